What follows belongs to an exercise in optimizing a design on an open flow for small area, a short achievable clock period and few clock cycles per item; a production flow would make more cautious choices.
Where RTL was checked, it was by simulation tests only, not by an equivalence proof against the original.
Order is by start time. A run may have started before the one above it ended, and the first run may already hold edits.
The series may have gaps, and a smaller design here may also do less where the tests do not look.
For runs 2, 4, 5, 7, 8 and 29, only the layout was checked, not whether the RTL still works.
Power is estimated from default activity; no workload was simulated.

==> flow/design.v <==
package conv_pkg;
  localparam int TAP_COUNT = 9;
  localparam int MA_TREE_SIZE = 16;
  localparam int TREE_DEPTH = $clog2(MA_TREE_SIZE);
  localparam int PIXEL_WIDTH = 8;
  localparam int WEIGHT_WIDTH = 8;
  localparam int PRODUCT_WIDTH = PIXEL_WIDTH + WEIGHT_WIDTH;
  localparam int PAD_WIDTH = 4;
  localparam int ACC_WIDTH = PRODUCT_WIDTH + PAD_WIDTH;
  localparam int RESULT_WIDTH = 16;
  localparam int TAP_INDEX_WIDTH = 4;
  typedef logic signed [PIXEL_WIDTH-1:0] pixel_t;
  typedef logic signed [WEIGHT_WIDTH-1:0] weight_t;
  typedef logic signed [PRODUCT_WIDTH-1:0] product_t;
  typedef logic signed [ACC_WIDTH-1:0] acc_t;
  typedef logic signed [RESULT_WIDTH-1:0] result_t;
  typedef logic [TAP_INDEX_WIDTH-1:0] tap_index_t;
endpackage
module kernel_loader (
  input  logic                                         clock,
  input  logic                                         reset,
  input  conv_pkg::weight_t                            weight_in,
  input  conv_pkg::tap_index_t                         weight_addr,
  input  logic                                         weight_strobe,
  output conv_pkg::weight_t [conv_pkg::TAP_COUNT-1:0]  taps
);
  conv_pkg::weight_t weights [conv_pkg::TAP_COUNT];
  logic              addr_in_range;
  assign addr_in_range =
    (weight_addr < conv_pkg::TAP_INDEX_WIDTH'(conv_pkg::TAP_COUNT));
  always_ff @(posedge clock or negedge reset) begin
    if (!reset) begin
      for (int t = 0; t < conv_pkg::TAP_COUNT; t++) begin
        weights[t] <= '0;
      end
    end else if (weight_strobe && addr_in_range) begin
      weights[weight_addr] <= weight_in;
    end
  end
  genvar t;
  generate
    for (t = 0; t < conv_pkg::TAP_COUNT; t++) begin : g_tap
      assign taps[t] = weights[t];
    end
  endgenerate
endmodule
module window_shifter #(
  parameter int image_width = 8
) (
  input  logic                                        clock,
  input  logic                                        reset,
  input  conv_pkg::pixel_t                            pixel_in,
  input  logic                                        pixel_strobe,
  output conv_pkg::pixel_t [conv_pkg::TAP_COUNT-1:0]  window,
  output logic                                        window_valid
);
  localparam int WINDOW_DIM = 3;
  localparam int COL_WIDTH = (image_width > 1) ? $clog2(image_width) : 1;
  typedef enum logic {
    fill_rows,
    streaming
  } fill_state_t;
  fill_state_t state;
  logic [COL_WIDTH-1:0] col;
  logic [1:0]           row;
  logic                 last_col;
  logic                 window_done;
  conv_pkg::pixel_t line_near [image_width];
  conv_pkg::pixel_t line_far  [image_width];
  conv_pkg::pixel_t near_out;
  conv_pkg::pixel_t far_out;
  conv_pkg::pixel_t win [WINDOW_DIM][WINDOW_DIM];
  assign near_out = line_near[col];
  assign far_out  = line_far[col];
  assign last_col = (col == COL_WIDTH'(image_width - 1));
  assign window_done = (row == 2'd2) && (col >= COL_WIDTH'(WINDOW_DIM - 1));
  always_ff @(posedge clock) begin
    if (pixel_strobe) begin
      line_far[col]  <= near_out;
      line_near[col] <= pixel_in;
    end
  end
  always_ff @(posedge clock or negedge reset) begin
    if (!reset) begin
      for (int r = 0; r < WINDOW_DIM; r++) begin
        for (int c = 0; c < WINDOW_DIM; c++) begin
          win[r][c] <= '0;
        end
      end
    end else if (pixel_strobe) begin
      for (int r = 0; r < WINDOW_DIM; r++) begin
        win[r][0] <= win[r][1];
        win[r][1] <= win[r][2];
      end
      win[0][2] <= far_out;
      win[1][2] <= near_out;
      win[2][2] <= pixel_in;
    end
  end
  always_ff @(posedge clock or negedge reset) begin
    if (!reset) begin
      col          <= '0;
      row          <= '0;
      state        <= fill_rows;
      window_valid <= 1'b0;
    end else begin
      window_valid <= 1'b0;
      if (pixel_strobe) begin
        col <= last_col ? '0 : col + 1'b1;
        if (last_col && (row != 2'd2)) begin
          row <= row + 1'b1;
        end
        case (state)
          fill_rows: begin
            if (window_done) begin
              state        <= streaming;
              window_valid <= 1'b1;
            end
          end
          streaming: begin
            window_valid <= 1'b1;
          end
          default: begin
            state <= fill_rows;
          end
        endcase
      end
    end
  end
  genvar r, c;
  generate
    for (r = 0; r < WINDOW_DIM; r++) begin : g_row
      for (c = 0; c < WINDOW_DIM; c++) begin : g_col
        assign window[r * WINDOW_DIM + c] = win[r][c];
      end
    end
  endgenerate
endmodule
module mult_adder (
  input  logic                                         clock,
  input  logic                                         reset,
  input  conv_pkg::pixel_t  [conv_pkg::TAP_COUNT-1:0]  in,
  input  conv_pkg::weight_t [conv_pkg::TAP_COUNT-1:0]  kernel,
  output conv_pkg::acc_t                               sum,
  output logic                                         carry
);
  localparam int NODE_COUNT  = 2 * conv_pkg::MA_TREE_SIZE - 1;
  localparam int LEAF_BASE   = conv_pkg::MA_TREE_SIZE - 1;
  localparam int PRODUCT_MSB = conv_pkg::PRODUCT_WIDTH - 1;
  localparam int ACC_MSB     = conv_pkg::ACC_WIDTH - 1;
  conv_pkg::acc_t tree       [NODE_COUNT];
  logic           tree_carry [NODE_COUNT];
  genvar i;
  generate
    for (i = 0; i < conv_pkg::MA_TREE_SIZE; i++) begin : g_leaf
      if (i < conv_pkg::TAP_COUNT) begin : g_tap
        conv_pkg::product_t product;
        always_ff @(posedge clock or negedge reset) begin
          if (!reset) begin
            product <= '0;
          end else begin
            product <= $signed(in[i]) * $signed(kernel[i]);
          end
        end
        assign tree[LEAF_BASE + i] = {{conv_pkg::PAD_WIDTH{product[PRODUCT_MSB]}}, product};
      end else begin : g_unused
        assign tree[LEAF_BASE + i] = '0;
      end
      assign tree_carry[LEAF_BASE + i] = 1'b0;
    end
  endgenerate
  genvar n;
  generate
    for (n = 0; n < LEAF_BASE; n++) begin : g_node
      conv_pkg::acc_t operand_a;
      conv_pkg::acc_t operand_b;
      conv_pkg::acc_t next_sum;
      logic           next_overflow;
      conv_pkg::acc_t node_sum;
      logic           node_carry;
      assign operand_a = tree[2 * n + 1];
      assign operand_b = tree[2 * n + 2];
      assign next_sum  = operand_a + operand_b;
      assign next_overflow = (operand_a[ACC_MSB] == operand_b[ACC_MSB]) &&
                             (next_sum[ACC_MSB] != operand_a[ACC_MSB]);
      always_ff @(posedge clock or negedge reset) begin
        if (!reset) begin
          node_sum   <= '0;
          node_carry <= 1'b0;
        end else begin
          node_sum   <= next_sum;
          node_carry <= next_overflow | tree_carry[2 * n + 1] | tree_carry[2 * n + 2];
        end
      end
      assign tree[n]       = node_sum;
      assign tree_carry[n] = node_carry;
    end
  endgenerate
  assign sum   = tree[0];
  assign carry = tree_carry[0];
endmodule
module conv_result (
  input  logic              clock,
  input  logic              reset,
  input  conv_pkg::acc_t    sum,
  input  logic              carry,
  input  logic              tree_valid,
  input  conv_pkg::result_t bias_in,
  input  logic              relu_enable,
  output conv_pkg::result_t result_out,
  output logic              result_valid,
  output logic              overflow
);
  localparam int WIDE = conv_pkg::ACC_WIDTH + 1;
  localparam logic signed [WIDE-1:0] SAT_HIGH =
    WIDE'((2 ** (conv_pkg::RESULT_WIDTH - 1)) - 1);
  localparam logic signed [WIDE-1:0] SAT_LOW = -SAT_HIGH - 1;
  logic signed [WIDE-1:0] sum_wide;
  logic signed [WIDE-1:0] bias_wide;
  logic signed [WIDE-1:0] biased;
  logic signed [WIDE-1:0] rectified;
  conv_pkg::result_t      saturated;
  logic                   clipped;
  assign sum_wide  = {sum[conv_pkg::ACC_WIDTH-1], sum};
  assign bias_wide = {{(WIDE - conv_pkg::RESULT_WIDTH){bias_in[conv_pkg::RESULT_WIDTH-1]}},
                      bias_in};
  assign biased    = sum_wide + bias_wide;
  assign rectified = (relu_enable && biased[WIDE-1]) ? '0 : biased;
  always_comb begin
    clipped   = 1'b0;
    saturated = rectified[conv_pkg::RESULT_WIDTH-1:0];
    if (rectified > SAT_HIGH) begin
      clipped   = 1'b1;
      saturated = SAT_HIGH[conv_pkg::RESULT_WIDTH-1:0];
    end else if (rectified < SAT_LOW) begin
      clipped   = 1'b1;
      saturated = SAT_LOW[conv_pkg::RESULT_WIDTH-1:0];
    end
  end
  always_ff @(posedge clock or negedge reset) begin
    if (!reset) begin
      result_out   <= '0;
      result_valid <= 1'b0;
      overflow     <= 1'b0;
    end else begin
      result_out   <= saturated;
      result_valid <= tree_valid;
      overflow     <= tree_valid && (carry || clipped);
    end
  end
endmodule
module conv_engine #(
  parameter int image_width = 8
) (
  input  logic                 clock,
  input  logic                 reset,
  input  conv_pkg::pixel_t     pixel_in,
  input  logic                 pixel_strobe,
  input  conv_pkg::weight_t    weight_in,
  input  conv_pkg::tap_index_t weight_addr,
  input  logic                 weight_strobe,
  input  conv_pkg::result_t    bias_in,
  input  logic                 relu_enable,
  output conv_pkg::result_t    result_out,
  output logic                 result_valid,
  output logic                 overflow
);
  localparam int VALID_DELAY = 1 + conv_pkg::TREE_DEPTH;
  conv_pkg::weight_t [conv_pkg::TAP_COUNT-1:0] taps;
  conv_pkg::pixel_t  [conv_pkg::TAP_COUNT-1:0] window;
  logic                                        window_valid;
  conv_pkg::acc_t                              sum;
  logic                                        carry;
  logic [VALID_DELAY-1:0]                      valid_pipe;
  logic                                        tree_valid;
  kernel_loader kernel_loader_inst (
    .clock         (clock),
    .reset         (reset),
    .weight_in     (weight_in),
    .weight_addr   (weight_addr),
    .weight_strobe (weight_strobe),
    .taps          (taps)
  );
  window_shifter #(
    .image_width (image_width)
  ) window_shifter_inst (
    .clock        (clock),
    .reset        (reset),
    .pixel_in     (pixel_in),
    .pixel_strobe (pixel_strobe),
    .window       (window),
    .window_valid (window_valid)
  );
  mult_adder mult_adder_inst (
    .clock  (clock),
    .reset  (reset),
    .in     (window),
    .kernel (taps),
    .sum    (sum),
    .carry  (carry)
  );
  always_ff @(posedge clock or negedge reset) begin
    if (!reset) begin
      valid_pipe <= '0;
    end else begin
      valid_pipe <= {valid_pipe[VALID_DELAY-2:0], window_valid};
    end
  end
  assign tree_valid = valid_pipe[VALID_DELAY-1];
  conv_result conv_result_inst (
    .clock        (clock),
    .reset        (reset),
    .sum          (sum),
    .carry        (carry),
    .tree_valid   (tree_valid),
    .bias_in      (bias_in),
    .relu_enable  (relu_enable),
    .result_out   (result_out),
    .result_valid (result_valid),
    .overflow     (overflow)
  );
endmodule
==> flow/run.sh <==
#!/bin/bash
# synth_recipe.tcl (not shown) runs the flow's synth.tcl, then flattens the netlist and writes it again
# the make line also repeats each setting of config.mk as NAME=value (left out here)
make -C /OpenROAD-flow-scripts/flow DESIGN_CONFIG=/design/flow/config.mk WORK_HOME=/design/flow/orfs CLKGATE_MAP_FILE= SYNTH_SCRIPT=/design/flow/synth_recipe.tcl finish
==> flow/config.mk <==
export PLATFORM = sky130hd
export DESIGN_NAME = conv_engine
export DESIGN_NICKNAME = conv_engine
export VERILOG_FILES = /design/flow/design.v
export SDC_FILE = /design/flow/constraint.sdc
export NUM_CORES = 4
export LEC_CHECK = 0
export CAP_MARGIN = 20
export CORE_MARGIN = 2
export CORE_UTILIZATION = 40
export SLEW_MARGIN = 20
==> flow/constraint.sdc <==
create_clock -name core_clock -period 5.5 [get_ports {clock}]
set_input_delay 1.1000 -clock core_clock [delete_from_list [all_inputs] [get_ports {clock}]]
set_output_delay 1.1000 -clock core_clock [all_outputs]
set_load 0.01 [all_outputs]
==> results of run 1 <==
sequential cells by signal, summed over array words and instances, names as in the netlist:
name	flops
window_shifter_inst.win	72
window_shifter_inst.line_near	64
conv_result_inst.result_valid	1
window_shifter_inst.line_far	64
mult_adder_inst.g_node.node_carry	8
window_shifter_inst.window_valid	1
valid_pipe	5
kernel_loader_inst.weights	72
conv_result_inst.result_out	16
mult_adder_inst.g_leaf.g_tap.product	144
window_shifter_inst.col	3
window_shifter_inst.state	1
window_shifter_inst.row	2
conv_result_inst.overflow	1
mult_adder_inst.g_node.node_sum	196
cell type report:
| type | instances | area, um2 |
|---|---|---|
| Multi-Input combinational cell | 2966 | 28930 |
| Timing Repair Buffer | 89 | 853.3 |
| Antenna cell | 1 | 2.502 |
| Sequential cell | 650 | 16910 |
| Inverter | 742 | 2785 |
| Fill cell | 11293 | 67320 |
| Clock buffer | 99 | 2067 |
| Clock inverter | 36 | 660.6 |
| Tap cell | 1625 | 2033 |
logic make-up after synthesis:
kind of cell,count (synthesis)
muxes,175
DFF,650
adders and majority gates,924
and+or+nand+nor,1144
xor gates and xnor gates,253
buffers and inverters,815
AOI/OAI and AO/OA,470
layer usage:
metal  up-vias  wire, um  track usage
li1      14518         -            -
met1     15194     47490       0.2298
met2       405     49840       0.2917
met3       125      3593      0.02232
met4         0      2549      0.04681
met5         -         0            0
path summary, 6_finish.rpt:
path / to / slack, ps
setup / recovery: mult_adder_inst.g_leaf[8].g_tap.product[14] / 480
hold / removal: mult_adder_inst.g_node[2].node_sum[5] / 340
setup reg to reg: mult_adder_inst.g_leaf[8].g_tap.product[14] / 480
hold reg to reg: mult_adder_inst.g_node[2].node_sum[5] / 340
max in group asynchronous: mult_adder_inst.g_node[3].node_sum[2] / 3980
min in group asynchronous: mult_adder_inst.g_leaf[8].g_tap.product[14] / 460
cells in the final DEF, fill, tap and decap left out, types with 27 or more instances in the layout:
cell	count
nand3_1	55
mux2_2	132
ha_1	420
clkbuf_16	75
nor3_1	58
nor2b_1	40
a21oi_1	113
edfxtp_1	128
nand2b_1	65
buf_4	29
o21a_1	27
inv_1	740
xor2_1	45
nor2_1	212
o21ai_0	93
a21o_1	43
dfrtp_1	522
mux4_2	32
and2_1	361
nand2_1	280
fa_1	504
xnor2_1	208
clkdlybuf4s50_1	56
through the flow:
step	hold slack [ps]	util	setup WS, ps	area [um2]
after floorplan	331.2	-	867.5	48880
after global placement	333.9	0.4237	583.0	51500
after detailed placement	334.7	0.4237	548.2	51500
after CTS	342.9	0.4461	481.0	54230
after global routing	344.1	0.4461	126.4	54230
final	343.9	0.4462	475.9	54230
worst register-to-register path: stages (launching register included):
cell	delay (ps)
dfrtp_1	490
and2_1	250
fa_1	530
inv_1	60
fa_1	510
inv_1	50
fa_1	470
fa_1	490
ha_1	350
o21ai_0	140
a21boi_0	300
o21ai_0	150
a21boi_0	250
o21ai_0	140
a21boi_0	340
nor4_1	80
a311o_1	320
==> impl_metrics.toml, run 1 <==
[sta]
setup_tns_ps = 0
relSlewSlack = 0.2772
grt_setup_unrepaired = "no"
finalSetupViolCount = 0
finalHoldViolCount = 0
fmax_ghz = 0.1990
final_max_slew_viol_count = 0
finalCritPeriodShare = 0.9135
skew_ps = 53.97
worst_pin_slew_ps = 1081
finalCriticalPeriod_ps = 5024

[min_path]
hold_class = "register to register"
holdCritStartpoint = "mult_adder_inst.g_node[5].node_sum[5]"
min_path_cells = 0

[grt]
grt_first_pass_wirelength_um = 170300
grt_max_degree = 101
grt.total_usage = 0.1712
grt_pass1_vias = 31450
grt.overflow.total = 0
antenna_found_initial = 9

[cts]
clkTransAtPathRegs_ps = 60
cts_setup_buffers = 0
cts_buffers = 75
insertion_delay_ps = 690
cts_buffer_depth = 3
ctsRootBufferMaster = "clkbuf_16"
clock-sinks = 650
ctsHoldBuffers = 0
ctsResizeCount = 0
cts_tree = "done"
htree_levels = 3

[critical_path]
crit_type = "register to register"
required_ps = 6040
crit_top_cell = "fa_1"
critPathLaunchType = "register"
rr_worst_depth = 16
crit_chain = "and2_1, fa_1, inv_1, fa_1, inv_1, fa_1, fa_1, ha_1, o21ai_0, a21boi_0, o21ai_0, a21boi_0, o21ai_0, a21boi_0, nor4_1, a311o_1"
path_depth = 16
cp-end-kind = "register"
slowest_delay_ps = 530
crit_buf_inv = 2
crit_fanout = 10
crit_slowest_cell = "fa_1"
crit_arrival_ps = 5570
regToRegStartpoint = "window_shifter_inst.win[8][7]"
cp-startpoint = "window_shifter_inst.win[8][7]"
path_delay_family = "adder cells"

[synthesis]
synth_mux_area_frac = 0.04741
syn-instance-count = 4431
synth_compound_area_frac = 0.06586
synth_area_um2 = 48880
synth_comb_area_leader = "adder cells"
syn-num-nets = 5396
synth_edf_count = 128
ys_seq_elements = 650
synthDistinctLibCells = 70
synth_fa_ha_area_frac = 0.3139
synth.most_common_cell = "inv_1"
yosysTopAreaCell = "dfrtp_1"
yosysSeqAreaShare = 0.3459
synth-simple-area-share = 0.1188
yosys-top-cells-count = "inv_1 (740), dfrtp_1 (522), fa_1 (504)"
netlist_top_cells_area = "dfrtp_1 (27%), fa_1 (21%), ha_1 (11%)"
synth-xor-area-share = 0.04533
synth.avg_cell_area_um2 = 11.03
synthArstFlopShare = 0.8031
synth_flop_cell = "dfrtp_1"
yosys_warnings = 9
synth.top_cell.area_share = 0.2672

[routing]
vias = 30242
totalWireLength_um = 103500
drcViolationCount = 0
via_per_inst = 4.871
drtIter0Drc = 1564
final_antenna_net_count = 0
routedWlPerCell_um = 16.67
drt_first_pass_iters = 4

[die]
io_pins = 59
die_h_um = 353.6
dieArea_um2 = 125000
start_util = 0.4021
rows = 128
fp.dieW_um = 353.6
core_um2 = 121600

[placed_design]
dp_cells = 6072
place_hpwl_um = 80540
port_buffers = 58
place_congestion = 0.8267

[final_layout]
drive_gt1_frac = 0.07748
fin_nets = 5489
finalNonFillerCells = 6208
synthToLayoutAreaGrowth_pct = 10.95

[flow_run]
cap_violations = 0

[status]
status = "finished clean"
Testbench counts, summed over its fixed seeds: cycles 16,432, results 16,240.
Power of run 1 is left out: the tool's default activity adds up to more than one toggle a clock period on the data nets, which glitch-free logic cannot reach.
## Run 2: large edit since run 1, in outline
flow/design.v: 322 -> 1482 lines; modules unchanged: 0
  kernel_loader: edited, 28 -> 16 lines
  window_shifter: edited, 92 -> 38 lines
  mult_adder: edited, 63 -> 1315 lines, shown in part
  conv_result: edited, 50 -> 30 lines
  conv_engine: edited, 71 -> 65 lines
==> module kernel_loader as of run 2 <==
module kernel_loader (
  input  logic                clock,
  input  logic                reset,
  input  logic signed [7:0]   weight_in,
  input  logic        [3:0]   weight_addr,
  input  logic                weight_strobe,
  output logic [8:0][7:0]     w
);
  always_ff @(posedge clock or negedge reset) begin
    if (!reset) begin
      for (int t = 0; t < 9; t++) w[t] <= '0;
    end else if (weight_strobe && (weight_addr < 4'd9)) begin
      w[weight_addr] <= weight_in;
    end
  end
endmodule
==> module window_shifter as of run 2 <==
module window_shifter (
  input  logic                clock,
  input  logic                reset,
  input  logic signed [7:0]   pixel_in,
  input  logic                pixel_strobe,
  output logic [8:0][7:0]     p,
  output logic                window_valid
);
  logic              strobe_r;
  logic signed [7:0] pix_r;
  logic signed [7:0] hist [1:18];
  logic [4:0]        count;
  always_ff @(posedge clock or negedge reset) begin
    if (!reset) strobe_r <= 1'b0;
    else        strobe_r <= pixel_strobe;
  end
  always_ff @(posedge clock) pix_r <= pixel_in;
  always_ff @(posedge clock) begin
    if (strobe_r) begin
      hist[1] <= pix_r;
      for (int d = 1; d < 18; d++) hist[d + 1] <= hist[d];
    end
  end
  always_ff @(posedge clock or negedge reset) begin
    if (!reset) count <= '0;
    else if (strobe_r && (count != 5'd18)) count <= count + 1'b1;
  end
  assign window_valid = strobe_r && (count == 5'd18);
  assign p[0] = hist[18];
  assign p[1] = hist[17];
  assign p[2] = hist[16];
  assign p[3] = hist[10];
  assign p[4] = hist[9];
  assign p[5] = hist[8];
  assign p[6] = hist[2];
  assign p[7] = hist[1];
  assign p[8] = pix_r;
endmodule
==> module mult_adder, changes in run 2, first 45 of 1376 lines <==
@@ -1,63 +1,1315 @@
 module mult_adder (
-  input  logic                                         clock,
-  input  logic                                         reset,
-  input  conv_pkg::pixel_t  [conv_pkg::TAP_COUNT-1:0]  in,
-  input  conv_pkg::weight_t [conv_pkg::TAP_COUNT-1:0]  kernel,
-  output conv_pkg::acc_t                               sum,
-  output logic                                         carry
+  input  logic                clock,
+  input  logic [8:0][7:0]     p,
+  input  logic [8:0][7:0]     w,
+  input  logic signed [15:0]  bias,
+  output logic        [18:0]  row_a,
+  output logic        [18:0]  row_b
 );
-  localparam int NODE_COUNT  = 2 * conv_pkg::MA_TREE_SIZE - 1;
-  localparam int LEAF_BASE   = conv_pkg::MA_TREE_SIZE - 1;
-  localparam int PRODUCT_MSB = conv_pkg::PRODUCT_WIDTH - 1;
-  localparam int ACC_MSB     = conv_pkg::ACC_WIDTH - 1;
-  conv_pkg::acc_t tree       [NODE_COUNT];
-  logic           tree_carry [NODE_COUNT];
-  genvar i;
-  generate
-    for (i = 0; i < conv_pkg::MA_TREE_SIZE; i++) begin : g_leaf
-      if (i < conv_pkg::TAP_COUNT) begin : g_tap
-        conv_pkg::product_t product;
-        always_ff @(posedge clock or negedge reset) begin
-          if (!reset) begin
-            product <= '0;
-          end else begin
-            product <= $signed(in[i]) * $signed(kernel[i]);
-          end
-        end
-        assign tree[LEAF_BASE + i] = {{conv_pkg::PAD_WIDTH{product[PRODUCT_MSB]}}, product};
-      end else begin : g_unused
-        assign tree[LEAF_BASE + i] = '0;
-      end
-      assign tree_carry[LEAF_BASE + i] = 1'b0;
-    end
-  endgenerate
-  genvar n;
-  generate
-    for (n = 0; n < LEAF_BASE; n++) begin : g_node
-      conv_pkg::acc_t operand_a;
-      conv_pkg::acc_t operand_b;
==> module conv_result as of run 2 <==
module conv_result (
  input  logic              clock,
  input  logic              reset,
  input  logic [18:0]       row_a,
  input  logic [18:0]       row_b,
  input  logic              valid,
  input  logic              relu_enable,
  output logic signed [15:0] result_out,
  output logic              result_valid,
  output logic              overflow
);
  logic signed [18:0] s;
  logic               zero;
  logic               clip;
  logic signed [15:0] sat;
  assign s    = row_a + row_b;
  assign zero = relu_enable && s[18];
  assign clip = !zero && (s[18:15] != 4'b0000) && (s[18:15] != 4'b1111);
  assign sat  = zero ? 16'sd0 : clip ? {s[18], {15{!s[18]}}} : s[15:0];
  always_ff @(posedge clock) result_out <= sat;
  always_ff @(posedge clock or negedge reset) begin
    if (!reset) begin
      result_valid <= 1'b0;
      overflow     <= 1'b0;
    end else begin
      result_valid <= valid;
      overflow     <= valid && clip;
    end
  end
endmodule
==> module conv_engine as of run 2 <==
module conv_engine (
  input  logic                 clock,
  input  logic                 reset,
  input  conv_pkg::pixel_t     pixel_in,
  input  logic                 pixel_strobe,
  input  conv_pkg::weight_t    weight_in,
  input  conv_pkg::tap_index_t weight_addr,
  input  logic                 weight_strobe,
  input  conv_pkg::result_t    bias_in,
  input  logic                 relu_enable,
  output conv_pkg::result_t    result_out,
  output logic                 result_valid,
  output logic                 overflow
);
  logic [8:0][7:0]    w;
  logic [8:0][7:0]    p;
  logic               window_valid;
  logic signed [15:0] bias_r;
  logic               relu_r;
  logic        [18:0] row_a, row_b;
  logic               v1;
  kernel_loader kernel_loader_inst (
    .clock         (clock),
    .reset         (reset),
    .weight_in     (weight_in),
    .weight_addr   (weight_addr),
    .weight_strobe (weight_strobe),
    .w             (w)
  );
  window_shifter window_shifter_inst (
    .clock        (clock),
    .reset        (reset),
    .pixel_in     (pixel_in),
    .pixel_strobe (pixel_strobe),
    .p            (p),
    .window_valid (window_valid)
  );
  always_ff @(posedge clock) begin
    bias_r <= bias_in;
    relu_r <= relu_enable;
  end
  mult_adder mult_adder_inst (
    .clock (clock),
    .p     (p),
    .w     (w),
    .bias  (bias_r),
    .row_a (row_a),
    .row_b (row_b)
  );
  always_ff @(posedge clock or negedge reset) begin
    if (!reset) v1 <= 1'b0;
    else        v1 <= window_valid;
  end
  conv_result conv_result_inst (
    .clock        (clock),
    .reset        (reset),
    .row_a        (row_a),
    .row_b        (row_b),
    .valid        (v1),
    .relu_enable  (relu_r),
    .result_out   (result_out),
    .result_valid (result_valid),
    .overflow     (overflow)
  );
endmodule
==> run 2 against run 1 <==
Net effect: first-iteration DRC count rose by 59%; final area decreased by 41%; cell count decreased by 35%; utilization down 1.1 points; critical path type unchanged; wire length decreased by 14%; sequential share of layout area fell by 3.5 points; area after synthesis shrank 40%; flip-flop and latch count down 303; register-to-register slack got worse by 130 ps; still clean.
==> impl_metrics.toml, run 2 <==
[routing]
drcViolationCount = 0
via_per_inst = 5.729
drtIter0Drc = 2485
vias = 23242
routedWlPerCell_um = 21.89
final_antenna_net_count = 0
drt_first_pass_iters = 16
totalWireLength_um = 88800

[final_layout]
top_regs = "window_shifter_inst.hist x144, kernel_loader_inst.w x72"
fin_util = 0.4355
regMostFlops = "window_shifter_inst.hist"
final_common_cell = "inv_1"
largest_reg_flops = 144
diodes = 0
finalNonFillerCells = 4057
final_cell_mix = "inv_1 (322), fa_1 (315), nand2_1 (285)"
synthToLayoutAreaGrowth_pct = 7.797
drive_gt1_frac = 0.05972
fin_nets = 3453

[critical_path]
endpoint = "conv_result_inst.result_out[8]"
r2r_end = "conv_result_inst.result_out[8]"
critPathLaunchType = "register"
crit_chain = "fa_1, inv_1, fa_1, fa_1, inv_1, fa_1, inv_1, fa_1, inv_1, ha_1, nand4_1, nor2_1, nor4bb_2, or3_1, o211a_2, a21oi_1, a311oi_1"
crit_top_cell = "fa_1"
slowest_delay_ps = 540
rr_worst_depth = 17
regToRegStartpoint = "mult_adder_inst.q1_602"
crit_fanout = 9
crit_arrival_ps = 5650
cp-end-kind = "register"
crit_slowest_cell = "fa_1"
r2r_setup_slack_ps = 340
required_ps = 5990
crit_type = "register to register"
cp-startpoint = "mult_adder_inst.q1_602"

[die]
dieArea_um2 = 76010
die_h_um = 275.7
io_pins = 59
rows = 99
core_um2 = 73080
fp.dieW_um = 275.7
start_util = 0.4040

[cts]
insertion_delay_ps = 600
ctsRootBufferMaster = "clkbuf_16"
cts_buffer_depth = 3
clock-sinks = 347
cts_buffers = 43
htree_levels = 2
clkTransAtPathRegs_ps = 60
cts_tree = "done"
cts_setup_buffers = 0

[sta]
grt_setup_unrepaired = "no"
finalCritPeriodShare = 0.9379
finalCriticalPeriod_ps = 5158
worst_pin_slew_ps = 1149
skew_ps = 36.88
final_max_slew_viol_count = 0
layout_setup_ws_ps = 341.6
setup_tns_ps = 0
relSlewSlack = 0.2316
finalHoldViolCount = 0
finalSetupViolCount = 0
fmax_ghz = 0.1939

[synthesis]
synth_edf_count = 144
yosys-top-cells-count = "inv_1 (322), fa_1 (315), nand2_1 (285)"
synth_area_um2 = 29530
yosysSeqAreaShare = 0.2978
yosys_warnings = 6
synth_flop_cell = "edfxtp_1"
synthDistinctLibCells = 73
syn-instance-count = 3236
synthArstFlopShare = 0.2334
netlist_top_cells_area = "fa_1 (21%), edfxtp_1 (15%), dfxtp_1 (8.3%)"
syn-num-nets = 3626
synth.most_common_cell = "inv_1"
ys_seq_elements = 347
yosysTopAreaCell = "fa_1"
synth.top_cell.area_share = 0.2136
synth.avg_cell_area_um2 = 9.125

[grt]
grt_pass1_vias = 21244
grt_max_degree = 64
grt.overflow.total = 0
grt_first_pass_wirelength_um = 134600
grt.total_usage = 0.2350
antenna_found_initial = 6

[flow_run]
cap_violations = 0

[placed_design]
port_buffers = 58
place_ws_ps = 308.1
place_congestion = 0.9449
place_hpwl_um = 64970
dp_cells = 3976

[min_path]
hold_class = "register to register"
min_path_cells = 0

[status]
status = "finished clean"
## run 2: changes by cell type in the layout (fill, tap and decap cells not counted), sizes merged, moves of 70 or more
cell / delta
o21ai: +86
dfxtp: +122
a21oi: +121
o22ai: +103
inv: -419
fa: -189
a22oi: +70
and2: -337
dfrtp: -441
ha: -386
xnor2: -179
## run 2: area by class of cell
type | instances | area [um2]
well taps | 959 | 1200
clock buffers | 59 | 1250
multi-input cells | 2250 | 18280
fillers | 7079 | 41250
flip-flops and latches | 347 | 8797
clock inverters | 21 | 239.0
repair buffers | 88 | 810.8
inverters | 333 | 1250
## run 2: logic make-up after synthesis
| family | Yosys count | share of synthesized area |
|---|---|---|
| and+or+nand+nor | 745 | 0.1131 |
| DFF | 347 | 0.2978 |
| adders and majority gates | 417 | 0.2510 |
| AOI/OAI and AO/OA | 910 | 0.1947 |
| xor gates and xnor gates | 86 | 0.02614 |
| buffers and inverters | 639 | 0.08322 |
| muxes | 92 | 0.03398 |
## run 2: how the worst min path moves through the flow
stage / from / slack [ps] / endpoint
3_3_place_gp: v1 / 370 / conv_result_inst.result_valid
5_1_grt: v1 / 400 / conv_result_inst.result_valid
2_1_floorplan: v1 / 350 / conv_result_inst.result_valid
3_5_place_dp: v1 / 370 / conv_result_inst.result_valid
4_1_cts: v1 / 380 / conv_result_inst.result_valid
6_report: v1 / 380 / conv_result_inst.result_valid
## run 2: per-layer routing
layer,GRT usage,up-vias,wire (um)
met2,0.3486,949,38570
met4,0.08630,2,3400
met3,0.03575,150,6771
met5,0,-,13
li1,-,10778,-
met1,0.3466,11363,40040
## run 2: timing repair
item | CTS | global route
gates resized for setup | 0 | 2
hold buffers | 0 | 0
endpoints found under the setup margin | 0 | 7
## run 2: metrics by stage
stage                     hold WS [ps]  instance area, um2
after floorplan                  353.8               29530
after global placement           371.1               30320
after detailed placement         369.3               30320
after CTS                        379.6               31810
after global routing             395.8               31830
final                            378.6               31830
## run 2: worst max-delay path, delay by kind of cell, from the launching register on
| family | cells | cell delay (ps) |
|---|---|---|
| fa+ha+maj | 6 | 2870 |
| simple gates | 4 | 1020 |
| flops | 1 | 310 |
| compound gates | 3 | 670 |
| buf+inv | 4 | 200 |
Power of run 2 is left out for the same reason.
==> inputs of run 3 (changes only) <==
--- a/flow/design.v
+++ b/flow/design.v
@@ -72,93 +72,280 @@
 endmodule
 module mult_adder (
   input  logic                clock,
+  input  logic                reset,
+  input  logic                valid_in,
   input  logic [8:0][7:0]     p,
   input  logic [8:0][7:0]     w,
   input  logic signed [15:0]  bias,
   output logic        [18:0]  row_a,
-  output logic        [18:0]  row_b
+  output logic        [18:0]  row_b,
+  output logic                valid_out
 );
+  logic [3:0] valid;
+  assign valid[0] = valid_in;
+  always_ff @(posedge clock or negedge reset) begin
+    if (!reset) valid[3:1] <= '0;
+    else        valid[3:1] <= valid[2:0];
+  end
+  assign valid_out = valid[3];
+  logic q1_401;
+  logic q1_402;
+  logic q1_403;
+  logic q1_404;
+  logic q1_405;
+  logic q1_406;
+  logic q1_407;
+  logic q1_408;
+  logic q1_409;
+  logic q1_410;
+  logic q1_411;
+  logic q1_412;
+  logic q1_413;
+  logic q1_414;
+  logic q1_415;
+  logic q1_416;
+  logic q1_417;
+  logic q1_418;
+  logic q1_419;
+  logic q1_420;
+  logic q1_421;
+  logic q1_422;
+  logic q1_423;
+  logic q1_424;
+  logic q1_425;
+  logic q1_426;
+  logic q1_427;
+  logic q1_428;
+  logic q1_429;
+  logic q1_430;
+  logic q1_431;
+  logic q1_432;
+  logic q1_433;
+  logic q1_434;
+  logic q1_435;
+  logic q1_436;
+  logic q1_437;
+  logic q1_438;
+  logic q1_439;
+  logic q1_440;
+  logic q1_441;
+  logic q1_442;
+  logic q1_443;
+  logic q1_444;
+  logic q1_445;
+  logic q1_446;
+  logic q1_447;
+  logic q1_448;
+  logic q1_449;
+  logic q1_450;
+  logic q1_451;
+  logic q1_452;
+  logic q1_453;
+  logic q1_454;
+  logic q1_455;
+  logic q1_456;
+  logic q1_457;
+  logic q1_458;
+  logic q1_459;
+  logic q1_460;
+  logic q1_461;
+  logic q1_462;
+  logic q1_463;
+  logic q1_464;
+  logic q1_465;
+  logic q1_466;
+  logic q1_467;
+  logic q1_468;
+  logic q1_469;
+  logic q1_470;
+  logic q1_471;
+  logic q1_472;
+  logic q1_473;
+  logic q1_474;
+  logic q1_475;
+  logic q1_476;
+  logic q1_477;
+  logic q1_478;
+  logic q1_479;
+  logic q1_480;
+  logic q1_481;
+  logic q1_482;
+  logic q1_483;
+  logic q1_484;
+  logic q1_485;
+  logic q1_486;
+  logic q1_487;
+  logic q1_488;
+  logic q1_489;
+  logic q1_490;
+  logic q1_491;
+  logic q1_492;
+  logic q1_493;
+  logic q1_494;
+  logic q1_495;
+  logic q1_496;
+  logic q1_497;
+  logic q1_498;
+  logic q1_499;
+  logic q1_500;
+  logic q1_501;
+  logic q1_502;
+  logic q1_503;
+  logic q1_504;
+  logic q1_505;
+  logic q1_506;
+  logic q1_507;
+  logic q1_508;
+  logic q1_509;
+  logic q1_510;
+  logic q1_511;
+  logic q1_512;
+  logic q1_513;
+  logic q1_514;
+  logic q1_515;
+  logic q1_516;
+  logic q1_517;
+  logic q1_518;
+  logic q1_519;
+  logic q1_520;
+  logic q1_521;
+  logic q1_522;
+  logic q1_523;
+  logic q1_524;
+  logic q1_525;
+  logic q1_526;
+  logic q1_527;
+  logic q1_528;
+  logic q1_529;
+  logic q1_530;
+  logic q1_531;
+  logic q1_532;
+  logic q1_533;
+  logic q1_534;
+  logic q1_535;
+  logic q1_536;
+  logic q1_537;
+  logic q1_538;
+  logic q1_539;
+  logic q1_540;
+  logic q1_541;
+  logic q1_542;
+  logic q1_543;
+  logic q1_544;
+  logic q1_545;
+  logic q1_546;
+  logic q1_547;
+  logic q1_548;
+  logic q1_549;
+  logic q1_550;
+  logic q1_551;
+  logic q1_552;
+  logic q1_553;
+  logic q1_554;
+  logic q1_555;
+  logic q1_556;
+  logic q1_557;
+  logic q1_558;
   logic q1_559;
   logic q1_560;
-  logic q1_561;
-  logic q1_562;
-  logic q1_563;
-  logic q1_564;
-  logic q1_565;
-  logic q1_566;
-  logic q1_567;
-  logic q1_568;
-  logic q1_569;
-  logic q1_570;
-  logic q1_571;
-  logic q1_572;
-  logic q1_573;
-  logic q1_574;
-  logic q1_575;
-  logic q1_576;
-  logic q1_577;
-  logic q1_578;
-  logic q1_579;
-  logic q1_580;
-  logic q1_581;
-  logic q1_582;
-  logic q1_583;
-  logic q1_584;
-  logic q1_585;
-  logic q1_586;
-  logic q1_587;
-  logic q1_588;
-  logic q1_589;
-  logic q1_590;
-  logic q1_591;
-  logic q1_592;
-  logic q1_593;
-  logic q1_594;
-  logic q1_595;
-  logic q1_596;
-  logic q1_597;
-  logic q1_598;
-  logic q1_599;
-  logic q1_600;
-  logic q1_601;
-  logic q1_602;
-  logic q1_603;
-  logic q1_604;
-  logic q1_605;
-  logic q1_606;
-  logic q1_607;
-  logic q1_608;
-  logic q1_609;
-  logic q1_610;
-  logic q1_611;
-  logic q1_612;
-  logic q1_613;
-  logic q1_614;
-  logic q1_615;
-  logic q1_616;
-  logic q1_617;
-  logic q1_618;
-  logic q1_619;
-  logic q1_620;
-  logic q1_621;
-  logic q1_622;
-  logic q1_623;
-  logic q1_624;
-  logic q1_625;
-  logic q1_626;
-  logic q1_627;
-  logic q1_628;
-  logic q1_629;
-  logic q1_630;
-  logic q1_631;
-  logic q1_632;
-  logic q1_633;
-  logic q1_634;
-  logic q1_635;
-  logic q1_636;
-  logic q1_637;
-  logic q1_638;
-  logic q1_639;
+  logic q2_789;
+  logic q2_790;
+  logic q2_791;
+  logic q2_792;
+  logic q2_793;
+  logic q2_794;
+  logic q2_795;
+  logic q2_796;
+  logic q2_797;
+  logic q2_798;
+  logic q2_799;
+  logic q2_800;
+  logic q2_801;
+  logic q2_802;
+  logic q2_803;
+  logic q2_804;
+  logic q2_805;
+  logic q2_806;
+  logic q2_807;
+  logic q2_808;
+  logic q2_809;
+  logic q2_810;
+  logic q2_811;
+  logic q2_812;
+  logic q2_813;
+  logic q2_814;
+  logic q2_815;
+  logic q2_816;
+  logic q2_817;
+  logic q2_818;
+  logic q2_819;
+  logic q2_820;
+  logic q2_821;
+  logic q2_822;
+  logic q2_823;
+  logic q2_824;
+  logic q2_825;
+  logic q2_826;
+  logic q2_827;
+  logic q2_828;
+  logic q2_829;
+  logic q2_830;
+  logic q2_831;
+  logic q2_832;
+  logic q2_833;
+  logic q2_834;
+  logic q2_835;
+  logic q2_836;
+  logic q2_837;
+  logic q2_838;
+  logic q2_839;
+  logic q2_840;
+  logic q2_841;
+  logic q2_842;
+  logic q2_843;
+  logic q2_844;
+  logic q2_845;
+  logic q2_846;
+  logic q2_847;
+  logic q2_848;
+  logic q2_849;
+  logic q2_850;
+  logic q2_851;
+  logic q2_852;
+  logic q2_853;
+  logic q2_854;
+  logic q3_923;
+  logic q3_924;
+  logic q3_925;
+  logic q3_926;
+  logic q3_927;
+  logic q3_928;
+  logic q3_929;
+  logic q3_930;
+  logic q3_931;
+  logic q3_932;
+  logic q3_933;
+  logic q3_934;
+  logic q3_935;
+  logic q3_936;
+  logic q3_937;
+  logic q3_938;
+  logic q3_939;
+  logic q3_940;
+  logic q3_941;
+  logic q3_942;
+  logic q3_943;
+  logic q3_944;
+  logic q3_945;
+  logic q3_946;
+  logic q3_947;
+  logic q3_948;
+  logic q3_949;
+  logic q3_950;
+  logic q3_951;
+  logic q3_952;
+  logic q3_953;
+  logic q3_954;
   wire neg0_0 = w[0][1];
   wire one0_0 = w[0][0] ^ 1'b0;
   wire two0_0 = (w[0][1] & ~w[0][0] & ~1'b0) | (~w[0][1] & w[0][0] & 1'b0);
@@ -991,399 +1178,578 @@
   wire c398 = (s235 & s237) | (s235 & s239) | (s237 & s239);
   wire s399 = c236 ^ c238 ^ c240;
   wire c400 = (c236 & c238) | (c236 & c240) | (c238 & c240);
-  wire s401 = c242 ^ c244 ^ s245;
-  wire c402 = (c242 & c244) | (c242 & s245) | (c244 & s245);
-  wire s403 = c246 ^ c248 ^ c250;
-  wire c404 = (c246 & c248) | (c246 & c250) | (c248 & c250);
-  wire s405 = s251 ^ s253 ^ s255;
-  wire c406 = (s251 & s253) | (s251 & s255) | (s253 & s255);
-  wire s407 = c252 ^ c254 ^ c256;
-  wire c408 = (c252 & c254) | (c252 & c256) | (c254 & c256);
-  wire s409 = c258 ^ s259 ^ s261;
-  wire c410 = (c258 & s259) | (c258 & s261) | (s259 & s261);
-  wire s411 = s263 ^ s265 ^ s267;
-  wire c412 = (s263 & s265) | (s263 & s267) | (s265 & s267);
-  wire s413 = c260 ^ c262 ^ c264;
-  wire c414 = (c260 & c262) | (c260 & c264) | (c262 & c264);
-  wire s415 = c266 ^ c268 ^ s269;
-  wire c416 = (c266 & c268) | (c266 & s269) | (c268 & s269);
-  wire s417 = s271 ^ s273 ^ s275;
-  wire c418 = (s271 & s273) | (s271 & s275) | (s273 & s275);
-  wire s419 = c270 ^ c272 ^ c274;
-  wire c420 = (c270 & c272) | (c270 & c274) | (c272 & c274);
-  wire s421 = c276 ^ c278 ^ c280;
-  wire c422 = (c276 & c278) | (c276 & c280) | (c278 & c280);
-  wire s423 = s281 ^ s283 ^ s285;
-  wire c424 = (s281 & s283) | (s281 & s285) | (s283 & s285);
-  wire s425 = s287 ^ s289 ^ s291;
-  wire c426 = (s287 & s289) | (s287 & s291) | (s289 & s291);
-  wire s427 = c282 ^ c284 ^ c286;
-  wire c428 = (c282 & c284) | (c282 & c286) | (c284 & c286);
-  wire s429 = c288 ^ c290 ^ c292;
-  wire c430 = (c288 & c290) | (c288 & c292) | (c290 & c292);
-  wire s431 = c294 ^ s295 ^ s297;
-  wire c432 = (c294 & s295) | (c294 & s297) | (s295 & s297);
-  wire s433 = s299 ^ s301 ^ s303;
-  wire c434 = (s299 & s301) | (s299 & s303) | (s301 & s303);
-  wire s435 = s305 ^ s307 ^ s309;
-  wire c436 = (s305 & s307) | (s305 & s309) | (s307 & s309);
-  wire s437 = c296 ^ c298 ^ c300;
-  wire c438 = (c296 & c298) | (c296 & c300) | (c298 & c300);
-  wire s439 = c302 ^ c304 ^ c306;
-  wire c440 = (c302 & c304) | (c302 & c306) | (c304 & c306);
-  wire s441 = c308 ^ c310 ^ s311;
-  wire c442 = (c308 & c310) | (c308 & s311) | (c310 & s311);
-  wire s443 = s313 ^ s315 ^ s317;
-  wire c444 = (s313 & s315) | (s313 & s317) | (s315 & s317);
-  wire s445 = s319 ^ s321 ^ s323;
-  wire c446 = (s319 & s321) | (s319 & s323) | (s321 & s323);
-  wire s447 = c312 ^ c314 ^ c316;
-  wire c448 = (c312 & c314) | (c312 & c316) | (c314 & c316);
-  wire s449 = c318 ^ c320 ^ c322;
-  wire c450 = (c318 & c320) | (c318 & c322) | (c320 & c322);
-  wire s451 = c324 ^ c326 ^ c328;
-  wire c452 = (c324 & c326) | (c324 & c328) | (c326 & c328);
-  wire s453 = s329 ^ s331 ^ s333;
-  wire c454 = (s329 & s331) | (s329 & s333) | (s331 & s333);
-  wire s455 = s335 ^ s337 ^ s339;
-  wire c456 = (s335 & s337) | (s335 & s339) | (s337 & s339);
-  wire s457 = c330 ^ c332 ^ c334;
-  wire c458 = (c330 & c332) | (c330 & c334) | (c332 & c334);
-  wire s459 = c336 ^ c338 ^ c340;
-  wire c460 = (c336 & c338) | (c336 & c340) | (c338 & c340);
-  wire s461 = c342 ^ c344 ^ s345;
-  wire c462 = (c342 & c344) | (c342 & s345) | (c344 & s345);
-  wire s463 = s347 ^ s349 ^ s351;
-  wire c464 = (s347 & s349) | (s347 & s351) | (s349 & s351);
-  wire s465 = s353 ^ s355 ^ s357;
-  wire c466 = (s353 & s355) | (s353 & s357) | (s355 & s357);
-  wire s467 = c346 ^ c348 ^ c350;
-  wire c468 = (c346 & c348) | (c346 & c350) | (c348 & c350);
-  wire s469 = c352 ^ c354 ^ c356;
-  wire c470 = (c352 & c354) | (c352 & c356) | (c354 & c356);
-  wire s471 = c358 ^ s359 ^ s361;
-  wire c472 = (c358 & s359) | (c358 & s361) | (s359 & s361);
-  wire s473 = s363 ^ s365 ^ s367;
-  wire c474 = (s363 & s365) | (s363 & s367) | (s365 & s367);
-  wire s475 = c360 ^ c362 ^ c364;
-  wire c476 = (c360 & c362) | (c360 & c364) | (c362 & c364);
-  wire s477 = c366 ^ c368 ^ c370;
-  wire c478 = (c366 & c368) | (c366 & c370) | (c368 & c370);
-  wire s479 = s371 ^ s373 ^ s375;
-  wire c480 = (s371 & s373) | (s371 & s375) | (s373 & s375);
-  wire s481 = c372 ^ c374 ^ c376;
-  wire c482 = (c372 & c374) | (c372 & c376) | (c374 & c376);
-  wire s483 = c378 ^ c380 ^ s381;
-  wire c484 = (c378 & c380) | (c378 & s381) | (c380 & s381);
-  wire s485 = s383 ^ s385 ^ s387;
-  wire c486 = (s383 & s385) | (s383 & s387) | (s385 & s387);
-  wire s487 = c382 ^ c384 ^ c386;
-  wire c488 = (c382 & c384) | (c382 & c386) | (c384 & c386);
-  wire s489 = c388 ^ s389 ^ s391;
-  wire c490 = (c388 & s389) | (c388 & s391) | (s389 & s391);
-  wire s491 = c390 ^ c392 ^ c394;
-  wire c492 = (c390 & c392) | (c390 & c394) | (c392 & c394);
-  wire s493 = c396 ^ c398 ^ s399;
-  wire c494 = (c396 & c398) | (c396 & s399) | (c398 & s399);
-  wire s495 = s401 ^ s247 ^ s249;
-  wire c496 = (s401 & s247) | (s401 & s249) | (s247 & s249);
-  wire s497 = c402 ^ s403 ^ s405;
-  wire c498 = (c402 & s403) | (c402 & s405) | (s403 & s405);
-  wire s499 = c404 ^ c406 ^ s407;
-  wire c500 = (c404 & c406) | (c404 & s407) | (c406 & s407);
-  wire s501 = c408 ^ c410 ^ c412;
-  wire c502 = (c408 & c410) | (c408 & c412) | (c410 & c412);
-  wire s503 = s413 ^ s415 ^ s417;
-  wire c504 = (s413 & s415) | (s413 & s417) | (s415 & s417);
-  wire s505 = c414 ^ c416 ^ c418;
-  wire c506 = (c414 & c416) | (c414 & c418) | (c416 & c418);
-  wire s507 = s419 ^ s421 ^ s423;
-  wire c508 = (s419 & s421) | (s419 & s423) | (s421 & s423);
-  wire s509 = c420 ^ c422 ^ c424;
-  wire c510 = (c420 & c422) | (c420 & c424) | (c422 & c424);
-  wire s511 = c426 ^ s427 ^ s429;
-  wire c512 = (c426 & s427) | (c426 & s429) | (s427 & s429);
-  wire s513 = s431 ^ s433 ^ s435;
-  wire c514 = (s431 & s433) | (s431 & s435) | (s433 & s435);
-  wire s515 = c428 ^ c430 ^ c432;
-  wire c516 = (c428 & c430) | (c428 & c432) | (c430 & c432);
-  wire s517 = c434 ^ c436 ^ s437;
-  wire c518 = (c434 & c436) | (c434 & s437) | (c436 & s437);
-  wire s519 = s439 ^ s441 ^ s443;
-  wire c520 = (s439 & s441) | (s439 & s443) | (s441 & s443);
-  wire s521 = s445 ^ s325 ^ s327;
-  wire c522 = (s445 & s325) | (s445 & s327) | (s325 & s327);
-  wire s523 = c438 ^ c440 ^ c442;
-  wire c524 = (c438 & c440) | (c438 & c442) | (c440 & c442);
-  wire s525 = c444 ^ c446 ^ s447;
-  wire c526 = (c444 & c446) | (c444 & s447) | (c446 & s447);
-  wire s527 = s449 ^ s451 ^ s453;
-  wire c528 = (s449 & s451) | (s449 & s453) | (s451 & s453);
-  wire s529 = s455 ^ s341 ^ s343;
-  wire c530 = (s455 & s341) | (s455 & s343) | (s341 & s343);
-  wire s531 = c448 ^ c450 ^ c452;
-  wire c532 = (c448 & c450) | (c448 & c452) | (c450 & c452);
-  wire s533 = c454 ^ c456 ^ s457;
-  wire c534 = (c454 & c456) | (c454 & s457) | (c456 & s457);
-  wire s535 = s459 ^ s461 ^ s463;
-  wire c536 = (s459 & s461) | (s459 & s463) | (s461 & s463);
-  wire s537 = c458 ^ c460 ^ c462;
-  wire c538 = (c458 & c460) | (c458 & c462) | (c460 & c462);
-  wire s539 = c464 ^ c466 ^ s467;
-  wire c540 = (c464 & c466) | (c464 & s467) | (c466 & s467);
-  wire s541 = s469 ^ s471 ^ s473;
-  wire c542 = (s469 & s471) | (s469 & s473) | (s471 & s473);
-  wire s543 = c468 ^ c470 ^ c472;
-  wire c544 = (c468 & c470) | (c468 & c472) | (c470 & c472);
-  wire s545 = c474 ^ s475 ^ s477;
-  wire c546 = (c474 & s475) | (c474 & s477) | (s475 & s477);
-  wire s547 = s479 ^ s377 ^ s379;
-  wire c548 = (s479 & s377) | (s479 & s379) | (s377 & s379);
-  wire s549 = c476 ^ c478 ^ c480;
-  wire c550 = (c476 & c478) | (c476 & c480) | (c478 & c480);
-  wire s551 = s481 ^ s483 ^ s485;
-  wire c552 = (s481 & s483) | (s481 & s485) | (s483 & s485);
-  wire s553 = c482 ^ c484 ^ c486;
-  wire c554 = (c482 & c484) | (c482 & c486) | (c484 & c486);
-  wire s555 = s487 ^ s489 ^ s393;
-  wire c556 = (s487 & s489) | (s487 & s393) | (s489 & s393);
-  wire s557 = c488 ^ c490 ^ s491;
-  wire c558 = (c488 & c490) | (c488 & s491) | (c490 & s491);
-  wire s640 = q1_592 ^ q1_593;
-  wire c641 = q1_592 & q1_593;
-  wire s642 = q1_600 ^ q1_601 ^ q1_602;
-  wire c643 = (q1_600 & q1_601) | (q1_600 & q1_602) | (q1_601 & q1_602);
-  wire s644 = q1_574 ^ q1_575;
-  wire c645 = q1_574 & q1_575;
-  wire s646 = q1_580 ^ q1_581;
-  wire c647 = q1_580 & q1_581;
-  wire s648 = q1_585 ^ q1_586 ^ q1_587;
-  wire c649 = (q1_585 & q1_586) | (q1_585 & q1_587) | (q1_586 & q1_587);
-  wire s650 = q1_588 ^ q1_589;
-  wire c651 = q1_588 & q1_589;
-  wire s652 = s640 ^ q1_594 ^ q1_595;
-  wire c653 = (s640 & q1_594) | (s640 & q1_595) | (q1_594 & q1_595);
-  wire s654 = q1_596 ^ q1_597 ^ q1_598;
-  wire c655 = (q1_596 & q1_597) | (q1_596 & q1_598) | (q1_597 & q1_598);
-  wire s656 = q1_599 ^ bias[8];
-  wire c657 = q1_599 & bias[8];
-  wire s658 = c641 ^ s642 ^ q1_603;
-  wire c659 = (c641 & s642) | (c641 & q1_603) | (s642 & q1_603);
-  wire s660 = q1_604 ^ q1_605 ^ q1_606;
-  wire c661 = (q1_604 & q1_605) | (q1_604 & q1_606) | (q1_605 & q1_606);
-  wire s662 = q1_607 ^ bias[9] ^ 1'b1;
-  wire c663 = (q1_607 & bias[9]) | (q1_607 & 1'b1) | (bias[9] & 1'b1);
-  wire s664 = c643 ^ q1_608 ^ q1_609;
-  wire c665 = (c643 & q1_608) | (c643 & q1_609) | (q1_608 & q1_609);
-  wire s666 = q1_610 ^ q1_611 ^ q1_612;
-  wire c667 = (q1_610 & q1_611) | (q1_610 & q1_612) | (q1_611 & q1_612);
-  wire s668 = q1_613 ^ q1_614 ^ bias[10];
-  wire c669 = (q1_613 & q1_614) | (q1_613 & bias[10]) | (q1_614 & bias[10]);
-  wire s670 = q1_615 ^ q1_616 ^ q1_617;
-  wire c671 = (q1_615 & q1_616) | (q1_615 & q1_617) | (q1_616 & q1_617);
-  wire s672 = q1_618 ^ q1_619 ^ q1_620;
-  wire c673 = (q1_618 & q1_619) | (q1_618 & q1_620) | (q1_619 & q1_620);
-  wire s674 = q1_621 ^ q1_622 ^ q1_623;
-  wire c675 = (q1_621 & q1_622) | (q1_621 & q1_623) | (q1_622 & q1_623);
-  wire s676 = q1_565 ^ q1_566;
-  wire c677 = q1_565 & q1_566;
-  wire s678 = q1_569 ^ q1_570 ^ q1_571;
-  wire c679 = (q1_569 & q1_570) | (q1_569 & q1_571) | (q1_570 & q1_571);
-  wire s680 = q1_572 ^ q1_573;
-  wire c681 = q1_572 & q1_573;
-  wire s682 = s644 ^ q1_576 ^ q1_577;
-  wire c683 = (s644 & q1_576) | (s644 & q1_577) | (q1_576 & q1_577);
-  wire s684 = q1_578 ^ q1_579 ^ bias[5];
-  wire c685 = (q1_578 & q1_579) | (q1_578 & bias[5]) | (q1_579 & bias[5]);
-  wire s686 = c645 ^ s646 ^ q1_582;
-  wire c687 = (c645 & s646) | (c645 & q1_582) | (s646 & q1_582);
-  wire s688 = q1_583 ^ q1_584 ^ bias[6];
-  wire c689 = (q1_583 & q1_584) | (q1_583 & bias[6]) | (q1_584 & bias[6]);
-  wire s690 = c647 ^ s648 ^ s650;
-  wire c691 = (c647 & s648) | (c647 & s650) | (s648 & s650);
-  wire s692 = q1_590 ^ q1_591 ^ bias[7];
-  wire c693 = (q1_590 & q1_591) | (q1_590 & bias[7]) | (q1_591 & bias[7]);
-  wire s694 = c649 ^ c651 ^ s652;
-  wire c695 = (c649 & c651) | (c649 & s652) | (c651 & s652);
-  wire s696 = s654 ^ s656 ^ 1'b1;
-  wire c697 = (s654 & s656) | (s654 & 1'b1) | (s656 & 1'b1);
-  wire s698 = c653 ^ c655 ^ c657;
-  wire c699 = (c653 & c655) | (c653 & c657) | (c655 & c657);
-  wire s700 = s658 ^ s660 ^ s662;
-  wire c701 = (s658 & s660) | (s658 & s662) | (s660 & s662);
-  wire s702 = c659 ^ c661 ^ c663;
-  wire c703 = (c659 & c661) | (c659 & c663) | (c661 & c663);
-  wire s704 = s664 ^ s666 ^ s668;
-  wire c705 = (s664 & s666) | (s664 & s668) | (s666 & s668);
-  wire s706 = c665 ^ c667 ^ c669;
-  wire c707 = (c665 & c667) | (c665 & c669) | (c667 & c669);
-  wire s708 = s670 ^ s672 ^ bias[11];
-  wire c709 = (s670 & s672) | (s670 & bias[11]) | (s672 & bias[11]);
-  wire s710 = c671 ^ c673 ^ s674;
-  wire c711 = (c671 & c673) | (c671 & s674) | (c673 & s674);
-  wire s712 = q1_624 ^ q1_625 ^ bias[12];
-  wire c713 = (q1_624 & q1_625) | (q1_624 & bias[12]) | (q1_625 & bias[12]);
-  wire s714 = c675 ^ q1_626 ^ q1_627;
-  wire c715 = (c675 & q1_626) | (c675 & q1_627) | (q1_626 & q1_627);
-  wire s716 = q1_628 ^ q1_629 ^ bias[13];
-  wire c717 = (q1_628 & q1_629) | (q1_628 & bias[13]) | (q1_629 & bias[13]);
-  wire s718 = q1_630 ^ q1_631 ^ q1_632;
-  wire c719 = (q1_630 & q1_631) | (q1_630 & q1_632) | (q1_631 & q1_632);
-  wire s720 = q1_633 ^ q1_634 ^ bias[14];
-  wire c721 = (q1_633 & q1_634) | (q1_633 & bias[14]) | (q1_634 & bias[14]);
-  wire s722 = q1_635 ^ q1_636 ^ q1_637;
-  wire c723 = (q1_635 & q1_636) | (q1_635 & q1_637) | (q1_636 & q1_637);
-  wire s724 = ~bias[15] ^ 1'b1;
-  wire c725 = ~bias[15] & 1'b1;
-  wire s726 = q1_562 ^ q1_563;
-  wire c727 = q1_562 & q1_563;
-  wire s728 = s676 ^ q1_567 ^ q1_568;
-  wire c729 = (s676 & q1_567) | (s676 & q1_568) | (q1_567 & q1_568);
-  wire s730 = c677 ^ s678 ^ s680;
-  wire c731 = (c677 & s678) | (c677 & s680) | (s678 & s680);
-  wire s732 = c679 ^ c681 ^ s682;
-  wire c733 = (c679 & c681) | (c679 & s682) | (c681 & s682);
-  wire s734 = c683 ^ c685 ^ s686;
-  wire c735 = (c683 & c685) | (c683 & s686) | (c685 & s686);
-  wire s736 = c687 ^ c689 ^ s690;
-  wire c737 = (c687 & c689) | (c687 & s690) | (c689 & s690);
-  wire s738 = c691 ^ c693 ^ s694;
-  wire c739 = (c691 & c693) | (c691 & s694) | (c693 & s694);
-  wire s740 = c695 ^ c697 ^ s698;
-  wire c741 = (c695 & c697) | (c695 & s698) | (c697 & s698);
-  wire s742 = c699 ^ c701 ^ s702;
-  wire c743 = (c699 & c701) | (c699 & s702) | (c701 & s702);
-  wire s744 = c703 ^ c705 ^ s706;
-  wire c745 = (c703 & c705) | (c703 & s706) | (c705 & s706);
-  wire s746 = c707 ^ c709 ^ s710;
-  wire c747 = (c707 & c709) | (c707 & s710) | (c709 & s710);
-  wire s748 = c711 ^ c713 ^ s714;
-  wire c749 = (c711 & c713) | (c711 & s714) | (c713 & s714);
-  wire s750 = c715 ^ c717 ^ s718;
-  wire c751 = (c715 & c717) | (c715 & s718) | (c717 & s718);
-  wire s752 = c719 ^ c721 ^ s722;
-  wire c753 = (c719 & c721) | (c719 & s722) | (c721 & s722);
-  wire s754 = c723 ^ c725 ^ q1_638;
-  wire c755 = (c723 & c725) | (c723 & q1_638) | (c725 & q1_638);
-  wire s756 = q1_559 ^ q1_560;
-  wire c757 = q1_559 & q1_560;
-  wire s758 = q1_561 ^ bias[1];
-  wire c759 = q1_561 & bias[1];
-  wire s760 = s726 ^ q1_564 ^ bias[2];
-  wire c761 = (s726 & q1_564) | (s726 & bias[2]) | (q1_564 & bias[2]);
-  wire s762 = c727 ^ s728 ^ bias[3];
-  wire c763 = (c727 & s728) | (c727 & bias[3]) | (s728 & bias[3]);
-  wire s764 = c729 ^ s730 ^ bias[4];
-  wire c765 = (c729 & s730) | (c729 & bias[4]) | (s730 & bias[4]);
-  wire s766 = c731 ^ s732 ^ s684;
-  wire c767 = (c731 & s732) | (c731 & s684) | (s732 & s684);
-  wire s768 = c733 ^ s734 ^ s688;
-  wire c769 = (c733 & s734) | (c733 & s688) | (s734 & s688);
-  wire s770 = c735 ^ s736 ^ s692;
-  wire c771 = (c735 & s736) | (c735 & s692) | (s736 & s692);
-  wire s772 = c737 ^ s738 ^ s696;
-  wire c773 = (c737 & s738) | (c737 & s696) | (s738 & s696);
-  wire s774 = c739 ^ s740 ^ s700;
-  wire c775 = (c739 & s740) | (c739 & s700) | (s740 & s700);
-  wire s776 = c741 ^ s742 ^ s704;
-  wire c777 = (c741 & s742) | (c741 & s704) | (s742 & s704);
-  wire s778 = c743 ^ s744 ^ s708;
-  wire c779 = (c743 & s744) | (c743 & s708) | (s744 & s708);
-  wire s780 = c745 ^ s746 ^ s712;
-  wire c781 = (c745 & s746) | (c745 & s712) | (s746 & s712);
-  wire s782 = c747 ^ s748 ^ s716;
-  wire c783 = (c747 & s748) | (c747 & s716) | (s748 & s716);
-  wire s784 = c749 ^ s750 ^ s720;
-  wire c785 = (c749 & s750) | (c749 & s720) | (s750 & s720);
-  wire s786 = c751 ^ s752 ^ s724;
-  wire c787 = (c751 & s752) | (c751 & s724) | (s752 & s724);
-  wire s788 = c753 ^ s754 ^ q1_639;
-  wire c789 = (c753 & s754) | (c753 & q1_639) | (s754 & q1_639);
+  wire s561 = q1_401 ^ q1_402 ^ bias[0];
+  wire c562 = (q1_401 & q1_402) | (q1_401 & bias[0]) | (q1_402 & bias[0]);
+  wire s563 = q1_403 ^ q1_404 ^ q1_405;
+  wire c564 = (q1_403 & q1_404) | (q1_403 & q1_405) | (q1_404 & q1_405);
+  wire s565 = q1_406 ^ q1_407 ^ bias[1];
+  wire c566 = (q1_406 & q1_407) | (q1_406 & bias[1]) | (q1_407 & bias[1]);
+  wire s567 = q1_408 ^ q1_409 ^ q1_410;
+  wire c568 = (q1_408 & q1_409) | (q1_408 & q1_410) | (q1_409 & q1_410);
+  wire s569 = q1_411 ^ q1_412 ^ q1_413;
+  wire c570 = (q1_411 & q1_412) | (q1_411 & q1_413) | (q1_412 & q1_413);
+  wire s571 = q1_415 ^ q1_416 ^ q1_417;
+  wire c572 = (q1_415 & q1_416) | (q1_415 & q1_417) | (q1_416 & q1_417);
+  wire s573 = q1_418 ^ q1_419 ^ q1_420;
+  wire c574 = (q1_418 & q1_419) | (q1_418 & q1_420) | (q1_419 & q1_420);
+  wire s575 = q1_421 ^ q1_422 ^ q1_423;
+  wire c576 = (q1_421 & q1_422) | (q1_421 & q1_423) | (q1_422 & q1_423);
+  wire s577 = q1_424 ^ q1_425 ^ q1_426;
+  wire c578 = (q1_424 & q1_425) | (q1_424 & q1_426) | (q1_425 & q1_426);
+  wire s579 = q1_427 ^ q1_428 ^ q1_429;
+  wire c580 = (q1_427 & q1_428) | (q1_427 & q1_429) | (q1_428 & q1_429);
+  wire s581 = q1_430 ^ q1_431 ^ q1_432;
+  wire c582 = (q1_430 & q1_431) | (q1_430 & q1_432) | (q1_431 & q1_432);
+  wire s583 = q1_433 ^ q1_434 ^ bias[4];
+  wire c584 = (q1_433 & q1_434) | (q1_433 & bias[4]) | (q1_434 & bias[4]);
+  wire s585 = q1_435 ^ q1_436 ^ q1_437;
+  wire c586 = (q1_435 & q1_436) | (q1_435 & q1_437) | (q1_436 & q1_437);
+  wire s587 = q1_438 ^ q1_439 ^ q1_440;
+  wire c588 = (q1_438 & q1_439) | (q1_438 & q1_440) | (q1_439 & q1_440);
+  wire s589 = q1_441 ^ q1_442 ^ q1_443;
+  wire c590 = (q1_441 & q1_442) | (q1_441 & q1_443) | (q1_442 & q1_443);
+  wire s591 = q1_444 ^ q1_445 ^ q1_446;
+  wire c592 = (q1_444 & q1_445) | (q1_444 & q1_446) | (q1_445 & q1_446);
+  wire s593 = q1_448 ^ q1_449 ^ q1_450;
+  wire c594 = (q1_448 & q1_449) | (q1_448 & q1_450) | (q1_449 & q1_450);
+  wire s595 = q1_451 ^ q1_452 ^ q1_453;
+  wire c596 = (q1_451 & q1_452) | (q1_451 & q1_453) | (q1_452 & q1_453);
+  wire s597 = q1_454 ^ q1_455 ^ q1_456;
+  wire c598 = (q1_454 & q1_455) | (q1_454 & q1_456) | (q1_455 & q1_456);
+  wire s599 = q1_457 ^ q1_458 ^ q1_459;
+  wire c600 = (q1_457 & q1_458) | (q1_457 & q1_459) | (q1_458 & q1_459);
+  wire s601 = q1_460 ^ q1_461 ^ q1_462;
+  wire c602 = (q1_460 & q1_461) | (q1_460 & q1_462) | (q1_461 & q1_462);
+  wire s603 = q1_463 ^ q1_464 ^ q1_465;
+  wire c604 = (q1_463 & q1_464) | (q1_463 & q1_465) | (q1_464 & q1_465);
+  wire s605 = q1_466 ^ q1_467 ^ q1_468;
+  wire c606 = (q1_466 & q1_467) | (q1_466 & q1_468) | (q1_467 & q1_468);
+  wire s607 = q1_469 ^ q1_470 ^ q1_471;
+  wire c608 = (q1_469 & q1_470) | (q1_469 & q1_471) | (q1_470 & q1_471);
+  wire s609 = q1_472 ^ q1_473 ^ q1_474;
+  wire c610 = (q1_472 & q1_473) | (q1_472 & q1_474) | (q1_473 & q1_474);
+  wire s611 = q1_475 ^ q1_476 ^ q1_477;
+  wire c612 = (q1_475 & q1_476) | (q1_475 & q1_477) | (q1_476 & q1_477);
+  wire s613 = q1_478 ^ q1_479 ^ bias[7];
+  wire c614 = (q1_478 & q1_479) | (q1_478 & bias[7]) | (q1_479 & bias[7]);
+  wire s615 = q1_480 ^ q1_481 ^ q1_482;
+  wire c616 = (q1_480 & q1_481) | (q1_480 & q1_482) | (q1_481 & q1_482);
+  wire s617 = q1_483 ^ q1_484 ^ q1_485;
+  wire c618 = (q1_483 & q1_484) | (q1_483 & q1_485) | (q1_484 & q1_485);
+  wire s619 = q1_486 ^ q1_487 ^ q1_488;
+  wire c620 = (q1_486 & q1_487) | (q1_486 & q1_488) | (q1_487 & q1_488);
+  wire s621 = q1_489 ^ q1_490 ^ q1_491;
+  wire c622 = (q1_489 & q1_490) | (q1_489 & q1_491) | (q1_490 & q1_491);
+  wire s623 = q1_492 ^ q1_493 ^ q1_494;
+  wire c624 = (q1_492 & q1_493) | (q1_492 & q1_494) | (q1_493 & q1_494);
+  wire s625 = q1_495 ^ q1_496 ^ bias[8];
+  wire c626 = (q1_495 & q1_496) | (q1_495 & bias[8]) | (q1_496 & bias[8]);
+  wire s627 = q1_497 ^ q1_498 ^ q1_499;
+  wire c628 = (q1_497 & q1_498) | (q1_497 & q1_499) | (q1_498 & q1_499);
+  wire s629 = q1_500 ^ q1_501 ^ q1_502;
+  wire c630 = (q1_500 & q1_501) | (q1_500 & q1_502) | (q1_501 & q1_502);
+  wire s631 = q1_503 ^ q1_504 ^ q1_505;
+  wire c632 = (q1_503 & q1_504) | (q1_503 & q1_505) | (q1_504 & q1_505);
+  wire s633 = q1_506 ^ q1_507 ^ q1_508;
+  wire c634 = (q1_506 & q1_507) | (q1_506 & q1_508) | (q1_507 & q1_508);
+  wire s635 = q1_509 ^ q1_510 ^ q1_511;
+  wire c636 = (q1_509 & q1_510) | (q1_509 & q1_511) | (q1_510 & q1_511);
+  wire s637 = q1_512 ^ q1_513 ^ q1_514;
+  wire c638 = (q1_512 & q1_513) | (q1_512 & q1_514) | (q1_513 & q1_514);
+  wire s639 = q1_515 ^ q1_516 ^ q1_517;
+  wire c640 = (q1_515 & q1_516) | (q1_515 & q1_517) | (q1_516 & q1_517);
+  wire s641 = q1_518 ^ q1_519 ^ q1_520;
+  wire c642 = (q1_518 & q1_519) | (q1_518 & q1_520) | (q1_519 & q1_520);
+  wire s643 = q1_521 ^ q1_522 ^ q1_523;
+  wire c644 = (q1_521 & q1_522) | (q1_521 & q1_523) | (q1_522 & q1_523);
+  wire s645 = q1_525 ^ q1_526 ^ q1_527;
+  wire c646 = (q1_525 & q1_526) | (q1_525 & q1_527) | (q1_526 & q1_527);
+  wire s647 = q1_528 ^ q1_529 ^ q1_530;
+  wire c648 = (q1_528 & q1_529) | (q1_528 & q1_530) | (q1_529 & q1_530);
+  wire s649 = q1_531 ^ q1_532 ^ q1_533;
+  wire c650 = (q1_531 & q1_532) | (q1_531 & q1_533) | (q1_532 & q1_533);
+  wire s651 = q1_534 ^ q1_535 ^ bias[11];
+  wire c652 = (q1_534 & q1_535) | (q1_534 & bias[11]) | (q1_535 & bias[11]);
+  wire s653 = q1_536 ^ q1_537 ^ q1_538;
+  wire c654 = (q1_536 & q1_537) | (q1_536 & q1_538) | (q1_537 & q1_538);
+  wire s655 = q1_539 ^ q1_540 ^ q1_541;
+  wire c656 = (q1_539 & q1_540) | (q1_539 & q1_541) | (q1_540 & q1_541);
+  wire s657 = q1_542 ^ q1_543 ^ q1_544;
+  wire c658 = (q1_542 & q1_543) | (q1_542 & q1_544) | (q1_543 & q1_544);
+  wire s659 = q1_545 ^ q1_546 ^ q1_547;
+  wire c660 = (q1_545 & q1_546) | (q1_545 & q1_547) | (q1_546 & q1_547);
+  wire s661 = q1_548 ^ q1_549 ^ q1_550;
+  wire c662 = (q1_548 & q1_549) | (q1_548 & q1_550) | (q1_549 & q1_550);
+  wire s663 = q1_552 ^ q1_553 ^ q1_554;
+  wire c664 = (q1_552 & q1_553) | (q1_552 & q1_554) | (q1_553 & q1_554);
+  wire s665 = q1_555 ^ q1_556 ^ bias[14];
+  wire c666 = (q1_555 & q1_556) | (q1_555 & bias[14]) | (q1_556 & bias[14]);
+  wire s667 = q1_557 ^ q1_558 ^ q1_559;
+  wire c668 = (q1_557 & q1_558) | (q1_557 & q1_559) | (q1_558 & q1_559);
+  wire s669 = c562 ^ s563 ^ s565;
+  wire c670 = (c562 & s563) | (c562 & s565) | (s563 & s565);
+  wire s671 = c564 ^ c566 ^ s567;
+  wire c672 = (c564 & c566) | (c564 & s567) | (c566 & s567);
+  wire s673 = s569 ^ q1_414 ^ bias[2];
+  wire c674 = (s569 & q1_414) | (s569 & bias[2]) | (q1_414 & bias[2]);
+  wire s675 = c568 ^ c570 ^ s571;
+  wire c676 = (c568 & c570) | (c568 & s571) | (c570 & s571);
+  wire s677 = s573 ^ s575 ^ bias[3];
+  wire c678 = (s573 & s575) | (s573 & bias[3]) | (s575 & bias[3]);
+  wire s679 = c572 ^ c574 ^ c576;
+  wire c680 = (c572 & c574) | (c572 & c576) | (c574 & c576);
+  wire s681 = s577 ^ s579 ^ s581;
+  wire c682 = (s577 & s579) | (s577 & s581) | (s579 & s581);
+  wire s683 = c578 ^ c580 ^ c582;
+  wire c684 = (c578 & c580) | (c578 & c582) | (c580 & c582);
+  wire s685 = c584 ^ s585 ^ s587;
+  wire c686 = (c584 & s585) | (c584 & s587) | (s585 & s587);
+  wire s687 = s589 ^ s591 ^ q1_447;
+  wire c688 = (s589 & s591) | (s589 & q1_447) | (s591 & q1_447);
+  wire s689 = c586 ^ c588 ^ c590;
+  wire c690 = (c586 & c588) | (c586 & c590) | (c588 & c590);
+  wire s691 = c592 ^ s593 ^ s595;
+  wire c692 = (c592 & s593) | (c592 & s595) | (s593 & s595);
+  wire s693 = s597 ^ s599 ^ s601;
+  wire c694 = (s597 & s599) | (s597 & s601) | (s599 & s601);
+  wire s695 = c594 ^ c596 ^ c598;
+  wire c696 = (c594 & c596) | (c594 & c598) | (c596 & c598);
+  wire s697 = c600 ^ c602 ^ s603;
+  wire c698 = (c600 & c602) | (c600 & s603) | (c602 & s603);
+  wire s699 = s605 ^ s607 ^ s609;
+  wire c700 = (s605 & s607) | (s605 & s609) | (s607 & s609);
+  wire s701 = c604 ^ c606 ^ c608;
+  wire c702 = (c604 & c606) | (c604 & c608) | (c606 & c608);
+  wire s703 = c610 ^ c612 ^ c614;
+  wire c704 = (c610 & c612) | (c610 & c614) | (c612 & c614);
+  wire s705 = s615 ^ s617 ^ s619;
+  wire c706 = (s615 & s617) | (s615 & s619) | (s617 & s619);
+  wire s707 = s621 ^ s623 ^ s625;
+  wire c708 = (s621 & s623) | (s621 & s625) | (s623 & s625);
+  wire s709 = c616 ^ c618 ^ c620;
+  wire c710 = (c616 & c618) | (c616 & c620) | (c618 & c620);
+  wire s711 = c622 ^ c624 ^ c626;
+  wire c712 = (c622 & c624) | (c622 & c626) | (c624 & c626);
+  wire s713 = s627 ^ s629 ^ s631;
+  wire c714 = (s627 & s629) | (s627 & s631) | (s629 & s631);
+  wire s715 = s633 ^ s635 ^ bias[9];
+  wire c716 = (s633 & s635) | (s633 & bias[9]) | (s635 & bias[9]);
+  wire s717 = c628 ^ c630 ^ c632;
+  wire c718 = (c628 & c630) | (c628 & c632) | (c630 & c632);
+  wire s719 = c634 ^ c636 ^ s637;
+  wire c720 = (c634 & c636) | (c634 & s637) | (c636 & s637);
+  wire s721 = s639 ^ s641 ^ s643;
+  wire c722 = (s639 & s641) | (s639 & s643) | (s641 & s643);
+  wire s723 = c638 ^ c640 ^ c642;
+  wire c724 = (c638 & c640) | (c638 & c642) | (c640 & c642);
+  wire s725 = c644 ^ s645 ^ s647;
+  wire c726 = (c644 & s645) | (c644 & s647) | (s645 & s647);
+  wire s727 = c646 ^ c648 ^ c650;
+  wire c728 = (c646 & c648) | (c646 & c650) | (c648 & c650);
+  wire s729 = c652 ^ s653 ^ s655;
+  wire c730 = (c652 & s653) | (c652 & s655) | (s653 & s655);
+  wire s731 = c654 ^ c656 ^ c658;
+  wire c732 = (c654 & c656) | (c654 & c658) | (c656 & c658);
+  wire s733 = s659 ^ s661 ^ q1_551;
+  wire c734 = (s659 & s661) | (s659 & q1_551) | (s661 & q1_551);
+  wire s735 = c660 ^ c662 ^ s663;
+  wire c736 = (c660 & c662) | (c660 & s663) | (c662 & s663);
+  wire s737 = c664 ^ c666 ^ s667;
+  wire c738 = (c664 & c666) | (c664 & s667) | (c666 & s667);
+  wire s739 = c670 ^ s671 ^ s673;
+  wire c740 = (c670 & s671) | (c670 & s673) | (s671 & s673);
+  wire s741 = c672 ^ c674 ^ s675;
+  wire c742 = (c672 & c674) | (c672 & s675) | (c674 & s675);
+  wire s743 = c676 ^ c678 ^ s679;
+  wire c744 = (c676 & c678) | (c676 & s679) | (c678 & s679);
+  wire s745 = c680 ^ c682 ^ s683;
+  wire c746 = (c680 & c682) | (c680 & s683) | (c682 & s683);
+  wire s747 = s685 ^ s687 ^ bias[5];
+  wire c748 = (s685 & s687) | (s685 & bias[5]) | (s687 & bias[5]);
+  wire s749 = c684 ^ c686 ^ c688;
+  wire c750 = (c684 & c686) | (c684 & c688) | (c686 & c688);
+  wire s751 = s689 ^ s691 ^ s693;
+  wire c752 = (s689 & s691) | (s689 & s693) | (s691 & s693);
+  wire s753 = c690 ^ c692 ^ c694;
+  wire c754 = (c690 & c692) | (c690 & c694) | (c692 & c694);
+  wire s755 = s695 ^ s697 ^ s699;
+  wire c756 = (s695 & s697) | (s695 & s699) | (s697 & s699);
+  wire s757 = c696 ^ c698 ^ c700;
+  wire c758 = (c696 & c698) | (c696 & c700) | (c698 & c700);
+  wire s759 = s701 ^ s703 ^ s705;
+  wire c760 = (s701 & s703) | (s701 & s705) | (s703 & s705);
+  wire s761 = c702 ^ c704 ^ c706;
+  wire c762 = (c702 & c704) | (c702 & c706) | (c704 & c706);
+  wire s763 = c708 ^ s709 ^ s711;
+  wire c764 = (c708 & s709) | (c708 & s711) | (s709 & s711);
+  wire s765 = s713 ^ s715 ^ 1'b1;
+  wire c766 = (s713 & s715) | (s713 & 1'b1) | (s715 & 1'b1);
+  wire s767 = c710 ^ c712 ^ c714;
+  wire c768 = (c710 & c712) | (c710 & c714) | (c712 & c714);
+  wire s769 = c716 ^ s717 ^ s719;
+  wire c770 = (c716 & s717) | (c716 & s719) | (s717 & s719);
+  wire s771 = s721 ^ q1_524 ^ bias[10];
+  wire c772 = (s721 & q1_524) | (s721 & bias[10]) | (q1_524 & bias[10]);
+  wire s773 = c718 ^ c720 ^ c722;
+  wire c774 = (c718 & c720) | (c718 & c722) | (c720 & c722);
+  wire s775 = s723 ^ s725 ^ s649;
+  wire c776 = (s723 & s725) | (s723 & s649) | (s725 & s649);
+  wire s777 = c724 ^ c726 ^ s727;
+  wire c778 = (c724 & c726) | (c724 & s727) | (c726 & s727);
+  wire s779 = s729 ^ s657 ^ bias[12];
+  wire c780 = (s729 & s657) | (s729 & bias[12]) | (s657 & bias[12]);
+  wire s781 = c728 ^ c730 ^ s731;
+  wire c782 = (c728 & c730) | (c728 & s731) | (c730 & s731);
+  wire s783 = c732 ^ c734 ^ s735;
+  wire c784 = (c732 & c734) | (c732 & s735) | (c734 & s735);
+  wire s785 = c736 ^ s737 ^ ~bias[15];
+  wire c786 = (c736 & s737) | (c736 & ~bias[15]) | (s737 & ~bias[15]);
+  wire s787 = c738 ^ c668 ^ q1_560;
+  wire c788 = (c738 & c668) | (c738 & q1_560) | (c668 & q1_560);
+  wire s855 = q2_792 ^ q2_793 ^ q2_794;
+  wire c856 = (q2_792 & q2_793) | (q2_792 & q2_794) | (q2_793 & q2_794);
+  wire s857 = q2_795 ^ q2_796 ^ q2_797;
+  wire c858 = (q2_795 & q2_796) | (q2_795 & q2_797) | (q2_796 & q2_797);
+  wire s859 = q2_799 ^ q2_800 ^ q2_801;
+  wire c860 = (q2_799 & q2_800) | (q2_799 & q2_801) | (q2_800 & q2_801);
+  wire s861 = q2_802 ^ q2_803 ^ q2_804;
+  wire c862 = (q2_802 & q2_803) | (q2_802 & q2_804) | (q2_803 & q2_804);
+  wire s863 = q2_807 ^ q2_808 ^ q2_809;
+  wire c864 = (q2_807 & q2_808) | (q2_807 & q2_809) | (q2_808 & q2_809);
+  wire s865 = q2_810 ^ q2_811 ^ q2_812;
+  wire c866 = (q2_810 & q2_811) | (q2_810 & q2_812) | (q2_811 & q2_812);
+  wire s867 = q2_813 ^ q2_814 ^ q2_815;
+  wire c868 = (q2_813 & q2_814) | (q2_813 & q2_815) | (q2_814 & q2_815);
+  wire s869 = q2_816 ^ q2_817 ^ q2_818;
+  wire c870 = (q2_816 & q2_817) | (q2_816 & q2_818) | (q2_817 & q2_818);
+  wire s871 = q2_819 ^ q2_820 ^ q2_821;
+  wire c872 = (q2_819 & q2_820) | (q2_819 & q2_821) | (q2_820 & q2_821);
+  wire s873 = q2_824 ^ q2_825 ^ q2_826;
+  wire c874 = (q2_824 & q2_825) | (q2_824 & q2_826) | (q2_825 & q2_826);
+  wire s875 = q2_827 ^ q2_828 ^ q2_829;
+  wire c876 = (q2_827 & q2_828) | (q2_827 & q2_829) | (q2_828 & q2_829);
+  wire s877 = q2_830 ^ q2_831 ^ q2_832;
+  wire c878 = (q2_830 & q2_831) | (q2_830 & q2_832) | (q2_831 & q2_832);
+  wire s879 = q2_833 ^ q2_834 ^ q2_835;
+  wire c880 = (q2_833 & q2_834) | (q2_833 & q2_835) | (q2_834 & q2_835);
+  wire s881 = q2_836 ^ q2_837 ^ q2_838;
+  wire c882 = (q2_836 & q2_837) | (q2_836 & q2_838) | (q2_837 & q2_838);
+  wire s883 = q2_840 ^ q2_841 ^ q2_842;
+  wire c884 = (q2_840 & q2_841) | (q2_840 & q2_842) | (q2_841 & q2_842);
+  wire s885 = q2_845 ^ q2_846 ^ q2_847;
+  wire c886 = (q2_845 & q2_846) | (q2_845 & q2_847) | (q2_846 & q2_847);
+  wire s887 = q2_848 ^ q2_849 ^ q2_850;
+  wire c888 = (q2_848 & q2_849) | (q2_848 & q2_850) | (q2_849 & q2_850);
+  wire s889 = c856 ^ s857 ^ q2_798;
+  wire c890 = (c856 & s857) | (c856 & q2_798) | (s857 & q2_798);
+  wire s891 = c860 ^ s861 ^ q2_805;
+  wire c892 = (c860 & s861) | (c860 & q2_805) | (s861 & q2_805);
+  wire s893 = c862 ^ s863 ^ s865;
+  wire c894 = (c862 & s863) | (c862 & s865) | (s863 & s865);
+  wire s895 = c864 ^ c866 ^ s867;
+  wire c896 = (c864 & c866) | (c864 & s867) | (c866 & s867);
+  wire s897 = c868 ^ c870 ^ s871;
+  wire c898 = (c868 & c870) | (c868 & s871) | (c870 & s871);
+  wire s899 = c872 ^ s873 ^ s875;
+  wire c900 = (c872 & s873) | (c872 & s875) | (s873 & s875);
+  wire s901 = c874 ^ c876 ^ s877;
+  wire c902 = (c874 & c876) | (c874 & s877) | (c876 & s877);
+  wire s903 = c878 ^ c880 ^ s881;
+  wire c904 = (c878 & c880) | (c878 & s881) | (c880 & s881);
+  wire s905 = c882 ^ s883 ^ q2_843;
+  wire c906 = (c882 & s883) | (c882 & q2_843) | (s883 & q2_843);
+  wire s907 = c888 ^ q2_851 ^ q2_852;
+  wire c908 = (c888 & q2_851) | (c888 & q2_852) | (q2_851 & q2_852);
+  wire s909 = c890 ^ c858 ^ s859;
+  wire c910 = (c890 & c858) | (c890 & s859) | (c858 & s859);
+  wire s911 = c894 ^ s895 ^ s869;
+  wire c912 = (c894 & s895) | (c894 & s869) | (s895 & s869);
+  wire s913 = c896 ^ s897 ^ q2_822;
+  wire c914 = (c896 & s897) | (c896 & q2_822) | (s897 & q2_822);
+  wire s915 = c900 ^ s901 ^ s879;
+  wire c916 = (c900 & s901) | (c900 & s879) | (s901 & s879);
+  wire s917 = c902 ^ s903 ^ q2_839;
+  wire c918 = (c902 & s903) | (c902 & q2_839) | (s903 & q2_839);
+  wire s919 = c904 ^ s905 ^ q2_844;
+  wire c920 = (c904 & s905) | (c904 & q2_844) | (s905 & q2_844);
+  wire s921 = c906 ^ c884 ^ s885;
+  wire c922 = (c906 & c884) | (c906 & s885) | (c884 & s885);
+  wire s955 = q3_929 ^ q3_930;
+  wire c956 = q3_929 & q3_930;
+  wire s957 = q3_932 ^ q3_933;
+  wire c958 = q3_932 & q3_933;
+  wire s959 = q3_935 ^ q3_936;
+  wire c960 = q3_935 & q3_936;
+  wire s961 = q3_938 ^ q3_939 ^ q3_940;
+  wire c962 = (q3_938 & q3_939) | (q3_938 & q3_940) | (q3_939 & q3_940);
+  wire s963 = q3_948 ^ q3_949;
+  wire c964 = q3_948 & q3_949;
+  always_ff @(posedge clock) begin
+    q1_401 <= s241;
+    q1_402 <= s243;
+    q1_403 <= c242;
+    q1_404 <= c244;
+    q1_405 <= s245;
+    q1_406 <= s247;
+    q1_407 <= s249;
+    q1_408 <= c246;
+    q1_409 <= c248;
+    q1_410 <= c250;
+    q1_411 <= s251;
+    q1_412 <= s253;
+    q1_413 <= s255;
+    q1_414 <= s257;
+    q1_415 <= c252;
+    q1_416 <= c254;
+    q1_417 <= c256;
+    q1_418 <= c258;
+    q1_419 <= s259;
+    q1_420 <= s261;
+    q1_421 <= s263;
+    q1_422 <= s265;
+    q1_423 <= s267;
+    q1_424 <= c260;
+    q1_425 <= c262;
+    q1_426 <= c264;
+    q1_427 <= c266;
+    q1_428 <= c268;
+    q1_429 <= s269;
+    q1_430 <= s271;
+    q1_431 <= s273;
+    q1_432 <= s275;
+    q1_433 <= s277;
+    q1_434 <= s279;
+    q1_435 <= c270;
+    q1_436 <= c272;
+    q1_437 <= c274;
+    q1_438 <= c276;
+    q1_439 <= c278;
+    q1_440 <= c280;
+    q1_441 <= s281;
+    q1_442 <= s283;
+    q1_443 <= s285;
+    q1_444 <= s287;
+    q1_445 <= s289;
+    q1_446 <= s291;
+    q1_447 <= s293;
+    q1_448 <= c282;
+    q1_449 <= c284;
+    q1_450 <= c286;
+    q1_451 <= c288;
+    q1_452 <= c290;
+    q1_453 <= c292;
+    q1_454 <= c294;
+    q1_455 <= s295;
+    q1_456 <= s297;
+    q1_457 <= s299;
+    q1_458 <= s301;
+    q1_459 <= s303;
+    q1_460 <= s305;
+    q1_461 <= s307;
+    q1_462 <= s309;
+    q1_463 <= c296;
+    q1_464 <= c298;
+    q1_465 <= c300;
+    q1_466 <= c302;
+    q1_467 <= c304;
+    q1_468 <= c306;
+    q1_469 <= c308;
+    q1_470 <= c310;
+    q1_471 <= s311;
+    q1_472 <= s313;
+    q1_473 <= s315;
+    q1_474 <= s317;
+    q1_475 <= s319;
+    q1_476 <= s321;
+    q1_477 <= s323;
+    q1_478 <= s325;
+    q1_479 <= s327;
+    q1_480 <= c312;
+    q1_481 <= c314;
+    q1_482 <= c316;
+    q1_483 <= c318;
+    q1_484 <= c320;
+    q1_485 <= c322;
+    q1_486 <= c324;
+    q1_487 <= c326;
+    q1_488 <= c328;
+    q1_489 <= s329;
+    q1_490 <= s331;
+    q1_491 <= s333;
+    q1_492 <= s335;
+    q1_493 <= s337;
+    q1_494 <= s339;
+    q1_495 <= s341;
+    q1_496 <= s343;
+    q1_497 <= c330;
+    q1_498 <= c332;
+    q1_499 <= c334;
+    q1_500 <= c336;
+    q1_501 <= c338;
+    q1_502 <= c340;
+    q1_503 <= c342;
+    q1_504 <= c344;
+    q1_505 <= s345;
+    q1_506 <= s347;
+    q1_507 <= s349;
+    q1_508 <= s351;
+    q1_509 <= s353;
+    q1_510 <= s355;
+    q1_511 <= s357;
+    q1_512 <= c346;
+    q1_513 <= c348;
+    q1_514 <= c350;
+    q1_515 <= c352;
+    q1_516 <= c354;
+    q1_517 <= c356;
+    q1_518 <= c358;
+    q1_519 <= s359;
+    q1_520 <= s361;
+    q1_521 <= s363;
+    q1_522 <= s365;
+    q1_523 <= s367;
+    q1_524 <= s369;
+    q1_525 <= c360;
+    q1_526 <= c362;
+    q1_527 <= c364;
+    q1_528 <= c366;
+    q1_529 <= c368;
+    q1_530 <= c370;
+    q1_531 <= s371;
+    q1_532 <= s373;
+    q1_533 <= s375;
+    q1_534 <= s377;
+    q1_535 <= s379;
+    q1_536 <= c372;
+    q1_537 <= c374;
+    q1_538 <= c376;
+    q1_539 <= c378;
+    q1_540 <= c380;
+    q1_541 <= s381;
+    q1_542 <= s383;
+    q1_543 <= s385;
+    q1_544 <= s387;
+    q1_545 <= c382;
+    q1_546 <= c384;
+    q1_547 <= c386;
+    q1_548 <= c388;
+    q1_549 <= s389;
+    q1_550 <= s391;
+    q1_551 <= s393;
+    q1_552 <= c390;
+    q1_553 <= c392;
+    q1_554 <= c394;
+    q1_555 <= s395;
+    q1_556 <= s397;
+    q1_557 <= c396;
+    q1_558 <= c398;
+    q1_559 <= s399;
+    q1_560 <= c400;
+  end
   always_ff @(posedge clock) begin
-    q1_559 <= s241;
-    q1_560 <= s243;
-    q1_561 <= s495;
-    q1_562 <= c496;
-    q1_563 <= s497;
-    q1_564 <= s257;
-    q1_565 <= c498;
-    q1_566 <= s499;
-    q1_567 <= s409;
-    q1_568 <= s411;
-    q1_569 <= c500;
-    q1_570 <= s501;
-    q1_571 <= s503;
-    q1_572 <= s277;
-    q1_573 <= s279;
-    q1_574 <= c502;
-    q1_575 <= c504;
-    q1_576 <= s505;
-    q1_577 <= s507;
-    q1_578 <= s425;
-    q1_579 <= s293;
-    q1_580 <= c506;
-    q1_581 <= c508;
-    q1_582 <= s509;
-    q1_583 <= s511;
-    q1_584 <= s513;
-    q1_585 <= c510;
-    q1_586 <= c512;
-    q1_587 <= c514;
-    q1_588 <= s515;
-    q1_589 <= s517;
-    q1_590 <= s519;
-    q1_591 <= s521;
-    q1_592 <= c516;
-    q1_593 <= c518;
-    q1_594 <= c520;
-    q1_595 <= c522;
-    q1_596 <= s523;
-    q1_597 <= s525;
-    q1_598 <= s527;
-    q1_599 <= s529;
-    q1_600 <= c524;
-    q1_601 <= c526;
-    q1_602 <= c528;
-    q1_603 <= c530;
-    q1_604 <= s531;
-    q1_605 <= s533;
-    q1_606 <= s535;
-    q1_607 <= s465;
-    q1_608 <= c532;
-    q1_609 <= c534;
-    q1_610 <= c536;
-    q1_611 <= s537;
-    q1_612 <= s539;
-    q1_613 <= s541;
-    q1_614 <= s369;
-    q1_615 <= c538;
-    q1_616 <= c540;
-    q1_617 <= c542;
-    q1_618 <= s543;
-    q1_619 <= s545;
-    q1_620 <= s547;
-    q1_621 <= c544;
-    q1_622 <= c546;
-    q1_623 <= c548;
-    q1_624 <= s549;
-    q1_625 <= s551;
-    q1_626 <= c550;
-    q1_627 <= c552;
-    q1_628 <= s553;
-    q1_629 <= s555;
-    q1_630 <= c554;
-    q1_631 <= c556;
-    q1_632 <= s557;
-    q1_633 <= s395;
-    q1_634 <= s397;
-    q1_635 <= c558;
-    q1_636 <= c492;
-    q1_637 <= s493;
-    q1_638 <= c494;
-    q1_639 <= c400;
+    q2_789 <= s561;
+    q2_790 <= s669;
+    q2_791 <= s739;
+    q2_792 <= c740;
+    q2_793 <= s741;
+    q2_794 <= s677;
+    q2_795 <= c742;
+    q2_796 <= s743;
+    q2_797 <= s681;
+    q2_798 <= s583;
+    q2_799 <= c744;
+    q2_800 <= s745;
+    q2_801 <= s747;
+    q2_802 <= c746;
+    q2_803 <= c748;
+    q2_804 <= s749;
+    q2_805 <= s751;
+    q2_806 <= bias[6];
+    q2_807 <= c750;
+    q2_808 <= c752;
+    q2_809 <= s753;
+    q2_810 <= s755;
+    q2_811 <= s611;
+    q2_812 <= s613;
+    q2_813 <= c754;
+    q2_814 <= c756;
+    q2_815 <= s757;
+    q2_816 <= s759;
+    q2_817 <= s707;
+    q2_818 <= 1'b1;
+    q2_819 <= c758;
+    q2_820 <= c760;
+    q2_821 <= s761;
+    q2_822 <= s763;
+    q2_823 <= s765;
+    q2_824 <= c762;
+    q2_825 <= c764;
+    q2_826 <= c766;
+    q2_827 <= s767;
+    q2_828 <= s769;
+    q2_829 <= s771;
+    q2_830 <= c768;
+    q2_831 <= c770;
+    q2_832 <= c772;
+    q2_833 <= s773;
+    q2_834 <= s775;
+    q2_835 <= s651;
+    q2_836 <= c774;
+    q2_837 <= c776;
+    q2_838 <= s777;
+    q2_839 <= s779;
+    q2_840 <= c778;
+    q2_841 <= c780;
+    q2_842 <= s781;
+    q2_843 <= s733;
+    q2_844 <= bias[13];
+    q2_845 <= c782;
+    q2_846 <= s783;
+    q2_847 <= s665;
+    q2_848 <= c784;
+    q2_849 <= s785;
+    q2_850 <= 1'b1;
+    q2_851 <= c786;
+    q2_852 <= s787;
+    q2_853 <= c788;
+    q2_854 <= 1'b1;
   end
-  assign row_a = {1'b1, c789, c787, c785, c783, c781, c779, c777, c775, c773, c771, c769, c767, c765, c763, c761, c759, c757, s756};
-  assign row_b = {1'b0, c755, s788, s786, s784, s782, s780, s778, s776, s774, s772, s770, s768, s766, s764, s762, s760, s758, bias[0]};
+  always_ff @(posedge clock) begin
+    q3_923 <= q2_789;
+    q3_924 <= q2_790;
+    q3_925 <= q2_791;
+    q3_926 <= s855;
+    q3_927 <= s889;
+    q3_928 <= s909;
+    q3_929 <= c910;
+    q3_930 <= s891;
+    q3_931 <= q2_806;
+    q3_932 <= c892;
+    q3_933 <= s893;
+    q3_934 <= s911;
+    q3_935 <= c912;
+    q3_936 <= s913;
+    q3_937 <= q2_823;
+    q3_938 <= c914;
+    q3_939 <= c898;
+    q3_940 <= s899;
+    q3_941 <= s915;
+    q3_942 <= c916;
+    q3_943 <= s917;
+    q3_944 <= c918;
+    q3_945 <= s919;
+    q3_946 <= c920;
+    q3_947 <= s921;
+    q3_948 <= c922;
+    q3_949 <= c886;
+    q3_950 <= s887;
+    q3_951 <= s907;
+    q3_952 <= c908;
+    q3_953 <= q2_853;
+    q3_954 <= q2_854;
+  end
+  assign row_a = {q3_954, q3_952, c964, s963, q3_946, q3_944, q3_942, c962, c960, s959, c958, c956, s955, q3_928, q3_927, q3_926, q3_925, q3_924, q3_923};
+  assign row_b = {1'b0, q3_953, q3_951, q3_950, q3_947, q3_945, q3_943, q3_941, s961, q3_937, q3_934, s957, q3_931, 1'b0, 1'b0, 1'b0, 1'b0, 1'b0, 1'b0};
 endmodule
 module conv_result (
   input  logic              clock,
@@ -1435,7 +1801,7 @@
   logic signed [15:0] bias_r;
   logic               relu_r;
   logic        [18:0] row_a, row_b;
-  logic               v1;
+  logic               tree_valid;
   kernel_loader kernel_loader_inst (
     .clock         (clock),
     .reset         (reset),
@@ -1457,23 +1823,22 @@
     relu_r <= relu_enable;
   end
   mult_adder mult_adder_inst (
-    .clock (clock),
+    .clock     (clock),
+    .reset     (reset),
+    .valid_in  (window_valid),
+    .valid_out (tree_valid),
     .p     (p),
     .w     (w),
     .bias  (bias_r),
     .row_a (row_a),
     .row_b (row_b)
   );
-  always_ff @(posedge clock or negedge reset) begin
-    if (!reset) v1 <= 1'b0;
-    else        v1 <= window_valid;
-  end
   conv_result conv_result_inst (
     .clock        (clock),
     .reset        (reset),
     .row_a        (row_a),
     .row_b        (row_b),
-    .valid        (v1),
+    .valid        (tree_valid),
     .relu_enable  (relu_r),
     .result_out   (result_out),
     .result_valid (result_valid),
--- a/flow/config.mk
+++ b/flow/config.mk
@@ -7,5 +7,6 @@
 export LEC_CHECK = 0
 export CAP_MARGIN = 20
 export CORE_MARGIN = 2
-export CORE_UTILIZATION = 40
+export CORE_UTILIZATION = 30
+export SETUP_SLACK_MARGIN = 3.2
 export SLEW_MARGIN = 20
==> run 3 against run 2 <==
Net effect: critical path depth down 6; first-iteration DRC count up 18%; wire length up 27%; die area up 46%; worst setup slack better by 2300 ps; critical endpoint is now conv_result_inst.result_out[8].
==> impl_metrics.toml, run 3 <==
[status]
status = "finished clean"

[critical_path]
rr_worst_depth = 11
crit_fanout = 7
required_ps = 6030
r2r_setup_slack_ps = 2690
cp-end-kind = "register"
regToRegStartpoint = "mult_adder_inst.q3_940"
crit_type = "register to register"
crit_arrival_ps = 3340
critPathLaunchType = "register"
r2r_end = "conv_result_inst.result_out[8]"

[routing]
drt_first_pass_iters = 6
drtIter0Drc = 2925
via_per_inst = 5.245
vias = 27088
totalWireLength_um = 112600
final_antenna_net_count = 0
drcViolationCount = 0
routedWlPerCell_um = 21.80

[die]
dieArea_um2 = 111200
start_util = 0.3034
fp.dieW_um = 333.5
io_pins = 59
rows = 120
core_um2 = 107400
die_h_um = 333.5

[grt]
grt_max_degree = 61
grt_first_pass_wirelength_um = 161300
grt_pass1_vias = 25809
grt.total_usage = 0.1897
grt.overflow.total = 0
antenna_found_initial = 3

[sta]
final_max_slew_viol_count = 0
grt_setup_unrepaired = "yes"
finalSetupViolCount = 0
worst_pin_slew_ps = 987.8
fmax_ghz = 0.3559
skew_ps = 18.47
relSlewSlack = 0.3394
finalCriticalPeriod_ps = 2810
whs_ps = 326.2
finalHoldViolCount = 0
finalCritPeriodShare = 0.5109
setup_tns_ps = 0

[min_path]
hold_class = "register to register"
min_path_cells = 0
holdCritStartpoint = "mult_adder_inst.q2_823"
worst_hold_path.endpoint = "mult_adder_inst.q3_937"

[flow_run]
cap_violations = 0

[final_layout]
finalNonFillerCells = 5165
top_regs = "window_shifter_inst.hist x144, kernel_loader_inst.w x72"
fin_nets = 4102
drive_gt1_frac = 0.4181
nFillCells = 9669
diodes = 0
final_cell_mix = "buf_4 (407), dfxtp_1 (285), nand2_1 (260)"
synthToLayoutAreaGrowth_pct = 38.60
final_common_cell = "buf_4"
largest_reg_flops = 144
fin_area_um2 = 45140
regMostFlops = "window_shifter_inst.hist"

[synthesis]
synthArstFlopShare = 0.1590
yosysTopAreaCell = "fa_1"
yosys_warnings = 6
synth.avg_cell_area_um2 = 9.876
netlist_top_cells_area = "fa_1 (20%), dfxtp_1 (18%), edfxtp_1 (13%)"
yosys-top-cells-count = "fa_1 (320), inv_1 (319), dfxtp_1 (295)"
yosysSeqAreaShare = 0.3778
synth_flop_cell = "dfxtp_1"
syn-num-nets = 3683
synth.most_common_cell = "fa_1"
synth_area_um2 = 32570
synthDistinctLibCells = 66
ys_seq_elements = 522
synth.top_cell.area_share = 0.1967
syn-instance-count = 3298
synth_edf_count = 144

[cts]
insertion_delay_ps = 640
cts_buffers = 58
clock-sinks = 522
ctsRootBufferMaster = "clkbuf_16"
clkTransAtPathRegs_ps = 60
cts_buffer_depth = 3
htree_levels = 2
ctsHoldBuffers = 0
cts_tree = "done"

[placed_design]
place_hpwl_um = 68600
dp_cells = 4497
placed_cell_area_um2 = 34410
port_buffers = 58
place_congestion = 0.9215
run 3: layout make-up:
class | instances | area, um2 | area share
multi-input combinational | 2176 | 21560 | 0.4776
sequential | 522 | 12480 | 0.2766
timing repair buffer | 639 | 6188 | 0.1371
tap | 1403 | 1755 | 0.03889
clock buffer | 83 | 1705 | 0.03778
inverter | 320 | 1231 | 0.02727
clock inverter | 22 | 217.7 | 0.004823
run 3: repair_timing:
action	4_1_cts	5_1_grt
cloned	14	4
endpoints found under the setup margin	263	214
gates resized for setup	812	427
pin swaps	202	221
endpoints found under the hold margin	0	0
setup buffers	453	92
run 3: worst max path at each step:
| stage | start | slack, ps | cells past startpoint | endpoint |
|---|---|---|---|---|
| after detailed placement | weight_addr[0] | 1380 | 8 | kernel_loader_inst.w[66] |
| after global routing | mult_adder_inst.q3_940 | 2610 | 11 | conv_result_inst.result_out[14] |
| final | mult_adder_inst.q3_940 | 2690 | 11 | conv_result_inst.result_out[8] |
| after global placement | weight_addr[0] | 1420 | 8 | kernel_loader_inst.w[71] |
| after CTS | mult_adder_inst.q3_940 | 2680 | 11 | conv_result_inst.result_out[14] |
| after floorplan | mult_adder_inst.q3_940 | 2650 | 13 | conv_result_inst.result_out[8] |
run 3: stage by stage:
| step | worst slack [ps] | util |
|---|---|---|
| global route | 2611 | 0.4205 |
| detailed placement | 1384 | 0.3205 |
| finish | 2690 | 0.4205 |
| floorplan | 2652 | - |
| CTS | 2682 | 0.3976 |
| global placement | 1419 | 0.3205 |
run 3: worst max-delay path: stages, from the launching register on:
cell and delay [ps]:
dfxtp_2 320, inv_2 30, fa_1 540, inv_2 50, ha_4 230, a211o_1 290, a31oi_4 180, o21ai_2 80
a221o_1 310, a21o_4 250, a31o_4 250, a21o_1 180
run 3: layer usage:
| layer | wire length (um) | vias to the layer above | track usage | share of wire |
|---|---|---|---|---|
| met5 | 9 | - | 0 | 0.000080 |
| met2 | 51080 | 1379 | 0.2984 | 0.45 |
| li1 | - | 12035 | - | - |
| met4 | 6806 | 2 | 0.09108 | 0.060 |
| met3 | 8952 | 300 | 0.03169 | 0.080 |
| met1 | 45740 | 13372 | 0.2538 | 0.41 |
run 3: cell families (layout without fill, tap and decap cells):
logic type,after synthesis,in the layout,share of synthesized area
muxes,94,94,0.03231
xor gates and xnor gates,128,128,0.03442
buffers and inverters,604,1064,0.07034
adders and majority gates,419,419,0.2289
and+or+nand+nor,736,738,0.1044
DFF,522,522,0.3778
AOI/OAI and AO/OA,795,797,0.1518
Testbench counts for the RTL of run 3, summed over its fixed seeds: cycles 16,416, results 16,240.
Power of run 3 is not shown: the default activity estimate is doubtful for this run.
--- run 4: outline of the changes from run 3 ---
flow/design.v: 1847 -> 1766 lines; modules unchanged: 2
  kernel_loader: edited, 16 -> 39 lines
  mult_adder: edited, 1681 -> 1577 lines, shown in part
  conv_engine: edited, 64 -> 64 lines
==> module kernel_loader as of run 4 <==
module kernel_loader (
  input  logic                clock,
  input  logic                reset,
  input  logic signed [7:0]   weight_in,
  input  logic        [3:0]   weight_addr,
  input  logic                weight_strobe,
  output logic [8:0][11:0]    enc
);
  logic              strobe_r;
  logic        [3:0] addr_r;
  logic signed [7:0] weight_r;
  logic       [11:0] code;
  always_ff @(posedge clock or negedge reset) begin
    if (!reset) strobe_r <= 1'b0;
    else        strobe_r <= weight_strobe;
  end
  always_ff @(posedge clock) begin
    addr_r   <= weight_addr;
    weight_r <= weight_in;
  end
  always_comb begin
    for (int j = 0; j < 4; j++) begin
      logic hi, mid, lo;
      hi  = weight_r[2*j+1];
      mid = weight_r[2*j];
      lo  = (j > 0) ? weight_r[2*j-1] : 1'b0;
      code[3*j]   = mid ^ lo;
      code[3*j+1] = (hi & ~mid & ~lo) | (~hi & mid & lo);
      code[3*j+2] = hi;
    end
  end
  always_ff @(posedge clock or negedge reset) begin
    if (!reset) begin
      for (int t = 0; t < 9; t++) enc[t] <= '0;
    end else if (strobe_r && (addr_r < 4'd9)) begin
      enc[addr_r] <= code;
    end
  end
endmodule
==> module mult_adder as of run 4, first 94 of 1577 lines <==
module mult_adder (
  input  logic                clock,
  input  logic                reset,
  input  logic                valid_in,
  input  logic [8:0][7:0]     p,
  input  logic [8:0][11:0]    enc,
  input  logic signed [15:0]  bias,
  output logic        [18:0]  row_a,
  output logic        [18:0]  row_b,
  output logic                valid_out
);
  logic [3:0] valid;
  assign valid[0] = valid_in;
  always_ff @(posedge clock or negedge reset) begin
    if (!reset) valid[3:1] <= '0;
    else        valid[3:1] <= valid[2:0];
  end
  assign valid_out = valid[3];
  logic q1_401;
  logic q1_402;
  logic q1_403;
  logic q1_404;
  logic q1_405;
  logic q1_406;
  logic q1_407;
  logic q1_408;
  logic q1_409;
  logic q1_410;
  logic q1_411;
  logic q1_412;
  logic q1_413;
  logic q1_414;
  logic q1_415;
  logic q1_416;
  logic q1_417;
  logic q1_418;
  logic q1_419;
  logic q1_420;
  logic q1_421;
  logic q1_422;
  logic q1_423;
  logic q1_424;
  logic q1_425;
  logic q1_426;
  logic q1_427;
  logic q1_428;
  logic q1_429;
  logic q1_430;
  logic q1_431;
  logic q1_432;
  logic q1_433;
  logic q1_434;
  logic q1_435;
  logic q1_436;
  logic q1_437;
  logic q1_438;
  logic q1_439;
  logic q1_440;
  logic q1_441;
  logic q1_442;
  logic q1_443;
  logic q1_444;
  logic q1_445;
  logic q1_446;
  logic q1_447;
  logic q1_448;
  logic q1_449;
  logic q1_450;
  logic q1_451;
  logic q1_452;
  logic q1_453;
  logic q1_454;
  logic q1_455;
  logic q1_456;
  logic q1_457;
  logic q1_458;
  logic q1_459;
  logic q1_460;
  logic q1_461;
  logic q1_462;
  logic q1_463;
  logic q1_464;
  logic q1_465;
  logic q1_466;
  logic q1_467;
  logic q1_468;
  logic q1_469;
  logic q1_470;
  logic q1_471;
  logic q1_472;
  logic q1_473;
  logic q1_474;
  logic q1_475;
  logic q1_476;
==> module conv_engine, changes in run 4 <==
@@ -12,7 +12,7 @@
   output logic                 result_valid,
   output logic                 overflow
 );
-  logic [8:0][7:0]    w;
+  logic [8:0][11:0]   enc;
   logic [8:0][7:0]    p;
   logic               window_valid;
   logic signed [15:0] bias_r;
@@ -25,7 +25,7 @@
     .weight_in     (weight_in),
     .weight_addr   (weight_addr),
     .weight_strobe (weight_strobe),
-    .w             (w)
+    .enc           (enc)
   );
   window_shifter window_shifter_inst (
     .clock        (clock),
@@ -45,7 +45,7 @@
     .valid_in  (window_valid),
     .valid_out (tree_valid),
     .p     (p),
-    .w     (w),
+    .enc   (enc),
     .bias  (bias_r),
     .row_a (row_a),
     .row_b (row_b)
--- a/flow/config.mk
+++ b/flow/config.mk
@@ -5,8 +5,9 @@
 export SDC_FILE = /design/flow/constraint.sdc
 export NUM_CORES = 4
 export LEC_CHECK = 0
+export ABC_AREA = 1
 export CAP_MARGIN = 20
 export CORE_MARGIN = 2
 export CORE_UTILIZATION = 30
-export SETUP_SLACK_MARGIN = 3.2
+export SETUP_SLACK_MARGIN = 3.25
 export SLEW_MARGIN = 20
==> run 4 against run 3 <==
Net effect: utilization is 3.4 points lower; critical path depth increased by 4; cell count fell by 11%; area after synthesis decreased by 4.8%; count of clock-buffer cells in the layout up 6; non-clock buffer count fell by 401.
==> impl_metrics.toml, run 4 <==
[critical_path]
critPathLaunchType = "register"
crit_top_cell = "nor2_4"
r2r_setup_slack_ps = 2630
slowest_delay_ps = 380
r2r_end = "kernel_loader_inst.enc[55]"
crit_arrival_ps = 3400
crit_type = "register to register"
cp-end-kind = "register"
crit_fanout = 5
regToRegStartpoint = "kernel_loader_inst.addr_r[1]"
crit_chain = "ha_4, inv_2, fa_2, xnor2_2, nand2_2, nor2_4, buf_4, nand3_4, clkinvlp_4, nor2_4, o211ai_1, buf_4, buf_6, nor2_4, o21ai_1"
path_delay_family = "simple AND/OR/NAND/NOR gates"
required_ps = 6030
crit_buf_inv = 5
crit_slowest_cell = "dfxtp_4"
rr_worst_depth = 15

[sta]
finalSetupViolCount = 0
finalHoldViolCount = 0
grt_setup_unrepaired = "yes"
relSlewSlack = 0.4020
setup_tns_ps = 0
fmax_ghz = 0.3481
finalCriticalPeriod_ps = 2873
worst_pin_slew_ps = 897.0
skew_ps = 38.00
finalCritPeriodShare = 0.5223
final_max_slew_viol_count = 0

[min_path]
min_path_cells = 0
worst_hold_path.endpoint = "mult_adder_inst.q3_933"
hold_class = "register to register"
holdCritStartpoint = "mult_adder_inst.q2_789"

[final_layout]
largest_reg_flops = 144
synthToLayoutAreaGrowth_pct = 27.30
top_regs = "window_shifter_inst.hist x144, kernel_loader_inst.enc x108"
fin_nets = 3565
regMostFlops = "window_shifter_inst.hist"
final_common_cell = "inv_1"
final_cell_mix = "inv_1 (388), xor2_1 (301), dfxtp_1 (295)"
drive_gt1_frac = 0.2971

[synthesis]
yosys-top-cells-count = "inv_1 (527), nand2_1 (353), xor2_1 (330)"
synth_flop_cell = "dfxtp_1"
synth.top_cell.area_share = 0.2054
yosysTopAreaCell = "fa_1"
synth_area_um2 = 31000
netlist_top_cells_area = "fa_1 (21%), dfxtp_1 (20%), edfxtp_1 (14%)"
synth.avg_cell_area_um2 = 10.57
synth.most_common_cell = "inv_1"
ys_seq_elements = 573
yosysSeqAreaShare = 0.4359
syn-instance-count = 2932
yosys_warnings = 6
syn-num-nets = 3325
synth_edf_count = 144
synthDistinctLibCells = 45
synthArstFlopShare = 0.2094

[die]
start_util = 0.3034
dieArea_um2 = 105900
core_um2 = 102200
rows = 117
die_h_um = 325.5
io_pins = 59
fp.dieW_um = 325.5

[cts]
cts_buffers = 61
clkTransAtPathRegs_ps = 60
clock-sinks = 573
insertion_delay_ps = 680
cts_buffer_depth = 3
ctsHoldBuffers = 0
htree_levels = 2
cts_tree = "done"
ctsRootBufferMaster = "clkbuf_16"

[routing]
drt_first_pass_iters = 8
via_per_inst = 4.831
drtIter0Drc = 2579
totalWireLength_um = 98780
routedWlPerCell_um = 21.46
final_antenna_net_count = 0
vias = 22231
drcViolationCount = 0

[status]
status = "finished clean"

[placed_design]
port_buffers = 58
place_congestion = 1.008
place_hpwl_um = 74990

[grt]
grt.overflow.total = 0
grt_max_degree = 67
grt.total_usage = 0.1833
grt_first_pass_wirelength_um = 144700
grt_pass1_vias = 22030
antenna_found_initial = 10

[flow_run]
cap_violations = 0
## run 4: cell types whose count changed in the layout (fill, tap and decap cells not counted), moves of 81 or more
cell and change:
a21oi_1 -170, buf_4 -271, fa_1 +81, fa_2 -83, inv_1 +133, nor2_1 -116, o22ai_1 +143, xor2_1 +233
## run 4: metal layers
metal  routed length [um]  track usage
met1                41200       0.2538
met2                43940       0.2802
met3                 8477      0.03403
met4                 5105      0.07914
met5                   56            0
## run 4: what timing repair did
item / in CTS / in global routing
pin swaps: 81 / 147
setup buffers: 62 / 107
setup endpoints to repair: 236 / 258
resized for setup: 388 / 428
cloned: 8 / 2
## run 4: cells by family after synthesis
kind of cell             Yosys count  synth area share
buffers and inverters            619           0.07640
AND/OR/NAND/NOR                  616           0.08884
flip-flops                       573            0.4359
AO/OA/AOI/OAI                    418           0.07863
adder cells (fa/ha/maj)          352            0.2191
XOR/XNOR                         339           0.09578
multiplexers                      15          0.005368
## run 4: how the worst max path moves through the flow
| stage | endpoint | cells after the start | from |
|---|---|---|---|
| after floorplan | kernel_loader_inst.enc[70] | 18 | kernel_loader_inst.addr_r[1] |
| after global placement | kernel_loader_inst.enc[58] | 17 | kernel_loader_inst.addr_r[0] |
| after detailed placement | kernel_loader_inst.enc[58] | 17 | kernel_loader_inst.addr_r[0] |
| after CTS | kernel_loader_inst.enc[54] | 16 | kernel_loader_inst.addr_r[1] |
| after global routing | kernel_loader_inst.enc[55] | 17 | kernel_loader_inst.addr_r[2] |
| final | kernel_loader_inst.enc[55] | 15 | kernel_loader_inst.addr_r[1] |
## run 4: final cells by class
class | count | area [um2]
timing repair buffer | 238 | 2203
clock inverter | 26 | 329.1
timing repair inverter | 4 | 46.29
clock buffer | 89 | 1861
antenna | 10 | 25.02
sequential | 573 | 13630
fill | 10046 | 62720
tap | 1368 | 1712
multi-input combinational | 1746 | 17410
inverter | 548 | 2253
## run 4: stage by stage
step | hold slack (ps) | util | setup WS (ps) | instance area [um2] | instances
after floorplan | 309.6 | - | 3026 | 31330 | 2932
after CTS | 328.5 | 0.3612 | 2745 | 36910 | 4483
after global routing | 331.5 | 0.3860 | 2564 | 39440 | 4593
after detailed placement | 314.3 | 0.3263 | 1808 | 33340 | 4298
after global placement | 310.5 | 0.3263 | 1900 | 33340 | 4298
final | 325.8 | 0.3862 | 2627 | 39460 | 4602
Power of run 4 is left out: the tool's default activity adds up to more than one toggle a clock period on the data nets, which glitch-free logic cannot reach.
==> inputs of run 5 (changes only) <==
--- a/flow/config.mk
+++ b/flow/config.mk
@@ -11,3 +11,4 @@
 export CORE_UTILIZATION = 30
 export SETUP_SLACK_MARGIN = 3.25
 export SLEW_MARGIN = 20
+export TNS_END_PERCENT = 20
==> run 5 against run 4 <==
Net effect: synthesized cell count unchanged; die area is the same; critical path depth increased by 1; critical endpoint is now kernel_loader_inst.enc[44]; clock skew fell by 18 ps; first-iteration DRC count down 9.3%; maximum frequency increased by 1.4%.
==> impl_metrics.toml, run 5 <==
[grt]
grt.overflow.total = 0
antenna_found_initial = 13
grt_first_pass_wirelength_um = 142400
grt_pass1_vias = 22127
grtUsageMet2 = 0.2764
grt_max_degree = 78
grt.total_usage = 0.1808
grtUsageMet1 = 0.2399
grt.busiest_layer = "met2"
grt.met3_usage = 0.04360

[final_layout]
regMostFlops = "window_shifter_inst.hist"
drive_gt1_frac = 0.1401
top_regs = "window_shifter_inst.hist x144, kernel_loader_inst.enc x108"
final_common_cell = "inv_1"
largest_reg_flops = 144
nFillCells = 10208
synthToLayoutAreaGrowth_pct = 20.72
fin_nets = 3481
final_cell_mix = "inv_1 (508), xor2_1 (330), fa_1 (317)"

[routing]
via_per_inst = 4.834
final_antenna_net_count = 0
drtIter0Drc = 2340
drt_first_pass_iters = 8
vias = 21819
drcViolationCount = 0
routedWlPerCell_um = 21.23
totalWireLength_um = 95840

[synthesis]
synthDistinctLibCells = 45
synth.top_cell.area_share = 0.2054
syn-instance-count = 2932
yosysTopAreaCell = "fa_1"
ys_seq_elements = 573
synth_edf_count = 144
synth.most_common_cell = "inv_1"
synth.avg_cell_area_um2 = 10.57
synthArstFlopShare = 0.2094
yosysSeqAreaShare = 0.4359
synth_flop_cell = "dfxtp_1"
yosys-top-cells-count = "inv_1 (527), nand2_1 (353), xor2_1 (330)"
netlist_top_cells_area = "fa_1 (21%), dfxtp_1 (20%), edfxtp_1 (14%)"
synth_area_um2 = 31000
yosys_warnings = 6
syn-num-nets = 3325

[cts]
cts_tree = "done"
ctsRootBufferMaster = "clkbuf_16"
ctsHoldBuffers = 0
cts_buffers = 66
cts_buffer_depth = 3
clkTransAtPathRegs_ps = 60
insertion_delay_ps = 640
clock-sinks = 573
htree_levels = 3

[placed_design]
port_buffers = 58
place_hpwl_um = 73800
place_ws_ps = 1014
place_congestion = 0.9911

[die]
io_pins = 59
core_um2 = 102200
fp.dieW_um = 325.5
dieArea_um2 = 105900
rows = 117
start_util = 0.3034
die_h_um = 325.5

[sta]
finalCritPeriodShare = 0.5151
relSlewSlack = 0.4537
final_max_slew_viol_count = 0
skew_ps = 19.51
finalCriticalPeriod_ps = 2833
whs_ps = 326.7
setup_tns_ps = 0
fmax_ghz = 0.3529
grt_setup_unrepaired = "yes"
finalSetupViolCount = 0
layout_setup_ws_ps = 2667
finalHoldViolCount = 0
worst_pin_slew_ps = 810.9

[critical_path]
crit_type = "register to register"
crit_arrival_ps = 3330
required_ps = 6000
critPathLaunchType = "register"
cp-end-kind = "register"
crit_fanout = 5

[min_path]
hold_class = "register to register"

[status]
status = "finished clean"

[flow_run]
cap_violations = 0
[run 5: cell counts after synthesis]
No cell type changed its count.
[run 5: cells by family (layout without fill, tap and decap cells)]
family | count (synthesis) | in the layout | synth area share
buf+inv | 619 | 823 | 0.07640
flops | 573 | 573 | 0.4359
xor+xnor | 339 | 339 | 0.09578
mux | 15 | 15 | 0.005368
simple gates | 616 | 621 | 0.08884
other cells | 0 | 5 | 0
compound gates | 418 | 418 | 0.07863
fa+ha+maj | 352 | 352 | 0.2191
[run 5: path summary, 6_finish.rpt]
check / start / depth (start not counted) / end / slack [ps]
worst max-delay path: kernel_loader_inst.addr_r[1] / 16 / kernel_loader_inst.enc[44] / 2670
worst min-delay path: mult_adder_inst.q2_791 / 0 / mult_adder_inst.q3_935 / 330
worst max register to register: kernel_loader_inst.addr_r[1] / 16 / kernel_loader_inst.enc[44] / 2670
worst min register to register: mult_adder_inst.q2_791 / 0 / mult_adder_inst.q3_935 / 330
max in group asynchronous: reset / 2 / kernel_loader_inst.enc[9] / 3850
min in group asynchronous: reset / 1 / mult_adder_inst.valid[2] / 510
[run 5: final cells by class]
cell class / instances / area [um2] / area share
Inverter: 548 / 2131 / 0.05694
Timing Repair inverter: 5 / 37.54 / 0.001003
Tap cell: 1368 / 1712 / 0.04574
Clock buffer: 82 / 1793 / 0.04791
Multi-Input combinational cell: 1745 / 16200 / 0.4330
Antenna cell: 5 / 12.51 / 0.0003343
Sequential cell: 573 / 13530 / 0.3615
Timing Repair Buffer: 149 / 1499 / 0.04005
Clock inverter: 39 / 505.5 / 0.01351
[run 5: repair_timing]
item / 4_1_cts / 5_1_grt
gates resized for setup: 168 / 169
gates cloned: 10 / 2
setup buffers: 47 / 28
setup endpoints to repair: 220 / 258
pin swaps: 35 / 68
[run 5: worst max-delay path, cell delays in order (launching register included)]
cell,delay (ps)
dfxtp_4,370
ha_4,140
inv_2,40
fa_2,410
xnor2_2,210
nand2_2,120
buf_6,140
nor2_4,110
or2_4,160
nand2_8,60
nor2_4,120
inv_4,70
nor2_8,180
buf_12,140
nand2_8,100
nor2_4,210
o21ai_0,120
[run 5: stage by stage]
| step | std cells | cell area (um2) | util |
|---|---|---|---|
| 2_1_floorplan | 2932 | 31010 | - |
| 3_3_place_gp | 4301 | 33110 | 0.3240 |
| 3_5_place_dp | 4301 | 33110 | 0.3240 |
| 4_1_cts | 4479 | 36490 | 0.3571 |
| 5_1_grt | 4509 | 37410 | 0.3661 |
| 6_report | 4514 | 37420 | 0.3662 |
[run 5: metal layers]
| metal | routed length (um) | share of wire | vias up |
|---|---|---|---|
| met5 | 27 | 0.00028 | - |
| met4 | 5651 | 0.059 | 4 |
| met3 | 8759 | 0.091 | 264 |
| met2 | 41890 | 0.44 | 997 |
| met1 | 39510 | 0.41 | 10771 |
| li1 | - | - | 9783 |
Power of run 5 is left out for the same reason.
==> inputs of run 6 (changes only) <==
==> flow/design.v: back to that of run 3 <==
--- a/flow/config.mk
+++ b/flow/config.mk
@@ -9,6 +9,5 @@
 export CAP_MARGIN = 20
 export CORE_MARGIN = 2
 export CORE_UTILIZATION = 30
-export SETUP_SLACK_MARGIN = 3.25
+export SETUP_SLACK_MARGIN = 3.2
 export SLEW_MARGIN = 20
-export TNS_END_PERCENT = 20
==> run 6 against run 5 <==
Net effect: cell count shrank 7.2%; critical path type unchanged; register-to-register slack better by 190 ps; first-iteration DRC count decreased by 13%; worst hold slack got worse by 1.4 ps; via count down 8.6%; flip-flop and latch count decreased by 51; final area fell by 0.69%; still clean; wire length decreased by 7.7%; critical endpoint is now mult_adder_inst.q1_447; highest routed layer is now met4.
==> impl_metrics.toml, run 6 <==
[sta]
whs_ps = 325.3
setup_tns_ps = 0
layout_setup_ws_ps = 2857
finalCriticalPeriod_ps = 2643
relSlewSlack = 0.4209
worst_pin_slew_ps = 868.6
finalSetupViolCount = 0
grt_setup_unrepaired = "yes"
fmax_ghz = 0.3783
finalHoldViolCount = 0
finalCritPeriodShare = 0.4806
final_max_slew_viol_count = 0
skew_ps = 45.57

[synthesis]
syn-num-nets = 3026
syn-instance-count = 2641
synthArstFlopShare = 0.1590
synth.most_common_cell = "inv_1"
ys_seq_elements = 522
netlist_top_cells_area = "fa_1 (23%), dfxtp_1 (21%), edfxtp_1 (15%)"
synth.top_cell.area_share = 0.2259
synth-simple-area-share = 0.06681
synthDistinctLibCells = 39
yosys_warnings = 6
synth_edf_count = 144
yosysSeqAreaShare = 0.4340
synth.avg_cell_area_um2 = 10.74
synth-xor-area-share = 0.08773
synth_comb_area_leader = "adder cells"
synth_area_um2 = 28350
synth_compound_area_frac = 0.09867
synth_mux_area_frac = 0.001765
synth_flop_cell = "dfxtp_1"
yosys-top-cells-count = "inv_1 (450), fa_1 (320), nand2_1 (313)"
synth_fa_ha_area_frac = 0.2365
yosysTopAreaCell = "fa_1"

[critical_path]
crit_slowest_cell = "fa_2"
r2r_setup_slack_ps = 2860
rr_worst_depth = 8
crit_buf_inv = 3
crit_top_cell = "fa_2"
crit_arrival_ps = 3210
endpoint = "mult_adder_inst.q1_447"
path_depth = 8
regToRegStartpoint = "kernel_loader_inst.w[51]"
path_delay_family = "adder cells"
cp-startpoint = "kernel_loader_inst.w[51]"
critPathLaunchType = "register"
crit_chain = "buf_6, inv_8, o21ai_4, buf_4, o22ai_2, xor2_1, fa_2, fa_2"
r2r_end = "mult_adder_inst.q1_447"
crit_fanout = 7
cp-end-kind = "register"
slowest_delay_ps = 670
crit_type = "register to register"
required_ps = 6060

[final_layout]
fin_area_um2 = 37160
final_common_cell = "inv_1"
synthToLayoutAreaGrowth_pct = 31.07
largest_reg_flops = 144
final_cell_mix = "inv_1 (355), dfxtp_1 (292), fa_1 (229)"
fin_nets = 3275
regMostFlops = "window_shifter_inst.hist"
top_regs = "window_shifter_inst.hist x144, kernel_loader_inst.w x72"
drive_gt1_frac = 0.3336

[cts]
cts_buffer_depth = 3
clock-sinks = 522
clkTransAtPathRegs_ps = 60
cts_buffers = 55
cts_tree = "done"
insertion_delay_ps = 650
ctsRootBufferMaster = "clkbuf_16"
htree_levels = 2

[grt]
grt_pass1_vias = 19843
grt_max_degree = 71
grt.total_usage = 0.1753
grt.overflow.total = 0
grt_first_pass_wirelength_um = 126600
antenna_found_initial = 5

[die]
die_h_um = 311.4
rows = 112
io_pins = 59
dieArea_um2 = 96990
fp.dieW_um = 311.4
core_um2 = 93470
start_util = 0.3033

[routing]
final_antenna_net_count = 0
vias = 19946
totalWireLength_um = 88440
drtIter0Drc = 2042
routedWlPerCell_um = 21.10
via_per_inst = 4.759
drcViolationCount = 0
drt_first_pass_iters = 6

[min_path]
hold_class = "register to register"
holdCritStartpoint = "mult_adder_inst.q2_790"

[placed_design]
port_buffers = 58
place_congestion = 0.9559
placed_cell_area_um2 = 30580
place_ws_ps = 1804
place_hpwl_um = 65340

[flow_run]
cap_violations = 0

[status]
status = "finished clean"
==> run 6: changes by cell type after synthesis, moves of 19 or more <==
cell	previous run	this run
nand3_1	108	21
inv_1	527	450
xor2_1	330	262
nand4_1	65	15
nor2_1	63	104
nand2_1	353	313
dfrtp_1	120	83
clkbuf_1	45	19
a21oi_1	33	58
a211oi_1	0	19
==> run 6: worst min-delay path by stage <==
stage,end,slack (ps),cells after the start
3_3_place_gp,mult_adder_inst.q3_925,310,0
4_1_cts,mult_adder_inst.q3_924,330,0
2_1_floorplan,mult_adder_inst.q2_806,310,0
5_1_grt,mult_adder_inst.q3_924,330,0
6_report,mult_adder_inst.q3_924,330,0
3_5_place_dp,mult_adder_inst.q2_806,310,0
==> run 6: kinds of logic after synthesis <==
group                      Yosys count
AOI/OAI and AO/OA                  473
xor gates and xnor gates           284
adders and majority gates          344
buffers and inverters              544
DFF                                522
muxes                                5
and+or+nand+nor                    469
==> run 6: cell type report <==
cell class              count  area (um2)
repair inverters            2       13.76
diodes                      2       5.005
well taps                1254        1569
clock buffers              72        1605
repair buffers            243        2115
multi-input cells        1577       16980
fillers                  8814       56310
inverters                 489        2138
flip-flops and latches    522       12410
clock inverters            30       330.3
==> run 6: timing repair <==
item,CTS,global route
gates resized for setup,584,335
gates cloned,3,1
pin swaps,182,234
setup endpoints to repair,253,181
setup buffers,112,70
hold buffers,0,0
==> run 6: worst register-to-register path, stage by stage, from the launching register on <==
cell and delay [ps]:
dfrtp_2 490, buf_6 160, inv_8 50, o21ai_4 220, buf_4 160, o22ai_2 60
xor2_1 260, fa_2 540, fa_2 670
==> run 6: per-layer routing <==
layer / global-route usage / vias up / share of wire
li1: - / 8950 / -
met1: 0.2267 / 9879 / 0.40
met2: 0.2793 / 902 / 0.46
met3: 0.03194 / 215 / 0.077
met4: 0.09343 / 0 / 0.064
met5: 0 / - / 0
==> run 6: metrics by stage <==
step / std cells / util
finish: 4191 / 0.3976
floorplan: 2641 / -
global placement: 3901 / 0.3272
global route: 4189 / 0.3975
detailed placement: 3901 / 0.3272
CTS: 4118 / 0.3746
Testbench counts for the RTL of run 6, summed over its fixed seeds: cycles 16,416, results 16,240.
Power of run 6 is not shown: the default activity estimate is doubtful for this run.
## Run 7: large edit since run 6, in outline
flow/design.v: 1847 -> 1737 lines; modules unchanged: 1
  kernel_loader: edited, 16 -> 41 lines
  mult_adder: edited, 1681 -> 1541 lines, shown in part
  conv_result: edited, 30 -> 35 lines
  conv_engine: edited, 64 -> 64 lines
==> module kernel_loader as of run 7 <==
module kernel_loader (
  input  logic                clock,
  input  logic                reset,
  input  logic signed [7:0]   weight_in,
  input  logic        [3:0]   weight_addr,
  input  logic                weight_strobe,
  output logic [8:0][11:0]    enc
);
  logic        [8:0] write_r;
  logic signed [7:0] weight_r;
  logic       [11:0] code;
  always_ff @(posedge clock or negedge reset) begin
    if (!reset) write_r <= '0;
    else begin
      for (int t = 0; t < 9; t++) begin
        write_r[t] <= weight_strobe && (weight_addr == 4'(t));
      end
    end
  end
  always_ff @(posedge clock) weight_r <= weight_in;
  always_comb begin
    for (int j = 0; j < 4; j++) begin
      logic hi, mid, lo;
      hi  = weight_r[2*j+1];
      mid = weight_r[2*j];
      lo  = (j > 0) ? weight_r[2*j-1] : 1'b0;
      code[3*j]   = mid ^ lo;
      code[3*j+1] = (hi & ~mid & ~lo) | (~hi & mid & lo);
      code[3*j+2] = hi;
    end
  end
  always_ff @(posedge clock or negedge reset) begin
    if (!reset) begin
      for (int t = 0; t < 9; t++) enc[t] <= '0;
    end else begin
      for (int t = 0; t < 9; t++) begin
        if (write_r[t]) enc[t] <= code;
      end
    end
  end
endmodule
==> module mult_adder, changes in run 7, first 93 of 1371 lines <==
@@ -3,7 +3,7 @@
   input  logic                reset,
   input  logic                valid_in,
   input  logic [8:0][7:0]     p,
-  input  logic [8:0][7:0]     w,
+  input  logic [8:0][11:0]    enc,
   input  logic signed [15:0]  bias,
   output logic        [18:0]  row_a,
   output logic        [18:0]  row_b,
@@ -176,40 +176,6 @@
   logic q1_558;
   logic q1_559;
   logic q1_560;
-  logic q2_789;
-  logic q2_790;
-  logic q2_791;
-  logic q2_792;
-  logic q2_793;
-  logic q2_794;
-  logic q2_795;
-  logic q2_796;
-  logic q2_797;
-  logic q2_798;
-  logic q2_799;
-  logic q2_800;
-  logic q2_801;
-  logic q2_802;
-  logic q2_803;
-  logic q2_804;
-  logic q2_805;
-  logic q2_806;
-  logic q2_807;
-  logic q2_808;
-  logic q2_809;
-  logic q2_810;
-  logic q2_811;
-  logic q2_812;
-  logic q2_813;
-  logic q2_814;
-  logic q2_815;
-  logic q2_816;
-  logic q2_817;
-  logic q2_818;
-  logic q2_819;
-  logic q2_820;
-  logic q2_821;
-  logic q2_822;
   logic q2_823;
   logic q2_824;
   logic q2_825;
@@ -242,6 +208,30 @@
   logic q2_852;
   logic q2_853;
   logic q2_854;
+  logic q2_855;
+  logic q2_856;
+  logic q2_857;
+  logic q2_858;
+  logic q2_859;
+  logic q2_860;
+  logic q2_861;
+  logic q2_862;
+  logic q2_863;
+  logic q2_864;
+  logic q2_865;
+  logic q2_866;
+  logic q2_867;
+  logic q2_868;
+  logic q2_869;
+  logic q2_870;
+  logic q2_871;
+  logic q3_916;
+  logic q3_917;
+  logic q3_918;
+  logic q3_919;
+  logic q3_920;
+  logic q3_921;
+  logic q3_922;
   logic q3_923;
   logic q3_924;
   logic q3_925;
@@ -268,480 +258,366 @@
   logic q3_946;
   logic q3_947;
   logic q3_948;
-  logic q3_949;
-  logic q3_950;
-  logic q3_951;
-  logic q3_952;
-  logic q3_953;
-  logic q3_954;
-  wire neg0_0 = w[0][1];
-  wire one0_0 = w[0][0] ^ 1'b0;
==> module conv_result as of run 7 <==
module conv_result (
  input  logic              clock,
  input  logic              reset,
  input  logic [18:0]       row_a,
  input  logic [18:0]       row_b,
  input  logic              valid,
  input  logic              relu_enable,
  output logic signed [15:0] result_out,
  output logic              result_valid,
  output logic              overflow
);
  logic signed [18:0] s;
  logic               s_valid;
  logic               zero;
  logic               clip;
  logic signed [15:0] sat;
  always_ff @(posedge clock) s <= row_a + row_b;
  always_ff @(posedge clock or negedge reset) begin
    if (!reset) s_valid <= 1'b0;
    else        s_valid <= valid;
  end
  assign zero = relu_enable && s[18];
  assign clip = !zero && (s[18:15] != 4'b0000) && (s[18:15] != 4'b1111);
  assign sat  = zero ? 16'sd0 : clip ? {s[18], {15{!s[18]}}} : s[15:0];
  always_ff @(posedge clock) result_out <= sat;
  always_ff @(posedge clock or negedge reset) begin
    if (!reset) begin
      result_valid <= 1'b0;
      overflow     <= 1'b0;
    end else begin
      result_valid <= s_valid;
      overflow     <= s_valid && clip;
    end
  end
endmodule
==> module conv_engine, changes in run 7 <==
@@ -12,7 +12,7 @@
   output logic                 result_valid,
   output logic                 overflow
 );
-  logic [8:0][7:0]    w;
+  logic [8:0][11:0]   enc;
   logic [8:0][7:0]    p;
   logic               window_valid;
   logic signed [15:0] bias_r;
@@ -25,7 +25,7 @@
     .weight_in     (weight_in),
     .weight_addr   (weight_addr),
     .weight_strobe (weight_strobe),
-    .w             (w)
+    .enc           (enc)
   );
   window_shifter window_shifter_inst (
     .clock        (clock),
@@ -45,7 +45,7 @@
     .valid_in  (window_valid),
     .valid_out (tree_valid),
     .p     (p),
-    .w     (w),
+    .enc   (enc),
     .bias  (bias_r),
     .row_a (row_a),
     .row_b (row_b)
--- a/flow/config.mk
+++ b/flow/config.mk
@@ -9,5 +9,6 @@
 export CAP_MARGIN = 20
 export CORE_MARGIN = 2
 export CORE_UTILIZATION = 30
-export SETUP_SLACK_MARGIN = 3.2
+export SETUP_SLACK_MARGIN = 3.1
 export SLEW_MARGIN = 20
+export TNS_END_PERCENT = 20
==> run 7 against run 6 <==
Net effect: register-to-register slack better by 100 ps; synthesized cell count up 4.4%; count of clock-buffer cells in the layout up 12; sequential share of layout area up 6.6 points; critical endpoint is now mult_adder_inst.q1_410; first-iteration DRC count down 24%; cell count down 0.14%.
==> impl_metrics.toml, run 7 <==
[die]
io_pins = 59
die_h_um = 320.0
dieArea_um2 = 102400
rows = 115
start_util = 0.3035
fp.dieW_um = 320.0
core_um2 = 98710

[critical_path]
crit_slowest_cell = "fa_1"
crit_chain = "inv_1, o22ai_1, xor2_1, fa_1, fa_1"
crit_arrival_ps = 2980
required_ps = 5940
crit_fanout = 7
cp-end-kind = "register"
r2r_setup_slack_ps = 2960
crit_top_cell = "fa_1"
r2r_end = "mult_adder_inst.q1_410"
critPathLaunchType = "register"
path_delay_family = "adder cells"
slowest_delay_ps = 570
rr_worst_depth = 5
regToRegStartpoint = "window_shifter_inst.hist[17][0]"
crit_type = "register to register"
crit_buf_inv = 1
cp-startpoint = "window_shifter_inst.hist[17][0]"

[sta]
setup_tns_ps = 0
finalHoldViolCount = 0
worst_pin_slew_ps = 1074
grt_setup_unrepaired = "yes"
finalCriticalPeriod_ps = 2542
skew_ps = 28.70
fmax_ghz = 0.3934
finalCritPeriodShare = 0.4622
final_max_slew_viol_count = 0
finalSetupViolCount = 0
relSlewSlack = 0.2827

[final_layout]
final_common_cell = "inv_1"
regMostFlops = "window_shifter_inst.hist"
final_cell_mix = "inv_1 (561), nand2_1 (369), fa_1 (310)"
nFillCells = 9813
drive_gt1_frac = 0.06664
synthToLayoutAreaGrowth_pct = 14.64
top_regs = "window_shifter_inst.hist x144, kernel_loader_inst.enc x108, conv_result_inst.s x19"
multiInputGateArea_um2 = 13820
finalNonFillerCells = 4185
largest_reg_flops = 144
fin_nets = 3226
final-seq-area_um2 = 13740

[min_path]
holdCritStartpoint = "mult_adder_inst.q3_919"
min_path_cells = 0
hold_class = "register to register"
worst_hold_path.endpoint = "conv_result_inst.s[3]"

[synthesis]
synth.top_cell.area_share = 0.2125
synthDistinctLibCells = 35
synth_area_um2 = 29960
netlist_top_cells_area = "fa_1 (21%), dfxtp_1 (21%), edfxtp_1 (14%)"
synthArstFlopShare = 0.2220
yosys-top-cells-count = "inv_1 (566), nand2_1 (369), fa_1 (318)"
synth.avg_cell_area_um2 = 10.87
synth_flop_cell = "dfxtp_1"
syn-instance-count = 2756
yosysSeqAreaShare = 0.4579
syn-num-nets = 3140
synth.most_common_cell = "inv_1"
ys_seq_elements = 581
yosysTopAreaCell = "fa_1"
synth_edf_count = 144
yosys_warnings = 6

[routing]
via_per_inst = 4.539
drt_first_pass_iters = 5
final_antenna_net_count = 0
drcViolationCount = 0
routedWlPerCell_um = 19.74
totalWireLength_um = 82610
vias = 18996
drtIter0Drc = 1555

[placed_design]
port_buffers = 58
place_congestion = 0.9294
dp_cells = 4061
place_hpwl_um = 64680

[flow_run]
cap_violations = 0

[cts]
ctsHoldBuffers = 0
ctsRootBufferMaster = "clkbuf_16"
cts_buffers = 66
htree_levels = 3
cts_tree = "done"
cts_buffer_depth = 3
cts_setup_buffers = 0
clock-sinks = 581
insertion_delay_ps = 620
clkTransAtPathRegs_ps = 60

[grt]
antenna_found_initial = 6
grt.total_usage = 0.1630
grt_pass1_vias = 19526
grt.overflow.total = 0
grt_max_degree = 90
grt_first_pass_wirelength_um = 123800

[status]
status = "finished clean"
-- run 7: cell count changes after synthesis, moves of 17 or more --
| cell | change |
|---|---|
| o21ai_1 | -27 |
| inv_1 | +116 |
| o21ai_0 | +60 |
| nand3_1 | +31 |
| nor2_1 | -79 |
| xnor2_1 | -17 |
| xor2_1 | +30 |
| dfrtp_1 | +46 |
| clkinv_1 | -21 |
| a211oi_1 | -19 |
| a21oi_1 | -48 |
| nand2_1 | +56 |
-- run 7: area by class of cell --
class,instances,share of cell area
diodes,2,0.0001457
clock buffers,84,0.05272
clock inverters,38,0.01425
inverters,591,0.06460
multi-input cells,1538,0.4024
flip-flops and latches,581,0.4000
well taps,1287,0.04689
repair buffers,64,0.01898
-- run 7: kinds of logic after synthesis --
logic type	Yosys count	synth area share
flops	581	0.4579
buf+inv	637	0.08141
compound gates	425	0.08328
mux	3	0.001337
xor+xnor	303	0.09135
fa+ha+maj	343	0.2230
simple gates	464	0.06173
-- run 7: how the worst max path moves through the flow --
stage | end | slack [ps] | cells after the start
after floorplan | mult_adder_inst.q2_838 | 3020 | 6
after global placement | mult_adder_inst.q2_864 | 2880 | 6
after detailed placement | mult_adder_inst.q2_864 | 2870 | 6
after CTS | result_out[5] | 2930 | 1
after global routing | mult_adder_inst.q2_826 | 2890 | 8
final | mult_adder_inst.q1_410 | 2960 | 5
-- run 7: metrics by stage --
stage	hold WS [ps]	instance area (um2)	setup slack, ps	utilization
2_1_floorplan	309.6	29960	3018	-
3_3_place_gp	313.1	31990	2882	0.3241
3_5_place_dp	312.8	31990	2868	0.3241
4_1_cts	321.4	34290	2931	0.3474
5_1_grt	330.3	34340	2890	0.3479
6_report	319.9	34340	2958	0.3479
-- run 7: worst reg2reg max path, stage by stage, from the launching register on --
cell,delay [ps]
edfxtp_1,550
inv_1,180
o22ai_1,220
xor2_1,280
fa_1,560
fa_1,570
-- run 7: metal layers --
metal	vias to the layer above	share of wire	GRT usage
li1	8852	-	-
met1	9425	0.44	0.2170
met2	590	0.47	0.2678
met3	127	0.062	0.02818
met4	2	0.032	0.05623
met5	-	0.00016	0
-- run 7: timing repair --
| action | in CTS | in global routing |
|---|---|---|
| pin swaps | 3 | 18 |
| gates resized for setup | 12 | 27 |
| endpoints found under the setup margin | 47 | 75 |
Power of run 7 is not shown: the default activity estimate is doubtful for this run.
==> run 8: too many edits to list; what changed since run 7 <==
flow/design.v: 1737 -> 1731 lines; modules unchanged: 1
  kernel_loader: edited, 41 -> 43 lines
  window_shifter: edited, 38 -> 38 lines
  mult_adder: edited, 1541 -> 1533 lines, shown in part
  conv_engine: edited, 64 -> 64 lines
==> module kernel_loader as of run 8 <==
module kernel_loader (
  input  logic                clock,
  input  logic                reset,
  input  logic signed [7:0]   weight_in,
  input  logic        [3:0]   weight_addr,
  input  logic                weight_strobe,
  output logic [8:0][11:0]    enc
);
  localparam logic [11:0] ZERO_CODE = 12'b011_011_011_011;
  logic        [8:0] write_r;
  logic signed [7:0] weight_r;
  logic       [11:0] code;
  logic              clear;
  always_ff @(posedge clock or negedge reset) begin
    if (!reset) write_r <= '0;
    else begin
      for (int t = 0; t < 9; t++) begin
        write_r[t] <= weight_strobe && (weight_addr == 4'(t));
      end
    end
  end
  always_ff @(posedge clock or negedge reset) begin
    if (!reset) clear <= 1'b1;
    else        clear <= 1'b0;
  end
  always_ff @(posedge clock) weight_r <= weight_in;
  always_comb begin
    for (int j = 0; j < 4; j++) begin
      logic hi, mid, lo;
      hi  = weight_r[2*j+1];
      mid = weight_r[2*j];
      lo  = (j > 0) ? weight_r[2*j-1] : 1'b0;
      code[3*j]   = ~(mid ^ lo);
      code[3*j+1] = ~((hi & ~mid & ~lo) | (~hi & mid & lo));
      code[3*j+2] = hi;
    end
  end
  always_ff @(posedge clock) begin
    for (int t = 0; t < 9; t++) begin
      if (write_r[t] || clear) enc[t] <= clear ? ZERO_CODE : code;
    end
  end
endmodule
==> module window_shifter as of run 8 <==
module window_shifter (
  input  logic                clock,
  input  logic                reset,
  input  logic signed [7:0]   pixel_in,
  input  logic                pixel_strobe,
  output logic [8:0][7:0]     pn,
  output logic                window_valid
);
  logic              strobe_r;
  logic signed [7:0] pix_r;
  logic signed [7:0] hist [1:18];
  logic [4:0]        count;
  always_ff @(posedge clock or negedge reset) begin
    if (!reset) strobe_r <= 1'b0;
    else        strobe_r <= pixel_strobe;
  end
  always_ff @(posedge clock) pix_r <= ~pixel_in;
  always_ff @(posedge clock) begin
    if (strobe_r) begin
      hist[1] <= pix_r;
      for (int d = 1; d < 18; d++) hist[d + 1] <= hist[d];
    end
  end
  always_ff @(posedge clock or negedge reset) begin
    if (!reset) count <= '0;
    else if (strobe_r && (count != 5'd18)) count <= count + 1'b1;
  end
  assign window_valid = strobe_r && (count == 5'd18);
  assign pn[0] = hist[18];
  assign pn[1] = hist[17];
  assign pn[2] = hist[16];
  assign pn[3] = hist[10];
  assign pn[4] = hist[9];
  assign pn[5] = hist[8];
  assign pn[6] = hist[2];
  assign pn[7] = hist[1];
  assign pn[8] = pix_r;
endmodule
==> module mult_adder, changes in run 8, first 94 of 2715 lines <==
@@ -2,7 +2,7 @@
   input  logic                clock,
   input  logic                reset,
   input  logic                valid_in,
-  input  logic [8:0][7:0]     p,
+  input  logic [8:0][7:0]     pn,
   input  logic [8:0][11:0]    enc,
   input  logic signed [15:0]  bias,
   output logic        [18:0]  row_a,
@@ -16,6 +16,46 @@
     else        valid[3:1] <= valid[2:0];
   end
   assign valid_out = valid[3];
+  logic q1_361;
+  logic q1_362;
+  logic q1_363;
+  logic q1_364;
+  logic q1_365;
+  logic q1_366;
+  logic q1_367;
+  logic q1_368;
+  logic q1_369;
+  logic q1_370;
+  logic q1_371;
+  logic q1_372;
+  logic q1_373;
+  logic q1_374;
+  logic q1_375;
+  logic q1_376;
+  logic q1_377;
+  logic q1_378;
+  logic q1_379;
+  logic q1_380;
+  logic q1_381;
+  logic q1_382;
+  logic q1_383;
+  logic q1_384;
+  logic q1_385;
+  logic q1_386;
+  logic q1_387;
+  logic q1_388;
+  logic q1_389;
+  logic q1_390;
+  logic q1_391;
+  logic q1_392;
+  logic q1_393;
+  logic q1_394;
+  logic q1_395;
+  logic q1_396;
+  logic q1_397;
+  logic q1_398;
+  logic q1_399;
+  logic q1_400;
   logic q1_401;
   logic q1_402;
   logic q1_403;
@@ -120,62 +160,24 @@
   logic q1_502;
   logic q1_503;
   logic q1_504;
-  logic q1_505;
-  logic q1_506;
-  logic q1_507;
-  logic q1_508;
-  logic q1_509;
-  logic q1_510;
-  logic q1_511;
-  logic q1_512;
-  logic q1_513;
-  logic q1_514;
-  logic q1_515;
-  logic q1_516;
-  logic q1_517;
-  logic q1_518;
-  logic q1_519;
-  logic q1_520;
-  logic q1_521;
-  logic q1_522;
-  logic q1_523;
-  logic q1_524;
-  logic q1_525;
-  logic q1_526;
-  logic q1_527;
-  logic q1_528;
-  logic q1_529;
-  logic q1_530;
-  logic q1_531;
-  logic q1_532;
-  logic q1_533;
-  logic q1_534;
-  logic q1_535;
-  logic q1_536;
-  logic q1_537;
-  logic q1_538;
==> module conv_engine, changes in run 8 <==
@@ -13,7 +13,7 @@
   output logic                 overflow
 );
   logic [8:0][11:0]   enc;
-  logic [8:0][7:0]    p;
+  logic [8:0][7:0]    pn;
   logic               window_valid;
   logic signed [15:0] bias_r;
   logic               relu_r;
@@ -32,7 +32,7 @@
     .reset        (reset),
     .pixel_in     (pixel_in),
     .pixel_strobe (pixel_strobe),
-    .p            (p),
+    .pn           (pn),
     .window_valid (window_valid)
   );
   always_ff @(posedge clock) begin
@@ -44,7 +44,7 @@
     .reset     (reset),
     .valid_in  (window_valid),
     .valid_out (tree_valid),
-    .p     (p),
+    .pn    (pn),
     .enc   (enc),
     .bias  (bias_r),
     .row_a (row_a),
--- a/flow/config.mk
+++ b/flow/config.mk
@@ -9,6 +9,6 @@
 export CAP_MARGIN = 20
 export CORE_MARGIN = 2
 export CORE_UTILIZATION = 30
-export SETUP_SLACK_MARGIN = 3.1
+export SETUP_SLACK_MARGIN = 3.2
 export SLEW_MARGIN = 20
 export TNS_END_PERCENT = 20
==> run 8 against run 7 <==
Net effect: global-route usage down 1.2 points; area after synthesis shrank 1.1%; register-to-register slack got worse by 180 ps; first-iteration DRC count fell by 1.2%; flip-flop and latch count down 9; final area shrank 1.4%; die area shrank 1.1%; sequential share of layout area up 1.6 points; clock skew decreased by 5.2 ps; critical path type unchanged; cell count down 8.8%; via count down 8.4%.
==> impl_metrics.toml, run 8 <==
[grt]
grt_pass1_vias = 17615
grt.overflow.total = 0
grt_first_pass_wirelength_um = 113300
grt.total_usage = 0.1508
grt.met3_usage = 0.02124
grt_max_degree = 147
grt.busiest_layer = "met2"
grtUsageMet1 = 0.2085
antenna_found_initial = 5
grtUsageMet2 = 0.2389

[critical_path]
crit_type = "register to register"
cp-end-kind = "register"
crit_arrival_ps = 3260
critPathLaunchType = "register"
regToRegStartpoint = "kernel_loader_inst.enc[23]"
crit_top_cell = "inv_1"
crit_chain = "fa_1, inv_1, fa_1, inv_1, fa_2, inv_2, fa_2, inv_1"
path_delay_family = "adder cells"
r2r_setup_slack_ps = 2780
crit_buf_inv = 4
rr_worst_depth = 8
crit_slowest_cell = "fa_2"
required_ps = 6030
crit_fanout = 2
r2r_end = "mult_adder_inst.q2_820"
slowest_delay_ps = 530

[die]
core_um2 = 98130
dieArea_um2 = 101300
io_pins = 59
rows = 115
start_util = 0.3020
fp.dieW_um = 318.3
die_h_um = 318.3

[synthesis]
yosys-top-cells-count = "inv_1 (448), fa_1 (343), xor2_1 (332)"
syn-instance-count = 2472
synth.most_common_cell = "inv_1"
yosys_warnings = 6
synth_edf_count = 252
ys_seq_elements = 572
synth_area_um2 = 29640
synth.avg_cell_area_um2 = 11.99
synth.top_cell.area_share = 0.2553
synth_flop_cell = "dfxtp_1"
synthDistinctLibCells = 37
netlist_top_cells_area = "edfxtp_1 (26%), fa_1 (23%), dfxtp_1 (20%)"
syn-num-nets = 2890
synthArstFlopShare = 0.03846
yosysSeqAreaShare = 0.4752
yosysTopAreaCell = "edfxtp_1"

[min_path]
worst_hold_path.endpoint = "mult_adder_inst.q3_918"
hold_class = "register to register"
holdCritStartpoint = "mult_adder_inst.q2_809"
min_path_cells = 0

[routing]
drtIter0Drc = 1537
vias = 17393
via_per_inst = 4.558
drcViolationCount = 0
totalWireLength_um = 76880
drt_first_pass_iters = 6
final_antenna_net_count = 0
routedWlPerCell_um = 20.15

[sta]
grt_setup_unrepaired = "yes"
relSlewSlack = 0.2293
finalHoldViolCount = 0
fmax_ghz = 0.3670
finalCritPeriodShare = 0.4954
setup_tns_ps = 0
worst_pin_slew_ps = 1156
finalSetupViolCount = 0
skew_ps = 23.52
final_max_slew_viol_count = 0
finalCriticalPeriod_ps = 2725

[cts]
clock-sinks = 572
clkTransAtPathRegs_ps = 60
cts_tree = "done"
cts_buffers = 61
insertion_delay_ps = 630
ctsHoldBuffers = 0
cts_buffer_depth = 3
ctsRootBufferMaster = "clkbuf_16"
htree_levels = 2

[placed_design]
place_congestion = 0.9206
port_buffers = 58
place_hpwl_um = 59780

[flow_run]
cap_violations = 0

[final_layout]
fin_nets = 2895
top_regs = "window_shifter_inst.hist x144, kernel_loader_inst.enc x108, conv_result_inst.s x19"
regMostFlops = "window_shifter_inst.hist"
final_cell_mix = "inv_1 (422), xor2_1 (332), fa_1 (309)"
synthToLayoutAreaGrowth_pct = 14.29
final_common_cell = "inv_1"
drive_gt1_frac = 0.1053
largest_reg_flops = 144

[status]
status = "finished clean"
[run 8: cell types whose count changed after synthesis, moves of 39 or more]
cell | before | now
nand2_1 | 369 | 116
o21ai_0 | 158 | 3
clkbuf_1 | 12 | 135
inv_1 | 566 | 448
dfrtp_1 | 129 | 21
edfxtp_1 | 144 | 252
nor2_1 | 25 | 69
a21oi_1 | 10 | 50
xor2_1 | 292 | 332
nand3_1 | 52 | 13
[run 8: how the worst max path moves through the flow]
stage / start / endpoint / cells after the start
2_1_floorplan: kernel_loader_inst.enc[23] / mult_adder_inst.q2_820 / 8
3_3_place_gp: kernel_loader_inst.enc[8] / mult_adder_inst.q2_813 / 8
3_5_place_dp: kernel_loader_inst.enc[8] / mult_adder_inst.q2_813 / 8
4_1_cts: kernel_loader_inst.enc[32] / mult_adder_inst.q2_813 / 8
5_1_grt: kernel_loader_inst.enc[20] / mult_adder_inst.q2_813 / 8
6_report: kernel_loader_inst.enc[23] / mult_adder_inst.q2_820 / 8
[run 8: cells by family after synthesis]
kind of cell,count (synthesis),synth area share
other cells,1,0.0001265
simple gates,231,0.03310
buf+inv,638,0.08211
xor+xnor,334,0.09870
compound gates,319,0.06468
flops,572,0.4752
fa+ha+maj,377,0.2460
[run 8: layout make-up]
type,instances,area [um2]
fill,9628,64260
tap,1287,1610
timing repair buffer,106,977.2
sequential,572,14100
antenna,2,5.005
clock buffer,88,1878
multi-input combinational,1262,13230
clock inverter,25,271.5
inverter,474,1792
[run 8: what timing repair did]
item,CTS,global route
endpoints found under the setup margin,145,152
setup buffers,38,7
pin swaps,24,32
resized for setup,57,52
[run 8: per-stage QoR]
stage	setup WS [ps]	cells	cell area, um2	util	hold slack [ps]
4_1_cts	2717	3807	33730	0.3438	327.6
3_5_place_dp	2532	3656	31220	0.3181	313.2
2_1_floorplan	2835	2472	29650	-	309.6
5_1_grt	2709	3814	33870	0.3451	330.4
6_report	2775	3816	33870	0.3452	324.8
3_3_place_gp	2574	3656	31220	0.3181	312.3
[run 8: routing by layer]
| metal | part of all wire | wire, um |
|---|---|---|
| met5 | 0 | 0 |
| met4 | 0.038 | 2934 |
| met3 | 0.061 | 4715 |
| met2 | 0.46 | 35200 |
| met1 | 0.44 | 34020 |
Power of run 8 is not shown: the default activity estimate is doubtful for this run.
==> inputs of run 9 (changes only) <==
--- a/flow/design.v
+++ b/flow/design.v
@@ -259,6 +259,42 @@
   logic q1_502;
   logic q1_503;
   logic q1_504;
+  logic q2_769;
+  logic q2_770;
+  logic q2_771;
+  logic q2_772;
+  logic q2_773;
+  logic q2_774;
+  logic q2_775;
+  logic q2_776;
+  logic q2_777;
+  logic q2_778;
+  logic q2_779;
+  logic q2_780;
+  logic q2_781;
+  logic q2_782;
+  logic q2_783;
+  logic q2_784;
+  logic q2_785;
+  logic q2_786;
+  logic q2_787;
+  logic q2_788;
+  logic q2_789;
+  logic q2_790;
+  logic q2_791;
+  logic q2_792;
+  logic q2_793;
+  logic q2_794;
+  logic q2_795;
+  logic q2_796;
+  logic q2_797;
+  logic q2_798;
+  logic q2_799;
+  logic q2_800;
+  logic q2_801;
+  logic q2_802;
+  logic q2_803;
+  logic q2_804;
   logic q2_805;
   logic q2_806;
   logic q2_807;
@@ -295,36 +331,6 @@
   logic q2_838;
   logic q2_839;
   logic q2_840;
-  logic q2_841;
-  logic q2_842;
-  logic q2_843;
-  logic q2_844;
-  logic q2_845;
-  logic q2_846;
-  logic q2_847;
-  logic q2_848;
-  logic q2_849;
-  logic q2_850;
-  logic q2_851;
-  logic q2_852;
-  logic q2_853;
-  logic q2_854;
-  logic q2_855;
-  logic q2_856;
-  logic q2_857;
-  logic q2_858;
-  logic q3_915;
-  logic q3_916;
-  logic q3_917;
-  logic q3_918;
-  logic q3_919;
-  logic q3_920;
-  logic q3_921;
-  logic q3_922;
-  logic q3_923;
-  logic q3_924;
-  logic q3_925;
-  logic q3_926;
   logic q3_927;
   logic q3_928;
   logic q3_929;
@@ -348,6 +354,19 @@
   logic q3_947;
   logic q3_948;
   logic q3_949;
+  logic q3_950;
+  logic q3_951;
+  logic q3_952;
+  logic q3_953;
+  logic q3_954;
+  logic q3_955;
+  logic q3_956;
+  logic q3_957;
+  logic q3_958;
+  logic q3_959;
+  logic q3_960;
+  logic q3_961;
+  logic q3_962;
   wire pp0_0_0 = ((~enc[0][0] & ~pn[0][0])) ^ enc[0][2];
   wire pp0_0_1 = ((~enc[0][0] & ~pn[0][1]) | (~enc[0][1] & ~pn[0][0])) ^ enc[0][2];
   wire pp0_0_2 = ((~enc[0][0] & ~pn[0][2]) | (~enc[0][1] & ~pn[0][1])) ^ enc[0][2];
@@ -1238,156 +1257,150 @@
   wire c708 = (c628 & s629) | (c628 & s631) | (s629 & s631);
   wire s709 = c630 ^ c632 ^ s633;
   wire c710 = (c630 & c632) | (c630 & s633) | (c632 & s633);
-  wire s711 = c634 ^ c636 ^ c638;
-  wire c712 = (c634 & c636) | (c634 & c638) | (c636 & c638);
-  wire s713 = s639 ^ s641 ^ s643;
-  wire c714 = (s639 & s641) | (s639 & s643) | (s641 & s643);
-  wire s715 = c640 ^ c642 ^ c644;
-  wire c716 = (c640 & c642) | (c640 & c644) | (c642 & c644);
-  wire s717 = s645 ^ s647 ^ s649;
-  wire c718 = (s645 & s647) | (s645 & s649) | (s647 & s649);
-  wire s719 = c646 ^ c648 ^ c650;
-  wire c720 = (c646 & c648) | (c646 & c650) | (c648 & c650);
-  wire s721 = s651 ^ s653 ^ s655;
-  wire c722 = (s651 & s653) | (s651 & s655) | (s653 & s655);
-  wire s723 = c652 ^ c654 ^ c656;
-  wire c724 = (c652 & c654) | (c652 & c656) | (c654 & c656);
-  wire s725 = c658 ^ s659 ^ s661;
-  wire c726 = (c658 & s659) | (c658 & s661) | (s659 & s661);
-  wire s727 = s663 ^ s665 ^ bias[7];
-  wire c728 = (s663 & s665) | (s663 & bias[7]) | (s665 & bias[7]);
-  wire s729 = c660 ^ c662 ^ c664;
-  wire c730 = (c660 & c662) | (c660 & c664) | (c662 & c664);
-  wire s731 = c666 ^ s667 ^ s669;
-  wire c732 = (c666 & s667) | (c666 & s669) | (s667 & s669);
-  wire s733 = s671 ^ s579 ^ s581;
-  wire c734 = (s671 & s579) | (s671 & s581) | (s579 & s581);
-  wire s735 = c668 ^ c670 ^ c672;
-  wire c736 = (c668 & c670) | (c668 & c672) | (c670 & c672);
-  wire s737 = s673 ^ s675 ^ s677;
-  wire c738 = (s673 & s675) | (s673 & s677) | (s675 & s677);
-  wire s739 = c674 ^ c676 ^ c678;
-  wire c740 = (c674 & c676) | (c674 & c678) | (c676 & c678);
-  wire s741 = c680 ^ s681 ^ s683;
-  wire c742 = (c680 & s681) | (c680 & s683) | (s681 & s683);
-  wire s743 = s685 ^ q1_468 ^ bias[10];
-  wire c744 = (s685 & q1_468) | (s685 & bias[10]) | (q1_468 & bias[10]);
-  wire s745 = c682 ^ c684 ^ c686;
-  wire c746 = (c682 & c684) | (c682 & c686) | (c684 & c686);
-  wire s747 = s687 ^ s689 ^ s605;
-  wire c748 = (s687 & s689) | (s687 & s605) | (s689 & s605);
-  wire s749 = c688 ^ c690 ^ s691;
-  wire c750 = (c688 & c690) | (c688 & s691) | (c690 & s691);
-  wire s751 = s693 ^ s613 ^ bias[12];
-  wire c752 = (s693 & s613) | (s693 & bias[12]) | (s613 & bias[12]);
-  wire s753 = c692 ^ c694 ^ s695;
-  wire c754 = (c692 & c694) | (c692 & s695) | (c694 & s695);
-  wire s755 = c696 ^ c698 ^ s699;
-  wire c756 = (c696 & c698) | (c696 & s699) | (c698 & s699);
-  wire s757 = c700 ^ s701 ^ ~bias[15];
-  wire c758 = (c700 & s701) | (c700 & ~bias[15]) | (s701 & ~bias[15]);
-  wire s759 = c702 ^ c624 ^ q1_504;
-  wire c760 = (c702 & c624) | (c702 & q1_504) | (c624 & q1_504);
-  wire s761 = c704 ^ s705 ^ bias[1];
-  wire c762 = (c704 & s705) | (c704 & bias[1]) | (s705 & bias[1]);
-  wire s763 = c708 ^ s709 ^ s635;
-  wire c764 = (c708 & s709) | (c708 & s635) | (s709 & s635);
-  wire s765 = c710 ^ s711 ^ s713;
-  wire c766 = (c710 & s711) | (c710 & s713) | (s711 & s713);
-  wire s767 = c712 ^ c714 ^ s715;
-  wire c768 = (c712 & c714) | (c712 & s715) | (c714 & s715);
-  wire s769 = s717 ^ s545;
-  wire c770 = s717 & s545;
-  wire s771 = c716 ^ c718 ^ s719;
-  wire c772 = (c716 & c718) | (c716 & s719) | (c718 & s719);
-  wire s773 = s721 ^ s657 ^ bias[6];
-  wire c774 = (s721 & s657) | (s721 & bias[6]) | (s657 & bias[6]);
-  wire s775 = c720 ^ c722 ^ s723;
-  wire c776 = (c720 & c722) | (c720 & s723) | (c722 & s723);
-  wire s777 = s725 ^ s727;
-  wire c778 = s725 & s727;
-  wire s779 = c724 ^ c726 ^ c728;
-  wire c780 = (c724 & c726) | (c724 & c728) | (c726 & c728);
-  wire s781 = s729 ^ s731 ^ s733;
-  wire c782 = (s729 & s731) | (s729 & s733) | (s731 & s733);
-  wire s783 = c730 ^ c732 ^ c734;
-  wire c784 = (c730 & c732) | (c730 & c734) | (c732 & c734);
-  wire s785 = s735 ^ s737 ^ s679;
-  wire c786 = (s735 & s737) | (s735 & s679) | (s737 & s679);
-  wire s787 = c736 ^ c738 ^ s739;
-  wire c788 = (c736 & c738) | (c736 & s739) | (c738 & s739);
-  wire s789 = s741 ^ s743;
-  wire c790 = s741 & s743;
-  wire s791 = c740 ^ c742 ^ c744;
-  wire c792 = (c740 & c742) | (c740 & c744) | (c742 & c744);
-  wire s793 = s745 ^ s747 ^ s607;
-  wire c794 = (s745 & s747) | (s745 & s607) | (s747 & s607);
-  wire s795 = c746 ^ c748 ^ s749;
-  wire c796 = (c746 & c748) | (c746 & s749) | (c748 & s749);
-  wire s797 = c750 ^ c752 ^ s753;
-  wire c798 = (c750 & c752) | (c750 & s753) | (c752 & s753);
-  wire s799 = s697 ^ bias[13];
-  wire c800 = s697 & bias[13];
-  wire s801 = c754 ^ s755 ^ s621;
-  wire c802 = (c754 & s755) | (c754 & s621) | (s755 & s621);
-  wire s803 = c756 ^ s757 ^ 1'b1;
-  wire c804 = (c756 & s757) | (c756 & 1'b1) | (s757 & 1'b1);
-  wire s859 = q2_829 ^ q2_830;
-  wire c860 = q2_829 & q2_830;
-  wire s861 = q2_834 ^ q2_835;
-  wire c862 = q2_834 & q2_835;
-  wire s863 = q2_838 ^ q2_839;
-  wire c864 = q2_838 & q2_839;
-  wire s865 = q2_842 ^ q2_843;
-  wire c866 = q2_842 & q2_843;
-  wire s867 = q2_817 ^ q2_818;
-  wire c868 = q2_817 & q2_818;
-  wire s869 = q2_821 ^ q2_822 ^ q2_823;
-  wire c870 = (q2_821 & q2_822) | (q2_821 & q2_823) | (q2_822 & q2_823);
-  wire s871 = q2_825 ^ q2_826 ^ q2_827;
-  wire c872 = (q2_825 & q2_826) | (q2_825 & q2_827) | (q2_826 & q2_827);
-  wire s873 = s859 ^ q2_831 ^ q2_832;
-  wire c874 = (s859 & q2_831) | (s859 & q2_832) | (q2_831 & q2_832);
-  wire s875 = c860 ^ s861 ^ q2_836;
-  wire c876 = (c860 & s861) | (c860 & q2_836) | (s861 & q2_836);
-  wire s877 = c862 ^ s863 ^ q2_840;
-  wire c878 = (c862 & s863) | (c862 & q2_840) | (s863 & q2_840);
-  wire s879 = c864 ^ s865 ^ q2_844;
-  wire c880 = (c864 & s865) | (c864 & q2_844) | (s865 & q2_844);
-  wire s881 = c866 ^ q2_846 ^ q2_847;
-  wire c882 = (c866 & q2_846) | (c866 & q2_847) | (q2_846 & q2_847);
-  wire s883 = q2_849 ^ q2_850;
-  wire c884 = q2_849 & q2_850;
-  wire s885 = q2_807 ^ q2_808;
-  wire c886 = q2_807 & q2_808;
-  wire s887 = q2_810 ^ q2_811;
-  wire c888 = q2_810 & q2_811;
-  wire s889 = q2_812 ^ q2_813;
-  wire c890 = q2_812 & q2_813;
-  wire s891 = q2_814 ^ q2_815 ^ q2_816;
-  wire c892 = (q2_814 & q2_815) | (q2_814 & q2_816) | (q2_815 & q2_816);
-  wire s893 = s867 ^ q2_819 ^ q2_820;
-  wire c894 = (s867 & q2_819) | (s867 & q2_820) | (q2_819 & q2_820);
-  wire s895 = c868 ^ s869 ^ q2_824;
-  wire c896 = (c868 & s869) | (c868 & q2_824) | (s869 & q2_824);
-  wire s897 = c870 ^ s871 ^ q2_828;
-  wire c898 = (c870 & s871) | (c870 & q2_828) | (s871 & q2_828);
-  wire s899 = c872 ^ s873 ^ q2_833;
-  wire c900 = (c872 & s873) | (c872 & q2_833) | (s873 & q2_833);
-  wire s901 = c874 ^ s875 ^ q2_837;
-  wire c902 = (c874 & s875) | (c874 & q2_837) | (s875 & q2_837);
-  wire s903 = c876 ^ s877 ^ q2_841;
-  wire c904 = (c876 & s877) | (c876 & q2_841) | (s877 & q2_841);
-  wire s905 = c878 ^ s879 ^ q2_845;
-  wire c906 = (c878 & s879) | (c878 & q2_845) | (s879 & q2_845);
-  wire s907 = c880 ^ s881 ^ q2_848;
-  wire c908 = (c880 & s881) | (c880 & q2_848) | (s881 & q2_848);
-  wire s909 = c882 ^ s883 ^ q2_851;
-  wire c910 = (c882 & s883) | (c882 & q2_851) | (s883 & q2_851);
-  wire s911 = c884 ^ q2_852 ^ q2_853;
-  wire c912 = (c884 & q2_852) | (c884 & q2_853) | (q2_852 & q2_853);
-  wire s913 = q2_854 ^ q2_855 ^ q2_856;
-  wire c914 = (q2_854 & q2_855) | (q2_854 & q2_856) | (q2_855 & q2_856);
+  wire s711 = s635 ^ s637;
+  wire c712 = s635 & s637;
+  wire s713 = c634 ^ c636 ^ c638;
+  wire c714 = (c634 & c636) | (c634 & c638) | (c636 & c638);
+  wire s715 = s639 ^ s641 ^ s643;
+  wire c716 = (s639 & s641) | (s639 & s643) | (s641 & s643);
+  wire s717 = c640 ^ c642 ^ c644;
+  wire c718 = (c640 & c642) | (c640 & c644) | (c642 & c644);
+  wire s719 = s645 ^ s647 ^ s649;
+  wire c720 = (s645 & s647) | (s645 & s649) | (s647 & s649);
+  wire s721 = c646 ^ c648 ^ c650;
+  wire c722 = (c646 & c648) | (c646 & c650) | (c648 & c650);
+  wire s723 = s651 ^ s653 ^ s655;
+  wire c724 = (s651 & s653) | (s651 & s655) | (s653 & s655);
+  wire s725 = s657 ^ bias[6];
+  wire c726 = s657 & bias[6];
+  wire s727 = c652 ^ c654 ^ c656;
+  wire c728 = (c652 & c654) | (c652 & c656) | (c654 & c656);
+  wire s729 = c658 ^ s659 ^ s661;
+  wire c730 = (c658 & s659) | (c658 & s661) | (s659 & s661);
+  wire s731 = s663 ^ s665 ^ bias[7];
+  wire c732 = (s663 & s665) | (s663 & bias[7]) | (s665 & bias[7]);
+  wire s733 = c660 ^ c662 ^ c664;
+  wire c734 = (c660 & c662) | (c660 & c664) | (c662 & c664);
+  wire s735 = c666 ^ s667 ^ s669;
+  wire c736 = (c666 & s667) | (c666 & s669) | (s667 & s669);
+  wire s737 = s671 ^ s579 ^ s581;
+  wire c738 = (s671 & s579) | (s671 & s581) | (s579 & s581);
+  wire s739 = c668 ^ c670 ^ c672;
+  wire c740 = (c668 & c670) | (c668 & c672) | (c670 & c672);
+  wire s741 = s673 ^ s675 ^ s677;
+  wire c742 = (s673 & s675) | (s673 & s677) | (s675 & s677);
+  wire s743 = s679 ^ 1'b1;
+  wire c744 = s679 & 1'b1;
+  wire s745 = c674 ^ c676 ^ c678;
+  wire c746 = (c674 & c676) | (c674 & c678) | (c676 & c678);
+  wire s747 = c680 ^ s681 ^ s683;
+  wire c748 = (c680 & s681) | (c680 & s683) | (s681 & s683);
+  wire s749 = s685 ^ q1_468 ^ bias[10];
+  wire c750 = (s685 & q1_468) | (s685 & bias[10]) | (q1_468 & bias[10]);
+  wire s751 = c682 ^ c684 ^ c686;
+  wire c752 = (c682 & c684) | (c682 & c686) | (c684 & c686);
+  wire s753 = s687 ^ s689 ^ s605;
+  wire c754 = (s687 & s689) | (s687 & s605) | (s689 & s605);
+  wire s755 = c688 ^ c690 ^ s691;
+  wire c756 = (c688 & c690) | (c688 & s691) | (c690 & s691);
+  wire s757 = s693 ^ s613 ^ bias[12];
+  wire c758 = (s693 & s613) | (s693 & bias[12]) | (s613 & bias[12]);
+  wire s759 = c692 ^ c694 ^ s695;
+  wire c760 = (c692 & c694) | (c692 & s695) | (c694 & s695);
+  wire s761 = s697 ^ bias[13];
+  wire c762 = s697 & bias[13];
+  wire s763 = c696 ^ c698 ^ s699;
+  wire c764 = (c696 & c698) | (c696 & s699) | (c698 & s699);
+  wire s765 = c700 ^ s701 ^ ~bias[15];
+  wire c766 = (c700 & s701) | (c700 & ~bias[15]) | (s701 & ~bias[15]);
+  wire s767 = c702 ^ c624 ^ q1_504;
+  wire c768 = (c702 & c624) | (c702 & q1_504) | (c624 & q1_504);
+  wire s841 = q2_782 ^ q2_783;
+  wire c842 = q2_782 & q2_783;
+  wire s843 = q2_787 ^ q2_788 ^ q2_789;
+  wire c844 = (q2_787 & q2_788) | (q2_787 & q2_789) | (q2_788 & q2_789);
+  wire s845 = q2_792 ^ q2_793 ^ q2_794;
+  wire c846 = (q2_792 & q2_793) | (q2_792 & q2_794) | (q2_793 & q2_794);
+  wire s847 = q2_795 ^ q2_796;
+  wire c848 = q2_795 & q2_796;
+  wire s849 = q2_798 ^ q2_799 ^ q2_800;
+  wire c850 = (q2_798 & q2_799) | (q2_798 & q2_800) | (q2_799 & q2_800);
+  wire s851 = q2_801 ^ q2_802 ^ q2_803;
+  wire c852 = (q2_801 & q2_802) | (q2_801 & q2_803) | (q2_802 & q2_803);
+  wire s853 = q2_804 ^ q2_805 ^ q2_806;
+  wire c854 = (q2_804 & q2_805) | (q2_804 & q2_806) | (q2_805 & q2_806);
+  wire s855 = q2_807 ^ q2_808 ^ q2_809;
+  wire c856 = (q2_807 & q2_808) | (q2_807 & q2_809) | (q2_808 & q2_809);
+  wire s857 = q2_810 ^ q2_811 ^ q2_812;
+  wire c858 = (q2_810 & q2_811) | (q2_810 & q2_812) | (q2_811 & q2_812);
+  wire s859 = q2_813 ^ q2_814 ^ q2_815;
+  wire c860 = (q2_813 & q2_814) | (q2_813 & q2_815) | (q2_814 & q2_815);
+  wire s861 = q2_816 ^ q2_817 ^ q2_818;
+  wire c862 = (q2_816 & q2_817) | (q2_816 & q2_818) | (q2_817 & q2_818);
+  wire s863 = q2_819 ^ q2_820 ^ q2_821;
+  wire c864 = (q2_819 & q2_820) | (q2_819 & q2_821) | (q2_820 & q2_821);
+  wire s865 = q2_822 ^ q2_823 ^ q2_824;
+  wire c866 = (q2_822 & q2_823) | (q2_822 & q2_824) | (q2_823 & q2_824);
+  wire s867 = q2_826 ^ q2_827;
+  wire c868 = q2_826 & q2_827;
+  wire s869 = q2_830 ^ q2_831;
+  wire c870 = q2_830 & q2_831;
+  wire s871 = q2_778 ^ q2_779;
+  wire c872 = q2_778 & q2_779;
+  wire s873 = s841 ^ q2_784 ^ q2_785;
+  wire c874 = (s841 & q2_784) | (s841 & q2_785) | (q2_784 & q2_785);
+  wire s875 = c842 ^ s843 ^ q2_790;
+  wire c876 = (c842 & s843) | (c842 & q2_790) | (s843 & q2_790);
+  wire s877 = c844 ^ s845 ^ s847;
+  wire c878 = (c844 & s845) | (c844 & s847) | (s845 & s847);
+  wire s879 = c846 ^ c848 ^ s849;
+  wire c880 = (c846 & c848) | (c846 & s849) | (c848 & s849);
+  wire s881 = c850 ^ c852 ^ s853;
+  wire c882 = (c850 & c852) | (c850 & s853) | (c852 & s853);
+  wire s883 = c854 ^ c856 ^ s857;
+  wire c884 = (c854 & c856) | (c854 & s857) | (c856 & s857);
+  wire s885 = c858 ^ c860 ^ s861;
+  wire c886 = (c858 & c860) | (c858 & s861) | (c860 & s861);
+  wire s887 = c862 ^ c864 ^ s865;
+  wire c888 = (c862 & c864) | (c862 & s865) | (c864 & s865);
+  wire s889 = c866 ^ s867 ^ q2_828;
+  wire c890 = (c866 & s867) | (c866 & q2_828) | (s867 & q2_828);
+  wire s891 = c868 ^ s869 ^ q2_832;
+  wire c892 = (c868 & s869) | (c868 & q2_832) | (s869 & q2_832);
+  wire s893 = c870 ^ q2_834 ^ q2_835;
+  wire c894 = (c870 & q2_834) | (c870 & q2_835) | (q2_834 & q2_835);
+  wire s895 = q2_770 ^ q2_771;
+  wire c896 = q2_770 & q2_771;
+  wire s897 = q2_773 ^ q2_774;
+  wire c898 = q2_773 & q2_774;
+  wire s899 = q2_775 ^ q2_776 ^ q2_777;
+  wire c900 = (q2_775 & q2_776) | (q2_775 & q2_777) | (q2_776 & q2_777);
+  wire s901 = s871 ^ q2_780 ^ q2_781;
+  wire c902 = (s871 & q2_780) | (s871 & q2_781) | (q2_780 & q2_781);
+  wire s903 = c872 ^ s873 ^ q2_786;
+  wire c904 = (c872 & s873) | (c872 & q2_786) | (s873 & q2_786);
+  wire s905 = c874 ^ s875 ^ q2_791;
+  wire c906 = (c874 & s875) | (c874 & q2_791) | (s875 & q2_791);
+  wire s907 = c876 ^ s877 ^ q2_797;
+  wire c908 = (c876 & s877) | (c876 & q2_797) | (s877 & q2_797);
+  wire s909 = c878 ^ s879 ^ s851;
+  wire c910 = (c878 & s879) | (c878 & s851) | (s879 & s851);
+  wire s911 = c880 ^ s881 ^ s855;
+  wire c912 = (c880 & s881) | (c880 & s855) | (s881 & s855);
+  wire s913 = c882 ^ s883 ^ s859;
+  wire c914 = (c882 & s883) | (c882 & s859) | (s883 & s859);
+  wire s915 = c884 ^ s885 ^ s863;
+  wire c916 = (c884 & s885) | (c884 & s863) | (s885 & s863);
+  wire s917 = c886 ^ s887 ^ q2_825;
+  wire c918 = (c886 & s887) | (c886 & q2_825) | (s887 & q2_825);
+  wire s919 = c888 ^ s889 ^ q2_829;
+  wire c920 = (c888 & s889) | (c888 & q2_829) | (s889 & q2_829);
+  wire s921 = c890 ^ s891 ^ q2_833;
+  wire c922 = (c890 & s891) | (c890 & q2_833) | (s891 & q2_833);
+  wire s923 = c892 ^ s893 ^ q2_836;
+  wire c924 = (c892 & s893) | (c892 & q2_836) | (s893 & q2_836);
+  wire s925 = c894 ^ q2_837 ^ q2_838;
+  wire c926 = (c894 & q2_837) | (c894 & q2_838) | (q2_837 & q2_838);
   always_ff @(posedge clock) begin
     q1_361 <= s217;
     q1_362 <= c218;
@@ -1535,100 +1548,119 @@
     q1_504 <= c360;
   end
   always_ff @(posedge clock) begin
-    q2_805 <= s703;
-    q2_806 <= s761;
-    q2_807 <= c762;
-    q2_808 <= c706;
-    q2_809 <= s707;
-    q2_810 <= s763;
-    q2_811 <= s637;
-    q2_812 <= c764;
-    q2_813 <= s765;
-    q2_814 <= c766;
-    q2_815 <= s767;
-    q2_816 <= s769;
-    q2_817 <= c768;
-    q2_818 <= c770;
-    q2_819 <= s771;
-    q2_820 <= s773;
-    q2_821 <= c772;
-    q2_822 <= c774;
-    q2_823 <= s775;
-    q2_824 <= s777;
-    q2_825 <= c776;
-    q2_826 <= c778;
-    q2_827 <= s779;
-    q2_828 <= s781;
-    q2_829 <= c780;
-    q2_830 <= c782;
-    q2_831 <= s783;
-    q2_832 <= s785;
-    q2_833 <= 1'b1;
-    q2_834 <= c784;
-    q2_835 <= c786;
-    q2_836 <= s787;
-    q2_837 <= s789;
-    q2_838 <= c788;
-    q2_839 <= c790;
-    q2_840 <= s791;
-    q2_841 <= s793;
-    q2_842 <= c792;
-    q2_843 <= c794;
-    q2_844 <= s795;
-    q2_845 <= s751;
-    q2_846 <= c796;
-    q2_847 <= s797;
-    q2_848 <= s799;
-    q2_849 <= c798;
-    q2_850 <= c800;
-    q2_851 <= s801;
-    q2_852 <= c802;
-    q2_853 <= s803;
-    q2_854 <= c804;
-    q2_855 <= c758;
-    q2_856 <= s759;
-    q2_857 <= c760;
-    q2_858 <= 1'b1;
+    q2_769 <= s703;
+    q2_770 <= c704;
+    q2_771 <= s705;
+    q2_772 <= bias[1];
+    q2_773 <= c706;
+    q2_774 <= s707;
+    q2_775 <= c708;
+    q2_776 <= s709;
+    q2_777 <= s711;
+    q2_778 <= c710;
+    q2_779 <= c712;
+    q2_780 <= s713;
+    q2_781 <= s715;
+    q2_782 <= c714;
+    q2_783 <= c716;
+    q2_784 <= s717;
+    q2_785 <= s719;
+    q2_786 <= s545;
+    q2_787 <= c718;
+    q2_788 <= c720;
+    q2_789 <= s721;
+    q2_790 <= s723;
+    q2_791 <= s725;
+    q2_792 <= c722;
+    q2_793 <= c724;
+    q2_794 <= c726;
+    q2_795 <= s727;
+    q2_796 <= s729;
+    q2_797 <= s731;
+    q2_798 <= c728;
+    q2_799 <= c730;
+    q2_800 <= c732;
+    q2_801 <= s733;
+    q2_802 <= s735;
+    q2_803 <= s737;
+    q2_804 <= c734;
+    q2_805 <= c736;
+    q2_806 <= c738;
+    q2_807 <= s739;
+    q2_808 <= s741;
+    q2_809 <= s743;
+    q2_810 <= c740;
+    q2_811 <= c742;
+    q2_812 <= c744;
+    q2_813 <= s745;
+    q2_814 <= s747;
+    q2_815 <= s749;
+    q2_816 <= c746;
+    q2_817 <= c748;
+    q2_818 <= c750;
+    q2_819 <= s751;
+    q2_820 <= s753;
+    q2_821 <= s607;
+    q2_822 <= c752;
+    q2_823 <= c754;
+    q2_824 <= s755;
+    q2_825 <= s757;
+    q2_826 <= c756;
+    q2_827 <= c758;
+    q2_828 <= s759;
+    q2_829 <= s761;
+    q2_830 <= c760;
+    q2_831 <= c762;
+    q2_832 <= s763;
+    q2_833 <= s621;
+    q2_834 <= c764;
+    q2_835 <= s765;
+    q2_836 <= 1'b1;
+    q2_837 <= c766;
+    q2_838 <= s767;
+    q2_839 <= c768;
+    q2_840 <= 1'b1;
   end
   always_ff @(posedge clock) begin
-    q3_915 <= q2_805;
-    q3_916 <= q2_806;
-    q3_917 <= s885;
-    q3_918 <= q2_809;
-    q3_919 <= c886;
-    q3_920 <= s887;
-    q3_921 <= c888;
-    q3_922 <= s889;
-    q3_923 <= c890;
-    q3_924 <= s891;
-    q3_925 <= c892;
-    q3_926 <= s893;
-    q3_927 <= c894;
+    q3_927 <= q2_769;
     q3_928 <= s895;
-    q3_929 <= c896;
-    q3_930 <= s897;
-    q3_931 <= c898;
-    q3_932 <= s899;
-    q3_933 <= c900;
-    q3_934 <= s901;
-    q3_935 <= c902;
-    q3_936 <= s903;
-    q3_937 <= c904;
-    q3_938 <= s905;
-    q3_939 <= c906;
-    q3_940 <= s907;
-    q3_941 <= c908;
-    q3_942 <= s909;
-    q3_943 <= c910;
-    q3_944 <= s911;
-    q3_945 <= c912;
-    q3_946 <= s913;
-    q3_947 <= c914;
-    q3_948 <= q2_857;
-    q3_949 <= q2_858;
+    q3_929 <= q2_772;
+    q3_930 <= c896;
+    q3_931 <= s897;
+    q3_932 <= c898;
+    q3_933 <= s899;
+    q3_934 <= c900;
+    q3_935 <= s901;
+    q3_936 <= c902;
+    q3_937 <= s903;
+    q3_938 <= c904;
+    q3_939 <= s905;
+    q3_940 <= c906;
+    q3_941 <= s907;
+    q3_942 <= c908;
+    q3_943 <= s909;
+    q3_944 <= c910;
+    q3_945 <= s911;
+    q3_946 <= c912;
+    q3_947 <= s913;
+    q3_948 <= c914;
+    q3_949 <= s915;
+    q3_950 <= c916;
+    q3_951 <= s917;
+    q3_952 <= c918;
+    q3_953 <= s919;
+    q3_954 <= c920;
+    q3_955 <= s921;
+    q3_956 <= c922;
+    q3_957 <= s923;
+    q3_958 <= c924;
+    q3_959 <= s925;
+    q3_960 <= c926;
+    q3_961 <= q2_839;
+    q3_962 <= q2_840;
   end
-  assign row_a = {q3_949, q3_947, q3_945, q3_943, q3_941, q3_939, q3_937, q3_935, q3_933, q3_931, q3_929, q3_927, q3_925, q3_923, q3_921, q3_919, q3_917, q3_916, q3_915};
-  assign row_b = {1'b0, q3_948, q3_946, q3_944, q3_942, q3_940, q3_938, q3_936, q3_934, q3_932, q3_930, q3_928, q3_926, q3_924, q3_922, q3_920, q3_918, 1'b0, 1'b0};
+  assign row_a = {q3_962, q3_960, q3_958, q3_956, q3_954, q3_952, q3_950, q3_948, q3_946, q3_944, q3_942, q3_940, q3_938, q3_936, q3_934, q3_932, q3_930, q3_928, q3_927};
+  assign row_b = {1'b0, q3_961, q3_959, q3_957, q3_955, q3_953, q3_951, q3_949, q3_947, q3_945, q3_943, q3_941, q3_939, q3_937, q3_935, q3_933, q3_931, q3_929, 1'b0};
 endmodule
 module conv_result (
   input  logic              clock,
==> run 9 against run 8 <==
Net effect: still clean on timing, DRC and antenna; non-clock buffer count rose by 60; register-to-register slack better by 370 ps; maximum frequency up 16%; worst setup slack better by 370 ps; area after synthesis up 1.6%; largest cell class unchanged; highest routed layer unchanged.
==> impl_metrics.toml, run 9 <==
[status]
status = "finished clean"

[power_and_ir_drop]
power.density_nw_per_um2 = 600.5
intPower_w = 0.01247
power.share.combinational = 0.456
power_switching_w = 0.008282
power_w = 0.02075
leakage_nw = 15.01
clkPwrFrac = 0.202
pwr-share-seq = 0.342
swShare = 0.3991
max-vdd-ir-drop_mv = 0.3990

[cts]
clkTransAtPathRegs_ps = 70
htree_levels = 2
cts_buffer_depth = 3
ctsRootBufferMaster = "clkbuf_16"
clock-sinks = 591
cts_tree = "done"
ctsHoldBuffers = 0
cts_buffers = 60
insertion_delay_ps = 640

[critical_path]
crit_type = "register to register"
crit_buf_inv = 0
crit_chain = "o22ai_1, xor2_1, fa_1, fa_1"
crit_top_cell = "fa_1"
r2r_setup_slack_ps = 3150
crit_arrival_ps = 2940
slowest_delay_ps = 600
crit_fanout = 9
cp-end-kind = "register"
required_ps = 6090
path_delay_family = "adder cells"
critPathLaunchType = "register"
crit_slowest_cell = "fa_1"

[sta]
finalCritPeriodShare = 0.4275
setup_tns_ps = 0
finalCriticalPeriod_ps = 2351
relSlewSlack = 0.1917
finalHoldViolCount = 0
skew_ps = 25.02
grt_setup_unrepaired = "yes"
final_max_slew_viol_count = 0
finalSetupViolCount = 0
fmax_ghz = 0.4253
worst_pin_slew_ps = 1211

[synthesis]
yosys_warnings = 6
syn-num-nets = 2935
synth.most_common_cell = "inv_1"
synthArstFlopShare = 0.03723
yosysSeqAreaShare = 0.4804
syn-instance-count = 2520
yosysTopAreaCell = "edfxtp_1"
synthDistinctLibCells = 37
synth.avg_cell_area_um2 = 11.95
synth_edf_count = 252
yosys-top-cells-count = "inv_1 (462), fa_1 (343), xor2_1 (331)"
synth_flop_cell = "dfxtp_1"
synth_area_um2 = 30110
synth.top_cell.area_share = 0.2513
netlist_top_cells_area = "edfxtp_1 (25%), fa_1 (23%), dfxtp_1 (21%)"
ys_seq_elements = 591

[die]
fp.dieW_um = 320.8
start_util = 0.3015
die_h_um = 320.8
io_pins = 59
core_um2 = 99860
dieArea_um2 = 102900
rows = 116

[final_layout]
multiInputGateArea_um2 = 13210
nFillCells = 9819
synthToLayoutAreaGrowth_pct = 14.77
final_cell_mix = "inv_1 (459), fa_1 (341), xor2_1 (327)"
drive_gt1_frac = 0.1093
fin_util = 0.3461
top_regs = "window_shifter_inst.hist x144, kernel_loader_inst.enc x108, conv_result_inst.s x19"
final_common_cell = "inv_1"
diodes = 0
final-seq-area_um2 = 14470
fin_nets = 2998
largest_reg_flops = 144
regMostFlops = "window_shifter_inst.hist"

[routing]
drtIter0Drc = 1777
totalWireLength_um = 79470
vias = 17679
routedWlPerCell_um = 20.21
drcViolationCount = 0
final_antenna_net_count = 0
drt_first_pass_iters = 5
via_per_inst = 4.495

[grt]
grt.overflow.total = 0
grt_pass1_vias = 17455
antenna_found_initial = 2
grt.total_usage = 0.1531
grt_first_pass_wirelength_um = 114600
grt_max_degree = 66

[placed_design]
place_congestion = 0.9244
place_hpwl_um = 61050
port_buffers = 58

[min_path]
hold_class = "register to register"

[flow_run]
cap_violations = 0
==> run 9: changes by cell type in the layout (fill, tap and decap cells not counted), sizes merged, moves of 8 or more <==
cell          previous run  this run
buf                     50       111
clkbuf                  88        80
dfxtp                  298       317
dlymetal6s2s            12         0
inv                    465       495
nand2                  121       132
==> run 9: repair_timing <==
| item | in CTS | in global routing |
|---|---|---|
| setup endpoints to repair | 59 | 143 |
| gates resized for setup | 40 | 26 |
| pin swaps | 0 | 6 |
| setup buffers | 3 | 101 |
==> run 9: final cells by class <==
| type | count | area share |
|---|---|---|
| clock inverter | 36 | 0.01130 |
| timing repair buffer | 166 | 0.03899 |
| inverter | 494 | 0.05453 |
| tap | 1298 | 0.04700 |
| clock buffer | 78 | 0.04718 |
| multi-input combinational | 1270 | 0.3823 |
| sequential | 591 | 0.4187 |
==> run 9: path summary, 6_finish.rpt <==
| check | to | start | depth (start not counted) |
|---|---|---|---|
| worst max-delay path | mult_adder_inst.q1_488 | window_shifter_inst.hist[9][6] | 4 |
| worst min-delay path | conv_result_inst.s[0] | mult_adder_inst.q3_927 | 0 |
| worst max register to register | mult_adder_inst.q1_488 | window_shifter_inst.hist[9][6] | 4 |
| worst min register to register | conv_result_inst.s[0] | mult_adder_inst.q3_927 | 0 |
| max in group asynchronous | window_shifter_inst.strobe_r | reset | 1 |
| min in group asynchronous | mult_adder_inst.valid[1] | reset | 1 |
==> run 9: power groups by stage <==
stage	Clock, W	Combinational [W]	Sequential [W]
after floorplan	0	0.00626	0.00666
after global placement	0	0.00923	0.00720
after detailed placement	0	0.00939	0.00721
after CTS	0.00429	0.00944	0.00712
after global routing	0.00447	0.0109	0.00721
final	0.00420	0.00946	0.00709
==> run 9: metal layers <==
metal / GRT usage / routed length, um / vias up
li1: - / - / 8021
met1: 0.2046 / 33720 / 8795
met2: 0.2406 / 36080 / 706
met3: 0.03790 / 6730 / 157
met4: 0.05701 / 2950 / 0
met5: 0 / 0 / -
==> run 9: stage by stage <==
| stage | hold WS [ps] | worst slack [ps] | cells | cell area, um2 |
|---|---|---|---|---|
| 2_1_floorplan | 309.6 | 3232 | 2520 | 30110 |
| 3_3_place_gp | 312.3 | 3042 | 3715 | 31710 |
| 3_5_place_dp | 312.1 | 3043 | 3715 | 31720 |
| 4_1_cts | 325.6 | 3097 | 3832 | 33730 |
| 5_1_grt | 333.2 | 3114 | 3933 | 34560 |
| 6_report | 324.4 | 3149 | 3933 | 34560 |
==> run 9: logic make-up after synthesis <==
kind of cell / after synthesis / synth area share
AO/OA/AOI/OAI: 320 / 0.06387
flip-flops: 591 / 0.4804
adder cells (fa/ha/maj): 374 / 0.2409
buffers and inverters: 659 / 0.08348
AND/OR/NAND/NOR: 241 / 0.03403
other: 1 / 0.0001245
XOR/XNOR: 334 / 0.09715
Testbench counts for the RTL of run 9, summed over its fixed seeds: cycles 16,424, results 16,240.
==> inputs of run 10 (changes only) <==
==> flow/flow/run.sh (new file) <==
#!/bin/bash
# Standard layout, with one netlist clean-up between synthesis and floorplan:
# fixinv.py removes inverters between full adders by choosing each adder's
# polarity (registers and all other cells are kept as synthesized).
set -euo pipefail
work=$PWD
res=$work/orfs/results/$FLOW_PLATFORM/conv_engine/base

bash standard.sh synth > synth.log 2>&1
python3 flow/fixinv.py "$res/1_2_yosys.v" "$work/1_2_yosys.fixinv.v" > fixinv.log 2>&1
cp "$work/1_2_yosys.fixinv.v" "$res/1_2_yosys.v"
rm -f "$res/1_synth.odb" "$res/1_synth.sdc"
bash standard.sh finish > layout.log 2>&1
==> flow/flow/fixinv.py (new file) <==
#!/usr/bin/env python3
"""Remove inverters between full adders of a flat sky130 gate netlist.

A full adder computes the complements of both its outputs when all three of
its inputs are complemented.  Every full adder gets a polarity (taken as is,
or fed complemented inputs and read as complemented outputs), chosen by local
search to need as few inverters as possible; the inverters are then rebuilt:
at most one per net, where some load needs the complement.  Registers and
every other cell keep their names, types and function.

usage: fixinv.py IN.v OUT.v
"""
import re
import sys
from collections import defaultdict

OUT_PINS = {"X", "Y", "Q", "Q_N", "SUM", "COUT", "HI", "LO"}
INV_RE = re.compile(r"sky130_fd_sc_hd__(clk)?inv_\d+$")
FA_RE = re.compile(r"sky130_fd_sc_hd__fa_\d+$")
INST_RE = re.compile(r"^(\s*)(sky130_fd_sc_hd__\w+)\s+(\S+)\s*\((.*?)\);", re.M | re.S)
PIN_RE = re.compile(r"\.(\w+)\(([^()]*)\)")


def main():
    src, dst = sys.argv[1], sys.argv[2]
    text = open(src).read()
    insts = []
    for m in INST_RE.finditer(text):
        pins = [(p, n.strip()) for p, n in PIN_RE.findall(m.group(4))]
        insts.append({"span": m.span(), "indent": m.group(1), "type": m.group(2),
                      "name": m.group(3), "pins": pins})

    # ports: names in the module header's output declarations
    out_ports = set()
    for m in re.finditer(r"^\s*output\s+(\[[^\]]+\]\s*)?(\S+);", text, re.M):
        rng, name = m.group(1), m.group(2)
        if rng:
            hi, lo = [int(x) for x in rng.strip()[1:-1].split(":")]
            for i in range(min(hi, lo), max(hi, lo) + 1):
                out_ports.add(f"{name}[{i}]")
        else:
            out_ports.add(name)

    driver = {}
    loads = defaultdict(list)  # net -> [(inst index, pin)]
    for k, c in enumerate(insts):
        for p, n in c["pins"]:
            if p in OUT_PINS:
                driver[n] = (k, p)
            else:
                loads[n].append((k, p))

    # removable inverters: output drives only cell pins, not a port
    removable = set()
    for k, c in enumerate(insts):
        if INV_RE.match(c["type"]):
            y = dict(c["pins"]).get("Y")
            if y is not None and y not in out_ports and loads[y]:
                removable.add(k)

    def root(net):
        par = 0
        seen = 0
        while net in driver and driver[net][0] in removable and seen < 64:
            k = driver[net][0]
            net = dict(insts[k]["pins"])["A"]
            par ^= 1
            seen += 1
        return net, par

    fa = [k for k, c in enumerate(insts) if FA_RE.match(c["type"])]
    is_fa = set(fa)
    # sinks: (root net, parity, sink inst or None, pin)
    sinks = []
    for k, c in enumerate(insts):
        if k in removable:
            continue
        for p, n in c["pins"]:
            if p in OUT_PINS:
                continue
            r, par = root(n)
            sinks.append((r, par, k, p))
    # inverters feeding output ports stay, their inputs are sinks already

    flip = defaultdict(int)
    by_root = defaultdict(list)
    for s in sinks:
        by_root[s[0]].append(s)
    src_of = {}
    for r in by_root:
        if r in driver and driver[r][0] in is_fa:
            src_of[r] = driver[r][0]
    # the nets touching each full adder
    fa_nets = defaultdict(set)
    for r, lst in by_root.items():
        if r in src_of:
            fa_nets[src_of[r]].add(r)
        for s in lst:
            if s[2] in is_fa:
                fa_nets[s[2]].add(r)

    def net_cost(r):
        f_src = flip[src_of[r]] if r in src_of else 0
        need = False
        for (_, par, k, _) in by_root[r]:
            f_snk = flip[k] if k in is_fa else 0
            if par ^ f_src ^ f_snk:
                need = True
                break
        return 1 if need else 0

    def total():
        return sum(net_cost(r) for r in by_root)

    before = total()
    # simulated annealing over the polarities, seeded for a repeatable result
    import math
    import random
    rng = random.Random(1)
    cur = before
    best = cur
    best_flip = dict(flip)
    steps = 4000 * max(1, len(fa))
    temp0, temp1 = 2.0, 0.05
    for step in range(steps):
        temp = temp0 * (temp1 / temp0) ** (step / steps)
        x = fa[rng.randrange(len(fa))]
        nets = fa_nets[x]
        old = sum(net_cost(r) for r in nets)
        flip[x] ^= 1
        new = sum(net_cost(r) for r in nets)
        d = new - old
        if d <= 0 or rng.random() < math.exp(-d / temp):
            cur += d
            if cur < best:
                best = cur
                best_flip = dict(flip)
        else:
            flip[x] ^= 1
    flip.clear()
    flip.update(best_flip)
    passes = steps
    after = total()

    # rebuild: new pin connections and inverters
    newpin = {}  # (inst, pin) -> net
    inv_of = {}
    add = []
    count = 0
    for r, lst in by_root.items():
        f_src = flip[src_of[r]] if r in src_of else 0
        for (_, par, k, p) in lst:
            f_snk = flip[k] if k in is_fa else 0
            if par ^ f_src ^ f_snk:
                if r not in inv_of:
                    count += 1
                    nn = f"_fixinv_{count}_"
                    inv_of[r] = nn
                    add.append((r, nn))
                newpin[(k, p)] = inv_of[r]
            else:
                newpin[(k, p)] = r

    out = []
    pos = 0
    for k, c in enumerate(insts):
        a, b = c["span"]
        out.append(text[pos:a])
        pos = b
        if k in removable:
            continue
        pins = []
        for p, n in c["pins"]:
            pins.append((p, newpin.get((k, p), n)))
        body = ",\n".join(f"    .{p}({n}{' ' if n.startswith(chr(92)) else ''})" for p, n in pins)
        out.append(f"{c['indent']}{c['type']} {c['name']} (\n{body}\n  );")
    out.append(text[pos:])
    res = "".join(out)
    decl = "".join(f"  wire {nn};\n" for _, nn in add)
    cells = "".join(
        f"  sky130_fd_sc_hd__inv_1 {nn}inv (\n    .A({r}{' ' if r.startswith(chr(92)) else ''}),\n    .Y({nn})\n  );\n"
        for r, nn in add)
    i = res.rindex("endmodule")
    res = res[:i] + cells + res[i:]
    # declare the new wires after the module header
    j = res.index(";", res.index("module ")) + 1
    res = res[:j] + "\n" + decl + res[j:]
    open(dst, "w").write(res)
    nfl = sum(flip[x] for x in fa)
    print(f"fixinv: {len(removable)} inverters before, {len(add)} after "
          f"(cost {before} -> {after}), {nfl} of {len(fa)} full adders flipped, {passes} passes")


if __name__ == "__main__":
    main()
==> flow/standard.sh (new file) <==
#!/bin/bash
# synth_recipe.tcl (not shown) runs the flow's synth.tcl, then flattens the netlist and writes it again
# the make line also repeats each setting of config.mk as NAME=value (left out here)
make -C /OpenROAD-flow-scripts/flow DESIGN_CONFIG=/design/flow/config.mk WORK_HOME=/design/flow/orfs CLKGATE_MAP_FILE= SYNTH_SCRIPT=/design/flow/synth_recipe.tcl "${@:-finish}"
removed: flow/run.sh
==> run 10 against run 9 <==
Net effect: maximum frequency shrank 2.2%; highest routed layer is now met5; cell count shrank 7.0%; still clean on timing, DRC and antenna; critical path depth grew 2; non-clock buffer count shrank 22.
==> impl_metrics.toml, run 10 <==
[status]
status = "finished clean"

[placed_design]
place_hpwl_um = 59390
place_congestion = 0.9097
port_buffers = 58
dp_cells = 3455

[die]
rows = 114
dieArea_um2 = 99890
core_um2 = 96570
die_h_um = 316.1
io_pins = 59
fp.dieW_um = 316.1
start_util = 0.3025

[grt]
grt.total_usage = 0.1549
grtUsageMet1 = 0.2167
grt.met3_usage = 0.02780
grt.busiest_layer = "met2"
grt_max_degree = 65
grtUsageMet2 = 0.2419
antenna_found_initial = 5
grt_first_pass_wirelength_um = 111300
grt.overflow.total = 0
grt_pass1_vias = 16683

[final_layout]
drive_gt1_frac = 0.1063
fin_util = 0.3496
nFillCells = 9334
synthToLayoutAreaGrowth_pct = 15.57
regMostFlops = "window_shifter_inst.hist"
fin_nets = 2743
finalNonFillerCells = 3657
final_common_cell = "fa_1"
final_cell_mix = "fa_1 (340), xor2_1 (324), dfxtp_1 (317)"
final-seq-area_um2 = 14470
multiInputGateArea_um2 = 13210
top_regs = "window_shifter_inst.hist x144, kernel_loader_inst.enc x108, conv_result_inst.s x19"
largest_reg_flops = 144
diodes = 0

[routing]
totalWireLength_um = 77350
drcViolationCount = 0
final_antenna_net_count = 0
via_per_inst = 4.602
drt_first_pass_iters = 7
routedWlPerCell_um = 21.15
drtIter0Drc = 1780
vias = 16829

[sta]
finalSetupViolCount = 0
setup_tns_ps = 0
final_max_slew_viol_count = 0
finalCriticalPeriod_ps = 2404
finalCritPeriodShare = 0.4370
worst_pin_slew_ps = 1157
skew_ps = 39.15
finalHoldViolCount = 0
relSlewSlack = 0.2284
whs_ps = 325.3
fmax_ghz = 0.4160
grt_setup_unrepaired = "yes"

[cts]
cts_buffers = 66
clkTransAtPathRegs_ps = 70
insertion_delay_ps = 630
htree_levels = 3
ctsRootBufferMaster = "clkbuf_16"
cts_buffer_depth = 3
cts_tree = "done"
clock-sinks = 591

[power_and_ir_drop]
pwr-share-seq = 0.348
clkPwrFrac = 0.220
max-vdd-ir-drop_mv = 0.3692
power_switching_w = 0.007972
swShare = 0.3844
power_w = 0.02074
intPower_w = 0.01277
power.density_nw_per_um2 = 614.3
power.share.combinational = 0.432
leakage_nw = 13.83

[critical_path]
crit_fanout = 6
required_ps = 6010
crit_type = "register to register"
critPathLaunchType = "register"
cp-end-kind = "register"
crit_arrival_ps = 2910

[synthesis]
yosys_warnings = 6
syn-instance-count = 2281
synth_area_um2 = 29210
syn-num-nets = 2696
synth.avg_cell_area_um2 = 12.81

[min_path]
hold_class = "register to register"

[flow_run]
cap_violations = 0
-- run 10: changes by cell type in the layout (fill, tap and decap cells not counted), moves of 4 or more --
cell and change:
clkinvlp_4 +4, inv_4 -8, buf_2 -7, inv_2 -19, dlygate4sd2_1 -4, dlymetal6s2s_1 +4, clkbuf_16 +9, buf_4 -18
clkinv_1 -7, inv_1 -214, clkdlybuf4s15_1 +5
-- run 10: power groups by stage --
stage	clock (W)	combinational [W]	sequential [W]
after floorplan	0	0.00572	0.00675
after global placement	0	0.00870	0.00732
after detailed placement	0	0.00892	0.00734
after CTS	0.00465	0.00891	0.00724
after global routing	0.00483	0.0102	0.00732
final	0.00456	0.00897	0.00721
-- run 10: layout make-up --
cell class	instances	area share
Inverter	255	0.02924
Clock inverter	31	0.01071
Clock buffer	90	0.05629
Sequential cell	591	0.4286
Timing Repair Buffer	144	0.03658
Tap cell	1276	0.04729
Multi-Input combinational cell	1270	0.3913
-- run 10: timing repair --
item | in CTS | in global routing
endpoints found under the setup margin | 84 | 102
pin swaps | 0 | 4
resized for setup | 29 | 24
hold endpoints to repair | 0 | 0
hold buffers | 0 | 0
setup buffers | 12 | 69
cloned | 0 | 0
-- run 10: worst max-delay path, cell delays in order, from the launching register on --
cell and delay, ps:
edfxtp_1 540, clkinvlp_4 300, buf_4 200, xor2_1 160, fa_1 560, inv_1 70
fa_1 440
-- run 10: path summary, 6_finish.rpt --
kind,from,endpoint,slack (ps),cells after the start
worst max-delay path,kernel_loader_inst.enc[65],mult_adder_inst.q1_395,3100,6
worst min-delay path,mult_adder_inst.q2_772,mult_adder_inst.q3_929,330,0
worst max register to register,kernel_loader_inst.enc[65],mult_adder_inst.q1_395,3100,6
worst min register to register,mult_adder_inst.q2_772,mult_adder_inst.q3_929,330,0
max in group asynchronous,reset,window_shifter_inst.strobe_r,3790,1
min in group asynchronous,reset,window_shifter_inst.count[0],1010,1
-- run 10: metrics by stage --
stage / worst slack, ps / area [um2]
6_report: 3096 / 33760
3_3_place_gp: 2847 / 30780
3_5_place_dp: 2878 / 30780
2_1_floorplan: 3392 / 29220
4_1_cts: 2940 / 33130
5_1_grt: 3062 / 33760
-- run 10: per-layer routing --
metal  part of all wire  vias up
li1                   -     7506
met4              0.037        2
met3              0.069      132
met2               0.46      700
met5            0.00021        -
met1               0.44     8489
==> inputs of run 11 (changes only) <==
--- a/flow/design.v
+++ b/flow/design.v
@@ -1674,15 +1674,10 @@
   output logic              overflow
 );
   logic signed [18:0] s;
-  logic               s_valid;
   logic               zero;
   logic               clip;
   logic signed [15:0] sat;
-  always_ff @(posedge clock) s <= row_a + row_b;
-  always_ff @(posedge clock or negedge reset) begin
-    if (!reset) s_valid <= 1'b0;
-    else        s_valid <= valid;
-  end
+  assign s    = row_a + row_b;
   assign zero = relu_enable && s[18];
   assign clip = !zero && (s[18:15] != 4'b0000) && (s[18:15] != 4'b1111);
   assign sat  = zero ? 16'sd0 : clip ? {s[18], {15{!s[18]}}} : s[15:0];
@@ -1692,8 +1687,8 @@
       result_valid <= 1'b0;
       overflow     <= 1'b0;
     end else begin
-      result_valid <= s_valid;
-      overflow     <= s_valid && clip;
+      result_valid <= valid;
+      overflow     <= valid && clip;
     end
   end
 endmodule
--- a/flow/flow/fixinv.py
+++ b/flow/flow/fixinv.py
@@ -3,8 +3,8 @@
 
 A full adder computes the complements of both its outputs when all three of
 its inputs are complemented.  Every full adder gets a polarity (taken as is,
-or fed complemented inputs and read as complemented outputs), chosen by local
-search to need as few inverters as possible; the inverters are then rebuilt:
+or fed complemented inputs and read as complemented outputs), and so does every
+xor2 (by becoming an xnor2 of the same size), chosen by simulated annealing to need as few inverters as possible; the inverters are then rebuilt:
 at most one per net, where some load needs the complement.  Registers and
 every other cell keep their names, types and function.
 
@@ -17,6 +17,7 @@
 OUT_PINS = {"X", "Y", "Q", "Q_N", "SUM", "COUT", "HI", "LO"}
 INV_RE = re.compile(r"sky130_fd_sc_hd__(clk)?inv_\d+$")
 FA_RE = re.compile(r"sky130_fd_sc_hd__fa_\d+$")
+XOR_RE = re.compile(r"sky130_fd_sc_hd__x(n?)or2_(\d+)$")
 INST_RE = re.compile(r"^(\s*)(sky130_fd_sc_hd__\w+)\s+(\S+)\s*\((.*?)\);", re.M | re.S)
 PIN_RE = re.compile(r"\.(\w+)\(([^()]*)\)")
 
@@ -70,6 +71,10 @@
 
     fa = [k for k, c in enumerate(insts) if FA_RE.match(c["type"])]
     is_fa = set(fa)
+    # an xor2 turned into an xnor2 (same size) complements its output, so it
+    # can take a polarity too, with no condition on its inputs
+    xors = [k for k, c in enumerate(insts) if XOR_RE.match(c["type"])]
+    movable = fa + xors
     # sinks: (root net, parity, sink inst or None, pin)
     sinks = []
     for k, c in enumerate(insts):
@@ -88,7 +93,7 @@
         by_root[s[0]].append(s)
     src_of = {}
     for r in by_root:
-        if r in driver and driver[r][0] in is_fa:
+        if r in driver and (driver[r][0] in is_fa or XOR_RE.match(insts[driver[r][0]]["type"])):
             src_of[r] = driver[r][0]
     # the nets touching each full adder
     fa_nets = defaultdict(set)
@@ -120,11 +125,11 @@
     cur = before
     best = cur
     best_flip = dict(flip)
-    steps = 4000 * max(1, len(fa))
+    steps = 4000 * max(1, len(movable))
     temp0, temp1 = 2.0, 0.05
     for step in range(steps):
         temp = temp0 * (temp1 / temp0) ** (step / steps)
-        x = fa[rng.randrange(len(fa))]
+        x = movable[rng.randrange(len(movable))]
         nets = fa_nets[x]
         old = sum(net_cost(r) for r in nets)
         flip[x] ^= 1
@@ -169,9 +174,18 @@
         pos = b
         if k in removable:
             continue
+        if k in xors and flip[k]:
+            m = XOR_RE.match(c["type"])
+            assert m
+            c["type"] = f"sky130_fd_sc_hd__{'x' if m.group(1) else 'xn'}or2_{m.group(2)}"
+        swapped = k in xors and flip[k]
         pins = []
         for p, n in c["pins"]:
-            pins.append((p, newpin.get((k, p), n)))
+            q = p
+            if swapped and p in ("X", "Y"):
+                # xor2's output pin is X, xnor2's is Y
+                q = "Y" if p == "X" else "X"
+            pins.append((q, newpin.get((k, p), n)))
         body = ",\n".join(f"    .{p}({n}{' ' if n.startswith(chr(92)) else ''})" for p, n in pins)
         out.append(f"{c['indent']}{c['type']} {c['name']} (\n{body}\n  );")
     out.append(text[pos:])
@@ -187,8 +201,9 @@
     res = res[:j] + "\n" + decl + res[j:]
     open(dst, "w").write(res)
     nfl = sum(flip[x] for x in fa)
+    nxf = sum(flip[x] for x in xors)
     print(f"fixinv: {len(removable)} inverters before, {len(add)} after "
-          f"(cost {before} -> {after}), {nfl} of {len(fa)} full adders flipped, {passes} passes")
+          f"(cost {before} -> {after}), {nfl} of {len(fa)} full adders flipped, {nxf} of {len(xors)} xor2 swapped")
 
 
 if __name__ == "__main__":
--- a/flow/config.mk
+++ b/flow/config.mk
@@ -9,6 +9,8 @@
 export CAP_MARGIN = 20
 export CORE_MARGIN = 2
 export CORE_UTILIZATION = 30
+export CTS_CLUSTER_DIAMETER = 80
+export CTS_CLUSTER_SIZE = 30
 export SETUP_SLACK_MARGIN = 3.2
 export SLEW_MARGIN = 20
 export TNS_END_PERCENT = 20
==> run 11 against run 10 <==
Net effect: flip-flop and latch count down 20; worst setup slack lost 85 ps; power fell by 5.3%; wire length is 2.5% higher; clock power decreased by 34%; sequential share of layout area increased by 1.5 points; final area is 6.1% lower.
==> impl_metrics.toml, run 11 <==
[synthesis]
yosys_warnings = 6
syn-instance-count = 2098
synth.avg_cell_area_um2 = 13.44
synth_area_um2 = 28200
syn-num-nets = 2513

[cts]
htree_levels = 2
cts_buffers = 34
insertion_delay_ps = 600
clock-sinks = 571
cts_tree = "done"
ctsRootBufferMaster = "clkbuf_16"
clkTransAtPathRegs_ps = 110
ctsHoldBuffers = 0
cts_buffer_depth = 3

[final_layout]
nFillCells = 9058
final_cell_mix = "fa_1 (339), dfxtp_1 (298), edfxtp_1 (252)"
fin_nets = 2501
synthToLayoutAreaGrowth_pct = 12.38
largest_reg_flops = 144
drive_gt1_frac = 0.09000
final-seq-area_um2 = 14060
final_common_cell = "fa_1"
top_regs = "window_shifter_inst.hist x144, kernel_loader_inst.enc x108"
multiInputGateArea_um2 = 13410
fin_util = 0.3401
finalNonFillerCells = 3366
regMostFlops = "window_shifter_inst.hist"

[grt]
grt_pass1_vias = 16137
grtUsageMet2 = 0.2558
grt_max_degree = 64
grt.overflow.total = 0
grt.met3_usage = 0.03192
grt_first_pass_wirelength_um = 113200
grtUsageMet1 = 0.2236
grt.busiest_layer = "met2"
antenna_found_initial = 4
grt.total_usage = 0.1614

[power_and_ir_drop]
clkPwrFrac = 0.153
max-vdd-ir-drop_mv = 0.3333
power.density_nw_per_um2 = 619.6
pwr-share-seq = 0.353
intPower_w = 0.01148
power_switching_w = 0.008153
power.share.combinational = 0.494
leakage_nw = 11.79
swShare = 0.4152

[die]
core_um2 = 93190
start_util = 0.3026
fp.dieW_um = 310.6
rows = 112
io_pins = 59
dieArea_um2 = 96470
die_h_um = 310.6

[critical_path]
critPathLaunchType = "register"
regToRegStartpoint = "kernel_loader_inst.enc[86]"
cp-startpoint = "kernel_loader_inst.enc[86]"
cp-end-kind = "register"
crit_fanout = 7
required_ps = 5980
crit_type = "register to register"
crit_arrival_ps = 2970

[sta]
grt_setup_unrepaired = "yes"
relSlewSlack = 0.2806
skew_ps = 27.22
setup_tns_ps = 0
whs_ps = 337.5
finalSetupViolCount = 0
finalCriticalPeriod_ps = 2489
final_max_slew_viol_count = 0
finalHoldViolCount = 0
finalCritPeriodShare = 0.4525
fmax_ghz = 0.4018
worst_pin_slew_ps = 1078

[min_path]
holdCritStartpoint = "mult_adder_inst.q2_839"
hold_class = "register to register"

[placed_design]
dp_cells = 3247
place_hpwl_um = 62700
place_congestion = 0.9341
port_buffers = 58

[routing]
routedWlPerCell_um = 23.56
totalWireLength_um = 79310
drtIter0Drc = 1700
drcViolationCount = 0
vias = 15872
via_per_inst = 4.715
final_antenna_net_count = 0
drt_first_pass_iters = 8

[status]
status = "finished clean"

[flow_run]
cap_violations = 0
run 11: changes by cell type in the layout (fill, tap and decap cells not counted), moves of 22 or more:
cell       delta
nand2_1      -22
inv_1       -155
clkbuf_16    -35
xor2_1      -166
xnor2_1     +175
buf_4        -31
run 11: power by group through the flow:
stage	registers (W)	clock network [W]	logic [W]
detailed placement	0.00707	0	0.00934
global placement	0.00704	0	0.00925
global route	0.00704	0.00324	0.0109
CTS	0.00696	0.00310	0.00932
floorplan	0.00649	0	0.00603
finish	0.00693	0.00301	0.00969
run 11: final cells by class:
cell class | instances | area share
inverters | 94 | 0.01137
diodes | 1 | 0.00007896
repair buffers | 116 | 0.03257
flip-flops and latches | 571 | 0.4438
multi-input cells | 1269 | 0.4232
clock inverters | 22 | 0.01145
clock buffers | 39 | 0.02811
well taps | 1254 | 0.04951
run 11: worst max-delay path, stage by stage (launching register included):
cell,delay (ps)
edfxtp_1,580
inv_1,270
xnor2_1,520
fa_1,550
fa_1,460
run 11: routing by layer:
metal / vias up / wire [um]
met5: - / 0
met4: 0 / 2416
met3: 109 / 6200
met2: 667 / 36570
met1: 8128 / 34120
li1: 6968 / -
run 11: repair_timing:
action / in CTS / in global routing
pin swaps: 0 / 17
setup buffers: 2 / 53
gates resized for setup: 17 / 53
endpoints found under the setup margin: 97 / 116
gates cloned: 0 / 2
run 11: final timing paths:
| check | endpoint | cells past startpoint | slack, ps |
|---|---|---|---|
| min reg2reg | mult_adder_inst.q3_961 | 0 | 340 |
| max reg2reg | mult_adder_inst.q1_361 | 4 | 3010 |
| max | mult_adder_inst.q1_361 | 4 | 3010 |
| max in group asynchronous | window_shifter_inst.strobe_r | 1 | 4290 |
| min | mult_adder_inst.q3_961 | 0 | 340 |
| min in group asynchronous | mult_adder_inst.valid[3] | 1 | 610 |
run 11: stage by stage:
| stage | area [um2] | setup WS [ps] | power [W] |
|---|---|---|---|
| after global routing | 31690 | 3029 | 0.02116 |
| after global placement | 29760 | 2981 | 0.01629 |
| final | 31690 | 3011 | 0.01964 |
| after floorplan | 28200 | 3194 | 0.01252 |
| after detailed placement | 29770 | 2954 | 0.01641 |
| after CTS | 31020 | 2960 | 0.01937 |
Testbench counts for the RTL of run 11, summed over its fixed seeds: cycles 16,416, results 16,240.
==> inputs of run 12 (changes only) <==
--- a/flow/config.mk
+++ b/flow/config.mk
@@ -9,8 +9,6 @@
 export CAP_MARGIN = 20
 export CORE_MARGIN = 2
 export CORE_UTILIZATION = 30
-export CTS_CLUSTER_DIAMETER = 80
-export CTS_CLUSTER_SIZE = 30
 export SETUP_SLACK_MARGIN = 3.2
 export SLEW_MARGIN = 20
 export TNS_END_PERCENT = 20
==> run 12 against run 11 <==
Net effect: still clean on timing, DRC and antenna; cell count increased by 2.5%; critical path depth rose by 1; flip-flop and latch count is the same; clock power grew 31%; global-route usage rose by 0.29 points; worst hold slack lost 9.0 ps; worst setup slack gained 140 ps; largest cell class unchanged; largest power group unchanged.
==> impl_metrics.toml, run 12 <==
[flow_run]
cap_violations = 0

[placed_design]
place_hpwl_um = 62700
dp_cells = 3247
port_buffers = 58
place_congestion = 0.9341
placed_cell_area_um2 = 29770

[power_and_ir_drop]
max-vdd-ir-drop_mv = 0.2843
power.density_nw_per_um2 = 630.3
swShare = 0.3955
power_w = 0.02061
power.share.combinational = 0.472
pwr-share-seq = 0.337
leakage_nw = 12.27
clkPwrFrac = 0.191
intPower_w = 0.01246
power_switching_w = 0.008150

[critical_path]
critPathLaunchType = "register"
crit_type = "register to register"
cp-end-kind = "register"
crit_fanout = 3
crit_arrival_ps = 2850
required_ps = 6010

[sta]
skew_ps = 25.27
relSlewSlack = 0.2615
worst_pin_slew_ps = 1106
finalCritPeriodShare = 0.4269
final_max_slew_viol_count = 0
setup_tns_ps = 0
grt_setup_unrepaired = "yes"
finalSetupViolCount = 0
fmax_ghz = 0.4259
finalHoldViolCount = 0
finalCriticalPeriod_ps = 2348

[synthesis]
synth_area_um2 = 28200
syn-num-nets = 2513
yosys_warnings = 6
synth.avg_cell_area_um2 = 13.44
syn-instance-count = 2098

[final_layout]
final_cell_mix = "fa_1 (337), dfxtp_1 (297), edfxtp_1 (252)"
synthToLayoutAreaGrowth_pct = 15.93
largest_reg_flops = 144
fin_area_um2 = 32690
regMostFlops = "window_shifter_inst.hist"
drive_gt1_frac = 0.1217
top_regs = "window_shifter_inst.hist x144, kernel_loader_inst.enc x108"
finalNonFillerCells = 3449
fin_nets = 2561
final_common_cell = "fa_1"

[min_path]
hold_class = "register to register"

[routing]
drtIter0Drc = 1826
final_antenna_net_count = 0
routedWlPerCell_um = 23.40
drcViolationCount = 0
drt_first_pass_iters = 6
vias = 16316
via_per_inst = 4.731
totalWireLength_um = 80720

[grt]
grt_max_degree = 64
grt_pass1_vias = 16485
grt_first_pass_wirelength_um = 115400
grt.overflow.total = 0
grt.total_usage = 0.1643
antenna_found_initial = 6

[die]
io_pins = 59
die_h_um = 310.6
dieArea_um2 = 96470
core_um2 = 93190
rows = 112
fp.dieW_um = 310.6
start_util = 0.3026

[cts]
clock-sinks = 571
insertion_delay_ps = 640
cts_tree = "done"
ctsRootBufferMaster = "clkbuf_16"
cts_buffers = 59
ctsHoldBuffers = 0
clkTransAtPathRegs_ps = 60
cts_buffer_depth = 3
htree_levels = 2

[status]
status = "finished clean"
[run 12: per-stage QoR]
| step | worst slack [ps] | util | hold slack [ps] |
|---|---|---|---|
| after floorplan | 3194 | - | 309.6 |
| after global placement | 2981 | 0.3194 | 318.0 |
| after detailed placement | 2954 | 0.3194 | 314.3 |
| after CTS | 3071 | 0.3410 | 330.7 |
| after global routing | 3088 | 0.3508 | 340.2 |
| final | 3152 | 0.3508 | 328.5 |
[run 12: metal layers]
metal,GRT usage,up-vias,routed length (um)
li1,-,7141,-
met1,0.2285,8313,34810
met2,0.2603,720,36860
met3,0.03059,140,6267
met4,0.05053,2,2765
met5,0,-,13
[run 12: path summary, 6_finish.rpt]
kind                       slack, ps                       endpoint  cells after the start                  startpoint
setup / recovery                3150         mult_adder_inst.q1_409                      5  kernel_loader_inst.enc[86]
hold / removal                   330         mult_adder_inst.q3_961                      0      mult_adder_inst.q2_839
setup reg to reg                3150         mult_adder_inst.q1_409                      5  kernel_loader_inst.enc[86]
hold reg to reg                  330         mult_adder_inst.q3_961                      0      mult_adder_inst.q2_839
max in group asynchronous       4290   window_shifter_inst.strobe_r                      1                       reset
min in group asynchronous        570  conv_result_inst.result_valid                      1                       reset
[run 12: worst max-delay path, stage by stage, from the launching register on]
cell and delay [ps]:
edfxtp_1 550, buf_4 210, buf_4 130, xor2_1 330
fa_1 520, fa_1 490
[run 12: power groups by stage]
| stage | combinational, W | clock (W) | sequential, W |
|---|---|---|---|
| finish | 0.00973 | 0.00394 | 0.00694 |
| floorplan | 0.00603 | 0 | 0.00649 |
| detailed placement | 0.00934 | 0 | 0.00707 |
| global placement | 0.00925 | 0 | 0.00704 |
| CTS | 0.00947 | 0.00403 | 0.00697 |
| global route | 0.0109 | 0.00421 | 0.00704 |
[run 12: area by class of cell]
class,instances,area [um2]
clock inverter,26,234.0
multi-input combinational,1269,13450
antenna,1,2.502
clock buffer,83,1670
sequential,571,14060
fill,8974,60500
inverter,94,371.6
timing repair buffer,151,1329
tap,1254,1569
[run 12: timing repair]
| item | 4_1_cts | 5_1_grt |
|---|---|---|
| pin swaps | 4 | 17 |
| resized for setup | 48 | 54 |
| setup buffers | 5 | 85 |
| endpoints found under the setup margin | 97 | 118 |
| gates cloned | 2 | 0 |
==> inputs of run 13 (changes only) <==
--- a/flow/config.mk
+++ b/flow/config.mk
@@ -9,6 +9,6 @@
 export CAP_MARGIN = 20
 export CORE_MARGIN = 2
 export CORE_UTILIZATION = 30
-export SETUP_SLACK_MARGIN = 3.2
+export SETUP_SLACK_MARGIN = 2.5
 export SLEW_MARGIN = 20
 export TNS_END_PERCENT = 20
==> run 13 against run 12 <==
Net effect: worst hold slack about the same; cell count decreased by 2.6%; power decreased by 0.19%; still clean; maximum frequency decreased by 11%; count of clock-buffer cells in the layout unchanged.
==> impl_metrics.toml, run 13 <==
[status]
status = "finished clean"

[routing]
routedWlPerCell_um = 23.89
final_antenna_net_count = 0
vias = 16078
drcViolationCount = 0
drtIter0Drc = 2096
via_per_inst = 4.788
drt_first_pass_iters = 6
totalWireLength_um = 80230

[final_layout]
fin_nets = 2474
final_cell_mix = "fa_1 (343), dfxtp_1 (298), o22ai_1 (252), edfxtp_1 (252), xnor2_1 (178)"
final_common_cell = "fa_1"
fin_util = 0.3415
nFillCells = 9062
drive_gt1_frac = 0.06084
synthToLayoutAreaGrowth_pct = 12.86
top_regs = "window_shifter_inst.hist x144, kernel_loader_inst.enc x108"
regMostFlops = "window_shifter_inst.hist"
largest_reg_flops = 144
diodes = 0

[die]
start_util = 0.3026
fp.dieW_um = 310.6
dieArea_um2 = 96470
io_pins = 59
rows = 112
die_h_um = 310.6
core_um2 = 93190

[sta]
finalSetupViolCount = 0
grt_setup_unrepaired = "no"
setup_tns_ps = 0
skew_ps = 26.43
finalCriticalPeriod_ps = 2627
worst_pin_slew_ps = 1071
relSlewSlack = 0.2863
finalHoldViolCount = 0
finalCritPeriodShare = 0.4777
final_max_slew_viol_count = 0
fmax_ghz = 0.3806

[critical_path]
path_delay_family = "adder cells"
crit_buf_inv = 0
required_ps = 5960
crit_type = "register to register"
crit_top_cell = "fa_1"
crit_arrival_ps = 3090
crit_chain = "fa_1, fa_1, fa_1"
critPathLaunchType = "register"
regToRegStartpoint = "kernel_loader_inst.enc[2]"
crit_slowest_cell = "edfxtp_1"
cp-end-kind = "register"
cp-startpoint = "kernel_loader_inst.enc[2]"
crit_fanout = 10
slowest_delay_ps = 820

[cts]
cts_setup_buffers = 0
cts_tree = "done"
insertion_delay_ps = 640
ctsRootBufferMaster = "clkbuf_16"
cts_buffers = 60
clock-sinks = 571
clkTransAtPathRegs_ps = 60
ctsHoldBuffers = 0
htree_levels = 2
cts_buffer_depth = 3
ctsResizeCount = 0

[grt]
grt_first_pass_wirelength_um = 116500
grt.total_usage = 0.1655
antenna_found_initial = 7
grt_pass1_vias = 16707
grt_max_degree = 51
grt.overflow.total = 0

[placed_design]
place_congestion = 0.9363
port_buffers = 58
place_hpwl_um = 62470

[flow_run]
cap_violations = 0

[synthesis]
synth_area_um2 = 28200
syn-num-nets = 2513
yosys_warnings = 6
synth.avg_cell_area_um2 = 13.44
syn-instance-count = 2098

[power_and_ir_drop]
power_w = 0.02057
leakage_nw = 11.81
max-vdd-ir-drop_mv = 0.3737
power.density_nw_per_um2 = 646.2

[min_path]
holdCritStartpoint = "mult_adder_inst.q2_772"
hold_class = "register to register"
[run 13: stage by stage]
| stage | instances | hold WS, ps | setup slack [ps] | cell area [um2] |
|---|---|---|---|---|
| final | 3358 | 329.0 | 2873 | 31830 |
| after global routing | 3358 | 342.9 | 2759 | 31830 |
| after CTS | 3358 | 331.1 | 2839 | 31830 |
| after detailed placement | 3251 | 319.6 | 2913 | 29800 |
| after global placement | 3251 | 311.5 | 2865 | 29790 |
| after floorplan | 2098 | 309.6 | 2612 | 28200 |
[run 13: power by group]
group,total (W),internal [W],switching (W)
clock,0.00419,0.00245,0.00174
sequential,0.00700,0.00594,0.00106
combinational,0.00938,0.00412,0.00526
[run 13: worst paths after layout]
| check | to | slack, ps | cells after the start |
|---|---|---|---|
| max in group asynchronous | window_shifter_inst.strobe_r | 4380 | 1 |
| min | mult_adder_inst.q3_929 | 330 | 0 |
| max reg2reg | mult_adder_inst.q2_769 | 2870 | 3 |
| max | mult_adder_inst.q2_769 | 2870 | 3 |
| min reg2reg | mult_adder_inst.q3_929 | 330 | 0 |
| min in group asynchronous | window_shifter_inst.count[2] | 540 | 1 |
[run 13: final cells by class]
cell class / count / area (um2) / area share
clock inverters: 24 / 286.5 / 0.009003
clock buffers: 83 / 1744 / 0.05480
multi-input cells: 1267 / 13170 / 0.4138
well taps: 1254 / 1569 / 0.04930
repair buffers: 65 / 640.6 / 0.02013
inverters: 94 / 352.8 / 0.01109
flip-flops and latches: 571 / 14060 / 0.4419
[run 13: routing by layer]
layer / routed length (um) / GRT usage / part of all wire
met2: 36880 / 0.2652 / 0.46
met1: 34310 / 0.2272 / 0.43
met4: 2726 / 0.05318 / 0.034
met5: 0 / 0 / 0
met3: 6309 / 0.03006 / 0.079
==> inputs of run 14 (changes only) <==
--- a/flow/config.mk
+++ b/flow/config.mk
@@ -9,6 +9,6 @@
 export CAP_MARGIN = 20
 export CORE_MARGIN = 2
 export CORE_UTILIZATION = 30
-export SETUP_SLACK_MARGIN = 2.5
+export SETUP_SLACK_MARGIN = 3.35
 export SLEW_MARGIN = 20
-export TNS_END_PERCENT = 20
+export TNS_END_PERCENT = 50
==> run 14 against run 13 <==
Net effect: sequential share of layout area down 5.6 points; area after synthesis did not move; worst setup slack gained 330 ps; largest cell class is now multi-input combinational cells.
==> impl_metrics.toml, run 14 <==
[status]
status = "finished clean"

[cts]
cts_buffer_depth = 3
clkTransAtPathRegs_ps = 60
clock-sinks = 571
ctsRootBufferMaster = "clkbuf_16"
cts_tree = "done"
ctsHoldBuffers = 0
insertion_delay_ps = 640
htree_levels = 2
cts_buffers = 60

[grt]
grt.overflow.total = 0
grt_first_pass_wirelength_um = 120700
grt_max_degree = 62
grt.total_usage = 0.1717
antenna_found_initial = 8
grt_pass1_vias = 17803

[sta]
relSlewSlack = 0.3554
skew_ps = 18.94
final_max_slew_viol_count = 0
layout_setup_ws_ps = 3199
worst_pin_slew_ps = 964.6
grt_setup_unrepaired = "yes"
finalHoldViolCount = 0
finalCriticalPeriod_ps = 2301
setup_tns_ps = 0
finalSetupViolCount = 0
fmax_ghz = 0.4346
finalCritPeriodShare = 0.4184

[routing]
drtIter0Drc = 1712
m1WireLength_um = 35530
routedWlPerCell_um = 23.78
top_layer = "met5"
totalWireLength_um = 87210
final_antenna_net_count = 0
met2WireLength_um = 40690
via_per_inst = 4.750
drt_first_pass_iters = 5
vias = 17418
route.met3.wl_um = 7682
drcViolationCount = 0

[synthesis]
synth_area_um2 = 28200
syn-instance-count = 2098
synth.avg_cell_area_um2 = 13.44
yosys_warnings = 6
syn-num-nets = 2513

[final_layout]
diodes = 0
synthToLayoutAreaGrowth_pct = 29.23
final_common_cell = "dfxtp_1"
drive_gt1_frac = 0.3386
fin_area_um2 = 36440
nFillCells = 8518
largest_reg_flops = 144
fin_nets = 2778
regMostFlops = "window_shifter_inst.hist"
final_cell_mix = "dfxtp_1 (290), fa_1 (272), edfxtp_1 (252)"
top_regs = "window_shifter_inst.hist x144, kernel_loader_inst.enc x108"

[critical_path]
crit_slowest_cell = "fa_2"
required_ps = 6000
cp-end-kind = "register"
crit_buf_inv = 2
critPathLaunchType = "register"
crit_arrival_ps = 2810
crit_type = "register to register"
slowest_delay_ps = 640
crit_chain = "clkinvlp_4, buf_4, xnor2_4, fa_2, fa_1"
crit_fanout = 5
path_delay_family = "adder cells"

[power_and_ir_drop]
max-vdd-ir-drop_mv = 0.3023
power.density_nw_per_um2 = 610.8
clkPwrFrac = 0.190
leakage_nw = 13.96
swShare = 0.4000
power.share.combinational = 0.500
pwr-share-seq = 0.309
intPower_w = 0.01335
power_switching_w = 0.008905

[die]
io_pins = 59
die_h_um = 310.6
core_um2 = 93190
dieArea_um2 = 96470
fp.dieW_um = 310.6
rows = 112
start_util = 0.3026

[placed_design]
place_congestion = 0.9620
place_hpwl_um = 63260
placed_cell_area_um2 = 29770
port_buffers = 58
place_ws_ps = 2878

[flow_run]
cap_violations = 0

[min_path]
hold_class = "register to register"
## run 14: cell count changes in the layout (fill, tap and decap cells not counted), moves of 26 or more
cell / delta
a21oi_1: -30
a21oi_2: +28
buf_4: +229
buf_6: +40
fa_1: -71
fa_2: +71
nand2_1: -26
o22ai_1: -88
o22ai_2: +82
xnor2_1: -55
xnor2_2: +42
xor2_1: -32
xor2_2: +30
## run 14: power by group through the flow
stage / clock network, W / logic [W] / registers, W
final: 0.00424 / 0.0111 / 0.00688
after global routing: 0.00448 / 0.0124 / 0.00698
after CTS: 0.00433 / 0.0101 / 0.00690
after detailed placement: 0 / 0.00944 / 0.00707
after global placement: 0 / 0.00920 / 0.00705
after floorplan: 0 / 0.00603 / 0.00649
## run 14: repair_timing
action / in CTS / in global routing
setup buffers: 168 / 134
resized for setup: 240 / 290
pin swaps: 99 / 172
endpoints found under the setup margin: 214 / 223
endpoints found under the hold margin: 0 / 0
gates cloned: 3 / 1
## run 14: cell type report
cell class              instances  area [um2]  area share
multi-input cells            1269       15280      0.4193
flip-flops and latches        571       14070      0.3862
repair buffers                366        3049     0.08367
clock buffers                  78        1694     0.04649
well taps                    1254        1569     0.04305
inverters                      94       385.4     0.01057
clock inverters                34       384.1     0.01054
repair inverters                1       7.507   0.0002060
## run 14: final timing paths
| check | startpoint | endpoint | slack [ps] | cells past startpoint |
|---|---|---|---|---|
| worst max-delay path | kernel_loader_inst.enc[107] | mult_adder_inst.q1_495 | 3200 | 5 |
| worst min-delay path | mult_adder_inst.q2_839 | mult_adder_inst.q3_961 | 330 | 0 |
| worst max register to register | kernel_loader_inst.enc[107] | mult_adder_inst.q1_495 | 3200 | 5 |
| worst min register to register | mult_adder_inst.q2_839 | mult_adder_inst.q3_961 | 330 | 0 |
| max in group asynchronous | reset | window_shifter_inst.strobe_r | 4260 | 1 |
| min in group asynchronous | reset | window_shifter_inst.count[3] | 590 | 1 |
## run 14: through the flow
| step | utilization | hold slack (ps) | total power, W | std cells |
|---|---|---|---|---|
| after global placement | 0.3194 | 317.9 | 0.01626 | 3249 |
| final | 0.3911 | 330.0 | 0.02226 | 3667 |
| after floorplan | - | 309.6 | 0.01252 | 2098 |
| after global routing | 0.3911 | 347.5 | 0.02381 | 3667 |
| after CTS | 0.3638 | 335.9 | 0.02132 | 3532 |
| after detailed placement | 0.3194 | 312.1 | 0.01651 | 3249 |
## run 14: layer usage
metal	GRT usage	up-vias
met3	0.04465	172
met2	0.2761	781
met4	0.05605	2
met1	0.2258	8919
li1	-	7544
met5	0	-
==> inputs of run 15 (changes only) <==
--- a/flow/config.mk
+++ b/flow/config.mk
@@ -8,7 +8,7 @@
 export ABC_AREA = 1
 export CAP_MARGIN = 20
 export CORE_MARGIN = 2
-export CORE_UTILIZATION = 30
-export SETUP_SLACK_MARGIN = 3.35
+export CORE_UTILIZATION = 45
+export SETUP_SLACK_MARGIN = 3.2
 export SLEW_MARGIN = 20
-export TNS_END_PERCENT = 50
+export TNS_END_PERCENT = 20
==> run 15 against run 14 <==
Net effect: wire length is 8.9% lower; still clean; via count is 4.5% lower; combinational power is about 10% lower; area after synthesis stayed put; sequential power is 1% higher; worst hold slack worse by 2.0 ps; first-iteration DRC count is 1.8% lower; synthesized cell count stayed put.
==> impl_metrics.toml, run 15 <==
[status]
status = "finished clean"

[critical_path]
crit_fanout = 3
rr_worst_depth = 4
cp-end-kind = "register"
r2r_end = "mult_adder_inst.q2_769"
required_ps = 5960
critPathLaunchType = "register"
regToRegStartpoint = "kernel_loader_inst.enc[74]"
slowest_delay_ps = 560
crit_top_cell = "fa_1"
crit_arrival_ps = 2850
crit_slowest_cell = "fa_1"
r2r_setup_slack_ps = 3110
cp-startpoint = "kernel_loader_inst.enc[74]"
crit_chain = "buf_4, fa_1, fa_1, fa_1"
crit_type = "register to register"

[synthesis]
syn-instance-count = 2098
yosys_warnings = 6
synth.avg_cell_area_um2 = 13.44
syn-num-nets = 2513
synth_area_um2 = 28200

[routing]
routedWlPerCell_um = 25.97
totalWireLength_um = 79420
drcViolationCount = 0
final_antenna_net_count = 0
vias = 16627
drt_first_pass_iters = 5
drtIter0Drc = 1682
via_per_inst = 5.437

[sta]
whs_ps = 328.0
finalCritPeriodShare = 0.4350
relSlewSlack = 0.2792
finalHoldViolCount = 0
setup_tns_ps = 0
final_max_slew_viol_count = 0
grt_setup_unrepaired = "yes"
fmax_ghz = 0.4180
finalSetupViolCount = 0
skew_ps = 13.99
layout_setup_ws_ps = 3107
worst_pin_slew_ps = 1081
finalCriticalPeriod_ps = 2393

[placed_design]
placed_cell_area_um2 = 29260
place_hpwl_um = 61100
place_congestion = 0.9766
port_buffers = 58
place_ws_ps = 2992

[final_layout]
synthToLayoutAreaGrowth_pct = 15.25
drive_gt1_frac = 0.1396
fin_area_um2 = 32500
final_cell_mix = "fa_1 (340), dfxtp_1 (298), edfxtp_1 (252)"
largest_reg_flops = 144
final_common_cell = "fa_1"
top_regs = "window_shifter_inst.hist x144, kernel_loader_inst.enc x108"
fin_nets = 2585
regMostFlops = "window_shifter_inst.hist"

[grt]
grt_pass1_vias = 16483
grt.total_usage = 0.2469
grt.overflow.total = 0
grt_first_pass_wirelength_um = 112800
grt_max_degree = 76
antenna_found_initial = 3

[cts]
insertion_delay_ps = 630
cts_buffer_depth = 3
clkTransAtPathRegs_ps = 60
cts_tree = "done"
htree_levels = 2
clock-sinks = 571
ctsRootBufferMaster = "clkbuf_16"
cts_buffers = 59

[power_and_ir_drop]
power_w = 0.02121
power_switching_w = 0.008280
power.share.combinational = 0.471
power.density_nw_per_um2 = 652.6
swShare = 0.3904
clkPwrFrac = 0.202
intPower_w = 0.01293
leakage_nw = 12.42
max-vdd-ir-drop_mv = 0.3505
pwr-share-seq = 0.328

[die]
core_um2 = 61830
io_pins = 59
die_h_um = 254.3
fp.dieW_um = 254.3
start_util = 0.4561
dieArea_um2 = 64690
rows = 91

[min_path]
min_path_cells = 0
holdCritStartpoint = "mult_adder_inst.q2_772"
hold_class = "register to register"
worst_hold_path.endpoint = "mult_adder_inst.q3_929"

[flow_run]
cap_violations = 0
## run 15: cell types whose count changed in the layout (fill, tap and decap cells not counted), moves of 37 or more
cell,delta
buf_4,-129
o22ai_1,+85
o22ai_2,-79
fa_1,+68
fa_2,-68
xnor2_1,+54
xnor2_2,-41
buf_6,-37
## run 15: worst max path at each step
stage	to	slack [ps]	cells after the start
detailed placement	mult_adder_inst.q1_495	2990	4
floorplan	mult_adder_inst.q2_769	3190	4
CTS	conv_result_inst.result_out[14]	3060	15
global placement	mult_adder_inst.q2_769	2970	3
finish	mult_adder_inst.q2_769	3110	4
global route	mult_adder_inst.q1_440	3100	4
## run 15: final cells by class
class / instances / area [um2]
multi-input cells: 1269 / 13420
flip-flops and latches: 571 / 14060
clock inverters: 32 / 360.3
diodes: 1 / 2.502
fillers: 5158 / 29320
inverters: 94 / 371.6
well taps: 837 / 1047
repair buffers: 175 / 1484
clock buffers: 79 / 1752
## run 15: per-layer routing
metal | GRT usage | up-vias | part of all wire
met4 | 0.08286 | 0 | 0.037
li1 | - | 7185 | -
met2 | 0.3953 | 787 | 0.47
met3 | 0.03960 | 138 | 0.075
met1 | 0.3449 | 8517 | 0.42
met5 | 0 | - | 0
## run 15: what timing repair did
action                     4_1_cts  5_1_grt
pin swaps                        0       15
setup endpoints to repair       80      162
hold buffers                     0        0
resized for setup               38       67
setup buffers                    8      103
cloned                           0        2
## run 15: through the flow
stage                     std cells  utilization
after detailed placement       2833       0.4732
after global routing           3057       0.5257
final                          3058       0.5257
after global placement         2833       0.4731
after floorplan                2098            -
after CTS                      2952       0.5085
## run 15: power by group through the flow
| stage | Clock [W] | Combinational [W] | Sequential [W] |
|---|---|---|---|
| after global placement | 0 | 0.00916 | 0.00705 |
| after detailed placement | 0 | 0.00938 | 0.00707 |
| final | 0.00428 | 0.00998 | 0.00695 |
| after global routing | 0.00452 | 0.0112 | 0.00705 |
| after CTS | 0.00436 | 0.00940 | 0.00698 |
| after floorplan | 0 | 0.00603 | 0.00649 |
## run 15: worst max-delay path: cells and delay by family (launching register included)
| kind | cells | cell delay [ps] |
|---|---|---|
| adders and majority gates | 3 | 1510 |
| DFF | 1 | 510 |
| buffers and inverters | 1 | 190 |
==> inputs of run 16 (changes only) <==
--- a/flow/flow/run.sh
+++ b/flow/flow/run.sh
@@ -10,4 +10,5 @@
 python3 flow/fixinv.py "$res/1_2_yosys.v" "$work/1_2_yosys.fixinv.v" > fixinv.log 2>&1
 cp "$work/1_2_yosys.fixinv.v" "$res/1_2_yosys.v"
 rm -f "$res/1_synth.odb" "$res/1_synth.sdc"
-bash standard.sh finish > layout.log 2>&1
+# clock tree without dummy loads
+bash standard.sh CTS_ARGS="-sink_clustering_enable -repair_clock_nets -dont_use_dummy_load" finish > layout.log 2>&1
--- a/flow/config.mk
+++ b/flow/config.mk
@@ -8,7 +8,7 @@
 export ABC_AREA = 1
 export CAP_MARGIN = 20
 export CORE_MARGIN = 2
-export CORE_UTILIZATION = 45
+export CORE_UTILIZATION = 30
 export SETUP_SLACK_MARGIN = 3.2
 export SLEW_MARGIN = 20
 export TNS_END_PERCENT = 20
==> run 16 against run 15 <==
Net effect: non-clock buffer count is 12 lower; area after synthesis stayed put; first-iteration DRC count is 8.8% higher; sequential share of layout area is 0.23 points higher; flip-flop and latch count stayed put; critical endpoint is now mult_adder_inst.q2_796; largest cell class unchanged.
==> impl_metrics.toml, run 16 <==
[status]
status = "finished clean"

[final_layout]
final_common_cell = "fa_1"
largest_reg_flops = 144
fin_area_um2 = 32330
top_regs = "window_shifter_inst.hist x144, kernel_loader_inst.enc x108"
nFillCells = 9014
final_cell_mix = "fa_1 (331), dfxtp_1 (297), edfxtp_1 (252)"
diodes = 0
regMostFlops = "window_shifter_inst.hist"
synthToLayoutAreaGrowth_pct = 14.64
finalNonFillerCells = 3410
drive_gt1_frac = 0.1192
fin_nets = 2573

[power_and_ir_drop]
power.density_nw_per_um2 = 618.5
max-vdd-ir-drop_mv = 0.2742
leakage_nw = 12.13

[routing]
drtIter0Drc = 1830
drt_first_pass_iters = 5
via_per_inst = 4.768
totalWireLength_um = 80250
vias = 16259
routedWlPerCell_um = 23.53
drcViolationCount = 0
final_antenna_net_count = 0

[die]
io_pins = 59
dieArea_um2 = 96470
start_util = 0.3026
fp.dieW_um = 310.6
rows = 112
die_h_um = 310.6
core_um2 = 93190

[synthesis]
syn-instance-count = 2098
synth_area_um2 = 28200
yosys_warnings = 6
synth.avg_cell_area_um2 = 13.44
syn-num-nets = 2513

[critical_path]
cp-startpoint = "kernel_loader_inst.enc[83]"
cp-end-kind = "register"
crit_top_cell = "fa_1"
endpoint = "mult_adder_inst.q2_796"
r2r_setup_slack_ps = 3150
crit_chain = "fa_2, fa_1, fa_1"
regToRegStartpoint = "kernel_loader_inst.enc[83]"
crit_arrival_ps = 2790
required_ps = 5940
slowest_delay_ps = 620
r2r_end = "mult_adder_inst.q2_796"
crit_fanout = 7
rr_worst_depth = 3
critPathLaunchType = "register"
crit_slowest_cell = "edfxtp_1"
crit_type = "register to register"

[placed_design]
place_ws_ps = 2954
dp_cells = 3247
port_buffers = 58
placed_cell_area_um2 = 29770
place_hpwl_um = 62700
place_congestion = 0.9341

[sta]
worst_pin_slew_ps = 1084
whs_ps = 328.0
relSlewSlack = 0.2762
layout_setup_ws_ps = 3146
finalCritPeriodShare = 0.4280
finalSetupViolCount = 0
fmax_ghz = 0.4248
skew_ps = 62.03
grt_setup_unrepaired = "yes"
finalHoldViolCount = 0
finalCriticalPeriod_ps = 2354
setup_tns_ps = 0
final_max_slew_viol_count = 0

[cts]
ctsRootBufferMaster = "clkbuf_16"
cts_buffers = 59
insertion_delay_ps = 630
ctsHoldBuffers = 0
clkTransAtPathRegs_ps = 60
cts_buffer_depth = 3
cts_tree = "done"
clock-sinks = 571
htree_levels = 2

[grt]
grt_first_pass_wirelength_um = 114200
grt_max_degree = 64
grt.overflow.total = 0
grt_pass1_vias = 16302
grt.total_usage = 0.1627
antenna_found_initial = 7

[min_path]
hold_class = "register to register"
holdCritStartpoint = "mult_adder_inst.q2_839"

[flow_run]
cap_violations = 0
-- run 16: changes by cell type in the layout (fill, tap and decap cells not counted), sizes merged --
cell | before | now
dlygate4sd2 | 2 | 8
buf | 114 | 104
clkinv | 9 | 0
clkdlybuf4s15 | 14 | 8
clkbuf | 84 | 63
clkinvlp | 11 | 5
bufinv | 6 | 0
clkdlybuf4s50 | 40 | 39
diode | 1 | 0
inv | 100 | 89
-- run 16: final cells by class --
| type | instances | area (um2) | area share |
|---|---|---|---|
| timing repair buffer | 163 | 1384 | 0.04280 |
| sequential | 571 | 14060 | 0.4350 |
| clock buffer | 59 | 1476 | 0.04567 |
| tap | 1254 | 1569 | 0.04853 |
| multi-input combinational | 1269 | 13460 | 0.4165 |
| inverter | 94 | 371.6 | 0.01149 |
-- run 16: critical path: cells and delay by family (launching register included) --
family / cells / cell delay (ps)
adders and majority gates: 3 / 1530
DFF: 1 / 620
-- run 16: metrics by stage --
step | total power (W) | utilization
2_1_floorplan | 0.01252 | -
3_3_place_gp | 0.01629 | 0.3194
3_5_place_dp | 0.01641 | 0.3194
4_1_cts | 0.01976 | 0.3352
5_1_grt | 0.02152 | 0.3469
6_report | 0.01999 | 0.3469
-- run 16: report_power, final --
part	internal, W	switching, W
logic	0.00427	0.00543
registers	0.00594	0.000987
clock network	0.00186	0.00150
-- run 16: per-layer routing --
layer | part of all wire | global-route usage
met5 | 0.00016 | 0
met4 | 0.035 | 0.04976
met3 | 0.080 | 0.02939
met2 | 0.46 | 0.2564
met1 | 0.43 | 0.2278
-- run 16: worst min path at each step --
stage                              to  slack (ps)  cells past startpoint
3_3_place_gp   mult_adder_inst.q3_961         320                      0
6_report       mult_adder_inst.q3_961         330                      0
5_1_grt        mult_adder_inst.q3_929         340                      0
4_1_cts        mult_adder_inst.q3_961         330                      0
3_5_place_dp   mult_adder_inst.q2_772         310                      0
2_1_floorplan  mult_adder_inst.q2_772         310                      0
-- run 16: timing repair --
| item | in CTS | in global routing |
|---|---|---|
| cloned | 0 | 2 |
| setup buffers | 2 | 100 |
| endpoints found under the hold margin | 0 | 0 |
| endpoints found under the setup margin | 107 | 116 |
| pin swaps | 0 | 13 |
| gates resized for setup | 32 | 64 |
==> inputs of run 17 (changes only) <==
--- a/flow/flow/run.sh
+++ b/flow/flow/run.sh
@@ -10,5 +10,5 @@
 python3 flow/fixinv.py "$res/1_2_yosys.v" "$work/1_2_yosys.fixinv.v" > fixinv.log 2>&1
 cp "$work/1_2_yosys.fixinv.v" "$res/1_2_yosys.v"
 rm -f "$res/1_synth.odb" "$res/1_synth.sdc"
-# clock tree without dummy loads
-bash standard.sh CTS_ARGS="-sink_clustering_enable -repair_clock_nets -dont_use_dummy_load" finish > layout.log 2>&1
+# clock tree without dummy loads, in clusters of up to 20 sinks
+bash standard.sh CTS_ARGS="-sink_clustering_enable -repair_clock_nets -dont_use_dummy_load -sink_clustering_size 20 -sink_clustering_max_diameter 60" finish > layout.log 2>&1
==> run 17 against run 16 <==
Net effect: still clean on timing, DRC and antenna; via count is 2.0% lower; flip-flop and latch count stayed put; critical path depth is 2 lower; sequential power hardly changed; non-clock buffer count is 24 lower; count of clock-buffer cells in the layout is 11 lower; clock power is 12% lower; clock skew is 15 ps higher; die area stayed put; final area is 1.6% lower; sequential share of layout area is 0.70 points higher; critical path type is now register to output pin; highest routed layer is now met4.
==> impl_metrics.toml, run 17 <==
[sta]
setup_tns_ps = 0
whs_ps = 331.1
finalSetupViolCount = 0
skew_ps = 77.20
finalHoldViolCount = 0
grt_setup_unrepaired = "yes"
finalCritPeriodShare = 0.4484
finalCriticalPeriod_ps = 2466
worst_pin_slew_ps = 1104
final_max_slew_viol_count = 0
relSlewSlack = 0.2630
fmax_ghz = 0.4055

[critical_path]
crit_type = "register to output pin"
crit_chain = "clkdlybuf4s50_1"
required_ps = 4400
crit_arrival_ps = 1370
crit_fanout = 1
crit_buf_inv = 1
crit_slowest_cell = "clkdlybuf4s50_1"
critPathLaunchType = "register"
cp-end-kind = "output pin"
slowest_delay_ps = 520
path_delay_family = "buffers and inverters"

[final_layout]
final_common_cell = "fa_1"
synthToLayoutAreaGrowth_pct = 12.80
final_cell_mix = "fa_1 (334), dfxtp_1 (298), edfxtp_1 (252)"
fin_area_um2 = 31810
regMostFlops = "window_shifter_inst.hist"
drive_gt1_frac = 0.09712
top_regs = "window_shifter_inst.hist x144, kernel_loader_inst.enc x108"
largest_reg_flops = 144
fin_nets = 2538

[routing]
drtIter0Drc = 1807
totalWireLength_um = 79650
final_antenna_net_count = 0
routedWlPerCell_um = 23.59
drcViolationCount = 0
via_per_inst = 4.719
vias = 15933
drt_first_pass_iters = 6

[synthesis]
syn-instance-count = 2098
syn-num-nets = 2513
synth.avg_cell_area_um2 = 13.44
yosys_warnings = 6
synth_area_um2 = 28200

[placed_design]
placed_cell_area_um2 = 29770
port_buffers = 58
place_hpwl_um = 62700
place_congestion = 0.9341

[cts]
ctsHoldBuffers = 0
ctsRootBufferMaster = "clkbuf_16"
clock-sinks = 571
htree_levels = 2
cts_buffer_depth = 3
clkTransAtPathRegs_ps = 60
insertion_delay_ps = 620
cts_buffers = 48
cts_tree = "done"

[grt]
grt_max_degree = 64
grt_first_pass_wirelength_um = 113700
antenna_found_initial = 5
grt_pass1_vias = 16282
grt.total_usage = 0.1620
grt.overflow.total = 0

[power_and_ir_drop]
max-vdd-ir-drop_mv = 0.2962
leakage_nw = 11.88
power.density_nw_per_um2 = 614.3

[flow_run]
cap_violations = 0

[die]
rows = 112
io_pins = 59
die_h_um = 310.6
core_um2 = 93190
dieArea_um2 = 96470
fp.dieW_um = 310.6
start_util = 0.3026

[status]
status = "finished clean"

[min_path]
hold_class = "register to register"
==> run 17: path summary, 6_finish.rpt <==
path,from,slack [ps],endpoint,cells past startpoint
max,conv_result_inst.result_out[7],3030,result_out[7],1
min,mult_adder_inst.q2_839,330,mult_adder_inst.q3_961,0
max reg2reg,kernel_loader_inst.enc[86],3050,mult_adder_inst.q1_361,4
min reg2reg,mult_adder_inst.q2_839,330,mult_adder_inst.q3_961,0
max in group asynchronous,reset,4300,window_shifter_inst.strobe_r,1
min in group asynchronous,reset,600,kernel_loader_inst.write_r[3],1
==> run 17: layout make-up <==
cell class / count / area (um2)
timing repair buffer: 139 / 1215
multi-input combinational: 1269 / 13400
clock buffer: 48 / 1201
antenna: 1 / 2.502
tap: 1254 / 1569
sequential: 571 / 14060
fill: 9046 / 61380
inverter: 94 / 364.1
==> run 17: per-stage QoR <==
stage          power, W  utilization  setup slack [ps]  cells
5_1_grt         0.02109       0.3413              2992   3375
3_3_place_gp    0.01629       0.3194              2981   3247
2_1_floorplan   0.01252            -              3194   2098
6_report        0.01954       0.3414              3034   3376
4_1_cts         0.01936       0.3324              2992   3297
3_5_place_dp    0.01641       0.3194              2954   3247
==> run 17: per-layer routing <==
layer,part of all wire,global-route usage
met4,0.033,0.05020
met2,0.46,0.2572
met5,0,0
met1,0.43,0.2243
met3,0.081,0.03079
==> run 17: power by group <==
group          internal [W]  total [W]  switching (W)
logic               0.00425    0.00966        0.00542
registers           0.00593    0.00692       0.000992
clock network       0.00153    0.00296        0.00143
==> run 17: repair_timing <==
action	in CTS	in global routing
setup endpoints to repair	97	115
pin swaps	0	11
resized for setup	20	49
setup buffers	2	76
cloned	0	2
==> inputs of run 18 (changes only) <==
--- a/flow/flow/run.sh
+++ b/flow/flow/run.sh
@@ -10,5 +10,6 @@
 python3 flow/fixinv.py "$res/1_2_yosys.v" "$work/1_2_yosys.fixinv.v" > fixinv.log 2>&1
 cp "$work/1_2_yosys.fixinv.v" "$res/1_2_yosys.v"
 rm -f "$res/1_synth.odb" "$res/1_synth.sdc"
-# clock tree without dummy loads, in clusters of up to 20 sinks
-bash standard.sh CTS_ARGS="-sink_clustering_enable -repair_clock_nets -dont_use_dummy_load -sink_clustering_size 20 -sink_clustering_max_diameter 60" finish > layout.log 2>&1
+# clock tree without dummy loads
+# ports buffered with plain buffers (the default pick is a delay cell)
+bash standard.sh CTS_ARGS="-sink_clustering_enable -repair_clock_nets -dont_use_dummy_load" BUFFER_PORTS_ARGS="-buffer_cell sky130_fd_sc_hd__buf_2" finish > layout.log 2>&1
==> run 18 against run 17 <==
Net effect: largest cell class unchanged; count of clock-buffer cells in the layout up 11; power up 3.8%; still clean; clock power up 14%; clock skew down 47 ps; critical path depth up 3; combinational power up 3.1%; first-iteration DRC count up 9.1%; flip-flop and latch count unchanged; via count up 2.6%; worst setup slack better by 110 ps; cell count up 1.2%; utilization up 0.33 points.
==> impl_metrics.toml, run 18 <==
[routing]
drcViolationCount = 0
drtIter0Drc = 1972
drt_first_pass_iters = 7
totalWireLength_um = 82300
vias = 16350
via_per_inst = 4.785
final_antenna_net_count = 0
routedWlPerCell_um = 24.09

[critical_path]
slowest_delay_ps = 550
cp-end-kind = "register"
required_ps = 5970
crit_chain = "inv_1, xor2_1, fa_1, fa_1"
crit_type = "register to register"
critPathLaunchType = "register"
path_delay_family = "adder cells"
crit_top_cell = "fa_1"
crit_fanout = 7
crit_arrival_ps = 2830
crit_slowest_cell = "edfxtp_1"
crit_buf_inv = 1

[final_layout]
top_regs = "window_shifter_inst.hist x144, kernel_loader_inst.enc x108"
final_cell_mix = "fa_1 (338), dfxtp_1 (298), edfxtp_1 (252)"
final-seq-area_um2 = 14060
synthToLayoutAreaGrowth_pct = 13.90
fin_nets = 2579
largest_reg_flops = 144
nFillCells = 9032
final_common_cell = "fa_1"
regMostFlops = "window_shifter_inst.hist"
drive_gt1_frac = 0.1420
multiInputGateArea_um2 = 13470
fin_area_um2 = 32120

[synthesis]
synth_area_um2 = 28200
yosys_warnings = 6
syn-num-nets = 2513
synth.avg_cell_area_um2 = 13.44
syn-instance-count = 2098

[sta]
worst_pin_slew_ps = 1057
finalCriticalPeriod_ps = 2358
finalHoldViolCount = 0
grt_setup_unrepaired = "yes"
relSlewSlack = 0.2937
setup_tns_ps = 0
final_max_slew_viol_count = 0
fmax_ghz = 0.4241
layout_setup_ws_ps = 3142
finalSetupViolCount = 0
skew_ps = 29.84
finalCritPeriodShare = 0.4287

[grt]
grt_first_pass_wirelength_um = 117300
antenna_found_initial = 5
grt_pass1_vias = 16697
grt.total_usage = 0.1676
grt.overflow.total = 0
grt_max_degree = 55

[cts]
insertion_delay_ps = 620
clock-sinks = 571
cts_buffers = 59
cts_buffer_depth = 3
htree_levels = 2
clkTransAtPathRegs_ps = 60
ctsRootBufferMaster = "clkbuf_16"
ctsHoldBuffers = 0
cts_tree = "done"

[placed_design]
place_congestion = 0.9215
place_ws_ps = 2895
placed_cell_area_um2 = 29480
port_buffers = 58
place_hpwl_um = 63700

[die]
start_util = 0.3026
die_h_um = 310.6
fp.dieW_um = 310.6
io_pins = 59
core_um2 = 93190
rows = 112
dieArea_um2 = 96470

[min_path]
hold_class = "register to register"

[power_and_ir_drop]
leakage_nw = 12.14
max-vdd-ir-drop_mv = 0.2947
power.density_nw_per_um2 = 631.3

[flow_run]
cap_violations = 0

[status]
status = "finished clean"
==> run 18: layer usage <==
metal	routed length, um	part of all wire	global-route usage	vias up
li1	-	-	-	7103
met1	35630	0.43	0.2334	8358
met2	37230	0.45	0.2660	759
met3	6636	0.081	0.03312	130
met4	2814	0.034	0.04590	0
met5	0	0	0	-
==> run 18: what timing repair did <==
item | in CTS | in global routing
endpoints found under the hold margin | 0 | 0
setup buffers | 14 | 92
pin swaps | 6 | 24
cloned | 2 | 0
endpoints found under the setup margin | 92 | 108
resized for setup | 16 | 47
==> run 18: worst paths after layout <==
check	from	to	slack [ps]	cells after the start
worst min-delay path	mult_adder_inst.q2_772	mult_adder_inst.q3_929	330	0
min in group asynchronous	reset	mult_adder_inst.valid[2]	590	1
max in group asynchronous	reset	window_shifter_inst.strobe_r	4280	1
worst min register to register	mult_adder_inst.q2_772	mult_adder_inst.q3_929	330	0
worst max-delay path	kernel_loader_inst.enc[107]	mult_adder_inst.q1_500	3140	4
worst max register to register	kernel_loader_inst.enc[107]	mult_adder_inst.q1_500	3140	4
==> run 18: final cells by class <==
type,count,share of cell area
clock buffer,59,0.04597
sequential,571,0.4378
inverter,94,0.01134
timing repair buffer,169,0.03646
tap,1254,0.04885
multi-input combinational,1269,0.4195
antenna,1,0.00007791
==> run 18: stage by stage <==
step	hold WS, ps	cells	utilization	total power [W]
6_report	327.0	3417	0.3447	0.02028
5_1_grt	331.3	3416	0.3446	0.02188
4_1_cts	328.3	3324	0.3345	0.02015
3_5_place_dp	314.3	3249	0.3164	0.01654
3_3_place_gp	317.2	3249	0.3163	0.01622
2_1_floorplan	309.6	2098	-	0.01252
==> run 18: power by group <==
group / total (W) / switching [W] / internal, W
sequential: 0.00696 / 0.00102 / 0.00594
clock: 0.00337 / 0.00150 / 0.00186
combinational: 0.00996 / 0.00561 / 0.00435
total: 0.0203 / 0.00812 / 0.0122
==> inputs of run 19 (changes only) <==
--- a/flow/flow/run.sh
+++ b/flow/flow/run.sh
@@ -12,4 +12,4 @@
 rm -f "$res/1_synth.odb" "$res/1_synth.sdc"
 # clock tree without dummy loads
 # ports buffered with plain buffers (the default pick is a delay cell)
-bash standard.sh CTS_ARGS="-sink_clustering_enable -repair_clock_nets -dont_use_dummy_load" BUFFER_PORTS_ARGS="-buffer_cell sky130_fd_sc_hd__buf_2" finish > layout.log 2>&1
+bash standard.sh CTS_ARGS="-sink_clustering_enable -repair_clock_nets -dont_use_dummy_load" BUFFER_PORTS_ARGS="-buffer_cell sky130_fd_sc_hd__buf_1" finish > layout.log 2>&1
==> run 19 against run 18 <==
Net effect: still clean; combinational power is 2% lower; flip-flop and latch count unchanged; non-clock buffer count rose by 9; first-iteration DRC count decreased by 11%; worst setup slack worse by 10 ps; power decreased by 0.82%; maximum frequency fell by 0.42%; via count barely moved; wire length is 1.5% lower; clock skew up 39 ps; critical path depth grew 1; highest routed layer is now met5.
==> impl_metrics.toml, run 19 <==
[sta]
finalCriticalPeriod_ps = 2368
finalSetupViolCount = 0
finalHoldViolCount = 0
fmax_ghz = 0.4223
grt_setup_unrepaired = "yes"
finalCritPeriodShare = 0.4305
worst_pin_slew_ps = 1161
setup_tns_ps = 0
skew_ps = 68.83
final_max_slew_viol_count = 0
relSlewSlack = 0.2230

[final_layout]
fin_nets = 2588
regMostFlops = "window_shifter_inst.hist"
diodes = 0
nFillCells = 8996
top_regs = "window_shifter_inst.hist x144, kernel_loader_inst.enc x108"
final_cell_mix = "fa_1 (334), dfxtp_1 (298), edfxtp_1 (252)"
finalNonFillerCells = 3425
final_common_cell = "fa_1"
largest_reg_flops = 144
fin_area_um2 = 32240
drive_gt1_frac = 0.1294
synthToLayoutAreaGrowth_pct = 14.34

[critical_path]
crit_buf_inv = 2
required_ps = 6010
rr_worst_depth = 5
slowest_delay_ps = 540
r2r_setup_slack_ps = 3130
path_delay_family = "adder cells"
crit_chain = "clkinvlp_4, buf_4, xnor2_1, fa_1, fa_1"
crit_top_cell = "fa_1"
crit_fanout = 7
critPathLaunchType = "register"
crit_type = "register to register"
crit_arrival_ps = 2880
regToRegStartpoint = "kernel_loader_inst.enc[65]"
cp-end-kind = "register"
r2r_end = "mult_adder_inst.q1_384"
path_depth = 5
crit_slowest_cell = "edfxtp_1"

[min_path]
hold_class = "register to register"
worst_hold_path.endpoint = "mult_adder_inst.q3_929"
min_path_cells = 0
holdCritStartpoint = "mult_adder_inst.q2_772"

[die]
start_util = 0.3026
die_h_um = 310.6
fp.dieW_um = 310.6
rows = 112
core_um2 = 93190
io_pins = 59
dieArea_um2 = 96470

[routing]
vias = 16366
route.met3.wl_um = 6149
drt_first_pass_iters = 6
totalWireLength_um = 81110
routedWlPerCell_um = 23.68
final_antenna_net_count = 0
via_per_inst = 4.778
met2WireLength_um = 36890
m1WireLength_um = 34970
drtIter0Drc = 1761
drcViolationCount = 0
top_layer = "met5"

[cts]
clkTransAtPathRegs_ps = 70
clock-sinks = 571
htree_levels = 2
cts_buffer_depth = 3
insertion_delay_ps = 640
ctsRootBufferMaster = "clkbuf_16"
cts_tree = "done"
cts_buffers = 59

[grt]
grt_pass1_vias = 16604
grt.overflow.total = 0
antenna_found_initial = 6
grt_max_degree = 73
grt_first_pass_wirelength_um = 115300
grt.total_usage = 0.1640

[power_and_ir_drop]
power.density_nw_per_um2 = 623.7
leakage_nw = 12.03
max-vdd-ir-drop_mv = 0.3186

[placed_design]
dp_cells = 3249
place_congestion = 0.9374
placed_cell_area_um2 = 29420
port_buffers = 58
place_hpwl_um = 62640

[synthesis]
syn-instance-count = 2098
synth_area_um2 = 28200
syn-num-nets = 2513
yosys_warnings = 6
synth.avg_cell_area_um2 = 13.44

[status]
status = "finished clean"

[flow_run]
cap_violations = 0
-- run 19: changes by cell type in the layout (fill, tap and decap cells not counted), sizes merged --
| cell | change |
|---|---|
| buf | +5 |
| diode | -1 |
| clkinvlp | +7 |
| clkbuf | +3 |
| dlymetal6s2s | +1 |
| inv | -7 |
-- run 19: report_power, final --
group          internal [W]  total, W  switching (W)
Clock               0.00186   0.00339        0.00153
Combinational       0.00428   0.00979        0.00550
Sequential          0.00594   0.00694       0.000997
-- run 19: how the worst max path moves through the flow --
stage                          startpoint                      to  slack, ps
2_1_floorplan   kernel_loader_inst.enc[2]  mult_adder_inst.q2_769       3190
3_3_place_gp    kernel_loader_inst.enc[2]  mult_adder_inst.q2_771       2860
3_5_place_dp    kernel_loader_inst.enc[2]  mult_adder_inst.q2_771       2880
4_1_cts        kernel_loader_inst.enc[44]  mult_adder_inst.q2_781       3040
5_1_grt        kernel_loader_inst.enc[44]  mult_adder_inst.q2_781       3110
6_report       kernel_loader_inst.enc[65]  mult_adder_inst.q1_384       3130
-- run 19: final cells by class --
cell class	count	area, um2	share of cell area
Clock buffer	59	1476	0.04579
Inverter	94	390.4	0.01211
Multi-Input combinational cell	1269	13540	0.4198
Sequential cell	571	14060	0.4361
Tap cell	1254	1569	0.04866
Timing Repair Buffer	178	1210	0.03752
-- run 19: what timing repair did --
action	4_1_cts	5_1_grt
endpoints found under the setup margin	99	101
hold buffers	0	0
setup buffers	25	90
hold endpoints to repair	0	0
cloned	2	0
resized for setup	15	71
pin swaps	7	26
-- run 19: metal layers --
| metal | up-vias | track usage |
|---|---|---|
| li1 | 7125 | - |
| met1 | 8341 | 0.2290 |
| met2 | 742 | 0.2596 |
| met3 | 154 | 0.02659 |
| met4 | 4 | 0.05461 |
| met5 | - | 0 |
-- run 19: stage by stage --
stage	worst slack (ps)	hold WS (ps)	utilization	total power [W]
floorplan	3194	309.6	-	0.01252
global placement	2861	319.8	0.3156	0.01619
detailed placement	2879	315.7	0.3157	0.01637
CTS	3037	329.1	0.3348	0.01998
global route	3108	342.2	0.3460	0.02162
finish	3132	326.0	0.3460	0.02011
-- run 19: worst reg2reg max path, cell delays in order, from the launching register on --
cell,delay (ps)
edfxtp_1,540
clkinvlp_4,320
buf_4,210
xnor2_1,200
fa_1,500
fa_1,480
==> inputs of run 20 (changes only) <==
--- a/flow/flow/run.sh
+++ b/flow/flow/run.sh
@@ -12,4 +12,4 @@
 rm -f "$res/1_synth.odb" "$res/1_synth.sdc"
 # clock tree without dummy loads
 # ports buffered with plain buffers (the default pick is a delay cell)
-bash standard.sh CTS_ARGS="-sink_clustering_enable -repair_clock_nets -dont_use_dummy_load" BUFFER_PORTS_ARGS="-buffer_cell sky130_fd_sc_hd__buf_1" finish > layout.log 2>&1
+bash standard.sh CTS_ARGS="-sink_clustering_enable -repair_clock_nets -dont_use_dummy_load" BUFFER_PORTS_ARGS="-buffer_cell sky130_fd_sc_hd__buf_2" finish > layout.log 2>&1
--- a/flow/flow/fixinv.py
+++ b/flow/flow/fixinv.py
@@ -59,6 +59,12 @@
             if y is not None and y not in out_ports and loads[y]:
                 removable.add(k)
 
+    fa = [k for k, c in enumerate(insts) if FA_RE.match(c["type"])]
+    is_fa = set(fa)
+    # an xor2 turned into an xnor2 (same size) complements its output, so it
+    # can take a polarity too, with no condition on its inputs
+    xors = [k for k, c in enumerate(insts) if XOR_RE.match(c["type"])]
+
     def root(net):
         par = 0
         seen = 0
@@ -69,19 +75,27 @@
             seen += 1
         return net, par
 
-    fa = [k for k, c in enumerate(insts) if FA_RE.match(c["type"])]
-    is_fa = set(fa)
-    # an xor2 turned into an xnor2 (same size) complements its output, so it
-    # can take a polarity too, with no condition on its inputs
-    xors = [k for k, c in enumerate(insts) if XOR_RE.match(c["type"])]
     movable = fa + xors
-    # sinks: (root net, parity, sink inst or None, pin)
+    # an xor2 or xnor2 reads its inputs' root nets directly: an inverted input
+    # only complements its output, which its type (xor2 or xnor2) absorbs
+    xor_set = set(xors)
+    xor_par = {}
+    xor_in = {}
+    for k in xors:
+        par = 1 if XOR_RE.match(insts[k]["type"]).group(1) else 0
+        for p, n in insts[k]["pins"]:
+            if p in ("A", "B"):
+                r, pp = root(n)
+                xor_in[(k, p)] = r
+                par ^= pp
+        xor_par[k] = par  # 1: the output is xnor of the root nets
+    # sinks: (root net, parity, sink inst, pin)
     sinks = []
     for k, c in enumerate(insts):
         if k in removable:
             continue
         for p, n in c["pins"]:
-            if p in OUT_PINS:
+            if p in OUT_PINS or (k, p) in xor_in:
                 continue
             r, par = root(n)
             sinks.append((r, par, k, p))
@@ -174,18 +188,19 @@
         pos = b
         if k in removable:
             continue
-        if k in xors and flip[k]:
+        swapped = False
+        if k in xor_set:
             m = XOR_RE.match(c["type"])
-            assert m
-            c["type"] = f"sky130_fd_sc_hd__{'x' if m.group(1) else 'xn'}or2_{m.group(2)}"
-        swapped = k in xors and flip[k]
+            want_xnor = xor_par[k] ^ flip[k]
+            swapped = bool(want_xnor) != bool(m.group(1))
+            c["type"] = f"sky130_fd_sc_hd__{'xn' if want_xnor else 'x'}or2_{m.group(2)}"
         pins = []
         for p, n in c["pins"]:
             q = p
             if swapped and p in ("X", "Y"):
                 # xor2's output pin is X, xnor2's is Y
                 q = "Y" if p == "X" else "X"
-            pins.append((q, newpin.get((k, p), n)))
+            pins.append((q, xor_in.get((k, p), newpin.get((k, p), n))))
         body = ",\n".join(f"    .{p}({n}{' ' if n.startswith(chr(92)) else ''})" for p, n in pins)
         out.append(f"{c['indent']}{c['type']} {c['name']} (\n{body}\n  );")
     out.append(text[pos:])
==> run 20 against run 19 <==
Net effect: critical path depth down 1; via count shrank 0.65%; synthesized cell count fell by 1.6%; largest cell class unchanged; critical endpoint is now mult_adder_inst.q1_495; power rose by 2.2%; die area shrank 0.45%.
==> impl_metrics.toml, run 20 <==
[status]
status = "finished clean"

[cts]
cts_buffer_depth = 3
ctsRootBufferMaster = "clkbuf_16"
htree_levels = 3
insertion_delay_ps = 610
cts_tree = "done"
clkTransAtPathRegs_ps = 60
clock-sinks = 571
cts_buffers = 66

[routing]
via_per_inst = 4.818
final_antenna_net_count = 0
vias = 16260
drtIter0Drc = 1683
drt_first_pass_iters = 7
routedWlPerCell_um = 24.64
drcViolationCount = 0
totalWireLength_um = 83180

[final_layout]
final_cell_mix = "fa_1 (339), xor2_1 (296), dfxtp_1 (296)"
finalNonFillerCells = 3375
top_regs = "window_shifter_inst.hist x144, kernel_loader_inst.enc x108"
largest_reg_flops = 144
regMostFlops = "window_shifter_inst.hist"
drive_gt1_frac = 0.1377
diodes = 0
fin_nets = 2538
final_common_cell = "fa_1"
nFillCells = 9003
synthToLayoutAreaGrowth_pct = 14.23
final-seq-area_um2 = 14070
multiInputGateArea_um2 = 13430

[die]
die_h_um = 309.9
fp.dieW_um = 309.9
start_util = 0.3017
io_pins = 59
dieArea_um2 = 96040
core_um2 = 93050
rows = 112

[synthesis]
syn-num-nets = 2479
syn-instance-count = 2064
synth.avg_cell_area_um2 = 13.60
yosys_warnings = 6
synth_area_um2 = 28070

[placed_design]
place_hpwl_um = 63400
place_congestion = 0.9540
port_buffers = 58
dp_cells = 3215

[critical_path]
crit_arrival_ps = 2840
cp-startpoint = "window_shifter_inst.hist[2][6]"
crit_fanout = 9
rr_worst_depth = 4
crit_type = "register to register"
r2r_end = "mult_adder_inst.q1_495"
critPathLaunchType = "register"
endpoint = "mult_adder_inst.q1_495"
required_ps = 5970
regToRegStartpoint = "window_shifter_inst.hist[2][6]"
cp-end-kind = "register"
r2r_setup_slack_ps = 3130

[grt]
grt.overflow.total = 0
antenna_found_initial = 9
grt_max_degree = 82
grt_first_pass_wirelength_um = 119400
grt_pass1_vias = 17185
grt.total_usage = 0.1747

[sta]
finalCritPeriodShare = 0.4305
setup_tns_ps = 0
skew_ps = 57.89
fmax_ghz = 0.4223
finalSetupViolCount = 0
relSlewSlack = 0.2895
final_max_slew_viol_count = 0
grt_setup_unrepaired = "yes"
finalHoldViolCount = 0
finalCriticalPeriod_ps = 2368
whs_ps = 333.8
worst_pin_slew_ps = 1063

[flow_run]
cap_violations = 0

[power_and_ir_drop]
power.density_nw_per_um2 = 641.1
max-vdd-ir-drop_mv = 0.3192
leakage_nw = 12.33

[min_path]
hold_class = "register to register"
run 20: repair_timing:
action,in CTS,in global routing
hold endpoints to repair,0,0
gates cloned,2,0
setup buffers,50,42
pin swaps,4,15
setup endpoints to repair,68,126
resized for setup,10,45
hold buffers,0,0
run 20: worst max-delay path, stage by stage, from the launching register on:
cell      delay [ps]
edfxtp_1         700
o22ai_1          190
xor2_1           190
fa_1             700
fa_1             480
run 20: how the worst min path moves through the flow:
stage,depth (start not counted),startpoint,to
2_1_floorplan,0,bias_r[1],mult_adder_inst.q2_772
3_3_place_gp,0,mult_adder_inst.q2_839,mult_adder_inst.q3_961
3_5_place_dp,0,mult_adder_inst.q2_839,mult_adder_inst.q3_961
4_1_cts,0,mult_adder_inst.q2_839,mult_adder_inst.q3_961
5_1_grt,0,mult_adder_inst.q2_839,mult_adder_inst.q3_961
6_report,0,bias_r[1],mult_adder_inst.q2_772
run 20: cell type report:
class                           instances  share of cell area
Timing Repair Buffer                  155             0.03512
Inverter                               60            0.007140
Sequential cell                       571              0.4386
Tap cell                             1254             0.04893
Multi-Input combinational cell       1269              0.4187
Clock buffer                           66             0.05150
run 20: routing by layer:
layer	global-route usage	share of wire
met3	0.02983	0.068
met2	0.2782	0.46
met1	0.2401	0.43
met5	0	0.000084
met4	0.06269	0.039
run 20: per-stage QoR:
stage	util	power [W]	setup slack (ps)	cell area [um2]
after floorplan	-	0.01247	3158	28080
after global placement	0.3154	0.01632	2894	29350
after detailed placement	0.3156	0.01654	2930	29370
after CTS	0.3386	0.02039	3114	31510
after global routing	0.3446	0.02216	3090	32070
final	0.3446	0.02056	3132	32070
run 20: power by group:
group / switching (W) / leakage (nW) / total, W / internal (W)
combinational: 0.00564 / 6.26 / 0.00995 / 0.00431
clock: 0.00157 / 0.813 / 0.00367 / 0.00210
sequential: 0.000991 / 5.26 / 0.00693 / 0.00594
## Run 21: large edit since run 20, in outline
flow/design.v: 1758 -> 1776 lines; modules unchanged: 4
  mult_adder: edited, 1565 -> 1583 lines, shown in part
==> module mult_adder, changes in run 21, first 103 of 2145 lines <==
@@ -16,46 +16,6 @@
     else        valid[3:1] <= valid[2:0];
   end
   assign valid_out = valid[3];
-  logic q1_361;
-  logic q1_362;
-  logic q1_363;
-  logic q1_364;
-  logic q1_365;
-  logic q1_366;
-  logic q1_367;
-  logic q1_368;
-  logic q1_369;
-  logic q1_370;
-  logic q1_371;
-  logic q1_372;
-  logic q1_373;
-  logic q1_374;
-  logic q1_375;
-  logic q1_376;
-  logic q1_377;
-  logic q1_378;
-  logic q1_379;
-  logic q1_380;
-  logic q1_381;
-  logic q1_382;
-  logic q1_383;
-  logic q1_384;
-  logic q1_385;
-  logic q1_386;
-  logic q1_387;
-  logic q1_388;
-  logic q1_389;
-  logic q1_390;
-  logic q1_391;
-  logic q1_392;
-  logic q1_393;
-  logic q1_394;
-  logic q1_395;
-  logic q1_396;
-  logic q1_397;
-  logic q1_398;
-  logic q1_399;
-  logic q1_400;
   logic q1_401;
   logic q1_402;
   logic q1_403;
@@ -160,34 +120,62 @@
   logic q1_502;
   logic q1_503;
   logic q1_504;
-  logic q2_769;
-  logic q2_770;
-  logic q2_771;
-  logic q2_772;
-  logic q2_773;
-  logic q2_774;
-  logic q2_775;
-  logic q2_776;
-  logic q2_777;
-  logic q2_778;
-  logic q2_779;
-  logic q2_780;
-  logic q2_781;
-  logic q2_782;
-  logic q2_783;
-  logic q2_784;
-  logic q2_785;
-  logic q2_786;
-  logic q2_787;
-  logic q2_788;
-  logic q2_789;
-  logic q2_790;
-  logic q2_791;
-  logic q2_792;
-  logic q2_793;
-  logic q2_794;
-  logic q2_795;
-  logic q2_796;
+  logic q1_505;
+  logic q1_506;
+  logic q1_507;
+  logic q1_508;
+  logic q1_509;
+  logic q1_510;
+  logic q1_511;
+  logic q1_512;
+  logic q1_513;
+  logic q1_514;
+  logic q1_515;
+  logic q1_516;
+  logic q1_517;
+  logic q1_518;
+  logic q1_519;
+  logic q1_520;
+  logic q1_521;
+  logic q1_522;
+  logic q1_523;
+  logic q1_524;
+  logic q1_525;
+  logic q1_526;
+  logic q1_527;
+  logic q1_528;
==> run 21 against run 20 <==
Net effect: count of clock-buffer cells in the layout fell by 5; worst setup slack got worse by 16 ps; wire length fell by 9.0%; maximum frequency fell by 0.67%; worst hold slack got worse by 19 ps; register-to-register slack got worse by 20 ps; area after synthesis fell by 0.25%; synthesized cell count rose by 1.7%; sequential share of layout area rose by 0.71 points; flip-flop and latch count rose by 8; sequential power rose by 1%; largest power group unchanged; highest routed layer unchanged.
==> impl_metrics.toml, run 21 <==
[die]
io_pins = 59
rows = 112
core_um2 = 92910
fp.dieW_um = 309.5
die_h_um = 309.5
dieArea_um2 = 95810
start_util = 0.3014

[final_layout]
largest_reg_flops = 144
final_cell_mix = "fa_1 (309), dfxtp_1 (306), xor2_1 (263)"
synthToLayoutAreaGrowth_pct = 13.94
finalNonFillerCells = 3399
top_regs = "window_shifter_inst.hist x144, kernel_loader_inst.enc x108"
final_common_cell = "fa_1"
regMostFlops = "window_shifter_inst.hist"
drive_gt1_frac = 0.1475
fin_nets = 2532

[placed_design]
place_hpwl_um = 57970
place_congestion = 0.9276
port_buffers = 58
dp_cells = 3242

[routing]
drcViolationCount = 0
drtIter0Drc = 1537
final_antenna_net_count = 0
vias = 16194
drt_first_pass_iters = 5
routedWlPerCell_um = 22.27
via_per_inst = 4.764
totalWireLength_um = 75680

[sta]
finalSetupViolCount = 0
whs_ps = 314.5
finalCriticalPeriod_ps = 2384
finalCritPeriodShare = 0.4334
relSlewSlack = 0.3189
setup_tns_ps = 0
final_max_slew_viol_count = 0
skew_ps = 81.68
finalHoldViolCount = 0
fmax_ghz = 0.4195
worst_pin_slew_ps = 1022
grt_setup_unrepaired = "yes"

[critical_path]
required_ps = 6020
crit_fanout = 6
critPathLaunchType = "register"
cp-end-kind = "register"
crit_type = "register to register"
crit_arrival_ps = 2910

[grt]
grt_first_pass_wirelength_um = 109800
grt.total_usage = 0.1570
antenna_found_initial = 4
grt_max_degree = 65
grt.overflow.total = 0
grt_pass1_vias = 16572

[synthesis]
syn-instance-count = 2099
synth_area_um2 = 28000
yosys_warnings = 6
syn-num-nets = 2486
synth.avg_cell_area_um2 = 13.34

[power_and_ir_drop]
leakage_nw = 12.21
power.density_nw_per_um2 = 616.2
max-vdd-ir-drop_mv = 0.3219

[cts]
cts_tree = "done"
clkTransAtPathRegs_ps = 60
ctsHoldBuffers = 0
clock-sinks = 579
ctsRootBufferMaster = "clkbuf_16"
insertion_delay_ps = 650
cts_buffer_depth = 3
htree_levels = 2
cts_buffers = 61

[min_path]
hold_class = "register to register"

[flow_run]
cap_violations = 0

[status]
status = "finished clean"
## run 21: through the flow
| stage | power (W) | worst slack (ps) | cell area [um2] | utilization |
|---|---|---|---|---|
| finish | 0.01966 | 3116 | 31910 | 0.3434 |
| global placement | 0.01579 | 2842 | 29230 | 0.3146 |
| CTS | 0.01965 | 3147 | 31180 | 0.3356 |
| global route | 0.02123 | 3114 | 31900 | 0.3434 |
| detailed placement | 0.01593 | 2869 | 29230 | 0.3146 |
| floorplan | 0.01237 | 3313 | 28010 | - |
## run 21: layout make-up
| cell class | instances | area (um2) |
|---|---|---|
| multi-input combinational | 1265 | 13160 |
| fill | 8945 | 61000 |
| sequential | 579 | 14220 |
| timing repair buffer | 152 | 1100 |
| tap | 1254 | 1569 |
| clock buffer | 61 | 1526 |
| inverter | 86 | 326.6 |
| antenna | 2 | 5.005 |
## run 21: worst max-delay path, stage by stage, from the launching register on
cell	delay [ps]
edfxtp_1	520
buf_2	240
o22ai_1	200
xor2_1	240
fa_1	540
fa_1	530
## run 21: path summary, 6_finish.rpt
| check | from | to | slack [ps] | cells after the start |
|---|---|---|---|---|
| min reg2reg | mult_adder_inst.q2_799 | mult_adder_inst.q3_941 | 310 | 0 |
| max reg2reg | window_shifter_inst.hist[10][2] | mult_adder_inst.q1_446 | 3120 | 5 |
| min | mult_adder_inst.q2_799 | mult_adder_inst.q3_941 | 310 | 0 |
| max in group asynchronous | reset | window_shifter_inst.strobe_r | 4720 | 1 |
| max | window_shifter_inst.hist[10][2] | mult_adder_inst.q1_446 | 3120 | 5 |
| min in group asynchronous | reset | kernel_loader_inst.write_r[0] | 420 | 1 |
## run 21: power by group
| group | switching [W] | leakage (nW) | total [W] | internal [W] |
|---|---|---|---|---|
| registers | 0.00102 | 5.33 | 0.00701 | 0.00599 |
| logic | 0.00511 | 6.13 | 0.00922 | 0.00411 |
| clock network | 0.00151 | 0.752 | 0.00343 | 0.00192 |
## run 21: repair_timing
item | CTS | global route
pin swaps | 12 | 39
gates resized for setup | 21 | 42
setup buffers | 33 | 59
endpoints found under the setup margin | 37 | 75
gates cloned | 2 | 0
## run 21: routing by layer
layer  routed length [um]  track usage
met1                32060       0.2118
met2                35490       0.2570
met3                 5344      0.02739
met4                 2772      0.05001
met5                   16            0
Testbench counts for the RTL of run 21, summed over its fixed seeds: cycles 16,416, results 16,240.
==> inputs of run 22 (changes only) <==
--- a/flow/flow/run.sh
+++ b/flow/flow/run.sh
@@ -12,4 +12,4 @@
 rm -f "$res/1_synth.odb" "$res/1_synth.sdc"
 # clock tree without dummy loads
 # ports buffered with plain buffers (the default pick is a delay cell)
-bash standard.sh CTS_ARGS="-sink_clustering_enable -repair_clock_nets -dont_use_dummy_load" BUFFER_PORTS_ARGS="-buffer_cell sky130_fd_sc_hd__buf_2" finish > layout.log 2>&1
+bash standard.sh CTS_ARGS="-sink_clustering_enable -repair_clock_nets -dont_use_dummy_load -buf_list sky130_fd_sc_hd__clkbuf_8" BUFFER_PORTS_ARGS="-buffer_cell sky130_fd_sc_hd__buf_2" finish > layout.log 2>&1
==> run 22 against run 21 <==
Net effect: clock skew rose by 32 ps; register-to-register slack better by 40 ps; sequential power hardly changed; maximum frequency is 1.5% higher; largest power group unchanged.
==> impl_metrics.toml, run 22 <==
[status]
status = "finished clean"

[sta]
finalHoldViolCount = 0
grt_setup_unrepaired = "yes"
skew_ps = 113.2
finalCritPeriodShare = 0.4270
worst_pin_slew_ps = 991.2
fmax_ghz = 0.4258
finalCriticalPeriod_ps = 2349
final_max_slew_viol_count = 0
setup_tns_ps = 0
finalSetupViolCount = 0
relSlewSlack = 0.3392

[synthesis]
yosys_warnings = 6
syn-num-nets = 2486
synth.avg_cell_area_um2 = 13.34
synth_area_um2 = 28000
syn-instance-count = 2099

[placed_design]
place_hpwl_um = 57970
port_buffers = 58
place_congestion = 0.9276

[critical_path]
crit_type = "register to register"
crit_fanout = 9
r2r_setup_slack_ps = 3150
cp-end-kind = "register"
required_ps = 6050
rr_worst_depth = 4
crit_arrival_ps = 2900
critPathLaunchType = "register"

[grt]
grt.overflow.total = 0
grt_max_degree = 65
grt.total_usage = 0.1578
grt_first_pass_wirelength_um = 110000
grt_pass1_vias = 16669
antenna_found_initial = 4

[power_and_ir_drop]
power_switching_w = 0.007662
intPower_w = 0.01164
pwr-share-seq = 0.362
max-vdd-ir-drop_mv = 0.3235
clkPwrFrac = 0.154
power.density_nw_per_um2 = 604.6
leakage_nw = 12.28
swShare = 0.3969
power.share.combinational = 0.483

[cts]
insertion_delay_ps = 730
clkTransAtPathRegs_ps = 60
cts_buffers = 94
clock-sinks = 579
htree_levels = 3
ctsRootBufferMaster = "clkbuf_8"
cts_buffer_depth = 3
cts_tree = "done"

[final_layout]
top_regs = "window_shifter_inst.hist x144, kernel_loader_inst.enc x108"
largest_reg_flops = 144
nFillCells = 8961
final-seq-area_um2 = 14220
regMostFlops = "window_shifter_inst.hist"
diodes = 0
synthToLayoutAreaGrowth_pct = 14.00
fin_nets = 2593
multiInputGateArea_um2 = 13160
final_common_cell = "fa_1"
final_cell_mix = "fa_1 (312), dfxtp_1 (306), xor2_1 (262)"
fin_util = 0.3436
drive_gt1_frac = 0.1711

[routing]
routedWlPerCell_um = 22.07
drcViolationCount = 0
drtIter0Drc = 1392
final_antenna_net_count = 0
totalWireLength_um = 76330
vias = 16309
drt_first_pass_iters = 5
via_per_inst = 4.716

[flow_run]
cap_violations = 0

[die]
start_util = 0.3014
die_h_um = 309.5
dieArea_um2 = 95810
core_um2 = 92910
rows = 112
io_pins = 59
fp.dieW_um = 309.5

[min_path]
min_path_cells = 0
hold_class = "register to register"
-- run 22: power by group through the flow --
stage                     sequential, W  combinational, W  clock, W
after detailed placement        0.00714           0.00879         0
after floorplan                 0.00657           0.00580         0
final                           0.00699           0.00933   0.00298
after global routing            0.00710            0.0105   0.00325
after global placement          0.00712           0.00867         0
after CTS                       0.00704           0.00902   0.00310
-- run 22: per-layer routing --
metal  global-route usage  up-vias  part of all wire
met2               0.2550      654              0.47
met4              0.05487        2             0.035
li1                     -     7205                 -
met3              0.02862      147             0.065
met1               0.2129     8301              0.43
met5                    0        -           0.00021
-- run 22: through the flow --
stage	instances	total power, W	hold slack [ps]	area [um2]	setup WS, ps
floorplan	2099	0.01237	309.6	28010	3313
global placement	3242	0.01579	318.0	29230	2842
detailed placement	3242	0.01593	314.3	29230	2869
CTS	3358	0.01916	318.2	30810	3113
global route	3458	0.02084	320.6	31930	3101
finish	3458	0.01930	316.7	31930	3151
-- run 22: cell type report --
class,count,area share
timing repair buffer,180,0.04225
multi-input combinational,1265,0.4123
tap,1254,0.04915
clock buffer,94,0.04052
inverter,86,0.01023
sequential,579,0.4455
-- run 22: final timing paths --
check                                           startpoint                      endpoint
max in group asynchronous                            reset  window_shifter_inst.strobe_r
hold / removal                      mult_adder_inst.q2_799        mult_adder_inst.q3_941
setup / recovery           window_shifter_inst.hist[10][6]        mult_adder_inst.q1_551
min in group asynchronous                            reset     conv_result_inst.overflow
hold reg to reg                     mult_adder_inst.q2_799        mult_adder_inst.q3_941
setup reg to reg           window_shifter_inst.hist[10][6]        mult_adder_inst.q1_551
-- run 22: critical path: stages (launching register included) --
cell and delay [ps]:
edfxtp_1 540, o22ai_1 280, xor2_1 370, fa_1 560, fa_1 480
-- run 22: timing repair --
action | CTS | global route
setup endpoints to repair | 47 | 70
setup buffers | 21 | 99
resized for setup | 14 | 55
cloned | 1 | 1
hold buffers | 0 | 0
pin swaps | 13 | 28
==> inputs of run 23 (changes only) <==
--- a/flow/flow/run.sh
+++ b/flow/flow/run.sh
@@ -12,4 +12,4 @@
 rm -f "$res/1_synth.odb" "$res/1_synth.sdc"
 # clock tree without dummy loads
 # ports buffered with plain buffers (the default pick is a delay cell)
-bash standard.sh CTS_ARGS="-sink_clustering_enable -repair_clock_nets -dont_use_dummy_load -buf_list sky130_fd_sc_hd__clkbuf_8" BUFFER_PORTS_ARGS="-buffer_cell sky130_fd_sc_hd__buf_2" finish > layout.log 2>&1
+bash standard.sh CTS_ARGS="-sink_clustering_enable -repair_clock_nets -dont_use_dummy_load -buf_list {sky130_fd_sc_hd__clkbuf_4 sky130_fd_sc_hd__clkbuf_8}" BUFFER_PORTS_ARGS="-buffer_cell sky130_fd_sc_hd__buf_2" finish > layout.log 2>&1
==> run 23 against run 22 <==
Net effect: critical path type unchanged; critical path depth unchanged; utilization is the same; final area unchanged.
==> impl_metrics.toml, run 23 <==
[die]
fp.dieW_um = 309.5
io_pins = 59
core_um2 = 92910
start_util = 0.3014
die_h_um = 309.5
dieArea_um2 = 95810
rows = 112

[sta]
fmax_ghz = 0.4258
worst_pin_slew_ps = 991.2
skew_ps = 113.2
finalCriticalPeriod_ps = 2349
grt_setup_unrepaired = "yes"
final_max_slew_viol_count = 0
whs_ps = 316.7
finalHoldViolCount = 0
finalSetupViolCount = 0
relSlewSlack = 0.3392
finalCritPeriodShare = 0.4270
setup_tns_ps = 0

[synthesis]
syn-instance-count = 2099
synth.avg_cell_area_um2 = 13.34
syn-num-nets = 2486
synth_area_um2 = 28000
yosys_warnings = 6

[routing]
drt_first_pass_iters = 5
totalWireLength_um = 76330
vias = 16309
drtIter0Drc = 1392
drcViolationCount = 0
final_antenna_net_count = 0
routedWlPerCell_um = 22.07
via_per_inst = 4.716

[critical_path]
cp-end-kind = "register"
crit_fanout = 9
critPathLaunchType = "register"
slowest_delay_ps = 560
crit_buf_inv = 0
r2r_setup_slack_ps = 3150
required_ps = 6050
crit_top_cell = "fa_1"
path_delay_family = "adder cells"
crit_slowest_cell = "fa_1"
crit_chain = "o22ai_1, xor2_1, fa_1, fa_1"
crit_arrival_ps = 2900
crit_type = "register to register"

[final_layout]
top_regs = "window_shifter_inst.hist x144, kernel_loader_inst.enc x108"
fin_nets = 2593
diodes = 0
nFillCells = 8961
largest_reg_flops = 144
final_common_cell = "fa_1"
drive_gt1_frac = 0.1711
synthToLayoutAreaGrowth_pct = 14.00
regMostFlops = "window_shifter_inst.hist"
final_cell_mix = "fa_1 (312), dfxtp_1 (306), xor2_1 (262)"

[cts]
clock-sinks = 579
htree_levels = 3
insertion_delay_ps = 730
ctsRootBufferMaster = "clkbuf_8"
cts_buffers = 94
cts_buffer_depth = 3
cts_tree = "done"
clkTransAtPathRegs_ps = 60

[grt]
grt_pass1_vias = 16669
grt.total_usage = 0.1578
grt_max_degree = 65
grt.overflow.total = 0
grt_first_pass_wirelength_um = 110000
antenna_found_initial = 4

[power_and_ir_drop]
power.density_nw_per_um2 = 604.6
max-vdd-ir-drop_mv = 0.3235
leakage_nw = 12.28

[placed_design]
place_congestion = 0.9276
port_buffers = 58
place_hpwl_um = 57970

[min_path]
hold_class = "register to register"

[flow_run]
cap_violations = 0

[status]
status = "finished clean"
[run 23: timing repair]
action                                  CTS  global route
pin swaps                                13            28
endpoints found under the setup margin   47            70
gates resized for setup                  14            55
setup buffers                            21            99
gates cloned                              1             1
hold buffers                              0             0
hold endpoints to repair                  0             0
[run 23: cell type report]
type                            instances  area [um2]  area share
Multi-Input combinational cell       1265       13160      0.4123
Clock buffer                           94        1294     0.04052
Tap cell                             1254        1569     0.04915
Inverter                               86       326.6     0.01023
Timing Repair Buffer                  180        1349     0.04225
Sequential cell                       579       14220      0.4455
[run 23: report_power, final]
part / total (W) / internal [W] / switching, W
clock: 0.00298 / 0.00149 / 0.00148
combinational: 0.00933 / 0.00415 / 0.00518
sequential: 0.00699 / 0.00600 / 0.000997
[run 23: routing by layer]
metal	global-route usage	wire length (um)	vias up	share of wire
met5	0	16	-	0.00021
met3	0.02862	4991	147	0.065
met2	0.2550	36010	654	0.47
met4	0.05487	2684	2	0.035
met1	0.2129	32620	8301	0.43
li1	-	-	7205	-
[run 23: per-stage QoR]
step | util | instances | total power, W | cell area [um2] | setup slack [ps]
after floorplan | - | 2099 | 0.01237 | 28010 | 3313
after CTS | 0.3317 | 3358 | 0.01916 | 30810 | 3113
after detailed placement | 0.3146 | 3242 | 0.01593 | 29230 | 2869
after global placement | 0.3146 | 3242 | 0.01579 | 29230 | 2842
after global routing | 0.3436 | 3458 | 0.02084 | 31930 | 3101
final | 0.3436 | 3458 | 0.01930 | 31930 | 3151
[run 23: worst paths after layout]
kind / to / cells after the start / from
max: mult_adder_inst.q1_551 / 4 / window_shifter_inst.hist[10][6]
min: mult_adder_inst.q3_941 / 0 / mult_adder_inst.q2_799
max reg2reg: mult_adder_inst.q1_551 / 4 / window_shifter_inst.hist[10][6]
min reg2reg: mult_adder_inst.q3_941 / 0 / mult_adder_inst.q2_799
max in group asynchronous: window_shifter_inst.strobe_r / 1 / reset
min in group asynchronous: conv_result_inst.overflow / 1 / reset
[run 23: worst register-to-register path: cells and delay by family (launching register included)]
family / cells / cell delay, ps
fa+ha+maj: 2 / 1040
flops: 1 / 540
xor+xnor: 1 / 370
compound gates: 1 / 290
==> inputs of run 24 (changes only) <==
--- a/flow/flow/run.sh
+++ b/flow/flow/run.sh
@@ -12,4 +12,4 @@
 rm -f "$res/1_synth.odb" "$res/1_synth.sdc"
 # clock tree without dummy loads
 # ports buffered with plain buffers (the default pick is a delay cell)
-bash standard.sh CTS_ARGS="-sink_clustering_enable -repair_clock_nets -dont_use_dummy_load -buf_list {sky130_fd_sc_hd__clkbuf_4 sky130_fd_sc_hd__clkbuf_8}" BUFFER_PORTS_ARGS="-buffer_cell sky130_fd_sc_hd__buf_2" finish > layout.log 2>&1
+bash standard.sh CTS_ARGS="-sink_clustering_enable -repair_clock_nets -dont_use_dummy_load -buf_list sky130_fd_sc_hd__clkbuf_8" BUFFER_PORTS_ARGS="-buffer_cell sky130_fd_sc_hd__buf_2" finish > layout.log 2>&1
--- a/flow/config.mk
+++ b/flow/config.mk
@@ -11,4 +11,4 @@
 export CORE_UTILIZATION = 30
 export SETUP_SLACK_MARGIN = 3.2
 export SLEW_MARGIN = 20
-export TNS_END_PERCENT = 20
+export TNS_END_PERCENT = 10
==> run 24 against run 23 <==
Net effect: via count down 0.65%; power shrank 0.28%; clock power barely moved; clock skew decreased by 2.1 ps; largest cell class unchanged.
==> impl_metrics.toml, run 24 <==
[power_and_ir_drop]
clkPwrFrac = 0.155
power_w = 0.01925
power.density_nw_per_um2 = 609.1
power_switching_w = 0.007640
leakage_nw = 12.11
intPower_w = 0.01161
power.share.combinational = 0.481
swShare = 0.3969
max-vdd-ir-drop_mv = 0.3221
pwr-share-seq = 0.365

[critical_path]
crit_slowest_cell = "fa_2"
critPathLaunchType = "register"
slowest_delay_ps = 560
crit_fanout = 9
crit_arrival_ps = 2860
required_ps = 6000
path_delay_family = "adder cells"
cp-end-kind = "register"
crit_chain = "o22ai_1, xor2_1, fa_2, fa_1"
crit_buf_inv = 0
crit_type = "register to register"

[routing]
drtIter0Drc = 1371
drcViolationCount = 0
routedWlPerCell_um = 22.02
drt_first_pass_iters = 5
vias = 16203
totalWireLength_um = 75570
via_per_inst = 4.721
final_antenna_net_count = 0

[final_layout]
top_regs = "window_shifter_inst.hist x144, kernel_loader_inst.enc x108"
drive_gt1_frac = 0.1557
synthToLayoutAreaGrowth_pct = 12.84
fin_util = 0.3401
fin_area_um2 = 31600
regMostFlops = "window_shifter_inst.hist"
fin_nets = 2566
final_common_cell = "fa_1"
nFillCells = 8979
largest_reg_flops = 144
final_cell_mix = "fa_1 (314), dfxtp_1 (306), xor2_1 (265)"

[cts]
clock-sinks = 579
cts_buffer_depth = 3
cts_buffers = 94
cts_tree = "done"
insertion_delay_ps = 730
ctsRootBufferMaster = "clkbuf_8"
ctsHoldBuffers = 0
clkTransAtPathRegs_ps = 60
htree_levels = 3

[placed_design]
placed_cell_area_um2 = 29230
place_congestion = 0.9276
place_hpwl_um = 57970
port_buffers = 58

[min_path]
hold_class = "register to register"

[die]
start_util = 0.3014
die_h_um = 309.5
rows = 112
fp.dieW_um = 309.5
dieArea_um2 = 95810
io_pins = 59
core_um2 = 92910

[sta]
skew_ps = 111.1
worst_pin_slew_ps = 993.3
relSlewSlack = 0.3378
finalCriticalPeriod_ps = 2351
final_max_slew_viol_count = 0
grt_setup_unrepaired = "yes"
fmax_ghz = 0.4254
finalCritPeriodShare = 0.4274
finalSetupViolCount = 0
finalHoldViolCount = 0
setup_tns_ps = 0

[grt]
grt_max_degree = 65
grt.busiest_layer = "met2"
antenna_found_initial = 4
grtUsageMet2 = 0.2547
grt_pass1_vias = 16657
grtUsageMet1 = 0.2129
grt.total_usage = 0.1577
grt_first_pass_wirelength_um = 109900
grt.met3_usage = 0.02862
grt.overflow.total = 0

[status]
status = "finished clean"

[synthesis]
syn-instance-count = 2099
synth.avg_cell_area_um2 = 13.34
yosys_warnings = 6
syn-num-nets = 2486
synth_area_um2 = 28000

[flow_run]
cap_violations = 0
==> run 24: cell types whose count changed in the layout (fill, tap and decap cells not counted), sizes merged <==
cell and delta:
clkbuf -5, buf -22, diode +1
==> run 24: repair_timing <==
action	4_1_cts	5_1_grt
gates cloned	1	1
hold endpoints to repair	0	0
setup endpoints to repair	47	70
setup buffers	21	72
resized for setup	13	42
pin swaps	9	22
==> run 24: cell type report <==
class                      count  area (um2)  area share
antenna                        1       2.502  0.00007919
clock buffer                  94        1294     0.04094
inverter                      86       326.6     0.01033
multi-input combinational   1265       13090      0.4143
sequential                   579       14220      0.4501
tap                         1254        1569     0.04965
timing repair buffer         153        1091     0.03453
==> run 24: power by group through the flow <==
| stage | Combinational (W) | Clock, W | Sequential, W |
|---|---|---|---|
| floorplan | 0.00580 | 0 | 0.00657 |
| global placement | 0.00867 | 0 | 0.00712 |
| detailed placement | 0.00879 | 0 | 0.00714 |
| CTS | 0.00901 | 0.00310 | 0.00704 |
| global route | 0.0104 | 0.00325 | 0.00713 |
| finish | 0.00925 | 0.00298 | 0.00702 |
==> run 24: path summary, 6_finish.rpt <==
kind,cells past startpoint,endpoint,startpoint,slack [ps]
setup / recovery,4,mult_adder_inst.q1_407,kernel_loader_inst.enc[96],3150
hold / removal,0,mult_adder_inst.q3_941,mult_adder_inst.q2_799,320
setup reg to reg,4,mult_adder_inst.q1_407,kernel_loader_inst.enc[96],3150
hold reg to reg,0,mult_adder_inst.q3_941,mult_adder_inst.q2_799,320
max in group asynchronous,1,window_shifter_inst.strobe_r,reset,4750
min in group asynchronous,1,kernel_loader_inst.write_r[4],reset,390
==> run 24: stage by stage <==
stage / cells / worst slack [ps] / hold slack (ps)
4_1_cts: 3358 / 3113 / 318.2
2_1_floorplan: 2099 / 3313 / 309.6
3_5_place_dp: 3242 / 2869 / 314.3
5_1_grt: 3431 / 3101 / 320.6
6_report: 3432 / 3149 / 317.7
3_3_place_gp: 3242 / 2842 / 318.0
==> run 24: per-layer routing <==
layer  wire (um)  up-vias
met5          16        -
met4        2780        2
met3        4960      154
met2       35530      667
met1       32280     8231
li1            -     7149
==> inputs of run 25 (changes only) <==
--- a/flow/config.mk
+++ b/flow/config.mk
@@ -11,4 +11,4 @@
 export CORE_UTILIZATION = 30
 export SETUP_SLACK_MARGIN = 3.2
 export SLEW_MARGIN = 20
-export TNS_END_PERCENT = 10
+export TNS_END_PERCENT = 35
==> run 25 against run 24 <==
Net effect: sequential power fell by 0.6%; clock skew rose by 5.5 ps; flip-flop and latch count did not move; final area rose by 1.9%; wire length rose by 1.4%; critical path depth rose by 1; worst setup slack got worse by 31 ps; power rose by 0.47%; critical path type unchanged; critical endpoint is now mult_adder_inst.q1_433.
==> impl_metrics.toml, run 25 <==
[sta]
setup_tns_ps = 0
relSlewSlack = 0.3657
grt_setup_unrepaired = "yes"
finalCritPeriodShare = 0.4331
skew_ps = 116.7
final_max_slew_viol_count = 0
finalSetupViolCount = 0
worst_pin_slew_ps = 951.5
finalCriticalPeriod_ps = 2382
finalHoldViolCount = 0
fmax_ghz = 0.4198

[routing]
drt_first_pass_iters = 5
vias = 16433
drcViolationCount = 0
totalWireLength_um = 76660
drtIter0Drc = 1492
via_per_inst = 4.719
final_antenna_net_count = 0
routedWlPerCell_um = 22.02

[final_layout]
regMostFlops = "window_shifter_inst.hist"
final_cell_mix = "fa_1 (311), dfxtp_1 (305), xor2_1 (257)"
synthToLayoutAreaGrowth_pct = 14.94
nFillCells = 8938
fin_nets = 2617
fin_area_um2 = 32190
final_common_cell = "fa_1"
largest_reg_flops = 144
top_regs = "window_shifter_inst.hist x144, kernel_loader_inst.enc x108"
diodes = 0
fin_util = 0.3465
drive_gt1_frac = 0.1858

[cts]
ctsRootBufferMaster = "clkbuf_8"
insertion_delay_ps = 730
cts_tree = "done"
cts_buffers = 94
clkTransAtPathRegs_ps = 60
clock-sinks = 579
ctsHoldBuffers = 0
htree_levels = 3
cts_buffer_depth = 3

[die]
io_pins = 59
start_util = 0.3014
die_h_um = 309.5
dieArea_um2 = 95810
rows = 112
core_um2 = 92910
fp.dieW_um = 309.5

[grt]
grt_pass1_vias = 16714
grt_max_degree = 65
grt.total_usage = 0.1582
grt.overflow.total = 0
antenna_found_initial = 4
grt_first_pass_wirelength_um = 110200

[critical_path]
regToRegStartpoint = "window_shifter_inst.hist[2][2]"
crit_arrival_ps = 2880
crit_type = "register to register"
crit_slowest_cell = "fa_1"
endpoint = "mult_adder_inst.q1_433"
cp-startpoint = "window_shifter_inst.hist[2][2]"
crit_top_cell = "fa_1"
rr_worst_depth = 5
crit_chain = "buf_4, o22ai_1, xor2_1, fa_1, fa_1"
required_ps = 6000
slowest_delay_ps = 560
crit_fanout = 6
r2r_setup_slack_ps = 3120
critPathLaunchType = "register"
r2r_end = "mult_adder_inst.q1_433"
cp-end-kind = "register"

[power_and_ir_drop]
max-vdd-ir-drop_mv = 0.3224
power.density_nw_per_um2 = 600.8
leakage_nw = 12.42

[flow_run]
cap_violations = 0

[synthesis]
synth.avg_cell_area_um2 = 13.34
synth_area_um2 = 28000
yosys_warnings = 6
syn-num-nets = 2486
syn-instance-count = 2099

[placed_design]
port_buffers = 58
place_hpwl_um = 57970
place_congestion = 0.9276
placed_cell_area_um2 = 29230

[min_path]
hold_class = "register to register"

[status]
status = "finished clean"
[run 25: report_power, final]
| group | total, W | internal, W | switching, W |
|---|---|---|---|
| combinational | 0.00939 | 0.00417 | 0.00521 |
| sequential | 0.00698 | 0.00600 | 0.000980 |
| clock | 0.00298 | 0.00150 | 0.00148 |
| total | 0.0193 | 0.0117 | 0.00767 |
[run 25: metal layers]
| layer | up-vias | GRT usage | wire (um) |
|---|---|---|---|
| met5 | - | 0 | 16 |
| met4 | 2 | 0.05487 | 2756 |
| met3 | 163 | 0.02849 | 5056 |
| met2 | 706 | 0.2561 | 36330 |
| met1 | 8315 | 0.2134 | 32500 |
| li1 | 7247 | - | - |
[run 25: area by class of cell]
type                    instances  area [um2]  share of cell area
repair buffers                204        1531             0.04758
clock buffers                  94        1294             0.04019
flip-flops and latches        579       14220              0.4419
well taps                    1254        1569             0.04874
multi-input cells            1265       13240              0.4114
inverters                      86       326.6             0.01015
[run 25: worst max-delay path: cells and delay by family, from the launching register on]
kind | cells | cell delay (ps)
fa+ha+maj | 2 | 1060
buf+inv | 1 | 190
compound gates | 1 | 130
xor+xnor | 1 | 260
flops | 1 | 510
[run 25: through the flow]
step           hold WS [ps]  setup slack [ps]  std cells  total power, W
3_5_place_dp          314.3              2869       3242         0.01593
4_1_cts               318.2              3113       3373         0.01917
2_1_floorplan         309.6              3313       2099         0.01237
3_3_place_gp          318.0              2842       3242         0.01579
6_report              316.7              3118       3482         0.01934
5_1_grt               320.6              3079       3482         0.02088
[run 25: how the worst min path moves through the flow]
stage	slack [ps]	startpoint	endpoint	cells past startpoint
CTS	320	mult_adder_inst.q2_799	mult_adder_inst.q3_941	0
floorplan	310	bias_r[6]	mult_adder_inst.q2_814	0
finish	320	mult_adder_inst.q2_799	mult_adder_inst.q3_941	0
detailed placement	310	mult_adder_inst.q2_802	mult_adder_inst.q3_943	0
global placement	320	mult_adder_inst.q2_802	mult_adder_inst.q3_943	0
global route	320	mult_adder_inst.q2_799	mult_adder_inst.q3_941	0
[run 25: what timing repair did]
item,CTS,global route
gates cloned,1,1
gates resized for setup,18,65
setup buffers,36,108
endpoints found under the setup margin,47,69
pin swaps,13,32
==> inputs of run 26 (changes only) <==
==> flow/flow/run.sh (replaced) <==
#!/bin/bash
# Standard layout, with one netlist clean-up between synthesis and floorplan:
# fixinv.py removes inverters around full adders and xor gates by choosing
# each one's polarity (registers and all other cells are kept as synthesized).
# Yosys then proves the cleaned netlist equivalent to the synthesized one; if
# that proof fails, the synthesized netlist is laid out unchanged.
set -euo pipefail
work=$PWD
res=$work/orfs/results/$FLOW_PLATFORM/conv_engine/base
lib=$FLOW_HOME/platforms/$FLOW_PLATFORM/lib/sky130_fd_sc_hd__tt_025C_1v80.lib
yosys=$(command -v yosys || echo "$FLOW_HOME/../tools/install/yosys/bin/yosys")

bash standard.sh synth > synth.log 2>&1
cp "$res/1_2_yosys.v" "$work/1_2_yosys.synth.v"
python3 flow/fixinv.py "$work/1_2_yosys.synth.v" "$work/1_2_yosys.fixinv.v" > fixinv.log 2>&1

cat > eqcheck.ys <<EOT
read_liberty -ignore_miss_func $lib
read_verilog $work/1_2_yosys.synth.v
rename $FLOW_TOP gold
read_verilog $work/1_2_yosys.fixinv.v
rename $FLOW_TOP gate
flatten gold gate
opt_clean
rename -hide gold/w:_* gate/w:_*
rename -hide gold/w:*.A gold/w:*.B gold/w:*.CIN gold/w:*.SUM gold/w:*.COUT gold/w:*.Y gold/w:*.X
rename -hide gate/w:*.A gate/w:*.B gate/w:*.CIN gate/w:*.SUM gate/w:*.COUT gate/w:*.Y gate/w:*.X
rename -hide gold/w:mult_adder_inst.s* gold/w:mult_adder_inst.c* gold/w:mult_adder_inst.pp*
rename -hide gate/w:mult_adder_inst.s* gate/w:mult_adder_inst.c* gate/w:mult_adder_inst.pp*
async2sync
equiv_make gold gate eq
hierarchy -top eq
equiv_simple
equiv_status -assert
EOT
if "$yosys" -l eqcheck.log eqcheck.ys > /dev/null 2>&1; then
  cp "$work/1_2_yosys.fixinv.v" "$res/1_2_yosys.v"
  rm -f "$res/1_synth.odb" "$res/1_synth.sdc"
  echo "fixinv: equivalence proven, cleaned netlist used" >> fixinv.log
else
  echo "fixinv: equivalence not proven, synthesized netlist kept" >> fixinv.log
fi

# clock tree without dummy loads, ports buffered with plain buffers (the
# default pick is a delay cell)
bash standard.sh CTS_ARGS="-sink_clustering_enable -repair_clock_nets -dont_use_dummy_load -buf_list sky130_fd_sc_hd__clkbuf_8" BUFFER_PORTS_ARGS="-buffer_cell sky130_fd_sc_hd__buf_2" finish > layout.log 2>&1
--- a/flow/flow/fixinv.py
+++ b/flow/flow/fixinv.py
@@ -74,6 +74,7 @@
             par ^= 1
             seen += 1
         return net, par
+
 
     movable = fa + xors
     # an xor2 or xnor2 reads its inputs' root nets directly: an inverted input
@@ -106,9 +107,13 @@
     for s in sinks:
         by_root[s[0]].append(s)
     src_of = {}
+    fixed = set()  # cells driving a port keep their polarity
     for r in by_root:
         if r in driver and (driver[r][0] in is_fa or XOR_RE.match(insts[driver[r][0]]["type"])):
             src_of[r] = driver[r][0]
+    for k in movable:
+        if any(n in out_ports for p, n in insts[k]["pins"] if p in OUT_PINS):
+            fixed.add(k)
     # the nets touching each full adder
     fa_nets = defaultdict(set)
     for r, lst in by_root.items():
@@ -144,6 +149,8 @@
     for step in range(steps):
         temp = temp0 * (temp1 / temp0) ** (step / steps)
         x = movable[rng.randrange(len(movable))]
+        if x in fixed:
+            continue
         nets = fa_nets[x]
         old = sum(net_cost(r) for r in nets)
         flip[x] ^= 1
@@ -192,6 +199,11 @@
         if k in xor_set:
             m = XOR_RE.match(c["type"])
             want_xnor = xor_par[k] ^ flip[k]
+            # an input read from a source that was given the other polarity
+            for p in ("A", "B"):
+                r = xor_in.get((k, p))
+                if r in src_of:
+                    want_xnor ^= flip[src_of[r]]
             swapped = bool(want_xnor) != bool(m.group(1))
             c["type"] = f"sky130_fd_sc_hd__{'xn' if want_xnor else 'x'}or2_{m.group(2)}"
         pins = []
--- a/flow/config.mk
+++ b/flow/config.mk
@@ -11,4 +11,4 @@
 export CORE_UTILIZATION = 30
 export SETUP_SLACK_MARGIN = 3.2
 export SLEW_MARGIN = 20
-export TNS_END_PERCENT = 35
+export TNS_END_PERCENT = 10
==> run 26 against run 25 <==
Net effect: clock skew fell by 11 ps; via count fell by 1.0%; largest power group unchanged; sequential share of layout area rose by 1.1 points; highest routed layer is now met4; count of clock-buffer cells in the layout rose by 3; critical path type unchanged; largest cell class unchanged; combinational power fell by 1%.
==> impl_metrics.toml, run 26 <==
[grt]
grt_first_pass_wirelength_um = 111100
grt_max_degree = 82
grt.overflow.total = 0
grt_pass1_vias = 16864
antenna_found_initial = 3
grt.total_usage = 0.1589

[routing]
routedWlPerCell_um = 22.39
final_antenna_net_count = 0
drcViolationCount = 0
totalWireLength_um = 76330
via_per_inst = 4.770
vias = 16264
drtIter0Drc = 1489
drt_first_pass_iters = 5

[cts]
clock-sinks = 579
cts_tree = "done"
htree_levels = 3
clkTransAtPathRegs_ps = 60
insertion_delay_ps = 730
cts_buffer_depth = 3
cts_buffers = 97
ctsRootBufferMaster = "clkbuf_8"

[critical_path]
crit_top_cell = "fa_1"
crit_arrival_ps = 2850
required_ps = 6010
r2r_setup_slack_ps = 3160
crit_slowest_cell = "fa_1"
critPathLaunchType = "register"
crit_type = "register to register"
cp-end-kind = "register"
crit_fanout = 7
crit_buf_inv = 0
slowest_delay_ps = 670
path_delay_family = "adder cells"
crit_chain = "o22ai_1, xor2_2, fa_1, fa_1"

[sta]
layout_setup_ws_ps = 3162
fmax_ghz = 0.4278
finalHoldViolCount = 0
finalSetupViolCount = 0
relSlewSlack = 0.3009
skew_ps = 105.6
final_max_slew_viol_count = 0
finalCritPeriodShare = 0.4250
grt_setup_unrepaired = "yes"
finalCriticalPeriod_ps = 2338
worst_pin_slew_ps = 1049
setup_tns_ps = 0

[placed_design]
place_congestion = 0.9037
place_hpwl_um = 58120
port_buffers = 58
placed_cell_area_um2 = 29230
place_ws_ps = 2864

[flow_run]
cap_violations = 0

[final_layout]
top_regs = "window_shifter_inst.hist x144, kernel_loader_inst.enc x108"
regMostFlops = "window_shifter_inst.hist"
multiInputGateArea_um2 = 13060
fin_util = 0.3377
synthToLayoutAreaGrowth_pct = 12.05
diodes = 0
fin_area_um2 = 31380
final_cell_mix = "fa_1 (314), dfxtp_1 (304), xor2_1 (264)"
final-seq-area_um2 = 14230
largest_reg_flops = 144
fin_nets = 2545
drive_gt1_frac = 0.1484
final_common_cell = "fa_1"
nFillCells = 9038

[synthesis]
syn-instance-count = 2099
yosys_warnings = 6
synth.avg_cell_area_um2 = 13.34
synth_area_um2 = 28000
syn-num-nets = 2486

[power_and_ir_drop]
power.density_nw_per_um2 = 617.9
max-vdd-ir-drop_mv = 0.3264
leakage_nw = 11.97

[die]
fp.dieW_um = 309.5
dieArea_um2 = 95810
io_pins = 59
core_um2 = 92910
start_util = 0.3014
die_h_um = 309.5
rows = 112

[min_path]
hold_class = "register to register"

[status]
status = "finished clean"
[run 26: cell count changes in the layout (fill, tap and decap cells not counted), sizes merged]
cell,before,now
buf,198,124
clkbuf,100,102
xnor2,71,72
xor2,267,266
[run 26: power by group]
group          internal [W]  leakage [nW]  switching (W)
sequential          0.00600          5.33        0.00105
clock               0.00154         0.697        0.00152
combinational       0.00414          5.94        0.00515
[run 26: final cells by class]
class,count,area share
repair buffers,129,0.02735
clock buffers,97,0.04255
inverters,86,0.01041
well taps,1254,0.05000
flip-flops and latches,579,0.4534
multi-input cells,1265,0.4163
[run 26: worst paths after layout]
path,cells past startpoint,endpoint,startpoint
setup reg to reg,4,mult_adder_inst.q1_407,kernel_loader_inst.enc[73]
min in group asynchronous,1,window_shifter_inst.count[2],reset
setup / recovery,4,mult_adder_inst.q1_407,kernel_loader_inst.enc[73]
max in group asynchronous,1,window_shifter_inst.strobe_r,reset
hold reg to reg,0,mult_adder_inst.q3_941,mult_adder_inst.q2_799
hold / removal,0,mult_adder_inst.q3_941,mult_adder_inst.q2_799
[run 26: through the flow]
| stage | power (W) | hold WS [ps] | instances |
|---|---|---|---|
| CTS | 0.01932 | 322.1 | 3364 |
| global route | 0.02096 | 323.9 | 3410 |
| floorplan | 0.01237 | 309.6 | 2099 |
| global placement | 0.01581 | 317.0 | 3242 |
| detailed placement | 0.01597 | 312.8 | 3242 |
| finish | 0.01939 | 321.1 | 3410 |
[run 26: what timing repair did]
| item | in CTS | in global routing |
|---|---|---|
| setup buffers | 23 | 46 |
| endpoints found under the hold margin | 0 | 0 |
| hold buffers | 0 | 0 |
| resized for setup | 11 | 37 |
| endpoints found under the setup margin | 36 | 61 |
| pin swaps | 6 | 16 |
| cloned | 2 | 0 |
[run 26: metal layers]
metal,part of all wire,up-vias,global-route usage
li1,-,7092,-
met1,0.43,8335,0.2131
met2,0.48,724,0.2604
met3,0.067,113,0.02965
met4,0.027,0,0.04945
met5,0,-,0
==> inputs of run 27 (changes only) <==
==> flow/design.v: back to that of run 11 <==
==> run 27 against run 26 <==
Net effect: clock skew rose by 6.5 ps; first-iteration DRC count rose by 7.4%; wire length rose by 9.1%; critical endpoint is now mult_adder_inst.q2_780; combinational power rose by 5.9%; synthesized cell count fell by 1.7%; global-route usage rose by 1.6 points; maximum frequency fell by 3.6%; register-to-register slack got worse by 90 ps; critical path depth fell by 1; largest power group unchanged.
==> impl_metrics.toml, run 27 <==
[synthesis]
yosys_warnings = 6
syn-num-nets = 2479
synth_area_um2 = 28070
synth.avg_cell_area_um2 = 13.60
syn-instance-count = 2064

[die]
core_um2 = 93050
die_h_um = 309.9
rows = 112
io_pins = 59
start_util = 0.3017
dieArea_um2 = 96040
fp.dieW_um = 309.9

[critical_path]
rr_worst_depth = 3
critPathLaunchType = "register"
r2r_end = "mult_adder_inst.q2_780"
cp-startpoint = "kernel_loader_inst.enc[89]"
crit_type = "register to register"
crit_arrival_ps = 2920
r2r_setup_slack_ps = 3070
endpoint = "mult_adder_inst.q2_780"
cp-end-kind = "register"
required_ps = 6000
crit_fanout = 10
regToRegStartpoint = "kernel_loader_inst.enc[89]"

[final_layout]
fin_util = 0.3376
drive_gt1_frac = 0.1278
synthToLayoutAreaGrowth_pct = 11.88
fin_area_um2 = 31410
nFillCells = 9067
fin_nets = 2529
top_regs = "window_shifter_inst.hist x144, kernel_loader_inst.enc x108"
largest_reg_flops = 144
regMostFlops = "window_shifter_inst.hist"
final_common_cell = "fa_1"
final_cell_mix = "fa_1 (342), dfxtp_1 (298), xor2_1 (296)"

[cts]
htree_levels = 3
clkTransAtPathRegs_ps = 60
insertion_delay_ps = 740
ctsHoldBuffers = 0
cts_buffers = 100
clock-sinks = 571
ctsRootBufferMaster = "clkbuf_8"
cts_buffer_depth = 3
cts_tree = "done"

[grt]
grt.total_usage = 0.1748
grt_pass1_vias = 17343
grt_max_degree = 82
grt_first_pass_wirelength_um = 119600
grt.overflow.total = 0
antenna_found_initial = 11

[placed_design]
place_congestion = 0.9540
place_hpwl_um = 63400
port_buffers = 58
placed_cell_area_um2 = 29370

[routing]
drcViolationCount = 0
via_per_inst = 4.832
top_layer = "met5"
drtIter0Drc = 1599
vias = 16273
final_antenna_net_count = 0
route.met3.wl_um = 5511
totalWireLength_um = 83280
drt_first_pass_iters = 9
m1WireLength_um = 35920
met2WireLength_um = 39050
routedWlPerCell_um = 24.73

[power_and_ir_drop]
leakage_nw = 12.02
power.density_nw_per_um2 = 634.0
max-vdd-ir-drop_mv = 0.3052

[sta]
finalSetupViolCount = 0
grt_setup_unrepaired = "yes"
setup_tns_ps = 0
final_max_slew_viol_count = 0
finalCriticalPeriod_ps = 2425
fmax_ghz = 0.4123
worst_pin_slew_ps = 1087
finalCritPeriodShare = 0.4410
relSlewSlack = 0.2743
finalHoldViolCount = 0
whs_ps = 319.7
skew_ps = 112.1

[min_path]
hold_class = "register to register"

[flow_run]
cap_violations = 0

[status]
status = "finished clean"
run 27: changes by cell type in the layout (fill, tap and decap cells not counted), sizes merged, moves of 8 or more:
cell	before	now
buf	124	112
dfxtp	306	298
fa	318	343
inv	85	59
o21ai	18	2
xnor2	72	43
xor2	266	297
run 27: power by group:
part / switching (W) / internal, W / total, W
Clock: 0.00154 / 0.00159 / 0.00313
Combinational: 0.00559 / 0.00424 / 0.00983
Sequential: 0.00101 / 0.00595 / 0.00695
Total: 0.00814 / 0.0118 / 0.0199
run 27: routing by layer:
layer  track usage  vias to the layer above
met3       0.03133                      153
met5             0                        -
met4       0.05921                        2
met1        0.2385                     8400
li1              -                     6996
met2        0.2807                      722
run 27: final cells by class:
| type | instances | area (um2) | area share |
|---|---|---|---|
| timing repair buffer | 112 | 795.8 | 0.02534 |
| antenna | 2 | 5.005 | 0.0001593 |
| clock buffer | 100 | 1376 | 0.04382 |
| inverter | 60 | 229.0 | 0.007290 |
| sequential | 571 | 14060 | 0.4478 |
| multi-input combinational | 1269 | 13370 | 0.4257 |
| tap | 1254 | 1569 | 0.04995 |
run 27: worst min path at each step:
stage | from | end | slack [ps] | depth (start not counted)
6_report | mult_adder_inst.q2_839 | mult_adder_inst.q3_961 | 320 | 0
5_1_grt | mult_adder_inst.q2_839 | mult_adder_inst.q3_961 | 330 | 0
4_1_cts | mult_adder_inst.q2_839 | mult_adder_inst.q3_961 | 330 | 0
3_5_place_dp | mult_adder_inst.q2_839 | mult_adder_inst.q3_961 | 320 | 0
3_3_place_gp | mult_adder_inst.q2_839 | mult_adder_inst.q3_961 | 320 | 0
2_1_floorplan | bias_r[1] | mult_adder_inst.q2_772 | 310 | 0
run 27: worst max-delay path, cell delays in order (launching register included):
cell      delay, ps
edfxtp_1        700
fa_1            560
fa_1            450
fa_1            530
run 27: per-stage QoR:
step | power (W) | setup slack (ps) | instances
5_1_grt | 0.02151 | 3041 | 3366
3_5_place_dp | 0.01654 | 2930 | 3215
2_1_floorplan | 0.01247 | 3158 | 2064
4_1_cts | 0.01974 | 3065 | 3352
3_3_place_gp | 0.01632 | 2894 | 3215
6_report | 0.01991 | 3075 | 3368
run 27: what timing repair did:
action / CTS / global route
endpoints found under the setup margin: 123 / 118
setup buffers: 37 / 12
cloned: 0 / 2
gates resized for setup: 0 / 39
pin swaps: 0 / 10
Testbench counts for the RTL of run 27, summed over its fixed seeds: cycles 16,416, results 16,240.
==> inputs of run 28 (changes only) <==
==> flow/design.v: back to that of run 21 <==
--- a/flow/config.mk
+++ b/flow/config.mk
@@ -11,4 +11,4 @@
 export CORE_UTILIZATION = 30
 export SETUP_SLACK_MARGIN = 3.2
 export SLEW_MARGIN = 20
-export TNS_END_PERCENT = 10
+export TNS_END_PERCENT = 5
==> run 28 against run 27 <==
Net effect: register-to-register slack better by 70 ps; critical path depth is 1 higher; sequential power is 1% higher; first-iteration DRC count is 9.9% lower; combinational power is 6.2% lower; area after synthesis is 0.25% lower; largest power group unchanged; power is 3.0% lower; via count is 1.5% lower; wire length is 9.1% lower; critical endpoint is now mult_adder_inst.q1_407.
==> impl_metrics.toml, run 28 <==
[status]
status = "finished clean"

[sta]
finalCriticalPeriod_ps = 2351
worst_pin_slew_ps = 1044
grt_setup_unrepaired = "yes"
finalHoldViolCount = 0
skew_ps = 103.6
fmax_ghz = 0.4254
finalSetupViolCount = 0
relSlewSlack = 0.3038
setup_tns_ps = 0
finalCritPeriodShare = 0.4274
final_max_slew_viol_count = 0

[cts]
ctsHoldBuffers = 0
insertion_delay_ps = 730
clock-sinks = 579
htree_levels = 3
cts_buffer_depth = 3
ctsRootBufferMaster = "clkbuf_8"
cts_tree = "done"
cts_buffers = 97
clkTransAtPathRegs_ps = 60

[routing]
drtIter0Drc = 1440
via_per_inst = 4.718
drt_first_pass_iters = 6
totalWireLength_um = 75670
routedWlPerCell_um = 22.28
vias = 16023
drcViolationCount = 0
final_antenna_net_count = 0

[grt]
grt.total_usage = 0.1588
grt_pass1_vias = 16841
grt_first_pass_wirelength_um = 111000
antenna_found_initial = 4
grt.overflow.total = 0
grt_max_degree = 82

[final_layout]
regMostFlops = "window_shifter_inst.hist"
largest_reg_flops = 144
final_common_cell = "fa_1"
top_regs = "window_shifter_inst.hist x144, kernel_loader_inst.enc x108"
synthToLayoutAreaGrowth_pct = 11.50
final_cell_mix = "fa_1 (317), dfxtp_1 (306), xor2_1 (264)"
fin_nets = 2530
drive_gt1_frac = 0.1373
multiInputGateArea_um2 = 13010
nFillCells = 9050
final-seq-area_um2 = 14220

[critical_path]
critPathLaunchType = "register"
cp-end-kind = "register"
regToRegStartpoint = "kernel_loader_inst.enc[73]"
crit_type = "register to register"
crit_fanout = 7
r2r_setup_slack_ps = 3150
required_ps = 6010
rr_worst_depth = 4
crit_arrival_ps = 2860
r2r_end = "mult_adder_inst.q1_407"

[die]
rows = 112
fp.dieW_um = 309.5
io_pins = 59
die_h_um = 309.5
start_util = 0.3014
dieArea_um2 = 95810
core_um2 = 92910

[power_and_ir_drop]
power_w = 0.01932
power.density_nw_per_um2 = 618.6
max-vdd-ir-drop_mv = 0.3261
leakage_nw = 11.90

[synthesis]
yosys_warnings = 6
syn-num-nets = 2486
synth_area_um2 = 28000
synth.avg_cell_area_um2 = 13.34
syn-instance-count = 2099

[min_path]
worst_hold_path.endpoint = "mult_adder_inst.q3_941"
min_path_cells = 0
holdCritStartpoint = "mult_adder_inst.q2_799"
hold_class = "register to register"

[placed_design]
place_congestion = 0.9037
port_buffers = 58
place_hpwl_um = 58120

[flow_run]
cap_violations = 0
==> run 28: layer usage <==
layer  vias to the layer above  GRT usage  wire [um]
met5                         -          0          0
met4                         0    0.04866       1947
met3                       110    0.02965       5086
met2                       690     0.2605      36160
met1                      8149     0.2130      32480
li1                       7074          -          -
==> run 28: power by group <==
group	total, W	switching (W)	internal (W)
clock	0.00306	0.00151	0.00154
combinational	0.00922	0.00511	0.00410
sequential	0.00704	0.00104	0.00600
==> run 28: area by class of cell <==
| cell class | count | area share |
|---|---|---|
| Antenna cell | 1 | 0.00008014 |
| Tap cell | 1254 | 0.05025 |
| Timing Repair Buffer | 114 | 0.02428 |
| Inverter | 86 | 0.01046 |
| Clock buffer | 97 | 0.04275 |
| Sequential cell | 579 | 0.4555 |
| Multi-Input combinational cell | 1265 | 0.4167 |
==> run 28: metrics by stage <==
stage / std cells / instance area (um2) / hold WS, ps / util / setup slack, ps
2_1_floorplan: 2099 / 28010 / 309.6 / - / 3313
3_3_place_gp: 3242 / 29230 / 317.0 / 0.3146 / 2841
3_5_place_dp: 3242 / 29230 / 312.8 / 0.3146 / 2864
4_1_cts: 3364 / 30830 / 322.1 / 0.3319 / 3123
5_1_grt: 3395 / 31220 / 323.9 / 0.3361 / 3133
6_report: 3396 / 31230 / 320.6 / 0.3361 / 3149
==> run 28: what timing repair did <==
item                                    CTS  global route
hold endpoints to repair                  0             0
cloned                                    2             0
resized for setup                         5            32
endpoints found under the setup margin   36            61
setup buffers                            23            31
pin swaps                                 4             7
==> run 28: how the worst max path moves through the flow <==
| stage | endpoint | from | cells after the start |
|---|---|---|---|
| after floorplan | window_shifter_inst.count[4] | window_shifter_inst.strobe_r | 4 |
| after global placement | conv_result_inst.result_out[0] | mult_adder_inst.q3_967 | 13 |
| after detailed placement | conv_result_inst.result_out[3] | mult_adder_inst.q3_955 | 11 |
| after CTS | overflow | conv_result_inst.overflow | 1 |
| after global routing | mult_adder_inst.q1_433 | window_shifter_inst.hist[2][3] | 4 |
| final | mult_adder_inst.q1_407 | kernel_loader_inst.enc[73] | 4 |
==> run 28: worst max-delay path, cell delays in order (launching register included) <==
cell and delay (ps):
edfxtp_1 530, o22ai_1 340, xor2_2 160, fa_1 680
fa_1 440
Testbench counts for the RTL of run 28, summed over its fixed seeds: cycles 16,416, results 16,240.
==> run 29: too many edits to list; what changed since run 28 <==
flow/design.v: 1776 -> 1778 lines; modules unchanged: 2
  kernel_loader: edited, 43 -> 45 lines
  mult_adder: edited, 1583 -> 1583 lines, shown in part
  conv_engine: edited, 64 -> 64 lines
==> module kernel_loader as of run 29 <==
module kernel_loader (
  input  logic                clock,
  input  logic                reset,
  input  logic signed [7:0]   weight_in,
  input  logic        [3:0]   weight_addr,
  input  logic                weight_strobe,
  output logic [8:0][10:0]    enc
);
  localparam logic [10:0] ZERO_CODE = 11'b011_011_011_01;
  logic        [8:0] write_r;
  logic signed [7:0] weight_r;
  logic       [10:0] code;
  logic              clear;
  always_ff @(posedge clock or negedge reset) begin
    if (!reset) write_r <= '0;
    else begin
      for (int t = 0; t < 9; t++) begin
        write_r[t] <= weight_strobe && (weight_addr == 4'(t));
      end
    end
  end
  always_ff @(posedge clock or negedge reset) begin
    if (!reset) clear <= 1'b1;
    else        clear <= 1'b0;
  end
  always_ff @(posedge clock) weight_r <= weight_in;
  always_comb begin
    code[0] = ~weight_r[0];
    code[1] = weight_r[1];
    for (int j = 1; j < 4; j++) begin
      logic hi, mid, lo;
      hi  = weight_r[2*j+1];
      mid = weight_r[2*j];
      lo  = weight_r[2*j-1];
      code[3*j-1] = ~(mid ^ lo);
      code[3*j]   = ~((hi & ~mid & ~lo) | (~hi & mid & lo));
      code[3*j+1] = hi;
    end
  end
  always_ff @(posedge clock) begin
    for (int t = 0; t < 9; t++) begin
      if (write_r[t] || clear) enc[t] <= clear ? ZERO_CODE : code;
    end
  end
endmodule
==> module mult_adder as of run 29, first 94 of 1583 lines <==
module mult_adder (
  input  logic                clock,
  input  logic                reset,
  input  logic                valid_in,
  input  logic [8:0][7:0]     pn,
  input  logic [8:0][10:0]    enc,
  input  logic signed [15:0]  bias,
  output logic        [18:0]  row_a,
  output logic        [18:0]  row_b,
  output logic                valid_out
);
  logic [3:0] valid;
  assign valid[0] = valid_in;
  always_ff @(posedge clock or negedge reset) begin
    if (!reset) valid[3:1] <= '0;
    else        valid[3:1] <= valid[2:0];
  end
  assign valid_out = valid[3];
  logic q1_401;
  logic q1_402;
  logic q1_403;
  logic q1_404;
  logic q1_405;
  logic q1_406;
  logic q1_407;
  logic q1_408;
  logic q1_409;
  logic q1_410;
  logic q1_411;
  logic q1_412;
  logic q1_413;
  logic q1_414;
  logic q1_415;
  logic q1_416;
  logic q1_417;
  logic q1_418;
  logic q1_419;
  logic q1_420;
  logic q1_421;
  logic q1_422;
  logic q1_423;
  logic q1_424;
  logic q1_425;
  logic q1_426;
  logic q1_427;
  logic q1_428;
  logic q1_429;
  logic q1_430;
  logic q1_431;
  logic q1_432;
  logic q1_433;
  logic q1_434;
  logic q1_435;
  logic q1_436;
  logic q1_437;
  logic q1_438;
  logic q1_439;
  logic q1_440;
  logic q1_441;
  logic q1_442;
  logic q1_443;
  logic q1_444;
  logic q1_445;
  logic q1_446;
  logic q1_447;
  logic q1_448;
  logic q1_449;
  logic q1_450;
  logic q1_451;
  logic q1_452;
  logic q1_453;
  logic q1_454;
  logic q1_455;
  logic q1_456;
  logic q1_457;
  logic q1_458;
  logic q1_459;
  logic q1_460;
  logic q1_461;
  logic q1_462;
  logic q1_463;
  logic q1_464;
  logic q1_465;
  logic q1_466;
  logic q1_467;
  logic q1_468;
  logic q1_469;
  logic q1_470;
  logic q1_471;
  logic q1_472;
  logic q1_473;
  logic q1_474;
  logic q1_475;
  logic q1_476;
==> module conv_engine, changes in run 29 <==
@@ -12,7 +12,7 @@
   output logic                 result_valid,
   output logic                 overflow
 );
-  logic [8:0][11:0]   enc;
+  logic [8:0][10:0]   enc;
   logic [8:0][7:0]    pn;
   logic               window_valid;
   logic signed [15:0] bias_r;
--- a/flow/config.mk
+++ b/flow/config.mk
@@ -11,4 +11,4 @@
 export CORE_UTILIZATION = 30
 export SETUP_SLACK_MARGIN = 3.2
 export SLEW_MARGIN = 20
-export TNS_END_PERCENT = 5
+export TNS_END_PERCENT = 10
==> run 29 against run 28 <==
Net effect: combinational power decreased by 1%; wire length up 0.90%; register-to-register slack about the same; worst hold slack got worse by 2.7 ps; critical endpoint is now mult_adder_inst.q1_535; clock power decreased by 1%; count of clock-buffer cells in the layout fell by 1.
==> impl_metrics.toml, run 29 <==
[synthesis]
syn-num-nets = 2521
syn-instance-count = 2134
synth_area_um2 = 27870
synth.avg_cell_area_um2 = 13.06
yosys_warnings = 6

[routing]
routedWlPerCell_um = 22.04
totalWireLength_um = 76350
drtIter0Drc = 1555
via_per_inst = 4.766
drt_first_pass_iters = 5
drcViolationCount = 0
vias = 16508
final_antenna_net_count = 0

[sta]
layout_setup_ws_ps = 3135
finalCriticalPeriod_ps = 2365
fmax_ghz = 0.4228
worst_pin_slew_ps = 1014
grt_setup_unrepaired = "yes"
relSlewSlack = 0.3242
skew_ps = 127.2
finalSetupViolCount = 0
final_max_slew_viol_count = 0
finalHoldViolCount = 0
setup_tns_ps = 0
finalCritPeriodShare = 0.4300

[grt]
grt.total_usage = 0.1589
grt.overflow.total = 0
grt_max_degree = 70
grt_first_pass_wirelength_um = 109800
grt_pass1_vias = 16832
antenna_found_initial = 5

[critical_path]
slowest_delay_ps = 660
crit_top_cell = "fa_1"
crit_arrival_ps = 2900
r2r_setup_slack_ps = 3130
regToRegStartpoint = "window_shifter_inst.hist[9][4]"
critPathLaunchType = "register"
crit_type = "register to register"
endpoint = "mult_adder_inst.q1_535"
r2r_end = "mult_adder_inst.q1_535"
crit_slowest_cell = "edfxtp_1"
rr_worst_depth = 4
crit_chain = "o22ai_1, xor2_1, fa_1, fa_1"
cp-end-kind = "register"
crit_fanout = 9
required_ps = 6040
cp-startpoint = "window_shifter_inst.hist[9][4]"

[final_layout]
drive_gt1_frac = 0.1721
fin_nets = 2608
finalNonFillerCells = 3464
top_regs = "window_shifter_inst.hist x144, kernel_loader_inst.enc x99"
final_cell_mix = "fa_1 (305), dfxtp_1 (305), xor2_1 (257)"
synthToLayoutAreaGrowth_pct = 13.41
regMostFlops = "window_shifter_inst.hist"
largest_reg_flops = 144

[placed_design]
dp_cells = 3274
place_hpwl_um = 57460
place_ws_ps = 2851
place_congestion = 0.9499
port_buffers = 58

[cts]
htree_levels = 3
clkTransAtPathRegs_ps = 60
ctsRootBufferMaster = "clkbuf_8"
cts_tree = "done"
clock-sinks = 570
insertion_delay_ps = 750
cts_buffer_depth = 3
cts_buffers = 96

[die]
fp.dieW_um = 308.8
core_um2 = 91800
start_util = 0.3036
dieArea_um2 = 95350
io_pins = 59
die_h_um = 308.8
rows = 111

[min_path]
hold_class = "register to register"

[power_and_ir_drop]
max-vdd-ir-drop_mv = 0.3792
power.density_nw_per_um2 = 602.7
leakage_nw = 12.31

[flow_run]
cap_violations = 0

[status]
status = "finished clean"
[run 29: per-stage QoR]
| stage | instance area [um2] | total power [W] | hold WS, ps | util |
|---|---|---|---|---|
| 6_report | 31610 | 0.01905 | 317.9 | 0.3443 |
| 3_3_place_gp | 29120 | 0.01554 | 318.7 | 0.3172 |
| 4_1_cts | 30880 | 0.01896 | 305.7 | 0.3363 |
| 2_1_floorplan | 27870 | 0.01221 | 309.6 | - |
| 3_5_place_dp | 29140 | 0.01571 | 312.1 | 0.3174 |
| 5_1_grt | 31610 | 0.02058 | 317.5 | 0.3443 |
[run 29: timing repair]
item                       4_1_cts  5_1_grt
setup endpoints to repair      113       91
pin swaps                        7       40
gates cloned                     2        0
setup buffers                   39       51
hold buffers                     0        0
resized for setup               16       71
[run 29: worst min path at each step]
stage / end / from / depth (start not counted) / slack [ps]
after floorplan: mult_adder_inst.q2_814 / bias_r[6] / 0 / 310
after global placement: mult_adder_inst.q3_941 / mult_adder_inst.q2_799 / 0 / 320
after detailed placement: mult_adder_inst.q3_939 / mult_adder_inst.q2_797 / 0 / 310
after CTS: window_shifter_inst.count[4] / reset / 1 / 310
after global routing: mult_adder_inst.q3_940 / mult_adder_inst.q2_798 / 0 / 320
final: mult_adder_inst.q3_940 / mult_adder_inst.q2_798 / 0 / 320
[run 29: layout make-up]
type                       count  area (um2)
sequential                   570       13950
fill                        8884       60200
timing repair buffer         152        1066
clock buffer                  96        1321
antenna                        2       5.005
inverter                     113       430.4
multi-input combinational   1288       13270
tap                         1243        1555
[run 29: critical path: cells and delay by family, from the launching register on]
family	cells	cell delay [ps]
adder cells (fa/ha/maj)	2	1120
flip-flops	1	660
AO/OA/AOI/OAI	1	230
XOR/XNOR	1	200
[run 29: metal layers]
| metal | track usage | up-vias | share of wire |
|---|---|---|---|
| met3 | 0.03234 | 143 | 0.067 |
| met1 | 0.2185 | 8405 | 0.44 |
| li1 | - | 7248 | - |
| met2 | 0.2501 | 710 | 0.46 |
| met5 | 0 | - | 0.00017 |
| met4 | 0.05366 | 2 | 0.032 |
[run 29: power breakdown]
group          total (W)  leakage (nW)  switching, W  internal [W]
combinational    0.00909          6.38       0.00508       0.00401
sequential       0.00694          5.24       0.00103       0.00591
clock            0.00302         0.690       0.00149       0.00153
==> inputs of run 30 (changes only) <==
==> flow/design.v: back to that of run 21 <==
--- a/flow/config.mk
+++ b/flow/config.mk
@@ -9,6 +9,7 @@
 export CAP_MARGIN = 20
 export CORE_MARGIN = 2
 export CORE_UTILIZATION = 30
+export PLACE_DENSITY = 0.85
 export SETUP_SLACK_MARGIN = 3.2
 export SLEW_MARGIN = 20
-export TNS_END_PERCENT = 10
+export TNS_END_PERCENT = 5
==> run 30 against run 29 <==
Net effect: still clean on timing, DRC and antenna; area after synthesis up 0.48%; highest routed layer unchanged; clock skew down 33 ps; via count down 2.0%; maximum frequency down 3.0%; utilization down 1.5 points; critical path type is now register to output pin; flip-flop and latch count up 9; cell count down 3.5%; global-route usage down 1.1 points; sequential power up 1%; clock power down 3%; critical endpoint is now overflow.
==> impl_metrics.toml, run 30 <==
[critical_path]
required_ps = 4400
cp-startpoint = "conv_result_inst.overflow"
cp-end-kind = "output pin"
regToRegStartpoint = "kernel_loader_inst.enc[86]"
crit_buf_inv = 1
crit_chain = "buf_6"
crit_fanout = 1
crit_type = "register to output pin"
crit_arrival_ps = 1340
slowest_delay_ps = 470
critPathLaunchType = "register"
path_delay_family = "flip-flops"
crit_slowest_cell = "dfrtp_2"

[synthesis]
synth_area_um2 = 28000
syn-instance-count = 2099
yosys_warnings = 6
synth.avg_cell_area_um2 = 13.34
syn-num-nets = 2486

[routing]
drcViolationCount = 0
drt_first_pass_iters = 7
via_per_inst = 4.841
drtIter0Drc = 2027
routedWlPerCell_um = 21.03
totalWireLength_um = 70310
final_antenna_net_count = 0
vias = 16182

[final_layout]
final_common_cell = "fa_1"
largest_reg_flops = 144
top_regs = "window_shifter_inst.hist x144, kernel_loader_inst.enc x108"
drive_gt1_frac = 0.1055
final_cell_mix = "fa_1 (317), dfxtp_1 (306), xor2_1 (266)"
fin_nets = 2475
regMostFlops = "window_shifter_inst.hist"
fin_area_um2 = 30620
synthToLayoutAreaGrowth_pct = 9.351

[sta]
relSlewSlack = 0.3283
final_max_slew_viol_count = 0
whs_ps = 324.1
worst_pin_slew_ps = 1007
skew_ps = 93.84
finalCritPeriodShare = 0.4433
layout_setup_ws_ps = 3062
finalSetupViolCount = 0
fmax_ghz = 0.4101
finalCriticalPeriod_ps = 2438
grt_setup_unrepaired = "yes"
setup_tns_ps = 0
finalHoldViolCount = 0

[die]
io_pins = 59
fp.dieW_um = 309.5
start_util = 0.3014
rows = 112
core_um2 = 92910
die_h_um = 309.5
dieArea_um2 = 95810

[min_path]
holdCritStartpoint = "mult_adder_inst.q2_802"
hold_class = "register to register"

[placed_design]
port_buffers = 58
place_ws_ps = 2925
place_congestion = 0.9707
placed_cell_area_um2 = 29240
place_hpwl_um = 53140

[grt]
grt.overflow.total = 0
antenna_found_initial = 5
grt_max_degree = 73
grt.total_usage = 0.1474
grt_first_pass_wirelength_um = 104100
grt_pass1_vias = 16515

[cts]
cts_tree = "done"
clkTransAtPathRegs_ps = 70
htree_levels = 3
cts_buffer_depth = 3
cts_buffers = 90
clock-sinks = 579
ctsRootBufferMaster = "clkbuf_8"
insertion_delay_ps = 720

[power_and_ir_drop]
power.density_nw_per_um2 = 619.7
intPower_w = 0.01143
power.share.combinational = 0.474
pwr-share-seq = 0.371
power_w = 0.01898
power_switching_w = 0.007547
leakage_nw = 11.59
swShare = 0.3977
clkPwrFrac = 0.155
max-vdd-ir-drop_mv = 0.3982

[status]
status = "finished clean"

[flow_run]
cap_violations = 0
-- run 30: power groups by stage --
stage / Sequential, W / Combinational (W) / Clock [W]
after floorplan: 0.00657 / 0.00580 / 0
after global placement: 0.00706 / 0.00830 / 0
after detailed placement: 0.00711 / 0.00874 / 0
after CTS: 0.00703 / 0.00877 / 0.00301
after global routing: 0.00714 / 0.0100 / 0.00318
final: 0.00704 / 0.00900 / 0.00294
-- run 30: final cells by class --
class	count	area (um2)
Clock buffer	90	1239
Fill cell	8875	62290
Sequential cell	579	14220
Multi-Input combinational cell	1265	12900
Tap cell	1254	1569
Inverter	86	326.6
Timing Repair Buffer	66	356.6
Antenna cell	3	7.507
-- run 30: worst paths after layout --
check	to	cells past startpoint	slack, ps
worst max-delay path	overflow	1	3060
worst max register to register	mult_adder_inst.q1_423	3	3090
min in group asynchronous	conv_result_inst.overflow	1	390
worst min register to register	mult_adder_inst.q3_943	0	320
worst min-delay path	mult_adder_inst.q3_943	0	320
max in group asynchronous	window_shifter_inst.strobe_r	1	4600
-- run 30: through the flow --
stage | util | std cells
2_1_floorplan | - | 2099
3_3_place_gp | 0.3147 | 3244
3_5_place_dp | 0.3147 | 3244
4_1_cts | 0.3283 | 3334
5_1_grt | 0.3296 | 3342
6_report | 0.3296 | 3343
-- run 30: repair_timing --
action,4_1_cts,5_1_grt
hold buffers,0,0
hold endpoints to repair,0,0
setup buffers,0,4
cloned,0,2
resized for setup,4,17
pin swaps,0,11
endpoints found under the setup margin,22,47
-- run 30: metal layers --
metal  track usage  wire length, um  up-vias
met5             0                7        -
met4       0.06570             3126        2
met3       0.04030             7716      182
met2        0.2238            31310     1007
met1        0.1969            28160     8020
li1              -                -     6971
Testbench counts for the RTL of run 30, summed over its fixed seeds: cycles 16,416, results 16,240.
==> inputs of run 31 (changes only) <==
--- a/flow/config.mk
+++ b/flow/config.mk
@@ -9,7 +9,7 @@
 export CAP_MARGIN = 20
 export CORE_MARGIN = 2
 export CORE_UTILIZATION = 30
-export PLACE_DENSITY = 0.85
+export PLACE_DENSITY = 0.75
 export SETUP_SLACK_MARGIN = 3.2
 export SLEW_MARGIN = 20
 export TNS_END_PERCENT = 5
==> run 31 against run 30 <==
Net effect: worst setup slack improved by 36 ps; combinational power rose by 2%; critical path depth did not move; first-iteration DRC count fell by 1.4%; area after synthesis did not move; global-route usage rose by 0.12 points; critical path type unchanged; largest power group unchanged.
==> impl_metrics.toml, run 31 <==
[critical_path]
crit_buf_inv = 1
path_depth = 1
r2r_setup_slack_ps = 3120
path_delay_family = "flip-flops"
cp-end-kind = "output pin"
critPathLaunchType = "register"
crit_chain = "buf_6"
crit_type = "register to output pin"
required_ps = 4400
crit_slowest_cell = "dfrtp_2"
rr_worst_depth = 4
crit_arrival_ps = 1300
slowest_delay_ps = 460
crit_fanout = 1
regToRegStartpoint = "kernel_loader_inst.enc[18]"
r2r_end = "mult_adder_inst.q1_534"

[cts]
insertion_delay_ps = 710
clock-sinks = 579
ctsRootBufferMaster = "clkbuf_8"
htree_levels = 3
cts_tree = "done"
ctsHoldBuffers = 0
cts_buffers = 92
clkTransAtPathRegs_ps = 60
cts_buffer_depth = 3

[routing]
drtIter0Drc = 1999
vias = 16028
drcViolationCount = 0
drt_first_pass_iters = 5
routedWlPerCell_um = 21.13
final_antenna_net_count = 0
via_per_inst = 4.796
totalWireLength_um = 70630

[grt]
grt.total_usage = 0.1486
grt_max_degree = 76
grt_pass1_vias = 16377
grt.overflow.total = 0
grt_first_pass_wirelength_um = 104800
antenna_found_initial = 0

[final_layout]
fin_area_um2 = 30680
fin_nets = 2476
drive_gt1_frac = 0.1078
top_regs = "window_shifter_inst.hist x144, kernel_loader_inst.enc x108"
synthToLayoutAreaGrowth_pct = 9.561
largest_reg_flops = 144
nFillCells = 9054
multiInputGateArea_um2 = 12940
final_common_cell = "fa_1"
regMostFlops = "window_shifter_inst.hist"
final-seq-area_um2 = 14220
final_cell_mix = "fa_1 (317), dfxtp_1 (306), xor2_1 (266)"

[synthesis]
synth_area_um2 = 28000
synth.avg_cell_area_um2 = 13.34
syn-num-nets = 2486
syn-instance-count = 2099
yosys_warnings = 6

[placed_design]
place_hpwl_um = 53430
port_buffers = 58
placed_cell_area_um2 = 29240
place_congestion = 0.9358

[power_and_ir_drop]
power.density_nw_per_um2 = 623.7
power_w = 0.01914
leakage_nw = 11.62
max-vdd-ir-drop_mv = 0.3330
power_switching_w = 0.007620
clkPwrFrac = 0.155
power.share.combinational = 0.477
intPower_w = 0.01152
swShare = 0.3982
pwr-share-seq = 0.367

[sta]
skew_ps = 99.99
finalSetupViolCount = 0
relSlewSlack = 0.3084
final_max_slew_viol_count = 0
finalHoldViolCount = 0
setup_tns_ps = 0
worst_pin_slew_ps = 1037
grt_setup_unrepaired = "yes"
finalCriticalPeriod_ps = 2402
fmax_ghz = 0.4163
finalCritPeriodShare = 0.4368

[min_path]
min_path_cells = 0
worst_hold_path.endpoint = "mult_adder_inst.q3_939"
holdCritStartpoint = "mult_adder_inst.q2_797"
hold_class = "register to register"

[die]
fp.dieW_um = 309.5
die_h_um = 309.5
rows = 112
io_pins = 59
core_um2 = 92910
dieArea_um2 = 95810
start_util = 0.3014

[flow_run]
cap_violations = 0

[status]
status = "finished clean"
run 31: timing repair:
action | in CTS | in global routing
endpoints found under the setup margin | 26 | 55
pin swaps | 0 | 7
setup buffers | 0 | 3
gates resized for setup | 4 | 23
cloned | 0 | 2
run 31: worst max-delay path by stage:
stage                                      start                              to  slack [ps]
floorplan           window_shifter_inst.strobe_r    window_shifter_inst.count[4]        3310
global placement          mult_adder_inst.q3_955  conv_result_inst.result_out[0]        2960
detailed placement        mult_adder_inst.q3_955  conv_result_inst.result_out[1]        2930
CTS                    conv_result_inst.overflow                        overflow        3040
global route           conv_result_inst.overflow                        overflow        3030
finish                 conv_result_inst.overflow                        overflow        3100
run 31: final cells by class:
class,count,share of cell area
Antenna cell,1,0.00008156
Clock buffer,92,0.04127
Inverter,86,0.01064
Multi-Input combinational cell,1265,0.4219
Sequential cell,579,0.4636
Tap cell,1254,0.05114
Timing Repair Buffer,65,0.01138
run 31: through the flow:
stage / hold slack (ps) / utilization / cells / setup WS, ps
2_1_floorplan: 309.6 / - / 2099 / 3313
3_3_place_gp: 314.0 / 0.3147 / 3244 / 2965
3_5_place_dp: 314.4 / 0.3147 / 3244 / 2935
4_1_cts: 317.4 / 0.3286 / 3336 / 3036
5_1_grt: 333.1 / 0.3302 / 3341 / 3034
6_report: 325.8 / 0.3302 / 3342 / 3098
run 31: per-layer routing:
metal | wire (um) | share of wire | global-route usage
met5 | 0 | 0 | 0
met4 | 2234 | 0.032 | 0.04843
met3 | 6553 | 0.093 | 0.03791
met2 | 32100 | 0.45 | 0.2294
met1 | 29740 | 0.42 | 0.2038
run 31: power groups by stage:
stage               Clock [W]  Sequential, W  Combinational, W
floorplan                   0        0.00657           0.00580
global placement            0        0.00705           0.00847
detailed placement          0        0.00709           0.00884
CTS                   0.00307        0.00701           0.00886
global route          0.00325        0.00713            0.0102
finish                0.00298        0.00702           0.00914
==> inputs of run 32 (changes only) <==
--- a/flow/config.mk
+++ b/flow/config.mk
@@ -9,7 +9,7 @@
 export CAP_MARGIN = 20
 export CORE_MARGIN = 2
 export CORE_UTILIZATION = 30
-export PLACE_DENSITY = 0.75
+export PLACE_DENSITY = 0.7
 export SETUP_SLACK_MARGIN = 3.2
 export SLEW_MARGIN = 20
 export TNS_END_PERCENT = 5
==> run 32 against run 31 <==
Net effect: synthesized cell count did not move; count of clock-buffer cells in the layout up 2; register-to-register slack barely moved; utilization is 0.093 points lower; first-iteration DRC count rose by 1.7%; critical path depth unchanged; power decreased by 1.0%; area after synthesis did not move; flip-flop and latch count stayed put; clock power up 1%; global-route usage down 0.11 points; maximum frequency is 1.2% lower; critical path type unchanged; largest power group unchanged; highest routed layer is now met5.
==> impl_metrics.toml, run 32 <==
[die]
core_um2 = 92910
fp.dieW_um = 309.5
start_util = 0.3014
die_h_um = 309.5
rows = 112
dieArea_um2 = 95810
io_pins = 59

[flow_run]
cap_violations = 0

[cts]
cts_buffer_depth = 3
cts_tree = "done"
clock-sinks = 579
clkTransAtPathRegs_ps = 70
cts_buffers = 94
insertion_delay_ps = 710
htree_levels = 3
ctsRootBufferMaster = "clkbuf_8"

[synthesis]
synth.avg_cell_area_um2 = 13.34
yosys_warnings = 6
synth_area_um2 = 28000
syn-num-nets = 2486
syn-instance-count = 2099

[routing]
vias = 15923
drt_first_pass_iters = 8
routedWlPerCell_um = 21.05
via_per_inst = 4.763
drtIter0Drc = 2032
drcViolationCount = 0
final_antenna_net_count = 0
totalWireLength_um = 70370

[grt]
antenna_found_initial = 3
grt_max_degree = 81
grt_first_pass_wirelength_um = 103500
grt_pass1_vias = 16232
grt.overflow.total = 0
grt.total_usage = 0.1475

[sta]
fmax_ghz = 0.4111
setup_tns_ps = 0
relSlewSlack = 0.3069
finalCriticalPeriod_ps = 2432
finalSetupViolCount = 0
grt_setup_unrepaired = "yes"
worst_pin_slew_ps = 1040
finalCritPeriodShare = 0.4423
skew_ps = 96.39
finalHoldViolCount = 0
final_max_slew_viol_count = 0

[placed_design]
port_buffers = 58
place_congestion = 0.9180
placed_cell_area_um2 = 29240
place_hpwl_um = 53300

[final_layout]
drive_gt1_frac = 0.09971
final_common_cell = "fa_1"
final_cell_mix = "fa_1 (317), dfxtp_1 (306), xor2_1 (266)"
top_regs = "window_shifter_inst.hist x144, kernel_loader_inst.enc x108"
fin_area_um2 = 30600
largest_reg_flops = 144
fin_nets = 2475
regMostFlops = "window_shifter_inst.hist"
synthToLayoutAreaGrowth_pct = 9.253

[critical_path]
slowest_delay_ps = 500
crit_buf_inv = 1
cp-end-kind = "output pin"
crit_fanout = 1
critPathLaunchType = "register"
path_delay_family = "flip-flops"
crit_chain = "buf_6"
crit_type = "register to output pin"
required_ps = 4400
crit_slowest_cell = "dfrtp_2"
crit_arrival_ps = 1330

[min_path]
hold_class = "register to register"

[power_and_ir_drop]
power.density_nw_per_um2 = 619.0
leakage_nw = 11.59
max-vdd-ir-drop_mv = 0.3411

[status]
status = "finished clean"
==> run 32: per-layer routing <==
layer	track usage	share of wire	wire length (um)	up-vias
met2	0.2313	0.46	32130	794
li1	-	-	-	6975
met4	0.03929	0.025	1768	2
met5	0	0.00018	13	-
met3	0.04037	0.093	6554	142
met1	0.2010	0.42	29910	8010
==> run 32: layout make-up <==
cell class | instances | area [um2]
fill | 9006 | 62310
sequential | 579 | 14220
multi-input combinational | 1264 | 12840
tap | 1254 | 1569
clock buffer | 94 | 1294
timing repair buffer | 63 | 337.8
inverter | 86 | 326.6
antenna | 3 | 7.507
==> run 32: power breakdown <==
| part | internal (W) | switching [W] |
|---|---|---|
| logic | 0.00395 | 0.00496 |
| registers | 0.00600 | 0.00101 |
| clock network | 0.00150 | 0.00152 |
| total | 0.0114 | 0.00749 |
==> run 32: stage by stage <==
step                worst slack, ps  instances    util  hold slack [ps]  power [W]
detailed placement             2896       3244  0.3147            312.1    0.01591
CTS                            3026       3340  0.3292            323.3    0.01902
global route                   3005       3341  0.3293            333.4    0.02044
floorplan                      3313       2099       -            309.6    0.01237
finish                         3068       3343  0.3293            323.3    0.01894
global placement               2947       3244  0.3147            311.9    0.01558
==> run 32: path summary, 6_finish.rpt <==
kind                                                start                             to  slack [ps]  cells past startpoint
hold reg to reg                    mult_adder_inst.q2_797         mult_adder_inst.q3_939         320                      0
min in group asynchronous                           reset  conv_result_inst.result_valid         450                      1
setup / recovery                conv_result_inst.overflow                       overflow        3070                      1
hold / removal                     mult_adder_inst.q2_797         mult_adder_inst.q3_939         320                      0
max in group asynchronous                           reset   window_shifter_inst.strobe_r        4590                      1
setup reg to reg           window_shifter_inst.hist[2][5]         mult_adder_inst.q1_478        3120                      4
==> run 32: timing repair <==
item / in CTS / in global routing
endpoints found under the hold margin: 0 / 0
pin swaps: 3 / 0
setup endpoints to repair: 103 / 128
setup buffers: 1 / 0
gates resized for setup: 8 / 1
hold buffers: 0 / 0
cloned: 1 / 0
==> inputs of run 33 (changes only) <==
--- a/flow/config.mk
+++ b/flow/config.mk
@@ -9,7 +9,7 @@
 export CAP_MARGIN = 20
 export CORE_MARGIN = 2
 export CORE_UTILIZATION = 30
-export PLACE_DENSITY = 0.7
-export SETUP_SLACK_MARGIN = 3.2
+export PLACE_DENSITY = 0.75
+export SETUP_SLACK_MARGIN = 3.25
 export SLEW_MARGIN = 20
 export TNS_END_PERCENT = 5
==> run 33 against run 32 <==
Net effect: largest power group unchanged; non-clock buffer count increased by 53; cell count up 1.5%; critical path depth unchanged; maximum frequency is 1.7% higher; worst hold slack better by 2.3 ps; die area stayed put; area after synthesis stayed put; flip-flop and latch count is the same; clock power down 1%; count of clock-buffer cells in the layout decreased by 2; still clean; first-iteration DRC count increased by 1.1%.
==> impl_metrics.toml, run 33 <==
[status]
status = "finished clean"

[final_layout]
fin_nets = 2527
synthToLayoutAreaGrowth_pct = 11.74
final_cell_mix = "fa_1 (316), dfxtp_1 (305), xor2_1 (263)"
diodes = 0
drive_gt1_frac = 0.1399
regMostFlops = "window_shifter_inst.hist"
finalNonFillerCells = 3392
final_common_cell = "fa_1"
nFillCells = 8981
multiInputGateArea_um2 = 13140
top_regs = "window_shifter_inst.hist x144, kernel_loader_inst.enc x108"
largest_reg_flops = 144
final-seq-area_um2 = 14230
fin_area_um2 = 31290

[critical_path]
critPathLaunchType = "register"
path_delay_family = "flip-flops"
crit_fanout = 1
required_ps = 4400
crit_type = "register to output pin"
crit_slowest_cell = "dfrtp_2"
crit_chain = "buf_6"
slowest_delay_ps = 450
cp-end-kind = "output pin"
crit_arrival_ps = 1290
crit_buf_inv = 1

[routing]
drcViolationCount = 0
totalWireLength_um = 71590
vias = 16359
via_per_inst = 4.823
drt_first_pass_iters = 5
final_antenna_net_count = 0
routedWlPerCell_um = 21.11
drtIter0Drc = 2054

[power_and_ir_drop]
power.density_nw_per_um2 = 621.3
leakage_nw = 11.93
max-vdd-ir-drop_mv = 0.3325
power_w = 0.01944

[cts]
cts_tree = "done"
ctsRootBufferMaster = "clkbuf_8"
insertion_delay_ps = 710
ctsHoldBuffers = 0
clock-sinks = 579
cts_buffer_depth = 3
cts_buffers = 92
htree_levels = 3
clkTransAtPathRegs_ps = 50

[synthesis]
synth.avg_cell_area_um2 = 13.34
syn-instance-count = 2099
syn-num-nets = 2486
yosys_warnings = 6
synth_area_um2 = 28000

[grt]
grtUsageMet2 = 0.2315
grt.total_usage = 0.1493
grt.busiest_layer = "met2"
grt_max_degree = 76
grt.overflow.total = 0
grtUsageMet1 = 0.2035
grt.met3_usage = 0.03880
grt_pass1_vias = 16402
grt_first_pass_wirelength_um = 105200
antenna_found_initial = 0

[sta]
fmax_ghz = 0.4183
relSlewSlack = 0.2954
finalSetupViolCount = 0
final_max_slew_viol_count = 0
finalCritPeriodShare = 0.4347
setup_tns_ps = 0
grt_setup_unrepaired = "yes"
finalHoldViolCount = 0
skew_ps = 103.2
whs_ps = 325.7
worst_pin_slew_ps = 1057
finalCriticalPeriod_ps = 2391

[placed_design]
placed_cell_area_um2 = 29240
place_congestion = 0.9358
place_hpwl_um = 53430
dp_cells = 3244
port_buffers = 58

[min_path]
hold_class = "register to register"

[die]
start_util = 0.3014
fp.dieW_um = 309.5
dieArea_um2 = 95810
io_pins = 59
rows = 112
core_um2 = 92910
die_h_um = 309.5

[flow_run]
cap_violations = 0
[run 33: timing repair]
item,4_1_cts,5_1_grt
endpoints found under the hold margin,0,0
cloned,2,0
resized for setup,12,48
setup buffers,3,51
pin swaps,7,22
endpoints found under the setup margin,50,90
[run 33: power by group]
group / switching [W] / internal (W)
combinational: 0.00521 / 0.00422
sequential: 0.00103 / 0.00600
clock: 0.00151 / 0.00147
total: 0.00776 / 0.0117
[run 33: path summary, 6_finish.rpt]
kind	slack, ps	endpoint	cells after the start	from
min	330	mult_adder_inst.q3_939	0	mult_adder_inst.q2_797
min in group asynchronous	380	conv_result_inst.overflow	1	reset
max reg2reg	3120	mult_adder_inst.q1_423	4	window_shifter_inst.hist[9][1]
max in group asynchronous	4710	window_shifter_inst.strobe_r	1	reset
min reg2reg	330	mult_adder_inst.q3_939	0	mult_adder_inst.q2_797
max	3110	overflow	1	conv_result_inst.overflow
[run 33: final cells by class]
class	count	share of cell area
sequential	579	0.4546
clock buffer	92	0.04047
timing repair buffer	116	0.02451
inverter	86	0.01044
multi-input combinational	1265	0.4198
tap	1254	0.05014
[run 33: worst reg2reg max path, stage by stage, from the launching register on]
cell and delay, ps:
edfxtp_1 560, o22ai_1 260, xor2_1 290, fa_1 550
fa_1 520
[run 33: layer usage]
metal / wire length, um / vias up / share of wire
met5: 0 / - / 0
met4: 2382 / 0 / 0.033
met3: 7041 / 168 / 0.098
met2: 32540 / 925 / 0.45
met1: 29630 / 8189 / 0.41
li1: - / 7077 / -
[run 33: metrics by stage]
step	utilization	setup WS, ps
2_1_floorplan	-	3313
4_1_cts	0.3295	3036
3_3_place_gp	0.3147	2965
3_5_place_dp	0.3147	2935
5_1_grt	0.3368	3034
6_report	0.3368	3109
==> inputs of run 34 (changes only) <==
--- a/flow/config.mk
+++ b/flow/config.mk
@@ -10,6 +10,6 @@
 export CORE_MARGIN = 2
 export CORE_UTILIZATION = 30
 export PLACE_DENSITY = 0.75
-export SETUP_SLACK_MARGIN = 3.25
+export SETUP_SLACK_MARGIN = 3.2
 export SLEW_MARGIN = 20
-export TNS_END_PERCENT = 5
+export TNS_END_PERCENT = 10
==> run 34 against run 33 <==
Net effect: still clean; wire length shrank 1.5%; critical path depth grew 3; worst hold slack about the same; count of clock-buffer cells in the layout unchanged; worst setup slack worse by 27 ps; clock power hardly changed; via count decreased by 2.2%; global-route usage barely moved; synthesized cell count is the same; largest cell class unchanged; highest routed layer unchanged.
==> impl_metrics.toml, run 34 <==
[final_layout]
nFillCells = 9056
multiInputGateArea_um2 = 12910
largest_reg_flops = 144
synthToLayoutAreaGrowth_pct = 9.485
top_regs = "window_shifter_inst.hist x144, kernel_loader_inst.enc x108"
finalNonFillerCells = 3342
regMostFlops = "window_shifter_inst.hist"
final_cell_mix = "fa_1 (317), dfxtp_1 (306), xor2_1 (266)"
drive_gt1_frac = 0.1049
final-seq-area_um2 = 14220
fin_nets = 2476
final_common_cell = "fa_1"

[min_path]
holdCritStartpoint = "mult_adder_inst.q2_797"
hold_class = "register to register"

[critical_path]
crit_chain = "o22ai_1, xor2_1, fa_1, fa_1"
crit_fanout = 9
crit_slowest_cell = "fa_1"
crit_top_cell = "fa_1"
critPathLaunchType = "register"
regToRegStartpoint = "kernel_loader_inst.enc[18]"
slowest_delay_ps = 570
cp-startpoint = "kernel_loader_inst.enc[18]"
cp-end-kind = "register"
crit_type = "register to register"
crit_arrival_ps = 2900
required_ps = 5980

[sta]
setup_tns_ps = 0
fmax_ghz = 0.4137
worst_pin_slew_ps = 1016
finalSetupViolCount = 0
skew_ps = 99.97
finalHoldViolCount = 0
relSlewSlack = 0.3228
grt_setup_unrepaired = "yes"
finalCritPeriodShare = 0.4395
finalCriticalPeriod_ps = 2417
final_max_slew_viol_count = 0

[placed_design]
dp_cells = 3244
port_buffers = 58
place_hpwl_um = 53430
place_congestion = 0.9358

[synthesis]
syn-num-nets = 2486
synth.avg_cell_area_um2 = 13.34
synth_area_um2 = 28000
yosys_warnings = 6
syn-instance-count = 2099

[routing]
top_layer = "met4"
via_per_inst = 4.789
routedWlPerCell_um = 21.10
route.met3.wl_um = 6384
met2WireLength_um = 32060
vias = 16006
drcViolationCount = 0
final_antenna_net_count = 0
drt_first_pass_iters = 5
m1WireLength_um = 29820
drtIter0Drc = 1994
totalWireLength_um = 70520

[die]
dieArea_um2 = 95810
fp.dieW_um = 309.5
rows = 112
start_util = 0.3014
core_um2 = 92910
die_h_um = 309.5
io_pins = 59

[cts]
cts_tree = "done"
insertion_delay_ps = 710
cts_buffer_depth = 3
clock-sinks = 579
htree_levels = 3
clkTransAtPathRegs_ps = 60
cts_buffers = 92
ctsHoldBuffers = 0
ctsRootBufferMaster = "clkbuf_8"

[power_and_ir_drop]
power_w = 0.01913
max-vdd-ir-drop_mv = 0.3325
leakage_nw = 11.63
power.density_nw_per_um2 = 623.8

[status]
status = "finished clean"

[flow_run]
cap_violations = 0

[grt]
grt_pass1_vias = 16418
grt_first_pass_wirelength_um = 105200
grt_max_degree = 76
antenna_found_initial = 0
grt.overflow.total = 0
grt.total_usage = 0.1493
-- run 34: path summary, 6_finish.rpt --
check                                                     end  slack, ps  cells past startpoint
worst max-delay path                   mult_adder_inst.q1_534       3080                      4
worst min-delay path                   mult_adder_inst.q3_939        330                      0
worst max register to register         mult_adder_inst.q1_534       3080                      4
worst min register to register         mult_adder_inst.q3_939        330                      0
max in group asynchronous        window_shifter_inst.strobe_r       4700                      1
min in group asynchronous       kernel_loader_inst.write_r[1]        380                      1
-- run 34: worst max-delay path: cells and delay by family, from the launching register on --
kind,cells,cell delay (ps)
flops,1,520
compound gates,1,240
fa+ha+maj,2,1090
xor+xnor,1,340
-- run 34: area by class of cell --
type                    instances  area share
flip-flops and latches        579      0.4639
multi-input cells            1265      0.4211
well taps                    1254     0.05117
inverters                      86     0.01065
repair buffers                 65     0.01179
clock buffers                  92     0.04130
diodes                          1  0.00008162
-- run 34: what timing repair did --
action,in CTS,in global routing
setup buffers,2,1
setup endpoints to repair,26,55
pin swaps,4,11
gates resized for setup,8,14
gates cloned,2,0
-- run 34: stage by stage --
step	util	hold slack [ps]	setup WS [ps]	area [um2]
4_1_cts	0.3293	317.4	3036	30590
3_3_place_gp	0.3147	314.0	2965	29240
6_report	0.3300	325.7	3083	30660
5_1_grt	0.3300	333.1	3034	30660
2_1_floorplan	-	309.6	3313	28010
3_5_place_dp	0.3147	314.4	2935	29240
-- run 34: report_power, final --
group | switching, W | internal [W]
Clock | 0.00151 | 0.00147
Combinational | 0.00508 | 0.00406
Sequential | 0.00102 | 0.00600
Total | 0.00761 | 0.0115
-- run 34: metal layers --
metal | vias to the layer above | global-route usage
met4 | 0 | 0.04843
li1 | 6974 | -
met1 | 8088 | 0.2036
met2 | 801 | 0.2315
met5 | - | 0
met3 | 143 | 0.03880
==> inputs of run 35 (changes only) <==
--- a/flow/config.mk
+++ b/flow/config.mk
@@ -9,7 +9,8 @@
 export CAP_MARGIN = 20
 export CORE_MARGIN = 2
 export CORE_UTILIZATION = 30
+export GPL_ROUTABILITY_DRIVEN = 0
 export PLACE_DENSITY = 0.75
 export SETUP_SLACK_MARGIN = 3.2
 export SLEW_MARGIN = 20
-export TNS_END_PERCENT = 10
+export TNS_END_PERCENT = 5
==> run 35 against run 34 <==
Net effect: worst hold slack lost 4.1 ps; register-to-register slack better by 60 ps; synthesized cell count stayed put; still clean on timing, DRC and antenna; clock skew fell by 31 ps; flip-flop and latch count stayed put; critical path type is now register to output pin; via count is 0.69% lower; largest power group unchanged.
==> impl_metrics.toml, run 35 <==
[status]
status = "finished clean"

[grt]
grt_max_degree = 84
grt_first_pass_wirelength_um = 102200
grt.overflow.total = 0
antenna_found_initial = 5
grt.total_usage = 0.1445
grt_pass1_vias = 16271

[sta]
relSlewSlack = 0.3301
setup_tns_ps = 0
finalCritPeriodShare = 0.4372
finalHoldViolCount = 0
worst_pin_slew_ps = 1005
skew_ps = 69.41
grt_setup_unrepaired = "yes"
fmax_ghz = 0.4159
finalCriticalPeriod_ps = 2405
finalSetupViolCount = 0
final_max_slew_viol_count = 0

[critical_path]
crit_buf_inv = 1
crit_chain = "buf_6"
cp-end-kind = "output pin"
slowest_delay_ps = 470
path_depth = 1
required_ps = 4400
crit_type = "register to output pin"
crit_arrival_ps = 1300
crit_slowest_cell = "dfrtp_2"
rr_worst_depth = 4
crit_fanout = 1
critPathLaunchType = "register"
path_delay_family = "flip-flops"

[die]
die_h_um = 309.5
start_util = 0.3014
core_um2 = 92910
dieArea_um2 = 95810
fp.dieW_um = 309.5
io_pins = 59
rows = 112

[final_layout]
final_cell_mix = "fa_1 (317), dfxtp_1 (306), xor2_1 (266)"
regMostFlops = "window_shifter_inst.hist"
top_regs = "window_shifter_inst.hist x144, kernel_loader_inst.enc x108"
drive_gt1_frac = 0.1080
final_common_cell = "fa_1"
synthToLayoutAreaGrowth_pct = 9.740
largest_reg_flops = 144
fin_nets = 2482

[cts]
cts_buffers = 94
cts_buffer_depth = 3
htree_levels = 3
clock-sinks = 579
cts_tree = "done"
clkTransAtPathRegs_ps = 50
insertion_delay_ps = 700
ctsRootBufferMaster = "clkbuf_8"

[power_and_ir_drop]
max-vdd-ir-drop_mv = 0.4158
leakage_nw = 11.64
power.density_nw_per_um2 = 614.2
power_w = 0.01888

[synthesis]
syn-instance-count = 2099
synth.avg_cell_area_um2 = 13.34
syn-num-nets = 2486
yosys_warnings = 6
synth_area_um2 = 28000

[routing]
m1WireLength_um = 27850
totalWireLength_um = 68780
met2WireLength_um = 31210
final_antenna_net_count = 0
top_layer = "met5"
via_per_inst = 4.748
drtIter0Drc = 1645
vias = 15895
routedWlPerCell_um = 20.54
drt_first_pass_iters = 6
drcViolationCount = 0
route.met3.wl_um = 7396

[min_path]
min_path_cells = 0
hold_class = "register to register"

[placed_design]
port_buffers = 58
place_hpwl_um = 51910

[flow_run]
cap_violations = 0
## run 35: changes by cell type in the layout (fill, tap and decap cells not counted), moves of 2 or more
cell,delta
nand2_2,+3
a21oi_2,+4
buf_4,+2
a21oi_1,-3
clkbuf_8,+2
nand2_4,-3
## run 35: routing by layer
layer	vias to the layer above	global-route usage
li1	6976	-
met1	7872	0.1909
met2	884	0.2224
met3	157	0.04816
met4	6	0.04877
met5	-	0
## run 35: what timing repair did
action	CTS	global route
endpoints found under the setup margin	84	43
setup buffers	4	4
pin swaps	4	7
gates cloned	1	0
hold buffers	0	0
resized for setup	9	11
## run 35: report_power, final
part | total (W) | internal, W | switching (W)
Combinational | 0.00888 | 0.00402 | 0.00486
Sequential | 0.00700 | 0.00600 | 0.00100
Clock | 0.00300 | 0.00150 | 0.00150
Total | 0.0189 | 0.0115 | 0.00736
## run 35: area by class of cell
class	count	area (um2)
Multi-Input combinational cell	1264	12880
Antenna cell	1	2.502
Timing Repair Buffer	70	439.2
Clock buffer	94	1294
Sequential cell	579	14220
Inverter	86	326.6
Tap cell	1254	1569
Fill cell	8970	62180
## run 35: path summary, 6_finish.rpt
path	from	endpoint	slack [ps]
max	conv_result_inst.overflow	overflow	3100
min	mult_adder_inst.q2_797	mult_adder_inst.q3_939	320
max reg2reg	kernel_loader_inst.enc[21]	mult_adder_inst.q1_534	3140
min reg2reg	mult_adder_inst.q2_797	mult_adder_inst.q3_939	320
max in group asynchronous	reset	window_shifter_inst.strobe_r	4660
min in group asynchronous	reset	conv_result_inst.overflow	410
## run 35: stage by stage
stage                 util  area [um2]  setup slack [ps]  cells  hold slack [ps]
CTS                 0.3295       30610              3050   3342            321.1
global placement    0.3147       29230              3003   3243            313.6
global route        0.3308       30730              3030   3348            327.0
finish              0.3308       30730              3096   3348            321.6
floorplan                -       28010              3313   2099            309.6
detailed placement  0.3147       29230              2971   3243            312.1

separate check: timing with driven ports:
How much do the figures lean on ideal ports? The routed layouts below were timed once more, with nothing changed but the port constraints. Step 1 sets driving cells, clkbuf_16 on the clock port and buf_2 on the other inputs (assumed; they add their load-dependent delay and slew). Step 2 adds t to the input delays and takes it off the output delays; t is the mean of the earliest and latest rising clock arrival at the registers after step 1. Input paths then give back, and output paths get back, about the clock's delay inside the block. Three values: ideal ports, drivers, drivers and shift; two values: the first two.
run	shift t [ns]	slack for setup (ns)	worst setup path at the end	latest minus earliest clock arrival (ns)
run 1	0.730	0.476 / 0.476 / 0.476	register to register	0.059 / 0.059
run 2	0.651	0.342 / 0.342 / 0.342	register to register	0.037 / 0.037
run 3	0.702	2.690 / 2.690 / 2.518	input to register	0.021 / 0.021
run 4	0.724	2.627 / 2.627 / 2.627	register to register	0.040 / 0.040
run 5	0.699	2.667 / 2.667 / 2.667	register to register	0.019 / 0.020
run 6	0.692	2.857 / 2.857 / 2.587	input to register	0.047 / 0.047
run 7	0.669	2.958 / 2.910 / 2.958	register to register	0.030 / 0.029
run 8	0.686	2.775 / 2.775 / 2.775	register to register	0.025 / 0.025
run 9	0.694	3.149 / 3.149 / 3.149	register to register	0.027 / 0.027
run 10	0.681	3.096 / 3.096 / 3.096	register to register	0.041 / 0.041
run 11	0.647	3.011 / 3.011 / 3.011	register to register	0.033 / 0.032
run 12	0.697	3.152 / 3.123 / 3.152	register to register	0.029 / 0.029
run 13	0.690	2.873 / 2.845 / 2.873	register to register	0.031 / 0.030
run 14	0.693	3.199 / 3.199 / 3.199	register to register	0.021 / 0.020
run 15	0.688	3.107 / 3.107 / 3.107	register to register	0.015 / 0.015
run 16	0.663	3.146 / 3.146 / 3.146	register to register	0.068 / 0.068
run 17	0.639	3.034 / 2.970 / 3.050	register to register	0.081 / 0.081
run 18	0.665	3.142 / 3.142 / 3.142	register to register	0.035 / 0.035
run 19	0.670	3.132 / 3.132 / 3.132	register to register	0.070 / 0.071
run 20	0.647	3.132 / 3.132 / 3.132	register to register	0.061 / 0.061
run 21	0.671	3.116 / 3.116 / 3.116	register to register	0.089 / 0.089
run 22	0.733	3.151 / 3.148 / 3.151	register to register	0.113 / 0.113
run 23	0.733	3.151 / 3.148 / 3.151	register to register	0.113 / 0.113
run 24	0.731	3.149 / 3.149 / 3.149	register to register	0.111 / 0.112
run 25	0.730	3.118 / 3.118 / 3.118	register to register	0.117 / 0.117
run 26	0.736	3.162 / 3.157 / 3.162	register to register	0.106 / 0.106
run 27	0.741	3.075 / 3.075 / 3.075	register to register	0.122 / 0.121
run 28	0.738	3.149 / 3.149 / 3.149	register to register	0.107 / 0.107
run 29	0.746	3.135 / 3.135 / 3.135	register to register	0.128 / 0.128
run 30	0.729	3.062 / 3.002 / 3.093	register to register	0.096 / 0.095
run 31	0.717	3.098 / 3.042 / 3.116	register to register	0.103 / 0.103
run 32	0.720	3.068 / 3.008 / 3.123	register to register	0.099 / 0.099
run 33	0.719	3.109 / 3.054 / 3.119	register to register	0.104 / 0.104
run 34	0.719	3.083 / 3.050 / 3.083	register to register	0.102 / 0.103
run 35	0.723	3.095 / 3.037 / 3.140	register to register	0.074 / 0.074
After both steps setup and hold are still met in every run listed. For run 6, which loses most, drivers alone change the setup slack by 0.000 ns; drivers and shift together by -0.270 ns.
